What follows belongs to an exercise in optimizing a design on an open flow for small area, a short achievable clock period and few clock cycles per item; a production flow would make more cautious choices. At most, simulation tests tie the RTL to the original design; equivalence was not proved. Runs are listed by start time; runs that overlapped did not see each other's results, and the first one shown may already differ from the original design. Some runs may be left out. An edit can pass the tests and still lose a function that they never use. The RTL of runs 7 to 9, 16, 18 to 21, 24, 25, 27, 30 and 31 was laid out without a check of its function. No activity file was given, so power comes from the tool's default toggle rates. The flow treats the clock pin as an ideal source, which a real chip does not have.

## design/flow/design.v

```verilog
package apb4_sram_pkg;
  typedef enum logic [1:0] {
    ST_IDLE   = 2'd0,
    ST_SETUP  = 2'd1,
    ST_WAIT   = 2'd2,
    ST_ACCESS = 2'd3
  } apb_state_e;
  localparam int DEF_ADDR_W      = 32;
  localparam int DEF_DATA_W      = 32;
  localparam int DEF_DEPTH       = 64;
  localparam int DEF_WAIT_CYCLES = 2;
  localparam int WAIT_CYCLES_MAX = 15;
  localparam int CNT_W           = 4;
  function automatic logic [CNT_W-1:0] wait_load(input int cycles);
    if (cycles > WAIT_CYCLES_MAX) begin
      wait_load = CNT_W'(WAIT_CYCLES_MAX);
    end else if (cycles < 0) begin
      wait_load = {CNT_W{1'b0}};
    end else begin
      wait_load = CNT_W'(cycles);
    end
  endfunction
endpackage
module apb4_sram_mem
#(
  parameter int DATA_W = apb4_sram_pkg::DEF_DATA_W,
  parameter int DEPTH  = apb4_sram_pkg::DEF_DEPTH,
  parameter int AW     = 6
) (
  input  logic                clk,
  input  logic                we,
  input  logic [DATA_W/8-1:0] be,
  input  logic [AW-1:0]       waddr,
  input  logic [DATA_W-1:0]   wdata,
  input  logic [AW-1:0]       raddr,
  output logic [DATA_W-1:0]   rdata
);
  logic [DATA_W-1:0] mem_r [DEPTH];
  always_ff @(posedge clk) begin
    if (we) begin
      for (int b = 0; b < DATA_W/8; b++) begin
        if (be[b]) begin
          mem_r[waddr][b*8 +: 8] <= wdata[b*8 +: 8];
        end
      end
    end
  end
  assign rdata = mem_r[raddr];
endmodule
module apb4_sram_slave
#(
  parameter int ADDR_W      = apb4_sram_pkg::DEF_ADDR_W,
  parameter int DATA_W      = apb4_sram_pkg::DEF_DATA_W,
  parameter int DEPTH       = apb4_sram_pkg::DEF_DEPTH,
  parameter int WAIT_CYCLES = apb4_sram_pkg::DEF_WAIT_CYCLES
) (
  input  logic                pclk,
  input  logic                presetn,
  input  logic                psel,
  input  logic                penable,
  input  logic                pwrite,
  input  logic [ADDR_W-1:0]   paddr,
  input  logic [DATA_W-1:0]   pwdata,
  input  logic [DATA_W/8-1:0] pstrb,
  output logic [DATA_W-1:0]   prdata,
  output logic                pready,
  output logic                pslverr
);
  localparam int BYTES  = DATA_W / 8;
  localparam int OFF_W  = $clog2(BYTES);
  localparam int MEM_AW = (DEPTH > 1) ? $clog2(DEPTH) : 1;
  apb4_sram_pkg::apb_state_e        state_r;
  apb4_sram_pkg::apb_state_e        cur_state_s;
  apb4_sram_pkg::apb_state_e        next_state_s;
  logic [apb4_sram_pkg::CNT_W-1:0]  cnt_r;
  logic [apb4_sram_pkg::CNT_W-1:0]  cnt_next_s;
  logic [MEM_AW-1:0] addr_r;
  logic              write_r;
  logic              err_r;
  logic              pready_r;
  logic              pslverr_r;
  logic [DATA_W-1:0] prdata_r;
  logic [ADDR_W-1:0] word_idx_s;
  logic              misalign_s;
  logic              range_err_s;
  logic              err_s;
  logic              err_cur_s;
  logic              pready_next_s;
  logic              pslverr_next_s;
  logic [DATA_W-1:0] prdata_next_s;
  logic              mem_we_s;
  logic [BYTES-1:0]  be_s;
  logic [DATA_W-1:0] mem_rdata_s;
  always_comb begin
    word_idx_s  = paddr >> OFF_W;
    misalign_s  = (paddr & ADDR_W'(BYTES - 1)) != {ADDR_W{1'b0}};
    range_err_s = word_idx_s >= ADDR_W'(DEPTH);
    err_s       = misalign_s | range_err_s;
  end
  always_comb begin
    be_s = pstrb;
  end
  always_comb begin
    if (state_r == apb4_sram_pkg::ST_IDLE && psel && !penable) begin
      cur_state_s = apb4_sram_pkg::ST_SETUP;
    end else begin
      cur_state_s = state_r;
    end
  end
  always_comb begin
    next_state_s = apb4_sram_pkg::ST_IDLE;
    cnt_next_s   = {apb4_sram_pkg::CNT_W{1'b0}};
    case (cur_state_s)
      apb4_sram_pkg::ST_IDLE: begin
        next_state_s = apb4_sram_pkg::ST_IDLE;
        cnt_next_s   = {apb4_sram_pkg::CNT_W{1'b0}};
      end
      apb4_sram_pkg::ST_SETUP: begin
        next_state_s = (WAIT_CYCLES > 0) ? apb4_sram_pkg::ST_WAIT : apb4_sram_pkg::ST_ACCESS;
        cnt_next_s   = apb4_sram_pkg::wait_load(WAIT_CYCLES);
      end
      apb4_sram_pkg::ST_WAIT: begin
        if (!psel) begin
          next_state_s = apb4_sram_pkg::ST_IDLE;
          cnt_next_s   = {apb4_sram_pkg::CNT_W{1'b0}};
        end else if (cnt_r <= 4'd1) begin
          next_state_s = apb4_sram_pkg::ST_ACCESS;
          cnt_next_s   = {apb4_sram_pkg::CNT_W{1'b0}};
        end else begin
          next_state_s = apb4_sram_pkg::ST_WAIT;
          cnt_next_s   = cnt_r - 4'd1;
        end
      end
      apb4_sram_pkg::ST_ACCESS: begin
        next_state_s = apb4_sram_pkg::ST_IDLE;
        cnt_next_s   = {apb4_sram_pkg::CNT_W{1'b0}};
      end
      default: begin
        next_state_s = apb4_sram_pkg::ST_IDLE;
        cnt_next_s   = {apb4_sram_pkg::CNT_W{1'b0}};
      end
    endcase
  end
  always_comb begin
    if (cur_state_s == apb4_sram_pkg::ST_SETUP) begin
      err_cur_s = err_s;
    end else begin
      err_cur_s = err_r;
    end
    pready_next_s  = (next_state_s == apb4_sram_pkg::ST_ACCESS);
    pslverr_next_s = (next_state_s == apb4_sram_pkg::ST_ACCESS) && err_cur_s;
    if (cur_state_s == apb4_sram_pkg::ST_SETUP && !pwrite) begin
      prdata_next_s = err_s ? {DATA_W{1'b0}} : mem_rdata_s;
    end else begin
      prdata_next_s = prdata_r;
    end
    mem_we_s = (cur_state_s == apb4_sram_pkg::ST_ACCESS) && psel && penable && write_r && !err_r;
  end
  always_ff @(posedge pclk or negedge presetn) begin
    if (!presetn) begin
      state_r   <= apb4_sram_pkg::ST_IDLE;
      cnt_r     <= {apb4_sram_pkg::CNT_W{1'b0}};
      pready_r  <= 1'b0;
      pslverr_r <= 1'b0;
      prdata_r  <= {DATA_W{1'b0}};
    end else begin
      state_r   <= next_state_s;
      cnt_r     <= cnt_next_s;
      pready_r  <= pready_next_s;
      pslverr_r <= pslverr_next_s;
      prdata_r  <= prdata_next_s;
    end
  end
  always_ff @(posedge pclk or negedge presetn) begin
    if (!presetn) begin
      addr_r  <= {MEM_AW{1'b0}};
      write_r <= 1'b0;
      err_r   <= 1'b0;
    end else if (cur_state_s == apb4_sram_pkg::ST_SETUP) begin
      addr_r  <= word_idx_s[MEM_AW-1:0];
      write_r <= pwrite;
      err_r   <= err_s;
    end else begin
      addr_r  <= addr_r;
      write_r <= write_r;
      err_r   <= err_r;
    end
  end
  apb4_sram_mem #(
    .DATA_W (DATA_W),
    .DEPTH  (DEPTH),
    .AW     (MEM_AW)
  ) u_mem (
    .clk    (pclk),
    .we     (mem_we_s),
    .be     (be_s),
    .waddr  (addr_r),
    .wdata  (pwdata),
    .raddr  (word_idx_s[MEM_AW-1:0]),
    .rdata  (mem_rdata_s)
  );
  assign prdata  = prdata_r;
  assign pready  = pready_r;
  assign pslverr = pslverr_r;
endmodule
```

## design/flow/run.sh

```bash
#!/bin/bash
# synth_recipe.tcl (not shown) runs the flow's synth.tcl, then flattens the netlist and writes it again
# the make line also repeats each setting of config.mk as NAME=value (left out here)
make -C /OpenROAD-flow-scripts/flow DESIGN_CONFIG=/design/flow/config.mk WORK_HOME=/design/flow/orfs CLKGATE_MAP_FILE= SYNTH_SCRIPT=/design/flow/synth_recipe.tcl finish
```

## design/flow/config.mk

```make
export PLATFORM = sky130hd
export DESIGN_NAME = apb4_sram_slave
export DESIGN_NICKNAME = apb4_sram_slave
export VERILOG_FILES = /design/flow/design.v
export SDC_FILE = /design/flow/constraint.sdc
export NUM_CORES = 4
export LEC_CHECK = 0
export CAP_MARGIN = 20
export CORE_MARGIN = 2
export CORE_UTILIZATION = 40
export SLEW_MARGIN = 20
```

## design/flow/constraint.sdc

```tcl
create_clock -name core_clock -period 3.3 [get_ports {pclk}]
set_input_delay 0.6600 -clock core_clock [delete_from_list [all_inputs] [get_ports {pclk}]]
set_output_delay 0.6600 -clock core_clock [all_outputs]
set_load 0.01 [all_outputs]
```

==> impl_metrics.py, run 1 <==
metrics = {
    "status": {
        "status": "complete, no violations",
    },
    "final_layout": {
        "fin_nets": 4756,
        "drive_gt1_frac": 0.312,
        "final_util": 0.472,
        "synthToLayoutAreaGrowth_pct": 17.3,
        "layout.cells.non_filler": 7560,
        "n_fill_cell": 17022,
    },
    "pwr": {
        "power_leakage_nw": 31.0,
        "ir_worst_vdd_mv": 0.430,
        "combPwrFrac": 0.068,
        "power.total_mw": 56.3,
        "power_frac_seq": 0.522,
        "switching_share": 0.221,
        "clkPwrFrac": 0.410,
        "p_switching_mw": 12.4,
        "power_density_mw_per_mm2": 584,
        "p_int_mw": 43.9,
    },
    "setup_path": {
        "cpPeakStageDelay_ps": 820,
        "cp_max_fo": 9,
        "path_cells": "nor3b_1, nand2_1, buf_4, nor2_1, buf_4",
        "required_ps": 3840,
        "crit_top_cell": "buf_4",
        "critPathSlowestCell": "nor3b_1",
        "path_class": "reg -> reg",
        "r2r_slack_ps": 200,
        "arrival_ps": 3650,
        "path_buf_inv": 2,
        "crit_family": "simple AND/OR/NAND/NOR gates",
        "ff2ff_path_depth": 5,
        "crit_path_start_kind": "flip-flop",
        "rr_endpoint": "u_mem.mem_r[20][5]",
        "crit_start": "addr_r[5]",
        "r2r-start": "addr_r[5]",
        "cp-end-kind": "flip-flop",
    },
    "route": {
        "drt_iter0_drc": 5074,
        "routed_via_density": 5.65,
        "wl_per_cell_um": 29.5,
        "drt-pass1-iter-count": 10,
        "drc": 0,
        "wirelength_um": 223000,
        "vias": 42726,
        "ant_nets": 0,
    },
    "yosys": {
        "synth_cell_types": 52,
        "ys_seq_area_frac": 0.763,
        "synth-edff-count": 2048,
        "synth_nets": 4174,
        "synthesis.area_mm2": 0.0822,
        "yosys_warnings": 2,
        "ys_ff_latch": 2096,
        "syn_inst": 4096,
        "async_flop_share": 0.0229,
        "syn_avg_cell_area_um2": 20.1,
        "synth_ff_type": "edfxtp_1",
    },
    "global_route": {
        "grt_overflow": 0,
        "grt_pass1_wl_um": 317000,
        "grt_pass1_vias": 42924,
        "antenna_found_initial": 33,
        "grt_max_degree": 65,
        "grt_usage": 0.211,
    },
    "min_path": {
        "hold_start": "pwdata[4]",
        "min_to": "u_mem.mem_r[20][4]",
        "min_path_type": "in -> reg",
        "min_path_cells": 1,
    },
    "clock_network": {
        "clk_pin_slew_worst_paths_ps": 60,
        "clk_latency_ps": 850,
        "clock-sinks": 2096,
        "root_buffer": "clkbuf_16",
        "cts_buffers": 210,
        "post_cts_resized": 0,
        "cts.path.max_buffers": 3,
        "ctsHtreeMaxLevel": 4,
        "cts_tree": "done",
    },
    "timing": {
        "final.setup.worst_slack_ps": 196,
        "max_freq_mhz": 322,
        "rsz0062_at_grt": "no",
        "finalSetupViolations": 0,
        "relSlewSlack": 0.232,
        "worst_pin_slew_ps": 1150,
        "fin_skew_ps": 31.2,
        "hold_viol_final": 0,
        "fin_crit_ps": 3100,
        "period_share": 0.941,
        "setup_tns_ps": 0,
        "drv_slew": 0,
    },
    "placed_design": {
        "place.gp.congestion": 0.889,
        "dp_slack_ps": 25.5,
        "place_inst": 7152,
        "dp_hpwl_um": 147000,
        "port_buffers": 106,
    },
    "job": {
        "max-cap-violations": 0,
    },
    "floorplanning": {
        "die_h_um": 457,
        "design.die.area_mm2": 0.209,
        "row_count": 166,
        "coreArea_mm2": 0.204,
        "initial_core_util": 0.402,
        "dieWidth_um": 457,
        "pin_count": 107,
    },
}
sequential cells by signal, summed over array words and instances (netlist names):
name,flops
state_r,2
prdata_r,32
pslverr_r,1
addr_r,6
cnt_r,4
pready_r,1
write_r,1
u_mem.mem_r,2048
err_r,1
placed cells by master (no fill, tap or decap), drive strengths merged, types with 48 or more instances in the layout:
| master | instances |
|---|---|
| a21oi | 60 |
| a22oi | 85 |
| buf | 552 |
| clkbuf | 277 |
| clkdlybuf4s50 | 68 |
| clkinv | 86 |
| dfrtp | 48 |
| edfxtp | 2048 |
| mux2 | 242 |
| mux2i | 96 |
| mux4 | 396 |
| nand2 | 145 |
| nor2 | 269 |
| nor3 | 96 |
| o21ai | 64 |
| o22ai | 90 |
layer usage:
metal | global-route usage | vias to the layer above | wire length, µm
li1 | - | 17992 | -
met1 | 0.298 | 22480 | 92500
met2 | 0.328 | 1867 | 104000
met3 | 0.0469 | 375 | 19300
met4 | 0.0681 | 12 | 7530
met5 | 0 | - | 203
what timing repair did:
item | 4_1_cts | 5_1_grt
hold buffers | 1 | 0
endpoints found under the hold margin | 48 | 0
setup endpoints to repair | 0 | 0
setup buffers | 0 | 0
worst max-delay path by stage:
stage	to	slack, ps	depth (start not counted)
detailed placement	u_mem.mem_r[38][12]	30	11
floorplan	prdata_r[10]	730	9
global placement	u_mem.mem_r[38][12]	50	11
finish	u_mem.mem_r[20][5]	200	5
global route	u_mem.mem_r[24][19]	200	4
CTS	u_mem.mem_r[24][19]	390	4
cells in the mapped netlist (3+ instances only):
cell,instances,area share
edfxtp_1,2048,0.75
mux4_2,396,0.11
nor2_1,269,0.012
mux2_2,242,0.033
nand2_1,144,0.0066
mux2i_1,96,0.012
nor3_1,95,0.0058
buf_2,91,0.0055
clkbuf_1,91,0.0042
o22ai_1,90,0.0069
a22oi_1,85,0.0078
a21oi_1,60,0.0037
o21ai_0,60,0.0037
buf_4,49,0.0045
dfrtp_1,48,0.015
nor2b_1,33,0.0025
a211oi_1,31,0.0028
o31ai_1,29,0.0026
a221oi_2,27,0.0049
buf_6,13,0.0018
nand3_1,10,0.00061
nor3b_1,10,0.00091
inv_1,7,0.00032
nand2b_1,7,0.00053
nor4_1,7,0.00053
buf_1,6,0.00027
and3b_1,5,0.00053
ha_1,5,0.00076
o21ai_1,4,0.00024
or2_2,4,0.00030
a31oi_1,3,0.00023
and2_1,3,0.00023
and3_1,3,0.00023
nand4_1,3,0.00023
power groups by stage:
stage               clock network [mW]  registers (mW)  logic, mW
floorplan                            0            29.9       1.87
global placement                     0            29.9       3.73
detailed placement                   0            29.9       3.77
CTS                               23.5            29.4       3.78
global route                      24.5            29.4       3.97
finish                            23.1            29.4       3.81
cell type report:
cell class | count | area (µm²) | area share
Multi-Input combinational cell | 1742 | 18200 | 0.188
Tap cell | 2688 | 3360 | 0.0349
Timing Repair Buffer | 621 | 5480 | 0.0568
Antenna cell | 17 | 42.5 | 0.000441
Clock buffer | 277 | 5630 | 0.0584
Clock inverter | 112 | 1010 | 0.0105
Sequential cell | 2096 | 62700 | 0.650
Inverter | 7 | 26.3 | 0.000273
cells by family after synthesis:
kind of cell    count (synthesis)  synth area share
flops                        2096             0.763
fa+ha+maj                       5          0.000761
mux                           734             0.153
compound gates                402            0.0342
xor+xnor                        2          0.000213
simple gates                  599            0.0320
buf+inv                       258            0.0166
stage by stage:
stage	area, µm²	hold WS, ps
CTS	96300	240
finish	96400	289
floorplan	82200	364
detailed placement	89700	506
global route	96400	274
global placement	89700	483
Testbench counts, summed over its fixed seeds: cycles 160,000, transfers 40,000.
==> run 2: changes to the inputs <==
==> design/flow/design.v (replaced) <==
package apb4_sram_pkg;
  typedef enum logic [1:0] {
    ST_IDLE   = 2'd0,
    ST_SETUP  = 2'd1,
    ST_WAIT   = 2'd2,
    ST_ACCESS = 2'd3
  } apb_state_e;
  localparam int DEF_ADDR_W      = 32;
  localparam int DEF_DATA_W      = 32;
  localparam int DEF_DEPTH       = 64;
  localparam int DEF_WAIT_CYCLES = 2;
  localparam int WAIT_CYCLES_MAX = 15;
  localparam int CNT_W           = 4;
  function automatic logic [CNT_W-1:0] wait_load(input int cycles);
    if (cycles > WAIT_CYCLES_MAX) begin
      wait_load = CNT_W'(WAIT_CYCLES_MAX);
    end else if (cycles < 0) begin
      wait_load = {CNT_W{1'b0}};
    end else begin
      wait_load = CNT_W'(cycles);
    end
  endfunction
endpackage
module apb4_sram_mem
#(
  parameter int DATA_W = apb4_sram_pkg::DEF_DATA_W,
  parameter int DEPTH  = apb4_sram_pkg::DEF_DEPTH,
  parameter int AW     = 6
) (
  input  logic                clk,
  input  logic                we,
  input  logic [DATA_W/8-1:0] be,
  input  logic [AW-1:0]       waddr,
  input  logic [DATA_W-1:0]   wdata,
  input  logic [AW-1:0]       raddr,
  output logic [DATA_W-1:0]   rdata
);
  logic [DATA_W-1:0] mem_r [DEPTH];
  always_ff @(posedge clk) begin
    if (we) begin
      for (int b = 0; b < DATA_W/8; b++) begin
        if (be[b]) begin
          mem_r[waddr][b*8 +: 8] <= wdata[b*8 +: 8];
        end
      end
    end
  end
  assign rdata = mem_r[raddr];
endmodule
module apb4_sram_slave
#(
  parameter int ADDR_W      = apb4_sram_pkg::DEF_ADDR_W,
  parameter int DATA_W      = apb4_sram_pkg::DEF_DATA_W,
  parameter int DEPTH       = apb4_sram_pkg::DEF_DEPTH,
  parameter int WAIT_CYCLES = 0
) (
  input  logic                pclk,
  input  logic                presetn,
  input  logic                psel,
  input  logic                penable,
  input  logic                pwrite,
  input  logic [ADDR_W-1:0]   paddr,
  input  logic [DATA_W-1:0]   pwdata,
  input  logic [DATA_W/8-1:0] pstrb,
  output logic [DATA_W-1:0]   prdata,
  output logic                pready,
  output logic                pslverr
);
  localparam int BYTES  = DATA_W / 8;
  localparam int OFF_W  = $clog2(BYTES);
  localparam int MEM_AW = (DEPTH > 1) ? $clog2(DEPTH) : 1;
  logic [MEM_AW-1:0] addr_r;
  logic              wen_r;
  logic              pready_r;
  logic              pslverr_r;
  logic [DATA_W-1:0] prdata_r;
  logic [ADDR_W-1:0] word_idx_s;
  logic              err_s;
  logic              setup_s;
  logic [BYTES-1:0]  be_s;
  logic [DATA_W-1:0] mem_rdata_s;
  always_comb begin
    word_idx_s = paddr >> OFF_W;
    err_s      = ((paddr & ADDR_W'(BYTES - 1)) != {ADDR_W{1'b0}}) ||
                 (word_idx_s >= ADDR_W'(DEPTH));
  end
  always_comb begin
    be_s = pstrb;
  end
  assign setup_s = psel && !penable && !pready_r;
  always_ff @(posedge pclk or negedge presetn) begin
    if (!presetn) begin
      pready_r  <= 1'b0;
      pslverr_r <= 1'b0;
      wen_r     <= 1'b0;
    end else begin
      pready_r  <= setup_s;
      pslverr_r <= setup_s && err_s;
      wen_r     <= setup_s && pwrite && !err_s;
    end
  end
  always_ff @(posedge pclk) begin
    prdata_r <= err_s ? {DATA_W{1'b0}} : mem_rdata_s;
    addr_r   <= word_idx_s[MEM_AW-1:0];
  end
  apb4_sram_mem #(
    .DATA_W (DATA_W),
    .DEPTH  (DEPTH),
    .AW     (MEM_AW)
  ) u_mem (
    .clk    (pclk),
    .we     (wen_r),
    .be     (be_s),
    .waddr  (addr_r),
    .wdata  (pwdata),
    .raddr  (word_idx_s[MEM_AW-1:0]),
    .rdata  (mem_rdata_s)
  );
  assign prdata  = prdata_r;
  assign pready  = pready_r;
  assign pslverr = pslverr_r;
endmodule
==> run 2 against run 1 <==
Still clean on timing, DRC and antenna. First-iteration DRC count is 7.8% lower. Sequential power hardly changed. Sequential share of layout area is 1.5 points higher. Power is 3.0% lower. Flip-flop and latch count is 7 lower.
==> impl_metrics.py, run 2 <==
metrics = {
    "global_route": {
        "grt_usage": 0.208,
        "grt_max_degree": 65,
        "grt_pass1_vias": 39598,
        "antenna_found_initial": 7,
        "grt_overflow": 0,
        "grt_pass1_wl_um": 302000,
    },
    "yosys": {
        "async_flop_share": 0.00144,
        "yosysTopAreaCell": "edfxtp_1",
        "ys_seq_area_frac": 0.778,
        "synth_top_area_share": 0.767,
        "synth_ff_type": "edfxtp_1",
        "synth_cell_types": 45,
        "yosys_warnings": 2,
        "synthesis.area_mm2": 0.0802,
        "synth_nets": 3710,
        "synth-edff-count": 2048,
        "syn_avg_cell_area_um2": 22.0,
        "yosysMostFrequentCell": "edfxtp_1",
        "ys_ff_latch": 2089,
        "synth_area_leaders": "edfxtp_1 77%, mux4_2 15%, nor2_1 1.2%, dfxtp_1 0.95%, mux2i_1 0.89%",
        "syn_inst": 3637,
        "synth_commonest_cells": "2048 x edfxtp_1, 539 x mux4_2, 264 x nor2_1, 131 x nand2_1, 93 x clkbuf_1",
    },
    "final_layout": {
        "synthToLayoutAreaGrowth_pct": 16.8,
        "largestRegisters": "u_mem.mem_r: 2048 flops, prdata_r: 32 flops, addr_r: 6 flops",
        "drive_gt1_frac": 0.305,
        "largest-register": "u_mem.mem_r",
        "largest_reg_flops": 2048,
        "final_cell_mix": "2048 x edfxtp_1, 539 x mux4_2, 370 x buf_4, 263 x nor2_1, 209 x clkbuf_16",
        "fin_nets": 4225,
        "layout.cells.non_filler": 6985,
        "final_common_cell": "edfxtp_1",
    },
    "clock_network": {
        "clk_latency_ps": 850,
        "ctsHtreeMaxLevel": 4,
        "cts_buffers": 204,
        "root_buffer": "clkbuf_16",
        "clock-sinks": 2089,
        "clk_pin_slew_worst_paths_ps": 60,
        "cts.path.max_buffers": 3,
        "cts_tree": "done",
    },
    "floorplanning": {
        "coreArea_mm2": 0.199,
        "die_h_um": 452,
        "design.die.area_mm2": 0.204,
        "pin_count": 107,
        "dieWidth_um": 452,
        "initial_core_util": 0.402,
        "row_count": 164,
    },
    "timing": {
        "worst_pin_slew_ps": 1120,
        "final.setup.worst_slack_ps": 338,
        "relSlewSlack": 0.249,
        "setup_tns_ps": 0,
        "max_freq_mhz": 338,
        "period_share": 0.898,
        "rsz0062_at_grt": "no",
        "fin_skew_ps": 37.8,
        "finalSetupViolations": 0,
        "hold_viol_final": 0,
        "fin_crit_ps": 2960,
        "drv_slew": 0,
    },
    "route": {
        "drc": 0,
        "ant_nets": 0,
        "vias": 39523,
        "drt-pass1-iter-count": 8,
        "drt_iter0_drc": 4680,
        "wirelength_um": 214000,
        "wl_per_cell_um": 30.6,
        "routed_via_density": 5.66,
    },
    "placed_design": {
        "dp_hpwl_um": 142000,
        "dp_slack_ps": 2.62,
        "place_inst": 6601,
        "port_buffers": 106,
        "place.gp.congestion": 0.895,
    },
    "pwr": {
        "ir_worst_vdd_mv": 0.561,
        "power_density_mw_per_mm2": 583,
        "power_leakage_nw": 29.5,
    },
    "min_path": {
        "min_path_cells": 1,
        "hold_start": "paddr[6]",
        "min_path_type": "in -> reg",
        "min_to": "addr_r[4]",
    },
    "setup_path": {
        "required_ps": 3740,
        "cpPeakStageDelay_ps": 630,
        "critPathSlowestCell": "nor2_1",
        "crit_family": "simple AND/OR/NAND/NOR gates",
        "path_buf_inv": 1,
        "cp-end-kind": "flip-flop",
        "r2r-start": "addr_r[2]",
        "rr_endpoint": "u_mem.mem_r[53][6]",
        "path_class": "reg -> reg",
        "arrival_ps": 3410,
        "crit_path_start_kind": "flip-flop",
        "path_cells": "nand2_1, nor2_1, nand2_1, buf_4, nor2_1",
        "r2r_slack_ps": 340,
        "ff2ff_path_depth": 5,
        "cp_max_fo": 8,
    },
    "status": {
        "status": "complete, no violations",
    },
    "job": {
        "max-cap-violations": 0,
    },
}
[run 2: cell count changes after synthesis, moves of 25 or more]
| cell | before | now |
|---|---|---|
| a21oi_1 | 60 | 7 |
| dfxtp_1 | 0 | 38 |
| a221oi_2 | 27 | 0 |
| mux2i_1 | 96 | 71 |
| mux4_2 | 396 | 539 |
| a211oi_1 | 31 | 0 |
| o21ai_0 | 60 | 0 |
| a22oi_1 | 85 | 6 |
| dfrtp_1 | 48 | 3 |
| buf_2 | 91 | 63 |
| mux2_2 | 242 | 23 |
| o31ai_1 | 29 | 0 |
| nor3_1 | 95 | 3 |
[run 2: area by class of cell]
type | count | area [µm²]
repair buffers | 519 | 4660
flip-flops and latches | 2089 | 62300
diodes | 2 | 5.00
inverters | 16 | 60.1
well taps | 2656 | 3320
multi-input cells | 1322 | 16700
clock buffers | 251 | 5410
fillers | 16388 | 106000
clock inverters | 130 | 1180
[run 2: worst max path at each step]
stage / from / endpoint / slack (ps) / depth (start not counted)
4_1_cts: addr_r[2] / u_mem.mem_r[53][6] / 390 / 5
3_5_place_dp: paddr[2] / prdata_r[20] / 3 / 7
2_1_floorplan: paddr[2] / prdata_r[22] / 720 / 10
5_1_grt: addr_r[2] / u_mem.mem_r[53][6] / 240 / 5
6_report: addr_r[2] / u_mem.mem_r[53][6] / 340 / 5
3_3_place_gp: paddr[2] / prdata_r[20] / 60 / 7
[run 2: where the power goes]
part	switching [mW]	internal [mW]
logic	1.49	1.01
registers	0.00808	29.1
clock network	9.98	13.0
total	11.5	43.1
[run 2: worst reg2reg max path: stages, from the launching register on]
cell and delay (ps):
dfxtp_1 440, nand2_1 90, nor2_1 460, nand2_1 570, buf_4 370, nor2_1 640
[run 2: timing repair]
item,in CTS,in global routing
resized for setup,0,0
setup buffers,0,0
endpoints found under the hold margin,3,0
hold buffers,1,0
[run 2: routing by layer]
| layer | vias to the layer above | wire, µm | track usage |
|---|---|---|---|
| li1 | 16316 | - | - |
| met5 | - | 26 | 0.000700 |
| met3 | 316 | 17300 | 0.0425 |
| met1 | 21233 | 86400 | 0.290 |
| met2 | 1656 | 103000 | 0.329 |
| met4 | 2 | 7330 | 0.0698 |
[run 2: logic make-up (layout without fill, tap and decap cells)]
logic type | Yosys count | after routing | share of synthesized area
multiplexers | 633 | 633 | 0.164
buffers and inverters | 226 | 916 | 0.0144
AO/OA/AOI/OAI | 203 | 203 | 0.0184
AND/OR/NAND/NOR | 486 | 486 | 0.0260
other | 0 | 2 | 0
flip-flops | 2089 | 2089 | 0.778
[run 2: stage by stage]
stage	total power [mW]	hold WS (ps)	cell area, µm²	utilization
finish	54.6	195	93600	0.470
global placement	32.2	452	87000	0.436
floorplan	31.0	364	80200	-
global route	56.0	148	93600	0.470
detailed placement	32.2	458	87000	0.436
CTS	54.9	144	93600	0.469
Testbench counts for the RTL of run 2, summed over its fixed seeds: cycles 80,000, transfers 40,000.
==> run 3: changes to the inputs <==
--- a/design/flow/design.v
+++ b/design/flow/design.v
@@ -34,6 +34,9 @@
   input  logic [DATA_W-1:0]   wdata,
   input  logic [AW-1:0]       raddr,
+  input  logic                re,
   output logic [DATA_W-1:0]   rdata
 );
+  localparam int GRP  = 8;
+  localparam int NGRP = DEPTH / GRP;
   logic [DATA_W-1:0] mem_r [DEPTH];
   always_ff @(posedge clk) begin
@@ -46,5 +49,32 @@
     end
   end
-  assign rdata = mem_r[raddr];
+  logic [GRP-1:0]  rsel_lo;
+  logic [NGRP-1:0] rsel_hi;
+  always_comb begin
+    for (int i = 0; i < GRP; i++) begin
+      rsel_lo[i] = (raddr[2:0] == 3'(i));
+    end
+    for (int i = 0; i < NGRP; i++) begin
+      rsel_hi[i] = re && (raddr[AW-1:3] == (AW-3)'(i));
+    end
+  end
+  for (genvar b = 0; b < DATA_W; b++) begin : g_rbit
+    logic [NGRP-1:0] grp;
+    for (genvar g = 0; g < NGRP; g++) begin : g_grp
+      logic [GRP-1:0] col;
+      for (genvar k = 0; k < GRP; k++) begin : g_col
+        assign col[k] = mem_r[g*GRP + k][b];
+      end
+      apb4_sram_andor8 u_lo (.a (col), .s (rsel_lo), .y (grp[g]));
+    end
+    apb4_sram_andor8 u_hi (.a (grp), .s (rsel_hi), .y (rdata[b]));
+  end
+endmodule
+module apb4_sram_andor8 (
+  input  logic [7:0] a,
+  input  logic [7:0] s,
+  output logic       y
+);
+  assign y = |(a & s);
 endmodule
 module apb4_sram_slave
@@ -101,5 +131,5 @@
   end
   always_ff @(posedge pclk) begin
-    prdata_r <= err_s ? {DATA_W{1'b0}} : mem_rdata_s;
+    prdata_r <= mem_rdata_s;
     addr_r   <= word_idx_s[MEM_AW-1:0];
   end
@@ -115,4 +145,5 @@
     .wdata  (pwdata),
     .raddr  (word_idx_s[MEM_AW-1:0]),
+    .re     (!err_s),
     .rdata  (mem_rdata_s)
   );
--- a/design/flow/config.mk
+++ b/design/flow/config.mk
@@ -8,4 +8,9 @@
 export CAP_MARGIN = 20
 export CORE_MARGIN = 2
-export CORE_UTILIZATION = 40
+export CORE_UTILIZATION = 60
+export CTS_CLUSTER_DIAMETER = 100
+export CTS_CLUSTER_SIZE = 30
+export SETUP_SLACK_MARGIN = 1.2
 export SLEW_MARGIN = 20
+export SYNTH_HIERARCHICAL = 1
+export SYNTH_MINIMUM_KEEP_SIZE = 0
==> run 3 against run 2 <==
Synthesized cell count grew 7.5%. Critical endpoint is now prdata_r[17]. Combinational power down 15%. Largest cell class unchanged. Clock skew decreased by 8.0 ps. Largest power group unchanged. Still clean. Worst setup slack better by 820 ps. Clock power is 47% lower. Die area is 38% lower. Global-route usage is 10 points higher. Cell area is 10% lower. Routed wire length decreased by 7.2%. Sequential power about the same.
==> impl_metrics.py, run 3 <==
metrics = {
    "status": {
        "status": "complete, no violations",
    },
    "yosys": {
        "synth-edff-count": 2048,
        "syn_inst": 3911,
        "async_flop_share": 0.00144,
        "yosysTopAreaCell": "edfxtp_1",
        "ys_seq_area_frac": 0.836,
        "yosys_warnings": 8,
        "synthesis.area_mm2": 0.0746,
        "syn_avg_cell_area_um2": 19.1,
        "synth_ff_type": "edfxtp_1",
        "synth_commonest_cells": "2048 x edfxtp_1, 1152 x a22oi_1, 294 x nand4_1, 265 x nor2_1, 38 x dfxtp_1",
        "synth_top_area_share": 0.825,
        "synth_area_leaders": "edfxtp_1 82%, a22oi_1 12%, nand4_1 2.5%, nor2_1 1.3%, dfxtp_1 1.0%",
        "synth_cell_types": 25,
        "synth_nets": 3984,
        "ys_ff_latch": 2089,
        "yosysMostFrequentCell": "edfxtp_1",
    },
    "route": {
        "wirelength_um": 198000,
        "routed_via_density": 6.99,
        "ant_nets": 0,
        "drt_iter0_drc": 6445,
        "vias": 42171,
        "drc": 0,
        "drt-pass1-iter-count": 6,
        "wl_per_cell_um": 32.9,
    },
    "pwr": {
        "combPwrFrac": 0.049,
        "power_density_mw_per_mm2": 516,
        "power_frac_seq": 0.670,
        "power_leakage_nw": 25.1,
        "ir_worst_vdd_mv": 0.498,
        "p_int_mw": 34.4,
        "p_switching_mw": 9.04,
        "clkPwrFrac": 0.281,
        "switching_share": 0.208,
    },
    "setup_path": {
        "arrival_ps": 2730,
        "crit_path_start_kind": "input port",
        "required_ps": 3890,
        "cp-endpoint": "prdata_r[17]",
        "cp-end-kind": "flip-flop",
        "path_class": "in -> reg",
        "r2r_slack_ps": 1200,
        "cp_max_fo": 16,
        "r2r-start": "wen_r",
        "crit_start": "paddr[2]",
        "ff2ff_path_depth": 4,
        "rr_endpoint": "u_mem.mem_r[41][27]",
    },
    "final_layout": {
        "n_fill_cell": 8012,
        "fin_area_mm2": 0.0842,
        "synthToLayoutAreaGrowth_pct": 12.9,
        "largestRegisters": "u_mem.mem_r: 2048 flops, prdata_r: 32 flops, addr_r: 6 flops",
        "largest_reg_flops": 2048,
        "diodes": 0,
        "final_util": 0.682,
        "fin_nets": 4410,
        "final_common_cell": "edfxtp_1",
        "final_cell_mix": "2048 x edfxtp_1, 1096 x a22oi_1, 294 x nand4_1, 196 x buf_4, 113 x nor2_1",
        "largest-register": "u_mem.mem_r",
        "drive_gt1_frac": 0.155,
    },
    "global_route": {
        "grt_overflow": 0,
        "grt_pass1_wl_um": 284000,
        "grt_pass1_vias": 40424,
        "grt_max_degree": 81,
        "grt_usage": 0.310,
        "antenna_found_initial": 4,
    },
    "timing": {
        "drv_slew": 0,
        "rsz0062_at_grt": "yes",
        "finalSetupViolations": 0,
        "max_freq_mhz": 467,
        "worst_pin_slew_ps": 895,
        "final.setup.worst_slack_ps": 1160,
        "relSlewSlack": 0.403,
        "setup_tns_ps": 0,
        "hold_viol_final": 0,
        "fin_skew_ps": 29.9,
        "period_share": 0.649,
        "fin_crit_ps": 2140,
    },
    "placed_design": {
        "post_dp_cell_area_mm2": 0.0799,
        "dp_hpwl_um": 123000,
        "place.gp.congestion": 0.864,
        "dp_slack_ps": -356,
        "port_buffers": 106,
    },
    "floorplanning": {
        "row_count": 129,
        "die_h_um": 357,
        "dieWidth_um": 357,
        "coreArea_mm2": 0.123,
        "design.die.area_mm2": 0.127,
        "initial_core_util": 0.604,
        "pin_count": 107,
    },
    "clock_network": {
        "ctsHoldBuffers": 0,
        "cts_tree": "done",
        "clk_pin_slew_worst_paths_ps": 110,
        "cts.path.max_buffers": 3,
        "cts_buffers": 79,
        "clk_latency_ps": 710,
        "clock-sinks": 2089,
        "ctsHtreeMaxLevel": 3,
        "root_buffer": "clkbuf_16",
    },
    "min_path": {
        "min_path_type": "in -> async",
    },
    "job": {
        "max-cap-violations": 0,
    },
}
-- run 3: cell count changes after synthesis, moves of 21 or more --
cell	delta
nand4_1	+291
nor2b_1	-21
mux2_2	-23
a22oi_1	+1146
buf_2	-37
mux2i_1	-71
buf_4	-30
mux4_2	-539
o22ai_1	-77
clkbuf_1	-69
nand2_1	-127
a31oi_1	-22
-- run 3: cells by family after synthesis --
group | after synthesis | share of synthesized area
DFF | 2089 | 0.836
AOI/OAI and AO/OA | 1153 | 0.116
and+or+nand+nor | 614 | 0.0443
buffers and inverters | 55 | 0.00371
-- run 3: how the worst min path moves through the flow --
stage | end | slack (ps)
6_report | pslverr_r | 120
3_5_place_dp | pready_r | 480
4_1_cts | pready_r | 90
2_1_floorplan | pready_r | 360
5_1_grt | pready_r | 110
3_3_place_gp | pready_r | 480
-- run 3: modules after synthesis (local to each module, per instance), excerpt --
module,flip-flops and latches,cells inside,copies in the design,area (µm²)
apb4_sram_slave,41,58,1,965
apb4_sram_andor8,0,5,288,36.3
-- run 3: power groups by stage --
stage               clock network [mW]  registers, mW  logic, mW
floorplan                            0           29.7      0.791
global placement                     0           29.7       1.97
detailed placement                   0           29.7       2.00
CTS                               12.3           29.1       2.07
global route                      13.2           29.1       2.21
finish                            12.2           29.1       2.12
-- run 3: per-stage QoR --
| step | hold WS, ps | total power [mW] | instances |
|---|---|---|---|
| 2_1_floorplan | 364 | 30.5 | 3911 |
| 3_3_place_gp | 479 | 31.7 | 5844 |
| 3_5_place_dp | 476 | 31.7 | 5844 |
| 4_1_cts | 91.7 | 43.5 | 6016 |
| 5_1_grt | 110 | 44.5 | 6034 |
| 6_report | 124 | 43.4 | 6034 |
-- run 3: area by class of cell --
type                            count  area (µm²)  area share
Sequential cell                  2089       62400       0.741
Multi-Input combinational cell   1768       13200       0.157
Timing Repair Buffer              399        4290      0.0510
Clock buffer                      140        2250      0.0267
Tap cell                         1637        2050      0.0243
Clock inverter                      1        16.3    0.000193
-- run 3: critical path, cell delays in order --
cell and delay [ps]:
buf_12 100, buf_12 140, nor4_4 350, and4b_2 320, nor3_4 50, buf_6 130, buf_12 120, nand2_8 90
nor2_4 70, buf_12 170, a22oi_1 300, nand4_1 140
-- run 3: timing repair --
action / CTS / global route
setup buffers: 23 / 16
gates cloned: 8 / 2
resized for setup: 312 / 128
endpoints found under the setup margin: 1538 / 653
pin swaps: 26 / 34
-- run 3: layer usage --
layer,track usage,share of wire,vias to the layer above
met2,0.506,0.49,2197
li1,-,-,17730
met1,0.448,0.39,21987
met5,0,0.000066,-
met3,0.0399,0.089,255
met4,0.0855,0.025,2
Testbench counts for the RTL of run 3, summed over its fixed seeds: cycles 80,000, transfers 40,000.
==> run 4: changes to the inputs <==
--- a/design/flow/config.mk
+++ b/design/flow/config.mk
@@ -8,5 +8,5 @@
 export CAP_MARGIN = 20
 export CORE_MARGIN = 2
-export CORE_UTILIZATION = 60
+export CORE_UTILIZATION = 45
 export CTS_CLUSTER_DIAMETER = 100
 export CTS_CLUSTER_SIZE = 30
==> run 4 against run 3 <==
Still clean. Final cell count rose by 11%. Worst setup slack improved by 22 ps. Maximum frequency rose by 1.0%. Global-route usage fell by 7.5 points. Via count fell by 0.33%. Core utilization fell by 16 points. Cell area rose by 1.4%. Critical endpoint is now prdata_r[10].
==> impl_metrics.py, run 4 <==
metrics = {
    "final_layout": {
        "final_common_cell": "edfxtp_1",
        "final_cell_mix": "2048 x edfxtp_1, 1076 x a22oi_1, 294 x nand4_1, 287 x buf_4, 159 x nor2_1",
        "n_fill_cell": 13254,
        "fin_nets": 4492,
        "drive_gt1_frac": 0.168,
        "largest-register": "u_mem.mem_r",
        "largest_reg_flops": 2048,
        "largestRegisters": "u_mem.mem_r: 2048 flops, prdata_r: 32 flops, addr_r: 6 flops",
        "synthToLayoutAreaGrowth_pct": 14.4,
    },
    "timing": {
        "worst_pin_slew_ps": 1070,
        "relSlewSlack": 0.284,
        "final.setup.worst_slack_ps": 1180,
        "max_freq_mhz": 472,
        "setup_tns_ps": 0,
        "whs_ps": 101,
        "fin_crit_ps": 2120,
        "hold_viol_final": 0,
        "rsz0062_at_grt": "yes",
        "drv_slew": 0,
        "period_share": 0.642,
        "finalSetupViolations": 0,
        "fin_skew_ps": 32.1,
    },
    "global_route": {
        "grt_max_degree": 95,
        "grt_pass1_wl_um": 291000,
        "grt_pass1_vias": 40409,
        "grt_overflow": 0,
        "grt_usage": 0.235,
        "antenna_found_initial": 5,
    },
    "yosys": {
        "synth_cell_types": 25,
        "ys_ff_latch": 2089,
        "yosysMostFrequentCell": "edfxtp_1",
        "yosys_warnings": 8,
        "synth_area_leaders": "edfxtp_1 82%, a22oi_1 12%, nand4_1 2.5%, nor2_1 1.3%, dfxtp_1 1.0%",
        "syn_avg_cell_area_um2": 19.1,
        "synth-edff-count": 2048,
        "synth_top_area_share": 0.825,
        "yosysTopAreaCell": "edfxtp_1",
        "synth_ff_type": "edfxtp_1",
        "syn_inst": 3911,
        "ys_seq_area_frac": 0.836,
        "synth_nets": 3984,
        "synthesis.area_mm2": 0.0746,
        "async_flop_share": 0.00144,
        "synth_commonest_cells": "2048 x edfxtp_1, 1152 x a22oi_1, 294 x nand4_1, 265 x nor2_1, 38 x dfxtp_1",
    },
    "pwr": {
        "ir_worst_vdd_mv": 0.377,
        "power_leakage_nw": 25.4,
        "power_density_mw_per_mm2": 511,
    },
    "clock_network": {
        "clk_latency_ps": 730,
        "cts.path.max_buffers": 3,
        "cts_tree": "done",
        "clock-sinks": 2089,
        "ctsHtreeMaxLevel": 3,
        "clk_pin_slew_worst_paths_ps": 110,
        "ctsHoldBuffers": 0,
        "root_buffer": "clkbuf_16",
        "cts_buffers": 79,
    },
    "setup_path": {
        "cp-end-kind": "flip-flop",
        "path_class": "in -> reg",
        "crit_path_start_kind": "input port",
        "required_ps": 3880,
        "cp_max_fo": 56,
        "arrival_ps": 2700,
    },
    "route": {
        "wirelength_um": 206000,
        "wl_per_cell_um": 30.8,
        "drt-pass1-iter-count": 6,
        "drc": 0,
        "vias": 42030,
        "drt_iter0_drc": 5242,
        "routed_via_density": 6.30,
        "ant_nets": 0,
    },
    "status": {
        "status": "complete, no violations",
    },
    "job": {
        "max-cap-violations": 0,
    },
    "floorplanning": {
        "design.die.area_mm2": 0.169,
        "coreArea_mm2": 0.165,
        "dieWidth_um": 411,
        "die_h_um": 411,
        "initial_core_util": 0.452,
        "pin_count": 107,
        "row_count": 149,
    },
    "placed_design": {
        "port_buffers": 106,
        "place.gp.congestion": 0.808,
        "dp_slack_ps": -301,
        "dp_hpwl_um": 124000,
    },
    "min_path": {
        "min_path_type": "in -> async",
    },
}
## run 4: cell counts after synthesis
No cell type changed its count.
## run 4: critical path, cell delays in order
cell	delay, ps
buf_2	140
bufbuf_16	280
buf_4	110
nor2_4	40
buf_12	150
buf_12	180
a22oi_2	220
nand4_1	260
a22oi_2	370
nand4_1	160
## run 4: power breakdown
group / internal, mW / leakage [nW] / total (mW) / switching (mW)
Combinational: 0.567 / 5.51 / 2.02 / 1.45
Clock: 4.87 / 1.12 / 12.5 / 7.63
Sequential: 29.1 / 18.8 / 29.1 / 0.0217
Total: 34.5 / 25.4 / 43.6 / 9.10
## run 4: timing repair
item | CTS | global route
setup buffers | 29 | 10
resized for setup | 340 | 116
pin swaps | 38 | 40
endpoints found under the setup margin | 1727 | 353
gates cloned | 6 | 6
## run 4: cell families (layout without fill, tap and decap cells)
kind of cell	Yosys count	in the layout	share of synthesized area
buf+inv	55	623	0.00371
compound gates	1153	1153	0.116
flops	2089	2089	0.836
simple gates	614	615	0.0443
other cells	0	2	0
## run 4: area by class of cell
cell class / count / area, µm² / area share
sequential: 2089 / 62400 / 0.731
clock inverter: 3 / 36.3 / 0.000425
multi-input combinational: 1768 / 13100 / 0.154
antenna: 2 / 5.00 / 0.0000587
clock buffer: 139 / 2310 / 0.0271
timing repair buffer: 481 / 4720 / 0.0553
tap: 2189 / 2740 / 0.0321
## run 4: stage by stage
stage | area (µm²) | instances | utilization | power (mW)
2_1_floorplan | 74600 | 3911 | - | 30.5
3_3_place_gp | 81100 | 6476 | 0.492 | 31.5
3_5_place_dp | 81100 | 6476 | 0.492 | 31.6
4_1_cts | 84800 | 6653 | 0.514 | 43.7
5_1_grt | 85300 | 6670 | 0.518 | 44.7
6_report | 85300 | 6671 | 0.518 | 43.6
## run 4: Yosys stat by module (local to each module, per instance), a selection
module	cells	copies in the design
apb4_sram_andor8	5	288
apb4_sram_slave	58	1
## run 4: metal layers
metal | wire, µm | global-route usage | part of all wire
met5 | 10 | 0 | 0.000049
met2 | 98600 | 0.379 | 0.48
met1 | 86200 | 0.340 | 0.42
met3 | 17000 | 0.0365 | 0.083
met4 | 3960 | 0.0535 | 0.019
## run 4: final timing paths
check                      cells after the start                   to       start  slack, ps
hold reg to reg                                1             pready_r    pready_r        490
max in group asynchronous                      1                wen_r     presetn       3050
setup reg to reg                               3   u_mem.mem_r[7][18]       wen_r       1210
setup / recovery                              10         prdata_r[10]    paddr[3]       1180
min in group core_clock                        1  u_mem.mem_r[12][18]  pwdata[18]        200
hold / removal                                 1             pready_r     presetn        100
==> run 5: changes to the inputs <==
--- a/design/flow/config.mk
+++ b/design/flow/config.mk
@@ -8,8 +8,8 @@
 export CAP_MARGIN = 20
 export CORE_MARGIN = 2
-export CORE_UTILIZATION = 45
+export CORE_UTILIZATION = 60
 export CTS_CLUSTER_DIAMETER = 100
-export CTS_CLUSTER_SIZE = 30
-export SETUP_SLACK_MARGIN = 1.2
+export CTS_CLUSTER_SIZE = 24
+export SETUP_SLACK_MARGIN = 1.7
 export SLEW_MARGIN = 20
 export SYNTH_HIERARCHICAL = 1
==> run 5 against run 4 <==
Critical endpoint is now prdata_r[3]. Cell area grew 8.8%. Via count grew 8.8%. Power grew 4.6%. Hold slack gained 22 ps. Final cell count shrank 5.1%. Area after synthesis is the same.
==> impl_metrics.py, run 5 <==
metrics = {
    "final_layout": {
        "layout.cells.non_filler": 6328,
        "multi_input_area_mm2": 0.0156,
        "fin_nets": 4687,
        "final_common_cell": "edfxtp_1",
        "final_util": 0.752,
        "final_cell_mix": "2048 x edfxtp_1, 900 x a22oi_1, 294 x nand4_1, 263 x nor2_4, 252 x a22oi_2",
        "fin_area_mm2": 0.0928,
        "n_fill_cell": 6863,
        "largest_reg_flops": 2048,
        "largestRegisters": "u_mem.mem_r: 2048 flops, prdata_r: 32 flops, addr_r: 6 flops",
        "drive_gt1_frac": 0.285,
        "largest-register": "u_mem.mem_r",
        "regArea_mm2": 0.0625,
        "synthToLayoutAreaGrowth_pct": 24.5,
    },
    "clock_network": {
        "ctsHtreeMaxLevel": 3,
        "cts.path.max_buffers": 3,
        "cts_tree": "done",
        "root_buffer": "clkbuf_16",
        "cts_buffers": 97,
        "clk_latency_ps": 740,
        "clk_pin_slew_worst_paths_ps": 90,
        "clock-sinks": 2089,
        "ctsHoldBuffers": 0,
    },
    "route": {
        "routed_via_density": 7.22,
        "drt_iter0_drc": 6983,
        "vias": 45710,
        "wl_per_cell_um": 36.2,
        "wirelength_um": 229000,
        "ant_nets": 0,
        "drc": 0,
        "drt-pass1-iter-count": 6,
    },
    "timing": {
        "worst_pin_slew_ps": 874,
        "fin_crit_ps": 2060,
        "hold_viol_final": 0,
        "finalSetupViolations": 0,
        "whs_ps": 123,
        "max_freq_mhz": 485,
        "relSlewSlack": 0.417,
        "drv_slew": 0,
        "period_share": 0.625,
        "final.setup.worst_slack_ps": 1240,
        "fin_skew_ps": 39.2,
        "rsz0062_at_grt": "yes",
        "setup_tns_ps": 0,
    },
    "placed_design": {
        "dp_hpwl_um": 121000,
        "place_inst": 5804,
        "post_dp_cell_area_mm2": 0.0802,
        "place.gp.congestion": 0.881,
        "port_buffers": 106,
        "dp_slack_ps": -88.2,
    },
    "global_route": {
        "grt_usage": 0.355,
        "grt_pass1_wl_um": 319000,
        "grt_pass1_vias": 43780,
        "grt_max_degree": 86,
        "antenna_found_initial": 3,
        "grt_overflow": 0,
    },
    "floorplanning": {
        "design.die.area_mm2": 0.127,
        "initial_core_util": 0.604,
        "dieWidth_um": 357,
        "coreArea_mm2": 0.123,
        "die_h_um": 357,
        "row_count": 129,
        "pin_count": 107,
    },
    "yosys": {
        "synth_commonest_cells": "2048 x edfxtp_1, 1152 x a22oi_1, 294 x nand4_1, 265 x nor2_1, 38 x dfxtp_1",
        "synth_area_leaders": "edfxtp_1 82%, a22oi_1 12%, nand4_1 2.5%, nor2_1 1.3%, dfxtp_1 1.0%",
        "synthesis.area_mm2": 0.0746,
        "synth-edff-count": 2048,
        "yosys_warnings": 8,
        "synth_ff_type": "edfxtp_1",
        "synth_cell_types": 25,
        "async_flop_share": 0.00144,
        "ys_seq_area_frac": 0.836,
        "synth_nets": 3984,
        "yosysTopAreaCell": "edfxtp_1",
        "syn_inst": 3911,
        "synth_top_area_share": 0.825,
        "syn_avg_cell_area_um2": 19.1,
        "yosysMostFrequentCell": "edfxtp_1",
        "ys_ff_latch": 2089,
    },
    "setup_path": {
        "path_cells": "buf_6, buf_6, buf_12, and3b_4, buf_12, bufbuf_16, a22oi_1, nand4_1, a22oi_2, nand4_1",
        "cpPeakStageDelay_ps": 320,
        "crit_path_start_kind": "input port",
        "path_class": "in -> reg",
        "critPathSlowestCell": "a22oi_1",
        "arrival_ps": 2670,
        "cp-end-kind": "flip-flop",
        "required_ps": 3910,
        "cp_max_fo": 10,
    },
    "status": {
        "status": "complete, no violations",
    },
    "pwr": {
        "power_leakage_nw": 27.9,
        "power.total_mw": 45.6,
        "ir_worst_vdd_mv": 0.494,
        "power_density_mw_per_mm2": 491,
    },
    "job": {
        "max-cap-violations": 0,
    },
    "min_path": {
        "min_path_type": "in -> async",
    },
}
[run 5: cell count changes in the layout (fill, tap and decap cells not counted), sizes merged, moves of 9 or more]
| cell | change |
|---|---|
| dlygate4sd2 | -12 |
| clkdlybuf4s15 | -19 |
| dlymetal6s2s | -14 |
| bufbuf | +9 |
| clkbuf | +30 |
| buf | +213 |
[run 5: path summary, 6_finish.rpt]
check                                    start            endpoint  slack, ps  cells after the start
max in group asynchronous              presetn               wen_r       3000                      1
setup reg to reg                     addr_r[3]  u_mem.mem_r[2][29]       1280                      5
min in group core_clock               paddr[4]           addr_r[2]        190                      2
hold reg to reg            u_mem.mem_r[30][28]        prdata_r[28]        660                      4
setup / recovery                      paddr[4]         prdata_r[3]       1240                     10
hold / removal                         presetn               wen_r        120                      1
[run 5: routing by layer]
metal | vias up | part of all wire | global-route usage
met2 | 3095 | 0.47 | 0.547
met5 | - | 0.00017 | 0
met3 | 515 | 0.12 | 0.0768
li1 | 18414 | - | -
met4 | 6 | 0.044 | 0.138
met1 | 23680 | 0.37 | 0.503
[run 5: layout make-up]
class                   count  area share
diodes                      2   0.0000539
clock buffers             172      0.0306
well taps                1637      0.0221
multi-input cells        1772       0.168
flip-flops and latches   2089       0.673
repair buffers            654       0.106
clock inverters             2    0.000418
[run 5: cells by family (layout without fill, tap and decap cells)]
logic type      after synthesis  in the layout  share of synthesized area
flops                      2089           2089                      0.836
compound gates             1153           1153                      0.116
simple gates                614            619                     0.0443
buf+inv                      55            828                    0.00371
other cells                   0              2                          0
[run 5: timing repair]
action	4_1_cts	5_1_grt
pin swaps	390	119
cloned	71	6
hold endpoints to repair	0	0
setup endpoints to repair	2114	2114
setup buffers	237	34
resized for setup	1298	117
[run 5: power by group]
part           leakage, nW  internal, mW  switching [mW]
Clock                 1.37          5.89            7.93
Sequential            18.8          29.0          0.0140
Combinational         7.71         0.888            1.82
[run 5: worst max-delay path: cells and delay by family]
family	cells	cell delay, ps
AND/OR/NAND/NOR	3	560
buffers and inverters	5	840
AO/OA/AOI/OAI	2	590
[run 5: Yosys stat by module, one instance, submodules excluded, excerpt]
| module | area, µm² | flops+latches |
|---|---|---|
| apb4_sram_andor8 | 36.3 | 0 |
| apb4_sram_slave | 965 | 41 |
==> run 6: changes to the inputs <==
--- a/design/flow/config.mk
+++ b/design/flow/config.mk
@@ -10,6 +10,6 @@
 export CORE_UTILIZATION = 60
 export CTS_CLUSTER_DIAMETER = 100
-export CTS_CLUSTER_SIZE = 24
-export SETUP_SLACK_MARGIN = 1.7
+export CTS_CLUSTER_SIZE = 30
+export SETUP_SLACK_MARGIN = 1.5
 export SLEW_MARGIN = 20
 export SYNTH_HIERARCHICAL = 1
==> run 6 against run 5 <==
Still clean on timing, DRC and antenna. Cell area is 5.6% lower. First-iteration DRC count is 11% lower. Clock power is 11% lower. Sequential power hardly changed. Core utilization is 4.2 points lower. Maximum frequency is 3.4% higher. Synthesized cell count stayed put. Clock skew is 9.5 ps lower. Die area stayed put. Register-to-register slack better by 30 ps. Non-clock buffer count is 195 lower.
==> impl_metrics.py, run 6 <==
metrics = {
    "yosys": {
        "synth_commonest_cells": "2048 x edfxtp_1, 1152 x a22oi_1, 294 x nand4_1, 265 x nor2_1, 38 x dfxtp_1",
        "synth_nets": 3984,
        "synthesis.area_mm2": 0.0746,
        "synth-edff-count": 2048,
        "syn_avg_cell_area_um2": 19.1,
        "synthMuxAreaShare": 0,
        "synthSimpleGateAreaFrac": 0.0443,
        "synth_top_area_share": 0.825,
        "syn_inst": 3911,
        "synth_comb_area_leader": "compound AO/OA/AOI/OAI gates",
        "ys_ff_latch": 2089,
        "yosysTopAreaCell": "edfxtp_1",
        "synth_adder_area_share": 0,
        "synth-compound-area-share": 0.116,
        "synth_ff_type": "edfxtp_1",
        "synth_area_leaders": "edfxtp_1 82%, a22oi_1 12%, nand4_1 2.5%, nor2_1 1.3%, dfxtp_1 1.0%",
        "async_flop_share": 0.00144,
        "synth_cell_types": 25,
        "synth_xor_area_frac": 0,
        "yosysMostFrequentCell": "edfxtp_1",
        "yosys_warnings": 8,
        "ys_seq_area_frac": 0.836,
    },
    "clock_network": {
        "clock-sinks": 2089,
        "root_buffer": "clkbuf_16",
        "cts_buffers": 79,
        "clk_pin_slew_worst_paths_ps": 110,
        "ctsHtreeMaxLevel": 3,
        "cts.path.max_buffers": 3,
        "cts_tree": "done",
        "clk_latency_ps": 710,
    },
    "final_layout": {
        "final_cell_mix": "2048 x edfxtp_1, 1009 x a22oi_1, 294 x nand4_1, 250 x nor2_4, 143 x a22oi_2",
        "synthToLayoutAreaGrowth_pct": 17.4,
        "drive_gt1_frac": 0.224,
        "n_fill_cell": 7512,
        "largest-register": "u_mem.mem_r",
        "fin_nets": 4473,
        "largestRegisters": "u_mem.mem_r: 2048 flops, prdata_r: 32 flops, addr_r: 6 flops",
        "final_common_cell": "edfxtp_1",
        "diodes": 0,
        "largest_reg_flops": 2048,
        "fin_area_mm2": 0.0876,
    },
    "route": {
        "wl_per_cell_um": 34.1,
        "drt-pass1-iter-count": 6,
        "drc": 0,
        "drt_iter0_drc": 6218,
        "vias": 43158,
        "ant_nets": 0,
        "wirelength_um": 208000,
        "routed_via_density": 7.08,
    },
    "setup_path": {
        "cp_max_fo": 8,
        "required_ps": 3690,
        "r2r_slack_ps": 1310,
        "cp-end-kind": "flip-flop",
        "arrival_ps": 2380,
        "rr_endpoint": "u_mem.mem_r[52][9]",
        "path_class": "reg -> reg",
        "cp-endpoint": "u_mem.mem_r[52][9]",
        "crit_path_start_kind": "flip-flop",
        "ff2ff_path_depth": 5,
        "r2r-start": "addr_r[0]",
        "crit_start": "addr_r[0]",
    },
    "timing": {
        "relSlewSlack": 0.433,
        "fin_crit_ps": 1990,
        "worst_pin_slew_ps": 850,
        "rsz0062_at_grt": "yes",
        "period_share": 0.604,
        "drv_slew": 0,
        "fin_skew_ps": 29.7,
        "finalSetupViolations": 0,
        "hold_viol_final": 0,
        "max_freq_mhz": 502,
        "final.setup.worst_slack_ps": 1310,
    },
    "min_path": {
        "min_path_type": "in -> async",
    },
    "status": {
        "status": "complete, no violations",
    },
    "job": {
        "max-cap-violations": 0,
    },
    "pwr": {
        "power_density_mw_per_mm2": 498,
        "power_leakage_nw": 25.7,
        "ir_worst_vdd_mv": 0.510,
    },
    "floorplanning": {
        "design.die.area_mm2": 0.127,
        "initial_core_util": 0.604,
        "die_h_um": 357,
        "row_count": 129,
        "dieWidth_um": 357,
        "pin_count": 107,
        "coreArea_mm2": 0.123,
    },
    "global_route": {
        "grt_max_degree": 85,
        "grt_pass1_wl_um": 294000,
        "grt_overflow": 0,
        "antenna_found_initial": 4,
        "grt_usage": 0.324,
        "grt_pass1_vias": 41253,
    },
    "placed_design": {
        "place.gp.congestion": 0.889,
        "post_dp_cell_area_mm2": 0.0803,
        "dp_hpwl_um": 122000,
        "dp_slack_ps": -265,
        "port_buffers": 106,
    },
}
run 6: layer usage:
layer,track usage,wire length [µm],vias up
met1,0.465,80400,22429
met4,0.0806,6360,6
met2,0.526,101000,2499
li1,-,-,17920
met3,0.0561,20500,304
met5,0,46,-
run 6: power by group:
part / internal, mW / switching, mW
combinational: 0.670 / 1.60
sequential: 29.0 / 0.0188
clock: 4.82 / 7.50
run 6: critical path, stage by stage, from the launching register on:
cell     delay [ps]
dfxtp_4         380
buf_8           140
or4b_4          590
buf_12          190
buf_6           130
nor2_4          240
run 6: cell type report:
type,count,area (µm²),area share
Sequential cell,2089,62500,0.713
Multi-Input combinational cell,1771,14900,0.170
Timing Repair Buffer,459,5870,0.0671
Clock buffer,137,2280,0.0260
Tap cell,1637,2050,0.0234
Clock inverter,4,42.5,0.000486
run 6: worst min path at each step:
stage / to / cells after the start / start
after detailed placement: pready_r / 1 / pready_r
final: pslverr_r / 1 / presetn
after floorplan: pready_r / 0 / presetn
after global routing: pslverr_r / 1 / presetn
after CTS: pready_r / 1 / presetn
after global placement: pready_r / 1 / pready_r
run 6: cells by family (layout without fill, tap and decap cells):
| kind of cell | count (synthesis) | in the layout |
|---|---|---|
| flip-flops | 2089 | 2089 |
| buffers and inverters | 55 | 600 |
| AO/OA/AOI/OAI | 1153 | 1153 |
| AND/OR/NAND/NOR | 614 | 618 |
run 6: per-stage QoR:
| step | hold WS (ps) | power (mW) | util | instances | TNS [ps] |
|---|---|---|---|---|---|
| 2_1_floorplan | 364 | 30.5 | - | 3911 | -93590 |
| 4_1_cts | 94.2 | 43.7 | 0.701 | 6063 | 0 |
| 5_1_grt | 104 | 44.7 | 0.709 | 6097 | 0 |
| 3_3_place_gp | 471 | 31.6 | 0.650 | 5802 | -3950 |
| 6_report | 132 | 43.7 | 0.709 | 6097 | 0 |
| 3_5_place_dp | 483 | 31.6 | 0.650 | 5802 | -5640 |
run 6: modules after synthesis (local to each module, per instance), excerpt:
module	flip-flops and latches	cells	times used	cell area, µm²
apb4_sram_andor8	0	5	288	36.3
apb4_sram_slave	41	58	1	965
run 6: what timing repair did:
| item | 4_1_cts | 5_1_grt |
|---|---|---|
| resized for setup | 839 | 164 |
| gates cloned | 25 | 3 |
| hold buffers | 0 | 0 |
| hold endpoints to repair | 0 | 0 |
| setup endpoints to repair | 2114 | 1710 |
| pin swaps | 189 | 101 |
| setup buffers | 95 | 31 |
==> run 7: changes to the inputs <==
--- a/design/flow/design.v
+++ b/design/flow/design.v
@@ -49,6 +49,7 @@
     end
   end
-  logic [GRP-1:0]  rsel_lo;
-  logic [NGRP-1:0] rsel_hi;
+  logic [GRP-1:0]   rsel_lo;
+  logic [NGRP-1:0]  rsel_hi;
+  logic [DEPTH-1:0] rsel;
   always_comb begin
     for (int i = 0; i < GRP; i++) begin
@@ -56,5 +57,8 @@
     end
     for (int i = 0; i < NGRP; i++) begin
-      rsel_hi[i] = re && (raddr[AW-1:3] == (AW-3)'(i));
+      rsel_hi[i] = (raddr[AW-1:3] == (AW-3)'(i));
+    end
+    for (int w = 0; w < DEPTH; w++) begin
+      rsel[w] = rsel_hi[w / GRP] && rsel_lo[w % GRP];
     end
   end
@@ -66,7 +70,7 @@
         assign col[k] = mem_r[g*GRP + k][b];
       end
-      apb4_sram_andor8 u_lo (.a (col), .s (rsel_lo), .y (grp[g]));
+      apb4_sram_andor8 u_sel (.a (col), .s (rsel[g*GRP +: GRP]), .y (grp[g]));
     end
-    apb4_sram_andor8 u_hi (.a (grp), .s (rsel_hi), .y (rdata[b]));
+    apb4_sram_or8_and u_or (.a (grp), .en (re), .y (rdata[b]));
   end
 endmodule
@@ -77,4 +81,11 @@
 );
   assign y = |(a & s);
+endmodule
+module apb4_sram_or8_and (
+  input  logic [7:0] a,
+  input  logic       en,
+  output logic       y
+);
+  assign y = en && (|a);
 endmodule
 module apb4_sram_slave
==> run 7 against run 6 <==
Sequential power barely moved. Final cell count is 4.2% higher. Power down 0.87%. Count of clock-buffer cells in the layout shrank 3. Register-to-register slack about the same. Global-route usage is 0.86 points higher. Die area shrank 0.30%. Critical path depth increased by 8. Combinational power fell by 17%. Routed wire length is 3.6% higher. Flip-flop and latch count unchanged. Hold slack worse by 16 ps. Critical endpoint is now prdata_r[18].
==> impl_metrics.py, run 7 <==
metrics = {
    "clock_network": {
        "cts_tree": "done",
        "cts.path.max_buffers": 3,
        "root_buffer": "clkbuf_16",
        "cts_buffers": 79,
        "clk_latency_ps": 730,
        "clock-sinks": 2089,
        "clk_pin_slew_worst_paths_ps": 110,
        "ctsHtreeMaxLevel": 3,
    },
    "setup_path": {
        "path_buf_inv": 7,
        "crit_family": "simple AND/OR/NAND/NOR gates",
        "path_class": "in -> reg",
        "critPathSlowestCell": "nor4_4",
        "cp-end-kind": "flip-flop",
        "path_cells": "buf_6, buf_8, buf_6, nand3b_1, buf_12, buf_12, buf_8, buf_4, nor2_4, a22oi_1, nand4_1, nor4_4, a21boi_1",
        "arrival_ps": 3040,
        "cpPeakStageDelay_ps": 530,
        "required_ps": 3880,
        "crit_path_start_kind": "input port",
        "cp_max_fo": 8,
    },
    "yosys": {
        "synth_area_leaders": "edfxtp_1 83%, a22oi_1 10%, nand4_1 2.2%, nor2_1 1.6%, dfxtp_1 1.0%",
        "synth_cell_types": 26,
        "syn_avg_cell_area_um2": 19.0,
        "yosysTopAreaCell": "edfxtp_1",
        "synthesis.area_mm2": 0.0743,
        "synth_ff_type": "edfxtp_1",
        "ys_ff_latch": 2089,
        "yosysMostFrequentCell": "edfxtp_1",
        "yosys_warnings": 8,
        "synth_nets": 3992,
        "ys_seq_area_frac": 0.838,
        "synth_top_area_share": 0.827,
        "syn_inst": 3919,
        "synth_commonest_cells": "2048 x edfxtp_1, 1024 x a22oi_1, 322 x nor2_1, 262 x nand4_1, 68 x nor4_1",
        "async_flop_share": 0.00144,
        "synth-edff-count": 2048,
    },
    "timing": {
        "rsz0062_at_grt": "yes",
        "fin_skew_ps": 34.4,
        "worst_pin_slew_ps": 1020,
        "hold_viol_final": 0,
        "finalSetupViolations": 0,
        "max_freq_mhz": 407,
        "relSlewSlack": 0.316,
        "fin_crit_ps": 2450,
        "period_share": 0.744,
        "final.setup.worst_slack_ps": 845,
        "drv_slew": 0,
    },
    "final_layout": {
        "final_common_cell": "edfxtp_1",
        "largest-register": "u_mem.mem_r",
        "largest_reg_flops": 2048,
        "final_cell_mix": "2048 x edfxtp_1, 910 x a22oi_1, 317 x nor2_4, 278 x buf_4, 262 x nand4_1",
        "multi_input_area_mm2": 0.0154,
        "n_fill_cell": 7265,
        "synthToLayoutAreaGrowth_pct": 22.4,
        "drive_gt1_frac": 0.279,
        "fin_area_mm2": 0.0910,
        "largestRegisters": "u_mem.mem_r: 2048 flops, prdata_r: 32 flops, addr_r: 6 flops",
        "fin_nets": 4734,
        "regArea_mm2": 0.0624,
        "layout.cells.non_filler": 6356,
    },
    "placed_design": {
        "place_inst": 5951,
        "place.gp.congestion": 0.934,
        "dp_hpwl_um": 138000,
        "dp_slack_ps": -648,
        "port_buffers": 106,
        "post_dp_cell_area_mm2": 0.0823,
    },
    "floorplanning": {
        "die_h_um": 356,
        "dieWidth_um": 356,
        "pin_count": 107,
        "initial_core_util": 0.603,
        "design.die.area_mm2": 0.127,
        "row_count": 129,
        "coreArea_mm2": 0.123,
    },
    "status": {
        "status": "complete, no violations",
    },
    "global_route": {
        "grt_pass1_vias": 42222,
        "globalRouteMet1Util": 0.489,
        "grt_usage": 0.333,
        "grt_most_used_layer": "met2",
        "grtUsageMet3": 0.0465,
        "antenna_found_initial": 3,
        "grt_pass1_wl_um": 300000,
        "grtUsageMet2": 0.533,
        "grt_overflow": 0,
        "grt_max_degree": 65,
    },
    "route": {
        "drt-pass1-iter-count": 6,
        "drc": 0,
        "ant_nets": 0,
        "wl_per_cell_um": 33.9,
        "wirelength_um": 216000,
        "vias": 43924,
        "drt_iter0_drc": 5770,
        "routed_via_density": 6.91,
    },
    "pwr": {
        "power_density_mw_per_mm2": 476,
        "ir_worst_vdd_mv": 0.471,
        "power_leakage_nw": 27.3,
    },
    "job": {
        "max-cap-violations": 0,
    },
    "min_path": {
        "min_path_type": "in -> async",
    },
}
==> run 7: changes by cell type in the layout (fill, tap and decap cells not counted), sizes merged, moves of 8 or more <==
cell	previous run	this run
nor2	265	335
nor4	8	72
nand4	294	262
clkdlybuf4s15	9	1
clkdlybuf4s50	8	34
a21boi	0	32
buf	430	667
a22oi	1152	1024
==> run 7: kinds of logic after synthesis <==
family | Yosys count | synth area share
simple gates | 704 | 0.0504
compound gates | 1057 | 0.107
flops | 2089 | 0.838
buf+inv | 69 | 0.00443
==> run 7: path summary, 6_finish.rpt <==
kind                            from             endpoint  slack [ps]  depth (start not counted)
max in group asynchronous    presetn                wen_r        3030                          1
hold / removal               presetn            pslverr_r         120                          1
hold reg to reg             pready_r             pready_r         590                          2
setup / recovery            paddr[6]         prdata_r[18]         850                         13
setup reg to reg           addr_r[3]  u_mem.mem_r[49][15]        1310                          5
min in group core_clock     paddr[7]            addr_r[5]         270                          2
==> run 7: report_power, final <==
group / internal (mW) / switching [mW]
Combinational: 0.650 / 1.23
Clock: 4.80 / 7.52
Sequential: 29.1 / 0.0125
Total: 34.5 / 8.76
==> run 7: final cells by class <==
cell class | instances | share of cell area
Sequential cell | 2089 | 0.686
Clock inverter | 4 | 0.000467
Multi-Input combinational cell | 1774 | 0.169
Tap cell | 1637 | 0.0225
Antenna cell | 1 | 0.0000275
Timing Repair Buffer | 717 | 0.0967
Clock buffer | 134 | 0.0249
==> run 7: through the flow <==
step / TNS [ps] / hold slack, ps / power, mW / utilization
after global routing: 0 / 125 / 44.3 / 0.738
after floorplan: 0 / 364 / 30.1 / -
after CTS: 0 / 91.2 / 43.2 / 0.721
after global placement: -16500 / 470 / 31.1 / 0.667
final: 0 / 115 / 43.3 / 0.738
after detailed placement: -14590 / 483 / 31.2 / 0.668
==> run 7: Yosys stat by module, one instance, submodules excluded, a selection <==
module | flops+latches | times used
apb4_sram_or8_and | 0 | 32
apb4_sram_andor8 | 0 | 256
apb4_sram_slave | 41 | 1
==> run 7: per-layer routing <==
layer / routed length (µm) / part of all wire / vias to the layer above
li1: - / - / 18287
met1: 85300 / 0.40 / 22893
met2: 104000 / 0.48 / 2425
met3: 19500 / 0.090 / 315
met4: 6600 / 0.031 / 4
met5: 27 / 0.00013 / -
==> run 7: what timing repair did <==
item,4_1_cts,5_1_grt
setup buffers,148,83
pin swaps,213,161
gates resized for setup,695,234
hold buffers,0,0
cloned,22,12
endpoints found under the setup margin,2016,1608
==> run 8: changes to the inputs <==
--- a/design/flow/design.v
+++ b/design/flow/design.v
@@ -29,36 +29,67 @@
 ) (
   input  logic                clk,
-  input  logic                we,
+  input  logic                rst_n,
+  input  logic [AW-1:0]       addr,
+  input  logic                wstart,
   input  logic [DATA_W/8-1:0] be,
-  input  logic [AW-1:0]       waddr,
   input  logic [DATA_W-1:0]   wdata,
-  input  logic [AW-1:0]       raddr,
   input  logic                re,
   output logic [DATA_W-1:0]   rdata
 );
-  localparam int GRP  = 8;
-  localparam int NGRP = DEPTH / GRP;
-  logic [DATA_W-1:0] mem_r [DEPTH];
+  localparam int BYTES = DATA_W / 8;
+  localparam int GRP   = 8;
+  localparam int NGRP  = DEPTH / GRP;
+  logic [DEPTH-1:0][DATA_W-1:0] mem_r;
+  logic [GRP-1:0]  sel_lo;
+  logic [NGRP-1:0] sel_hi;
+  logic [NGRP-1:0] rsel_hi;
+  always_comb begin
+    for (int i = 0; i < GRP; i++) begin
+      sel_lo[i] = (addr[2:0] == 3'(i));
+    end
+    for (int i = 0; i < NGRP; i++) begin
+      sel_hi[i]  = (addr[AW-1:3] == (AW-3)'(i));
+      rsel_hi[i] = re && sel_hi[i];
+    end
+  end
+  logic [GRP-1:0]  wsel_lo_r;
+  logic [NGRP-1:0] wsel_hi_r;
+  always_ff @(posedge clk or negedge rst_n) begin
+    if (!rst_n) begin
+      wsel_hi_r <= {NGRP{1'b0}};
+    end else begin
+      wsel_hi_r <= wstart ? sel_hi : {NGRP{1'b0}};
+    end
+  end
   always_ff @(posedge clk) begin
-    if (we) begin
-      for (int b = 0; b < DATA_W/8; b++) begin
-        if (be[b]) begin
-          mem_r[waddr][b*8 +: 8] <= wdata[b*8 +: 8];
-        end
+    wsel_lo_r <= sel_lo;
+  end
+  logic [NGRP-1:0]          wsel_hi_n;
+  logic [GRP-1:0][BYTES-1:0] wsel_lob_n;
+  logic [DEPTH-1:0][BYTES-1:0] wen;
+  always_comb begin
+    wsel_hi_n = ~wsel_hi_r;
+    for (int i = 0; i < GRP; i++) begin
+      for (int b = 0; b < BYTES; b++) begin
+        wsel_lob_n[i][b] = !(wsel_lo_r[i] && be[b]);
       end
     end
   end
-  logic [GRP-1:0]   rsel_lo;
-  logic [NGRP-1:0]  rsel_hi;
-  logic [DEPTH-1:0] rsel;
-  always_comb begin
-    for (int i = 0; i < GRP; i++) begin
-      rsel_lo[i] = (raddr[2:0] == 3'(i));
+  for (genvar w = 0; w < DEPTH; w++) begin : g_wen
+    for (genvar b = 0; b < BYTES; b++) begin : g_byte
+      apb4_sram_nor2 u_wen (
+        .a (wsel_hi_n[w / GRP]),
+        .b (wsel_lob_n[w % GRP][b]),
+        .y (wen[w][b])
+      );
     end
-    for (int i = 0; i < NGRP; i++) begin
-      rsel_hi[i] = (raddr[AW-1:3] == (AW-3)'(i));
-    end
+  end
+  always_ff @(posedge clk) begin
     for (int w = 0; w < DEPTH; w++) begin
-      rsel[w] = rsel_hi[w / GRP] && rsel_lo[w % GRP];
+      for (int b = 0; b < BYTES; b++) begin
+        if (wen[w][b]) begin
+          mem_r[w][b*8 +: 8] <= wdata[b*8 +: 8];
+        end
+      end
     end
   end
@@ -70,7 +101,7 @@
         assign col[k] = mem_r[g*GRP + k][b];
       end
-      apb4_sram_andor8 u_sel (.a (col), .s (rsel[g*GRP +: GRP]), .y (grp[g]));
+      apb4_sram_andor8 u_lo (.a (col), .s (sel_lo), .y (grp[g]));
     end
-    apb4_sram_or8_and u_or (.a (grp), .en (re), .y (rdata[b]));
+    apb4_sram_andor8 u_hi (.a (grp), .s (rsel_hi), .y (rdata[b]));
   end
 endmodule
@@ -82,10 +113,10 @@
   assign y = |(a & s);
 endmodule
-module apb4_sram_or8_and (
-  input  logic [7:0] a,
-  input  logic       en,
-  output logic       y
+module apb4_sram_nor2 (
+  input  logic a,
+  input  logic b,
+  output logic y
 );
-  assign y = en && (|a);
+  assign y = !(a || b);
 endmodule
 module apb4_sram_slave
@@ -111,6 +142,4 @@
   localparam int OFF_W  = $clog2(BYTES);
   localparam int MEM_AW = (DEPTH > 1) ? $clog2(DEPTH) : 1;
-  logic [MEM_AW-1:0] addr_r;
-  logic              wen_r;
   logic              pready_r;
   logic              pslverr_r;
@@ -134,14 +163,11 @@
       pready_r  <= 1'b0;
       pslverr_r <= 1'b0;
-      wen_r     <= 1'b0;
     end else begin
       pready_r  <= setup_s;
       pslverr_r <= setup_s && err_s;
-      wen_r     <= setup_s && pwrite && !err_s;
     end
   end
   always_ff @(posedge pclk) begin
     prdata_r <= mem_rdata_s;
-    addr_r   <= word_idx_s[MEM_AW-1:0];
   end
   apb4_sram_mem #(
@@ -151,9 +177,9 @@
   ) u_mem (
     .clk    (pclk),
-    .we     (wen_r),
+    .rst_n  (presetn),
+    .addr   (word_idx_s[MEM_AW-1:0]),
+    .wstart (setup_s && pwrite && !err_s),
     .be     (be_s),
-    .waddr  (addr_r),
     .wdata  (pwdata),
-    .raddr  (word_idx_s[MEM_AW-1:0]),
     .re     (!err_s),
     .rdata  (mem_rdata_s)
==> run 8 against run 7 <==
Still clean on timing, DRC and antenna. Cell area decreased by 5.9%. Sequential share of layout area grew 4.5 points. Count of clock-buffer cells in the layout up 12. Final cell count down 3.9%. Clock skew shrank 13 ps. Largest power group unchanged.
==> impl_metrics.py, run 8 <==
metrics = {
    "status": {
        "status": "complete, no violations",
    },
    "yosys": {
        "synth_cell_types": 24,
        "synth-compound-area-share": 0.116,
        "synth_nets": 3955,
        "synth_ff_type": "edfxtp_1",
        "synthMuxAreaShare": 0,
        "ys_ff_latch": 2098,
        "ys_seq_area_frac": 0.839,
        "yosysMostFrequentCell": "edfxtp_1",
        "synth_xor_area_frac": 0,
        "synth_commonest_cells": "2048 x edfxtp_1, 1152 x a22oi_1, 289 x nand4_1, 258 x nor2_1, 40 x dfxtp_1",
        "synth_comb_area_leader": "compound AO/OA/AOI/OAI gates",
        "synth_area_leaders": "edfxtp_1 82%, a22oi_1 12%, nand4_1 2.4%, nor2_1 1.3%, dfxtp_1 1.1%",
        "yosys_warnings": 8,
        "synth_adder_area_share": 0,
        "synth-edff-count": 2048,
        "yosysTopAreaCell": "edfxtp_1",
        "synthesis.area_mm2": 0.0745,
        "async_flop_share": 0.00477,
        "syn_avg_cell_area_um2": 19.2,
        "synth_top_area_share": 0.825,
        "synthSimpleGateAreaFrac": 0.0438,
        "syn_inst": 3882,
    },
    "floorplanning": {
        "pin_count": 107,
        "design.die.area_mm2": 0.127,
        "initial_core_util": 0.604,
        "coreArea_mm2": 0.123,
        "die_h_um": 356,
        "row_count": 129,
        "dieWidth_um": 356,
    },
    "timing": {
        "setup_tns_ps": 0,
        "hold_viol_final": 0,
        "period_share": 0.638,
        "finalSetupViolations": 0,
        "worst_pin_slew_ps": 971,
        "fin_skew_ps": 21.9,
        "max_freq_mhz": 475,
        "relSlewSlack": 0.351,
        "drv_slew": 0,
        "fin_crit_ps": 2100,
        "rsz0062_at_grt": "yes",
    },
    "pwr": {
        "ir_worst_vdd_mv": 0.521,
        "power_density_mw_per_mm2": 511,
        "power.total_mw": 43.8,
        "power_leakage_nw": 25.5,
    },
    "setup_path": {
        "cp-end-kind": "flip-flop",
        "crit_top_cell": "buf_6",
        "cpPeakStageDelay_ps": 380,
        "critPathSlowestCell": "a22oi_2",
        "crit_path_start_kind": "input port",
        "path_cells": "buf_6, buf_6, buf_6, and3_4, buf_12, buf_6, a22oi_1, nand4_1, a22oi_2, nand4_1",
        "cp_max_fo": 54,
        "path_class": "in -> reg",
        "required_ps": 3870,
        "crit_start": "paddr[3]",
        "path_buf_inv": 5,
        "r2r-start": "u_mem.wsel_hi_r[4]",
        "crit_family": "buffers and inverters",
        "arrival_ps": 2680,
    },
    "global_route": {
        "grt_overflow": 0,
        "grt_pass1_wl_um": 291000,
        "grt_max_degree": 105,
        "antenna_found_initial": 8,
        "grt_usage": 0.321,
        "grt_pass1_vias": 41418,
    },
    "route": {
        "routed_via_density": 6.99,
        "drt_iter0_drc": 6266,
        "drc": 0,
        "wl_per_cell_um": 33.6,
        "drt-pass1-iter-count": 6,
        "wirelength_um": 205000,
        "ant_nets": 0,
        "vias": 42709,
    },
    "clock_network": {
        "clock-sinks": 2098,
        "clk_pin_slew_worst_paths_ps": 110,
        "cts_tree": "done",
        "clk_latency_ps": 720,
        "root_buffer": "clkbuf_16",
        "cts_buffers": 79,
        "cts.path.max_buffers": 3,
        "ctsHtreeMaxLevel": 3,
    },
    "placed_design": {
        "dp_hpwl_um": 122000,
        "port_buffers": 106,
        "place.gp.congestion": 0.850,
        "place_inst": 5890,
    },
    "min_path": {
        "hold_start": "pwdata[2]",
        "min_path_type": "in -> reg",
    },
    "final_layout": {
        "n_fill_cell": 7899,
        "drive_gt1_frac": 0.210,
        "largest-register": "u_mem.mem_r",
        "synthToLayoutAreaGrowth_pct": 14.9,
        "fin_nets": 4472,
        "layout.cells.non_filler": 6106,
        "final_util": 0.694,
        "largestRegisters": "u_mem.mem_r: 2048 flops, prdata_r: 32 flops",
        "final_cell_mix": "2048 x edfxtp_1, 977 x a22oi_1, 289 x nand4_1, 209 x buf_4, 175 x a22oi_2",
        "final_common_cell": "edfxtp_1",
        "largest_reg_flops": 2048,
    },
    "job": {
        "max-cap-violations": 0,
    },
}
==> run 8: layout make-up <==
cell class	count	area, µm²	area share
flip-flops and latches	2098	62600	0.731
multi-input cells	1771	13500	0.158
repair buffers	441	5030	0.0588
clock buffers	146	2340	0.0274
well taps	1637	2050	0.0239
inverters	8	40.0	0.000468
clock inverters	2	25.0	0.000292
diodes	3	7.51	0.0000877
==> run 8: logic make-up after synthesis <==
kind of cell | Yosys count
flip-flops | 2098
AO/OA/AOI/OAI | 1153
buffers and inverters | 15
AND/OR/NAND/NOR | 616
==> run 8: final timing paths <==
kind / end / depth (start not counted) / slack, ps
worst min register to register: prdata_r[13] / 4 / 650
max in group asynchronous: pslverr_r / 1 / 2170
worst min-delay path: u_mem.mem_r[1506] / 1 / 180
worst max register to register: u_mem.mem_r[1078] / 4 / 1490
min in group asynchronous: pready_r / 1 / 470
worst max-delay path: prdata_r[29] / 10 / 1200
==> run 8: modules after synthesis (local to each module, per instance), excerpt <==
module	copies in the design	area, µm²
apb4_sram_slave	1	820
apb4_sram_andor8	288	36.3
apb4_sram_nor2	256	3.75
==> run 8: power breakdown <==
group / switching, mW / internal, mW / total [mW]
sequential: 0.0164 / 29.2 / 29.2
clock: 7.53 / 4.91 / 12.4
combinational: 1.53 / 0.632 / 2.16
==> run 8: through the flow <==
stage	worst slack, ps	hold WS [ps]	area, µm²
6_report	1200	176	85600
3_3_place_gp	-186	622	80500
4_1_cts	1270	145	85300
3_5_place_dp	-111	629	80500
2_1_floorplan	-2870	364	74900
5_1_grt	1170	169	85600
==> run 8: metal layers <==
layer,vias up,part of all wire,track usage
met4,6,0.024,0.0815
met2,2401,0.48,0.509
met5,-,0.00018,0
li1,17857,-,-
met1,22191,0.40,0.473
met3,254,0.096,0.0516
==> run 8: worst reg2reg max path: cells and delay by family (launching register included) <==
family                 cells  cell delay [ps]
buffers and inverters      3              750
and+or+nand+nor            1              360
DFF                        1              360
==> run 8: what timing repair did <==
action                                  4_1_cts  5_1_grt
endpoints found under the setup margin      996      488
pin swaps                                   133       42
cloned                                       31        1
setup buffers                                24        9
gates resized for setup                     617       52
hold buffers                                  0        0
==> run 9: changes to the inputs <==
--- a/design/flow/config.mk
+++ b/design/flow/config.mk
@@ -11,4 +11,5 @@
 export CTS_CLUSTER_DIAMETER = 100
 export CTS_CLUSTER_SIZE = 30
+export PLACE_DENSITY = 0.72
 export SETUP_SLACK_MARGIN = 1.5
 export SLEW_MARGIN = 20
==> run 9 against run 8 <==
Still clean on timing, DRC and antenna. Global-route usage decreased by 0.38 points. Core utilization increased by 0.63 points. Critical path depth up 2. Die area unchanged. Count of clock-buffer cells in the layout decreased by 2. Final cell count rose by 1.1%. Routed wire length is 0.95% lower. Sequential share of layout area is 0.63 points lower. Cell area rose by 0.90%. Maximum frequency grew 4.2%. Combinational power about the same. Register-to-register slack worse by 100 ps.
==> impl_metrics.py, run 9 <==
metrics = {
    "yosys": {
        "synthesis.area_mm2": 0.0745,
        "synth_cell_types": 24,
        "synth_area_leaders": "edfxtp_1 82%, a22oi_1 12%, nand4_1 2.4%, nor2_1 1.3%, dfxtp_1 1.1%",
        "synth_nets": 3955,
        "ys_ff_latch": 2098,
        "synth-edff-count": 2048,
        "syn_inst": 3882,
        "yosys_warnings": 8,
        "synth_ff_type": "edfxtp_1",
        "synth_top_area_share": 0.825,
        "ys_seq_area_frac": 0.839,
        "yosysMostFrequentCell": "edfxtp_1",
        "yosysTopAreaCell": "edfxtp_1",
        "async_flop_share": 0.00477,
        "synth_commonest_cells": "2048 x edfxtp_1, 1152 x a22oi_1, 289 x nand4_1, 258 x nor2_1, 40 x dfxtp_1",
        "syn_avg_cell_area_um2": 19.2,
    },
    "min_path": {
        "min_path_type": "in -> async",
    },
    "global_route": {
        "grt_max_degree": 66,
        "grt_pass1_wl_um": 290000,
        "grt_usage": 0.317,
        "antenna_found_initial": 7,
        "grt_pass1_vias": 41110,
        "grt_overflow": 0,
    },
    "timing": {
        "worst_pin_slew_ps": 932,
        "drv_slew": 0,
        "finalSetupViolations": 0,
        "fin_skew_ps": 37.2,
        "period_share": 0.612,
        "hold_viol_final": 0,
        "whs_ps": 279,
        "fin_crit_ps": 2020,
        "max_freq_mhz": 495,
        "rsz0062_at_grt": "yes",
        "relSlewSlack": 0.379,
    },
    "route": {
        "drc": 0,
        "drt_iter0_drc": 7481,
        "wirelength_um": 203000,
        "wl_per_cell_um": 33.0,
        "routed_via_density": 7.08,
        "vias": 43684,
        "drt-pass1-iter-count": 5,
        "ant_nets": 0,
    },
    "setup_path": {
        "crit_family": "buffers and inverters",
        "crit_path_start_kind": "input port",
        "cp_max_fo": 8,
        "critPathSlowestCell": "and4b_1",
        "crit_top_cell": "buf_4",
        "path_class": "in -> reg",
        "arrival_ps": 2600,
        "path_cells": "buf_8, nor4_4, and4b_1, nor3_2, buf_4, nor4b_4, buf_4, buf_12, buf_12, buf_4, a22oi_2, nand4_1",
        "cp-end-kind": "flip-flop",
        "cpPeakStageDelay_ps": 280,
        "path_buf_inv": 6,
        "required_ps": 3890,
    },
    "floorplanning": {
        "dieWidth_um": 356,
        "row_count": 129,
        "pin_count": 107,
        "coreArea_mm2": 0.123,
        "initial_core_util": 0.604,
        "die_h_um": 356,
        "design.die.area_mm2": 0.127,
    },
    "final_layout": {
        "final_common_cell": "edfxtp_1",
        "synthToLayoutAreaGrowth_pct": 15.9,
        "multi_input_area_mm2": 0.0136,
        "fin_nets": 4540,
        "largest-register": "u_mem.mem_r",
        "regArea_mm2": 0.0626,
        "final_cell_mix": "2048 x edfxtp_1, 978 x a22oi_1, 289 x nand4_1, 280 x buf_4, 174 x a22oi_2",
        "final_util": 0.700,
        "largestRegisters": "u_mem.mem_r: 2048 flops, prdata_r: 32 flops",
        "layout.cells.non_filler": 6173,
        "largest_reg_flops": 2048,
        "drive_gt1_frac": 0.219,
        "n_fill_cell": 7463,
    },
    "pwr": {
        "power_density_mw_per_mm2": 510,
        "power_leakage_nw": 25.9,
        "ir_worst_vdd_mv": 0.551,
    },
    "clock_network": {
        "clk_latency_ps": 720,
        "cts.path.max_buffers": 3,
        "clk_pin_slew_worst_paths_ps": 110,
        "ctsHtreeMaxLevel": 3,
        "clock-sinks": 2098,
        "root_buffer": "clkbuf_16",
        "cts_tree": "done",
        "ctsHoldBuffers": 0,
        "cts_buffers": 80,
    },
    "job": {
        "max-cap-violations": 0,
    },
    "placed_design": {
        "place.gp.congestion": 0.841,
        "place_inst": 5927,
        "port_buffers": 106,
        "dp_hpwl_um": 114000,
    },
    "status": {
        "status": "complete, no violations",
    },
}
==> run 9: cell counts after synthesis <==
Identical to the previous run, type by type.
==> run 9: per-layer routing <==
metal	vias up	global-route usage	wire length, µm
li1	17985	-	-
met1	22176	0.461	75700
met2	3168	0.496	96500
met3	351	0.0582	24500
met4	4	0.0991	6700
met5	-	0	23
==> run 9: per-stage QoR <==
stage | instance area, µm² | total power [mW] | worst slack, ps | setup TNS [ps]
2_1_floorplan | 74900 | 30.5 | -2870 | -101460
3_3_place_gp | 80700 | 31.6 | 16.2 | 0
3_5_place_dp | 80700 | 31.6 | -9.69 | -9.69
4_1_cts | 85900 | 44.0 | 1360 | 0
5_1_grt | 86400 | 45.0 | 1250 | 0
6_report | 86400 | 44.0 | 1280 | 0
==> run 9: path summary, 6_finish.rpt <==
path | endpoint | slack, ps | start | cells past startpoint
setup / recovery | prdata_r[19] | 1280 | paddr[6] | 12
hold / removal | u_mem.wsel_hi_r[0] | 280 | presetn | 1
setup reg to reg | u_mem.mem_r[185] | 1390 | u_mem.wsel_lo_r[5] | 3
hold reg to reg | pready_r | 480 | pready_r | 1
max in group asynchronous | u_mem.wsel_hi_r[6] | 2660 | presetn | 1
min in group core_clock | u_mem.wsel_hi_r[0] | 330 | paddr[7] | 3
==> run 9: cell type report <==
type                    count  area share
flip-flops and latches   2098       0.725
inverters                   8    0.000579
clock inverters             3    0.000883
repair buffers            508      0.0646
multi-input cells        1771       0.158
well taps                1637      0.0237
diodes                      4    0.000116
clock buffers             144      0.0275
==> run 9: cell families (layout without fill, tap and decap cells) <==
| kind of cell | Yosys count | in the layout | synth area share |
|---|---|---|---|
| simple gates | 616 | 618 | 0.0438 |
| other cells | 0 | 4 | 0 |
| compound gates | 1153 | 1153 | 0.116 |
| flops | 2098 | 2098 | 0.839 |
| buf+inv | 15 | 663 | 0.00106 |
==> run 9: what timing repair did <==
item	CTS	global route
setup buffers	42	18
pin swaps	115	39
setup endpoints to repair	1024	760
endpoints found under the hold margin	0	0
gates cloned	34	1
gates resized for setup	620	83
==> run 9: per-module statistics from Yosys, one instance, submodules excluded, excerpt <==
module | flip-flops and latches | copies in the design | area (µm²)
apb4_sram_nor2 | 0 | 256 | 3.75
apb4_sram_andor8 | 0 | 288 | 36.3
apb4_sram_slave | 34 | 1 | 820
==> run 9: where the power goes <==
| part | switching (mW) | internal (mW) |
|---|---|---|
| clock | 7.62 | 5.09 |
| sequential | 0.0181 | 29.2 |
| combinational | 1.50 | 0.650 |
==> run 10: changes to the inputs <==
--- a/design/flow/design.v
+++ b/design/flow/design.v
@@ -43,5 +43,4 @@
   logic [GRP-1:0]  sel_lo;
   logic [NGRP-1:0] sel_hi;
-  logic [NGRP-1:0] rsel_hi;
   always_comb begin
     for (int i = 0; i < GRP; i++) begin
@@ -49,6 +48,5 @@
     end
     for (int i = 0; i < NGRP; i++) begin
-      sel_hi[i]  = (addr[AW-1:3] == (AW-3)'(i));
-      rsel_hi[i] = re && sel_hi[i];
+      sel_hi[i] = (addr[AW-1:3] == (AW-3)'(i));
     end
   end
@@ -94,14 +92,20 @@
     end
   end
-  for (genvar b = 0; b < DATA_W; b++) begin : g_rbit
-    logic [NGRP-1:0] grp;
-    for (genvar g = 0; g < NGRP; g++) begin : g_grp
-      logic [GRP-1:0] col;
-      for (genvar k = 0; k < GRP; k++) begin : g_col
-        assign col[k] = mem_r[g*GRP + k][b];
+  for (genvar l = 0; l < BYTES; l++) begin : g_rlane
+    logic [GRP-1:0]  rsel_lo;
+    logic [NGRP-1:0] rsel_hi;
+    apb4_sram_rdec u_dec (.addr (addr), .re (re), .lo (rsel_lo), .hi (rsel_hi));
+    for (genvar i = 0; i < 8; i++) begin : g_rbit
+      localparam int B = l*8 + i;
+      logic [NGRP-1:0] grp;
+      for (genvar g = 0; g < NGRP; g++) begin : g_grp
+        logic [GRP-1:0] col;
+        for (genvar k = 0; k < GRP; k++) begin : g_col
+          assign col[k] = mem_r[g*GRP + k][B];
+        end
+        apb4_sram_andor8 u_lo (.a (col), .s (rsel_lo), .y (grp[g]));
       end
-      apb4_sram_andor8 u_lo (.a (col), .s (sel_lo), .y (grp[g]));
-    end
-    apb4_sram_andor8 u_hi (.a (grp), .s (rsel_hi), .y (rdata[b]));
+      apb4_sram_andor8 u_hi (.a (grp), .s (rsel_hi), .y (rdata[B]));
+    end
   end
 endmodule
@@ -119,4 +123,17 @@
 );
   assign y = !(a || b);
+endmodule
+module apb4_sram_rdec (
+  input  logic [5:0] addr,
+  input  logic       re,
+  output logic [7:0] lo,
+  output logic [7:0] hi
+);
+  always_comb begin
+    for (int i = 0; i < 8; i++) begin
+      lo[i] = (addr[2:0] == 3'(i));
+      hi[i] = re && (addr[5:3] == 3'(i));
+    end
+  end
 endmodule
 module apb4_sram_slave
--- a/design/flow/config.mk
+++ b/design/flow/config.mk
@@ -11,5 +11,4 @@
 export CTS_CLUSTER_DIAMETER = 100
 export CTS_CLUSTER_SIZE = 30
-export PLACE_DENSITY = 0.72
 export SETUP_SLACK_MARGIN = 1.5
 export SLEW_MARGIN = 20
==> run 10 against run 9 <==
Sequential share of layout area grew 0.83 points. Combinational power shrank 2%. Hold slack lost 24 ps. Global-route usage shrank 1.5 points. Via count shrank 2.4%. Critical path type unchanged. Largest power group unchanged. Highest routed layer unchanged.
==> impl_metrics.py, run 10 <==
metrics = {
    "status": {
        "status": "complete, no violations",
    },
    "yosys": {
        "synth_cell_types": 22,
        "ys_seq_area_frac": 0.834,
        "synth_ff_type": "edfxtp_1",
        "syn_avg_cell_area_um2": 19.1,
        "synth_commonest_cells": "2048 x edfxtp_1, 1152 x a22oi_1, 289 x nand4_1, 258 x nor2_1, 40 x dfxtp_1",
        "ys_ff_latch": 2098,
        "synth-edff-count": 2048,
        "synth_nets": 4008,
        "syn_inst": 3935,
        "yosys_warnings": 9,
        "yosysMostFrequentCell": "edfxtp_1",
        "synth_top_area_share": 0.820,
        "async_flop_share": 0.00477,
        "synth_area_leaders": "edfxtp_1 82%, a22oi_1 12%, nand4_1 2.4%, nor2_1 1.3%, dfxtp_1 1.1%",
        "yosysTopAreaCell": "edfxtp_1",
        "synthesis.area_mm2": 0.0750,
    },
    "setup_path": {
        "cpPeakStageDelay_ps": 340,
        "arrival_ps": 2630,
        "cp-end-kind": "flip-flop",
        "r2r_slack_ps": 1560,
        "crit_path_start_kind": "input port",
        "path_class": "in -> reg",
        "rr_endpoint": "u_mem.mem_r[1861]",
        "crit_start": "paddr[4]",
        "required_ps": 3880,
        "critPathSlowestCell": "a22oi_1",
        "cp_max_fo": 40,
        "r2r-start": "u_mem.wsel_lo_r[2]",
        "cp-endpoint": "prdata_r[8]",
        "path_cells": "buf_6, buf_12, buf_4, nor3_4, buf_12, a22oi_1, nand4_1, a22oi_2, nand4_1",
        "ff2ff_path_depth": 4,
    },
    "final_layout": {
        "drive_gt1_frac": 0.193,
        "layout.cells.non_filler": 6225,
        "n_fill_cell": 8122,
        "final_cell_mix": "2048 x edfxtp_1, 1022 x a22oi_1, 350 x buf_4, 289 x nand4_1, 214 x nor2_1",
        "synthToLayoutAreaGrowth_pct": 13.9,
        "regArea_mm2": 0.0626,
        "final_common_cell": "edfxtp_1",
        "multi_input_area_mm2": 0.0138,
        "largest-register": "u_mem.mem_r",
        "largestRegisters": "u_mem.mem_r: 2048 flops, prdata_r: 32 flops",
        "largest_reg_flops": 2048,
        "fin_nets": 4597,
    },
    "timing": {
        "fin_crit_ps": 2040,
        "fin_skew_ps": 29.1,
        "hold_viol_final": 0,
        "worst_pin_slew_ps": 969,
        "rsz0062_at_grt": "yes",
        "drv_slew": 0,
        "max_freq_mhz": 490,
        "finalSetupViolations": 0,
        "period_share": 0.619,
        "setup_tns_ps": 0,
        "relSlewSlack": 0.354,
        "final.setup.worst_slack_ps": 1260,
        "whs_ps": 255,
    },
    "job": {
        "max-cap-violations": 0,
    },
    "pwr": {
        "ir_worst_vdd_mv": 0.438,
        "power.total_mw": 43.6,
        "power_leakage_nw": 25.8,
        "power_density_mw_per_mm2": 510,
    },
    "route": {
        "drc": 0,
        "ant_nets": 0,
        "wl_per_cell_um": 31.4,
        "drt-pass1-iter-count": 6,
        "drt_iter0_drc": 6014,
        "routed_via_density": 6.85,
        "wirelength_um": 196000,
        "vias": 42616,
    },
    "global_route": {
        "grt_most_used_layer": "met2",
        "grt_overflow": 0,
        "grt_pass1_wl_um": 279000,
        "globalRouteMet1Util": 0.449,
        "grtUsageMet3": 0.0435,
        "grt_usage": 0.302,
        "antenna_found_initial": 7,
        "grt_max_degree": 65,
        "grt_pass1_vias": 40207,
        "grtUsageMet2": 0.480,
    },
    "clock_network": {
        "cts_buffers": 79,
        "clk_latency_ps": 720,
        "cts_tree": "done",
        "root_buffer": "clkbuf_16",
        "cts.path.max_buffers": 3,
        "clock-sinks": 2098,
        "ctsHtreeMaxLevel": 3,
        "clk_pin_slew_worst_paths_ps": 110,
    },
    "floorplanning": {
        "design.die.area_mm2": 0.128,
        "initial_core_util": 0.605,
        "die_h_um": 358,
        "dieWidth_um": 358,
        "row_count": 129,
        "pin_count": 107,
        "coreArea_mm2": 0.124,
    },
    "placed_design": {
        "place_inst": 6031,
        "port_buffers": 106,
        "dp_slack_ps": 259,
        "place.gp.congestion": 0.829,
        "dp_hpwl_um": 115000,
    },
    "min_path": {
        "min_path_cells": 1,
        "min_path_type": "in -> reg",
    },
}
-- run 10: cell types whose count changed after synthesis, moves of 9 or more --
cell	before	now
nor3b_1	4	16
and4b_2	5	15
and4bb_2	6	15
and3b_1	3	15
-- run 10: timing repair --
| item | 4_1_cts | 5_1_grt |
|---|---|---|
| pin swaps | 44 | 39 |
| cloned | 8 | 2 |
| hold buffers | 0 | 0 |
| setup buffers | 35 | 4 |
| gates resized for setup | 498 | 58 |
| endpoints found under the setup margin | 1591 | 108 |
-- run 10: worst min-delay path by stage --
stage	startpoint	to	slack [ps]
after floorplan	presetn	pready_r	360
final	pwdata[21]	u_mem.mem_r[1013]	260
after global placement	pready_r	pready_r	470
after detailed placement	pready_r	pready_r	490
after global routing	pwdata[21]	u_mem.mem_r[1845]	260
after CTS	pwdata[21]	u_mem.mem_r[1013]	240
-- run 10: area by class of cell --
cell class	instances	share of cell area
timing repair buffer	509	0.0543
clock buffer	143	0.0266
inverter	8	0.000556
antenna	2	0.0000586
multi-input combinational	1828	0.161
sequential	2098	0.733
tap	1637	0.0240
-- run 10: modules after synthesis, one instance, submodules excluded, excerpt --
module	copies in the design	cells	flip-flops and latches
apb4_sram_andor8	288	5	0
apb4_sram_slave	1	51	34
apb4_sram_rdec	4	16	0
apb4_sram_nor2	256	1	0
-- run 10: metal layers --
layer / routed length (µm) / part of all wire / up-vias
li1: - / - / 18209
met1: 80000 / 0.41 / 22264
met3: 16100 / 0.082 / 225
met5: 30 / 0.00015 / -
met2: 94800 / 0.48 / 1914
met4: 4550 / 0.023 / 4
-- run 10: where the power goes --
| part | total (mW) | internal (mW) | switching, mW | leakage [nW] |
|---|---|---|---|---|
| clock | 12.3 | 4.75 | 7.57 | 1.08 |
| sequential | 29.2 | 29.2 | 0.0183 | 18.9 |
| combinational | 2.10 | 0.539 | 1.56 | 5.87 |
| total | 43.6 | 34.5 | 9.15 | 25.8 |
-- run 10: per-stage QoR --
stage	cell area [µm²]	utilization
after floorplan	75300	-
after global placement	81300	0.656
after detailed placement	81300	0.656
after CTS	85100	0.687
after global routing	85400	0.689
final	85400	0.689
-- run 10: logic make-up (layout without fill, tap and decap cells) --
logic type,count (synthesis),in the layout,synth area share
AOI/OAI and AO/OA,1153,1153,0.115
buffers and inverters,12,660,0.000667
and+or+nand+nor,672,675,0.0504
DFF,2098,2098,0.834
other,0,2,0
-- run 10: worst max-delay path: cells and delay by family --
kind            cells  cell delay, ps
compound gates      2             640
simple gates        3             490
buf+inv             4             750
Testbench counts for the RTL of run 10, summed over its fixed seeds: cycles 80,000, transfers 40,000.
==> run 11: changes to the inputs <==
--- a/design/flow/config.mk
+++ b/design/flow/config.mk
@@ -11,6 +11,7 @@
 export CTS_CLUSTER_DIAMETER = 100
 export CTS_CLUSTER_SIZE = 30
-export SETUP_SLACK_MARGIN = 1.5
+export SETUP_SLACK_MARGIN = 1.7
 export SLEW_MARGIN = 20
 export SYNTH_HIERARCHICAL = 1
 export SYNTH_MINIMUM_KEEP_SIZE = 0
+export TNS_END_PERCENT = 5
==> run 11 against run 10 <==
Final cell count hardly changed. Die area unchanged. Via count decreased by 0.37%. Worst setup slack worse by 200 ps. Non-clock buffer count is 4 lower. Sequential power is essentially flat. Still clean on timing, DRC and antenna. Cell area shrank 0.37%. Register-to-register slack worse by 370 ps.
==> impl_metrics.py, run 11 <==
metrics = {
    "floorplanning": {
        "coreArea_mm2": 0.124,
        "row_count": 129,
        "initial_core_util": 0.605,
        "pin_count": 107,
        "dieWidth_um": 358,
        "die_h_um": 358,
        "design.die.area_mm2": 0.128,
    },
    "route": {
        "drt_iter0_drc": 5413,
        "wirelength_um": 194000,
        "vias": 42458,
        "ant_nets": 0,
        "drt-pass1-iter-count": 6,
        "drc": 0,
        "routed_via_density": 6.82,
        "wl_per_cell_um": 31.1,
    },
    "pwr": {
        "ir_worst_vdd_mv": 0.495,
        "power.total_mw": 43.4,
        "power_leakage_nw": 25.9,
        "power_density_mw_per_mm2": 510,
    },
    "final_layout": {
        "drive_gt1_frac": 0.179,
        "fin_nets": 4591,
        "largest_reg_flops": 2048,
        "final_cell_mix": "2048 x edfxtp_1, 1055 x a22oi_1, 351 x buf_4, 289 x nand4_1, 223 x nor2_1",
        "fin_area_mm2": 0.0851,
        "final_common_cell": "edfxtp_1",
        "largestRegisters": "u_mem.mem_r: 2048 flops, prdata_r: 32 flops",
        "largest-register": "u_mem.mem_r",
        "regArea_mm2": 0.0626,
        "n_fill_cell": 8125,
        "multi_input_area_mm2": 0.0136,
        "synthToLayoutAreaGrowth_pct": 13.4,
    },
    "setup_path": {
        "required_ps": 3870,
        "ff2ff_path_depth": 3,
        "cp-end-kind": "flip-flop",
        "r2r-start": "u_mem.wsel_lo_r[2]",
        "cp_max_fo": 8,
        "path_cells": "buf_4, nor4_4, buf_4, and4b_2, nor3_4, buf_12, clkbuf_16, and4bb_4, a22oi_2, nand4_1",
        "r2r_slack_ps": 1190,
        "path_class": "in -> reg",
        "critPathSlowestCell": "nor4_4",
        "crit_start": "paddr[6]",
        "crit_path_start_kind": "input port",
        "crit_top_cell": "buf_4",
        "rr_endpoint": "u_mem.mem_r[858]",
        "cpPeakStageDelay_ps": 400,
        "arrival_ps": 2810,
    },
    "min_path": {
        "min_path_type": "in -> async",
    },
    "placed_design": {
        "place.gp.congestion": 0.850,
        "dp_slack_ps": -182,
        "port_buffers": 106,
        "dp_hpwl_um": 117000,
        "post_dp_cell_area_mm2": 0.0815,
    },
    "yosys": {
        "ys_seq_area_frac": 0.834,
        "synth_commonest_cells": "2048 x edfxtp_1, 1152 x a22oi_1, 289 x nand4_1, 258 x nor2_1, 40 x dfxtp_1",
        "synth-edff-count": 2048,
        "synth_nets": 4008,
        "async_flop_share": 0.00477,
        "synth_ff_type": "edfxtp_1",
        "syn_avg_cell_area_um2": 19.1,
        "yosys_warnings": 9,
        "synth_cell_types": 22,
        "yosysMostFrequentCell": "edfxtp_1",
        "synthesis.area_mm2": 0.0750,
        "syn_inst": 3935,
        "synth_area_leaders": "edfxtp_1 82%, a22oi_1 12%, nand4_1 2.4%, nor2_1 1.3%, dfxtp_1 1.1%",
        "synth_top_area_share": 0.820,
        "ys_ff_latch": 2098,
        "yosysTopAreaCell": "edfxtp_1",
    },
    "global_route": {
        "grt_overflow": 0,
        "grt_pass1_vias": 40469,
        "antenna_found_initial": 7,
        "grt_usage": 0.300,
        "grt_max_degree": 65,
        "grt_pass1_wl_um": 278000,
    },
    "job": {
        "max-cap-violations": 0,
    },
    "timing": {
        "relSlewSlack": 0.280,
        "worst_pin_slew_ps": 1080,
        "fin_crit_ps": 2240,
        "rsz0062_at_grt": "yes",
        "whs_ps": 334,
        "drv_slew": 0,
        "finalSetupViolations": 0,
        "period_share": 0.680,
        "final.setup.worst_slack_ps": 1060,
        "hold_viol_final": 0,
        "max_freq_mhz": 446,
        "fin_skew_ps": 28.5,
    },
    "clock_network": {
        "ctsHtreeMaxLevel": 3,
        "clk_latency_ps": 700,
        "ctsHoldBuffers": 0,
        "clock-sinks": 2098,
        "cts.path.max_buffers": 3,
        "cts_buffers": 79,
        "root_buffer": "clkbuf_16",
        "cts_tree": "done",
        "clk_pin_slew_worst_paths_ps": 110,
    },
    "status": {
        "status": "complete, no violations",
    },
}
## run 11: cell counts after synthesis
Identical to the previous run, type by type.
## run 11: critical path: cells and delay by family
family | cells | cell delay (ps)
AND/OR/NAND/NOR | 5 | 1140
AO/OA/AOI/OAI | 1 | 290
buffers and inverters | 4 | 680
## run 11: timing repair
action,in CTS,in global routing
setup endpoints to repair,1855,2026
resized for setup,336,116
pin swaps,10,23
setup buffers,9,7
cloned,2,4
## run 11: worst max path at each step
stage	end	slack, ps
6_report	prdata_r[9]	1060
5_1_grt	prdata_r[7]	1110
4_1_cts	prdata_r[9]	1180
3_5_place_dp	prdata_r[13]	-180
3_3_place_gp	prdata_r[15]	-100
2_1_floorplan	prdata_r[0]	810
## run 11: logic make-up after synthesis
logic type / Yosys count / synth area share
flip-flops: 2098 / 0.834
AO/OA/AOI/OAI: 1153 / 0.115
AND/OR/NAND/NOR: 672 / 0.0504
buffers and inverters: 12 / 0.000667
## run 11: metal layers
metal / vias to the layer above / GRT usage / routed length [µm]
met2: 1902 / 0.483 / 93900
met4: 2 / 0.0736 / 4540
met3: 247 / 0.0398 / 15600
met1: 22122 / 0.444 / 79600
met5: - / 0 / 10
li1: 18185 / - / -
## run 11: where the power goes
part | internal, mW | leakage, nW | switching, mW
sequential | 29.2 | 18.9 | 0.0143
clock | 4.75 | 1.08 | 7.51
combinational | 0.533 | 5.95 | 1.46
total | 34.4 | 25.9 | 8.98
## run 11: through the flow
step	cells	setup TNS, ps	utilization
after floorplan	3935	0	-
after global placement	6052	-574	0.658
after detailed placement	6052	-2260	0.658
after CTS	6206	0	0.682
after global routing	6219	0	0.687
final	6221	0	0.687
## run 11: final cells by class
type,count,area share
antenna,4,0.000118
clock buffer,143,0.0267
inverter,8,0.000485
multi-input combinational,1826,0.159
sequential,2098,0.736
tap,1637,0.0241
timing repair buffer,505,0.0535
## run 11: Yosys stat by module, one instance, submodules excluded, a selection
module | cells inside | flops+latches
apb4_sram_rdec | 16 | 0
apb4_sram_nor2 | 1 | 0
apb4_sram_slave | 51 | 34
apb4_sram_andor8 | 5 | 0
==> run 12: changes to the inputs <==
--- a/design/flow/config.mk
+++ b/design/flow/config.mk
@@ -11,5 +11,5 @@
 export CTS_CLUSTER_DIAMETER = 100
 export CTS_CLUSTER_SIZE = 30
-export SETUP_SLACK_MARGIN = 1.7
+export SETUP_SLACK_MARGIN = 1.5
 export SLEW_MARGIN = 20
 export SYNTH_HIERARCHICAL = 1
==> run 12 against run 11 <==
Synthesized cell count unchanged. Routed wire length increased by 0.70%. Core utilization increased by 0.28 points. First-iteration DRC count increased by 11%. Sequential power about the same. Combinational power increased by 6%. Critical path type unchanged. Largest cell class unchanged. Highest routed layer unchanged.
==> impl_metrics.py, run 12 <==
metrics = {
    "status": {
        "status": "complete, no violations",
    },
    "setup_path": {
        "critPathSlowestCell": "clkdlybuf4s50_1",
        "rr_endpoint": "u_mem.mem_r[1676]",
        "cpPeakStageDelay_ps": 760,
        "crit_start": "pstrb[1]",
        "required_ps": 3710,
        "ff2ff_path_depth": 3,
        "crit_family": "buffers and inverters",
        "cp_max_fo": 8,
        "path_buf_inv": 3,
        "crit_top_cell": "buf_4",
        "r2r-start": "u_mem.wsel_lo_r[4]",
        "arrival_ps": 2460,
        "cp-end-kind": "flip-flop",
        "crit_path_start_kind": "input port",
        "r2r_slack_ps": 1300,
        "path_cells": "clkdlybuf4s50_1, nand2_1, buf_4, nor2_1, buf_4",
        "path_class": "in -> reg",
    },
    "route": {
        "wirelength_um": 195000,
        "drt-pass1-iter-count": 6,
        "ant_nets": 0,
        "vias": 42740,
        "routed_via_density": 6.84,
        "wl_per_cell_um": 31.2,
        "drt_iter0_drc": 5992,
        "drc": 0,
    },
    "yosys": {
        "ys_seq_area_frac": 0.834,
        "syn_avg_cell_area_um2": 19.1,
        "synth_area_leaders": "edfxtp_1 82%, a22oi_1 12%, nand4_1 2.4%, nor2_1 1.3%, dfxtp_1 1.1%",
        "synthesis.area_mm2": 0.0750,
        "async_flop_share": 0.00477,
        "ys_ff_latch": 2098,
        "yosysMostFrequentCell": "edfxtp_1",
        "yosysTopAreaCell": "edfxtp_1",
        "synthSimpleGateAreaFrac": 0.0504,
        "synth_cell_types": 22,
        "synth_adder_area_share": 0,
        "synth_top_area_share": 0.820,
        "synth_xor_area_frac": 0,
        "synthMuxAreaShare": 0,
        "syn_inst": 3935,
        "synth_ff_type": "edfxtp_1",
        "synth-compound-area-share": 0.115,
        "yosys_warnings": 9,
        "synth-edff-count": 2048,
        "synth_comb_area_leader": "compound AO/OA/AOI/OAI gates",
        "synth_commonest_cells": "2048 x edfxtp_1, 1152 x a22oi_1, 289 x nand4_1, 258 x nor2_1, 40 x dfxtp_1",
        "synth_nets": 4008,
    },
    "final_layout": {
        "largestRegisters": "u_mem.mem_r: 2048 flops, prdata_r: 32 flops",
        "final_common_cell": "edfxtp_1",
        "n_fill_cell": 8166,
        "fin_nets": 4616,
        "largest_reg_flops": 2048,
        "final_cell_mix": "2048 x edfxtp_1, 1037 x a22oi_1, 360 x buf_4, 289 x nand4_1, 215 x nor2_1",
        "layout.cells.non_filler": 6248,
        "synthToLayoutAreaGrowth_pct": 13.9,
        "multi_input_area_mm2": 0.0136,
        "largest-register": "u_mem.mem_r",
        "regArea_mm2": 0.0626,
        "drive_gt1_frac": 0.192,
        "fin_area_mm2": 0.0855,
    },
    "job": {
        "max-cap-violations": 0,
    },
    "clock_network": {
        "clk_pin_slew_worst_paths_ps": 110,
        "clock-sinks": 2098,
        "clk_latency_ps": 710,
        "cts_buffers": 79,
        "cts_tree": "done",
        "cts.path.max_buffers": 3,
        "root_buffer": "clkbuf_16",
        "ctsHoldBuffers": 0,
        "ctsHtreeMaxLevel": 3,
    },
    "timing": {
        "period_share": 0.620,
        "final.setup.worst_slack_ps": 1260,
        "rsz0062_at_grt": "yes",
        "relSlewSlack": 0.309,
        "hold_viol_final": 0,
        "fin_crit_ps": 2040,
        "max_freq_mhz": 489,
        "fin_skew_ps": 23.9,
        "setup_tns_ps": 0,
        "drv_slew": 0,
        "finalSetupViolations": 0,
        "worst_pin_slew_ps": 1040,
    },
    "floorplanning": {
        "initial_core_util": 0.605,
        "coreArea_mm2": 0.124,
        "pin_count": 107,
        "design.die.area_mm2": 0.128,
        "die_h_um": 358,
        "row_count": 129,
        "dieWidth_um": 358,
    },
    "placed_design": {
        "place.gp.congestion": 0.839,
        "place_inst": 6048,
        "dp_slack_ps": 203,
        "port_buffers": 106,
        "dp_hpwl_um": 116000,
        "post_dp_cell_area_mm2": 0.0814,
    },
    "global_route": {
        "grt_usage": 0.303,
        "grt_pass1_vias": 40257,
        "grt_max_degree": 65,
        "grt_pass1_wl_um": 281000,
        "grt_overflow": 0,
        "antenna_found_initial": 13,
    },
    "pwr": {
        "power.total_mw": 43.6,
        "power_density_mw_per_mm2": 510,
        "power_leakage_nw": 25.9,
        "ir_worst_vdd_mv": 0.447,
    },
    "min_path": {
        "min_path_type": "in -> reg",
        "min_path_cells": 2,
        "min_to": "u_mem.wsel_lo_r[4]",
        "hold_start": "paddr[3]",
    },
}
-- run 12: worst max path at each step --
stage	endpoint	slack [ps]	cells after the start
floorplan	prdata_r[0]	810	5
global placement	prdata_r[8]	280	9
detailed placement	prdata_r[13]	200	9
CTS	u_mem.mem_r[1018]	1270	4
global route	u_mem.mem_r[34]	1230	3
finish	u_mem.mem_r[108]	1260	5
-- run 12: routing by layer --
layer	routed length, µm	track usage	vias up
met1	81700	0.467	22178
met5	63	0	-
met4	3960	0.0684	8
met3	16900	0.0379	247
li1	-	-	18251
met2	92400	0.473	2056
-- run 12: repair_timing --
action,4_1_cts,5_1_grt
setup buffers,37,4
cloned,9,1
pin swaps,48,42
resized for setup,397,111
setup endpoints to repair,1528,1440
-- run 12: final cells by class --
class	count	area share
Timing Repair Buffer	530	0.0575
Inverter	8	0.000542
Multi-Input combinational cell	1826	0.159
Clock buffer	143	0.0266
Tap cell	1637	0.0240
Sequential cell	2098	0.732
Antenna cell	6	0.000176
-- run 12: cell families (layout without fill, tap and decap cells) --
kind of cell	Yosys count	count (layout)
other	0	6
buffers and inverters	12	681
DFF	2098	2098
and+or+nand+nor	672	673
AOI/OAI and AO/OA	1153	1153
-- run 12: stage by stage --
stage / util / hold slack [ps]
after global placement: 0.657 / 459
after global routing: 0.689 / 222
after floorplan: - / 364
after detailed placement: 0.657 / 461
after CTS: 0.686 / 248
final: 0.690 / 244
-- run 12: Yosys stat by module, one instance, submodules excluded, a selection --
module            cell area [µm²]  cells inside  times used
apb4_sram_nor2               3.75             1         256
apb4_sram_andor8             36.3             5         288
apb4_sram_slave               820            51           1
apb4_sram_rdec                156            16           4
-- run 12: report_power, final --
| group | internal [mW] | switching [mW] |
|---|---|---|
| combinational | 0.559 | 1.54 |
| sequential | 29.2 | 0.0154 |
| clock | 4.75 | 7.54 |
| total | 34.5 | 9.10 |
==> run 13: changes to the inputs <==
--- a/design/flow/config.mk
+++ b/design/flow/config.mk
@@ -8,10 +8,10 @@
 export CAP_MARGIN = 20
 export CORE_MARGIN = 2
-export CORE_UTILIZATION = 60
+export CORE_UTILIZATION = 70
 export CTS_CLUSTER_DIAMETER = 100
 export CTS_CLUSTER_SIZE = 30
+export PLACE_DENSITY = 0.78
 export SETUP_SLACK_MARGIN = 1.5
 export SLEW_MARGIN = 20
 export SYNTH_HIERARCHICAL = 1
 export SYNTH_MINIMUM_KEEP_SIZE = 0
-export TNS_END_PERCENT = 5
==> run 13 against run 12 <==
Still clean. Combinational power is 2% higher. Routed wire length down 0.69%. First-iteration DRC count increased by 22%. Die area decreased by 14%. Worst setup slack better by 50 ps. Power is essentially flat. Clock power about the same. Synthesized cell count stayed put. Critical path type unchanged.
==> impl_metrics.py, run 13 <==
metrics = {
    "yosys": {
        "synth_nets": 4008,
        "synthesis.area_mm2": 0.0750,
        "synth_top_area_share": 0.820,
        "yosysMostFrequentCell": "edfxtp_1",
        "yosysTopAreaCell": "edfxtp_1",
        "synth_commonest_cells": "2048 x edfxtp_1, 1152 x a22oi_1, 289 x nand4_1, 258 x nor2_1, 40 x dfxtp_1",
        "ys_seq_area_frac": 0.834,
        "synth_area_leaders": "edfxtp_1 82%, a22oi_1 12%, nand4_1 2.4%, nor2_1 1.3%, dfxtp_1 1.1%",
        "synth_ff_type": "edfxtp_1",
        "yosys_warnings": 9,
        "ys_ff_latch": 2098,
        "syn_avg_cell_area_um2": 19.1,
        "async_flop_share": 0.00477,
        "synth_cell_types": 22,
        "syn_inst": 3935,
        "synth-edff-count": 2048,
    },
    "setup_path": {
        "crit_path_start_kind": "input port",
        "cp-end-kind": "flip-flop",
        "required_ps": 3880,
        "arrival_ps": 2570,
        "ff2ff_path_depth": 4,
        "r2r_slack_ps": 1410,
        "r2r-start": "u_mem.wsel_lo_r[6]",
        "path_class": "in -> reg",
        "rr_endpoint": "u_mem.mem_r[968]",
        "cp_max_fo": 64,
    },
    "pwr": {
        "ir_worst_vdd_mv": 0.578,
        "power_leakage_nw": 26.2,
        "power_density_mw_per_mm2": 509,
        "power.total_mw": 43.6,
    },
    "clock_network": {
        "root_buffer": "clkbuf_16",
        "clock-sinks": 2098,
        "ctsHtreeMaxLevel": 3,
        "cts_tree": "done",
        "clk_pin_slew_worst_paths_ps": 110,
        "cts_buffers": 79,
        "cts.path.max_buffers": 3,
        "clk_latency_ps": 720,
        "ctsHoldBuffers": 0,
    },
    "global_route": {
        "grt_overflow": 0,
        "grt_pass1_wl_um": 277000,
        "grt_pass1_vias": 41912,
        "grt_usage": 0.345,
        "grt_max_degree": 65,
        "antenna_found_initial": 5,
    },
    "final_layout": {
        "final_cell_mix": "2048 x edfxtp_1, 1027 x a22oi_1, 366 x buf_4, 289 x nand4_1, 215 x nor2_1",
        "fin_nets": 4637,
        "drive_gt1_frac": 0.202,
        "final_util": 0.803,
        "final_common_cell": "edfxtp_1",
        "largest-register": "u_mem.mem_r",
        "largest_reg_flops": 2048,
        "layout.cells.non_filler": 6036,
        "largestRegisters": "u_mem.mem_r: 2048 flops, prdata_r: 32 flops",
        "synthToLayoutAreaGrowth_pct": 14.2,
    },
    "route": {
        "drt-pass1-iter-count": 8,
        "drc": 0,
        "wl_per_cell_um": 32.1,
        "wirelength_um": 194000,
        "vias": 44431,
        "ant_nets": 0,
        "routed_via_density": 7.36,
        "drt_iter0_drc": 7315,
    },
    "floorplanning": {
        "design.die.area_mm2": 0.110,
        "coreArea_mm2": 0.107,
        "pin_count": 107,
        "row_count": 120,
        "initial_core_util": 0.703,
        "die_h_um": 331,
        "dieWidth_um": 331,
    },
    "timing": {
        "drv_slew": 0,
        "finalSetupViolations": 0,
        "whs_ps": 337,
        "rsz0062_at_grt": "yes",
        "fin_skew_ps": 19.8,
        "setup_tns_ps": 0,
        "max_freq_mhz": 501,
        "fin_crit_ps": 1990,
        "hold_viol_final": 0,
        "relSlewSlack": 0.245,
        "period_share": 0.604,
        "worst_pin_slew_ps": 1130,
    },
    "placed_design": {
        "place_inst": 5827,
        "port_buffers": 106,
        "dp_hpwl_um": 113000,
        "place.gp.congestion": 0.924,
    },
    "job": {
        "max-cap-violations": 0,
    },
    "min_path": {
        "min_path_type": "in -> async",
    },
    "status": {
        "status": "complete, no violations",
    },
}
==> run 13: final cells by class <==
class                   count  area [µm²]
diodes                      3        7.51
clock buffers             144        2320
clock inverters             3        26.3
fillers                  5180       21100
inverters                   8        52.6
multi-input cells        1826       13700
flip-flops and latches   2098       62600
well taps                1403        1760
repair buffers            549        5210
repair inverters            2        15.0
==> run 13: worst max-delay path: stages <==
cell and delay, ps:
buf_6 100, buf_12 140, buf_4 170, and3b_2 220, buf_12 210, a22oi_1 310
nand4_1 320, a22oi_2 290, nand4_1 120
==> run 13: worst max path at each step <==
| stage | startpoint | endpoint |
|---|---|---|
| 2_1_floorplan | paddr[3] | prdata_r[0] |
| 3_5_place_dp | paddr[15] | prdata_r[25] |
| 5_1_grt | paddr[2] | prdata_r[26] |
| 6_report | paddr[2] | prdata_r[30] |
| 4_1_cts | pready_r | pready |
| 3_3_place_gp | paddr[23] | prdata_r[10] |
==> run 13: per-layer routing <==
layer  track usage  up-vias  wire [µm]
li1              -    18278          -
met1         0.489    22327      68900
met2         0.548     3390      93100
met3        0.0702      434      24300
met4         0.118        2       7350
met5             0        -         16
==> run 13: cells by family after synthesis <==
| logic type | count (synthesis) | synth area share |
|---|---|---|
| and+or+nand+nor | 672 | 0.0504 |
| AOI/OAI and AO/OA | 1153 | 0.115 |
| buffers and inverters | 12 | 0.000667 |
| DFF | 2098 | 0.834 |
==> run 13: Yosys stat by module, one instance, submodules excluded, excerpt <==
| module | flip-flops and latches | area [µm²] | copies in the design |
|---|---|---|---|
| apb4_sram_slave | 34 | 820 | 1 |
| apb4_sram_rdec | 0 | 156 | 4 |
| apb4_sram_andor8 | 0 | 36.3 | 288 |
| apb4_sram_nor2 | 0 | 3.75 | 256 |
==> run 13: per-stage QoR <==
step	worst slack, ps	cell area [µm²]
after CTS	1390	85100
after global routing	1310	85700
after floorplan	809	75300
after detailed placement	-286	81300
after global placement	-213	81300
final	1310	85700
==> run 13: power by group <==
group          total [mW]  switching, mW  internal [mW]
Clock                12.3           7.40           4.86
Combinational        2.15           1.57          0.579
Sequential           29.2         0.0147           29.2
==> run 13: repair_timing <==
action,in CTS,in global routing
endpoints found under the setup margin,1123,467
setup buffers,33,3
cloned,18,5
resized for setup,477,108
pin swaps,76,43
==> run 14: changes to the inputs <==
--- a/design/flow/config.mk
+++ b/design/flow/config.mk
@@ -8,8 +8,8 @@
 export CAP_MARGIN = 20
 export CORE_MARGIN = 2
-export CORE_UTILIZATION = 70
+export CORE_UTILIZATION = 60
 export CTS_CLUSTER_DIAMETER = 100
 export CTS_CLUSTER_SIZE = 30
-export PLACE_DENSITY = 0.78
+export GPL_ROUTABILITY_DRIVEN = 0
 export SETUP_SLACK_MARGIN = 1.5
 export SLEW_MARGIN = 20
==> run 14 against run 13 <==
Sequential power barely moved. Via count fell by 4.1%. Largest power group unchanged. Clock skew rose by 9.3 ps. Still clean. Final cell count rose by 3.1%. Count of clock-buffer cells in the layout fell by 1. Area after synthesis did not move. Sequential share of layout area rose by 0.22 points. Core utilization fell by 11 points. Highest routed layer unchanged. Worst setup slack got worse by 47 ps. Combinational power fell by 2%. Power barely moved. Routed wire length rose by 0.98%.
==> impl_metrics.py, run 14 <==
metrics = {
    "global_route": {
        "grt_max_degree": 65,
        "grt_overflow": 0,
        "grt_pass1_vias": 40207,
        "grt_pass1_wl_um": 279000,
        "grt_usage": 0.302,
        "antenna_found_initial": 7,
    },
    "floorplanning": {
        "initial_core_util": 0.605,
        "pin_count": 107,
        "die_h_um": 358,
        "row_count": 129,
        "dieWidth_um": 358,
        "design.die.area_mm2": 0.128,
        "coreArea_mm2": 0.124,
    },
    "pwr": {
        "power_leakage_nw": 25.8,
        "power.total_mw": 43.6,
        "ir_worst_vdd_mv": 0.438,
        "power_density_mw_per_mm2": 510,
    },
    "yosys": {
        "synth_area_leaders": "edfxtp_1 82%, a22oi_1 12%, nand4_1 2.4%, nor2_1 1.3%, dfxtp_1 1.1%",
        "syn_inst": 3935,
        "yosysMostFrequentCell": "edfxtp_1",
        "synth_top_area_share": 0.820,
        "yosysTopAreaCell": "edfxtp_1",
        "ys_seq_area_frac": 0.834,
        "ys_ff_latch": 2098,
        "syn_avg_cell_area_um2": 19.1,
        "synthesis.area_mm2": 0.0750,
        "synth_commonest_cells": "2048 x edfxtp_1, 1152 x a22oi_1, 289 x nand4_1, 258 x nor2_1, 40 x dfxtp_1",
        "async_flop_share": 0.00477,
        "yosys_warnings": 9,
        "synth_cell_types": 22,
        "synth-edff-count": 2048,
        "synth_ff_type": "edfxtp_1",
        "synth_nets": 4008,
    },
    "min_path": {
        "min_path_cells": 1,
        "min_path_type": "in -> reg",
    },
    "route": {
        "ant_nets": 0,
        "met3_length_um": 16100,
        "wl_per_cell_um": 31.4,
        "topRoutingLayerUsed": "met5",
        "drt-pass1-iter-count": 6,
        "drt_iter0_drc": 6014,
        "routedLengthMet1_um": 80000,
        "wirelength_um": 196000,
        "vias": 42616,
        "drc": 0,
        "routed_via_density": 6.85,
        "wl_met2_um": 94800,
    },
    "clock_network": {
        "cts_tree": "done",
        "ctsHtreeMaxLevel": 3,
        "clock-sinks": 2098,
        "cts_buffers": 79,
        "ctsHoldBuffers": 0,
        "clk_pin_slew_worst_paths_ps": 110,
        "clk_latency_ps": 720,
        "cts.path.max_buffers": 3,
        "root_buffer": "clkbuf_16",
    },
    "timing": {
        "max_freq_mhz": 490,
        "rsz0062_at_grt": "yes",
        "hold_viol_final": 0,
        "period_share": 0.619,
        "worst_pin_slew_ps": 969,
        "relSlewSlack": 0.354,
        "drv_slew": 0,
        "fin_skew_ps": 29.1,
        "setup_tns_ps": 0,
        "fin_crit_ps": 2040,
        "finalSetupViolations": 0,
    },
    "setup_path": {
        "path_cells": "buf_6, buf_12, buf_4, nor3_4, buf_12, a22oi_1, nand4_1, a22oi_2, nand4_1",
        "arrival_ps": 2630,
        "cp-end-kind": "flip-flop",
        "cpPeakStageDelay_ps": 340,
        "cp_max_fo": 40,
        "critPathSlowestCell": "a22oi_1",
        "required_ps": 3880,
        "ff2ff_path_depth": 4,
        "crit_path_start_kind": "input port",
        "path_class": "in -> reg",
    },
    "placed_design": {
        "port_buffers": 106,
        "dp_hpwl_um": 115000,
        "place_inst": 6031,
    },
    "final_layout": {
        "largest_reg_flops": 2048,
        "drive_gt1_frac": 0.193,
        "largestRegisters": "u_mem.mem_r: 2048 flops, prdata_r: 32 flops",
        "layout.cells.non_filler": 6225,
        "synthToLayoutAreaGrowth_pct": 13.9,
        "largest-register": "u_mem.mem_r",
        "fin_nets": 4597,
        "final_cell_mix": "2048 x edfxtp_1, 1022 x a22oi_1, 350 x buf_4, 289 x nand4_1, 214 x nor2_1",
        "final_common_cell": "edfxtp_1",
        "n_fill_cell": 8122,
    },
    "job": {
        "max-cap-violations": 0,
    },
    "status": {
        "status": "complete, no violations",
    },
}
[run 14: changes by cell type in the layout (fill, tap and decap cells not counted), sizes merged]
cell	delta
and3	+2
buf	-52
bufbuf	-1
clkbuf	-9
clkdlybuf4s15	+7
clkinv	+2
clkinvlp	-4
diode	-1
dlygate4sd2	+15
dlymetal6s2s	-1
inv	-3
[run 14: through the flow]
stage / area, µm² / hold WS [ps] / worst slack (ps) / util
2_1_floorplan: 75300 / 364 / 809 / -
3_3_place_gp: 81300 / 468 / 324 / 0.656
3_5_place_dp: 81300 / 490 / 259 / 0.656
4_1_cts: 85100 / 244 / 1270 / 0.687
5_1_grt: 85400 / 260 / 1200 / 0.689
6_report: 85400 / 255 / 1260 / 0.689
[run 14: metal layers]
| metal | global-route usage | vias to the layer above |
|---|---|---|
| met3 | 0.0435 | 225 |
| met1 | 0.449 | 22264 |
| met2 | 0.480 | 1914 |
| met4 | 0.0792 | 4 |
| met5 | 0 | - |
| li1 | - | 18209 |
[run 14: worst paths after layout]
kind	startpoint	slack, ps	endpoint
setup / recovery	paddr[4]	1260	prdata_r[8]
hold / removal	pwdata[21]	260	u_mem.mem_r[1013]
setup reg to reg	u_mem.wsel_lo_r[2]	1560	u_mem.mem_r[1861]
hold reg to reg	pready_r	610	pready_r
max in group asynchronous	presetn	2520	pready_r
min in group asynchronous	presetn	340	u_mem.wsel_hi_r[6]
[run 14: cells by family (layout without fill, tap and decap cells)]
| kind of cell | after synthesis | count (layout) | synth area share |
|---|---|---|---|
| compound gates | 1153 | 1153 | 0.115 |
| simple gates | 672 | 675 | 0.0504 |
| flops | 2098 | 2098 | 0.834 |
| other cells | 0 | 2 | 0 |
| buf+inv | 12 | 660 | 0.000667 |
[run 14: per-module statistics from Yosys, one instance, submodules excluded, a selection]
module / area [µm²] / times used
apb4_sram_slave: 820 / 1
apb4_sram_rdec: 156 / 4
apb4_sram_andor8: 36.3 / 288
apb4_sram_nor2: 3.75 / 256
[run 14: power by group]
group / leakage (nW) / internal (mW) / total (mW) / switching (mW)
Sequential: 18.9 / 29.2 / 29.2 / 0.0183
Clock: 1.08 / 4.75 / 12.3 / 7.57
Combinational: 5.87 / 0.539 / 2.10 / 1.56
Total: 25.8 / 34.5 / 43.6 / 9.15
[run 14: layout make-up]
| cell class | count | area [µm²] | area share |
|---|---|---|---|
| Antenna cell | 2 | 5.00 | 0.0000586 |
| Clock buffer | 143 | 2270 | 0.0266 |
| Inverter | 8 | 47.5 | 0.000556 |
| Multi-Input combinational cell | 1828 | 13800 | 0.161 |
| Sequential cell | 2098 | 62600 | 0.733 |
| Tap cell | 1637 | 2050 | 0.0240 |
| Timing Repair Buffer | 509 | 4640 | 0.0543 |
[run 14: worst max-delay path: cells and delay by family]
kind	cells	cell delay (ps)
and+or+nand+nor	3	490
AOI/OAI and AO/OA	2	640
buffers and inverters	4	750
[run 14: what timing repair did]
item                                     CTS  global route
pin swaps                                 44            39
gates resized for setup                  498            58
gates cloned                               8             2
setup buffers                             35             4
endpoints found under the setup margin  1591           108
==> run 15: changes to the inputs <==
==> design/flow/config.mk (replaced) <==
export PLATFORM = sky130hd
export DESIGN_NAME = apb4_sram_slave
export DESIGN_NICKNAME = apb4_sram_slave
export VERILOG_FILES = /design/flow/design.v
export SDC_FILE = /design/flow/constraint.sdc
export NUM_CORES = 4
export LEC_CHECK = 0
export CAP_MARGIN = 5
export CORE_MARGIN = 2
export CORE_UTILIZATION = 70
export CTS_CLUSTER_DIAMETER = 100
export CTS_CLUSTER_SIZE = 30
export PLACE_DENSITY = 0.78
export SETUP_SLACK_MARGIN = 1.65
export SLEW_MARGIN = 5
export SYNTH_HIERARCHICAL = 1
export SYNTH_MINIMUM_KEEP_SIZE = 0
==> run 15 against run 14 <==
Clock power is essentially flat. Hold slack lost 35 ps. Global-route usage grew 4.4 points. Sequential share of layout area grew 0.22 points. Combinational power is essentially flat. Final cell count shrank 5.4%. Flip-flop and latch count is the same. Maximum frequency grew 6.5%. Power is essentially flat. Core utilization grew 11 points. Register-to-register slack gained 30 ps. Worst setup slack gained 120 ps. Highest routed layer unchanged.
==> impl_metrics.py, run 15 <==
metrics = {
    "placed_design": {
        "place_inst": 5713,
        "post_dp_cell_area_mm2": 0.0809,
        "place.gp.congestion": 0.861,
        "dp_slack_ps": 232,
        "port_buffers": 106,
        "dp_hpwl_um": 111000,
    },
    "clock_network": {
        "ctsHtreeMaxLevel": 3,
        "root_buffer": "clkbuf_16",
        "cts.path.max_buffers": 3,
        "clock-sinks": 2098,
        "cts_buffers": 79,
        "clk_pin_slew_worst_paths_ps": 110,
        "clk_latency_ps": 710,
        "ctsHoldBuffers": 0,
        "cts_tree": "done",
    },
    "global_route": {
        "grt_pass1_vias": 42044,
        "grt_usage": 0.346,
        "grt_max_degree": 65,
        "antenna_found_initial": 7,
        "grt_overflow": 0,
        "grt_pass1_wl_um": 279000,
    },
    "route": {
        "drt_iter0_drc": 7255,
        "ant_nets": 0,
        "vias": 44044,
        "drc": 0,
        "routed_via_density": 7.48,
        "wirelength_um": 193000,
        "wl_per_cell_um": 32.8,
        "drt-pass1-iter-count": 8,
    },
    "yosys": {
        "syn_inst": 3935,
        "synth_commonest_cells": "2048 x edfxtp_1, 1152 x a22oi_1, 289 x nand4_1, 258 x nor2_1, 40 x dfxtp_1",
        "synth_nets": 4008,
        "synth_cell_types": 22,
        "ys_seq_area_frac": 0.834,
        "synth_area_leaders": "edfxtp_1 82%, a22oi_1 12%, nand4_1 2.4%, nor2_1 1.3%, dfxtp_1 1.1%",
        "syn_avg_cell_area_um2": 19.1,
        "yosysMostFrequentCell": "edfxtp_1",
        "synth_top_area_share": 0.820,
        "ys_ff_latch": 2098,
        "synth_ff_type": "edfxtp_1",
        "synth-edff-count": 2048,
        "synthesis.area_mm2": 0.0750,
        "yosysTopAreaCell": "edfxtp_1",
        "async_flop_share": 0.00477,
        "yosys_warnings": 9,
    },
    "setup_path": {
        "critPathSlowestCell": "a22oi_1",
        "cp-end-kind": "flip-flop",
        "cp_max_fo": 64,
        "r2r_slack_ps": 1590,
        "ff2ff_path_depth": 3,
        "cpPeakStageDelay_ps": 330,
        "required_ps": 3880,
        "crit_path_start_kind": "input port",
        "rr_endpoint": "u_mem.mem_r[936]",
        "r2r-start": "u_mem.wsel_lo_r[5]",
        "path_buf_inv": 4,
        "path_class": "in -> reg",
        "crit_start": "paddr[2]",
        "arrival_ps": 2490,
        "crit_family": "buffers and inverters",
        "path_cells": "buf_12, buf_4, buf_4, nor3_4, buf_12, a22oi_1, nand4_1, a22oi_1, nand4_1",
    },
    "timing": {
        "period_share": 0.581,
        "relSlewSlack": 0.357,
        "final.setup.worst_slack_ps": 1380,
        "fin_skew_ps": 21.8,
        "fin_crit_ps": 1920,
        "finalSetupViolations": 0,
        "hold_viol_final": 0,
        "max_freq_mhz": 521,
        "setup_tns_ps": 0,
        "whs_ps": 220,
        "drv_slew": 0,
        "worst_pin_slew_ps": 965,
        "rsz0062_at_grt": "yes",
    },
    "final_layout": {
        "final_cell_mix": "2048 x edfxtp_1, 990 x a22oi_1, 289 x nand4_1, 236 x buf_4, 162 x a22oi_2",
        "drive_gt1_frac": 0.206,
        "fin_nets": 4492,
        "largest-register": "u_mem.mem_r",
        "fin_area_mm2": 0.0852,
        "synthToLayoutAreaGrowth_pct": 13.5,
        "final_util": 0.798,
        "layout.cells.non_filler": 5890,
        "largest_reg_flops": 2048,
        "final_common_cell": "edfxtp_1",
        "largestRegisters": "u_mem.mem_r: 2048 flops, prdata_r: 32 flops",
    },
    "pwr": {
        "ir_worst_vdd_mv": 0.403,
        "clkPwrFrac": 0.283,
        "p_int_mw": 34.6,
        "switching_share": 0.208,
        "combPwrFrac": 0.048,
        "power_density_mw_per_mm2": 512,
        "power.total_mw": 43.6,
        "power_frac_seq": 0.669,
        "p_switching_mw": 9.08,
        "power_leakage_nw": 25.3,
    },
    "min_path": {
        "min_to": "u_mem.wsel_lo_r[0]",
        "min_path_type": "in -> reg",
        "hold_start": "paddr[3]",
        "min_path_cells": 2,
    },
    "floorplanning": {
        "coreArea_mm2": 0.107,
        "dieWidth_um": 331,
        "row_count": 120,
        "die_h_um": 331,
        "pin_count": 107,
        "design.die.area_mm2": 0.110,
        "initial_core_util": 0.703,
    },
    "job": {
        "max-cap-violations": 0,
    },
    "status": {
        "status": "complete, no violations",
    },
}
## run 15: cell families (layout without fill, tap and decap cells)
| group | after synthesis | count (layout) | share of synthesized area |
|---|---|---|---|
| buffers and inverters | 12 | 560 | 0.000667 |
| AND/OR/NAND/NOR | 672 | 674 | 0.0504 |
| flip-flops | 2098 | 2098 | 0.834 |
| other | 0 | 2 | 0 |
| AO/OA/AOI/OAI | 1153 | 1153 | 0.115 |
## run 15: final cells by class
cell class	instances	area [µm²]
Multi-Input combinational cell	1827	14600
Antenna cell	2	5.00
Fill cell	5262	21600
Tap cell	1403	1760
Sequential cell	2098	62600
Clock inverter	3	26.3
Inverter	8	60.1
Timing Repair Buffer	405	3810
Clock buffer	144	2320
## run 15: what timing repair did
| item | 4_1_cts | 5_1_grt |
|---|---|---|
| endpoints found under the hold margin | 0 | 0 |
| gates cloned | 6 | 1 |
| endpoints found under the setup margin | 1790 | 459 |
| pin swaps | 61 | 29 |
| setup buffers | 19 | 2 |
| resized for setup | 607 | 61 |
## run 15: power by group through the flow
stage / logic [mW] / registers (mW) / clock network, mW
after global routing: 2.17 / 29.2 / 13.2
after global placement: 1.88 / 29.8 / 0
after detailed placement: 1.93 / 29.8 / 0
after CTS: 2.02 / 29.2 / 12.3
final: 2.09 / 29.2 / 12.4
after floorplan: 0.713 / 29.8 / 0
## run 15: per-module statistics from Yosys, one instance, submodules excluded, excerpt
module,times used,flops+latches,cells inside
apb4_sram_andor8,288,0,5
apb4_sram_rdec,4,0,16
apb4_sram_slave,1,34,51
apb4_sram_nor2,256,0,1
## run 15: worst max-delay path by stage
stage | depth (start not counted) | end
6_report | 9 | prdata_r[11]
5_1_grt | 9 | prdata_r[2]
4_1_cts | 1 | pready
3_5_place_dp | 8 | prdata_r[2]
3_3_place_gp | 8 | prdata_r[26]
2_1_floorplan | 5 | prdata_r[0]
## run 15: metal layers
metal	vias up	GRT usage	wire length, µm
met5	-	0	64
met4	10	0.119	7210
met3	444	0.0652	23300
met2	3333	0.554	93600
met1	22227	0.491	69300
li1	18030	-	-
==> run 16: changes to the inputs <==
--- a/design/flow/design.v
+++ b/design/flow/design.v
@@ -63,20 +63,11 @@
     wsel_lo_r <= sel_lo;
   end
-  logic [NGRP-1:0]          wsel_hi_n;
-  logic [GRP-1:0][BYTES-1:0] wsel_lob_n;
   logic [DEPTH-1:0][BYTES-1:0] wen;
-  always_comb begin
-    wsel_hi_n = ~wsel_hi_r;
-    for (int i = 0; i < GRP; i++) begin
-      for (int b = 0; b < BYTES; b++) begin
-        wsel_lob_n[i][b] = !(wsel_lo_r[i] && be[b]);
-      end
-    end
-  end
   for (genvar w = 0; w < DEPTH; w++) begin : g_wen
     for (genvar b = 0; b < BYTES; b++) begin : g_byte
-      apb4_sram_nor2 u_wen (
-        .a (wsel_hi_n[w / GRP]),
-        .b (wsel_lob_n[w % GRP][b]),
+      apb4_sram_and3 u_wen (
+        .a (wsel_hi_r[w / GRP]),
+        .b (wsel_lo_r[w % GRP]),
+        .c (be[b]),
         .y (wen[w][b])
       );
@@ -117,10 +108,11 @@
   assign y = |(a & s);
 endmodule
-module apb4_sram_nor2 (
+module apb4_sram_and3 (
   input  logic a,
   input  logic b,
+  input  logic c,
   output logic y
 );
-  assign y = !(a || b);
+  assign y = a && b && c;
 endmodule
 module apb4_sram_rdec (
--- a/design/flow/config.mk
+++ b/design/flow/config.mk
@@ -6,5 +6,5 @@
 export NUM_CORES = 4
 export LEC_CHECK = 0
-export CAP_MARGIN = 5
+export CAP_MARGIN = 20
 export CORE_MARGIN = 2
 export CORE_UTILIZATION = 70
@@ -13,5 +13,5 @@
 export PLACE_DENSITY = 0.78
 export SETUP_SLACK_MARGIN = 1.65
-export SLEW_MARGIN = 5
+export SLEW_MARGIN = 20
 export SYNTH_HIERARCHICAL = 1
 export SYNTH_MINIMUM_KEEP_SIZE = 0
==> run 16 against run 15 <==
Synthesized cell count shrank 1.1%. Final cell count shrank 2.5%. Worst setup slack lost 51 ps. Still clean. Maximum frequency shrank 2.6%. Global-route usage shrank 0.96 points. Register-to-register slack gained 40 ps. Clock power is essentially flat. Core utilization shrank 1.4 points. Die area grew 0.62%. Highest routed layer unchanged.
==> impl_metrics.py, run 16 <==
metrics = {
    "pwr": {
        "switching_share": 0.207,
        "ir_worst_vdd_mv": 0.477,
        "p_switching_mw": 9.05,
        "power_leakage_nw": 25.9,
        "power.total_mw": 43.6,
        "p_int_mw": 34.6,
        "power_density_mw_per_mm2": 520,
        "combPwrFrac": 0.049,
        "power_frac_seq": 0.669,
        "clkPwrFrac": 0.282,
    },
    "final_layout": {
        "drive_gt1_frac": 0.179,
        "final_util": 0.784,
        "largestRegisters": "u_mem.mem_r: 2048 flops, prdata_r: 32 flops",
        "final_common_cell": "edfxtp_1",
        "fin_nets": 4335,
        "synthToLayoutAreaGrowth_pct": 11.2,
        "layout.cells.non_filler": 5742,
        "largest_reg_flops": 2048,
        "largest-register": "u_mem.mem_r",
        "fin_area_mm2": 0.0839,
        "final_cell_mix": "2048 x edfxtp_1, 1053 x a22oi_1, 289 x nand4_1, 176 x and3_2, 111 x buf_4",
    },
    "floorplanning": {
        "row_count": 120,
        "die_h_um": 332,
        "design.die.area_mm2": 0.111,
        "dieWidth_um": 332,
        "pin_count": 107,
        "initial_core_util": 0.705,
        "coreArea_mm2": 0.107,
    },
    "min_path": {
        "min_path_type": "in -> reg",
        "min_path_cells": 1,
    },
    "clock_network": {
        "ctsHoldBuffers": 0,
        "clk_pin_slew_worst_paths_ps": 110,
        "clock-sinks": 2098,
        "ctsHtreeMaxLevel": 3,
        "cts_buffers": 79,
        "cts_tree": "done",
        "clk_latency_ps": 720,
        "cts.path.max_buffers": 3,
        "root_buffer": "clkbuf_16",
    },
    "yosys": {
        "ys_ff_latch": 2098,
        "synth-edff-count": 2048,
        "ys_seq_area_frac": 0.828,
        "synth_nets": 3964,
        "synth_ff_type": "edfxtp_1",
        "async_flop_share": 0.00477,
        "syn_avg_cell_area_um2": 19.4,
        "synth_commonest_cells": "2048 x edfxtp_1, 1152 x a22oi_1, 289 x nand4_1, 261 x and3_1, 40 x dfxtp_1",
        "yosysTopAreaCell": "edfxtp_1",
        "synth_area_leaders": "edfxtp_1 81%, a22oi_1 11%, nand4_1 2.4%, and3_1 2.2%, dfxtp_1 1.1%",
        "yosys_warnings": 9,
        "syn_inst": 3891,
        "synthesis.area_mm2": 0.0755,
        "synth_cell_types": 20,
        "yosysMostFrequentCell": "edfxtp_1",
        "synth_top_area_share": 0.814,
    },
    "route": {
        "drc": 0,
        "ant_nets": 0,
        "wl_per_cell_um": 32.7,
        "routed_via_density": 7.59,
        "vias": 43599,
        "drt_iter0_drc": 7640,
        "drt-pass1-iter-count": 7,
        "wirelength_um": 188000,
    },
    "placed_design": {
        "port_buffers": 106,
        "post_dp_cell_area_mm2": 0.0800,
        "dp_slack_ps": -6.68,
        "place_inst": 5549,
        "dp_hpwl_um": 110000,
        "place.gp.congestion": 0.854,
    },
    "timing": {
        "drv_slew": 0,
        "relSlewSlack": 0.303,
        "setup_tns_ps": 0,
        "worst_pin_slew_ps": 1050,
        "whs_ps": 232,
        "finalSetupViolations": 0,
        "max_freq_mhz": 508,
        "hold_viol_final": 0,
        "fin_skew_ps": 29.9,
        "fin_crit_ps": 1970,
        "period_share": 0.597,
        "final.setup.worst_slack_ps": 1330,
        "rsz0062_at_grt": "yes",
    },
    "setup_path": {
        "crit_family": "buffers and inverters",
        "cp_max_fo": 16,
        "arrival_ps": 2560,
        "cp-end-kind": "flip-flop",
        "ff2ff_path_depth": 2,
        "path_buf_inv": 6,
        "cpPeakStageDelay_ps": 260,
        "crit_path_start_kind": "input port",
        "required_ps": 3890,
        "path_class": "in -> reg",
        "path_depth": 12,
        "path_cells": "buf_12, nor4_4, buf_4, and4b_1, buf_6, nor3_4, buf_4, buf_12, nor4b_4, buf_4, a22oi_1, nand4_1",
        "critPathSlowestCell": "nor4_4",
        "crit_top_cell": "buf_4",
    },
    "global_route": {
        "antenna_found_initial": 8,
        "grt_overflow": 0,
        "grt_pass1_vias": 40577,
        "grt_usage": 0.337,
        "grt_pass1_wl_um": 273000,
        "grt_max_degree": 65,
    },
    "job": {
        "max-cap-violations": 0,
    },
    "status": {
        "status": "complete, no violations",
    },
}
-- run 16: kinds of logic after synthesis --
| family | after synthesis | synth area share |
|---|---|---|
| flip-flops | 2098 | 0.828 |
| AO/OA/AOI/OAI | 1153 | 0.115 |
| AND/OR/NAND/NOR | 640 | 0.0570 |
-- run 16: area by class of cell --
cell class	count	area [µm²]
fillers	5426	23100
clock inverters	3	26.3
multi-input cells	1797	14100
well taps	1403	1760
repair buffers	286	3030
flip-flops and latches	2098	62700
diodes	11	27.5
clock buffers	144	2320
-- run 16: layer usage --
metal,GRT usage,share of wire
met5,0,0.000069
met1,0.491,0.37
met3,0.0618,0.12
met2,0.534,0.49
met4,0.0975,0.026
-- run 16: timing repair --
item                       in CTS  in global routing
pin swaps                      48                 24
setup buffers                  23                  1
setup endpoints to repair    1947                674
hold endpoints to repair        0                  0
resized for setup             536                129
gates cloned                   11                  0
-- run 16: power groups by stage --
stage                     combinational, mW  clock (mW)  sequential, mW
after floorplan                       0.681           0            29.8
after global placement                 1.94           0            29.8
after detailed placement               1.97           0            29.8
after CTS                              2.07        12.3            29.2
after global routing                   2.22        13.1            29.2
final                                  2.13        12.3            29.2
-- run 16: path summary, 6_finish.rpt --
path / start / to / slack, ps
max: paddr[6] / prdata_r[22] / 1330
min: pwdata[31] / u_mem.mem_r[1343] / 230
max reg2reg: u_mem.wsel_hi_r[6] / u_mem.mem_r[1660] / 1630
min reg2reg: pready_r / pready_r / 620
max in group asynchronous: presetn / u_mem.wsel_hi_r[6] / 2300
min in group asynchronous: presetn / pready_r / 410
-- run 16: per-module statistics from Yosys (local to each module, per instance), a selection --
module,copies in the design,cells,area [µm²],flip-flops and latches
apb4_sram_rdec,4,16,156,0
apb4_sram_slave,1,51,820,34
apb4_sram_and3,256,1,6.26,0
apb4_sram_andor8,288,5,36.3,0
==> run 17: changes to the inputs <==
--- a/design/flow/design.v
+++ b/design/flow/design.v
@@ -63,11 +63,20 @@
     wsel_lo_r <= sel_lo;
   end
+  logic [NGRP-1:0]          wsel_hi_n;
+  logic [GRP-1:0][BYTES-1:0] wsel_lob_n;
   logic [DEPTH-1:0][BYTES-1:0] wen;
+  always_comb begin
+    wsel_hi_n = ~wsel_hi_r;
+    for (int i = 0; i < GRP; i++) begin
+      for (int b = 0; b < BYTES; b++) begin
+        wsel_lob_n[i][b] = !(wsel_lo_r[i] && be[b]);
+      end
+    end
+  end
   for (genvar w = 0; w < DEPTH; w++) begin : g_wen
     for (genvar b = 0; b < BYTES; b++) begin : g_byte
-      apb4_sram_and3 u_wen (
-        .a (wsel_hi_r[w / GRP]),
-        .b (wsel_lo_r[w % GRP]),
-        .c (be[b]),
+      apb4_sram_nor2 u_wen (
+        .a (wsel_hi_n[w / GRP]),
+        .b (wsel_lob_n[w % GRP][b]),
         .y (wen[w][b])
       );
@@ -108,11 +117,10 @@
   assign y = |(a & s);
 endmodule
-module apb4_sram_and3 (
+module apb4_sram_nor2 (
   input  logic a,
   input  logic b,
-  input  logic c,
   output logic y
 );
-  assign y = a && b && c;
+  assign y = !(a || b);
 endmodule
 module apb4_sram_rdec (
==> run 17 against run 16 <==
Area after synthesis shrank 0.62%. Cell area grew 1.5%. Non-clock buffer count is 119 higher. Clock power about the same. Die area shrank 0.62%. Worst setup slack improved by 51 ps. Flip-flop and latch count did not move. Combinational power decreased by 2%. Routed wire length up 3.1%. Largest cell class unchanged.
==> impl_metrics.py, run 17 <==
metrics = {
    "setup_path": {
        "r2r-start": "u_mem.wsel_lo_r[5]",
        "crit_start": "paddr[2]",
        "path_class": "in -> reg",
        "cp-end-kind": "flip-flop",
        "rr_endpoint": "u_mem.mem_r[936]",
        "ff2ff_path_depth": 3,
        "required_ps": 3880,
        "arrival_ps": 2490,
        "r2r_slack_ps": 1590,
        "cp_max_fo": 64,
        "crit_path_start_kind": "input port",
        "cp-endpoint": "prdata_r[11]",
    },
    "route": {
        "drc": 0,
        "vias": 44044,
        "wl_per_cell_um": 32.8,
        "ant_nets": 0,
        "drt_iter0_drc": 7255,
        "wirelength_um": 193000,
        "drt-pass1-iter-count": 8,
        "routed_via_density": 7.48,
    },
    "placed_design": {
        "place_inst": 5713,
        "dp_hpwl_um": 111000,
        "port_buffers": 106,
        "place.gp.congestion": 0.861,
    },
    "yosys": {
        "yosysMostFrequentCell": "edfxtp_1",
        "yosys_warnings": 9,
        "synth_cell_types": 22,
        "ys_seq_area_frac": 0.834,
        "syn_avg_cell_area_um2": 19.1,
        "synth_top_area_share": 0.820,
        "syn_inst": 3935,
        "ys_ff_latch": 2098,
        "synth_nets": 4008,
        "synth_commonest_cells": "2048 x edfxtp_1, 1152 x a22oi_1, 289 x nand4_1, 258 x nor2_1, 40 x dfxtp_1",
        "synth_area_leaders": "edfxtp_1 82%, a22oi_1 12%, nand4_1 2.4%, nor2_1 1.3%, dfxtp_1 1.1%",
        "synthesis.area_mm2": 0.0750,
        "yosysTopAreaCell": "edfxtp_1",
        "synth_ff_type": "edfxtp_1",
        "async_flop_share": 0.00477,
        "synth-edff-count": 2048,
    },
    "timing": {
        "max_freq_mhz": 521,
        "fin_crit_ps": 1920,
        "relSlewSlack": 0.357,
        "hold_viol_final": 0,
        "drv_slew": 0,
        "worst_pin_slew_ps": 965,
        "period_share": 0.581,
        "setup_tns_ps": 0,
        "rsz0062_at_grt": "yes",
        "fin_skew_ps": 21.8,
        "finalSetupViolations": 0,
    },
    "job": {
        "max-cap-violations": 0,
    },
    "final_layout": {
        "fin_nets": 4492,
        "drive_gt1_frac": 0.206,
        "largest_reg_flops": 2048,
        "largest-register": "u_mem.mem_r",
        "layout.cells.non_filler": 5890,
        "largestRegisters": "u_mem.mem_r: 2048 flops, prdata_r: 32 flops",
        "final_cell_mix": "2048 x edfxtp_1, 990 x a22oi_1, 289 x nand4_1, 236 x buf_4, 162 x a22oi_2",
        "final_common_cell": "edfxtp_1",
        "synthToLayoutAreaGrowth_pct": 13.5,
        "final_util": 0.798,
    },
    "pwr": {
        "p_switching_mw": 9.08,
        "combPwrFrac": 0.048,
        "ir_worst_vdd_mv": 0.403,
        "power_frac_seq": 0.669,
        "power_density_mw_per_mm2": 512,
        "p_int_mw": 34.6,
        "switching_share": 0.208,
        "power_leakage_nw": 25.3,
        "clkPwrFrac": 0.283,
    },
    "floorplanning": {
        "row_count": 120,
        "die_h_um": 331,
        "design.die.area_mm2": 0.110,
        "pin_count": 107,
        "initial_core_util": 0.703,
        "dieWidth_um": 331,
        "coreArea_mm2": 0.107,
    },
    "clock_network": {
        "ctsHoldBuffers": 0,
        "ctsHtreeMaxLevel": 3,
        "clock-sinks": 2098,
        "cts_buffers": 79,
        "clk_pin_slew_worst_paths_ps": 110,
        "clk_latency_ps": 710,
        "cts_tree": "done",
        "root_buffer": "clkbuf_16",
        "cts.path.max_buffers": 3,
    },
    "global_route": {
        "grt_pass1_vias": 42044,
        "grt_max_degree": 65,
        "grt_pass1_wl_um": 279000,
        "grt_usage": 0.346,
        "antenna_found_initial": 7,
        "grt_overflow": 0,
    },
    "status": {
        "status": "complete, no violations",
    },
    "min_path": {
        "min_path_type": "in -> reg",
    },
}
[run 17: cell count changes in the layout (fill, tap and decap cells not counted), moves of 9 or more]
cell,change
nand2_1,+18
and3_2,-172
and3_1,-74
buf_4,+125
a22oi_2,+63
a22oi_1,-63
nor2_2,+49
and3_4,-11
nor2_4,+89
nor2_1,+118
diode_2,-9
[run 17: timing repair]
action                      CTS  global route
pin swaps                    61            29
setup buffers                19             2
gates cloned                  6             1
setup endpoints to repair  1790           459
resized for setup           607            61
[run 17: worst min-delay path by stage]
| stage | from | end | slack (ps) | cells past startpoint |
|---|---|---|---|---|
| final | paddr[3] | u_mem.wsel_lo_r[0] | 220 | 2 |
| after floorplan | presetn | pready_r | 360 | 0 |
| after detailed placement | pready_r | pready_r | 480 | 1 |
| after global routing | paddr[3] | u_mem.wsel_lo_r[4] | 230 | 2 |
| after CTS | paddr[3] | u_mem.wsel_lo_r[0] | 200 | 2 |
| after global placement | pready_r | pready_r | 460 | 1 |
[run 17: cells by family after synthesis]
kind of cell,share of synthesized area
AOI/OAI and AO/OA,0.115
buffers and inverters,0.000667
and+or+nand+nor,0.0504
DFF,0.834
[run 17: area by class of cell]
cell class | instances | area, µm²
well taps | 1403 | 1760
inverters | 8 | 60.1
flip-flops and latches | 2098 | 62600
fillers | 5262 | 21600
repair buffers | 405 | 3810
multi-input cells | 1827 | 14600
diodes | 2 | 5.00
clock inverters | 3 | 26.3
clock buffers | 144 | 2320
[run 17: per-stage QoR]
stage	total power [mW]	area, µm²	setup WS (ps)	hold WS [ps]
detailed placement	31.7	80900	232	476
finish	43.6	85200	1380	220
global placement	31.7	80900	274	455
global route	44.5	85200	1350	232
floorplan	30.5	75800	809	364
CTS	43.6	84900	1370	201
[run 17: Yosys stat by module (local to each module, per instance), excerpt]
module | cells inside | cell area [µm²] | times used | flops+latches
apb4_sram_andor8 | 5 | 36.3 | 288 | 0
apb4_sram_nor2 | 1 | 3.75 | 256 | 0
apb4_sram_rdec | 16 | 156 | 4 | 0
apb4_sram_slave | 51 | 820 | 1 | 34
[run 17: power groups by stage]
stage / sequential, mW / combinational, mW / clock (mW)
6_report: 29.2 / 2.09 / 12.4
5_1_grt: 29.2 / 2.17 / 13.2
4_1_cts: 29.2 / 2.02 / 12.3
3_5_place_dp: 29.8 / 1.93 / 0
3_3_place_gp: 29.8 / 1.88 / 0
2_1_floorplan: 29.8 / 0.713 / 0
[run 17: routing by layer]
layer  part of all wire  GRT usage
met5            0.00033          0
met4              0.037      0.119
met3               0.12     0.0652
met2               0.48      0.554
met1               0.36      0.491
[run 17: worst max-delay path, cell delays in order]
cell and delay, ps:
buf_12 160, buf_4 170, buf_4 160, nor3_4 50, buf_12 190, a22oi_1 330
nand4_1 280, a22oi_1 300, nand4_1 130
Testbench counts for the RTL of run 17, summed over its fixed seeds: cycles 80,000, transfers 40,000.
==> run 18: changes to the inputs <==
--- a/design/flow/design.v
+++ b/design/flow/design.v
@@ -63,20 +63,11 @@
     wsel_lo_r <= sel_lo;
   end
-  logic [NGRP-1:0]          wsel_hi_n;
-  logic [GRP-1:0][BYTES-1:0] wsel_lob_n;
   logic [DEPTH-1:0][BYTES-1:0] wen;
-  always_comb begin
-    wsel_hi_n = ~wsel_hi_r;
-    for (int i = 0; i < GRP; i++) begin
-      for (int b = 0; b < BYTES; b++) begin
-        wsel_lob_n[i][b] = !(wsel_lo_r[i] && be[b]);
-      end
-    end
-  end
   for (genvar w = 0; w < DEPTH; w++) begin : g_wen
     for (genvar b = 0; b < BYTES; b++) begin : g_byte
-      apb4_sram_nor2 u_wen (
-        .a (wsel_hi_n[w / GRP]),
-        .b (wsel_lob_n[w % GRP][b]),
+      apb4_sram_and3 u_wen (
+        .a (wsel_hi_r[w / GRP]),
+        .b (wsel_lo_r[w % GRP]),
+        .c (be[b]),
         .y (wen[w][b])
       );
@@ -117,10 +108,11 @@
   assign y = |(a & s);
 endmodule
-module apb4_sram_nor2 (
+module apb4_sram_and3 (
   input  logic a,
   input  logic b,
+  input  logic c,
   output logic y
 );
-  assign y = !(a || b);
+  assign y = a && b && c;
 endmodule
 module apb4_sram_rdec (
--- a/design/flow/config.mk
+++ b/design/flow/config.mk
@@ -12,5 +12,5 @@
 export CTS_CLUSTER_SIZE = 30
 export PLACE_DENSITY = 0.78
-export SETUP_SLACK_MARGIN = 1.65
+export SETUP_SLACK_MARGIN = 1.45
 export SLEW_MARGIN = 20
 export SYNTH_HIERARCHICAL = 1
==> run 18 against run 17 <==
Worst setup slack worse by 510 ps. Hold slack got worse by 13 ps. Synthesized cell count fell by 1.1%. Sequential power hardly changed. Cell area fell by 2.8%. Global-route usage fell by 1.3 points. Die area rose by 0.62%. Count of clock-buffer cells in the layout shrank 2. Maximum frequency decreased by 21%. Clock power about the same. Critical path depth grew 1. Via count is 2.4% lower. Critical endpoint is now prdata_r[29].
==> impl_metrics.py, run 18 <==
metrics = {
    "yosys": {
        "syn_avg_cell_area_um2": 19.4,
        "synth_ff_type": "edfxtp_1",
        "synth-compound-area-share": 0.115,
        "synth_nets": 3964,
        "synth_xor_area_frac": 0,
        "synth_commonest_cells": "2048 x edfxtp_1, 1152 x a22oi_1, 289 x nand4_1, 261 x and3_1, 40 x dfxtp_1",
        "synth_top_area_share": 0.814,
        "synthMuxAreaShare": 0,
        "yosysTopAreaCell": "edfxtp_1",
        "synth_adder_area_share": 0,
        "synthesis.area_mm2": 0.0755,
        "yosysMostFrequentCell": "edfxtp_1",
        "synth_comb_area_leader": "compound AO/OA/AOI/OAI gates",
        "syn_inst": 3891,
        "yosys_warnings": 9,
        "synth_cell_types": 20,
        "ys_seq_area_frac": 0.828,
        "ys_ff_latch": 2098,
        "synth-edff-count": 2048,
        "async_flop_share": 0.00477,
        "synth_area_leaders": "edfxtp_1 81%, a22oi_1 11%, nand4_1 2.4%, and3_1 2.2%, dfxtp_1 1.1%",
        "synthSimpleGateAreaFrac": 0.0570,
    },
    "route": {
        "vias": 43003,
        "drt-pass1-iter-count": 8,
        "drc": 0,
        "wl_per_cell_um": 32.6,
        "routed_via_density": 7.55,
        "drt_iter0_drc": 7111,
        "wirelength_um": 186000,
        "ant_nets": 0,
    },
    "timing": {
        "whs_ps": 207,
        "relSlewSlack": 0.407,
        "fin_skew_ps": 25.0,
        "period_share": 0.736,
        "max_freq_mhz": 412,
        "final.setup.worst_slack_ps": 871,
        "drv_slew": 0,
        "worst_pin_slew_ps": 889,
        "hold_viol_final": 0,
        "finalSetupViolations": 0,
        "fin_crit_ps": 2430,
        "rsz0062_at_grt": "yes",
    },
    "final_layout": {
        "largest_reg_flops": 2048,
        "layout.cells.non_filler": 5694,
        "n_fill_cell": 5712,
        "drive_gt1_frac": 0.120,
        "final_cell_mix": "2048 x edfxtp_1, 1127 x a22oi_1, 289 x nand4_1, 206 x and3_1, 91 x buf_4",
        "largestRegisters": "u_mem.mem_r: 2048 flops, prdata_r: 32 flops",
        "final_util": 0.773,
        "fin_area_mm2": 0.0828,
        "largest-register": "u_mem.mem_r",
        "final_common_cell": "edfxtp_1",
        "synthToLayoutAreaGrowth_pct": 9.65,
        "fin_nets": 4296,
    },
    "floorplanning": {
        "dieWidth_um": 332,
        "design.die.area_mm2": 0.111,
        "pin_count": 107,
        "initial_core_util": 0.705,
        "coreArea_mm2": 0.107,
        "die_h_um": 332,
        "row_count": 120,
    },
    "placed_design": {
        "port_buffers": 106,
        "post_dp_cell_area_mm2": 0.0800,
        "dp_slack_ps": -322,
        "dp_hpwl_um": 111000,
        "place_inst": 5532,
        "place.gp.congestion": 0.871,
    },
    "clock_network": {
        "cts_buffers": 79,
        "clk_latency_ps": 700,
        "ctsHtreeMaxLevel": 3,
        "cts.path.max_buffers": 3,
        "cts_tree": "done",
        "clock-sinks": 2098,
        "root_buffer": "clkbuf_16",
        "clk_pin_slew_worst_paths_ps": 110,
    },
    "setup_path": {
        "critPathSlowestCell": "nand4_1",
        "cpPeakStageDelay_ps": 560,
        "cp-end-kind": "flip-flop",
        "arrival_ps": 3050,
        "required_ps": 3930,
        "cp_max_fo": 8,
        "path_class": "in -> reg",
        "path_cells": "buf_2, nor4_2, nand4_1, buf_6, nor3_4, buf_12, buf_12, and4bb_4, a22oi_2, nand4_1",
        "crit_path_start_kind": "input port",
    },
    "global_route": {
        "grt_overflow": 0,
        "grt_pass1_wl_um": 270000,
        "grt_usage": 0.333,
        "grt_pass1_vias": 40679,
        "antenna_found_initial": 5,
        "grt_max_degree": 65,
    },
    "pwr": {
        "ir_worst_vdd_mv": 0.417,
        "power_leakage_nw": 25.6,
        "power_density_mw_per_mm2": 523,
    },
    "job": {
        "max-cap-violations": 0,
    },
    "min_path": {
        "min_path_type": "in -> reg",
    },
    "status": {
        "status": "complete, no violations",
    },
}
## run 18: area by class of cell
cell class / count / area, µm² / share of cell area
Tap cell: 1403 / 1760 / 0.0212
Timing Repair Buffer: 251 / 2630 / 0.0318
Antenna cell: 7 / 17.5 / 0.000212
Clock buffer: 142 / 2270 / 0.0274
Sequential cell: 2098 / 62700 / 0.757
Multi-Input combinational cell: 1793 / 13500 / 0.163
## run 18: routing by layer
layer / vias to the layer above / track usage / share of wire
li1: 17832 / - / -
met1: 21717 / 0.478 / 0.37
met2: 3040 / 0.526 / 0.48
met3: 410 / 0.0609 / 0.11
met4: 4 / 0.118 / 0.038
met5: - / 0 / 0.00015
## run 18: per-stage QoR
stage / total power [mW] / TNS [ps]
after floorplan: 30.5 / 0
after global placement: 31.8 / -5820
after detailed placement: 31.8 / -8360
after CTS: 43.3 / 0
after global routing: 44.3 / 0
final: 43.3 / 0
## run 18: kinds of logic (layout without fill, tap and decap cells)
kind of cell | count (synthesis) | count (layout)
buffers and inverters | 0 | 393
DFF | 2098 | 2098
and+or+nand+nor | 640 | 640
AOI/OAI and AO/OA | 1153 | 1153
other | 0 | 7
## run 18: path summary, 6_finish.rpt
kind | cells past startpoint | slack, ps | startpoint | end
min in group asynchronous | 1 | 370 | presetn | pready_r
hold reg to reg | 4 | 660 | u_mem.mem_r[706] | prdata_r[2]
hold / removal | 1 | 210 | pwdata[30] | u_mem.mem_r[1726]
setup / recovery | 10 | 870 | paddr[16] | prdata_r[29]
max in group asynchronous | 1 | 2420 | presetn | u_mem.wsel_hi_r[6]
setup reg to reg | 2 | 1460 | u_mem.wsel_hi_r[7] | u_mem.mem_r[1809]
## run 18: critical path: cells and delay by family
family | cells | cell delay [ps]
simple gates | 5 | 1440
buf+inv | 4 | 770
compound gates | 1 | 160
## run 18: modules after synthesis, one instance, submodules excluded, a selection
module            times used  area (µm²)  cells  flops+latches
apb4_sram_and3           256        6.26      1              0
apb4_sram_andor8         288        36.3      5              0
apb4_sram_rdec             4         156     16              0
apb4_sram_slave            1         820     51             34
## run 18: where the power goes
group	total (mW)	switching, mW	internal [mW]
Clock	12.1	7.37	4.74
Combinational	2.03	1.50	0.527
Sequential	29.2	0.0470	29.2
Total	43.3	8.92	34.4
## run 18: what timing repair did
action | in CTS | in global routing
hold buffers | 0 | 0
pin swaps | 20 | 0
endpoints found under the setup margin | 1388 | 411
cloned | 1 | 0
gates resized for setup | 311 | 51
setup buffers | 8 | 4
==> run 19: changes to the inputs <==
--- a/design/flow/design.v
+++ b/design/flow/design.v
@@ -86,5 +86,5 @@
     logic [GRP-1:0]  rsel_lo;
     logic [NGRP-1:0] rsel_hi;
-    apb4_sram_rdec u_dec (.addr (addr), .re (re), .lo (rsel_lo), .hi (rsel_hi));
+    apb4_sram_rdec u_dec (.addr (addr), .lo (rsel_lo), .hi (rsel_hi));
     for (genvar i = 0; i < 8; i++) begin : g_rbit
       localparam int B = l*8 + i;
@@ -97,5 +97,5 @@
         apb4_sram_andor8 u_lo (.a (col), .s (rsel_lo), .y (grp[g]));
       end
-      apb4_sram_andor8 u_hi (.a (grp), .s (rsel_hi), .y (rdata[B]));
+      apb4_sram_andor8_kill u_hi (.a (grp), .s (rsel_hi), .kill (!re), .y (rdata[B]));
     end
   end
@@ -107,4 +107,12 @@
 );
   assign y = |(a & s);
+endmodule
+module apb4_sram_andor8_kill (
+  input  logic [7:0] a,
+  input  logic [7:0] s,
+  input  logic       kill,
+  output logic       y
+);
+  assign y = !kill && (|(a & s));
 endmodule
 module apb4_sram_and3 (
@@ -118,5 +126,4 @@
 module apb4_sram_rdec (
   input  logic [5:0] addr,
-  input  logic       re,
   output logic [7:0] lo,
   output logic [7:0] hi
@@ -125,5 +132,5 @@
     for (int i = 0; i < 8; i++) begin
       lo[i] = (addr[2:0] == 3'(i));
-      hi[i] = re && (addr[5:3] == 3'(i));
+      hi[i] = (addr[5:3] == 3'(i));
     end
   end
--- a/design/flow/config.mk
+++ b/design/flow/config.mk
@@ -12,5 +12,5 @@
 export CTS_CLUSTER_SIZE = 30
 export PLACE_DENSITY = 0.78
-export SETUP_SLACK_MARGIN = 1.45
+export SETUP_SLACK_MARGIN = 1.65
 export SLEW_MARGIN = 20
 export SYNTH_HIERARCHICAL = 1
==> run 19 against run 18 <==
Register-to-register slack gained 50 ps. Global-route usage grew 6.0 points. Sequential share of layout area shrank 5.2 points. Combinational power grew 47%. Die area is essentially flat. Critical path type unchanged.
==> impl_metrics.py, run 19 <==
metrics = {
    "yosys": {
        "yosys_warnings": 9,
        "synth_nets": 3965,
        "synth_top_area_share": 0.815,
        "synth_ff_type": "edfxtp_1",
        "synthSimpleGateAreaFrac": 0.0530,
        "yosysTopAreaCell": "edfxtp_1",
        "synth-edff-count": 2048,
        "synth_cell_types": 24,
        "synth_area_leaders": "edfxtp_1 81%, a22oi_1 11%, and3_1 2.1%, nand4_1 2.1%, dfxtp_1 1.1%",
        "ys_ff_latch": 2098,
        "synth_comb_area_leader": "compound AO/OA/AOI/OAI gates",
        "syn_avg_cell_area_um2": 19.4,
        "syn_inst": 3892,
        "synth_xor_area_frac": 0,
        "yosysMostFrequentCell": "edfxtp_1",
        "synth-compound-area-share": 0.118,
        "synthMuxAreaShare": 0,
        "async_flop_share": 0.00477,
        "synth_adder_area_share": 0,
        "synth_commonest_cells": "2048 x edfxtp_1, 1152 x a22oi_1, 257 x and3_1, 257 x nand4_1, 40 x dfxtp_1",
        "ys_seq_area_frac": 0.829,
        "synthesis.area_mm2": 0.0755,
    },
    "floorplanning": {
        "initial_core_util": 0.705,
        "design.die.area_mm2": 0.110,
        "dieWidth_um": 332,
        "pin_count": 107,
        "die_h_um": 332,
        "row_count": 120,
        "coreArea_mm2": 0.107,
    },
    "global_route": {
        "grt_overflow": 0,
        "grt_pass1_vias": 44447,
        "grt_usage": 0.393,
        "antenna_found_initial": 11,
        "grt_max_degree": 65,
        "grt_pass1_wl_um": 311000,
    },
    "clock_network": {
        "root_buffer": "clkbuf_16",
        "cts_tree": "done",
        "ctsHtreeMaxLevel": 3,
        "cts.path.max_buffers": 3,
        "clock-sinks": 2098,
        "cts_buffers": 79,
        "clk_latency_ps": 730,
        "clk_pin_slew_worst_paths_ps": 110,
        "ctsHoldBuffers": 0,
    },
    "timing": {
        "setup_tns_ps": 0,
        "fin_skew_ps": 36.1,
        "hold_viol_final": 0,
        "relSlewSlack": 0.277,
        "finalSetupViolations": 0,
        "whs_ps": 328,
        "period_share": 0.625,
        "drv_slew": 0,
        "fin_crit_ps": 2060,
        "max_freq_mhz": 485,
        "rsz0062_at_grt": "yes",
        "worst_pin_slew_ps": 1090,
    },
    "final_layout": {
        "final_util": 0.831,
        "final_cell_mix": "2048 x edfxtp_1, 743 x a22oi_1, 409 x a22oi_2, 257 x nand4_1, 211 x and3_2",
        "drive_gt1_frac": 0.287,
        "largest_reg_flops": 2048,
        "n_fill_cell": 4600,
        "multi_input_area_mm2": 0.0159,
        "largest-register": "u_mem.mem_r",
        "layout.cells.non_filler": 5934,
        "final_common_cell": "edfxtp_1",
        "synthToLayoutAreaGrowth_pct": 17.8,
        "largestRegisters": "u_mem.mem_r: 2048 flops, prdata_r: 32 flops",
        "fin_nets": 4526,
        "regArea_mm2": 0.0627,
    },
    "route": {
        "drt_iter0_drc": 9377,
        "vias": 47815,
        "wirelength_um": 229000,
        "drt-pass1-iter-count": 10,
        "ant_nets": 0,
        "drc": 0,
        "wl_per_cell_um": 38.6,
        "routed_via_density": 8.06,
    },
    "pwr": {
        "ir_worst_vdd_mv": 0.702,
        "power_density_mw_per_mm2": 501,
        "power.total_mw": 44.6,
        "power_leakage_nw": 27.5,
    },
    "placed_design": {
        "place.gp.congestion": 0.889,
        "dp_hpwl_um": 114000,
        "port_buffers": 106,
        "place_inst": 5578,
    },
    "setup_path": {
        "path_cells": "buf_16, buf_12, clkbuf_16, and3b_4, buf_12, buf_16, a22oi_2, nand4_1, a22oi_2, a41oi_1",
        "cp_max_fo": 8,
        "cp-end-kind": "flip-flop",
        "crit_family": "compound AO/OA/AOI/OAI gates",
        "cpPeakStageDelay_ps": 310,
        "arrival_ps": 2640,
        "required_ps": 3880,
        "crit_path_start_kind": "input port",
        "path_buf_inv": 5,
        "path_class": "in -> reg",
        "critPathSlowestCell": "a22oi_2",
    },
    "min_path": {
        "min_path_type": "in -> async",
    },
    "job": {
        "max-cap-violations": 0,
    },
    "status": {
        "status": "complete, no violations",
    },
}
run 19: timing repair:
| item | in CTS | in global routing |
|---|---|---|
| cloned | 57 | 16 |
| pin swaps | 230 | 161 |
| setup endpoints to repair | 1958 | 627 |
| setup buffers | 91 | 33 |
| endpoints found under the hold margin | 0 | 0 |
| resized for setup | 925 | 180 |
run 19: final cells by class:
class                   count  area share
clock buffers             142      0.0255
multi-input cells        1802       0.178
diodes                     17    0.000478
flip-flops and latches   2098       0.705
repair buffers            471      0.0710
well taps                1403      0.0197
inverters                   1   0.0000985
run 19: path summary, 6_finish.rpt:
path / start / endpoint / slack, ps / cells after the start
setup / recovery: paddr[3] / prdata_r[10] / 1240 / 10
max in group asynchronous: presetn / u_mem.wsel_hi_r[7] / 2480 / 1
setup reg to reg: pready_r / u_mem.wsel_hi_r[0] / 1510 / 5
hold / removal: presetn / u_mem.wsel_hi_r[5] / 330 / 1
hold reg to reg: pready_r / pready_r / 490 / 1
min in group core_clock: paddr[2] / u_mem.wsel_lo_r[0] / 330 / 2
run 19: layer usage:
metal,share of wire,global-route usage,vias to the layer above
li1,-,-,18375
met5,0.00040,0,-
met3,0.15,0.0915,911
met1,0.32,0.539,23586
met2,0.47,0.608,4933
met4,0.061,0.194,10
run 19: through the flow:
step	setup slack, ps	area, µm²
after global placement	43.2	80100
after floorplan	681	75700
final	1240	88900
after CTS	1370	87400
after detailed placement	-4.68	80200
after global routing	1260	88900
run 19: where the power goes:
part / total (mW) / leakage [nW] / internal [mW] / switching [mW]
Sequential: 29.2 / 18.9 / 29.2 / 0.0302
Clock: 12.4 / 1.08 / 4.75 / 7.66
Combinational: 2.98 / 7.53 / 0.997 / 1.98
run 19: cell families (layout without fill, tap and decap cells):
logic type	after synthesis	in the layout
flip-flops	2098	2098
buffers and inverters	1	614
other	0	17
AND/OR/NAND/NOR	608	617
AO/OA/AOI/OAI	1185	1185
run 19: per-module statistics from Yosys, one instance, submodules excluded, a selection:
| module | flops+latches | times used | area, µm² |
|---|---|---|---|
| apb4_sram_andor8_kill | 0 | 32 | 38.8 |
| apb4_sram_rdec | 0 | 4 | 130 |
| apb4_sram_slave | 34 | 1 | 820 |
| apb4_sram_and3 | 0 | 256 | 6.26 |
| apb4_sram_andor8 | 0 | 256 | 36.3 |
==> run 20: changes to the inputs <==
--- a/design/flow/config.mk
+++ b/design/flow/config.mk
@@ -12,5 +12,5 @@
 export CTS_CLUSTER_SIZE = 30
 export PLACE_DENSITY = 0.78
-export SETUP_SLACK_MARGIN = 1.65
+export SETUP_SLACK_MARGIN = 1.5
 export SLEW_MARGIN = 20
 export SYNTH_HIERARCHICAL = 1
==> run 20 against run 19 <==
Power decreased by 0.56%. Synthesized cell count is the same. Hold slack worse by 62 ps. Combinational power fell by 5%. Register-to-register slack got worse by 110 ps. Largest power group unchanged. Highest routed layer unchanged.
==> impl_metrics.py, run 20 <==
metrics = {
    "status": {
        "status": "complete, no violations",
    },
    "final_layout": {
        "largest_reg_flops": 2048,
        "synthToLayoutAreaGrowth_pct": 16.6,
        "largest-register": "u_mem.mem_r",
        "largestRegisters": "u_mem.mem_r: 2048 flops, prdata_r: 32 flops",
        "final_util": 0.822,
        "final_common_cell": "edfxtp_1",
        "drive_gt1_frac": 0.239,
        "fin_nets": 4478,
        "final_cell_mix": "2048 x edfxtp_1, 763 x a22oi_1, 389 x a22oi_2, 257 x nand4_1, 206 x and3_1",
    },
    "setup_path": {
        "crit_path_start_kind": "input port",
        "cp_max_fo": 8,
        "path_class": "in -> reg",
        "arrival_ps": 2610,
        "required_ps": 3880,
        "cp-end-kind": "flip-flop",
    },
    "timing": {
        "rsz0062_at_grt": "yes",
        "max_freq_mhz": 494,
        "fin_crit_ps": 2020,
        "relSlewSlack": 0.359,
        "fin_skew_ps": 27.5,
        "drv_slew": 0,
        "finalSetupViolations": 0,
        "setup_tns_ps": 0,
        "period_share": 0.613,
        "hold_viol_final": 0,
        "worst_pin_slew_ps": 961,
        "whs_ps": 266,
    },
    "route": {
        "drt_iter0_drc": 9698,
        "topRoutingLayerUsed": "met5",
        "vias": 46776,
        "met3_length_um": 30400,
        "drt-pass1-iter-count": 6,
        "drc": 0,
        "routed_via_density": 7.94,
        "routedLengthMet1_um": 72900,
        "wirelength_um": 218000,
        "wl_per_cell_um": 37.0,
        "ant_nets": 0,
        "wl_met2_um": 104000,
    },
    "yosys": {
        "synth_cell_types": 24,
        "synth-compound-area-share": 0.118,
        "synth_area_leaders": "edfxtp_1 81%, a22oi_1 11%, and3_1 2.1%, nand4_1 2.1%, dfxtp_1 1.1%",
        "syn_inst": 3892,
        "yosysTopAreaCell": "edfxtp_1",
        "synth_commonest_cells": "2048 x edfxtp_1, 1152 x a22oi_1, 257 x and3_1, 257 x nand4_1, 40 x dfxtp_1",
        "async_flop_share": 0.00477,
        "synth_xor_area_frac": 0,
        "synthMuxAreaShare": 0,
        "synth-edff-count": 2048,
        "syn_avg_cell_area_um2": 19.4,
        "synth_comb_area_leader": "compound AO/OA/AOI/OAI gates",
        "synth_top_area_share": 0.815,
        "yosys_warnings": 9,
        "ys_ff_latch": 2098,
        "synthSimpleGateAreaFrac": 0.0530,
        "ys_seq_area_frac": 0.829,
        "synth_ff_type": "edfxtp_1",
        "synthesis.area_mm2": 0.0755,
        "yosysMostFrequentCell": "edfxtp_1",
        "synth_adder_area_share": 0,
        "synth_nets": 3965,
    },
    "global_route": {
        "antenna_found_initial": 12,
        "grt_max_degree": 65,
        "grt_overflow": 0,
        "grt_pass1_vias": 43054,
        "grt_usage": 0.369,
        "grt_pass1_wl_um": 294000,
    },
    "pwr": {
        "p_switching_mw": 9.49,
        "combPwrFrac": 0.064,
        "power_leakage_nw": 27.3,
        "power_frac_seq": 0.659,
        "switching_share": 0.214,
        "ir_worst_vdd_mv": 0.466,
        "power_density_mw_per_mm2": 504,
        "power.total_mw": 44.3,
        "p_int_mw": 34.8,
        "clkPwrFrac": 0.277,
    },
    "clock_network": {
        "cts_buffers": 79,
        "ctsHtreeMaxLevel": 3,
        "root_buffer": "clkbuf_16",
        "clk_pin_slew_worst_paths_ps": 120,
        "clock-sinks": 2098,
        "cts_tree": "done",
        "cts.path.max_buffers": 3,
        "clk_latency_ps": 730,
        "ctsHoldBuffers": 0,
    },
    "placed_design": {
        "place.gp.congestion": 0.865,
        "port_buffers": 106,
        "dp_hpwl_um": 112000,
    },
    "min_path": {
        "min_path_type": "in -> reg",
    },
    "floorplanning": {
        "design.die.area_mm2": 0.110,
        "pin_count": 107,
        "die_h_um": 332,
        "initial_core_util": 0.705,
        "coreArea_mm2": 0.107,
        "dieWidth_um": 332,
        "row_count": 120,
    },
    "job": {
        "max-cap-violations": 0,
    },
}
==> run 20: cell count changes in the layout (fill, tap and decap cells not counted), moves of 14 or more <==
cell	previous run	this run
dlygate4sd2_1	20	3
clkbuf_16	94	109
buf_4	176	132
buf_16	58	33
and3_2	211	57
a22oi_1	743	763
and3_1	46	206
a22oi_2	409	389
buf_6	58	72
==> run 20: area by class of cell <==
| class | count | area (µm²) |
|---|---|---|
| Sequential cell | 2098 | 62600 |
| Fill cell | 4711 | 19100 |
| Multi-Input combinational cell | 1796 | 15500 |
| Timing Repair Buffer | 429 | 5810 |
| Clock buffer | 141 | 2260 |
| Tap cell | 1403 | 1760 |
| Antenna cell | 24 | 60.1 |
| Inverter | 1 | 8.76 |
==> run 20: stage by stage <==
| stage | setup WS [ps] | std cells | area (µm²) |
|---|---|---|---|
| final | 1280 | 5892 | 88000 |
| after global routing | 1320 | 5872 | 87900 |
| after CTS | 1380 | 5815 | 85900 |
| after detailed placement | 59.5 | 5569 | 80100 |
| after global placement | -25.6 | 5567 | 80100 |
| after floorplan | 681 | 3892 | 75700 |
==> run 20: worst paths after layout <==
path                                     from                  to  slack, ps  cells after the start
setup / recovery                     paddr[3]        prdata_r[20]       1280                     10
hold / removal                     pwdata[17]     u_mem.mem_r[17]        270                      1
setup reg to reg           u_mem.wsel_lo_r[3]     u_mem.mem_r[98]       1400                      2
hold reg to reg                      pready_r            pready_r        650                      3
max in group asynchronous             presetn  u_mem.wsel_hi_r[0]       2520                      1
min in group asynchronous             presetn            pready_r        320                      1
==> run 20: power by group through the flow <==
stage | clock network (mW) | registers (mW) | logic [mW]
finish | 12.3 | 29.2 | 2.84
global route | 13.0 | 29.2 | 2.90
CTS | 12.1 | 29.2 | 2.50
detailed placement | 0 | 29.8 | 2.08
global placement | 0 | 29.8 | 2.02
floorplan | 0 | 29.8 | 0.760
==> run 20: per-layer routing <==
| metal | up-vias | global-route usage |
|---|---|---|
| met1 | 23118 | 0.519 |
| li1 | 18270 | - |
| met5 | - | 0 |
| met2 | 4616 | 0.581 |
| met4 | 2 | 0.158 |
| met3 | 770 | 0.0677 |
==> run 20: repair_timing <==
item / CTS / global route
resized for setup: 615 / 273
setup endpoints to repair: 1370 / 409
gates cloned: 33 / 32
pin swaps: 150 / 160
setup buffers: 72 / 21
==> run 20: kinds of logic after synthesis <==
family | Yosys count
flops | 2098
compound gates | 1185
buf+inv | 1
simple gates | 608
==> run 20: critical path, cell delays in order <==
cell and delay, ps:
buf_16 130, buf_12 130, buf_8 130, nor3b_4 170
buf_12 170, buf_16 180, a22oi_2 210, nand4_1 250
a22oi_2 370, a41oi_2 180
==> run 20: Yosys stat by module (local to each module, per instance), a selection <==
module,cells,times used,area [µm²]
apb4_sram_slave,51,1,820
apb4_sram_andor8,5,256,36.3
apb4_sram_andor8_kill,5,32,38.8
apb4_sram_and3,1,256,6.26
apb4_sram_rdec,16,4,130
==> run 21: changes to the inputs <==
--- a/design/flow/design.v
+++ b/design/flow/design.v
@@ -86,5 +86,5 @@
     logic [GRP-1:0]  rsel_lo;
     logic [NGRP-1:0] rsel_hi;
-    apb4_sram_rdec u_dec (.addr (addr), .lo (rsel_lo), .hi (rsel_hi));
+    apb4_sram_rdec u_dec (.addr (addr), .re (re), .lo (rsel_lo), .hi (rsel_hi));
     for (genvar i = 0; i < 8; i++) begin : g_rbit
       localparam int B = l*8 + i;
@@ -97,5 +97,5 @@
         apb4_sram_andor8 u_lo (.a (col), .s (rsel_lo), .y (grp[g]));
       end
-      apb4_sram_andor8_kill u_hi (.a (grp), .s (rsel_hi), .kill (!re), .y (rdata[B]));
+      apb4_sram_andor8 u_hi (.a (grp), .s (rsel_hi), .y (rdata[B]));
     end
   end
@@ -107,12 +107,4 @@
 );
   assign y = |(a & s);
-endmodule
-module apb4_sram_andor8_kill (
-  input  logic [7:0] a,
-  input  logic [7:0] s,
-  input  logic       kill,
-  output logic       y
-);
-  assign y = !kill && (|(a & s));
 endmodule
 module apb4_sram_and3 (
@@ -126,4 +118,5 @@
 module apb4_sram_rdec (
   input  logic [5:0] addr,
+  input  logic       re,
   output logic [7:0] lo,
   output logic [7:0] hi
@@ -132,5 +125,5 @@
     for (int i = 0; i < 8; i++) begin
       lo[i] = (addr[2:0] == 3'(i));
-      hi[i] = (addr[5:3] == 3'(i));
+      hi[i] = re && (addr[5:3] == 3'(i));
     end
   end
--- a/design/flow/config.mk
+++ b/design/flow/config.mk
@@ -8,9 +8,9 @@
 export CAP_MARGIN = 20
 export CORE_MARGIN = 2
-export CORE_UTILIZATION = 70
+export CORE_UTILIZATION = 66
 export CTS_CLUSTER_DIAMETER = 100
 export CTS_CLUSTER_SIZE = 30
-export PLACE_DENSITY = 0.78
-export SETUP_SLACK_MARGIN = 1.5
+export PLACE_DENSITY = 0.74
+export SETUP_SLACK_MARGIN = 1.6
 export SLEW_MARGIN = 20
 export SYNTH_HIERARCHICAL = 1
==> run 21 against run 20 <==
Still clean on timing, DRC and antenna. Routed wire length fell by 14%. Via count fell by 7.9%. Area after synthesis barely moved. Register-to-register slack improved by 190 ps. Core utilization fell by 8.5 points. Critical endpoint is now prdata_r[12]. Largest cell class unchanged.
==> impl_metrics.py, run 21 <==
metrics = {
    "clock_network": {
        "ctsHtreeMaxLevel": 3,
        "ctsHoldBuffers": 0,
        "clk_latency_ps": 710,
        "root_buffer": "clkbuf_16",
        "clock-sinks": 2098,
        "clk_pin_slew_worst_paths_ps": 110,
        "cts_buffers": 79,
        "cts_tree": "done",
        "cts.path.max_buffers": 3,
    },
    "yosys": {
        "yosys_warnings": 9,
        "synth_cell_types": 20,
        "synth_top_area_share": 0.814,
        "syn_avg_cell_area_um2": 19.4,
        "async_flop_share": 0.00477,
        "yosysTopAreaCell": "edfxtp_1",
        "synth-edff-count": 2048,
        "ys_seq_area_frac": 0.828,
        "synthesis.area_mm2": 0.0755,
        "synth_commonest_cells": "2048 x edfxtp_1, 1152 x a22oi_1, 289 x nand4_1, 261 x and3_1, 40 x dfxtp_1",
        "synth_nets": 3964,
        "syn_inst": 3891,
        "yosysMostFrequentCell": "edfxtp_1",
        "synth_area_leaders": "edfxtp_1 81%, a22oi_1 11%, nand4_1 2.4%, and3_1 2.2%, dfxtp_1 1.1%",
        "ys_ff_latch": 2098,
        "synth_ff_type": "edfxtp_1",
    },
    "global_route": {
        "antenna_found_initial": 12,
        "grt_pass1_wl_um": 272000,
        "grt_overflow": 0,
        "grt_max_degree": 65,
        "grt_pass1_vias": 40024,
        "grt_usage": 0.318,
    },
    "placed_design": {
        "dp_hpwl_um": 111000,
        "place_inst": 5679,
        "post_dp_cell_area_mm2": 0.0804,
        "place.gp.congestion": 0.876,
        "dp_slack_ps": 94.0,
        "port_buffers": 106,
    },
    "pwr": {
        "power_leakage_nw": 25.9,
        "power_density_mw_per_mm2": 518,
        "power.total_mw": 43.4,
        "ir_worst_vdd_mv": 0.601,
    },
    "setup_path": {
        "path_cells": "buf_12, nor4_4, buf_6, and4b_2, nor3_4, buf_6, buf_12, buf_16, and4b_2, buf_6, a22oi_2, nand4_1",
        "cpPeakStageDelay_ps": 290,
        "arrival_ps": 2730,
        "crit_family": "simple AND/OR/NAND/NOR gates",
        "path_class": "in -> reg",
        "path_buf_inv": 6,
        "crit_path_start_kind": "input port",
        "crit_top_cell": "buf_6",
        "cp_max_fo": 8,
        "cp-end-kind": "flip-flop",
        "r2r_slack_ps": 1590,
        "required_ps": 3890,
        "critPathSlowestCell": "nor4_4",
    },
    "status": {
        "status": "complete, no violations",
    },
    "final_layout": {
        "largest-register": "u_mem.mem_r",
        "n_fill_cell": 6630,
        "fin_area_mm2": 0.0839,
        "drive_gt1_frac": 0.167,
        "fin_nets": 4352,
        "synthToLayoutAreaGrowth_pct": 11.1,
        "final_cell_mix": "2048 x edfxtp_1, 1071 x a22oi_1, 289 x nand4_1, 153 x and3_2, 141 x buf_4",
        "largestRegisters": "u_mem.mem_r: 2048 flops, prdata_r: 32 flops",
        "largest_reg_flops": 2048,
        "layout.cells.non_filler": 5865,
        "final_common_cell": "edfxtp_1",
    },
    "floorplanning": {
        "coreArea_mm2": 0.114,
        "row_count": 124,
        "dieWidth_um": 342,
        "die_h_um": 342,
        "initial_core_util": 0.663,
        "design.die.area_mm2": 0.117,
        "pin_count": 107,
    },
    "timing": {
        "fin_skew_ps": 22.4,
        "period_share": 0.651,
        "finalSetupViolations": 0,
        "setup_tns_ps": 0,
        "rsz0062_at_grt": "yes",
        "drv_slew": 0,
        "final.setup.worst_slack_ps": 1150,
        "max_freq_mhz": 466,
        "hold_viol_final": 0,
        "worst_pin_slew_ps": 1030,
        "fin_crit_ps": 2150,
        "relSlewSlack": 0.313,
    },
    "route": {
        "topRoutingLayerUsed": "met4",
        "wl_met2_um": 91300,
        "drt_iter0_drc": 7127,
        "routedLengthMet1_um": 71400,
        "routed_via_density": 7.35,
        "ant_nets": 0,
        "met3_length_um": 20600,
        "drc": 0,
        "wl_per_cell_um": 32.1,
        "vias": 43084,
        "wirelength_um": 188000,
        "drt-pass1-iter-count": 6,
    },
    "job": {
        "max-cap-violations": 0,
    },
    "min_path": {
        "min_path_type": "in -> reg",
    },
}
## run 21: final cells by class
| cell class | instances | area (µm²) | area share |
|---|---|---|---|
| Sequential cell | 2098 | 62700 | 0.747 |
| Tap cell | 1512 | 1890 | 0.0225 |
| Clock buffer | 143 | 2270 | 0.0270 |
| Timing Repair Buffer | 307 | 3160 | 0.0377 |
| Antenna cell | 12 | 30.0 | 0.000358 |
| Multi-Input combinational cell | 1793 | 13900 | 0.166 |
## run 21: worst paths after layout
path                                    start                  to  depth (start not counted)
max reg2reg                u_mem.wsel_lo_r[5]   u_mem.mem_r[1187]                          2
max                                  paddr[3]        prdata_r[12]                         12
min in group asynchronous             presetn  u_mem.wsel_hi_r[3]                          1
min reg2reg                          pready_r            pready_r                          2
max in group asynchronous             presetn  u_mem.wsel_hi_r[6]                          1
min                                  paddr[2]  u_mem.wsel_lo_r[2]                          2
## run 21: cells by family after synthesis
logic type / count (synthesis) / share of synthesized area
AO/OA/AOI/OAI: 1153 / 0.115
flip-flops: 2098 / 0.828
AND/OR/NAND/NOR: 640 / 0.0570
## run 21: per-stage QoR
stage                     hold WS (ps)   util
after CTS                          208  0.735
after global routing               204  0.737
after global placement             621  0.706
after floorplan                    364      -
after detailed placement           630  0.706
final                              214  0.737
## run 21: power by group
part / total (mW) / switching [mW] / internal [mW]
sequential: 29.2 / 0.0315 / 29.2
clock: 12.1 / 7.39 / 4.75
combinational: 2.10 / 1.55 / 0.545
total: 43.4 / 8.97 / 34.5
## run 21: per-layer routing
metal / vias up / global-route usage
li1: 17952 / -
met1: 22013 / 0.472
met2: 2822 / 0.501
met3: 297 / 0.0502
met4: 0 / 0.0915
met5: - / 0
## run 21: Yosys stat by module, one instance, submodules excluded, excerpt
module,times used,cells,flops+latches,cell area (µm²)
apb4_sram_rdec,4,16,0,156
apb4_sram_and3,256,1,0,6.26
apb4_sram_andor8,288,5,0,36.3
apb4_sram_slave,1,51,34,820
## run 21: timing repair
action                                   CTS  global route
setup buffers                             24             4
resized for setup                        445            98
gates cloned                               3             0
endpoints found under the setup margin  1788           543
pin swaps                                 37            21
==> run 22: changes to the inputs <==
--- a/design/flow/design.v
+++ b/design/flow/design.v
@@ -159,9 +159,15 @@
   logic [BYTES-1:0]  be_s;
   logic [DATA_W-1:0] mem_rdata_s;
-  always_comb begin
-    word_idx_s = paddr >> OFF_W;
-    err_s      = ((paddr & ADDR_W'(BYTES - 1)) != {ADDR_W{1'b0}}) ||
-                 (word_idx_s >= ADDR_W'(DEPTH));
-  end
+  logic addr_ok_s;
+  assign word_idx_s = paddr >> OFF_W;
+  apb4_sram_addr_ok #(
+    .ADDR_W (ADDR_W),
+    .OFF_W  (OFF_W),
+    .IDX_W  (MEM_AW)
+  ) u_addr_ok (
+    .addr (paddr),
+    .ok   (addr_ok_s)
+  );
+  assign err_s = !addr_ok_s;
   always_comb begin
     be_s = pstrb;
@@ -198,2 +204,13 @@
   assign pslverr = pslverr_r;
 endmodule
+module apb4_sram_addr_ok
+#(
+  parameter int ADDR_W = 32,
+  parameter int OFF_W  = 2,
+  parameter int IDX_W  = 6
+) (
+  input  logic [ADDR_W-1:0] addr,
+  output logic              ok
+);
+  assign ok = (addr[OFF_W-1:0] == '0) && (addr[ADDR_W-1:OFF_W+IDX_W] == '0);
+endmodule
--- a/design/flow/config.mk
+++ b/design/flow/config.mk
@@ -8,9 +8,9 @@
 export CAP_MARGIN = 20
 export CORE_MARGIN = 2
-export CORE_UTILIZATION = 66
+export CORE_UTILIZATION = 70
 export CTS_CLUSTER_DIAMETER = 100
 export CTS_CLUSTER_SIZE = 30
-export PLACE_DENSITY = 0.74
-export SETUP_SLACK_MARGIN = 1.6
+export PLACE_DENSITY = 0.78
+export SETUP_SLACK_MARGIN = 1.5
 export SLEW_MARGIN = 20
 export SYNTH_HIERARCHICAL = 1
==> run 22 against run 21 <==
Clock power about the same. Cell area about the same. Area after synthesis hardly changed.
==> impl_metrics.py, run 22 <==
metrics = {
    "setup_path": {
        "arrival_ps": 2460,
        "path_cells": "buf_2, buf_4, and4bb_2, a22oi_2, nand4_1",
        "required_ps": 3870,
        "cpPeakStageDelay_ps": 580,
        "crit_family": "buffers and inverters",
        "path_buf_inv": 2,
        "crit_path_start_kind": "input port",
        "path_class": "in -> reg",
        "critPathSlowestCell": "buf_2",
        "cp-end-kind": "flip-flop",
        "cp_max_fo": 22,
    },
    "yosys": {
        "yosys_warnings": 9,
        "synthesis.area_mm2": 0.0755,
        "ys_seq_area_frac": 0.829,
        "synth-edff-count": 2048,
        "synth_area_leaders": "edfxtp_1 81%, a22oi_1 11%, nand4_1 2.4%, and3_1 2.2%, dfxtp_1 1.1%",
        "synth_nets": 3960,
        "ys_ff_latch": 2098,
        "synth_ff_type": "edfxtp_1",
        "syn_inst": 3887,
        "syn_avg_cell_area_um2": 19.4,
        "synth_top_area_share": 0.815,
        "async_flop_share": 0.00477,
        "synth_cell_types": 18,
        "yosysMostFrequentCell": "edfxtp_1",
        "synth_commonest_cells": "2048 x edfxtp_1, 1152 x a22oi_1, 289 x nand4_1, 262 x and3_1, 40 x dfxtp_1",
        "yosysTopAreaCell": "edfxtp_1",
    },
    "clock_network": {
        "ctsHtreeMaxLevel": 3,
        "clock-sinks": 2098,
        "clk_latency_ps": 710,
        "cts_tree": "done",
        "cts_buffers": 79,
        "root_buffer": "clkbuf_16",
        "cts.path.max_buffers": 3,
        "ctsHoldBuffers": 0,
        "clk_pin_slew_worst_paths_ps": 110,
    },
    "timing": {
        "worst_pin_slew_ps": 1150,
        "setup_tns_ps": 0,
        "rsz0062_at_grt": "yes",
        "drv_slew": 0,
        "period_share": 0.575,
        "hold_viol_final": 0,
        "finalSetupViolations": 0,
        "relSlewSlack": 0.236,
        "fin_crit_ps": 1900,
        "fin_skew_ps": 29.8,
        "max_freq_mhz": 527,
    },
    "pwr": {
        "power_frac_seq": 0.674,
        "clkPwrFrac": 0.279,
        "power.total_mw": 43.3,
        "ir_worst_vdd_mv": 0.462,
        "p_int_mw": 34.5,
        "p_switching_mw": 8.86,
        "combPwrFrac": 0.047,
        "power_leakage_nw": 25.9,
        "switching_share": 0.204,
        "power_density_mw_per_mm2": 517,
    },
    "global_route": {
        "grt_most_used_layer": "met2",
        "grtUsageMet2": 0.542,
        "grt_max_degree": 65,
        "antenna_found_initial": 4,
        "grt_pass1_vias": 41263,
        "grt_pass1_wl_um": 275000,
        "grt_usage": 0.340,
        "grt_overflow": 0,
        "globalRouteMet1Util": 0.486,
        "grtUsageMet3": 0.0579,
    },
    "placed_design": {
        "dp_hpwl_um": 107000,
        "place.gp.congestion": 0.872,
        "port_buffers": 106,
        "place_inst": 5523,
        "post_dp_cell_area_mm2": 0.0799,
    },
    "route": {
        "ant_nets": 0,
        "drt-pass1-iter-count": 8,
        "drc": 0,
        "wl_per_cell_um": 33.3,
        "wirelength_um": 191000,
        "routed_via_density": 7.66,
        "vias": 43864,
        "drt_iter0_drc": 7986,
    },
    "floorplanning": {
        "coreArea_mm2": 0.107,
        "pin_count": 107,
        "die_h_um": 332,
        "row_count": 120,
        "design.die.area_mm2": 0.110,
        "initial_core_util": 0.705,
        "dieWidth_um": 332,
    },
    "final_layout": {
        "largest_reg_flops": 2048,
        "multi_input_area_mm2": 0.0142,
        "fin_area_mm2": 0.0839,
        "layout.cells.non_filler": 5728,
        "largestRegisters": "u_mem.mem_r: 2048 flops, prdata_r: 32 flops",
        "synthToLayoutAreaGrowth_pct": 11.2,
        "final_common_cell": "edfxtp_1",
        "drive_gt1_frac": 0.157,
        "largest-register": "u_mem.mem_r",
        "regArea_mm2": 0.0627,
        "n_fill_cell": 5416,
        "fin_nets": 4315,
        "final_util": 0.784,
        "final_cell_mix": "2048 x edfxtp_1, 990 x a22oi_1, 289 x nand4_1, 212 x and3_1, 162 x a22oi_2",
    },
    "min_path": {
        "min_path_type": "in -> reg",
    },
    "job": {
        "max-cap-violations": 0,
    },
    "status": {
        "status": "complete, no violations",
    },
}
==> run 22: cell types whose count changed after synthesis, sizes merged <==
cell | before | now
nand2 | 1 | 0
and3 | 261 | 262
nor3 | 6 | 5
o31a | 1 | 0
and2b | 0 | 1
nor4 | 8 | 6
and4b | 16 | 15
==> run 22: per-module statistics from Yosys (local to each module, per instance), a selection <==
module	area, µm²	copies in the design
apb4_sram_rdec	156	4
apb4_sram_and3	6.26	256
apb4_sram_slave	717	1
apb4_sram_andor8	36.3	288
==> run 22: repair_timing <==
item                                    4_1_cts  5_1_grt
gates resized for setup                     469      102
cloned                                       10        1
setup buffers                                22        8
pin swaps                                    50       41
endpoints found under the setup margin     1410      321
==> run 22: layout make-up <==
cell class,count,area share
tap,1403,0.0209
multi-input combinational,1793,0.169
clock buffer,143,0.0271
antenna,21,0.000626
sequential,2098,0.747
timing repair buffer,270,0.0356
==> run 22: final timing paths <==
path,from,endpoint,slack (ps),cells past startpoint
max,paddr[5],prdata_r[10],1400,5
min,pwdata[14],u_mem.mem_r[910],210,1
max reg2reg,u_mem.wsel_lo_r[2],u_mem.mem_r[853],1470,2
min reg2reg,pready_r,pready_r,530,2
max in group asynchronous,presetn,u_mem.wsel_hi_r[0],2550,1
min in group asynchronous,presetn,u_mem.wsel_hi_r[6],330,1
==> run 22: power by group through the flow <==
stage          registers [mW]  logic [mW]  clock network (mW)
2_1_floorplan            29.8       0.679                   0
3_3_place_gp             29.8        1.82                   0
3_5_place_dp             29.8        1.88                   0
4_1_cts                  29.2        1.98                12.1
5_1_grt                  29.2        2.16                12.9
6_report                 29.2        2.06                12.1
==> run 22: cells by family (layout without fill, tap and decap cells) <==
kind of cell           after synthesis  count (layout)  share of synthesized area
buffers and inverters                0             413                          0
DFF                               2098            2098                      0.829
and+or+nand+nor                    637             641                     0.0566
AOI/OAI and AO/OA                 1152            1152                      0.115
other                                0              21                          0
==> run 22: metrics by stage <==
stage	hold WS [ps]	setup slack, ps
finish	209	1400
global route	228	1350
CTS	184	1290
detailed placement	462	203
global placement	442	246
floorplan	364	799
==> run 22: layer usage <==
metal,share of wire,vias to the layer above
met2,0.48,3417
li1,-,17884
met3,0.11,437
met1,0.36,22126
met4,0.039,0
met5,0,-
Testbench counts for the RTL of run 22, summed over its fixed seeds: cycles 80,000, transfers 40,000.
==> run 23: changes to the inputs <==
--- a/design/flow/config.mk
+++ b/design/flow/config.mk
@@ -12,5 +12,5 @@
 export CTS_CLUSTER_SIZE = 30
 export PLACE_DENSITY = 0.78
-export SETUP_SLACK_MARGIN = 1.5
+export SETUP_SLACK_MARGIN = 1.65
 export SLEW_MARGIN = 20
 export SYNTH_HIERARCHICAL = 1
==> run 23 against run 22 <==
Combinational power rose by 3%. Worst setup slack got worse by 30 ps. Global-route usage rose by 0.76 points. Clock skew fell by 0.94 ps. Area after synthesis did not move. Sequential share of layout area fell by 0.48 points. Maximum frequency fell by 1.6%. First-iteration DRC count rose by 1.0%. Cell area rose by 0.65%.
==> impl_metrics.py, run 23 <==
metrics = {
    "final_layout": {
        "largestRegisters": "u_mem.mem_r: 2048 flops, prdata_r: 32 flops",
        "fin_area_mm2": 0.0844,
        "drive_gt1_frac": 0.200,
        "fin_nets": 4322,
        "final_common_cell": "edfxtp_1",
        "final_cell_mix": "2048 x edfxtp_1, 974 x a22oi_1, 289 x nand4_1, 208 x and3_2, 178 x a22oi_2",
        "synthToLayoutAreaGrowth_pct": 11.9,
        "final_util": 0.789,
        "largest-register": "u_mem.mem_r",
        "largest_reg_flops": 2048,
        "layout.cells.non_filler": 5720,
    },
    "clock_network": {
        "ctsHtreeMaxLevel": 3,
        "cts_buffers": 79,
        "clk_latency_ps": 700,
        "cts.path.max_buffers": 3,
        "cts_tree": "done",
        "root_buffer": "clkbuf_16",
        "clk_pin_slew_worst_paths_ps": 110,
        "clock-sinks": 2098,
        "ctsHoldBuffers": 0,
    },
    "yosys": {
        "yosys_warnings": 9,
        "syn_avg_cell_area_um2": 19.4,
        "synth-compound-area-share": 0.115,
        "synth_top_area_share": 0.815,
        "synthesis.area_mm2": 0.0755,
        "synth_nets": 3960,
        "syn_inst": 3887,
        "async_flop_share": 0.00477,
        "synth_xor_area_frac": 0,
        "synth-edff-count": 2048,
        "synth_comb_area_leader": "compound AO/OA/AOI/OAI gates",
        "synth_area_leaders": "edfxtp_1 81%, a22oi_1 11%, nand4_1 2.4%, and3_1 2.2%, dfxtp_1 1.1%",
        "yosysMostFrequentCell": "edfxtp_1",
        "ys_seq_area_frac": 0.829,
        "synthSimpleGateAreaFrac": 0.0566,
        "yosysTopAreaCell": "edfxtp_1",
        "synth_commonest_cells": "2048 x edfxtp_1, 1152 x a22oi_1, 289 x nand4_1, 262 x and3_1, 40 x dfxtp_1",
        "ys_ff_latch": 2098,
        "synth_adder_area_share": 0,
        "synthMuxAreaShare": 0,
        "synth_ff_type": "edfxtp_1",
        "synth_cell_types": 18,
    },
    "route": {
        "ant_nets": 0,
        "drt-pass1-iter-count": 12,
        "routed_via_density": 7.67,
        "drc": 0,
        "wl_per_cell_um": 34.0,
        "vias": 43891,
        "wirelength_um": 195000,
        "drt_iter0_drc": 8067,
    },
    "timing": {
        "final.setup.worst_slack_ps": 1370,
        "max_freq_mhz": 519,
        "setup_tns_ps": 0,
        "fin_skew_ps": 28.9,
        "relSlewSlack": 0.245,
        "drv_slew": 0,
        "fin_crit_ps": 1930,
        "whs_ps": 216,
        "rsz0062_at_grt": "yes",
        "period_share": 0.584,
        "hold_viol_final": 0,
        "finalSetupViolations": 0,
        "worst_pin_slew_ps": 1130,
    },
    "setup_path": {
        "cp-end-kind": "flip-flop",
        "cp_max_fo": 32,
        "required_ps": 3850,
        "cpPeakStageDelay_ps": 310,
        "path_buf_inv": 3,
        "r2r-start": "u_mem.wsel_lo_r[7]",
        "crit_path_start_kind": "input port",
        "arrival_ps": 2480,
        "crit_family": "simple AND/OR/NAND/NOR gates",
        "path_cells": "buf_8, buf_8, and3b_2, buf_12, a22oi_1, nand4_1, a22oi_2, nand4_1",
        "path_class": "in -> reg",
        "critPathSlowestCell": "and3b_2",
        "crit_start": "paddr[3]",
    },
    "placed_design": {
        "dp_hpwl_um": 107000,
        "dp_slack_ps": 203,
        "post_dp_cell_area_mm2": 0.0799,
        "place_inst": 5523,
        "port_buffers": 106,
        "place.gp.congestion": 0.872,
    },
    "floorplanning": {
        "coreArea_mm2": 0.107,
        "die_h_um": 332,
        "dieWidth_um": 332,
        "initial_core_util": 0.705,
        "design.die.area_mm2": 0.110,
        "pin_count": 107,
        "row_count": 120,
    },
    "pwr": {
        "power_density_mw_per_mm2": 515,
        "power_leakage_nw": 25.9,
        "ir_worst_vdd_mv": 0.471,
        "power.total_mw": 43.5,
    },
    "job": {
        "max-cap-violations": 0,
    },
    "global_route": {
        "grt_overflow": 0,
        "grt_pass1_vias": 41465,
        "antenna_found_initial": 3,
        "grt_pass1_wl_um": 280000,
        "grt_max_degree": 65,
        "grt_usage": 0.348,
    },
    "min_path": {
        "hold_start": "pwdata[14]",
        "min_path_type": "in -> reg",
    },
    "status": {
        "status": "complete, no violations",
    },
}
## run 23: kinds of logic (layout without fill, tap and decap cells)
family	Yosys count	count (layout)
compound gates	1152	1152
other cells	0	6
flops	2098	2098
simple gates	637	642
buf+inv	0	419
## run 23: modules after synthesis, one instance, submodules excluded, a selection
module,flops+latches,cells inside
apb4_sram_andor8,0,5
apb4_sram_and3,0,1
apb4_sram_slave,34,37
apb4_sram_rdec,0,16
## run 23: final cells by class
type                    count  area [µm²]
flip-flops and latches   2098       62700
fillers                  5336       22600
multi-input cells        1794       14500
repair buffers            276        3230
clock buffers             143        2270
well taps                1403        1760
diodes                      6        15.0
## run 23: worst register-to-register path: stages (launching register included)
cell     delay [ps]
dfxtp_4         640
buf_12          290
and3_1          450
## run 23: worst paths after layout
| check | endpoint | slack (ps) | depth (start not counted) |
|---|---|---|---|
| setup / recovery | prdata_r[0] | 1370 | 8 |
| hold / removal | u_mem.mem_r[910] | 220 | 1 |
| setup reg to reg | u_mem.mem_r[1506] | 1600 | 2 |
| hold reg to reg | pready_r | 530 | 2 |
| max in group asynchronous | u_mem.wsel_hi_r[5] | 2480 | 1 |
| min in group asynchronous | u_mem.wsel_hi_r[4] | 340 | 1 |
## run 23: per-layer routing
layer,wire length (µm),global-route usage,part of all wire
met1,69400,0.500,0.36
met2,94000,0.549,0.48
met3,22900,0.0571,0.12
met4,8410,0.136,0.043
met5,13,0,0.000067
## run 23: timing repair
item / 4_1_cts / 5_1_grt
setup endpoints to repair: 1836 / 799
resized for setup: 661 / 114
setup buffers: 27 / 1
pin swaps: 86 / 37
endpoints found under the hold margin: 0 / 0
gates cloned: 17 / 3
## run 23: power by group
group          total [mW]  leakage (nW)  switching, mW  internal [mW]
Clock                12.1          1.08           7.40           4.75
Combinational        2.12          5.98           1.52          0.599
Sequential           29.2          18.9         0.0385           29.2
==> run 24: changes to the inputs <==
--- a/design/flow/design.v
+++ b/design/flow/design.v
@@ -34,5 +34,5 @@
   input  logic [DATA_W/8-1:0] be,
   input  logic [DATA_W-1:0]   wdata,
-  input  logic                re,
+  input  logic [DATA_W/8-1:0] re,
   output logic [DATA_W-1:0]   rdata
 );
@@ -86,5 +86,5 @@
     logic [GRP-1:0]  rsel_lo;
     logic [NGRP-1:0] rsel_hi;
-    apb4_sram_rdec u_dec (.addr (addr), .re (re), .lo (rsel_lo), .hi (rsel_hi));
+    apb4_sram_rdec u_dec (.addr (addr), .re (re[l]), .lo (rsel_lo), .hi (rsel_hi));
     for (genvar i = 0; i < 8; i++) begin : g_rbit
       localparam int B = l*8 + i;
@@ -170,4 +170,15 @@
   );
   assign err_s = !addr_ok_s;
+  logic [BYTES-1:0] lane_ok_s;
+  for (genvar l = 0; l < BYTES; l++) begin : g_lane_ok
+    apb4_sram_addr_ok #(
+      .ADDR_W (ADDR_W),
+      .OFF_W  (OFF_W),
+      .IDX_W  (MEM_AW)
+    ) u_addr_ok (
+      .addr (paddr),
+      .ok   (lane_ok_s[l])
+    );
+  end
   always_comb begin
     be_s = pstrb;
@@ -197,5 +208,5 @@
     .be     (be_s),
     .wdata  (pwdata),
-    .re     (!err_s),
+    .re     (lane_ok_s),
     .rdata  (mem_rdata_s)
   );
==> run 24 against run 23 <==
Still clean. First-iteration DRC count rose by 17%. Routed wire length rose by 6.5%. Final cell count rose by 1.7%. Maximum frequency fell by 6.3%. Worst setup slack got worse by 130 ps. Flip-flop and latch count did not move. Count of clock-buffer cells in the layout fell by 2. Hold slack improved by 38 ps. Critical path depth rose by 1. Critical endpoint is now prdata_r[5]. Highest routed layer unchanged.
==> impl_metrics.py, run 24 <==
metrics = {
    "clock_network": {
        "ctsHtreeMaxLevel": 3,
        "ctsHoldBuffers": 0,
        "cts.path.max_buffers": 3,
        "clk_latency_ps": 730,
        "clock-sinks": 2098,
        "cts_buffers": 79,
        "cts_tree": "done",
        "clk_pin_slew_worst_paths_ps": 120,
        "root_buffer": "clkbuf_16",
    },
    "setup_path": {
        "rr_endpoint": "u_mem.mem_r[1168]",
        "ff2ff_path_depth": 2,
        "cp-end-kind": "flip-flop",
        "path_depth": 9,
        "cpPeakStageDelay_ps": 540,
        "r2r-start": "u_mem.wsel_lo_r[4]",
        "crit_family": "simple AND/OR/NAND/NOR gates",
        "arrival_ps": 2700,
        "required_ps": 3940,
        "r2r_slack_ps": 1570,
        "crit_path_start_kind": "input port",
        "path_class": "in -> reg",
        "path_cells": "buf_8, nor4_4, nand4_1, nor2_4, buf_6, nor4b_4, buf_6, a22oi_2, nand4_1",
        "cp-endpoint": "prdata_r[5]",
        "path_buf_inv": 3,
        "crit_start": "paddr[0]",
        "cp_max_fo": 8,
        "critPathSlowestCell": "nand4_1",
    },
    "timing": {
        "period_share": 0.623,
        "setup_tns_ps": 0,
        "final.setup.worst_slack_ps": 1240,
        "hold_viol_final": 0,
        "max_freq_mhz": 486,
        "finalSetupViolations": 0,
        "worst_pin_slew_ps": 1230,
        "fin_skew_ps": 44.8,
        "fin_crit_ps": 2060,
        "relSlewSlack": 0.181,
        "drv_slew": 0,
        "rsz0062_at_grt": "yes",
    },
    "yosys": {
        "synth_area_leaders": "edfxtp_1 81%, a22oi_1 11%, nand4_1 2.4%, and3_1 2.2%, dfxtp_1 1.1%",
        "syn_avg_cell_area_um2": 19.3,
        "ys_seq_area_frac": 0.826,
        "yosysTopAreaCell": "edfxtp_1",
        "synthesis.area_mm2": 0.0757,
        "yosysMostFrequentCell": "edfxtp_1",
        "syn_inst": 3927,
        "synth-edff-count": 2048,
        "synth_ff_type": "edfxtp_1",
        "synth_nets": 4000,
        "async_flop_share": 0.00477,
        "ys_ff_latch": 2098,
        "yosys_warnings": 9,
        "synth_commonest_cells": "2048 x edfxtp_1, 1152 x a22oi_1, 293 x nand4_1, 262 x and3_1, 40 x dfxtp_1",
        "synth_cell_types": 18,
        "synth_top_area_share": 0.812,
    },
    "final_layout": {
        "n_fill_cell": 5116,
        "largestRegisters": "u_mem.mem_r: 2048 flops, prdata_r: 32 flops",
        "drive_gt1_frac": 0.229,
        "fin_nets": 4419,
        "final_util": 0.806,
        "largest_reg_flops": 2048,
        "synthToLayoutAreaGrowth_pct": 14.2,
        "final_cell_mix": "2048 x edfxtp_1, 897 x a22oi_1, 293 x nand4_1, 255 x a22oi_2, 183 x and3_2",
        "fin_area_mm2": 0.0864,
        "final_common_cell": "edfxtp_1",
        "largest-register": "u_mem.mem_r",
    },
    "route": {
        "routed_via_density": 7.87,
        "drt-pass1-iter-count": 7,
        "ant_nets": 0,
        "wl_per_cell_um": 35.6,
        "vias": 45769,
        "wirelength_um": 207000,
        "drt_iter0_drc": 9408,
        "drc": 0,
    },
    "job": {
        "max-cap-violations": 0,
    },
    "pwr": {
        "power_leakage_nw": 26.5,
        "power_density_mw_per_mm2": 509,
        "ir_worst_vdd_mv": 0.442,
        "power.total_mw": 44.0,
    },
    "global_route": {
        "grt_max_degree": 65,
        "grt_pass1_wl_um": 290000,
        "grt_usage": 0.361,
        "grt_pass1_vias": 42273,
        "antenna_found_initial": 14,
        "grt_overflow": 0,
    },
    "floorplanning": {
        "die_h_um": 333,
        "pin_count": 107,
        "initial_core_util": 0.706,
        "row_count": 120,
        "coreArea_mm2": 0.107,
        "dieWidth_um": 333,
        "design.die.area_mm2": 0.111,
    },
    "placed_design": {
        "dp_slack_ps": 124,
        "dp_hpwl_um": 110000,
        "post_dp_cell_area_mm2": 0.0801,
        "place.gp.congestion": 0.889,
        "port_buffers": 106,
    },
    "status": {
        "status": "complete, no violations",
    },
    "min_path": {
        "min_path_type": "in -> async",
    },
}
==> run 24: worst min path at each step <==
stage,end,cells past startpoint,from
after floorplan,pready_r,0,presetn
after global placement,pready_r,1,pready_r
after detailed placement,pready_r,1,pready_r
after CTS,u_mem.wsel_hi_r[1],1,presetn
after global routing,u_mem.wsel_hi_r[0],1,presetn
final,u_mem.wsel_hi_r[0],1,presetn
==> run 24: metrics by stage <==
stage	hold WS [ps]	cells
2_1_floorplan	364	3927
3_3_place_gp	576	5563
3_5_place_dp	595	5563
4_1_cts	256	5784
5_1_grt	292	5811
6_report	255	5819
==> run 24: logic make-up (layout without fill, tap and decap cells) <==
logic type / Yosys count / after routing / synth area share
and+or+nand+nor: 677 / 681 / 0.0594
AOI/OAI and AO/OA: 1152 / 1152 / 0.114
other: 0 / 10 / 0
DFF: 2098 / 2098 / 0.826
buffers and inverters: 0 / 475 / 0
==> run 24: per-module statistics from Yosys (local to each module, per instance), a selection <==
module	cell area, µm²	cells
apb4_sram_slave	717	37
apb4_sram_and3	6.26	1
apb4_sram_rdec	156	16
apb4_sram_andor8	36.3	5
==> run 24: timing repair <==
action,CTS,global route
gates cloned,29,7
pin swaps,187,97
setup buffers,51,18
endpoints found under the setup margin,1932,710
gates resized for setup,810,185
==> run 24: area by class of cell <==
cell class / instances / area [µm²] / area share
multi-input cells: 1833 / 15500 / 0.179
diodes: 10 / 25.0 / 0.000290
repair buffers: 334 / 4250 / 0.0492
flip-flops and latches: 2098 / 62700 / 0.725
well taps: 1403 / 1760 / 0.0203
clock buffers: 141 / 2260 / 0.0262
==> run 24: metal layers <==
layer | global-route usage | share of wire | wire (µm)
met5 | 0 | 0.00017 | 35
met2 | 0.567 | 0.47 | 98400
met3 | 0.0646 | 0.14 | 28400
met4 | 0.135 | 0.046 | 9520
met1 | 0.521 | 0.34 | 71100
==> run 24: power by group <==
group / switching [mW] / internal, mW / leakage, nW
logic: 1.78 / 0.739 / 6.57
clock network: 7.51 / 4.74 / 1.08
registers: 0.0314 / 29.2 / 18.9
==> run 25: changes to the inputs <==
--- a/design/flow/design.v
+++ b/design/flow/design.v
@@ -83,10 +83,10 @@
     end
   end
-  for (genvar l = 0; l < BYTES; l++) begin : g_rlane
+  for (genvar n = 0; n < DATA_W/4; n++) begin : g_rnib
     logic [GRP-1:0]  rsel_lo;
     logic [NGRP-1:0] rsel_hi;
-    apb4_sram_rdec u_dec (.addr (addr), .re (re[l]), .lo (rsel_lo), .hi (rsel_hi));
-    for (genvar i = 0; i < 8; i++) begin : g_rbit
-      localparam int B = l*8 + i;
+    apb4_sram_rdec u_dec (.addr (addr), .re (re[n/2]), .lo (rsel_lo), .hi (rsel_hi));
+    for (genvar i = 0; i < 4; i++) begin : g_rbit
+      localparam int B = n*4 + i;
       logic [NGRP-1:0] grp;
       for (genvar g = 0; g < NGRP; g++) begin : g_grp
==> run 25 against run 24 <==
Still clean on timing, DRC and antenna. Cell area is 0.63% lower. Die area is 0.82% higher. Final cell count is 1.5% higher. Critical endpoint is now prdata_r[12]. Highest routed layer is now met4.
==> impl_metrics.py, run 25 <==
metrics = {
    "placed_design": {
        "port_buffers": 106,
        "dp_hpwl_um": 120000,
        "place_inst": 5655,
        "dp_slack_ps": -167,
        "place.gp.congestion": 0.887,
    },
    "global_route": {
        "grt_usage": 0.368,
        "antenna_found_initial": 8,
        "grt_max_degree": 73,
        "grt_overflow": 0,
        "grt_pass1_wl_um": 296000,
        "grt_pass1_vias": 43507,
    },
    "clock_network": {
        "root_buffer": "clkbuf_16",
        "clk_latency_ps": 720,
        "clock-sinks": 2098,
        "cts.path.max_buffers": 3,
        "ctsHtreeMaxLevel": 3,
        "clk_pin_slew_worst_paths_ps": 110,
        "ctsHoldBuffers": 0,
        "cts_tree": "done",
        "cts_buffers": 79,
    },
    "setup_path": {
        "cpPeakStageDelay_ps": 610,
        "path_class": "in -> reg",
        "ff2ff_path_depth": 2,
        "required_ps": 3940,
        "crit_top_cell": "nand4_1",
        "critPathSlowestCell": "nand4_1",
        "arrival_ps": 3010,
        "path_cells": "buf_6, nor4_4, nand4_1, buf_4, nor2_4, buf_12, buf_16, and4b_2, a22oi_2, nand4_1",
        "cp-end-kind": "flip-flop",
        "crit_path_start_kind": "input port",
        "cp_max_fo": 8,
        "r2r_slack_ps": 1610,
    },
    "yosys": {
        "synth_commonest_cells": "2048 x edfxtp_1, 1152 x a22oi_1, 293 x nand4_1, 266 x and3_1, 40 x dfxtp_1",
        "syn_avg_cell_area_um2": 19.1,
        "async_flop_share": 0.00477,
        "synthesis.area_mm2": 0.0763,
        "synth_cell_types": 18,
        "synth_ff_type": "edfxtp_1",
        "yosysMostFrequentCell": "edfxtp_1",
        "ys_seq_area_frac": 0.820,
        "syn_inst": 3991,
        "yosysTopAreaCell": "edfxtp_1",
        "synth_top_area_share": 0.806,
        "synth_nets": 4064,
        "ys_ff_latch": 2098,
        "synth_area_leaders": "edfxtp_1 81%, a22oi_1 11%, nand4_1 2.4%, and3_1 2.2%, dfxtp_1 1.0%",
        "synth-edff-count": 2048,
        "yosys_warnings": 9,
    },
    "floorplanning": {
        "row_count": 121,
        "initial_core_util": 0.703,
        "coreArea_mm2": 0.109,
        "die_h_um": 334,
        "dieWidth_um": 334,
        "design.die.area_mm2": 0.112,
        "pin_count": 107,
    },
    "pwr": {
        "p_switching_mw": 9.17,
        "ir_worst_vdd_mv": 0.529,
        "power_density_mw_per_mm2": 509,
        "power_leakage_nw": 26.6,
        "p_int_mw": 34.6,
        "combPwrFrac": 0.055,
        "switching_share": 0.210,
        "clkPwrFrac": 0.278,
        "power_frac_seq": 0.667,
    },
    "timing": {
        "final.setup.worst_slack_ps": 939,
        "fin_skew_ps": 30.8,
        "worst_pin_slew_ps": 1150,
        "rsz0062_at_grt": "yes",
        "fin_crit_ps": 2360,
        "drv_slew": 0,
        "whs_ps": 179,
        "max_freq_mhz": 423,
        "relSlewSlack": 0.233,
        "hold_viol_final": 0,
        "period_share": 0.716,
        "finalSetupViolations": 0,
    },
    "route": {
        "drt_iter0_drc": 8598,
        "vias": 45864,
        "wl_per_cell_um": 35.0,
        "ant_nets": 0,
        "wirelength_um": 207000,
        "routed_via_density": 7.76,
        "drt-pass1-iter-count": 14,
        "drc": 0,
    },
    "final_layout": {
        "largestRegisters": "u_mem.mem_r: 2048 flops, prdata_r: 32 flops",
        "final_util": 0.791,
        "fin_nets": 4499,
        "final_common_cell": "edfxtp_1",
        "largest-register": "u_mem.mem_r",
        "layout.cells.non_filler": 5907,
        "synthToLayoutAreaGrowth_pct": 12.5,
        "drive_gt1_frac": 0.203,
        "largest_reg_flops": 2048,
        "final_cell_mix": "2048 x edfxtp_1, 1033 x a22oi_1, 293 x nand4_1, 164 x and3_2, 155 x buf_4",
    },
    "min_path": {
        "min_path_cells": 1,
        "min_path_type": "in -> reg",
    },
    "job": {
        "max-cap-violations": 0,
    },
    "status": {
        "status": "complete, no violations",
    },
}
run 25: cell types whose count changed after synthesis:
cell / before / now
and3b_1: 15 / 27
and4b_2: 15 / 27
and4bb_2: 15 / 27
nor3b_1: 15 / 27
and3_1: 262 / 266
and4_2: 5 / 9
nor3_1: 5 / 9
nor4b_2: 5 / 9
run 25: per-layer routing:
| metal | vias to the layer above | GRT usage | wire [µm] |
|---|---|---|---|
| met1 | 22846 | 0.517 | 71800 |
| met5 | - | 0 | 0 |
| li1 | 18511 | - | - |
| met3 | 541 | 0.0796 | 27300 |
| met4 | 0 | 0.140 | 8760 |
| met2 | 3966 | 0.580 | 98800 |
run 25: Yosys stat by module, one instance, submodules excluded, a selection:
module            cells  flops+latches  area, µm²  copies in the design
apb4_sram_and3        1              0       6.26                   256
apb4_sram_rdec       16              0        156                     8
apb4_sram_andor8      5              0       36.3                   288
apb4_sram_slave      37             34        717                     1
run 25: metrics by stage:
step	cell area (µm²)	power (mW)	TNS, ps
6_report	85900	43.8	0
5_1_grt	85900	44.6	0
4_1_cts	85400	43.6	0
3_5_place_dp	80800	31.8	-1140
3_3_place_gp	80800	31.8	-421
2_1_floorplan	76800	30.5	0
run 25: cells by family after synthesis:
family             after synthesis  share of synthesized area
AOI/OAI and AO/OA             1152                      0.113
and+or+nand+nor                741                     0.0671
DFF                           2098                      0.820
run 25: critical path: cells and delay by family:
family	cells	cell delay [ps]
AND/OR/NAND/NOR	5	1460
buffers and inverters	4	760
AO/OA/AOI/OAI	1	110
run 25: final cells by class:
type                            count  area, µm²
Sequential cell                  2098      62700
Fill cell                        5509      22700
Multi-Input combinational cell   1906      15500
Timing Repair Buffer              341       3690
Clock buffer                      142       2270
Tap cell                         1414       1770
Antenna cell                        6       15.0
run 25: what timing repair did:
action	CTS	global route
cloned	22	0
pin swaps	66	45
resized for setup	646	112
setup endpoints to repair	2019	677
setup buffers	67	15
run 25: final timing paths:
kind	start	to
max	paddr[16]	prdata_r[12]
min	pwdata[1]	u_mem.mem_r[1889]
max reg2reg	u_mem.wsel_hi_r[6]	u_mem.mem_r[1680]
min reg2reg	pready_r	pready_r
max in group asynchronous	presetn	u_mem.wsel_hi_r[3]
min in group asynchronous	presetn	u_mem.wsel_hi_r[6]
run 25: power groups by stage:
stage	logic, mW	clock network (mW)	registers [mW]
5_1_grt	2.46	12.9	29.2
3_5_place_dp	2.03	0	29.8
2_1_floorplan	0.701	0	29.8
6_report	2.39	12.2	29.2
4_1_cts	2.27	12.1	29.2
3_3_place_gp	1.98	0	29.8
==> run 26: changes to the inputs <==
--- a/design/flow/design.v
+++ b/design/flow/design.v
@@ -34,5 +34,5 @@
   input  logic [DATA_W/8-1:0] be,
   input  logic [DATA_W-1:0]   wdata,
-  input  logic [DATA_W/8-1:0] re,
+  input  logic                re,
   output logic [DATA_W-1:0]   rdata
 );
@@ -83,10 +83,10 @@
     end
   end
-  for (genvar n = 0; n < DATA_W/4; n++) begin : g_rnib
+  for (genvar l = 0; l < BYTES; l++) begin : g_rlane
     logic [GRP-1:0]  rsel_lo;
     logic [NGRP-1:0] rsel_hi;
-    apb4_sram_rdec u_dec (.addr (addr), .re (re[n/2]), .lo (rsel_lo), .hi (rsel_hi));
-    for (genvar i = 0; i < 4; i++) begin : g_rbit
-      localparam int B = n*4 + i;
+    apb4_sram_rdec u_dec (.addr (addr), .re (re), .lo (rsel_lo), .hi (rsel_hi));
+    for (genvar i = 0; i < 8; i++) begin : g_rbit
+      localparam int B = l*8 + i;
       logic [NGRP-1:0] grp;
       for (genvar g = 0; g < NGRP; g++) begin : g_grp
@@ -170,15 +170,4 @@
   );
   assign err_s = !addr_ok_s;
-  logic [BYTES-1:0] lane_ok_s;
-  for (genvar l = 0; l < BYTES; l++) begin : g_lane_ok
-    apb4_sram_addr_ok #(
-      .ADDR_W (ADDR_W),
-      .OFF_W  (OFF_W),
-      .IDX_W  (MEM_AW)
-    ) u_addr_ok (
-      .addr (paddr),
-      .ok   (lane_ok_s[l])
-    );
-  end
   always_comb begin
     be_s = pstrb;
@@ -208,5 +197,5 @@
     .be     (be_s),
     .wdata  (pwdata),
-    .re     (lane_ok_s),
+    .re     (!err_s),
     .rdata  (mem_rdata_s)
   );
==> design/flow/flow/run.sh (new file) <==
#!/bin/bash
# The standard layout, with power recovery after global routing (it downsizes
# cells on paths with spare slack) and no dummy loads in the clock tree.
# make's full output goes to flow_make.log; ORFS keeps each step's log under orfs/logs.
set -euo pipefail
bash standard.sh RECOVER_POWER=30 \
  "CTS_ARGS=-sink_clustering_enable -repair_clock_nets -sink_clustering_size 30 -sink_clustering_max_diameter 100 -dont_use_dummy_load" \
  finish > flow_make.log 2>&1
==> design/flow/standard.sh (new file) <==
#!/bin/bash
# synth_recipe.tcl (not shown) runs the flow's synth.tcl, then flattens the netlist and writes it again
# the make line also repeats each setting of config.mk as NAME=value (left out here)
make -C /OpenROAD-flow-scripts/flow DESIGN_CONFIG=/design/flow/config.mk WORK_HOME=/design/flow/orfs CLKGATE_MAP_FILE= SYNTH_SCRIPT=/design/flow/synth_recipe.tcl "${@:-finish}"
removed: design/flow/run.sh
==> run 26 against run 25 <==
Now fails the layout checks on max-capacitance violations, max-slew violations. First-iteration DRC count up 12%. Largest power group unchanged. Core utilization up 1.9 points. Synthesized cell count is 2.6% lower. Power shrank 0.92%. Die area down 1.1%. Count of clock-buffer cells in the layout down 63. Cell area up 0.99%. Hold slack better by 110 ps. Register-to-register slack about the same. Largest cell class unchanged. Non-clock buffer count grew 31.
==> impl_metrics.py, run 26 <==
metrics = {
    "status": {
        "status": "finished with violations",
        "so_faults": "max-capacitance violations, max-slew violations",
    },
    "timing": {
        "fin_skew_ps": 49.7,
        "period_share": 0.750,
        "fin_crit_ps": 2470,
        "setup_tns_ps": 0,
        "drv_slew": 347,
        "worst_pin_slew_ps": 1980,
        "rsz0062_at_grt": "yes",
        "hold_viol_final": 0,
        "whs_ps": 285,
        "max_freq_mhz": 404,
        "relSlewSlack": -0.319,
        "finalSetupViolations": 0,
    },
    "setup_path": {
        "cp_max_fo": 8,
        "rr_endpoint": "u_mem.mem_r[555]",
        "arrival_ps": 3040,
        "ff2ff_path_depth": 2,
        "r2r-start": "u_mem.wsel_hi_r[2]",
        "required_ps": 3860,
        "path_cells": "buf_16, clkbuf_1, clkbuf_1, clkdlybuf4s25_1, and3b_4, buf_6, a22oi_2, nand4_1, a22oi_2, nand4_1",
        "cp-endpoint": "prdata_r[29]",
        "r2r_slack_ps": 1600,
        "critPathSlowestCell": "clkdlybuf4s25_1",
        "crit_start": "paddr[3]",
        "cpPeakStageDelay_ps": 360,
        "cp-end-kind": "flip-flop",
        "path_class": "in -> reg",
        "crit_path_start_kind": "input port",
    },
    "yosys": {
        "synth_ff_type": "edfxtp_1",
        "yosys_warnings": 9,
        "async_flop_share": 0.00477,
        "syn_avg_cell_area_um2": 19.4,
        "synth_top_area_share": 0.815,
        "synth_commonest_cells": "2048 x edfxtp_1, 1152 x a22oi_1, 289 x nand4_1, 262 x and3_1, 40 x dfxtp_1",
        "synth_cell_types": 18,
        "synth_nets": 3960,
        "synth_area_leaders": "edfxtp_1 81%, a22oi_1 11%, nand4_1 2.4%, and3_1 2.2%, dfxtp_1 1.1%",
        "synth-edff-count": 2048,
        "ys_seq_area_frac": 0.829,
        "synthesis.area_mm2": 0.0755,
        "yosysTopAreaCell": "edfxtp_1",
        "yosysMostFrequentCell": "edfxtp_1",
        "syn_inst": 3887,
        "ys_ff_latch": 2098,
    },
    "route": {
        "wirelength_um": 214000,
        "ant_nets": 0,
        "drt-pass1-iter-count": 6,
        "drc": 0,
        "vias": 46027,
        "routed_via_density": 8.00,
        "wl_per_cell_um": 37.1,
        "drt_iter0_drc": 9600,
    },
    "placed_design": {
        "place_inst": 5523,
        "port_buffers": 106,
        "place.gp.congestion": 0.872,
        "post_dp_cell_area_mm2": 0.0799,
        "dp_hpwl_um": 107000,
    },
    "clock_network": {
        "ctsHoldBuffers": 0,
        "cts_buffers": 79,
        "clk_pin_slew_worst_paths_ps": 110,
        "clk_latency_ps": 720,
        "ctsHtreeMaxLevel": 3,
        "cts.path.max_buffers": 3,
        "root_buffer": "clkbuf_16",
        "clock-sinks": 2098,
        "cts_tree": "done",
    },
    "global_route": {
        "grt_overflow": 0,
        "grt_pass1_wl_um": 300000,
        "antenna_found_initial": 9,
        "grt_pass1_vias": 43383,
        "grt_max_degree": 65,
        "grt_usage": 0.378,
    },
    "floorplanning": {
        "row_count": 120,
        "dieWidth_um": 332,
        "design.die.area_mm2": 0.110,
        "pin_count": 107,
        "initial_core_util": 0.705,
        "coreArea_mm2": 0.107,
        "die_h_um": 332,
    },
    "final_layout": {
        "final_util": 0.810,
        "largest-register": "u_mem.mem_r",
        "synthToLayoutAreaGrowth_pct": 14.9,
        "drive_gt1_frac": 0.250,
        "layout.cells.non_filler": 5756,
        "multi_input_area_mm2": 0.0154,
        "largestRegisters": "u_mem.mem_r: 2048 flops, prdata_r: 32 flops",
        "final_common_cell": "edfxtp_1",
        "regArea_mm2": 0.0627,
        "n_fill_cell": 4906,
        "fin_nets": 4418,
        "largest_reg_flops": 2048,
        "final_cell_mix": "2048 x edfxtp_1, 814 x a22oi_1, 338 x a22oi_2, 289 x nand4_1, 213 x and3_2",
        "fin_area_mm2": 0.0867,
    },
    "pwr": {
        "ir_worst_vdd_mv": 0.586,
        "power_leakage_nw": 26.6,
        "power_density_mw_per_mm2": 500,
    },
    "min_path": {
        "min_path_type": "in -> reg",
        "hold_start": "pwdata[14]",
        "min_path_cells": 1,
    },
    "job": {
        "max-cap-violations": 10,
    },
}
## run 26: critical path, delay by kind of cell
kind / cells / cell delay [ps]
AO/OA/AOI/OAI: 2 / 540
AND/OR/NAND/NOR: 3 / 660
buffers and inverters: 5 / 1180
## run 26: per-stage QoR
| stage | power [mW] | worst slack [ps] |
|---|---|---|
| 2_1_floorplan | 30.5 | 799 |
| 3_3_place_gp | 31.6 | 246 |
| 3_5_place_dp | 31.7 | 203 |
| 4_1_cts | 43.1 | 1390 |
| 5_1_grt | 44.1 | 808 |
| 6_report | 43.3 | 826 |
## run 26: worst min-delay path by stage
| stage | endpoint | slack, ps |
|---|---|---|
| 5_1_grt | u_mem.mem_r[910] | 300 |
| 3_5_place_dp | pready_r | 460 |
| 2_1_floorplan | pready_r | 360 |
| 3_3_place_gp | pready_r | 440 |
| 6_report | u_mem.mem_r[910] | 290 |
| 4_1_cts | u_mem.mem_r[910] | 180 |
## run 26: final cells by class
type                            instances  share of cell area
Sequential cell                      2098               0.723
Multi-Input combinational cell       1794               0.177
Timing Repair Buffer                  372              0.0568
Clock buffer                           79              0.0228
Tap cell                             1403              0.0202
Antenna cell                           10            0.000289
## run 26: cell families after synthesis
kind of cell | after synthesis | share of synthesized area
AOI/OAI and AO/OA | 1152 | 0.115
and+or+nand+nor | 637 | 0.0566
DFF | 2098 | 0.829
## run 26: timing repair
| action | in CTS | in global routing |
|---|---|---|
| setup buffers | 66 | 18 |
| hold endpoints to repair | 0 | 0 |
| pin swaps | 211 | 84 |
| gates cloned | 56 | 3 |
| setup endpoints to repair | 1865 | 715 |
| gates resized for setup | 881 | 148 |
## run 26: where the power goes
group	switching [mW]	total [mW]	internal, mW
Combinational	1.70	2.47	0.777
Sequential	0.0391	29.2	29.2
Clock	7.32	11.7	4.34
## run 26: modules after synthesis, one instance, submodules excluded, excerpt
module / area [µm²] / copies in the design / flops+latches
apb4_sram_slave: 717 / 1 / 34
apb4_sram_andor8: 36.3 / 288 / 0
apb4_sram_rdec: 156 / 4 / 0
apb4_sram_and3: 6.26 / 256 / 0
## run 26: routing by layer
layer	wire [µm]	share of wire	GRT usage	vias up
li1	-	-	-	18049
met1	71900	0.34	0.530	22904
met2	100000	0.47	0.582	4333
met3	29300	0.14	0.0735	737
met4	12000	0.056	0.189	4
met5	27	0.00013	0	-
Testbench counts for the RTL of run 26, summed over its fixed seeds: cycles 80,000, transfers 40,000.
==> run 27: changes to the inputs <==
--- a/design/flow/design.v
+++ b/design/flow/design.v
@@ -83,10 +83,10 @@
     end
   end
-  for (genvar l = 0; l < BYTES; l++) begin : g_rlane
+  for (genvar n = 0; n < DATA_W/4; n++) begin : g_rnib
     logic [GRP-1:0]  rsel_lo;
     logic [NGRP-1:0] rsel_hi;
     apb4_sram_rdec u_dec (.addr (addr), .re (re), .lo (rsel_lo), .hi (rsel_hi));
-    for (genvar i = 0; i < 8; i++) begin : g_rbit
-      localparam int B = l*8 + i;
+    for (genvar i = 0; i < 4; i++) begin : g_rbit
+      localparam int B = n*4 + i;
       logic [NGRP-1:0] grp;
       for (genvar g = 0; g < NGRP; g++) begin : g_grp
==> design/flow/run.sh (new file) <==
#!/bin/bash
# synth_recipe.tcl (not shown) runs the flow's synth.tcl, then flattens the netlist and writes it again
# the make line also repeats each setting of config.mk as NAME=value (left out here)
make -C /OpenROAD-flow-scripts/flow DESIGN_CONFIG=/design/flow/config.mk WORK_HOME=/design/flow/orfs CLKGATE_MAP_FILE= SYNTH_SCRIPT=/design/flow/synth_recipe.tcl finish
removed: design/flow/flow/run.sh
removed: design/flow/standard.sh
==> run 27 against run 26 <==
The run now finishes clean. Worst setup slack improved by 430 ps. Sequential power about the same. Power is 0.38% higher. Largest power group unchanged. Combinational power decreased by 9.7%.
==> impl_metrics.py, run 27 <==
metrics = {
    "timing": {
        "period_share": 0.619,
        "max_freq_mhz": 489,
        "worst_pin_slew_ps": 960,
        "drv_slew": 0,
        "finalSetupViolations": 0,
        "hold_viol_final": 0,
        "setup_tns_ps": 0,
        "rsz0062_at_grt": "yes",
        "fin_skew_ps": 33.5,
        "final.setup.worst_slack_ps": 1260,
        "fin_crit_ps": 2040,
        "relSlewSlack": 0.360,
    },
    "yosys": {
        "synth_top_area_share": 0.808,
        "synth-edff-count": 2048,
        "synth_area_leaders": "edfxtp_1 81%, a22oi_1 11%, nand4_1 2.4%, and3_1 2.2%, dfxtp_1 1.1%",
        "synth_nets": 4024,
        "synth_ff_type": "edfxtp_1",
        "yosysMostFrequentCell": "edfxtp_1",
        "ys_seq_area_frac": 0.822,
        "synth_cell_types": 18,
        "yosys_warnings": 9,
        "async_flop_share": 0.00477,
        "synthesis.area_mm2": 0.0761,
        "synth_commonest_cells": "2048 x edfxtp_1, 1152 x a22oi_1, 289 x nand4_1, 266 x and3_1, 40 x dfxtp_1",
        "syn_inst": 3951,
        "ys_ff_latch": 2098,
        "yosysTopAreaCell": "edfxtp_1",
        "syn_avg_cell_area_um2": 19.3,
    },
    "clock_network": {
        "clk_latency_ps": 720,
        "cts.path.max_buffers": 3,
        "ctsHtreeMaxLevel": 3,
        "clock-sinks": 2098,
        "cts_tree": "done",
        "clk_pin_slew_worst_paths_ps": 110,
        "root_buffer": "clkbuf_16",
        "cts_buffers": 79,
    },
    "final_layout": {
        "synthToLayoutAreaGrowth_pct": 12.5,
        "fin_nets": 4430,
        "layout.cells.non_filler": 5823,
        "largest_reg_flops": 2048,
        "final_common_cell": "edfxtp_1",
        "final_util": 0.796,
        "largest-register": "u_mem.mem_r",
        "drive_gt1_frac": 0.208,
        "final_cell_mix": "2048 x edfxtp_1, 984 x a22oi_1, 289 x nand4_1, 185 x and3_2, 168 x a22oi_2",
        "largestRegisters": "u_mem.mem_r: 2048 flops, prdata_r: 32 flops",
    },
    "placed_design": {
        "port_buffers": 106,
        "dp_hpwl_um": 116000,
        "place.gp.congestion": 0.904,
        "dp_slack_ps": 179,
        "place_inst": 5606,
    },
    "pwr": {
        "power.total_mw": 43.5,
        "power_density_mw_per_mm2": 508,
        "power_leakage_nw": 26.5,
        "ir_worst_vdd_mv": 0.673,
    },
    "route": {
        "drt_iter0_drc": 8272,
        "drt-pass1-iter-count": 6,
        "ant_nets": 0,
        "vias": 45024,
        "drc": 0,
        "wl_per_cell_um": 34.6,
        "wirelength_um": 201000,
        "routed_via_density": 7.73,
    },
    "setup_path": {
        "path_cells": "buf_6",
        "critPathSlowestCell": "dfrtp_2",
        "cp_max_fo": 1,
        "path_class": "reg -> out",
        "cp-end-kind": "output port",
        "crit_path_start_kind": "flip-flop",
        "crit_family": "flip-flops",
        "cpPeakStageDelay_ps": 510,
        "required_ps": 2640,
        "path_buf_inv": 1,
        "arrival_ps": 1380,
    },
    "global_route": {
        "grt_usage": 0.359,
        "antenna_found_initial": 12,
        "grt_overflow": 0,
        "grt_pass1_vias": 42510,
        "grt_max_degree": 65,
        "grt_pass1_wl_um": 289000,
    },
    "floorplanning": {
        "die_h_um": 334,
        "design.die.area_mm2": 0.111,
        "dieWidth_um": 334,
        "initial_core_util": 0.708,
        "row_count": 120,
        "pin_count": 107,
        "coreArea_mm2": 0.108,
    },
    "job": {
        "max-cap-violations": 0,
    },
    "min_path": {
        "min_path_type": "in -> async",
    },
    "status": {
        "status": "complete, no violations",
    },
}
==> run 27: changes by cell type after synthesis <==
cell / before / now
nor4b_2: 5 / 9
and4_2: 5 / 9
nor3_1: 5 / 9
and3_1: 262 / 266
and4b_2: 15 / 27
and3b_1: 15 / 27
and4bb_2: 15 / 27
nor3b_1: 15 / 27
==> run 27: logic make-up after synthesis <==
kind of cell / synth area share
flops: 0.822
simple gates: 0.0643
compound gates: 0.114
==> run 27: worst paths after layout <==
| kind | start | endpoint | slack, ps | depth (start not counted) |
|---|---|---|---|---|
| worst max-delay path | pslverr_r | pslverr | 1260 | 1 |
| worst max register to register | u_mem.wsel_lo_r[1] | u_mem.mem_r[301] | 1600 | 2 |
| worst min-delay path | presetn | u_mem.wsel_hi_r[2] | 270 | 1 |
| worst min register to register | u_mem.mem_r[1735] | prdata_r[7] | 630 | 4 |
| max in group asynchronous | presetn | u_mem.wsel_hi_r[1] | 2660 | 1 |
| min in group core_clock | paddr[2] | u_mem.wsel_lo_r[2] | 280 | 2 |
==> run 27: area by class of cell <==
class                           instances  area, µm²
Timing Repair Buffer                  322       3650
Fill cell                            5369      21900
Clock buffer                          135       2230
Multi-Input combinational cell       1856      15300
Sequential cell                      2098      62700
Antenna cell                            9       22.5
Tap cell                             1403       1760
==> run 27: metal layers <==
| layer | part of all wire | wire length, µm | GRT usage |
|---|---|---|---|
| met3 | 0.12 | 25200 | 0.0688 |
| met1 | 0.36 | 72000 | 0.514 |
| met4 | 0.040 | 8010 | 0.142 |
| met5 | 0.000040 | 8 | 0 |
| met2 | 0.48 | 96300 | 0.560 |
==> run 27: timing repair <==
| item | 4_1_cts | 5_1_grt |
|---|---|---|
| endpoints found under the hold margin | 0 | 0 |
| resized for setup | 674 | 112 |
| setup endpoints to repair | 2059 | 602 |
| setup buffers | 45 | 11 |
| hold buffers | 0 | 0 |
| pin swaps | 91 | 63 |
| cloned | 13 | 4 |
==> run 27: where the power goes <==
group	switching [mW]	leakage (nW)	internal, mW	total, mW
registers	0.0431	18.9	29.2	29.2
clock network	7.38	1.06	4.69	12.1
logic	1.59	6.58	0.641	2.23
total	9.02	26.5	34.5	43.5
==> run 27: stage by stage <==
step	instance area, µm²	hold WS, ps
finish	85600	271
global route	85600	300
detailed placement	80800	604
CTS	85000	240
global placement	80800	621
floorplan	76400	364
==> run 27: Yosys stat by module (local to each module, per instance), excerpt <==
module            times used  flops+latches
apb4_sram_rdec             8              0
apb4_sram_and3           256              0
apb4_sram_slave            1             34
apb4_sram_andor8         288              0
==> run 28: changes to the inputs <==
--- a/design/flow/design.v
+++ b/design/flow/design.v
@@ -83,10 +83,10 @@
     end
   end
-  for (genvar n = 0; n < DATA_W/4; n++) begin : g_rnib
+  for (genvar l = 0; l < BYTES; l++) begin : g_rlane
     logic [GRP-1:0]  rsel_lo;
     logic [NGRP-1:0] rsel_hi;
     apb4_sram_rdec u_dec (.addr (addr), .re (re), .lo (rsel_lo), .hi (rsel_hi));
-    for (genvar i = 0; i < 4; i++) begin : g_rbit
-      localparam int B = n*4 + i;
+    for (genvar i = 0; i < 8; i++) begin : g_rbit
+      localparam int B = l*8 + i;
       logic [NGRP-1:0] grp;
       for (genvar g = 0; g < NGRP; g++) begin : g_grp
--- a/design/flow/config.mk
+++ b/design/flow/config.mk
@@ -12,5 +12,5 @@
 export CTS_CLUSTER_SIZE = 30
 export PLACE_DENSITY = 0.78
-export SETUP_SLACK_MARGIN = 1.65
+export SETUP_SLACK_MARGIN = 1.8
 export SLEW_MARGIN = 20
 export SYNTH_HIERARCHICAL = 1
==> run 28 against run 27 <==
Clock skew is 6.2 ps lower. Register-to-register slack better by 150 ps. Power about the same. Non-clock buffer count shrank 25. Sequential power about the same. Critical path depth up 7. Critical endpoint is now prdata_r[13]. Largest cell class unchanged.
==> impl_metrics.py, run 28 <==
metrics = {
    "setup_path": {
        "arrival_ps": 2530,
        "path_buf_inv": 3,
        "crit_start": "paddr[2]",
        "path_depth": 8,
        "cp-end-kind": "flip-flop",
        "required_ps": 3870,
        "cp_max_fo": 64,
        "rr_endpoint": "prdata_r[18]",
        "crit_family": "simple AND/OR/NAND/NOR gates",
        "critPathSlowestCell": "a22oi_2",
        "cp-endpoint": "prdata_r[13]",
        "r2r-start": "u_mem.mem_r[690]",
        "path_cells": "buf_12, buf_4, and3b_2, buf_12, a22oi_2, nand4_1, a22oi_2, nand4_1",
        "ff2ff_path_depth": 4,
        "r2r_slack_ps": 1750,
        "path_class": "in -> reg",
        "cpPeakStageDelay_ps": 340,
        "crit_path_start_kind": "input port",
    },
    "timing": {
        "final.setup.worst_slack_ps": 1340,
        "relSlewSlack": 0.374,
        "drv_slew": 0,
        "max_freq_mhz": 511,
        "finalSetupViolations": 0,
        "hold_viol_final": 0,
        "fin_crit_ps": 1960,
        "fin_skew_ps": 27.2,
        "whs_ps": 214,
        "period_share": 0.594,
        "rsz0062_at_grt": "yes",
        "worst_pin_slew_ps": 938,
        "setup_tns_ps": 0,
    },
    "route": {
        "drc": 0,
        "wirelength_um": 196000,
        "routed_via_density": 7.71,
        "vias": 44286,
        "ant_nets": 0,
        "drt_iter0_drc": 8403,
        "wl_per_cell_um": 34.2,
        "drt-pass1-iter-count": 8,
    },
    "job": {
        "max-cap-violations": 0,
    },
    "status": {
        "status": "complete, no violations",
    },
    "clock_network": {
        "clock-sinks": 2098,
        "ctsHoldBuffers": 0,
        "cts.path.max_buffers": 3,
        "clk_latency_ps": 700,
        "cts_buffers": 79,
        "root_buffer": "clkbuf_16",
        "clk_pin_slew_worst_paths_ps": 110,
        "cts_tree": "done",
        "ctsHtreeMaxLevel": 3,
    },
    "placed_design": {
        "port_buffers": 106,
        "dp_hpwl_um": 107000,
        "post_dp_cell_area_mm2": 0.0799,
        "dp_slack_ps": 203,
        "place.gp.congestion": 0.872,
    },
    "yosys": {
        "synth_top_area_share": 0.815,
        "synth_nets": 3960,
        "ys_seq_area_frac": 0.829,
        "async_flop_share": 0.00477,
        "yosys_warnings": 9,
        "yosysMostFrequentCell": "edfxtp_1",
        "synth_area_leaders": "edfxtp_1 81%, a22oi_1 11%, nand4_1 2.4%, and3_1 2.2%, dfxtp_1 1.1%",
        "syn_inst": 3887,
        "synth_commonest_cells": "2048 x edfxtp_1, 1152 x a22oi_1, 289 x nand4_1, 262 x and3_1, 40 x dfxtp_1",
        "synth-edff-count": 2048,
        "ys_ff_latch": 2098,
        "syn_avg_cell_area_um2": 19.4,
        "synth_cell_types": 18,
        "synthesis.area_mm2": 0.0755,
        "synth_ff_type": "edfxtp_1",
        "yosysTopAreaCell": "edfxtp_1",
    },
    "pwr": {
        "power_leakage_nw": 26.0,
        "power_density_mw_per_mm2": 512,
        "ir_worst_vdd_mv": 0.468,
    },
    "global_route": {
        "antenna_found_initial": 7,
        "grt_pass1_wl_um": 281000,
        "grt_overflow": 0,
        "grt_max_degree": 65,
        "grt_pass1_vias": 41694,
        "grt_usage": 0.349,
    },
    "final_layout": {
        "n_fill_cell": 5239,
        "drive_gt1_frac": 0.203,
        "fin_area_mm2": 0.0850,
        "final_common_cell": "edfxtp_1",
        "largest_reg_flops": 2048,
        "largestRegisters": "u_mem.mem_r: 2048 flops, prdata_r: 32 flops",
        "regArea_mm2": 0.0627,
        "synthToLayoutAreaGrowth_pct": 12.6,
        "largest-register": "u_mem.mem_r",
        "multi_input_area_mm2": 0.0148,
        "fin_nets": 4343,
        "final_cell_mix": "2048 x edfxtp_1, 972 x a22oi_1, 289 x nand4_1, 180 x a22oi_2, 136 x and3_2",
    },
    "floorplanning": {
        "coreArea_mm2": 0.107,
        "dieWidth_um": 332,
        "row_count": 120,
        "design.die.area_mm2": 0.110,
        "pin_count": 107,
        "die_h_um": 332,
        "initial_core_util": 0.705,
    },
    "min_path": {
        "min_path_type": "in -> reg",
    },
}
-- run 28: metrics by stage --
stage	util	std cells	power [mW]
3_5_place_dp	0.746	5523	31.7
2_1_floorplan	-	3887	30.5
3_3_place_gp	0.746	5523	31.6
5_1_grt	0.794	5735	44.4
4_1_cts	0.788	5722	43.4
6_report	0.794	5741	43.5
-- run 28: final cells by class --
| type | count | share of cell area |
|---|---|---|
| antenna | 6 | 0.000177 |
| timing repair buffer | 297 | 0.0413 |
| multi-input combinational | 1794 | 0.174 |
| clock buffer | 143 | 0.0267 |
| sequential | 2098 | 0.737 |
| tap | 1403 | 0.0207 |
-- run 28: worst min-delay path by stage --
stage               start                to  slack (ps)  depth (start not counted)
6_report       pwdata[14]  u_mem.mem_r[910]         210                          1
5_1_grt        pwdata[14]  u_mem.mem_r[910]         230                          1
4_1_cts        pwdata[14]  u_mem.mem_r[910]         180                          1
3_5_place_dp     pready_r          pready_r         460                          1
3_3_place_gp     pready_r          pready_r         440                          1
2_1_floorplan     presetn          pready_r         360                          0
-- run 28: timing repair --
item                                   in CTS  in global routing
gates cloned                               17                  4
endpoints found under the hold margin       0                  0
resized for setup                         724                124
pin swaps                                  86                 30
setup buffers                              39                  8
setup endpoints to repair                2123                764
-- run 28: kinds of logic after synthesis --
| logic type | synth area share |
|---|---|
| and+or+nand+nor | 0.0566 |
| DFF | 0.829 |
| AOI/OAI and AO/OA | 0.115 |
-- run 28: layer usage --
metal / wire length [µm] / global-route usage
met5: 25 / 0
met4: 7780 / 0.141
met3: 24300 / 0.0605
met2: 95200 / 0.551
met1: 69000 / 0.497
-- run 28: power by group --
group | leakage, nW | switching [mW] | internal [mW] | total [mW]
clock | 1.08 | 7.37 | 4.75 | 12.1
sequential | 18.9 | 0.0125 | 29.2 | 29.2
combinational | 6.02 | 1.56 | 0.616 | 2.18
-- run 28: modules after synthesis, one instance, submodules excluded, excerpt --
module            cells  flops+latches  cell area (µm²)  copies in the design
apb4_sram_and3        1              0             6.26                   256
apb4_sram_slave      37             34              717                     1
apb4_sram_andor8      5              0             36.3                   288
apb4_sram_rdec       16              0              156                     4
Testbench counts for the RTL of run 28, summed over its fixed seeds: cycles 80,000, transfers 40,000.
==> run 29: changes to the inputs <==
--- a/design/flow/config.mk
+++ b/design/flow/config.mk
@@ -8,9 +8,9 @@
 export CAP_MARGIN = 20
 export CORE_MARGIN = 2
-export CORE_UTILIZATION = 70
+export CORE_UTILIZATION = 74
 export CTS_CLUSTER_DIAMETER = 100
 export CTS_CLUSTER_SIZE = 30
-export PLACE_DENSITY = 0.78
-export SETUP_SLACK_MARGIN = 1.8
+export PLACE_DENSITY = 0.82
+export SETUP_SLACK_MARGIN = 1.65
 export SLEW_MARGIN = 20
 export SYNTH_HIERARCHICAL = 1
==> run 29 against run 28 <==
Clock power increased by 3%. Final cell count decreased by 0.91%. Routed wire length decreased by 0.40%. Count of clock-buffer cells in the layout increased by 2. Sequential share of layout area increased by 0.60 points. Global-route usage increased by 2.4 points. Still clean on timing, DRC and antenna. Largest cell class unchanged. Critical path depth increased by 1. Highest routed layer unchanged. Register-to-register slack got worse by 140 ps.
==> impl_metrics.py, run 29 <==
metrics = {
    "setup_path": {
        "cpPeakStageDelay_ps": 420,
        "arrival_ps": 2520,
        "cp_max_fo": 16,
        "critPathSlowestCell": "a22oi_2",
        "crit_path_start_kind": "input port",
        "required_ps": 3870,
        "path_cells": "buf_8, buf_8, and3b_2, buf_6, buf_16, a22oi_2, nand4_1, a22oi_2, nand4_1",
        "crit_family": "compound AO/OA/AOI/OAI gates",
        "cp-end-kind": "flip-flop",
        "path_buf_inv": 4,
        "path_class": "in -> reg",
    },
    "yosys": {
        "synth_area_leaders": "edfxtp_1 81%, a22oi_1 11%, nand4_1 2.4%, and3_1 2.2%, dfxtp_1 1.1%",
        "ys_seq_area_frac": 0.829,
        "synth-edff-count": 2048,
        "synth_nets": 3960,
        "ys_ff_latch": 2098,
        "syn_inst": 3887,
        "yosysMostFrequentCell": "edfxtp_1",
        "synthesis.area_mm2": 0.0755,
        "synth_commonest_cells": "2048 x edfxtp_1, 1152 x a22oi_1, 289 x nand4_1, 262 x and3_1, 40 x dfxtp_1",
        "yosys_warnings": 9,
        "async_flop_share": 0.00477,
        "syn_avg_cell_area_um2": 19.4,
        "yosysTopAreaCell": "edfxtp_1",
        "synth_ff_type": "edfxtp_1",
        "synth_cell_types": 18,
        "synth_top_area_share": 0.815,
    },
    "status": {
        "status": "complete, no violations",
    },
    "pwr": {
        "power_leakage_nw": 25.9,
        "power_density_mw_per_mm2": 520,
        "ir_worst_vdd_mv": 0.551,
        "power.total_mw": 43.8,
    },
    "final_layout": {
        "fin_nets": 4313,
        "final_cell_mix": "2048 x edfxtp_1, 1002 x a22oi_1, 289 x nand4_1, 185 x and3_2, 150 x a22oi_2",
        "final_common_cell": "edfxtp_1",
        "layout.cells.non_filler": 5689,
        "regArea_mm2": 0.0627,
        "largest-register": "u_mem.mem_r",
        "largest_reg_flops": 2048,
        "largestRegisters": "u_mem.mem_r: 2048 flops, prdata_r: 32 flops",
        "n_fill_cell": 4435,
        "multi_input_area_mm2": 0.0143,
        "drive_gt1_frac": 0.188,
        "synthToLayoutAreaGrowth_pct": 11.7,
    },
    "global_route": {
        "grt_overflow": 0,
        "grt_usage": 0.373,
        "grt_pass1_vias": 42267,
        "antenna_found_initial": 12,
        "grt_max_degree": 65,
        "grt_pass1_wl_um": 282000,
    },
    "route": {
        "drt-pass1-iter-count": 8,
        "wl_per_cell_um": 34.4,
        "wirelength_um": 196000,
        "ant_nets": 0,
        "drt_iter0_drc": 8115,
        "vias": 44602,
        "drc": 0,
        "routed_via_density": 7.84,
    },
    "min_path": {
        "min_path_type": "in -> reg",
    },
    "floorplanning": {
        "pin_count": 107,
        "design.die.area_mm2": 0.105,
        "die_h_um": 323,
        "dieWidth_um": 323,
        "coreArea_mm2": 0.101,
        "initial_core_util": 0.744,
        "row_count": 117,
    },
    "placed_design": {
        "dp_hpwl_um": 109000,
        "place_inst": 5488,
        "port_buffers": 106,
        "place.gp.congestion": 0.887,
    },
    "timing": {
        "period_share": 0.592,
        "fin_skew_ps": 39.7,
        "fin_crit_ps": 1950,
        "rsz0062_at_grt": "yes",
        "hold_viol_final": 0,
        "max_freq_mhz": 512,
        "setup_tns_ps": 0,
        "worst_pin_slew_ps": 1090,
        "finalSetupViolations": 0,
        "drv_slew": 0,
        "relSlewSlack": 0.273,
    },
    "clock_network": {
        "ctsHtreeMaxLevel": 3,
        "clock-sinks": 2098,
        "cts_buffers": 80,
        "clk_latency_ps": 730,
        "root_buffer": "clkbuf_16",
        "clk_pin_slew_worst_paths_ps": 120,
        "cts.path.max_buffers": 3,
        "cts_tree": "done",
    },
    "job": {
        "max-cap-violations": 0,
    },
}
run 29: cell counts after synthesis:
Identical to the previous run, type by type.
run 29: per-layer routing:
metal | vias to the layer above | global-route usage | wire length, µm
li1 | 17860 | - | -
met1 | 22243 | 0.531 | 66800
met2 | 3937 | 0.591 | 95200
met3 | 558 | 0.0679 | 25400
met4 | 4 | 0.144 | 8100
met5 | - | 0 | 32
run 29: stage by stage:
| step | setup slack, ps | util | cell area, µm² | hold WS [ps] |
|---|---|---|---|---|
| finish | 1350 | 0.831 | 84300 | 194 |
| CTS | 1230 | 0.827 | 83900 | 176 |
| floorplan | 799 | - | 75700 | 364 |
| global placement | 402 | 0.787 | 79800 | 445 |
| detailed placement | 363 | 0.787 | 79800 | 444 |
| global route | 1340 | 0.831 | 84300 | 190 |
run 29: kinds of logic after synthesis:
family           count (synthesis)  synth area share
AO/OA/AOI/OAI                 1152             0.115
flip-flops                    2098             0.829
AND/OR/NAND/NOR                637            0.0566
run 29: path summary, 6_finish.rpt:
kind	slack, ps	start	end	cells after the start
setup / recovery	1350	paddr[2]	prdata_r[19]	9
hold / removal	190	paddr[2]	u_mem.wsel_lo_r[2]	2
min in group asynchronous	340	presetn	u_mem.wsel_hi_r[2]	1
hold reg to reg	620	pready_r	pready_r	3
max in group asynchronous	2460	presetn	u_mem.wsel_hi_r[6]	1
setup reg to reg	1610	u_mem.wsel_lo_r[2]	u_mem.mem_r[1626]	2
run 29: report_power, final:
part | leakage [nW] | internal [mW] | total, mW | switching [mW]
registers | 18.9 | 29.2 | 29.2 | 0.0255
clock network | 1.14 | 4.95 | 12.5 | 7.53
logic | 5.91 | 0.573 | 2.12 | 1.55
total | 25.9 | 34.7 | 43.8 | 9.10
run 29: Yosys stat by module (local to each module, per instance), excerpt:
module            flops+latches  area [µm²]  cells inside
apb4_sram_slave              34         717            37
apb4_sram_rdec                0         156            16
apb4_sram_andor8              0        36.3             5
apb4_sram_and3                0        6.26             1
run 29: final cells by class:
type	instances	share of cell area
diodes	14	0.000416
clock buffers	145	0.0279
clock inverters	4	0.000668
multi-input cells	1789	0.170
flip-flops and latches	2098	0.743
well taps	1368	0.0203
repair buffers	271	0.0373
run 29: what timing repair did:
| item | 4_1_cts | 5_1_grt |
|---|---|---|
| setup buffers | 21 | 7 |
| endpoints found under the setup margin | 1939 | 654 |
| hold buffers | 0 | 0 |
| gates resized for setup | 622 | 110 |
| gates cloned | 9 | 1 |
| pin swaps | 67 | 34 |
==> run 30: changes to the inputs <==
--- a/design/flow/design.v
+++ b/design/flow/design.v
@@ -86,5 +86,5 @@
     logic [GRP-1:0]  rsel_lo;
     logic [NGRP-1:0] rsel_hi;
-    apb4_sram_rdec u_dec (.addr (addr), .re (re), .lo (rsel_lo), .hi (rsel_hi));
+    apb4_sram_rdec u_dec (.addr (addr), .lo (rsel_lo), .hi (rsel_hi));
     for (genvar i = 0; i < 8; i++) begin : g_rbit
       localparam int B = l*8 + i;
@@ -97,5 +97,5 @@
         apb4_sram_andor8 u_lo (.a (col), .s (rsel_lo), .y (grp[g]));
       end
-      apb4_sram_andor8 u_hi (.a (grp), .s (rsel_hi), .y (rdata[B]));
+      apb4_sram_andor8_kill u_hi (.a (grp), .s (rsel_hi), .kill (!re), .y (rdata[B]));
     end
   end
@@ -107,4 +107,12 @@
 );
   assign y = |(a & s);
+endmodule
+module apb4_sram_andor8_kill (
+  input  logic [7:0] a,
+  input  logic [7:0] s,
+  input  logic       kill,
+  output logic       y
+);
+  assign y = !kill && (|(a & s));
 endmodule
 module apb4_sram_and3 (
@@ -118,5 +126,4 @@
 module apb4_sram_rdec (
   input  logic [5:0] addr,
-  input  logic       re,
   output logic [7:0] lo,
   output logic [7:0] hi
@@ -125,5 +132,5 @@
     for (int i = 0; i < 8; i++) begin
       lo[i] = (addr[2:0] == 3'(i));
-      hi[i] = re && (addr[5:3] == 3'(i));
+      hi[i] = (addr[5:3] == 3'(i));
     end
   end
--- a/design/flow/config.mk
+++ b/design/flow/config.mk
@@ -8,9 +8,9 @@
 export CAP_MARGIN = 20
 export CORE_MARGIN = 2
-export CORE_UTILIZATION = 74
+export CORE_UTILIZATION = 70
 export CTS_CLUSTER_DIAMETER = 100
 export CTS_CLUSTER_SIZE = 30
-export PLACE_DENSITY = 0.82
-export SETUP_SLACK_MARGIN = 1.65
+export PLACE_DENSITY = 0.78
+export SETUP_SLACK_MARGIN = 1.5
 export SLEW_MARGIN = 20
 export SYNTH_HIERARCHICAL = 1
==> run 30 against run 29 <==
Now fails the layout checks on antenna violations. Clock power hardly changed. Clock skew rose by 1.9 ps. Die area up 5.6%. Synthesized cell count hardly changed. Critical path depth is the same. Non-clock buffer count up 93. Cell area up 3.0%. Power increased by 1.1%. Routed wire length is 9.3% higher.
==> impl_metrics.py, run 30 <==
metrics = {
    "status": {
        "status": "finished with violations",
        "so_faults": "antenna violations",
    },
    "route": {
        "drt-pass1-iter-count": 8,
        "wirelength_um": 214000,
        "vias": 46045,
        "drc": 0,
        "drt_iter0_drc": 9321,
        "wl_per_cell_um": 36.8,
        "ant_nets": 1,
        "routed_via_density": 7.92,
    },
    "yosys": {
        "yosys_warnings": 9,
        "synth_cell_types": 22,
        "synth-edff-count": 2048,
        "synth_nets": 3961,
        "synth_ff_type": "edfxtp_1",
        "syn_inst": 3888,
        "yosysMostFrequentCell": "edfxtp_1",
        "yosysTopAreaCell": "edfxtp_1",
        "async_flop_share": 0.00477,
        "ys_seq_area_frac": 0.829,
        "ys_ff_latch": 2098,
        "synth_top_area_share": 0.815,
        "syn_avg_cell_area_um2": 19.4,
        "synth_commonest_cells": "2048 x edfxtp_1, 1152 x a22oi_1, 258 x and3_1, 257 x nand4_1, 40 x dfxtp_1",
        "synth_area_leaders": "edfxtp_1 82%, a22oi_1 11%, and3_1 2.1%, nand4_1 2.1%, dfxtp_1 1.1%",
        "synthesis.area_mm2": 0.0754,
    },
    "clock_network": {
        "clock-sinks": 2098,
        "clk_pin_slew_worst_paths_ps": 110,
        "ctsHtreeMaxLevel": 3,
        "cts_buffers": 79,
        "root_buffer": "clkbuf_16",
        "clk_latency_ps": 720,
        "cts.path.max_buffers": 3,
        "cts_tree": "done",
    },
    "global_route": {
        "grt_usage": 0.369,
        "antenna_found_initial": 6,
        "grt_pass1_wl_um": 294000,
        "grt_pass1_vias": 42630,
        "grt_overflow": 0,
        "grt_max_degree": 65,
    },
    "timing": {
        "finalSetupViolations": 0,
        "hold_viol_final": 0,
        "drv_slew": 0,
        "fin_crit_ps": 1950,
        "period_share": 0.592,
        "max_freq_mhz": 512,
        "final.setup.worst_slack_ps": 1350,
        "worst_pin_slew_ps": 998,
        "fin_skew_ps": 41.6,
        "rsz0062_at_grt": "yes",
        "relSlewSlack": 0.335,
    },
    "min_path": {
        "min_path_type": "in -> async",
    },
    "final_layout": {
        "fin_nets": 4415,
        "largest-register": "u_mem.mem_r",
        "layout.cells.non_filler": 5814,
        "final_cell_mix": "2048 x edfxtp_1, 825 x a22oi_1, 327 x a22oi_2, 257 x nand4_1, 205 x and3_1",
        "multi_input_area_mm2": 0.0152,
        "drive_gt1_frac": 0.215,
        "largestRegisters": "u_mem.mem_r: 2048 flops, prdata_r: 32 flops",
        "final_util": 0.811,
        "fin_area_mm2": 0.0868,
        "final_common_cell": "edfxtp_1",
        "largest_reg_flops": 2048,
        "n_fill_cell": 4965,
        "synthToLayoutAreaGrowth_pct": 15.1,
        "regArea_mm2": 0.0627,
    },
    "floorplanning": {
        "pin_count": 107,
        "design.die.area_mm2": 0.110,
        "initial_core_util": 0.705,
        "dieWidth_um": 332,
        "die_h_um": 332,
        "row_count": 120,
        "coreArea_mm2": 0.107,
    },
    "placed_design": {
        "dp_hpwl_um": 109000,
        "place.gp.congestion": 0.865,
        "dp_slack_ps": 52.4,
        "port_buffers": 106,
        "place_inst": 5528,
        "post_dp_cell_area_mm2": 0.0798,
    },
    "setup_path": {
        "cp_max_fo": 13,
        "ff2ff_path_depth": 2,
        "crit_path_start_kind": "input port",
        "required_ps": 3870,
        "cp-end-kind": "flip-flop",
        "path_class": "in -> reg",
        "arrival_ps": 2520,
    },
    "pwr": {
        "power_leakage_nw": 26.8,
        "power.total_mw": 44.3,
        "power_density_mw_per_mm2": 510,
        "ir_worst_vdd_mv": 0.663,
    },
    "job": {
        "max-cap-violations": 0,
    },
}
## run 30: cell type report
type                    count  area share
diodes                     10    0.000288
clock buffers             136      0.0262
clock inverters             4    0.000346
inverters                   1   0.0000865
multi-input cells        1798       0.175
flip-flops and latches   2098       0.722
well taps                1403      0.0202
repair buffers            364      0.0559
## run 30: per-module statistics from Yosys (local to each module, per instance), a selection
module,cells,times used,flip-flops and latches
apb4_sram_andor8,5,256,0
apb4_sram_and3,1,256,0
apb4_sram_slave,37,1,34
apb4_sram_andor8_kill,5,32,0
apb4_sram_rdec,16,4,0
## run 30: cell families after synthesis
kind of cell | count (synthesis) | share of synthesized area
compound gates | 1184 | 0.118
flops | 2098 | 0.829
simple gates | 605 | 0.0525
buf+inv | 1 | 0.0000497
## run 30: layer usage
layer	up-vias	routed length (µm)	global-route usage
met3	682	31500	0.0772
met1	22813	72000	0.528
met5	-	34	0
met4	4	10500	0.146
met2	4438	99700	0.570
li1	18108	-	-
## run 30: metrics by stage
stage               hold WS (ps)  setup TNS [ps]
detailed placement           453               0
CTS                          276               0
floorplan                    364               0
global placement             440           -11.3
global route                 310               0
finish                       286               0
## run 30: worst paths after layout
| kind | from | endpoint | slack, ps |
|---|---|---|---|
| max reg2reg | u_mem.wsel_lo_r[1] | u_mem.mem_r[1085] | 1400 |
| min | presetn | u_mem.wsel_hi_r[0] | 290 |
| max | paddr[4] | prdata_r[23] | 1350 |
| max in group asynchronous | presetn | u_mem.wsel_hi_r[2] | 2600 |
| min reg2reg | pready_r | pready_r | 630 |
| min in group core_clock | pwdata[26] | u_mem.mem_r[1754] | 370 |
## run 30: power breakdown
part	switching [mW]	internal [mW]	total, mW
logic	1.86	0.870	2.73
clock network	7.55	4.80	12.4
registers	0.0346	29.2	29.2
total	9.44	34.8	44.3
## run 30: repair_timing
item	4_1_cts	5_1_grt
setup endpoints to repair	1226	310
gates cloned	42	17
setup buffers	45	31
hold buffers	0	0
resized for setup	550	218
pin swaps	123	122
## run 30: worst max-delay path: stages
cell and delay (ps):
buf_12 130, buf_12 140, buf_12 130, and3_4 220, bufbuf_16 310, a22oi_1 190, nand4_1 180, a22oi_2 340
a41oi_2 190
==> run 31: changes to the inputs <==
--- a/design/flow/config.mk
+++ b/design/flow/config.mk
@@ -12,5 +12,5 @@
 export CTS_CLUSTER_SIZE = 30
 export PLACE_DENSITY = 0.78
-export SETUP_SLACK_MARGIN = 1.5
+export SETUP_SLACK_MARGIN = 1.65
 export SLEW_MARGIN = 20
 export SYNTH_HIERARCHICAL = 1
==> run 31 against run 30 <==
The run now finishes clean. Power is 0.29% higher. Hold slack worse by 95 ps. First-iteration DRC count is 0.31% higher. Non-clock buffer count is 72 higher. Register-to-register slack better by 180 ps. Worst setup slack worse by 180 ps.
==> impl_metrics.py, run 31 <==
metrics = {
    "final_layout": {
        "final_common_cell": "edfxtp_1",
        "fin_area_mm2": 0.0885,
        "synthToLayoutAreaGrowth_pct": 17.2,
        "largest-register": "u_mem.mem_r",
        "largestRegisters": "u_mem.mem_r: 2048 flops, prdata_r: 32 flops",
        "fin_nets": 4481,
        "n_fill_cell": 4632,
        "final_cell_mix": "2048 x edfxtp_1, 706 x a22oi_1, 446 x a22oi_2, 257 x nand4_1, 178 x and3_2",
        "largest_reg_flops": 2048,
        "final_util": 0.826,
        "layout.cells.non_filler": 5887,
        "drive_gt1_frac": 0.281,
    },
    "setup_path": {
        "path_class": "in -> reg",
        "r2r-start": "u_mem.wsel_lo_r[3]",
        "required_ps": 3870,
        "path_buf_inv": 5,
        "crit_family": "compound AO/OA/AOI/OAI gates",
        "crit_start": "paddr[3]",
        "cp-end-kind": "flip-flop",
        "critPathSlowestCell": "a22oi_1",
        "ff2ff_path_depth": 2,
        "path_cells": "buf_12, buf_12, buf_6, buf_16, nor3b_4, clkbuf_16, a22oi_1, nand4_1, a22oi_1, a41oi_2",
        "cpPeakStageDelay_ps": 370,
        "crit_path_start_kind": "input port",
        "cp_max_fo": 32,
        "arrival_ps": 2700,
        "path_depth": 10,
    },
    "pwr": {
        "power_density_mw_per_mm2": 502,
        "power_leakage_nw": 27.2,
        "ir_worst_vdd_mv": 0.551,
    },
    "global_route": {
        "grt_usage": 0.381,
        "antenna_found_initial": 10,
        "grt_pass1_wl_um": 304000,
        "grt_overflow": 0,
        "grt_pass1_vias": 43835,
        "grt_max_degree": 65,
    },
    "route": {
        "wirelength_um": 221000,
        "ant_nets": 0,
        "wl_per_cell_um": 37.6,
        "drt-pass1-iter-count": 8,
        "drc": 0,
        "drt_iter0_drc": 9350,
        "vias": 46784,
        "routed_via_density": 7.95,
    },
    "yosys": {
        "yosysTopAreaCell": "edfxtp_1",
        "synth_ff_type": "edfxtp_1",
        "yosys_warnings": 9,
        "synth-edff-count": 2048,
        "synth_commonest_cells": "2048 x edfxtp_1, 1152 x a22oi_1, 258 x and3_1, 257 x nand4_1, 40 x dfxtp_1",
        "async_flop_share": 0.00477,
        "synth_area_leaders": "edfxtp_1 82%, a22oi_1 11%, and3_1 2.1%, nand4_1 2.1%, dfxtp_1 1.1%",
        "syn_avg_cell_area_um2": 19.4,
        "ys_ff_latch": 2098,
        "synthesis.area_mm2": 0.0754,
        "ys_seq_area_frac": 0.829,
        "synth_top_area_share": 0.815,
        "synth_nets": 3961,
        "syn_inst": 3888,
        "synth_cell_types": 22,
        "yosysMostFrequentCell": "edfxtp_1",
    },
    "placed_design": {
        "place_inst": 5555,
        "dp_hpwl_um": 112000,
        "port_buffers": 106,
        "place.gp.congestion": 0.857,
        "post_dp_cell_area_mm2": 0.0799,
    },
    "timing": {
        "setup_tns_ps": 0,
        "period_share": 0.647,
        "finalSetupViolations": 0,
        "fin_skew_ps": 22.5,
        "max_freq_mhz": 468,
        "relSlewSlack": 0.318,
        "drv_slew": 0,
        "fin_crit_ps": 2140,
        "rsz0062_at_grt": "yes",
        "worst_pin_slew_ps": 1020,
        "hold_viol_final": 0,
    },
    "clock_network": {
        "root_buffer": "clkbuf_16",
        "clk_latency_ps": 720,
        "clk_pin_slew_worst_paths_ps": 120,
        "cts_buffers": 79,
        "clock-sinks": 2098,
        "ctsHtreeMaxLevel": 3,
        "cts.path.max_buffers": 3,
        "cts_tree": "done",
    },
    "floorplanning": {
        "initial_core_util": 0.705,
        "pin_count": 107,
        "dieWidth_um": 332,
        "coreArea_mm2": 0.107,
        "design.die.area_mm2": 0.110,
        "die_h_um": 332,
        "row_count": 120,
    },
    "job": {
        "max-cap-violations": 0,
    },
    "min_path": {
        "min_path_type": "in -> reg",
        "min_path_cells": 1,
        "hold_start": "pwdata[24]",
    },
    "status": {
        "status": "complete, no violations",
    },
}
## run 31: cell counts after synthesis
Identical to the previous run, type by type.
## run 31: what timing repair did
action | in CTS | in global routing
endpoints found under the hold margin | 0 | 0
gates cloned | 47 | 14
setup buffers | 87 | 27
pin swaps | 216 | 129
gates resized for setup | 849 | 241
endpoints found under the setup margin | 1943 | 767
hold buffers | 0 | 0
## run 31: per-module statistics from Yosys, one instance, submodules excluded, excerpt
module / copies in the design / cell area (µm²)
apb4_sram_andor8: 256 / 36.3
apb4_sram_slave: 1 / 717
apb4_sram_and3: 256 / 6.26
apb4_sram_rdec: 4 / 130
apb4_sram_andor8_kill: 32 / 38.8
## run 31: path summary, 6_finish.rpt
path                                       to  slack [ps]
max in group asynchronous  u_mem.wsel_hi_r[0]        2540
max                              prdata_r[23]        1160
min in group asynchronous  u_mem.wsel_hi_r[6]         310
max reg2reg                  u_mem.mem_r[107]        1580
min reg2reg                          pready_r         540
min                         u_mem.mem_r[1656]         190
## run 31: routing by layer
layer	share of wire	global-route usage
met5	0.00037	0
met2	0.47	0.601
met1	0.33	0.538
met4	0.056	0.154
met3	0.14	0.0743
## run 31: per-stage QoR
stage	power, mW	setup WS [ps]	hold WS, ps
2_1_floorplan	30.6	681	364
3_3_place_gp	31.8	1.10	446
3_5_place_dp	31.9	1.12	461
4_1_cts	44.0	1390	177
5_1_grt	45.2	1170	172
6_report	44.4	1160	191
## run 31: cell families (layout without fill, tap and decap cells)
| group | Yosys count | after routing | share of synthesized area |
|---|---|---|---|
| compound gates | 1184 | 1184 | 0.118 |
| buf+inv | 1 | 580 | 0.0000497 |
| flops | 2098 | 2098 | 0.829 |
| other cells | 0 | 14 | 0 |
| simple gates | 605 | 608 | 0.0525 |
## run 31: final cells by class
cell class	count	area, µm²	share of cell area
inverters	1	3.75	0.0000424
flip-flops and latches	2098	62700	0.709
well taps	1403	1760	0.0198
multi-input cells	1792	15900	0.180
clock buffers	143	2270	0.0257
repair buffers	436	5820	0.0658
diodes	14	35.0	0.000396
## run 31: power by group
group / internal [mW] / switching (mW) / total (mW)
Combinational: 0.972 / 1.94 / 2.92
Clock: 4.75 / 7.55 / 12.3
Sequential: 29.2 / 0.0338 / 29.2
==> run 32: changes to the inputs <==
--- a/design/flow/design.v
+++ b/design/flow/design.v
@@ -86,5 +86,5 @@
     logic [GRP-1:0]  rsel_lo;
     logic [NGRP-1:0] rsel_hi;
-    apb4_sram_rdec u_dec (.addr (addr), .lo (rsel_lo), .hi (rsel_hi));
+    apb4_sram_rdec u_dec (.addr (addr), .re (re), .lo (rsel_lo), .hi (rsel_hi));
     for (genvar i = 0; i < 8; i++) begin : g_rbit
       localparam int B = l*8 + i;
@@ -97,5 +97,5 @@
         apb4_sram_andor8 u_lo (.a (col), .s (rsel_lo), .y (grp[g]));
       end
-      apb4_sram_andor8_kill u_hi (.a (grp), .s (rsel_hi), .kill (!re), .y (rdata[B]));
+      apb4_sram_andor8 u_hi (.a (grp), .s (rsel_hi), .y (rdata[B]));
     end
   end
@@ -107,12 +107,4 @@
 );
   assign y = |(a & s);
-endmodule
-module apb4_sram_andor8_kill (
-  input  logic [7:0] a,
-  input  logic [7:0] s,
-  input  logic       kill,
-  output logic       y
-);
-  assign y = !kill && (|(a & s));
 endmodule
 module apb4_sram_and3 (
@@ -126,4 +118,5 @@
 module apb4_sram_rdec (
   input  logic [5:0] addr,
+  input  logic       re,
   output logic [7:0] lo,
   output logic [7:0] hi
@@ -132,5 +125,5 @@
     for (int i = 0; i < 8; i++) begin
       lo[i] = (addr[2:0] == 3'(i));
-      hi[i] = (addr[5:3] == 3'(i));
+      hi[i] = re && (addr[5:3] == 3'(i));
     end
   end
--- a/design/flow/config.mk
+++ b/design/flow/config.mk
@@ -11,4 +11,5 @@
 export CTS_CLUSTER_DIAMETER = 100
 export CTS_CLUSTER_SIZE = 30
+export GPL_TIMING_DRIVEN = 0
 export PLACE_DENSITY = 0.78
 export SETUP_SLACK_MARGIN = 1.65
==> run 32 against run 31 <==
Still clean on timing, DRC and antenna. Area after synthesis hardly changed. Via count is 0.80% higher. Clock power hardly changed. Final cell count is 0.34% lower. Clock skew is 17 ps higher. Power is 0.65% lower. Worst setup slack better by 76 ps. Sequential power hardly changed. Die area hardly changed. Critical endpoint is now prdata_r[31]. Largest cell class unchanged. Highest routed layer unchanged.
==> impl_metrics.py, run 32 <==
metrics = {
    "global_route": {
        "grt_max_degree": 65,
        "antenna_found_initial": 19,
        "grt_usage": 0.386,
        "grt_overflow": 0,
        "grt_pass1_vias": 44182,
        "grt_pass1_wl_um": 306000,
    },
    "timing": {
        "relSlewSlack": 0.432,
        "fin_skew_ps": 39.9,
        "period_share": 0.624,
        "drv_slew": 0,
        "worst_pin_slew_ps": 853,
        "hold_viol_final": 0,
        "finalSetupViolations": 0,
        "rsz0062_at_grt": "yes",
        "setup_tns_ps": 0,
        "max_freq_mhz": 485,
        "fin_crit_ps": 2060,
        "final.setup.worst_slack_ps": 1240,
    },
    "yosys": {
        "synth_cell_types": 18,
        "yosysMostFrequentCell": "edfxtp_1",
        "synthesis.area_mm2": 0.0755,
        "ys_seq_area_frac": 0.829,
        "async_flop_share": 0.00477,
        "synth_top_area_share": 0.815,
        "ys_ff_latch": 2098,
        "yosysTopAreaCell": "edfxtp_1",
        "synth_commonest_cells": "2048 x edfxtp_1, 1152 x a22oi_1, 289 x nand4_1, 262 x and3_1, 40 x dfxtp_1",
        "yosys_warnings": 9,
        "synth_ff_type": "edfxtp_1",
        "syn_avg_cell_area_um2": 19.4,
        "syn_inst": 3887,
        "synth_nets": 3960,
        "synth_area_leaders": "edfxtp_1 81%, a22oi_1 11%, nand4_1 2.4%, and3_1 2.2%, dfxtp_1 1.1%",
        "synth-edff-count": 2048,
    },
    "pwr": {
        "ir_worst_vdd_mv": 0.525,
        "power_density_mw_per_mm2": 507,
        "power_leakage_nw": 26.9,
        "power.total_mw": 44.1,
    },
    "setup_path": {
        "cp_max_fo": 32,
        "crit_family": "simple AND/OR/NAND/NOR gates",
        "rr_endpoint": "u_mem.mem_r[1078]",
        "cp-endpoint": "prdata_r[31]",
        "path_cells": "buf_16, bufbuf_16, and3_4, a22oi_1, nand4_1, a22oi_2, nand4_1",
        "cp-end-kind": "flip-flop",
        "crit_start": "paddr[3]",
        "arrival_ps": 2590,
        "cpPeakStageDelay_ps": 410,
        "path_depth": 7,
        "crit_path_start_kind": "input port",
        "r2r_slack_ps": 1520,
        "r2r-start": "u_mem.wsel_hi_r[4]",
        "crit_top_cell": "nand4_1",
        "ff2ff_path_depth": 2,
        "critPathSlowestCell": "a22oi_1",
        "path_buf_inv": 2,
        "path_class": "in -> reg",
        "required_ps": 3830,
    },
    "floorplanning": {
        "coreArea_mm2": 0.107,
        "die_h_um": 332,
        "pin_count": 107,
        "design.die.area_mm2": 0.110,
        "row_count": 120,
        "initial_core_util": 0.705,
        "dieWidth_um": 332,
    },
    "status": {
        "status": "complete, no violations",
    },
    "final_layout": {
        "largestRegisters": "u_mem.mem_r: 2048 flops, prdata_r: 32 flops",
        "final_common_cell": "edfxtp_1",
        "largest_reg_flops": 2048,
        "fin_nets": 4446,
        "final_cell_mix": "2048 x edfxtp_1, 853 x a22oi_1, 299 x a22oi_2, 289 x nand4_1, 163 x and3_2",
        "final_util": 0.813,
        "regArea_mm2": 0.0626,
        "n_fill_cell": 4895,
        "synthToLayoutAreaGrowth_pct": 15.3,
        "fin_area_mm2": 0.0870,
        "drive_gt1_frac": 0.238,
        "multi_input_area_mm2": 0.0155,
        "largest-register": "u_mem.mem_r",
    },
    "clock_network": {
        "ctsHtreeMaxLevel": 3,
        "clk_pin_slew_worst_paths_ps": 110,
        "cts_tree": "done",
        "cts_buffers": 79,
        "clock-sinks": 2098,
        "ctsHoldBuffers": 0,
        "cts.path.max_buffers": 3,
        "root_buffer": "clkbuf_16",
        "clk_latency_ps": 720,
    },
    "route": {
        "vias": 47160,
        "drt_iter0_drc": 10584,
        "drc": 0,
        "drt-pass1-iter-count": 9,
        "wirelength_um": 222000,
        "ant_nets": 0,
        "routed_via_density": 8.04,
        "wl_per_cell_um": 37.9,
    },
    "placed_design": {
        "dp_slack_ps": -525,
        "port_buffers": 106,
        "place.gp.congestion": 0.852,
        "post_dp_cell_area_mm2": 0.0798,
        "dp_hpwl_um": 105000,
    },
    "min_path": {
        "min_path_type": "in -> async",
    },
    "job": {
        "max-cap-violations": 0,
    },
}
run 32: changes by cell type after synthesis, sizes merged, moves of 12 or more:
cell	before	now
a41oi	32	0
and3b	27	15
and4b	3	15
and4bb	3	15
nand4	257	289
nor3b	28	16
run 32: worst min-delay path by stage:
stage                         endpoint  slack (ps)  cells after the start
floorplan                     pready_r         360                      0
global placement              pready_r         440                      1
detailed placement            pready_r         460                      1
CTS                 u_mem.wsel_hi_r[2]         300                      1
global route        u_mem.wsel_hi_r[3]         360                      1
finish              u_mem.wsel_hi_r[1]         320                      1
run 32: modules after synthesis (local to each module, per instance), a selection:
module / flip-flops and latches / cells inside / cell area (µm²)
apb4_sram_rdec: 0 / 16 / 156
apb4_sram_and3: 0 / 1 / 6.26
apb4_sram_andor8: 0 / 5 / 36.3
apb4_sram_slave: 34 / 37 / 717
run 32: final cells by class:
class,instances,area share
timing repair buffer,366,0.0547
multi-input combinational,1828,0.178
antenna,30,0.000863
sequential,2098,0.720
clock buffer,142,0.0260
tap,1403,0.0202
run 32: cells by family after synthesis:
logic type,after synthesis,synth area share
flops,2098,0.829
compound gates,1152,0.115
simple gates,637,0.0566
run 32: stage by stage:
stage / hold WS [ps] / std cells
2_1_floorplan: 364 / 3887
3_3_place_gp: 443 / 5396
3_5_place_dp: 463 / 5479
4_1_cts: 300 / 5804
5_1_grt: 358 / 5850
6_report: 315 / 5867
run 32: routing by layer:
| layer | vias up | routed length, µm | global-route usage |
|---|---|---|---|
| li1 | 18260 | - | - |
| met1 | 23176 | 72300 | 0.535 |
| met2 | 4868 | 104000 | 0.594 |
| met3 | 848 | 33300 | 0.0824 |
| met4 | 8 | 13000 | 0.195 |
| met5 | - | 57 | 0 |
run 32: timing repair:
item | 4_1_cts | 5_1_grt
pin swaps | 191 | 85
setup buffers | 118 | 31
setup endpoints to repair | 1656 | 925
hold endpoints to repair | 0 | 0
gates cloned | 65 | 2
resized for setup | 729 | 194
run 32: power by group:
part / internal, mW / total (mW) / switching, mW
logic: 0.780 / 2.56 / 1.78
registers: 29.2 / 29.2 / 0.0345
clock network: 4.75 / 12.3 / 7.60
Testbench counts for the RTL of run 32, summed over its fixed seeds: cycles 80,000, transfers 40,000.
==> run 33: changes to the inputs <==
--- a/design/flow/config.mk
+++ b/design/flow/config.mk
@@ -9,7 +9,6 @@
 export CORE_MARGIN = 2
 export CORE_UTILIZATION = 70
-export CTS_CLUSTER_DIAMETER = 100
+export CTS_CLUSTER_DIAMETER = 60
 export CTS_CLUSTER_SIZE = 30
-export GPL_TIMING_DRIVEN = 0
 export PLACE_DENSITY = 0.78
 export SETUP_SLACK_MARGIN = 1.65
==> run 33 against run 32 <==
Still clean. Worst setup slack gained 120 ps. Critical path depth is 6 lower. Global-route usage fell by 1.6 points. Final cell count down 0.17%.
==> impl_metrics.py, run 33 <==
metrics = {
    "yosys": {
        "synth-compound-area-share": 0.115,
        "synth_area_leaders": "edfxtp_1 81%, a22oi_1 11%, nand4_1 2.4%, and3_1 2.2%, dfxtp_1 1.1%",
        "synth_adder_area_share": 0,
        "synth_top_area_share": 0.815,
        "syn_avg_cell_area_um2": 19.4,
        "yosys_warnings": 9,
        "ys_seq_area_frac": 0.829,
        "synth-edff-count": 2048,
        "synth_cell_types": 18,
        "yosysTopAreaCell": "edfxtp_1",
        "syn_inst": 3887,
        "synth_comb_area_leader": "compound AO/OA/AOI/OAI gates",
        "yosysMostFrequentCell": "edfxtp_1",
        "synth_ff_type": "edfxtp_1",
        "ys_ff_latch": 2098,
        "synth_xor_area_frac": 0,
        "synth_nets": 3960,
        "synth_commonest_cells": "2048 x edfxtp_1, 1152 x a22oi_1, 289 x nand4_1, 262 x and3_1, 40 x dfxtp_1",
        "async_flop_share": 0.00477,
        "synthesis.area_mm2": 0.0755,
        "synthMuxAreaShare": 0,
        "synthSimpleGateAreaFrac": 0.0566,
    },
    "floorplanning": {
        "dieWidth_um": 332,
        "design.die.area_mm2": 0.110,
        "initial_core_util": 0.705,
        "row_count": 120,
        "pin_count": 107,
        "coreArea_mm2": 0.107,
        "die_h_um": 332,
    },
    "status": {
        "status": "complete, no violations",
    },
    "setup_path": {
        "path_cells": "buf_6",
        "path_class": "reg -> out",
        "ff2ff_path_depth": 2,
        "cp_max_fo": 1,
        "crit_family": "flip-flops",
        "cp-end-kind": "output port",
        "required_ps": 2640,
        "path_depth": 1,
        "critPathSlowestCell": "dfxtp_4",
        "crit_path_start_kind": "flip-flop",
        "path_buf_inv": 1,
        "arrival_ps": 1280,
        "cpPeakStageDelay_ps": 390,
    },
    "clock_network": {
        "ctsHoldBuffers": 0,
        "clk_pin_slew_worst_paths_ps": 80,
        "cts_buffers": 131,
        "clock-sinks": 2098,
        "cts.path.max_buffers": 3,
        "ctsHtreeMaxLevel": 4,
        "root_buffer": "clkbuf_16",
        "clk_latency_ps": 790,
        "cts_tree": "done",
    },
    "route": {
        "drc": 0,
        "wirelength_um": 205000,
        "drt_iter0_drc": 8724,
        "routed_via_density": 7.80,
        "ant_nets": 0,
        "drt-pass1-iter-count": 9,
        "wl_per_cell_um": 35.1,
        "vias": 45681,
    },
    "timing": {
        "fin_crit_ps": 1940,
        "fin_skew_ps": 32.5,
        "drv_slew": 0,
        "rsz0062_at_grt": "yes",
        "hold_viol_final": 0,
        "finalSetupViolations": 0,
        "worst_pin_slew_ps": 1020,
        "max_freq_mhz": 516,
        "relSlewSlack": 0.317,
        "period_share": 0.588,
        "setup_tns_ps": 0,
        "whs_ps": 144,
    },
    "final_layout": {
        "n_fill_cell": 4768,
        "final_cell_mix": "2048 x edfxtp_1, 948 x a22oi_1, 289 x nand4_1, 205 x and3_2, 204 x a22oi_2",
        "fin_nets": 4409,
        "largestRegisters": "u_mem.mem_r: 2048 flops, prdata_r: 32 flops",
        "largest_reg_flops": 2048,
        "synthToLayoutAreaGrowth_pct": 16.1,
        "final_common_cell": "edfxtp_1",
        "fin_area_mm2": 0.0876,
        "drive_gt1_frac": 0.241,
        "largest-register": "u_mem.mem_r",
    },
    "pwr": {
        "power_density_mw_per_mm2": 565,
        "power_leakage_nw": 27.4,
        "ir_worst_vdd_mv": 0.670,
        "power.total_mw": 49.5,
    },
    "placed_design": {
        "post_dp_cell_area_mm2": 0.0799,
        "dp_hpwl_um": 107000,
        "place.gp.congestion": 0.872,
        "port_buffers": 106,
    },
    "global_route": {
        "grt_max_degree": 65,
        "grt_pass1_wl_um": 295000,
        "grt_pass1_vias": 43350,
        "grt_usage": 0.370,
        "grt_overflow": 0,
        "antenna_found_initial": 9,
    },
    "job": {
        "max-cap-violations": 0,
    },
    "min_path": {
        "min_path_type": "in -> reg",
        "min_path_cells": 1,
    },
}
[run 33: metrics by stage]
stage	cells	worst slack, ps	util
after CTS	5834	1210	0.815
after detailed placement	5523	203	0.746
after global placement	5523	246	0.746
after global routing	5845	1340	0.818
after floorplan	3887	799	-
final	5857	1360	0.819
[run 33: worst reg2reg max path, stage by stage, from the launching register on]
cell and delay (ps):
dfrtp_2 620, buf_4 330, and3_2 390
[run 33: logic make-up (layout without fill, tap and decap cells)]
| kind of cell | after synthesis | in the layout |
|---|---|---|
| compound gates | 1152 | 1152 |
| other cells | 0 | 13 |
| buf+inv | 0 | 549 |
| flops | 2098 | 2098 |
| simple gates | 637 | 642 |
[run 33: final cells by class]
cell class,count,area (µm²),area share
tap,1403,1760,0.0200
timing repair buffer,311,3850,0.0439
multi-input combinational,1794,14700,0.167
sequential,2098,62700,0.715
antenna,13,32.5,0.000371
clock buffer,142,3480,0.0397
clock inverter,96,1170,0.0134
[run 33: path summary, 6_finish.rpt]
check	from	end	slack [ps]
hold reg to reg	pready_r	pready_r	520
max in group asynchronous	presetn	u_mem.wsel_hi_r[6]	2590
min in group asynchronous	presetn	u_mem.wsel_hi_r[0]	260
setup / recovery	prdata_r[11]	prdata[11]	1360
setup reg to reg	u_mem.wsel_hi_r[2]	u_mem.mem_r[634]	1630
hold / removal	pwdata[14]	u_mem.mem_r[910]	140
[run 33: routing by layer]
metal  vias to the layer above  global-route usage  part of all wire
li1                      18147                   -                 -
met1                     22831               0.514              0.34
met2                      4114               0.573              0.48
met3                       585              0.0810              0.13
met4                         4               0.172             0.046
met5                         -                   0           0.00013
[run 33: timing repair]
| action | 4_1_cts | 5_1_grt |
|---|---|---|
| cloned | 28 | 1 |
| endpoints found under the setup margin | 1843 | 630 |
| gates resized for setup | 727 | 108 |
| pin swaps | 122 | 35 |
| setup buffers | 45 | 8 |
[run 33: modules after synthesis (local to each module, per instance), excerpt]
module | cells | cell area (µm²) | times used
apb4_sram_and3 | 1 | 6.26 | 256
apb4_sram_slave | 37 | 717 | 1
apb4_sram_andor8 | 5 | 36.3 | 288
apb4_sram_rdec | 16 | 156 | 4
[run 33: where the power goes]
group	total, mW	switching [mW]	internal (mW)
logic	2.25	1.59	0.662
registers	29.2	0.0373	29.2
clock network	18.0	9.40	8.65
total	49.5	11.0	38.5
==> run 34: changes to the inputs <==
--- a/design/flow/config.mk
+++ b/design/flow/config.mk
@@ -8,6 +8,6 @@
 export CAP_MARGIN = 20
 export CORE_MARGIN = 2
-export CORE_UTILIZATION = 70
-export CTS_CLUSTER_DIAMETER = 60
+export CORE_UTILIZATION = 66
+export CTS_CLUSTER_DIAMETER = 100
 export CTS_CLUSTER_SIZE = 30
 export PLACE_DENSITY = 0.78
==> run 34 against run 33 <==
Die area up 6.0%. Synthesized cell count is the same. Area after synthesis did not move. Global-route usage down 2.6 points. Worst setup slack gained 18 ps. Combinational power increased by 11%. Power decreased by 11%. Critical endpoint is now prdata_r[20]. Largest cell class unchanged. Highest routed layer unchanged.
==> impl_metrics.py, run 34 <==
metrics = {
    "placed_design": {
        "dp_hpwl_um": 109000,
        "place.gp.congestion": 0.872,
        "dp_slack_ps": 274,
        "port_buffers": 106,
        "place_inst": 5630,
    },
    "min_path": {
        "min_path_cells": 2,
        "min_path_type": "in -> reg",
        "min_to": "u_mem.wsel_lo_r[1]",
        "hold_start": "paddr[3]",
    },
    "route": {
        "met3_length_um": 28100,
        "wl_met2_um": 101000,
        "vias": 45590,
        "drt_iter0_drc": 8986,
        "routedLengthMet1_um": 72500,
        "ant_nets": 0,
        "routed_via_density": 7.70,
        "wl_per_cell_um": 35.9,
        "drt-pass1-iter-count": 7,
        "drc": 0,
        "topRoutingLayerUsed": "met5",
        "wirelength_um": 212000,
    },
    "clock_network": {
        "root_buffer": "clkbuf_16",
        "clock-sinks": 2098,
        "clk_latency_ps": 710,
        "cts_tree": "done",
        "cts.path.max_buffers": 3,
        "ctsHoldBuffers": 0,
        "cts_buffers": 79,
        "clk_pin_slew_worst_paths_ps": 120,
        "ctsHtreeMaxLevel": 3,
    },
    "yosys": {
        "yosysMostFrequentCell": "edfxtp_1",
        "synthesis.area_mm2": 0.0755,
        "synth_commonest_cells": "2048 x edfxtp_1, 1152 x a22oi_1, 289 x nand4_1, 262 x and3_1, 40 x dfxtp_1",
        "ys_ff_latch": 2098,
        "ys_seq_area_frac": 0.829,
        "yosys_warnings": 9,
        "synth_nets": 3960,
        "syn_inst": 3887,
        "yosysTopAreaCell": "edfxtp_1",
        "synth_area_leaders": "edfxtp_1 81%, a22oi_1 11%, nand4_1 2.4%, and3_1 2.2%, dfxtp_1 1.1%",
        "async_flop_share": 0.00477,
        "synth_ff_type": "edfxtp_1",
        "synth_cell_types": 18,
        "synth-edff-count": 2048,
        "syn_avg_cell_area_um2": 19.4,
        "synth_top_area_share": 0.815,
    },
    "global_route": {
        "grt_pass1_wl_um": 292000,
        "antenna_found_initial": 11,
        "grt_max_degree": 65,
        "grt_usage": 0.344,
        "grt_overflow": 0,
        "grt_pass1_vias": 42334,
    },
    "floorplanning": {
        "initial_core_util": 0.663,
        "dieWidth_um": 342,
        "pin_count": 107,
        "coreArea_mm2": 0.114,
        "design.die.area_mm2": 0.117,
        "die_h_um": 342,
        "row_count": 124,
    },
    "timing": {
        "final.setup.worst_slack_ps": 1380,
        "finalSetupViolations": 0,
        "period_share": 0.582,
        "whs_ps": 224,
        "max_freq_mhz": 521,
        "relSlewSlack": 0.298,
        "fin_crit_ps": 1920,
        "hold_viol_final": 0,
        "drv_slew": 0,
        "rsz0062_at_grt": "yes",
        "fin_skew_ps": 28.2,
        "worst_pin_slew_ps": 1050,
        "setup_tns_ps": 0,
    },
    "pwr": {
        "power_density_mw_per_mm2": 507,
        "ir_worst_vdd_mv": 0.441,
        "power_leakage_nw": 26.8,
    },
    "setup_path": {
        "path_buf_inv": 5,
        "cp_max_fo": 64,
        "crit_family": "buffers and inverters",
        "crit_top_cell": "buf_12",
        "crit_path_start_kind": "input port",
        "r2r-start": "u_mem.wsel_lo_r[7]",
        "required_ps": 3890,
        "path_class": "in -> reg",
        "ff2ff_path_depth": 2,
        "r2r_slack_ps": 1600,
        "path_cells": "buf_12, buf_12, buf_12, buf_4, nor3b_4, clkbuf_16, a22oi_1, nand4_1, a22oi_2, nand4_1",
        "cpPeakStageDelay_ps": 330,
        "critPathSlowestCell": "a22oi_1",
        "arrival_ps": 2510,
        "cp-end-kind": "flip-flop",
        "rr_endpoint": "u_mem.mem_r[1248]",
        "crit_start": "paddr[2]",
    },
    "final_layout": {
        "largest_reg_flops": 2048,
        "final_common_cell": "edfxtp_1",
        "largestRegisters": "u_mem.mem_r: 2048 flops, prdata_r: 32 flops",
        "drive_gt1_frac": 0.248,
        "synthToLayoutAreaGrowth_pct": 15.4,
        "final_cell_mix": "2048 x edfxtp_1, 800 x a22oi_1, 352 x a22oi_2, 289 x nand4_1, 171 x and3_2",
        "largest-register": "u_mem.mem_r",
        "layout.cells.non_filler": 5920,
        "fin_nets": 4404,
    },
    "job": {
        "max-cap-violations": 0,
    },
    "status": {
        "status": "complete, no violations",
    },
}
[run 34: cell count changes in the layout (fill, tap and decap cells not counted), moves of 32 or more]
| cell | change |
|---|---|
| a22oi_1 | -148 |
| a22oi_2 | +148 |
| clkbuf_1 | +58 |
| clkbuf_16 | -42 |
| and3_2 | -34 |
| and3_1 | +32 |
[run 34: repair_timing]
action	in CTS	in global routing
gates resized for setup	811	186
setup buffers	57	18
pin swaps	215	140
setup endpoints to repair	2032	716
cloned	38	19
[run 34: stage by stage]
stage	util	power, mW	cell area [µm²]
finish	0.765	44.1	87100
global route	0.764	44.9	87000
detailed placement	0.702	31.7	79900
floorplan	-	30.5	75700
global placement	0.702	31.7	79900
CTS	0.753	43.7	85800
[run 34: routing by layer]
layer / vias up / track usage
met5: - / 0
met4: 4 / 0.147
met3: 631 / 0.0629
met2: 4143 / 0.541
met1: 22735 / 0.484
li1: 18077 / -
[run 34: cell type report]
type | count | area [µm²]
diodes | 10 | 25.0
clock buffers | 145 | 2320
clock inverters | 3 | 26.3
fillers | 5812 | 26800
multi-input cells | 1789 | 15300
flip-flops and latches | 2098 | 62700
well taps | 1512 | 1890
repair buffers | 363 | 4840
[run 34: how the worst max path moves through the flow]
stage,to,slack [ps],cells past startpoint
finish,prdata_r[20],1380,10
global route,prdata_r[16],1370,11
CTS,pready,1390,1
detailed placement,prdata_r[20],270,8
global placement,prdata_r[20],370,8
floorplan,prdata_r[0],800,5
[run 34: modules after synthesis (local to each module, per instance), excerpt]
module	flops+latches	cells inside	cell area (µm²)
apb4_sram_and3	0	1	6.26
apb4_sram_andor8	0	5	36.3
apb4_sram_rdec	0	16	156
apb4_sram_slave	34	37	717
[run 34: worst reg2reg max path: stages, from the launching register on]
cell,delay [ps]
dfxtp_4,570
buf_12,280
and3_1,490
[run 34: kinds of logic after synthesis]
family | Yosys count | synth area share
DFF | 2098 | 0.829
and+or+nand+nor | 637 | 0.0566
AOI/OAI and AO/OA | 1152 | 0.115
[run 34: power by group]
group	internal [mW]	switching (mW)	leakage, nW
Clock	4.86	7.55	1.12
Combinational	0.763	1.73	6.79
Sequential	29.2	0.0225	18.9

-- what the ideal ports hide --
Ports are ideal in the flow. The routed layouts listed here were re-timed in OpenROAD. Step 1 sets driving cells, clkbuf_16 on the clock port and buf_2 on the other inputs (assumed; they add their load-dependent delay and slew). Step 2 also shifts input and output timing later by t, the mid clock arrival at the registers, as if the neighbouring blocks saw the same clock. a / b / c = ideal ports / drivers / drivers and shift; a / b = the first two.
run	t (ns)	setup slack, ns	hold slack, ns	worst setup path after step 2
run 1	0.927	0.196 / 0.196 / -0.037	0.289 / 0.225 / 0.512	input to register
run 2	0.919	0.338 / 0.338 / 0.047	0.195 / 0.139 / 0.471	input to register
run 3	0.781	1.160 / 1.159 / 0.413	0.124 / 0.067 / 0.496	input to register
run 4	0.794	1.182 / 1.166 / 0.436	0.101 / 0.062 / 0.489	input to register
run 5	0.808	1.238 / 1.280 / 0.480	0.123 / 0.066 / 0.656	input to register
run 6	0.782	1.306 / 1.306 / 0.570	0.132 / 0.083 / 0.478	input to register
run 7	0.795	0.845 / 0.892 / 0.097	0.115 / 0.058 / 0.586	input to register
run 8	0.778	1.196 / 1.221 / 0.457	0.176 / 0.128 / 0.653	input to register
run 9	0.778	1.281 / 1.307 / 0.529	0.279 / 0.236 / 0.477	input to register
run 10	0.790	1.258 / 1.240 / 0.451	0.255 / 0.212 / 0.608	input to register
run 11	0.772	1.057 / 1.064 / 0.292	0.334 / 0.291 / 0.511	input to register
run 12	0.774	1.255 / 1.198 / 0.425	0.244 / 0.253 / 0.482	input to register
run 13	0.782	1.305 / 1.321 / 0.565	0.337 / 0.296 / 0.463	input to register
run 14	0.790	1.258 / 1.240 / 0.451	0.255 / 0.212 / 0.608	input to register
run 15	0.776	1.382 / 1.314 / 0.615	0.220 / 0.204 / 0.485	input to register
run 16	0.784	1.331 / 1.250 / 0.466	0.232 / 0.177 / 0.623	input to register
run 17	0.776	1.382 / 1.314 / 0.615	0.220 / 0.204 / 0.485	input to register
run 18	0.766	0.871 / 0.924 / 0.158	0.207 / 0.179 / 0.661	input to register
run 19	0.792	1.238 / 1.226 / 0.433	0.328 / 0.341 / 0.490	input to register
run 20	0.790	1.275 / 1.284 / 0.495	0.266 / 0.215 / 0.654	input to register
run 21	0.779	1.153 / 1.126 / 0.347	0.214 / 0.235 / 0.644	input to register
run 22	0.764	1.404 / 1.349 / 0.684	0.209 / 0.158 / 0.527	input to register
run 23	0.766	1.373 / 1.352 / 0.628	0.216 / 0.164 / 0.527	input to register
run 24	0.782	1.244 / 1.199 / 0.457	0.255 / 0.304 / 0.657	input to register
run 25	0.775	0.939 / 0.979 / 0.204	0.179 / 0.128 / 0.531	input to register
run 26	0.776	0.826 / 0.831 / 0.055	0.285 / 0.228 / 0.538	input to register
run 27	0.782	1.257 / 1.180 / 0.550	0.271 / 0.274 / 0.633	input to register
run 28	0.765	1.341 / 1.349 / 0.585	0.214 / 0.162 / 0.527	input to register
run 29	0.786	1.346 / 1.288 / 0.502	0.194 / 0.251 / 0.618	input to register
run 30	0.776	1.348 / 1.319 / 0.598	0.286 / 0.240 / 0.631	input to register
run 31	0.783	1.163 / 1.185 / 0.402	0.191 / 0.135 / 0.536	input to register
run 32	0.782	1.240 / 1.071 / 0.289	0.315 / 0.266 / 0.534	input to register
run 33	0.855	1.361 / 1.279 / 0.460	0.144 / 0.086 / 0.524	input to register
run 34	0.773	1.379 / 1.297 / 0.524	0.224 / 0.248 / 0.648	input to register
Met with ideal ports but missed after step 2: setup timing in run 1. For run 32, which loses most, drivers alone change the setup slack by -0.169 ns; drivers and shift together by -0.951 ns.
